Background: an optimization exercise with open tools, aiming at small area, a short achievable clock period and few clock cycles per item. Do not read the settings as production practice.
At most, simulation tests tie the RTL to the original design; equivalence was not proved.
Runs are listed by start time; runs that overlapped did not see each other's results, and the first one shown may already differ from the original design.
Not every run is shown, and edits may drop behaviour that the tests do not exercise.
Function not checked in runs 1, 3, 5 to 10, 12 to 18 and 20: the RTL went through the layout flow alone.
Power figures rest on the tool's default switching activity, not on a simulated workload.

**flow/constraint.sdc**
```tcl
create_clock -name core_clock -period 11.0 [get_ports {i_clk}]
set_input_delay 2.2000 -clock core_clock [delete_from_list [all_inputs] [get_ports {i_clk}]]
set_output_delay 2.2000 -clock core_clock [all_outputs]
set_load 0.01 [all_outputs]
```
**flow/config.mk**
```make
export PLATFORM = sky130hd
export DESIGN_NAME = polynomial_share_generator_mod251
export DESIGN_NICKNAME = polynomial_share_generator_mod251
export VERILOG_FILES = /design/flow/design.v
export SDC_FILE = /design/flow/constraint.sdc
export NUM_CORES = 4
export LEC_CHECK = 0
export CAP_MARGIN = 20
export CORE_MARGIN = 2
export CORE_UTILIZATION = 40
export SLEW_MARGIN = 20
```
**flow/design.v**
```verilog
package psg_pkg;
    localparam int NUM_COEF_FIELDS = 8;
    localparam int COEF_W          = 8;
    localparam int THRESH_W        = 4;
    localparam int SHARE_CNT_W     = 5;
    localparam int SHARE_IDX_W     = 5;
    localparam int VALUE_W         = 8;
    localparam int CFG_DATA_W      = 5;
    localparam int CFG_IDX_W       = 1;
    localparam int SUM_W           = 14;
    localparam int DEF_MAX_COEFS  = 8;
    localparam int DEF_MAX_SHARES = 16;
    localparam int TOK_ACC_LSB   = 0;
    localparam int TOK_LAST_BIT  = VALUE_W;
    localparam int TOK_K_LSB     = VALUE_W + 1;
    localparam int TOK_COEF_LSB  = VALUE_W + 1 + THRESH_W;
    localparam int TOK_W         = TOK_COEF_LSB + NUM_COEF_FIELDS * COEF_W;
endpackage
module psg_cell #(
    parameter int IDX = 0,
    parameter int XW  = 5
) (
    input  logic                     i_clk,
    input  logic                     i_rst_n,
    input  logic                     i_adv,
    input  logic                     i_valid,
    input  logic [XW-1:0]            i_x,
    input  logic [psg_pkg::TOK_W-1:0] i_tok,
    output logic                     o_valid,
    output logic [XW-1:0]            o_x,
    output logic [psg_pkg::TOK_W-1:0] o_tok
);
    localparam int COEF_W   = psg_pkg::COEF_W;
    localparam int VALUE_W  = psg_pkg::VALUE_W;
    localparam int SUM_W    = psg_pkg::SUM_W;
    localparam int THRESH_W = psg_pkg::THRESH_W;
    logic                     r_valid;
    logic [XW-1:0]            r_x;
    logic [psg_pkg::TOK_W-1:0] r_tok;
    logic [COEF_W-1:0]        coef;
    logic [VALUE_W-1:0]       acc;
    logic [THRESH_W-1:0]      k;
    logic [SUM_W-1:0]         sum;
    logic [9:0]               f1;
    logic [8:0]               f2;
    logic [8:0]               f3;
    logic [psg_pkg::TOK_W-1:0] n_tok;
    assign acc = i_tok[psg_pkg::TOK_ACC_LSB +: VALUE_W];
    assign k   = i_tok[psg_pkg::TOK_K_LSB +: THRESH_W];
    generate
        if (IDX < psg_pkg::NUM_COEF_FIELDS) begin : g_coef
            assign coef = i_tok[psg_pkg::TOK_COEF_LSB + IDX*COEF_W +: COEF_W];
        end else begin : g_zero
            assign coef = '0;
        end
    endgenerate
    always_comb begin
        sum = SUM_W'(acc) * SUM_W'(i_x) + SUM_W'(coef);
        f1  = 10'(sum[SUM_W-1:8]) * 10'd5 + 10'(sum[7:0]);
        f2  = 9'(f1[9:8]) * 9'd5 + 9'(f1[7:0]);
        f3  = (f2 >= 9'd251) ? (f2 - 9'd251) : f2;
        n_tok = i_tok;
        if (32'(k) > IDX) begin
            n_tok[psg_pkg::TOK_ACC_LSB +: VALUE_W] = f3[VALUE_W-1:0];
        end
    end
    always_ff @(posedge i_clk) begin
        if (!i_rst_n) begin
            r_valid <= 1'b0;
        end else if (i_adv) begin
            r_valid <= i_valid;
        end
    end
    always_ff @(posedge i_clk) begin
        if (i_adv) begin
            r_x   <= i_x;
            r_tok <= n_tok;
        end
    end
    assign o_valid = r_valid;
    assign o_x     = r_x;
    assign o_tok   = r_tok;
endmodule
module psg_seq #(
    parameter int MAX_COEFS  = psg_pkg::DEF_MAX_COEFS,
    parameter int MAX_SHARES = psg_pkg::DEF_MAX_SHARES,
    parameter int XW         = $clog2(MAX_SHARES + 1)
) (
    input  logic                            i_clk,
    input  logic                            i_rst_n,
    input  logic                            i_valid,
    output logic                            o_ready,
    input  logic [63:0]                     i_item,
    input  logic [psg_pkg::THRESH_W-1:0]    i_threshold,
    input  logic [psg_pkg::SHARE_CNT_W-1:0] i_share_count,
    input  logic                            i_adv,
    output logic                            o_tok_valid,
    output logic [XW-1:0]                   o_tok_x,
    output logic [psg_pkg::TOK_W-1:0]       o_tok
);
    localparam int THRESH_W = psg_pkg::THRESH_W;
    localparam int NCF      = psg_pkg::NUM_COEF_FIELDS;
    localparam int COEF_W   = psg_pkg::COEF_W;
    logic                     r_busy;
    logic [NCF*COEF_W-1:0]    r_coefs;
    logic [THRESH_W-1:0]      r_k;
    logic [XW-1:0]            r_n;
    logic [XW-1:0]            r_x;
    logic [THRESH_W-1:0]      n_k;
    logic [XW-1:0]            n_n;
    logic                     tok_last;
    logic                     accept;
    always_comb begin
        if (i_threshold == '0) begin
            n_k = THRESH_W'(1);
        end else if (32'(i_threshold) > MAX_COEFS) begin
            n_k = THRESH_W'(MAX_COEFS);
        end else begin
            n_k = i_threshold;
        end
        if (i_share_count == '0) begin
            n_n = XW'(1);
        end else if (32'(i_share_count) > MAX_SHARES) begin
            n_n = XW'(MAX_SHARES);
        end else begin
            n_n = XW'(i_share_count);
        end
    end
    assign tok_last    = (r_x == r_n);
    assign o_ready     = !r_busy || (i_adv && tok_last);
    assign accept      = i_valid && o_ready;
    assign o_tok_valid = r_busy;
    assign o_tok_x     = r_x;
    assign o_tok       = {r_coefs, r_k, tok_last, 8'd0};
    always_ff @(posedge i_clk) begin
        if (!i_rst_n) begin
            r_busy <= 1'b0;
        end else if (accept) begin
            r_busy <= 1'b1;
        end else if (i_adv && tok_last) begin
            r_busy <= 1'b0;
        end
    end
    always_ff @(posedge i_clk) begin
        if (accept) begin
            for (int j = 0; j < NCF; j++) begin
                r_coefs[j*COEF_W +: COEF_W] <= i_item[(NCF-1-j)*COEF_W +: COEF_W];
            end
            r_k <= n_k;
            r_n <= n_n;
            r_x <= XW'(1);
        end else if (i_adv && r_busy) begin
            r_x <= r_x + XW'(1);
        end
    end
endmodule
module polynomial_share_generator_mod251 (
    input  logic        i_clk,
    input  logic        i_rst_n,
    input  logic        i_cfg_we,
    input  logic [0:0]  i_cfg_idx,
    input  logic [4:0]  i_cfg_data,
    input  logic        i_valid,
    output logic        o_ready,
    input  logic [63:0] i_item,
    output logic        o_valid,
    input  logic        i_ready,
    output logic [13:0] o_item
);
    localparam int MAX_COEFS   = psg_pkg::DEF_MAX_COEFS;
    localparam int MAX_SHARES  = psg_pkg::DEF_MAX_SHARES;
    localparam int XW          = $clog2(MAX_SHARES + 1);
    localparam int TOK_W       = psg_pkg::TOK_W;
    localparam int THRESH_W    = psg_pkg::THRESH_W;
    localparam int SHARE_CNT_W = psg_pkg::SHARE_CNT_W;
    logic [THRESH_W-1:0]    r_threshold;
    logic [SHARE_CNT_W-1:0] r_share_count;
    logic                   r_out_valid;
    logic [13:0]            r_out_item;
    logic                   adv;
    logic [MAX_COEFS:0]             chain_valid;
    logic [MAX_COEFS:0][XW-1:0]     chain_x;
    logic [MAX_COEFS:0][TOK_W-1:0]  chain_tok;
    always_ff @(posedge i_clk) begin
        if (!i_rst_n) begin
            r_threshold   <= 4'd2;
            r_share_count <= 5'd4;
        end else if (i_cfg_we) begin
            if (i_cfg_idx == 1'b0) begin
                r_threshold   <= i_cfg_data[THRESH_W-1:0];
            end else begin
                r_share_count <= i_cfg_data[SHARE_CNT_W-1:0];
            end
        end
    end
    assign adv = !r_out_valid || i_ready;
    psg_seq #(
        .MAX_COEFS  (MAX_COEFS),
        .MAX_SHARES (MAX_SHARES),
        .XW         (XW)
    ) u_seq (
        .i_clk         (i_clk),
        .i_rst_n       (i_rst_n),
        .i_valid       (i_valid),
        .o_ready       (o_ready),
        .i_item        (i_item),
        .i_threshold   (r_threshold),
        .i_share_count (r_share_count),
        .i_adv         (adv),
        .o_tok_valid   (chain_valid[0]),
        .o_tok_x       (chain_x[0]),
        .o_tok         (chain_tok[0])
    );
    generate
        for (genvar g = 0; g < MAX_COEFS; g++) begin : g_cell
            psg_cell #(
                .IDX (g),
                .XW  (XW)
            ) u_cell (
                .i_clk   (i_clk),
                .i_rst_n (i_rst_n),
                .i_adv   (adv),
                .i_valid (chain_valid[g]),
                .i_x     (chain_x[g]),
                .i_tok   (chain_tok[g]),
                .o_valid (chain_valid[g+1]),
                .o_x     (chain_x[g+1]),
                .o_tok   (chain_tok[g+1])
            );
        end
    endgenerate
    always_ff @(posedge i_clk) begin
        if (!i_rst_n) begin
            r_out_valid <= 1'b0;
        end else if (adv) begin
            r_out_valid <= chain_valid[MAX_COEFS];
        end
    end
    always_ff @(posedge i_clk) begin
        if (adv) begin
            r_out_item <= {5'(chain_x[MAX_COEFS]),
                           chain_tok[MAX_COEFS][psg_pkg::TOK_ACC_LSB +: psg_pkg::VALUE_W],
                           chain_tok[MAX_COEFS][psg_pkg::TOK_LAST_BIT]};
        end
    end
    assign o_valid = r_out_valid;
    assign o_item  = r_out_item;
endmodule
```
**flow/run.sh**
```bash
#!/bin/bash
# synth_recipe.tcl (not shown) runs the flow's synth.tcl, then flattens the netlist and writes it again
# the make line also repeats each setting of config.mk as NAME=value (left out here)
make -C /OpenROAD-flow-scripts/flow DESIGN_CONFIG=/design/flow/config.mk WORK_HOME=/design/flow/orfs CLKGATE_MAP_FILE= SYNTH_SCRIPT=/design/flow/synth_recipe.tcl finish
```
==> results.py, run 1 <==
metrics = {
    "run_status": {
        "status": "finished clean",
    },
    "min_path": {
        "hp-start": "g_cell[2].u_cell.r_tok[61]",
        "worstHoldPathType": "register to register",
    },
    "clocking": {
        "cts_sinks": 472,
        "clock_path_buffers": 3,
        "cts_inserted_buffers": 53,
        "htreeDepth": 2,
        "clkLatencyLatePin_ns": 0.61,
        "cts_tree": "built",
        "ctsHoldBuffers": 0,
        "cts_root_buf": "clkbuf_16",
        "clkTransAtPathRegs_ns": 0.07,
    },
    "die": {
        "fp.dieW_um": 293,
        "die-area_um2": 85600,
        "ios": 91,
        "coreArea_um2": 82200,
        "rows": 105,
        "initial_core_util": 0.405,
        "fp.dieH_um": 293,
    },
    "critical_path": {
        "worstSetupPathType": "register to register",
        "crit_top_cell": "ha_1",
        "cp_slowest_stage_delay_ns": 0.54,
        "endpoint_kind": "register",
        "crit_arrival_ns": 10.58,
        "cpMaxStageDelayCell": "fa_1",
        "crit_fanout": 9,
        "worst_r2r_startpoint": "g_cell[1].u_cell.r_x[3]",
        "crit_path_start": "g_cell[1].u_cell.r_x[3]",
        "start_kind": "register",
        "crit_required_ns": 11.35,
    },
    "synthesis": {
        "synth_common_cells": "edfxtp_1, ha_1, inv_1",
        "yosys.area.top_type": "edfxtp_1",
        "synthTopCellsByArea": "edfxtp_1, ha_1, fa_1",
        "yosysUniqueCellTypes": 88,
        "synth-edff-count": 448,
        "postSynthAreaPerCell_um2": 11.2,
        "yosys_warnings": 10,
        "yosysMostFrequentCell": "edfxtp_1",
        "async_reset_ff_frac": 0,
        "syn_area_um2": 33300,
        "yosys.area.top_type_share": 0.404,
        "synth_cells": 2977,
        "yosysSeqAreaShare": 0.418,
        "synth_ff_type": "edfxtp_1",
        "synth-seq-cells": 472,
        "synth_nets": 3581,
    },
    "global_routing": {
        "grt_pass1_wl_mm": 105,
        "first_global_vias": 21000,
        "grt_use_total": 0.149,
        "gr-total-overflow": 0,
        "grt_max_degree": 121,
        "antenna_found_initial": 0,
    },
    "routing": {
        "wire_per_inst_um": 14.7,
        "wirelength_mm": 62.0,
        "drc": 0,
        "num_vias": 21100,
        "viasPerCell": 4.99,
        "ant_nets": 0,
        "drtIter0Drc": 1065,
        "firstDrtPassIters": 5,
    },
    "timing": {
        "tns_ns": 0,
        "drv_slew": 0,
        "fmax_ghz": 0.0977,
        "rsz0062_at_grt": "false",
        "min_period_ns": 10.23,
        "period_share": 0.930,
        "setup_viol": 0,
        "finalHoldViolCount": 0,
        "maxSlewHeadroom": 0.401,
        "tightest_slew_ns": 0.899,
        "skew_ns": 0.0243,
    },
    "final_layout": {
        "layout-drive-gt1-share": 0.0419,
        "area_growth_pct": 12.0,
        "nNetsFinal": 3716,
        "nFillCells": 7666,
        "register_area_um2": 13900,
        "diodes": 0,
        "multi_input_area_um2": 18300,
    },
    "place": {
        "place_hpwl_mm": 47.8,
        "io_buffer_count": 90,
        "gp_congestion": 0.819,
    },
    "run": {
        "cap_violations": 0,
    },
}
-- cell usage in the layout (no fill, tap or decap), drive strengths merged, types with 15 or more instances in the layout --
| cell type | count |
|---|---|
| xor2 | 85 |
| a21boi | 21 |
| a21o | 69 |
| clkbuf | 61 |
| nand3 | 33 |
| nor3 | 46 |
| or3 | 15 |
| nor2b | 53 |
| edfxtp | 448 |
| nor2 | 161 |
| nand2 | 238 |
| clkdlybuf4s50 | 90 |
| inv | 290 |
| dfxtp | 24 |
| ha | 375 |
| o211ai | 20 |
| a21oi | 144 |
| a31oi | 18 |
| o21bai | 22 |
| a211oi | 27 |
| o21ai | 122 |
| o21a | 44 |
| clkinv | 19 |
| xnor2 | 171 |
| and2 | 194 |
| and3 | 17 |
| mux2i | 17 |
| fa | 154 |
-- critical path: cells and delay by family, from the launching register on --
| kind | cells | cell delay (ns) |
|---|---|---|
| xor+xnor | 3 | 0.65 |
| simple gates | 8 | 1.34 |
| compound gates | 12 | 2.64 |
| fa+ha+maj | 12 | 4.29 |
| flops | 1 | 0.51 |
| buf+inv | 7 | 0.52 |
-- per-layer routing --
metal | vias to the layer above | track usage | wire (um)
li1 | 10800 | - | -
met1 | 9954 | 0.204 | 29900
met2 | 230 | 0.246 | 28700
met3 | 80 | 0.0219 | 1950
met4 | 0 | 0.0399 | 1460
met5 | - | 0 | 0
-- registers in the layout, indices dropped and copies added, names as in the netlist --
signal / cells
r_out_item: 14
r_out_valid: 1
u_seq.r_x: 5
u_seq.r_coefs: 64
r_share_count: 5
g_cell.u_cell.r_x: 40
r_threshold: 4
g_cell.u_cell.r_valid: 8
g_cell.u_cell.r_tok: 321
u_seq.r_busy: 1
u_seq.r_n: 5
u_seq.r_k: 4
-- stage by stage --
stage | instance area, um2 | hold WS [ns] | cells | utilization | setup WS [ns]
after global routing | 37300 | 0.417 | 4223 | 0.453 | 0.0189
after floorplan | 33300 | 0.400 | 2977 | - | 1.23
after detailed placement | 35600 | 0.405 | 4126 | 0.432 | 0.382
after CTS | 37300 | 0.398 | 4222 | 0.453 | 0.374
after global placement | 35600 | 0.401 | 4126 | 0.432 | 0.607
final | 37300 | 0.393 | 4223 | 0.453 | 0.766
-- kinds of logic after synthesis --
kind of cell               after synthesis  synth area share
xor gates and xnor gates               259            0.0703
muxes                                   21           0.00646
DFF                                    472             0.418
adders and majority gates              539             0.236
and+or+nand+nor                        823             0.124
AOI/OAI and AO/OA                      562             0.110
buffers and inverters                  301            0.0340
-- worst paths after layout --
check,end,slack [ns],depth (start not counted)
worst max register to register,g_cell[2].u_cell.r_tok[2],0.77,42
worst min register to register,g_cell[3].u_cell.r_tok[61],0.39,0
worst min-delay path,g_cell[3].u_cell.r_tok[61],0.39,0
worst max-delay path,g_cell[2].u_cell.r_tok[2],0.77,42
-- timing repair --
action,4_1_cts,5_1_grt
resized for setup,0,5
setup buffers,0,1
setup endpoints to repair,0,11
-- area by class of cell --
class / instances / share of cell area
Timing Repair Buffer: 99 / 0.0260
Inverter: 282 / 0.0288
Multi-Input combinational cell: 2204 / 0.490
Clock buffer: 61 / 0.0364
Sequential cell: 472 / 0.374
Tap cell: 1070 / 0.0359
Clock inverter: 35 / 0.00943
Power of run 1 is not shown: default switching activity piles up to over one toggle a cycle in this logic, so the estimate is an artifact.
==> inputs of run 2 (changes only) <==
==> flow/design.v (replaced) <==
package psg_pkg;
    localparam int NUM_COEF_FIELDS = 8;
    localparam int COEF_W          = 8;
    localparam int THRESH_W        = 4;
    localparam int SHARE_CNT_W     = 5;
    localparam int VALUE_W         = 8;
    localparam int DEF_MAX_COEFS   = 8;
    localparam int DEF_MAX_SHARES  = 16;
endpackage
module psg_add2 (
    input  logic [7:0] i_a,
    input  logic [7:0] i_b,
    output logic [7:0] o_s
);
    logic [8:0] s;
    logic [9:0] t;
    always_comb begin
        s   = {1'b0, i_a} + {1'b0, i_b};
        t   = {1'b0, s} + 10'd5;
        o_s = (t[9:8] != 2'b00) ? t[7:0] : s[7:0];
    end
endmodule
module psg_add3 (
    input  logic [7:0] i_a,
    input  logic [7:0] i_b,
    input  logic [7:0] i_c,
    output logic [7:0] o_s
);
    logic [9:0] s;
    logic [8:0] f;
    logic [9:0] t;
    always_comb begin
        s   = {2'b0, i_a} + {2'b0, i_b} + {2'b0, i_c};
        f   = {1'b0, s[7:0]} + 9'(s[9:8]) * 9'd5;
        t   = {1'b0, f} + 10'd5;
        o_s = (t[9:8] != 2'b00) ? t[7:0] : f[7:0];
    end
endmodule
module psg_mulj #(
    parameter int J = 1
) (
    input  logic [7:0] i_a,
    input  logic [7:0] i_b,
    output logic [7:0] o_s
);
    logic [8:0]  s;
    logic [11:0] v;
    logic [8:0]  f;
    logic [9:0]  t;
    always_comb begin
        s   = {1'b0, i_a} + {1'b0, i_b};
        v   = 12'(s) * 12'(J);
        f   = {1'b0, v[7:0]} + 9'(v[11:8]) * 9'd5;
        t   = {1'b0, f} + 10'd5;
        o_s = (t[9:8] != 2'b00) ? t[7:0] : f[7:0];
    end
endmodule
module psg_seq (
    input  logic        i_clk,
    input  logic        i_rst_n,
    input  logic        i_accept,
    input  logic [63:0] i_item,
    input  logic [2:0]  i_deg,       
    input  logic [4:0]  i_n,
    input  logic        i_take,      
    output logic        o_full,
    output logic        o_done,
    output logic [4:0]  o_n,
    output logic [63:0] o_tab        
);
    logic        r_full;
    logic [2:0]  r_steps;
    logic [47:0] r_coefs;            
    logic [4:0]  r_n;
    logic [7:0][7:0] r_d;
    logic [7:0][7:0] n_d;
    assign o_full = r_full;
    assign o_done = r_full && (r_steps == 3'd0);
    assign o_n    = r_n;
    generate
        for (genvar j = 1; j < 7; j++) begin : g_mul
            psg_mulj #(.J(j)) u_mul (.i_a(r_d[j]), .i_b(r_d[j-1]), .o_s(n_d[j]));
        end
    endgenerate
    psg_mulj #(.J(7)) u_mul7 (.i_a(8'd0), .i_b(r_d[6]), .o_s(n_d[7]));
    assign n_d[0] = r_coefs[47:40];
    always_ff @(posedge i_clk) begin
        if (!i_rst_n) begin
            r_full <= 1'b0;
        end else if (i_accept) begin
            r_full <= 1'b1;
        end else if (i_take) begin
            r_full <= 1'b0;
        end
    end
    always_ff @(posedge i_clk) begin
        if (i_accept) begin
            r_steps <= (i_deg == 3'd0) ? 3'd0 : i_deg - 3'd1;
            r_coefs <= i_item[47:0];
            r_n     <= i_n;
            r_d[0]  <= (i_deg == 3'd0) ? i_item[63:56] : i_item[55:48];
            r_d[1]  <= (i_deg == 3'd0) ? 8'd0 : i_item[63:56];
            for (int j = 2; j < 8; j++) r_d[j] <= 8'd0;
        end else if (r_full && r_steps != 3'd0) begin
            r_steps <= r_steps - 3'd1;
            r_coefs <= {r_coefs[39:0], 8'd0};
            for (int j = 0; j < 8; j++) r_d[j] <= n_d[j];
        end
    end
    always_comb begin
        for (int j = 0; j < 8; j++) o_tab[8*j +: 8] = r_d[j];
    end
endmodule
module polynomial_share_generator_mod251 (
    input  logic        i_clk,
    input  logic        i_rst_n,
    input  logic        i_cfg_we,
    input  logic [0:0]  i_cfg_idx,
    input  logic [4:0]  i_cfg_data,
    input  logic        i_valid,
    output logic        o_ready,
    input  logic [63:0] i_item,
    output logic        o_valid,
    input  logic        i_ready,
    output logic [13:0] o_item
);
    logic [3:0]  r_threshold;
    logic [4:0]  r_share_count;
    logic [2:0]  deg;
    logic [4:0]  cnt;
    logic        accept;
    logic        a_full;
    logic        a_done;
    logic [4:0]  a_n;
    logic [63:0] a_tab;
    logic        load;
    always_ff @(posedge i_clk) begin
        if (!i_rst_n) begin
            r_threshold   <= 4'd2;
            r_share_count <= 5'd4;
        end else if (i_cfg_we) begin
            if (i_cfg_idx == 1'b0) begin
                r_threshold   <= i_cfg_data[3:0];
            end else begin
                r_share_count <= i_cfg_data;
            end
        end
    end
    always_comb begin
        if (r_threshold == 4'd0)     deg = 3'd0;
        else if (r_threshold > 4'd8) deg = 3'd7;
        else                         deg = 3'(r_threshold - 4'd1);
        if (r_share_count == 5'd0)       cnt = 5'd1;
        else if (r_share_count > 5'd16)  cnt = 5'd16;
        else                             cnt = r_share_count;
    end
    assign o_ready = !a_full;
    assign accept  = i_valid && !a_full;
    psg_seq u_seq (
        .i_clk    (i_clk),
        .i_rst_n  (i_rst_n),
        .i_accept (accept),
        .i_item   (i_item),
        .i_deg    (deg),
        .i_n      (cnt),
        .i_take   (load),
        .o_full   (a_full),
        .o_done   (a_done),
        .o_n      (a_n),
        .o_tab    (a_tab)
    );
    logic        r_valid;
    logic        r_last;
    logic [4:0]  r_x;
    logic [4:0]  r_n;
    logic [7:0]  r_out;
    logic [7:1][7:0] r_r;
    logic [6:1][7:0] n_r;
    logic [7:0]  n_out;
    logic        step;
    logic        sel_load;
    assign sel_load = a_done && (!r_valid || r_last);
    assign load = a_done && (!r_valid || (i_ready && r_last));
    assign step = r_valid && i_ready && !r_last;
    generate
        for (genvar j = 1; j < 7; j++) begin : g_add
            psg_add2 u_add (.i_a(r_r[j]), .i_b(r_r[j+1]), .o_s(n_r[j]));
        end
    endgenerate
    psg_add3 u_out (
        .i_a (sel_load ? a_tab[7:0]  : r_out),
        .i_b (sel_load ? a_tab[15:8] : r_r[1]),
        .i_c (sel_load ? 8'd0        : r_r[2]),
        .o_s (n_out)
    );
    always_ff @(posedge i_clk) begin
        if (!i_rst_n) begin
            r_valid <= 1'b0;
        end else if (load) begin
            r_valid <= 1'b1;
        end else if (i_ready) begin
            if (r_last) r_valid <= 1'b0;
        end
    end
    always_ff @(posedge i_clk) begin
        if (load) begin
            r_x    <= 5'd1;
            r_n    <= a_n;
            r_last <= (a_n == 5'd1);
            r_out  <= n_out;
            for (int j = 1; j < 8; j++) r_r[j] <= a_tab[8*j +: 8];
        end else if (step) begin
            r_x    <= r_x + 5'd1;
            r_last <= (r_x + 5'd1 == r_n);
            r_out  <= n_out;
            for (int j = 1; j < 7; j++) r_r[j] <= n_r[j];
        end
    end
    assign o_valid = r_valid;
    assign o_item  = {r_x, r_out, r_last};
endmodule
==> run 2 against run 1 <==
Effect of this change:
- critical path depth is 12 lower
- non-clock buffer count is 1 higher
- routed wire length is 25% lower
- largest cell class unchanged
==> results.py, run 2 <==
metrics = {
    "synthesis": {
        "synth_common_cells": "ha_1, nand2_1, nor2_1",
        "synth_nets": 2465,
        "synth-seq-cells": 206,
        "yosysUniqueCellTypes": 92,
        "yosysSeqAreaShare": 0.293,
        "postSynthAreaPerCell_um2": 8.97,
        "async_reset_ff_frac": 0,
        "yosysMostFrequentCell": "ha_1",
        "synth_ff_type": "edfxtp_1",
        "syn_area_um2": 18900,
        "synthTopCellsByArea": "edfxtp_1, ha_1, dfxtp_1",
        "synth_cells": 2112,
        "yosys.area.top_type_share": 0.225,
        "synth-edff-count": 142,
        "yosys.area.top_type": "edfxtp_1",
        "yosys_warnings": 11,
    },
    "critical_path": {
        "cp_slowest_stage_delay_ns": 0.41,
        "cpMaxStageDelayCell": "fa_1",
        "crit_buf_inv": 2,
        "crit_arrival_ns": 7.03,
        "crit_required_ns": 11.34,
        "crit_top_cell": "nor2_1",
        "crit_family": "compound AO/OA/AOI/OAI gates",
        "crit_fanout": 23,
        "worstSetupPathType": "register to register",
        "endpoint_kind": "register",
        "start_kind": "register",
    },
    "clocking": {
        "ctsHoldBuffers": 0,
        "clkTransAtPathRegs_ns": 0.06,
        "cts_tree": "built",
        "htreeDepth": 1,
        "cts_resized": 0,
        "postCtsSetupBuffers": 0,
        "cts_sinks": 206,
        "cts_inserted_buffers": 28,
        "clkLatencyLatePin_ns": 0.60,
        "cts_root_buf": "clkbuf_16",
        "clock_path_buffers": 3,
    },
    "final_layout": {
        "final_common_cell": "ha_1",
        "multi_input_area_um2": 12800,
        "reg.largest.list": "u_seq.r_d x64, r_r x56, u_seq.r_coefs x48",
        "register_area_um2": 5550,
        "area_growth_pct": 13.4,
        "fin_cells": 2824,
        "top_register": "u_seq.r_d",
        "utilization": 0.460,
        "nNetsFinal": 2548,
        "largest_reg_flops": 64,
        "nFillCells": 4528,
        "layout-drive-gt1-share": 0.0582,
        "final_cell_mix": "ha_1, nand2_1, nor2_1, a21oi_1, edfxtp_1",
        "diodes": 0,
    },
    "routing": {
        "drc": 0,
        "num_vias": 15400,
        "viasPerCell": 5.46,
        "drtIter0Drc": 1022,
        "firstDrtPassIters": 7,
        "wire_per_inst_um": 16.4,
        "ant_nets": 0,
        "wirelength_mm": 46.2,
    },
    "run": {
        "cap_violations": 0,
    },
    "timing": {
        "rsz0062_at_grt": "false",
        "drv_slew": 0,
        "tns_ns": 0,
        "fmax_ghz": 0.149,
        "setup_viol": 0,
        "maxSlewHeadroom": 0.408,
        "tightest_slew_ns": 0.888,
        "min_period_ns": 6.69,
        "period_share": 0.608,
        "skew_ns": 0.0637,
        "finalHoldViolCount": 0,
    },
    "place": {
        "dp.cells": 2772,
        "io_buffer_count": 90,
        "place_hpwl_mm": 35.1,
        "gp_congestion": 0.838,
    },
    "die": {
        "fp.dieH_um": 222,
        "fp.dieW_um": 222,
        "coreArea_um2": 46700,
        "die-area_um2": 49100,
        "initial_core_util": 0.406,
        "rows": 79,
        "ios": 91,
    },
    "global_routing": {
        "gr-total-overflow": 0,
        "grt_use_total": 0.187,
        "grt_max_degree": 86,
        "antenna_found_initial": 0,
        "grt_pass1_wl_mm": 76.8,
        "first_global_vias": 15300,
    },
    "min_path": {
        "worstHoldPathType": "register to register",
    },
    "run_status": {
        "status": "finished clean",
    },
}
run 2: worst paths after layout:
check                                 to  cells after the start  slack, ns             start
worst max register to register  r_out[1]                     30       4.31  u_seq.r_steps[0]
worst max-delay path            r_out[1]                     30       4.31  u_seq.r_steps[0]
worst min register to register   r_r[50]                      0       0.42     u_seq.r_d[58]
worst min-delay path             r_r[50]                      0       0.42     u_seq.r_d[58]
run 2: logic make-up (layout without fill, tap and decap cells):
logic type	after synthesis	after routing	share of synthesized area
buffers and inverters	158	263	0.0316
muxes	47	47	0.0264
adders and majority gates	279	279	0.200
xor gates and xnor gates	183	183	0.0853
DFF	206	206	0.293
and+or+nand+nor	656	656	0.163
AOI/OAI and AO/OA	583	583	0.201
run 2: layout make-up:
class / instances / area share
multi-input cells: 1748 / 0.596
flip-flops and latches: 206 / 0.258
repair buffers: 100 / 0.0454
well taps: 607 / 0.0354
clock buffers: 31 / 0.0341
inverters: 111 / 0.0194
clock inverters: 21 / 0.0115
run 2: metal layers:
layer | routed length (um) | part of all wire | vias up | GRT usage
li1 | - | - | 7836 | -
met1 | 22400 | 0.48 | 7259 | 0.259
met2 | 21200 | 0.46 | 261 | 0.309
met3 | 1770 | 0.038 | 59 | 0.0204
met4 | 874 | 0.019 | 0 | 0.0477
met5 | 0 | 0 | - | 0
run 2: per-stage QoR:
stage	area, um2	worst slack (ns)	hold slack (ns)
floorplan	18900	4.76	0.403
global placement	20500	4.47	0.413
detailed placement	20500	4.37	0.417
CTS	21500	4.29	0.423
global route	21500	3.63	0.432
finish	21500	4.31	0.422
run 2: worst reg2reg max path: cells and delay by family (launching register included):
kind | cells | cell delay (ns)
AOI/OAI and AO/OA | 9 | 1.62
and+or+nand+nor | 10 | 1.44
adders and majority gates | 5 | 1.40
muxes | 2 | 0.72
xor gates and xnor gates | 2 | 0.49
buffers and inverters | 2 | 0.40
DFF | 1 | 0.35
Testbench counts for the RTL of run 2, summed over its fixed seeds: cycles 13,096, shares 13,040.
Power of run 2 is left out for the same reason.
==> inputs of run 3 (changes only) <==
==> flow/design.v (replaced) <==
package psg_pkg;
    localparam int NUM_COEF_FIELDS = 8;
    localparam int COEF_W          = 8;
    localparam int THRESH_W        = 4;
    localparam int SHARE_CNT_W     = 5;
    localparam int VALUE_W         = 8;
    localparam int DEF_MAX_COEFS   = 8;
    localparam int DEF_MAX_SHARES  = 16;
endpackage
module psg_mulj #(
    parameter int J = 1
) (
    input  logic [8:0] i_a,
    input  logic [8:0] i_b,
    output logic [8:0] o_s
);
    logic [12:0] v;
    always_comb begin
        v   = 13'(J) * 13'(i_a) + 13'(J) * 13'(i_b);
        o_s = 9'(v[7:0]) + 9'(v[12:8]) + {2'b0, v[12:8], 2'b0};
    end
endmodule
module psg_red (
    input  logic [8:0] i_a,
    output logic [7:0] o_s
);
    logic [9:0] t;
    always_comb begin
        t   = 10'(i_a) + 10'd5;
        o_s = (t[9:8] != 2'b00) ? t[7:0] : i_a[7:0];
    end
endmodule
module psg_add2 (
    input  logic [7:0] i_a,
    input  logic [7:0] i_b,
    output logic [7:0] o_s
);
    logic [8:0] s;
    logic [8:0] t;
    always_comb begin
        s   = 9'(i_a) + 9'(i_b);
        t   = 9'(i_a) + 9'(i_b) + 9'd5;
        o_s = t[8] ? t[7:0] : s[7:0];
    end
endmodule
module psg_add3 (
    input  logic [8:0] i_a,
    input  logic [8:0] i_b,
    input  logic [8:0] i_c,
    output logic [7:0] o_s
);
    logic [9:0] s0;
    logic [9:0] s1;
    logic [9:0] s2;
    always_comb begin
        s0 = 10'(i_a) + 10'(i_b) + 10'(i_c);
        s1 = 10'(i_a) + 10'(i_b) + 10'(i_c) + 10'd5;      
        s2 = 10'(i_a) + 10'(i_b) + 10'(i_c) + 10'd10;     
        if (s2[9])                 o_s = s2[7:0];
        else if (s1[9:8] != 2'b00) o_s = s1[7:0];
        else                       o_s = s0[7:0];
    end
endmodule
module psg_seq (
    input  logic        i_clk,
    input  logic        i_rst_n,
    input  logic        i_valid,
    input  logic [63:0] i_item,
    input  logic [2:0]  i_deg,       
    input  logic [4:0]  i_n,
    input  logic        i_take,      
    output logic        o_full,
    output logic        o_done,
    output logic [4:0]  o_n,
    output logic [71:0] o_tab        
);
    logic        r_full;
    logic        r_done;
    logic [2:0]  r_steps;
    logic [47:0] r_coefs;            
    logic [4:0]  r_n;
    logic [7:0]  r_d0;
    logic [7:1][8:0] r_d;
    logic [7:1][8:0] n_d;
    assign o_full = r_full;
    assign o_done = r_done;
    assign o_n    = r_n;
    assign o_tab  = {r_d, r_d0};
    psg_mulj #(.J(1)) u_mul1 (.i_a(r_d[1]), .i_b({1'b0, r_d0}), .o_s(n_d[1]));
    generate
        for (genvar j = 2; j < 7; j++) begin : g_mul
            psg_mulj #(.J(j)) u_mul (.i_a(r_d[j]), .i_b(r_d[j-1]), .o_s(n_d[j]));
        end
    endgenerate
    psg_mulj #(.J(7)) u_mul7 (.i_a(9'd0), .i_b(r_d[6]), .o_s(n_d[7]));
    always_ff @(posedge i_clk) begin
        if (!i_rst_n) begin
            r_full <= 1'b0;
            r_done <= 1'b0;
        end else if (!r_full) begin
            r_full <= i_valid;
            r_done <= i_valid && (i_deg <= 3'd1);
        end else if (i_take) begin
            r_full <= 1'b0;
            r_done <= 1'b0;
        end else if (r_steps != 3'd0) begin
            r_done <= (r_steps == 3'd1);
        end
    end
    always_ff @(posedge i_clk) begin
        if (!r_full) begin
            r_steps <= (i_deg == 3'd0) ? 3'd0 : i_deg - 3'd1;
            r_coefs <= i_item[47:0];
            r_n     <= i_n;
            r_d0    <= (i_deg == 3'd0) ? i_item[63:56] : i_item[55:48];
            r_d[1]  <= (i_deg == 3'd0) ? 9'd0 : {1'b0, i_item[63:56]};
            for (int j = 2; j < 8; j++) r_d[j] <= 9'd0;
        end else if (r_steps != 3'd0) begin
            r_steps <= r_steps - 3'd1;
            r_coefs <= {r_coefs[39:0], 8'd0};
            r_d0    <= r_coefs[47:40];
            r_d     <= n_d;
        end
    end
endmodule
module polynomial_share_generator_mod251 (
    input  logic        i_clk,
    input  logic        i_rst_n,
    input  logic        i_cfg_we,
    input  logic [0:0]  i_cfg_idx,
    input  logic [4:0]  i_cfg_data,
    input  logic        i_valid,
    output logic        o_ready,
    input  logic [63:0] i_item,
    output logic        o_valid,
    input  logic        i_ready,
    output logic [13:0] o_item
);
    logic [3:0]  r_threshold;
    logic [4:0]  r_share_count;
    logic [2:0]  deg;
    logic [4:0]  cnt;
    logic        a_full;
    logic        a_done;
    logic [4:0]  a_n;
    logic [71:0] a_tab;
    logic        load;
    always_ff @(posedge i_clk) begin
        if (!i_rst_n) begin
            r_threshold   <= 4'd2;
            r_share_count <= 5'd4;
        end else if (i_cfg_we) begin
            if (i_cfg_idx == 1'b0) begin
                r_threshold   <= i_cfg_data[3:0];
            end else begin
                r_share_count <= i_cfg_data;
            end
        end
    end
    always_comb begin
        if (r_threshold == 4'd0)     deg = 3'd0;
        else if (r_threshold > 4'd8) deg = 3'd7;
        else                         deg = 3'(r_threshold - 4'd1);
        if (r_share_count == 5'd0)       cnt = 5'd1;
        else if (r_share_count > 5'd16)  cnt = 5'd16;
        else                             cnt = r_share_count;
    end
    assign o_ready = !a_full;
    psg_seq u_seq (
        .i_clk    (i_clk),
        .i_rst_n  (i_rst_n),
        .i_valid  (i_valid),
        .i_item   (i_item),
        .i_deg    (deg),
        .i_n      (cnt),
        .i_take   (load),
        .o_full   (a_full),
        .o_done   (a_done),
        .o_n      (a_n),
        .o_tab    (a_tab)
    );
    logic        r_valid;
    logic        r_last;
    logic [4:0]  r_x;
    logic [4:0]  r_n;
    logic [7:0]  r_out;
    logic [7:1][7:0] r_r;
    logic [7:1][7:0] ld_r;
    logic [6:1][7:0] st_r;
    logic [7:0]  ld_out;
    logic [7:0]  st_out;
    logic        step;
    logic        sel_load;
    logic        en;
    assign sel_load = a_done && (!r_valid || r_last);
    assign load = sel_load && (!r_valid || i_ready);
    assign step = r_valid && i_ready && !r_last;
    assign en   = load || step;
    generate
        for (genvar j = 1; j < 8; j++) begin : g_red
            psg_red u_red (.i_a(a_tab[9*j-1 +: 9]), .o_s(ld_r[j]));
        end
        for (genvar j = 1; j < 7; j++) begin : g_add
            psg_add2 u_add (.i_a(r_r[j]), .i_b(r_r[j+1]), .o_s(st_r[j]));
        end
    endgenerate
    psg_add3 u_out_ld (.i_a({1'b0, a_tab[7:0]}), .i_b(a_tab[16:8]), .i_c(9'd0), .o_s(ld_out));
    psg_add3 u_out_st (.i_a({1'b0, r_out}), .i_b({1'b0, r_r[1]}), .i_c({1'b0, r_r[2]}), .o_s(st_out));
    always_ff @(posedge i_clk) begin
        if (!i_rst_n) begin
            r_valid <= 1'b0;
        end else if (load) begin
            r_valid <= 1'b1;
        end else if (i_ready) begin
            if (r_last) r_valid <= 1'b0;
        end
    end
    always_ff @(posedge i_clk) begin
        if (en) begin
            r_x    <= sel_load ? 5'd1 : r_x + 5'd1;
            r_n    <= sel_load ? a_n : r_n;
            r_last <= sel_load ? (a_n == 5'd1) : (r_x + 5'd1 == r_n);
            r_out  <= sel_load ? ld_out : st_out;
            r_r    <= sel_load ? ld_r : {r_r[7], st_r};
        end
    end
    assign o_valid = r_valid;
    assign o_item  = {r_x, r_out, r_last};
endmodule
==> run 3 against run 2 <==
Effect of this change:
- flip-flop and latch count is 8 higher
- utilization is 0.50 points lower
- critical path depth is 5 lower
- global-route usage is 0.55 points lower
- final cell count is 6.0% higher
- sequential share of layout area is 1.0 points lower
- synthesized cell count is 4.5% higher
- clock-buffer cell count is 6 higher
- cell area is 8.3% higher
- synthesized area is 8.7% higher
- clock skew is 0.052 ns lower
==> results.py, run 3 <==
metrics = {
    "run": {
        "cap_violations": 0,
    },
    "die": {
        "fp.dieW_um": 231,
        "initial_core_util": 0.403,
        "ios": 91,
        "rows": 83,
        "die-area_um2": 53300,
        "coreArea_um2": 51100,
        "fp.dieH_um": 231,
    },
    "synthesis": {
        "synth-seq-cells": 214,
        "yosysUniqueCellTypes": 82,
        "yosysMostFrequentCell": "ha_1",
        "yosys.area.top_type": "edfxtp_1",
        "synth_nets": 2624,
        "postSynthAreaPerCell_um2": 9.33,
        "synth_common_cells": "ha_1, inv_1, nor2_1",
        "yosys.area.top_type_share": 0.216,
        "synth_ff_type": "edfxtp_1",
        "synth_cells": 2207,
        "yosys_warnings": 12,
        "async_reset_ff_frac": 0,
        "yosysSeqAreaShare": 0.280,
        "synth-edff-count": 148,
        "syn_area_um2": 20600,
        "synthTopCellsByArea": "edfxtp_1, ha_1, dfxtp_1",
    },
    "timing": {
        "skew_ns": 0.0112,
        "maxSlewHeadroom": 0.307,
        "tns_ns": 0,
        "fmax_ghz": 0.172,
        "period_share": 0.530,
        "drv_slew": 0,
        "setup_viol": 0,
        "tightest_slew_ns": 1.04,
        "min_period_ns": 5.83,
        "worst_hold_slack_ns": 0.452,
        "rsz0062_at_grt": "false",
        "finalHoldViolCount": 0,
    },
    "min_path": {
        "min_delay_path_depth": 0,
        "worstHoldPathType": "register to register",
        "min_to": "r_n[0]",
        "hp-start": "u_seq.r_n[0]",
    },
    "clocking": {
        "cts_resized": 0,
        "postCtsSetupBuffers": 0,
        "htreeDepth": 1,
        "clkTransAtPathRegs_ns": 0.06,
        "cts_inserted_buffers": 29,
        "clkLatencyLatePin_ns": 0.58,
        "clock_path_buffers": 3,
        "cts_sinks": 214,
        "cts_tree": "built",
        "ctsHoldBuffers": 0,
        "cts_root_buf": "clkbuf_16",
    },
    "critical_path": {
        "start_kind": "register",
        "r2r_end": "u_seq.r_d[44]",
        "ff2ff_setup_slack_ns": 5.17,
        "worstSetupPathType": "register to register",
        "crit_required_ns": 11.47,
        "worst_r2r_startpoint": "u_seq.r_d[37]",
        "worstRegToRegCells": 25,
        "endpoint_kind": "register",
        "crit_path_start": "u_seq.r_d[37]",
        "crit_fanout": 8,
        "crit_arrival_ns": 6.29,
    },
    "global_routing": {
        "gr-total-overflow": 0,
        "grt_pass1_wl_mm": 80.0,
        "first_global_vias": 16000,
        "grt_use_total": 0.181,
        "antenna_found_initial": 0,
        "grt_max_degree": 79,
    },
    "place": {
        "place_hpwl_mm": 36.5,
        "io_buffer_count": 90,
        "gp_congestion": 0.856,
        "place_area_um2": 22200,
        "dp.cells": 2939,
    },
    "routing": {
        "ant_nets": 0,
        "firstDrtPassIters": 5,
        "wirelength_mm": 47.5,
        "drtIter0Drc": 802,
        "viasPerCell": 5.29,
        "wire_per_inst_um": 15.9,
        "drc": 0,
        "num_vias": 15800,
    },
    "final_layout": {
        "top_register": "u_seq.r_d",
        "final_cell_mix": "ha_1, inv_1, nor2_1, edfxtp_1, a21oi_1",
        "reg.largest.list": "u_seq.r_d x63, r_r x56, u_seq.r_coefs x48",
        "fin_area_um2": 23300,
        "fin_cells": 2993,
        "diodes": 0,
        "nFillCells": 4910,
        "largest_reg_flops": 63,
        "layout-drive-gt1-share": 0.0627,
        "nNetsFinal": 2707,
        "area_growth_pct": 13.1,
        "final_common_cell": "ha_1",
    },
    "run_status": {
        "status": "finished clean",
    },
}
run 3: cell types whose count changed in the layout (fill, tap and decap cells not counted), moves of 8 or more:
| cell | previous run | this run |
|---|---|---|
| nand2_1 | 235 | 130 |
| inv_1 | 108 | 185 |
| ha_1 | 239 | 276 |
| xnor2_1 | 107 | 139 |
| fa_1 | 39 | 66 |
| mux2_2 | 19 | 46 |
| a211oi_1 | 30 | 11 |
| and2_1 | 25 | 6 |
| o21ai_1 | 21 | 3 |
| a22o_1 | 4 | 19 |
| o21bai_1 | 30 | 41 |
| o211ai_1 | 9 | 17 |
run 3: worst max-delay path, stage by stage, from the launching register on:
cell      delay [ns]
dfxtp_1         0.52
ha_1            0.30
ha_1            0.21
inv_1           0.07
fa_1            0.42
fa_1            0.50
inv_1           0.04
ha_1            0.31
o21ai_0         0.12
a21boi_0        0.24
o21ai_0         0.13
a21boi_0        0.25
o21ai_0         0.16
a21bo_2         0.24
and4b_1         0.21
nor3_1          0.21
fa_1            0.45
inv_1           0.07
ha_1            0.25
a21o_1          0.19
a21o_1          0.18
a21oi_1         0.21
nor2b_1         0.07
o21a_1          0.16
o21ai_0         0.14
nand2_1         0.06
run 3: cell families after synthesis:
group | Yosys count | synth area share
AO/OA/AOI/OAI | 573 | 0.183
adder cells (fa/ha/maj) | 342 | 0.232
XOR/XNOR | 220 | 0.0943
multiplexers | 74 | 0.0388
buffers and inverters | 233 | 0.0434
AND/OR/NAND/NOR | 551 | 0.129
flip-flops | 214 | 0.280
run 3: cell type report:
class	instances	area [um2]	share of cell area
multi-input cells	1760	13900	0.599
flip-flops and latches	214	5770	0.248
repair buffers	99	968	0.0416
well taps	680	851	0.0366
clock buffers	37	796	0.0342
inverters	186	699	0.0301
clock inverters	17	243	0.0104
run 3: worst max path at each step:
stage | endpoint | cells past startpoint | slack (ns)
after detailed placement | u_seq.r_d[44] | 25 | 5.20
after global placement | u_seq.r_d[44] | 25 | 5.27
after global routing | u_seq.r_d[43] | 25 | 4.57
after CTS | u_seq.r_d[44] | 25 | 5.16
after floorplan | r_last | 2 | 5.23
final | u_seq.r_d[44] | 25 | 5.17
run 3: metal layers:
layer | part of all wire | wire length (um) | global-route usage | vias up
li1 | - | - | - | 8081
met1 | 0.47 | 22400 | 0.241 | 7457
met2 | 0.47 | 22500 | 0.310 | 222
met3 | 0.029 | 1370 | 0.0189 | 77
met4 | 0.026 | 1220 | 0.0516 | 0
met5 | 0 | 0 | 0 | -
run 3: stage by stage:
| step | util | setup WS (ns) |
|---|---|---|
| final | 0.456 | 5.17 |
| after floorplan | - | 5.23 |
| after CTS | 0.456 | 5.16 |
| after detailed placement | 0.435 | 5.20 |
| after global routing | 0.456 | 4.57 |
| after global placement | 0.435 | 5.27 |
Power of run 3 is not shown: the default activity estimate is doubtful for this run.
==> inputs of run 4 (changes only) <==
--- a/flow/design.v
+++ b/flow/design.v
@@ -10,24 +10,22 @@
 module psg_mulj #(
     parameter int J = 1
 ) (
-    input  logic [8:0] i_a,
-    input  logic [8:0] i_b,
-    output logic [8:0] o_s
-);
-    logic [12:0] v;
-    always_comb begin
-        v   = 13'(J) * 13'(i_a) + 13'(J) * 13'(i_b);
-        o_s = 9'(v[7:0]) + 9'(v[12:8]) + {2'b0, v[12:8], 2'b0};
-    end
-endmodule
-module psg_red (
-    input  logic [8:0] i_a,
-    output logic [7:0] o_s
-);
+    input  logic [7:0]  i_a,
+    input  logic [7:0]  i_b,
+    output logic [11:0] o_v
+);
+    assign o_v = 12'(J) * 12'(i_a) + 12'(J) * 12'(i_b);
+endmodule
+module psg_fold (
+    input  logic [11:0] i_v,
+    output logic [7:0]  o_s
+);
+    logic [8:0] f;
     logic [9:0] t;
     always_comb begin
-        t   = 10'(i_a) + 10'd5;
-        o_s = (t[9:8] != 2'b00) ? t[7:0] : i_a[7:0];
+        f   = 9'(i_v[7:0]) + 9'(i_v[11:8]) + {3'b0, i_v[11:8], 2'b0};
+        t   = 10'(f) + 10'd5;
+        o_s = (t[9:8] != 2'b00) ? t[7:0] : f[7:0];
     end
 endmodule
 module psg_add2 (
@@ -70,56 +68,73 @@
     input  logic [4:0]  i_n,
     input  logic        i_take,      
     output logic        o_full,
+    output logic        o_ready,     
     output logic        o_done,
     output logic [4:0]  o_n,
-    output logic [71:0] o_tab        
+    output logic [63:0] o_tab        
 );
     logic        r_full;
+    logic        r_ready;
     logic        r_done;
+    logic        r_ph;               
     logic [2:0]  r_steps;
     logic [47:0] r_coefs;            
     logic [4:0]  r_n;
     logic [7:0]  r_d0;
-    logic [7:1][8:0] r_d;
-    logic [7:1][8:0] n_d;
-    assign o_full = r_full;
+    logic [7:1][7:0]  r_d;
+    logic [7:1][11:0] r_v;
+    logic [7:1][11:0] n_v;
+    logic [7:1][7:0]  n_d;
+    assign o_full  = r_full;
+    assign o_ready = r_ready;
     assign o_done = r_done;
     assign o_n    = r_n;
     assign o_tab  = {r_d, r_d0};
-    psg_mulj #(.J(1)) u_mul1 (.i_a(r_d[1]), .i_b({1'b0, r_d0}), .o_s(n_d[1]));
+    psg_mulj #(.J(1)) u_mul1 (.i_a(r_d[1]), .i_b(r_d0), .o_v(n_v[1]));
     generate
         for (genvar j = 2; j < 7; j++) begin : g_mul
-            psg_mulj #(.J(j)) u_mul (.i_a(r_d[j]), .i_b(r_d[j-1]), .o_s(n_d[j]));
+            psg_mulj #(.J(j)) u_mul (.i_a(r_d[j]), .i_b(r_d[j-1]), .o_v(n_v[j]));
+        end
+        for (genvar j = 1; j < 8; j++) begin : g_fold
+            psg_fold u_fold (.i_v(r_v[j]), .o_s(n_d[j]));
         end
     endgenerate
-    psg_mulj #(.J(7)) u_mul7 (.i_a(9'd0), .i_b(r_d[6]), .o_s(n_d[7]));
+    psg_mulj #(.J(7)) u_mul7 (.i_a(8'd0), .i_b(r_d[6]), .o_v(n_v[7]));
     always_ff @(posedge i_clk) begin
         if (!i_rst_n) begin
-            r_full <= 1'b0;
-            r_done <= 1'b0;
+            r_full  <= 1'b0;
+            r_ready <= 1'b1;
+            r_done  <= 1'b0;
         end else if (!r_full) begin
-            r_full <= i_valid;
-            r_done <= i_valid && (i_deg <= 3'd1);
+            r_full  <= i_valid;
+            r_ready <= !i_valid;
+            r_done  <= i_valid && (i_deg <= 3'd1);
         end else if (i_take) begin
-            r_full <= 1'b0;
-            r_done <= 1'b0;
-        end else if (r_steps != 3'd0) begin
+            r_full  <= 1'b0;
+            r_ready <= 1'b1;
+            r_done  <= 1'b0;
+        end else if (r_steps != 3'd0 && r_ph) begin
             r_done <= (r_steps == 3'd1);
         end
     end
     always_ff @(posedge i_clk) begin
+        r_v <= n_v;
         if (!r_full) begin
+            r_ph    <= 1'b0;
             r_steps <= (i_deg == 3'd0) ? 3'd0 : i_deg - 3'd1;
             r_coefs <= i_item[47:0];
             r_n     <= i_n;
             r_d0    <= (i_deg == 3'd0) ? i_item[63:56] : i_item[55:48];
-            r_d[1]  <= (i_deg == 3'd0) ? 9'd0 : {1'b0, i_item[63:56]};
-            for (int j = 2; j < 8; j++) r_d[j] <= 9'd0;
+            r_d[1]  <= (i_deg == 3'd0) ? 8'd0 : i_item[63:56];
+            for (int j = 2; j < 8; j++) r_d[j] <= 8'd0;
         end else if (r_steps != 3'd0) begin
-            r_steps <= r_steps - 3'd1;
-            r_coefs <= {r_coefs[39:0], 8'd0};
-            r_d0    <= r_coefs[47:40];
-            r_d     <= n_d;
+            r_ph <= !r_ph;
+            if (r_ph) begin
+                r_steps <= r_steps - 3'd1;
+                r_coefs <= {r_coefs[39:0], 8'd0};
+                r_d0    <= r_coefs[47:40];
+                r_d     <= n_d;
+            end
         end
     end
 endmodule
@@ -143,7 +158,7 @@
     logic        a_full;
     logic        a_done;
     logic [4:0]  a_n;
-    logic [71:0] a_tab;
+    logic [63:0] a_tab;
     logic        load;
     always_ff @(posedge i_clk) begin
         if (!i_rst_n) begin
@@ -165,7 +180,6 @@
         else if (r_share_count > 5'd16)  cnt = 5'd16;
         else                             cnt = r_share_count;
     end
-    assign o_ready = !a_full;
     psg_seq u_seq (
         .i_clk    (i_clk),
         .i_rst_n  (i_rst_n),
@@ -175,6 +189,7 @@
         .i_n      (cnt),
         .i_take   (load),
         .o_full   (a_full),
+        .o_ready  (o_ready),
         .o_done   (a_done),
         .o_n      (a_n),
         .o_tab    (a_tab)
@@ -185,8 +200,7 @@
     logic [4:0]  r_n;
     logic [7:0]  r_out;
     logic [7:1][7:0] r_r;
-    logic [7:1][7:0] ld_r;
-    logic [6:1][7:0] st_r;
+        logic [6:1][7:0] st_r;
     logic [7:0]  ld_out;
     logic [7:0]  st_out;
     logic        step;
@@ -197,14 +211,11 @@
     assign step = r_valid && i_ready && !r_last;
     assign en   = load || step;
     generate
-        for (genvar j = 1; j < 8; j++) begin : g_red
-            psg_red u_red (.i_a(a_tab[9*j-1 +: 9]), .o_s(ld_r[j]));
-        end
         for (genvar j = 1; j < 7; j++) begin : g_add
             psg_add2 u_add (.i_a(r_r[j]), .i_b(r_r[j+1]), .o_s(st_r[j]));
         end
     endgenerate
-    psg_add3 u_out_ld (.i_a({1'b0, a_tab[7:0]}), .i_b(a_tab[16:8]), .i_c(9'd0), .o_s(ld_out));
+    psg_add3 u_out_ld (.i_a({1'b0, a_tab[7:0]}), .i_b({1'b0, a_tab[15:8]}), .i_c(9'd0), .o_s(ld_out));
     psg_add3 u_out_st (.i_a({1'b0, r_out}), .i_b({1'b0, r_r[1]}), .i_c({1'b0, r_r[2]}), .o_s(st_out));
     always_ff @(posedge i_clk) begin
         if (!i_rst_n) begin
@@ -221,7 +232,7 @@
             r_n    <= sel_load ? a_n : r_n;
             r_last <= sel_load ? (a_n == 5'd1) : (r_x + 5'd1 == r_n);
             r_out  <= sel_load ? ld_out : st_out;
-            r_r    <= sel_load ? ld_r : {r_r[7], st_r};
+            r_r    <= sel_load ? a_tab[63:8] : {r_r[7], st_r};
         end
     end
     assign o_valid = r_valid;
==> run 4 against run 3 <==
Effect of this change:
- sequential share of layout area up 6.0 points
- synthesized area fell by 1.3%
- first-iteration DRC count increased by 11%
- clock skew increased by 0.0068 ns
- synthesized cell count fell by 6.6%
- worst hold slack worse by 0.016 ns
- utilization is 0.49 points higher
- final cell count down 4.8%
- routed wire length down 2.8%
- die area down 1.3%
- critical path depth down 14
==> results.py, run 4 <==
metrics = {
    "run_status": {
        "status": "finished clean",
    },
    "final_layout": {
        "reg.largest.list": "u_seq.r_v x72, r_r x56, u_seq.r_d x56",
        "diodes": 0,
        "fin_area_um2": 23100,
        "largest_reg_flops": 72,
        "final_common_cell": "ha_1",
        "top_register": "u_seq.r_v",
        "area_growth_pct": 13.7,
        "final_cell_mix": "ha_1, nand2_1, edfxtp_1, nor2_1",
        "layout-drive-gt1-share": 0.0593,
        "nNetsFinal": 2527,
    },
    "global_routing": {
        "antenna_found_initial": 0,
        "grt_use_total": 0.176,
        "grt_pass1_wl_mm": 75.9,
        "grt_max_degree": 74,
        "gr-total-overflow": 0,
        "first_global_vias": 14900,
    },
    "routing": {
        "drtIter0Drc": 891,
        "wire_per_inst_um": 16.2,
        "wirelength_mm": 46.1,
        "ant_nets": 0,
        "firstDrtPassIters": 5,
        "drc": 0,
        "num_vias": 15000,
        "viasPerCell": 5.25,
    },
    "synthesis": {
        "yosys.area.top_type": "edfxtp_1",
        "synth_compound_area_frac": 0.162,
        "yosys.area_share.adder": 0.213,
        "synth_nets": 2438,
        "yosys_warnings": 5,
        "synth_ff_type": "edfxtp_1",
        "syn_area_um2": 20300,
        "synth-seq-cells": 281,
        "async_reset_ff_frac": 0,
        "postSynthAreaPerCell_um2": 9.85,
        "synth-edff-count": 147,
        "synth-xor-area-share": 0.0806,
        "yosysMostFrequentCell": "ha_1",
        "yosys.area.top_type_share": 0.217,
        "yosysSeqAreaShare": 0.349,
        "yosys.area_share.simple": 0.123,
        "synth_common_cells": "ha_1, nand2_1, edfxtp_1",
        "synth_comb_area_leader": "adder cells",
        "muxShareOfSynthArea": 0.0376,
        "synth_cells": 2062,
        "yosysUniqueCellTypes": 79,
        "synthTopCellsByArea": "edfxtp_1, ha_1, dfxtp_1",
    },
    "critical_path": {
        "crit_path_start": "r_r[9]",
        "crit_buf_inv": 1,
        "cpMaxStageDelayCell": "xnor2_1",
        "crit_required_ns": 11.30,
        "cp_slowest_stage_delay_ns": 0.60,
        "worst-path-stages": 11,
        "crit_fanout": 11,
        "r2r_end": "r_out[1]",
        "worstPathCellList": "fa_1 -> ha_1 -> inv_1 -> fa_1 -> xnor2_1 -> o21ai_0 -> nor3_1 -> mux2i_1 -> nor2b_1 -> or3_1 -> a31o_1",
        "worst_r2r_startpoint": "r_r[9]",
        "crit_top_cell": "fa_1",
        "worstSetupPathType": "register to register",
        "ff2ff_setup_slack_ns": 6.68,
        "endpoint_kind": "register",
        "start_kind": "register",
        "endpoint": "r_out[1]",
        "crit_arrival_ns": 4.62,
        "worstRegToRegCells": 11,
        "crit_family": "adder cells",
    },
    "place": {
        "place_ws_ns": 6.75,
        "gp_congestion": 0.813,
        "place_hpwl_mm": 34.1,
        "io_buffer_count": 90,
        "place_area_um2": 22000,
    },
    "die": {
        "ios": 91,
        "die-area_um2": 52600,
        "fp.dieW_um": 229,
        "coreArea_um2": 50200,
        "initial_core_util": 0.405,
        "fp.dieH_um": 229,
        "rows": 82,
    },
    "timing": {
        "rsz0062_at_grt": "false",
        "setup_viol": 0,
        "worst_hold_slack_ns": 0.436,
        "skew_ns": 0.0180,
        "maxSlewHeadroom": 0.392,
        "finalHoldViolCount": 0,
        "min_period_ns": 4.32,
        "period_share": 0.392,
        "drv_slew": 0,
        "fmax_ghz": 0.232,
        "fin_ws_ns": 6.68,
        "tns_ns": 0,
        "tightest_slew_ns": 0.911,
    },
    "clocking": {
        "cts_sinks": 281,
        "cts_root_buf": "clkbuf_16",
        "htreeDepth": 2,
        "clock_path_buffers": 3,
        "cts_resized": 0,
        "ctsHoldBuffers": 0,
        "postCtsSetupBuffers": 0,
        "clkTransAtPathRegs_ns": 0.06,
        "cts_tree": "built",
        "clkLatencyLatePin_ns": 0.54,
        "cts_inserted_buffers": 35,
    },
    "run": {
        "cap_violations": 0,
    },
    "min_path": {
        "worstHoldPathType": "register to register",
    },
}
run 4: cell families after synthesis:
kind of cell	count (synthesis)
muxes	71
adders and majority gates	304
DFF	281
xor gates and xnor gates	187
buffers and inverters	183
and+or+nand+nor	514
AOI/OAI and AO/OA	522
run 4: cell type report:
cell class                      instances  area (um2)
Timing Repair Buffer                   98         961
Multi-Input combinational cell       1598       12500
Fill cell                            4670       27100
Tap cell                              672         841
Clock inverter                         19         206
Sequential cell                       281        7100
Inverter                              137         514
Clock buffer                           44         931
run 4: worst reg2reg max path: stages, from the launching register on:
cell and delay [ns]:
edfxtp_1 0.52, fa_1 0.56, ha_1 0.18, inv_1 0.06
fa_1 0.41, xnor2_1 0.60, o21ai_0 0.38, nor3_1 0.32
mux2i_1 0.41, nor2b_1 0.09, or3_1 0.32, a31o_1 0.22
run 4: how the worst min path moves through the flow:
stage                        startpoint       to  slack, ns  depth (start not counted)
after floorplan           u_seq.r_d[49]  r_r[49]       0.40                          0
after CTS                 u_seq.r_d[49]  r_r[49]       0.43                          0
after global placement    u_seq.r_d[49]  r_r[49]       0.41                          0
final                     u_seq.r_d[53]  r_r[53]       0.44                          0
after global routing      u_seq.r_d[49]  r_r[49]       0.44                          0
after detailed placement  u_seq.r_d[49]  r_r[49]       0.42                          0
run 4: layer usage:
metal	routed length [um]	vias to the layer above	GRT usage
met1	22100	7149	0.239
met2	21700	199	0.299
met3	1520	51	0.0244
li1	-	7571	-
met5	0	-	0
met4	817	0	0.0404
run 4: metrics by stage:
stage,instances,utilization
finish,2849,0.460
global route,2849,0.460
CTS,2849,0.460
detailed placement,2786,0.438
global placement,2786,0.438
floorplan,2062,-
Testbench counts for the RTL of run 4, summed over its fixed seeds: cycles 14,034, shares 13,040.
Power of run 4 is not shown: the default activity estimate is doubtful for this run.
==> inputs of run 5 (changes only) <==
--- a/flow/design.v
+++ b/flow/design.v
@@ -10,8 +10,8 @@
 module psg_mulj #(
     parameter int J = 1
 ) (
-    input  logic [7:0]  i_a,
-    input  logic [7:0]  i_b,
+    input  logic [8:0]  i_a,
+    input  logic [8:0]  i_b,
     output logic [11:0] o_v
 );
     assign o_v = 12'(J) * 12'(i_a) + 12'(J) * 12'(i_b);
@@ -57,6 +57,26 @@
         if (s2[9])                 o_s = s2[7:0];
         else if (s1[9:8] != 2'b00) o_s = s1[7:0];
         else                       o_s = s0[7:0];
+    end
+endmodule
+module psg_red4 (
+    input  logic [9:0] i_a,
+    output logic [7:0] o_s
+);
+    logic [9:0] s1;
+    logic [9:0] s2;
+    logic [9:0] s3;
+    logic [9:0] s4;
+    always_comb begin
+        s1 = i_a - 10'd251;
+        s2 = i_a - 10'd502;
+        s3 = i_a - 10'd753;
+        s4 = i_a - 10'd1004;
+        if (i_a >= 10'd1004)     o_s = s4[7:0];
+        else if (i_a >= 10'd753) o_s = s3[7:0];
+        else if (i_a >= 10'd502) o_s = s2[7:0];
+        else if (i_a >= 10'd251) o_s = s1[7:0];
+        else                     o_s = i_a[7:0];
     end
 endmodule
 module psg_seq (
@@ -69,9 +89,11 @@
     input  logic        i_take,      
     output logic        o_full,
     output logic        o_ready,     
-    output logic        o_done,
+    output logic        o_avail,     
     output logic [4:0]  o_n,
-    output logic [63:0] o_tab        
+    output logic [63:0] o_tab,       
+    output logic [7:0]  o_pa,        
+    output logic [9:0]  o_pb
 );
     logic        r_full;
     logic        r_ready;
@@ -81,25 +103,40 @@
     logic [47:0] r_coefs;            
     logic [4:0]  r_n;
     logic [7:0]  r_d0;
-    logic [7:1][7:0]  r_d;
+    logic [7:3][7:0]  r_d;           
+    logic [8:0]       r_d1;          
+    logic [8:0]       r_d2;
     logic [7:1][11:0] r_v;
     logic [7:1][11:0] n_v;
     logic [7:1][7:0]  n_d;
+    logic        fin;
+    logic        adv;
+    logic [7:0]  t_d0;
+    logic [8:0]  t_d1;
+    logic [8:0]  t_d2;
+    logic [7:3][7:0] t_d;
+    logic        pre;
+    assign adv     = r_full && r_ph && (r_steps != 3'd0);
+    assign fin     = r_full && r_ph && (r_steps == 3'd1);
     assign o_full  = r_full;
     assign o_ready = r_ready;
-    assign o_done = r_done;
-    assign o_n    = r_n;
-    assign o_tab  = {r_d, r_d0};
-    psg_mulj #(.J(1)) u_mul1 (.i_a(r_d[1]), .i_b(r_d0), .o_v(n_v[1]));
+    assign o_avail = r_done || fin;
+    assign o_n     = r_n;
+    assign o_tab   = {t_d, t_d2[7:0], t_d1[7:0], t_d0};
+    assign o_pa    = fin ? r_coefs[47:40] : r_d0;
+    assign o_pb    = fin ? r_v[1][9:0] : r_d1;
+    psg_mulj #(.J(1)) u_mul1 (.i_a(r_d1), .i_b({1'b0, r_d0}), .o_v(n_v[1]));
+    psg_mulj #(.J(2)) u_mul2 (.i_a(r_d2), .i_b(r_d1), .o_v(n_v[2]));
+    psg_mulj #(.J(3)) u_mul3 (.i_a({1'b0, r_d[3]}), .i_b(r_d2), .o_v(n_v[3]));
     generate
-        for (genvar j = 2; j < 7; j++) begin : g_mul
-            psg_mulj #(.J(j)) u_mul (.i_a(r_d[j]), .i_b(r_d[j-1]), .o_v(n_v[j]));
+        for (genvar j = 4; j < 7; j++) begin : g_mul
+            psg_mulj #(.J(j)) u_mul (.i_a({1'b0, r_d[j]}), .i_b({1'b0, r_d[j-1]}), .o_v(n_v[j]));
         end
         for (genvar j = 1; j < 8; j++) begin : g_fold
             psg_fold u_fold (.i_v(r_v[j]), .o_s(n_d[j]));
         end
     endgenerate
-    psg_mulj #(.J(7)) u_mul7 (.i_a(8'd0), .i_b(r_d[6]), .o_v(n_v[7]));
+    psg_mulj #(.J(7)) u_mul7 (.i_a(9'd0), .i_b({1'b0, r_d[6]}), .o_v(n_v[7]));
     always_ff @(posedge i_clk) begin
         if (!i_rst_n) begin
             r_full  <= 1'b0;
@@ -117,23 +154,42 @@
             r_done <= (r_steps == 3'd1);
         end
     end
-    always_ff @(posedge i_clk) begin
-        r_v <= n_v;
+    assign pre = (i_deg >= 3'd3);
+    always_comb begin
+        if (!r_full) begin
+            t_d0 = pre ? i_item[47:40] : (i_deg == 3'd0) ? i_item[63:56] : i_item[55:48];
+            t_d1 = pre ? 9'(i_item[63:56]) + 9'(i_item[55:48])
+                       : (i_deg == 3'd0) ? 9'd0 : {1'b0, i_item[63:56]};
+            t_d2 = pre ? {i_item[63:56], 1'b0} : 9'd0;
+            t_d  = '0;
+        end else if (adv) begin
+            t_d0 = r_coefs[47:40];
+            t_d1 = {1'b0, n_d[1]};
+            t_d2 = {1'b0, n_d[2]};
+            t_d  = n_d[7:3];
+        end else begin
+            t_d0 = r_d0;
+            t_d1 = r_d1;
+            t_d2 = r_d2;
+            t_d  = r_d;
+        end
+    end
+    always_ff @(posedge i_clk) begin
+        r_v  <= n_v;
+        r_d0 <= t_d0;
+        r_d1 <= t_d1;
+        r_d2 <= t_d2;
+        r_d  <= t_d;
         if (!r_full) begin
             r_ph    <= 1'b0;
-            r_steps <= (i_deg == 3'd0) ? 3'd0 : i_deg - 3'd1;
-            r_coefs <= i_item[47:0];
+            r_steps <= pre ? i_deg - 3'd2 : (i_deg == 3'd0) ? 3'd0 : i_deg - 3'd1;
+            r_coefs <= pre ? {i_item[39:0], 8'd0} : i_item[47:0];
             r_n     <= i_n;
-            r_d0    <= (i_deg == 3'd0) ? i_item[63:56] : i_item[55:48];
-            r_d[1]  <= (i_deg == 3'd0) ? 8'd0 : i_item[63:56];
-            for (int j = 2; j < 8; j++) r_d[j] <= 8'd0;
         end else if (r_steps != 3'd0) begin
             r_ph <= !r_ph;
             if (r_ph) begin
                 r_steps <= r_steps - 3'd1;
                 r_coefs <= {r_coefs[39:0], 8'd0};
-                r_d0    <= r_coefs[47:40];
-                r_d     <= n_d;
             end
         end
     end
@@ -156,7 +212,9 @@
     logic [2:0]  deg;
     logic [4:0]  cnt;
     logic        a_full;
-    logic        a_done;
+    logic        a_avail;
+    logic [7:0]  a_pa;
+    logic [9:0]  a_pb;
     logic [4:0]  a_n;
     logic [63:0] a_tab;
     logic        load;
@@ -190,9 +248,11 @@
         .i_take   (load),
         .o_full   (a_full),
         .o_ready  (o_ready),
-        .o_done   (a_done),
+        .o_avail  (a_avail),
         .o_n      (a_n),
-        .o_tab    (a_tab)
+        .o_tab    (a_tab),
+        .o_pa     (a_pa),
+        .o_pb     (a_pb)
     );
     logic        r_valid;
     logic        r_last;
@@ -206,7 +266,7 @@
     logic        step;
     logic        sel_load;
     logic        en;
-    assign sel_load = a_done && (!r_valid || r_last);
+    assign sel_load = a_avail && (!r_valid || r_last);
     assign load = sel_load && (!r_valid || i_ready);
     assign step = r_valid && i_ready && !r_last;
     assign en   = load || step;
@@ -215,7 +275,7 @@
             psg_add2 u_add (.i_a(r_r[j]), .i_b(r_r[j+1]), .o_s(st_r[j]));
         end
     endgenerate
-    psg_add3 u_out_ld (.i_a({1'b0, a_tab[7:0]}), .i_b({1'b0, a_tab[15:8]}), .i_c(9'd0), .o_s(ld_out));
+    psg_red4 u_out_ld (.i_a({2'b0, a_pa} + a_pb), .o_s(ld_out));
     psg_add3 u_out_st (.i_a({1'b0, r_out}), .i_b({1'b0, r_r[1]}), .i_c({1'b0, r_r[2]}), .o_s(st_out));
     always_ff @(posedge i_clk) begin
         if (!i_rst_n) begin
==> run 5 against run 4 <==
Effect of this change:
- flip-flop and latch count rose by 5
- largest cell class unchanged
- highest routed layer is now met5
- synthesized area rose by 12%
- critical path type unchanged
- cell area increased by 11%
- still clean
- synthesized cell count up 17%
- maximum frequency fell by 15%
- worst hold slack gained 0.0087 ns
- via count grew 19%
- die area grew 11%
- final cell count increased by 15%
==> results.py, run 5 <==
metrics = {
    "run_status": {
        "status": "finished clean",
    },
    "die": {
        "coreArea_um2": 56200,
        "rows": 87,
        "fp.dieH_um": 242,
        "initial_core_util": 0.404,
        "ios": 91,
        "fp.dieW_um": 242,
        "die-area_um2": 58600,
    },
    "synthesis": {
        "synth_common_cells": "ha_1, nand2_1, o21ai_0",
        "synth-edff-count": 141,
        "syn_area_um2": 22700,
        "synth-seq-cells": 286,
        "synthTopCellsByArea": "edfxtp_1, ha_1, dfxtp_1",
        "yosysSeqAreaShare": 0.315,
        "yosys_warnings": 6,
        "synth_cells": 2406,
        "yosys.area.top_type_share": 0.187,
        "synth_ff_type": "dfxtp_1",
        "yosys.area.top_type": "edfxtp_1",
        "yosysUniqueCellTypes": 84,
        "synth_nets": 2818,
        "postSynthAreaPerCell_um2": 9.43,
        "yosysMostFrequentCell": "ha_1",
        "async_reset_ff_frac": 0,
    },
    "final_layout": {
        "layout-drive-gt1-share": 0.0474,
        "nNetsFinal": 2895,
        "largest_reg_flops": 75,
        "final_cell_mix": "ha_1, nand2_1, o21ai_0, a21oi_1, nor2_1",
        "top_register": "u_seq.r_v",
        "area_growth_pct": 12.6,
        "reg.largest.list": "u_seq.r_v x75, r_r x56, u_seq.r_coefs x48",
        "final_common_cell": "ha_1",
        "nFillCells": 5413,
        "utilization": 0.455,
    },
    "timing": {
        "fmax_ghz": 0.197,
        "drv_slew": 0,
        "tightest_slew_ns": 1.01,
        "skew_ns": 0.0215,
        "worst_hold_slack_ns": 0.445,
        "maxSlewHeadroom": 0.329,
        "period_share": 0.462,
        "setup_viol": 0,
        "finalHoldViolCount": 0,
        "tns_ns": 0,
        "min_period_ns": 5.08,
        "rsz0062_at_grt": "false",
    },
    "critical_path": {
        "endpoint_kind": "register",
        "crit_path_start": "u_seq.r_full",
        "worst_r2r_startpoint": "u_seq.r_full",
        "crit_fanout": 28,
        "crit_arrival_ns": 5.37,
        "worstSetupPathType": "register to register",
        "start_kind": "register",
        "crit_required_ns": 11.29,
    },
    "clocking": {
        "postCtsSetupBuffers": 0,
        "cts_sinks": 286,
        "cts_resized": 0,
        "clkLatencyLatePin_ns": 0.56,
        "cts_inserted_buffers": 35,
        "ctsHoldBuffers": 0,
        "htreeDepth": 2,
        "clock_path_buffers": 3,
        "clkTransAtPathRegs_ns": 0.06,
        "cts_tree": "built",
        "cts_root_buf": "clkbuf_16",
    },
    "run": {
        "cap_violations": 0,
    },
    "routing": {
        "ant_nets": 0,
        "viasPerCell": 5.44,
        "num_vias": 17800,
        "drtIter0Drc": 1171,
        "drc": 0,
        "wirelength_mm": 58.7,
        "firstDrtPassIters": 7,
        "wire_per_inst_um": 18.0,
    },
    "global_routing": {
        "grt_pass1_wl_mm": 94.4,
        "gr-total-overflow": 0,
        "grt_max_degree": 102,
        "antenna_found_initial": 4,
        "first_global_vias": 17500,
        "grt_use_total": 0.199,
    },
    "place": {
        "io_buffer_count": 90,
        "place_hpwl_mm": 44.8,
        "gp_congestion": 0.884,
    },
    "min_path": {
        "worstHoldPathType": "register to register",
        "hp-start": "u_seq.r_n[0]",
    },
}
-- run 5: cell types whose count changed after synthesis, moves of 22 or more --
cell / delta
a21oi_1: +32
mux2i_1: +39
ha_1: +31
mux2_2: -22
o21ai_0: +55
nand2_1: +48
-- run 5: critical path: stages, from the launching register on --
cell       delay [ns]
dfxtp_4          0.59
nand4b_1         0.70
nand2_1          0.25
nand2_1          0.08
ha_1             0.24
fa_1             0.43
xor2_1           0.52
inv_1            0.32
ha_1             0.28
a21boi_0         0.35
or3b_2           0.50
o2111ai_1        0.19
a31oi_1          0.07
xnor2_1          0.16
o22ai_1          0.09
-- run 5: kinds of logic (layout without fill, tap and decap cells) --
kind of cell    Yosys count  count (layout)  synth area share
xor+xnor                204             204            0.0788
other cells               0               2                 0
buf+inv                 204             308            0.0339
compound gates          664             664             0.187
mux                      88              88            0.0405
simple gates            622             622             0.133
fa+ha+maj               338             338             0.212
flops                   286             286             0.315
-- run 5: worst paths after layout --
kind                   end  slack [ns]  depth (start not counted)
hold / removal      r_n[0]        0.45                          0
setup reg to reg  r_out[7]        5.92                         14
setup / recovery  r_out[7]        5.92                         14
hold reg to reg     r_n[0]        0.45                          0
-- run 5: through the flow --
step | instances | setup slack (ns) | instance area, um2
2_1_floorplan | 2406 | 5.23 | 22700
3_3_place_gp | 3202 | 5.95 | 24400
3_5_place_dp | 3202 | 5.79 | 24400
4_1_cts | 3266 | 5.96 | 25500
5_1_grt | 3266 | 5.51 | 25500
6_report | 3268 | 5.92 | 25500
-- run 5: area by class of cell --
cell class              instances  area, um2  share of cell area
well taps                     756        946              0.0370
repair buffers                100        976              0.0382
flip-flops and latches        286       7140               0.280
clock inverters                10        110             0.00431
inverters                     144        542              0.0212
multi-input cells            1916      14800               0.580
clock buffers                  54       1020              0.0399
diodes                          2       5.00            0.000196
-- run 5: per-layer routing --
layer,global-route usage,vias up,part of all wire
li1,-,8877,-
met1,0.278,8461,0.48
met2,0.323,355,0.45
met3,0.0275,80,0.045
met4,0.0565,2,0.022
met5,0,-,0.00034
Power of run 5 is not shown: the default activity estimate is doubtful for this run.
==> inputs of run 6 (changes only) <==
==> flow/design.v (replaced) <==
package psg_pkg;
    localparam int NUM_COEF_FIELDS = 8;
    localparam int COEF_W          = 8;
    localparam int THRESH_W        = 4;
    localparam int SHARE_CNT_W     = 5;
    localparam int VALUE_W         = 8;
    localparam int DEF_MAX_COEFS   = 8;
    localparam int DEF_MAX_SHARES  = 16;
endpackage
module psg_mulj #(
    parameter int J = 1
) (
    input  logic [7:0]  i_a,
    input  logic [8:0]  i_b,
    output logic [11:0] o_v
);
    assign o_v = 12'(J + 1) * 12'(i_a) + 12'(J) * 12'(i_b);
endmodule
module psg_fold (
    input  logic [11:0] i_v,
    output logic [7:0]  o_s
);
    logic [8:0] f;
    logic [9:0] t;
    always_comb begin
        f   = 9'(i_v[7:0]) + 9'(i_v[11:8]) + {3'b0, i_v[11:8], 2'b0};
        t   = 10'(f) + 10'd5;
        o_s = (t[9:8] != 2'b00) ? t[7:0] : f[7:0];
    end
endmodule
module psg_add2 (
    input  logic [7:0] i_a,
    input  logic [7:0] i_b,
    output logic [7:0] o_s
);
    logic [8:0] s;
    logic [8:0] t;
    always_comb begin
        s   = 9'(i_a) + 9'(i_b);
        t   = 9'(i_a) + 9'(i_b) + 9'd5;      
        o_s = t[8] ? t[7:0] : s[7:0];
    end
endmodule
module psg_red (
    input  logic [8:0] i_a,
    output logic [7:0] o_s
);
    logic [8:0] s1;
    logic [8:0] s2;
    always_comb begin
        s1 = i_a - 9'd251;
        s2 = i_a - 9'd502;
        if (i_a >= 9'd502)      o_s = s2[7:0];
        else if (i_a >= 9'd251) o_s = s1[7:0];
        else                    o_s = i_a[7:0];
    end
endmodule
module psg_seq (
    input  logic        i_clk,
    input  logic        i_rst_n,
    input  logic        i_valid,
    input  logic [63:0] i_item,
    input  logic [2:0]  i_deg,       
    input  logic [4:0]  i_n,
    input  logic        i_take,      
    output logic        o_ready,     
    output logic        o_done,      
    output logic [4:0]  o_n,
    output logic [8:0]  o_d0,
    output logic [7:1][7:0] o_d
);
    logic        r_full;
    logic        r_ready;
    logic        r_done;
    logic        r_ph;               
    logic [2:0]  r_steps;
    logic [47:0] r_coefs;            
    logic [4:0]  r_n;
    logic [8:0]  r_d0;
    logic [7:1][7:0]  r_d;
    logic [7:1][11:0] r_v;
    logic [7:1][11:0] n_v;
    logic [7:1][7:0]  n_d;
    logic [9:0]  s0;
    logic [8:0]  n_d0;
    assign o_ready = r_ready;
    assign o_done  = r_done;
    assign o_n     = r_n;
    assign o_d0    = r_d0;
    assign o_d     = r_d;
    generate
        for (genvar j = 1; j < 7; j++) begin : g_mul
            psg_mulj #(.J(j)) u_mul (
                .i_a (r_d[j]),
                .i_b ((j == 1) ? r_d0 : {1'b0, r_d[j-1]}),
                .o_v (n_v[j])
            );
        end
        for (genvar j = 1; j < 8; j++) begin : g_fold
            psg_fold u_fold (.i_v(r_v[j]), .o_s(n_d[j]));
        end
    endgenerate
    psg_mulj #(.J(7)) u_mul7 (.i_a(8'd0), .i_b({1'b0, r_d[6]}), .o_v(n_v[7]));
    assign s0   = 10'(r_d0) + 10'(r_coefs[47:40]);
    assign n_d0 = 9'(s0[7:0]) + 9'(s0[9:8]) + {5'b0, s0[9:8], 2'b0};
    always_ff @(posedge i_clk) begin
        if (!i_rst_n) begin
            r_full  <= 1'b0;
            r_ready <= 1'b1;
            r_done  <= 1'b0;
        end else if (!r_full) begin
            r_full  <= i_valid;
            r_ready <= !i_valid;
            r_done  <= i_valid && (i_deg <= 3'd1);
        end else if (i_take) begin
            r_full  <= 1'b0;
            r_ready <= 1'b1;
            r_done  <= 1'b0;
        end else if (r_steps != 3'd0 && r_ph) begin
            r_done  <= (r_steps == 3'd1);
        end
    end
    always_ff @(posedge i_clk) begin
        r_v <= n_v;
        if (!r_full) begin
            r_ph    <= 1'b0;
            r_steps <= (i_deg == 3'd0) ? 3'd0 : i_deg - 3'd1;
            r_coefs <= i_item[47:0];
            r_n     <= i_n;
            r_d0    <= (i_deg == 3'd0) ? {1'b0, i_item[63:56]} : 9'(i_item[63:56]) + 9'(i_item[55:48]);
            r_d[1]  <= (i_deg == 3'd0) ? 8'd0 : i_item[63:56];
            for (int j = 2; j < 8; j++) r_d[j] <= 8'd0;
        end else if (r_steps != 3'd0) begin
            r_ph <= !r_ph;
            if (r_ph) begin
                r_steps <= r_steps - 3'd1;
                r_coefs <= {r_coefs[39:0], 8'd0};
                r_d0    <= n_d0;
                r_d     <= n_d;
            end
        end
    end
endmodule
module polynomial_share_generator_mod251 (
    input  logic        i_clk,
    input  logic        i_rst_n,
    input  logic        i_cfg_we,
    input  logic [0:0]  i_cfg_idx,
    input  logic [4:0]  i_cfg_data,
    input  logic        i_valid,
    output logic        o_ready,
    input  logic [63:0] i_item,
    output logic        o_valid,
    input  logic        i_ready,
    output logic [13:0] o_item
);
    logic [3:0]  r_threshold;
    logic [4:0]  r_share_count;
    logic [2:0]  deg;
    logic [4:0]  cnt;
    logic        a_done;
    logic [4:0]  a_n;
    logic [8:0]  a_d0;
    logic [7:1][7:0] a_d;
    logic        load;
    always_ff @(posedge i_clk) begin
        if (!i_rst_n) begin
            r_threshold   <= 4'd2;
            r_share_count <= 5'd4;
        end else if (i_cfg_we) begin
            if (i_cfg_idx == 1'b0) begin
                r_threshold   <= i_cfg_data[3:0];
            end else begin
                r_share_count <= i_cfg_data;
            end
        end
    end
    always_comb begin
        if (r_threshold == 4'd0)     deg = 3'd0;
        else if (r_threshold > 4'd8) deg = 3'd7;
        else                         deg = 3'(r_threshold - 4'd1);
        if (r_share_count == 5'd0)       cnt = 5'd1;
        else if (r_share_count > 5'd16)  cnt = 5'd16;
        else                             cnt = r_share_count;
    end
    psg_seq u_seq (
        .i_clk    (i_clk),
        .i_rst_n  (i_rst_n),
        .i_valid  (i_valid),
        .i_item   (i_item),
        .i_deg    (deg),
        .i_n      (cnt),
        .i_take   (load),
        .o_ready  (o_ready),
        .o_done   (a_done),
        .o_n      (a_n),
        .o_d0     (a_d0),
        .o_d      (a_d)
    );
    logic        r_valid;
    logic        r_last;
    logic [4:0]  r_x;
    logic [4:0]  r_n;
    logic [7:0]  r_out;
    logic [7:1][7:0] r_r;
    logic [7:1][7:0] ld_r;
    logic [6:1][7:0] st_r;
    logic [7:0]  ld_out;
    logic [7:0]  st_out;
    logic        step;
    logic        sel_load;
    logic        en;
    assign sel_load = a_done && (!r_valid || r_last);
    assign load = sel_load && (!r_valid || i_ready);
    assign step = r_valid && i_ready && !r_last;
    assign en   = load || step;
    psg_red u_ld_out (.i_a(a_d0), .o_s(ld_out));
    psg_red u_ld_r1 (.i_a({1'b0, a_d[1]}), .o_s(ld_r[1]));
    assign ld_r[7:2] = a_d[7:2];
    psg_add2 u_out (.i_a(r_out), .i_b(r_r[1]), .o_s(st_out));
    generate
        for (genvar j = 1; j < 7; j++) begin : g_add
            psg_add2 u_add (.i_a(r_r[j]), .i_b(r_r[j+1]), .o_s(st_r[j]));
        end
    endgenerate
    always_ff @(posedge i_clk) begin
        if (!i_rst_n) begin
            r_valid <= 1'b0;
        end else if (load) begin
            r_valid <= 1'b1;
        end else if (i_ready) begin
            if (r_last) r_valid <= 1'b0;
        end
    end
    always_ff @(posedge i_clk) begin
        if (en) begin
            r_x    <= sel_load ? 5'd1 : r_x + 5'd1;
            r_n    <= sel_load ? a_n : r_n;
            r_last <= sel_load ? (a_n == 5'd1) : (r_x + 5'd1 == r_n);
            r_out  <= sel_load ? ld_out : st_out;
            r_r    <= sel_load ? ld_r : {r_r[7], st_r};
        end
    end
    assign o_valid = r_valid;
    assign o_item  = {r_x, r_out, r_last};
endmodule
==> run 6 against run 5 <==
Effect of this change:
- global-route usage is 0.71 points lower
- critical endpoint is now u_seq.r_d0[6]
- critical path type is now primary input to register
- still clean
- sequential share of layout area is 1.2 points higher
- synthesized area is 3.3% lower
- non-clock buffer count stayed put
==> results.py, run 6 <==
metrics = {
    "global_routing": {
        "grt_use_total": 0.192,
        "grt_pass1_wl_mm": 88.3,
        "first_global_vias": 17000,
        "grt_max_degree": 76,
        "gr-total-overflow": 0,
        "antenna_found_initial": 1,
    },
    "clocking": {
        "clkTransAtPathRegs_ns": 0.06,
        "ctsHoldBuffers": 0,
        "cts_resized": 0,
        "clock_path_buffers": 3,
        "cts_inserted_buffers": 35,
        "postCtsSetupBuffers": 0,
        "cts_sinks": 286,
        "cts_tree": "built",
        "clkLatencyLatePin_ns": 0.56,
        "htreeDepth": 2,
        "cts_root_buf": "clkbuf_16",
    },
    "die": {
        "die-area_um2": 56700,
        "coreArea_um2": 54000,
        "ios": 91,
        "fp.dieW_um": 238,
        "initial_core_util": 0.406,
        "rows": 85,
        "fp.dieH_um": 238,
    },
    "timing": {
        "drv_slew": 0,
        "skew_ns": 0.0309,
        "period_share": 0.387,
        "fin_ws_ns": 6.74,
        "tightest_slew_ns": 0.928,
        "setup_viol": 0,
        "tns_ns": 0,
        "maxSlewHeadroom": 0.377,
        "rsz0062_at_grt": "false",
        "fmax_ghz": 0.235,
        "min_period_ns": 4.26,
        "finalHoldViolCount": 0,
    },
    "routing": {
        "wirelength_mm": 54.2,
        "viasPerCell": 5.53,
        "ant_nets": 0,
        "wire_per_inst_um": 17.4,
        "num_vias": 17200,
        "firstDrtPassIters": 5,
        "drc": 0,
        "drtIter0Drc": 1102,
    },
    "critical_path": {
        "crit_fanout": 3,
        "worst_r2r_startpoint": "u_seq.r_d0[1]",
        "start_kind": "primary input",
        "crit_required_ns": 11.25,
        "r2r_end": "u_seq.r_d0[6]",
        "worstSetupPathType": "primary input to register",
        "endpoint_kind": "register",
        "ff2ff_setup_slack_ns": 7.07,
        "worstRegToRegCells": 17,
        "crit_arrival_ns": 4.51,
    },
    "synthesis": {
        "yosysSeqAreaShare": 0.329,
        "synth_common_cells": "ha_1, a21oi_1, inv_1",
        "synth_cells": 2301,
        "synth-seq-cells": 286,
        "yosys.area.top_type_share": 0.203,
        "synth_comb_area_leader": "compound AO/OA/AOI/OAI gates",
        "yosys_warnings": 5,
        "yosys.area_share.simple": 0.125,
        "synthTopCellsByArea": "edfxtp_1, ha_1, dfxtp_1",
        "yosysMostFrequentCell": "ha_1",
        "yosysUniqueCellTypes": 94,
        "synth_compound_area_frac": 0.213,
        "yosys.area.top_type": "edfxtp_1",
        "muxShareOfSynthArea": 0.0355,
        "syn_area_um2": 21900,
        "synth_nets": 2674,
        "synth_ff_type": "edfxtp_1",
        "synth-edff-count": 148,
        "yosys.area_share.adder": 0.187,
        "synth-xor-area-share": 0.0761,
        "postSynthAreaPerCell_um2": 9.53,
        "async_reset_ff_frac": 0,
    },
    "run_status": {
        "status": "finished clean",
    },
    "final_layout": {
        "largest_reg_flops": 76,
        "diodes": 0,
        "area_growth_pct": 12.9,
        "reg.largest.list": "u_seq.r_v x76, r_r x56, u_seq.r_d x56",
        "top_register": "u_seq.r_v",
        "final_common_cell": "ha_1",
        "layout-drive-gt1-share": 0.0697,
        "final_cell_mix": "ha_1, a21oi_1, inv_1, o21ai_0, edfxtp_1",
        "nNetsFinal": 2758,
    },
    "pwr": {
        "power.density_nw_per_um2": 295,
        "ir_worst_vdd_mv": 0.109,
        "cellLeakagePower_uw": 0.0104,
        "total_power_uw": 7310,
    },
    "place": {
        "gp_congestion": 0.884,
        "place_ws_ns": 6.16,
        "io_buffer_count": 90,
        "place_hpwl_mm": 41.6,
    },
    "min_path": {
        "worstHoldPathType": "register to register",
        "min_delay_path_depth": 0,
        "min_to": "r_r[52]",
        "hp-start": "u_seq.r_d[52]",
    },
    "run": {
        "cap_violations": 0,
    },
}
[run 6: changes by cell type in the layout (fill, tap and decap cells not counted), moves of 19 or more]
cell | previous run | this run
a211oi_1 | 16 | 35
o21ai_0 | 190 | 149
nand2_1 | 200 | 128
a21oi_1 | 165 | 190
fa_1 | 76 | 43
mux2_2 | 20 | 46
mux2i_1 | 67 | 26
nor2_1 | 155 | 132
[run 6: through the flow]
stage                     cell area, um2  hold slack, ns  instances  utilization
after floorplan                    21900           0.369       2301            -
after global placement             23600           0.415       3044        0.437
after detailed placement           23600           0.409       3044        0.437
after CTS                          24800           0.400       3107        0.458
after global routing               24800           0.415       3107        0.458
final                              24800           0.404       3107        0.458
[run 6: cells by family after synthesis]
group	after synthesis
compound gates	701
simple gates	551
fa+ha+maj	302
flops	286
buf+inv	204
xor+xnor	185
mux	72
[run 6: critical path: stages]
cell,delay [ns]
clkdlybuf4s50_1,0.50
ha_1,0.18
inv_1,0.05
fa_1,0.37
nor2b_1,0.16
o21ai_0,0.12
a21boi_0,0.27
o21ai_0,0.13
nand2b_1,0.12
xnor2_1,0.12
o21ai_0,0.11
a21boi_0,0.16
[run 6: worst max-delay path by stage]
stage	from	to	slack [ns]	cells past startpoint
finish	i_item[56]	u_seq.r_d0[6]	6.74	12
global route	i_item[56]	u_seq.r_d0[6]	6.51	12
CTS	i_item[56]	u_seq.r_d0[6]	6.76	12
detailed placement	i_item[56]	u_seq.r_d0[6]	6.16	12
global placement	i_item[56]	u_seq.r_d0[6]	6.28	12
floorplan	i_ready	r_last	5.23	2
[run 6: final cells by class]
cell class / instances / area (um2)
Clock buffer: 44 / 993
Clock inverter: 19 / 169
Fill cell: 5151 / 29300
Inverter: 151 / 567
Multi-Input combinational cell: 1811 / 14000
Sequential cell: 286 / 7210
Tap cell: 696 / 871
Timing Repair Buffer: 100 / 976
[run 6: metal layers]
metal | share of wire | up-vias | GRT usage
met5 | 0 | - | 0
met4 | 0.024 | 0 | 0.0536
met3 | 0.038 | 76 | 0.0312
met2 | 0.46 | 290 | 0.316
met1 | 0.48 | 8140 | 0.262
li1 | - | 8661 | -
[run 6: where the power goes]
group	switching, uW	internal (uW)	total (uW)
combinational	2470	1870	4350
clock	478	692	1170
sequential	257	1530	1790
total	3210	4100	7310
==> inputs of run 7 (changes only) <==
--- a/flow/design.v
+++ b/flow/design.v
@@ -42,17 +42,17 @@
     end
 endmodule
 module psg_red (
-    input  logic [8:0] i_a,
+    input  logic [9:0] i_a,
     output logic [7:0] o_s
 );
-    logic [8:0] s1;
-    logic [8:0] s2;
-    always_comb begin
-        s1 = i_a - 9'd251;
-        s2 = i_a - 9'd502;
-        if (i_a >= 9'd502)      o_s = s2[7:0];
-        else if (i_a >= 9'd251) o_s = s1[7:0];
-        else                    o_s = i_a[7:0];
+    logic [9:0] s1;
+    logic [9:0] s2;
+    always_comb begin
+        s1 = i_a - 10'd251;
+        s2 = i_a - 10'd502;
+        if (i_a >= 10'd502)      o_s = s2[7:0];
+        else if (i_a >= 10'd251) o_s = s1[7:0];
+        else                     o_s = i_a[7:0];
     end
 endmodule
 module psg_seq (
@@ -66,8 +66,9 @@
     output logic        o_ready,     
     output logic        o_done,      
     output logic [4:0]  o_n,
-    output logic [8:0]  o_d0,
-    output logic [7:1][7:0] o_d
+    output logic [8:0]  o_e,
+    output logic [8:0]  o_d1,
+    output logic [7:2][7:0] o_d
 );
     logic        r_full;
     logic        r_ready;
@@ -76,33 +77,36 @@
     logic [2:0]  r_steps;
     logic [47:0] r_coefs;            
     logic [4:0]  r_n;
-    logic [8:0]  r_d0;
-    logic [7:1][7:0]  r_d;
-    logic [7:1][11:0] r_v;
-    logic [7:1][11:0] n_v;
-    logic [7:1][7:0]  n_d;
+    logic [8:0]  r_e;
+    logic [8:0]  r_d1;
+    logic [7:2][7:0]  r_d;
+    logic [7:2][11:0] r_v;
+    logic [7:2][11:0] n_v;
+    logic [7:2][7:0]  n_d;
     logic [9:0]  s0;
-    logic [8:0]  n_d0;
+    logic [8:0]  n_e;
+    logic [10:0] s1;
+    logic [8:0]  n_d1;
     assign o_ready = r_ready;
     assign o_done  = r_done;
     assign o_n     = r_n;
-    assign o_d0    = r_d0;
+    assign o_e     = r_e;
+    assign o_d1    = r_d1;
     assign o_d     = r_d;
+    psg_mulj #(.J(2)) u_mul2 (.i_a(r_d[2]), .i_b(r_d1), .o_v(n_v[2]));
     generate
-        for (genvar j = 1; j < 7; j++) begin : g_mul
-            psg_mulj #(.J(j)) u_mul (
-                .i_a (r_d[j]),
-                .i_b ((j == 1) ? r_d0 : {1'b0, r_d[j-1]}),
-                .o_v (n_v[j])
-            );
-        end
-        for (genvar j = 1; j < 8; j++) begin : g_fold
+        for (genvar j = 3; j < 7; j++) begin : g_mul
+            psg_mulj #(.J(j)) u_mul (.i_a(r_d[j]), .i_b({1'b0, r_d[j-1]}), .o_v(n_v[j]));
+        end
+        for (genvar j = 2; j < 8; j++) begin : g_fold
             psg_fold u_fold (.i_v(r_v[j]), .o_s(n_d[j]));
         end
     endgenerate
     psg_mulj #(.J(7)) u_mul7 (.i_a(8'd0), .i_b({1'b0, r_d[6]}), .o_v(n_v[7]));
-    assign s0   = 10'(r_d0) + 10'(r_coefs[47:40]);
-    assign n_d0 = 9'(s0[7:0]) + 9'(s0[9:8]) + {5'b0, s0[9:8], 2'b0};
+    assign s0   = 10'(r_coefs[47:40]) + 10'd753 - {r_d1, 1'b0};
+    assign n_e  = 9'(s0[7:0]) + 9'(s0[9:8]) + {5'b0, s0[9:8], 2'b0};
+    assign s1   = 11'(r_d1) + {1'b0, r_d1, 1'b0} + 11'(r_e);
+    assign n_d1 = 9'(s1[7:0]) + 9'(s1[10:8]) + {4'b0, s1[10:8], 2'b0};
     always_ff @(posedge i_clk) begin
         if (!i_rst_n) begin
             r_full  <= 1'b0;
@@ -121,21 +125,24 @@
         end
     end
     always_ff @(posedge i_clk) begin
-        r_v <= n_v;
         if (!r_full) begin
-            r_ph    <= 1'b0;
+            r_v     <= '0;
+            r_v[2]  <= {3'b0, i_item[63:56], 1'b0};
+            r_ph    <= 1'b1;
             r_steps <= (i_deg == 3'd0) ? 3'd0 : i_deg - 3'd1;
             r_coefs <= i_item[47:0];
             r_n     <= i_n;
-            r_d0    <= (i_deg == 3'd0) ? {1'b0, i_item[63:56]} : 9'(i_item[63:56]) + 9'(i_item[55:48]);
-            r_d[1]  <= (i_deg == 3'd0) ? 8'd0 : i_item[63:56];
-            for (int j = 2; j < 8; j++) r_d[j] <= 8'd0;
+            r_e     <= (i_deg == 3'd0) ? {1'b0, i_item[63:56]} : {1'b0, i_item[55:48]};
+            r_d1    <= (i_deg == 3'd0) ? 9'd0 : {1'b0, i_item[63:56]};
+            r_d     <= '0;
         end else if (r_steps != 3'd0) begin
+            r_v  <= n_v;
             r_ph <= !r_ph;
             if (r_ph) begin
                 r_steps <= r_steps - 3'd1;
                 r_coefs <= {r_coefs[39:0], 8'd0};
-                r_d0    <= n_d0;
+                r_e     <= n_e;
+                r_d1    <= n_d1;
                 r_d     <= n_d;
             end
         end
@@ -160,8 +167,9 @@
     logic [4:0]  cnt;
     logic        a_done;
     logic [4:0]  a_n;
-    logic [8:0]  a_d0;
-    logic [7:1][7:0] a_d;
+    logic [8:0]  a_e;
+    logic [8:0]  a_d1;
+    logic [7:2][7:0] a_d;
     logic        load;
     always_ff @(posedge i_clk) begin
         if (!i_rst_n) begin
@@ -194,7 +202,8 @@
         .o_ready  (o_ready),
         .o_done   (a_done),
         .o_n      (a_n),
-        .o_d0     (a_d0),
+        .o_e      (a_e),
+        .o_d1     (a_d1),
         .o_d      (a_d)
     );
     logic        r_valid;
@@ -214,8 +223,8 @@
     assign load = sel_load && (!r_valid || i_ready);
     assign step = r_valid && i_ready && !r_last;
     assign en   = load || step;
-    psg_red u_ld_out (.i_a(a_d0), .o_s(ld_out));
-    psg_red u_ld_r1 (.i_a({1'b0, a_d[1]}), .o_s(ld_r[1]));
+    psg_red u_ld_out (.i_a(10'(a_e) + 10'(a_d1)), .o_s(ld_out));
+    psg_red u_ld_r1 (.i_a({1'b0, a_d1}), .o_s(ld_r[1]));
     assign ld_r[7:2] = a_d[7:2];
     psg_add2 u_out (.i_a(r_out), .i_b(r_r[1]), .o_s(st_out));
     generate
==> run 7 against run 6 <==
Effect of this change:
- still clean on timing, DRC and antenna
- routed wire length down 0.51%
- utilization up 0.17 points
- critical path depth up 9
- synthesized area up 0.33%
- die area up 0.32%
- final cell count up 0.51%
- sequential share of layout area down 0.54 points
- clock skew down 0.012 ns
- largest cell class unchanged
- highest routed layer unchanged
==> results.py, run 7 <==
metrics = {
    "run_status": {
        "status": "finished clean",
    },
    "timing": {
        "min_period_ns": 5.03,
        "drv_slew": 0,
        "skew_ns": 0.0187,
        "rsz0062_at_grt": "false",
        "tns_ns": 0,
        "finalHoldViolCount": 0,
        "fmax_ghz": 0.199,
        "maxSlewHeadroom": 0.366,
        "tightest_slew_ns": 0.951,
        "period_share": 0.457,
        "setup_viol": 0,
    },
    "clocking": {
        "cts_tree": "built",
        "cts_resized": 0,
        "ctsHoldBuffers": 0,
        "cts_sinks": 277,
        "htreeDepth": 2,
        "clock_path_buffers": 3,
        "clkLatencyLatePin_ns": 0.55,
        "postCtsSetupBuffers": 0,
        "cts_root_buf": "clkbuf_16",
        "cts_inserted_buffers": 36,
        "clkTransAtPathRegs_ns": 0.06,
    },
    "critical_path": {
        "crit_family": "adder cells",
        "cpMaxStageDelayCell": "edfxtp_1",
        "crit_required_ns": 11.26,
        "start_kind": "register",
        "endpoint_kind": "register",
        "worstRegToRegCells": 21,
        "worstSetupPathType": "register to register",
        "crit_buf_inv": 1,
        "worst-path-stages": 21,
        "worstPathCellList": "fa_1 -> ha_1 -> a21o_1 -> a21oi_1 -> o21bai_1 -> a21oi_1 -> o21bai_1 -> a21oi_1 -> nor2b_1 -> o21ai_0 -> nand2b_1 -> fa_1 -> inv_1 -> fa_1 -> nor2b_1 -> o21ai_0 -> nand2b_1 -> a21oi_1 -> nor2_1 -> xor2_1 -> o22ai_1",
        "crit_arrival_ns": 5.29,
        "crit_fanout": 12,
        "cp_slowest_stage_delay_ns": 0.65,
        "crit_top_cell": "a21oi_1",
    },
    "synthesis": {
        "synth_comb_area_leader": "adder cells",
        "async_reset_ff_frac": 0,
        "yosys.area_share.adder": 0.209,
        "synth_compound_area_frac": 0.175,
        "yosysMostFrequentCell": "ha_1",
        "synth-seq-cells": 277,
        "synth_common_cells": "ha_1, nand2_1, o21ai_0",
        "synth_nets": 2724,
        "yosysSeqAreaShare": 0.323,
        "yosys.area.top_type": "edfxtp_1",
        "synth-edff-count": 157,
        "syn_area_um2": 22000,
        "synth_ff_type": "edfxtp_1",
        "yosysUniqueCellTypes": 86,
        "yosys_warnings": 5,
        "yosys.area_share.simple": 0.128,
        "synth-xor-area-share": 0.0887,
        "muxShareOfSynthArea": 0.0386,
        "synthTopCellsByArea": "edfxtp_1, ha_1, dfxtp_1",
        "yosys.area.top_type_share": 0.214,
        "synth_cells": 2314,
        "postSynthAreaPerCell_um2": 9.51,
    },
    "routing": {
        "wirelength_mm": 53.9,
        "viasPerCell": 5.40,
        "ant_nets": 0,
        "drtIter0Drc": 1125,
        "wire_per_inst_um": 17.3,
        "firstDrtPassIters": 7,
        "num_vias": 16900,
        "drc": 0,
    },
    "global_routing": {
        "grt_pass1_wl_mm": 87.7,
        "grt_max_degree": 80,
        "first_global_vias": 16700,
        "grt_use_total": 0.191,
        "gr-total-overflow": 0,
        "antenna_found_initial": 0,
    },
    "min_path": {
        "min_delay_path_depth": 0,
        "worstHoldPathType": "register to register",
    },
    "die": {
        "fp.dieW_um": 239,
        "initial_core_util": 0.406,
        "ios": 91,
        "rows": 85,
        "coreArea_um2": 54100,
        "fp.dieH_um": 239,
        "die-area_um2": 56900,
    },
    "final_layout": {
        "fin_cells": 3123,
        "reg.largest.list": "u_seq.r_v x66, r_r x56",
        "final_common_cell": "ha_1",
        "nFillCells": 5002,
        "nNetsFinal": 2809,
        "top_register": "u_seq.r_v",
        "diodes": 0,
        "area_growth_pct": 13.1,
        "largest_reg_flops": 66,
        "final_cell_mix": "ha_1, nand2_1, o21ai_0, edfxtp_1, inv_1",
        "utilization": 0.460,
        "layout-drive-gt1-share": 0.0647,
    },
    "place": {
        "place_hpwl_mm": 41.1,
        "gp_congestion": 0.869,
        "io_buffer_count": 90,
        "dp.cells": 3057,
    },
    "run": {
        "cap_violations": 0,
    },
}
==> run 7: per-stage QoR <==
stage / hold WS (ns) / area (um2) / worst slack, ns
3_5_place_dp: 0.425 / 23700 / 5.96
3_3_place_gp: 0.420 / 23700 / 5.98
6_report: 0.438 / 24900 / 5.97
4_1_cts: 0.438 / 24900 / 5.97
2_1_floorplan: 0.408 / 22000 / 5.23
5_1_grt: 0.449 / 24900 / 5.44
==> run 7: area by class of cell <==
type	count	area (um2)	share of cell area
multi-input combinational	1827	14100	0.566
sequential	277	7120	0.286
clock buffer	51	1060	0.0426
timing repair buffer	101	983	0.0395
tap	696	871	0.0350
inverter	156	586	0.0235
clock inverter	15	181	0.00729
==> run 7: final timing paths <==
check | startpoint | end | slack, ns
worst min register to register | u_seq.r_d[46] | r_r[54] | 0.44
worst max-delay path | u_seq.r_d1[1] | u_seq.r_d1[7] | 5.97
worst max register to register | u_seq.r_d1[1] | u_seq.r_d1[7] | 5.97
worst min-delay path | u_seq.r_d[46] | r_r[54] | 0.44
==> run 7: cell families (layout without fill, tap and decap cells) <==
family | count (synthesis) | in the layout
xor+xnor | 218 | 218
fa+ha+maj | 336 | 336
flops | 277 | 277
mux | 79 | 79
buf+inv | 210 | 323
compound gates | 611 | 611
simple gates | 583 | 583
==> run 7: layer usage <==
metal	GRT usage	share of wire	vias up
met5	0	0	-
li1	-	-	8504
met3	0.0275	0.047	56
met4	0.0426	0.017	0
met2	0.311	0.45	360
met1	0.270	0.48	7957
Power of run 7 is not shown: the default activity estimate is doubtful for this run.
==> inputs of run 8 (changes only) <==
--- a/flow/design.v
+++ b/flow/design.v
@@ -42,17 +42,17 @@
     end
 endmodule
 module psg_red (
-    input  logic [9:0] i_a,
+    input  logic [8:0] i_a,
     output logic [7:0] o_s
 );
-    logic [9:0] s1;
-    logic [9:0] s2;
-    always_comb begin
-        s1 = i_a - 10'd251;
-        s2 = i_a - 10'd502;
-        if (i_a >= 10'd502)      o_s = s2[7:0];
-        else if (i_a >= 10'd251) o_s = s1[7:0];
-        else                     o_s = i_a[7:0];
+    logic [8:0] s1;
+    logic [8:0] s2;
+    always_comb begin
+        s1 = i_a - 9'd251;
+        s2 = i_a - 9'd502;
+        if (i_a >= 9'd502)      o_s = s2[7:0];
+        else if (i_a >= 9'd251) o_s = s1[7:0];
+        else                    o_s = i_a[7:0];
     end
 endmodule
 module psg_seq (
@@ -66,84 +66,106 @@
     output logic        o_ready,     
     output logic        o_done,      
     output logic [4:0]  o_n,
-    output logic [8:0]  o_e,
-    output logic [8:0]  o_d1,
-    output logic [7:2][7:0] o_d
-);
-    logic        r_full;
-    logic        r_ready;
+    output logic [8:0]  o_d0,
+    output logic [7:1][7:0] o_d
+);
+    logic        r_ready;            
+    logic        r_wait;             
+    logic [63:0] r_c;                
+    logic [2:0]  r_cdeg;
+    logic [4:0]  r_cn;
+    logic        r_busy;             
     logic        r_done;
     logic        r_ph;               
     logic [2:0]  r_steps;
-    logic [47:0] r_coefs;            
     logic [4:0]  r_n;
-    logic [8:0]  r_e;
-    logic [8:0]  r_d1;
-    logic [7:2][7:0]  r_d;
-    logic [7:2][11:0] r_v;
-    logic [7:2][11:0] n_v;
-    logic [7:2][7:0]  n_d;
+    logic [8:0]  r_d0;
+    logic [7:1][7:0]  r_d;
+    logic [7:1][11:0] r_v;
+    logic [7:1][11:0] n_v;
+    logic [7:1][7:0]  n_d;
     logic [9:0]  s0;
-    logic [8:0]  n_e;
-    logic [10:0] s1;
-    logic [8:0]  n_d1;
+    logic [8:0]  n_d0;
+    logic        start;
+    logic        upd;
+    logic        last;
     assign o_ready = r_ready;
     assign o_done  = r_done;
     assign o_n     = r_n;
-    assign o_e     = r_e;
-    assign o_d1    = r_d1;
+    assign o_d0    = r_d0;
     assign o_d     = r_d;
-    psg_mulj #(.J(2)) u_mul2 (.i_a(r_d[2]), .i_b(r_d1), .o_v(n_v[2]));
+    psg_mulj #(.J(1)) u_mul1 (.i_a(r_d[1]), .i_b(r_d0), .o_v(n_v[1]));
     generate
-        for (genvar j = 3; j < 7; j++) begin : g_mul
+        for (genvar j = 2; j < 7; j++) begin : g_mul
             psg_mulj #(.J(j)) u_mul (.i_a(r_d[j]), .i_b({1'b0, r_d[j-1]}), .o_v(n_v[j]));
         end
-        for (genvar j = 2; j < 8; j++) begin : g_fold
+        for (genvar j = 1; j < 8; j++) begin : g_fold
             psg_fold u_fold (.i_v(r_v[j]), .o_s(n_d[j]));
         end
     endgenerate
     psg_mulj #(.J(7)) u_mul7 (.i_a(8'd0), .i_b({1'b0, r_d[6]}), .o_v(n_v[7]));
-    assign s0   = 10'(r_coefs[47:40]) + 10'd753 - {r_d1, 1'b0};
-    assign n_e  = 9'(s0[7:0]) + 9'(s0[9:8]) + {5'b0, s0[9:8], 2'b0};
-    assign s1   = 11'(r_d1) + {1'b0, r_d1, 1'b0} + 11'(r_e);
-    assign n_d1 = 9'(s1[7:0]) + 9'(s1[10:8]) + {4'b0, s1[10:8], 2'b0};
+    assign s0   = 10'(r_d0) + 10'(r_c[63:56]);
+    assign n_d0 = 9'(s0[7:0]) + 9'(s0[9:8]) + {5'b0, s0[9:8], 2'b0};
+    assign start = r_wait && !r_busy && !r_done;
+    assign upd   = r_busy && r_ph;
+    assign last  = upd && (r_steps == 3'd1);
     always_ff @(posedge i_clk) begin
         if (!i_rst_n) begin
-            r_full  <= 1'b0;
             r_ready <= 1'b1;
+            r_wait  <= 1'b0;
+            r_busy  <= 1'b0;
             r_done  <= 1'b0;
-        end else if (!r_full) begin
-            r_full  <= i_valid;
-            r_ready <= !i_valid;
-            r_done  <= i_valid && (i_deg <= 3'd1);
-        end else if (i_take) begin
-            r_full  <= 1'b0;
-            r_ready <= 1'b1;
-            r_done  <= 1'b0;
-        end else if (r_steps != 3'd0 && r_ph) begin
-            r_done  <= (r_steps == 3'd1);
-        end
-    end
-    always_ff @(posedge i_clk) begin
-        if (!r_full) begin
+        end else begin
+            if (r_ready) begin
+                r_ready <= !i_valid;
+                r_wait  <= i_valid;
+            end else if (start) begin
+                r_wait  <= 1'b0;
+                r_ready <= (r_cdeg <= 3'd1);
+            end else if (last) begin
+                r_ready <= 1'b1;
+            end
+            if (start) begin
+                r_busy <= (r_cdeg >= 3'd2);
+                r_done <= (r_cdeg <= 3'd1);
+            end else if (last) begin
+                r_busy <= 1'b0;
+                r_done <= 1'b1;
+            end else if (i_take) begin
+                r_done <= 1'b0;
+            end
+        end
+    end
+    always_ff @(posedge i_clk) begin
+        if (r_ready) begin
+            r_c    <= i_item;
+            r_cdeg <= i_deg;
+            r_cn   <= i_n;
+        end else if (start) begin
+            r_c    <= {r_c[47:0], 16'd0};
+        end else if (upd) begin
+            r_c    <= {r_c[55:0], 8'd0};
+        end
+    end
+    always_ff @(posedge i_clk) begin
+        if (start) begin
+            r_ph    <= 1'b1;
+            r_steps <= r_cdeg - 3'd1;
+            r_n     <= r_cn;
+            r_d0    <= (r_cdeg == 3'd0) ? {1'b0, r_c[63:56]} : 9'(r_c[63:56]) + 9'(r_c[55:48]);
+            r_d     <= '0;
+            r_d[1]  <= (r_cdeg == 3'd0) ? 8'd0 : r_c[63:56];
             r_v     <= '0;
-            r_v[2]  <= {3'b0, i_item[63:56], 1'b0};
-            r_ph    <= 1'b1;
-            r_steps <= (i_deg == 3'd0) ? 3'd0 : i_deg - 3'd1;
-            r_coefs <= i_item[47:0];
-            r_n     <= i_n;
-            r_e     <= (i_deg == 3'd0) ? {1'b0, i_item[63:56]} : {1'b0, i_item[55:48]};
-            r_d1    <= (i_deg == 3'd0) ? 9'd0 : {1'b0, i_item[63:56]};
-            r_d     <= '0;
-        end else if (r_steps != 3'd0) begin
-            r_v  <= n_v;
+            r_v[1]  <= 12'(r_c[63:56]) * 12'd3 + 12'(r_c[55:48]);
+            r_v[2]  <= {3'b0, r_c[63:56], 1'b0};
+        end else if (r_busy) begin
             r_ph <= !r_ph;
             if (r_ph) begin
                 r_steps <= r_steps - 3'd1;
-                r_coefs <= {r_coefs[39:0], 8'd0};
-                r_e     <= n_e;
-                r_d1    <= n_d1;
+                r_d0    <= n_d0;
                 r_d     <= n_d;
+            end else begin
+                r_v     <= n_v;
             end
         end
     end
@@ -167,9 +189,8 @@
     logic [4:0]  cnt;
     logic        a_done;
     logic [4:0]  a_n;
-    logic [8:0]  a_e;
-    logic [8:0]  a_d1;
-    logic [7:2][7:0] a_d;
+    logic [8:0]  a_d0;
+    logic [7:1][7:0] a_d;
     logic        load;
     always_ff @(posedge i_clk) begin
         if (!i_rst_n) begin
@@ -202,8 +223,7 @@
         .o_ready  (o_ready),
         .o_done   (a_done),
         .o_n      (a_n),
-        .o_e      (a_e),
-        .o_d1     (a_d1),
+        .o_d0     (a_d0),
         .o_d      (a_d)
     );
     logic        r_valid;
@@ -223,8 +243,8 @@
     assign load = sel_load && (!r_valid || i_ready);
     assign step = r_valid && i_ready && !r_last;
     assign en   = load || step;
-    psg_red u_ld_out (.i_a(10'(a_e) + 10'(a_d1)), .o_s(ld_out));
-    psg_red u_ld_r1 (.i_a({1'b0, a_d1}), .o_s(ld_r[1]));
+    psg_red u_ld_out (.i_a(a_d0), .o_s(ld_out));
+    psg_red u_ld_r1 (.i_a({1'b0, a_d[1]}), .o_s(ld_r[1]));
     assign ld_r[7:2] = a_d[7:2];
     psg_add2 u_out (.i_a(r_out), .i_b(r_r[1]), .o_s(st_out));
     generate
==> run 8 against run 7 <==
Effect of this change:
- register-to-register slack better by 1.1 ns
- routed wire length up 16%
- clock-buffer cell count unchanged
- first-iteration DRC count up 16%
- worst hold slack worse by 0.020 ns
- sequential share of layout area up 0.87 points
- final cell count up 15%
- cell area up 11%
- die area up 12%
- maximum frequency up 28%
- flip-flop and latch count up 35
- critical endpoint is now u_seq.r_d0[6]
==> results.py, run 8 <==
metrics = {
    "run_status": {
        "status": "finished clean",
    },
    "synthesis": {
        "synth_ff_type": "edfxtp_1",
        "yosysUniqueCellTypes": 91,
        "syn_area_um2": 24800,
        "postSynthAreaPerCell_um2": 9.10,
        "synth-edff-count": 191,
        "yosysMostFrequentCell": "ha_1",
        "yosys_warnings": 5,
        "yosysSeqAreaShare": 0.330,
        "synthTopCellsByArea": "edfxtp_1, ha_1, dfxtp_1",
        "synth_common_cells": "ha_1, o21ai_0, nand2_1",
        "synth_nets": 3119,
        "yosys.area.top_type": "edfxtp_1",
        "synth-seq-cells": 312,
        "yosys.area.top_type_share": 0.232,
        "async_reset_ff_frac": 0,
        "synth_cells": 2721,
    },
    "die": {
        "ios": 91,
        "rows": 91,
        "coreArea_um2": 61500,
        "initial_core_util": 0.403,
        "fp.dieH_um": 253,
        "fp.dieW_um": 253,
        "die-area_um2": 63900,
    },
    "routing": {
        "drtIter0Drc": 1309,
        "ant_nets": 0,
        "wirelength_mm": 62.5,
        "firstDrtPassIters": 5,
        "num_vias": 20000,
        "drc": 0,
        "viasPerCell": 5.57,
        "wire_per_inst_um": 17.4,
    },
    "timing": {
        "skew_ns": 0.0318,
        "fmax_ghz": 0.255,
        "fin_ws_ns": 7.07,
        "drv_slew": 0,
        "maxSlewHeadroom": 0.303,
        "setup_viol": 0,
        "tightest_slew_ns": 1.05,
        "period_share": 0.357,
        "rsz0062_at_grt": "false",
        "tns_ns": 0,
        "finalHoldViolCount": 0,
        "min_period_ns": 3.93,
    },
    "clocking": {
        "postCtsSetupBuffers": 0,
        "cts_sinks": 312,
        "cts_inserted_buffers": 38,
        "ctsHoldBuffers": 0,
        "cts_resized": 0,
        "clkLatencyLatePin_ns": 0.57,
        "htreeDepth": 2,
        "clkTransAtPathRegs_ns": 0.06,
        "cts_tree": "built",
        "cts_root_buf": "clkbuf_16",
        "clock_path_buffers": 3,
    },
    "pwr": {
        "p_switching_uw": 1830,
        "switching_share": 0.375,
        "ir_worst_vdd_mv": 0.0984,
        "p_comb_frac": 0.410,
        "pwr-share-clk": 0.256,
        "seqPwrFrac": 0.335,
        "internal-power_uw": 3050,
        "cellLeakagePower_uw": 0.0115,
        "power.density_nw_per_um2": 176,
    },
    "global_routing": {
        "grt_max_degree": 125,
        "grt_use_total": 0.195,
        "grt_pass1_wl_mm": 101,
        "first_global_vias": 19400,
        "gr-total-overflow": 0,
        "antenna_found_initial": 1,
    },
    "final_layout": {
        "final_cell_mix": "ha_1, o21ai_0, nand2_1, edfxtp_1, a21oi_1",
        "fin_cells": 3601,
        "utilization": 0.451,
        "reg.largest.list": "u_seq.r_v x77, u_seq.r_c x64",
        "diodes": 0,
        "largest_reg_flops": 77,
        "top_register": "u_seq.r_v",
        "layout-drive-gt1-share": 0.0452,
        "nNetsFinal": 3179,
        "area_growth_pct": 11.9,
        "final_common_cell": "ha_1",
    },
    "critical_path": {
        "worstSetupPathType": "register to register",
        "crit_fanout": 6,
        "crit_arrival_ns": 4.22,
        "endpoint_kind": "register",
        "start_kind": "register",
        "crit_required_ns": 11.30,
        "ff2ff_setup_slack_ns": 7.07,
    },
    "place": {
        "place_ws_ns": 7.00,
        "dp.cells": 3530,
        "io_buffer_count": 90,
        "gp_congestion": 0.880,
        "place_hpwl_mm": 46.4,
    },
    "min_path": {
        "worstHoldPathType": "register to register",
    },
    "run": {
        "cap_violations": 0,
    },
}
==> run 8: area by class of cell <==
cell class | instances | area (um2)
clock buffers | 51 | 1020
inverters | 163 | 614
clock inverters | 19 | 194
fillers | 5897 | 33800
flip-flops and latches | 312 | 8160
repair buffers | 106 | 1040
multi-input cells | 2160 | 15700
well taps | 790 | 988
==> run 8: final timing paths <==
check                      from             to  cells past startpoint
hold reg to reg   u_seq.r_cn[0]   u_seq.r_n[0]                      0
setup reg to reg  u_seq.r_c[56]  u_seq.r_d0[6]                     17
hold / removal    u_seq.r_cn[0]   u_seq.r_n[0]                      0
setup / recovery  u_seq.r_c[56]  u_seq.r_d0[6]                     17
==> run 8: stage by stage <==
step / area (um2) / power (uW) / hold slack [ns]
2_1_floorplan: 24800 / 3120 / 0.400
3_5_place_dp: 26500 / 3620 / 0.407
4_1_cts: 27700 / 4890 / 0.421
5_1_grt: 27700 / 5220 / 0.422
3_3_place_gp: 26500 / 3560 / 0.404
6_report: 27700 / 4880 / 0.418
==> run 8: layer usage <==
metal / part of all wire / track usage / vias to the layer above
li1: - / - / 10100
met1: 0.49 / 0.282 / 9456
met2: 0.43 / 0.306 / 466
met3: 0.056 / 0.0310 / 69
met4: 0.017 / 0.0423 / 2
met5: 0.00019 / 0 / -
==> run 8: power by group through the flow <==
stage / registers [uW] / clock network (uW) / logic, uW
after floorplan: 1570 / 0 / 1540
after global placement: 1650 / 0 / 1910
after detailed placement: 1660 / 0 / 1960
after CTS: 1630 / 1280 / 1980
after global routing: 1650 / 1320 / 2240
final: 1630 / 1250 / 2000
==> run 8: cells by family after synthesis <==
family / Yosys count / synth area share
compound gates: 811 / 0.207
buf+inv: 249 / 0.0380
xor+xnor: 205 / 0.0728
flops: 312 / 0.330
simple gates: 746 / 0.145
fa+ha+maj: 324 / 0.178
mux: 74 / 0.0300
==> run 8: worst max-delay path, stage by stage, from the launching register on <==
cell and delay, ns:
edfxtp_1 0.48, ha_1 0.25, inv_1 0.07, fa_1 0.40, nor2b_1 0.12, o21ai_0 0.10
a21oi_1 0.25, o311a_1 0.23, o21a_1 0.12, nor2_1 0.05, xnor2_1 0.15, ha_1 0.26
fa_1 0.41, a21o_1 0.17, a21oi_1 0.21, nand3b_1 0.19, xnor2_1 0.14, a21oi_1 0.08
==> inputs of run 9 (changes only) <==
==> flow/flow/run.sh (new file) <==
#!/bin/bash
# Standard layout, with timing repair asked to leave 7.5 ns of setup slack at the design's
# clock period (the standard flow stops repairing once the design meets the period).
set -euo pipefail
bash standard.sh SETUP_SLACK_MARGIN=7.5 finish > flow_standard.log 2>&1
==> flow/standard.sh (new file) <==
#!/bin/bash
# synth_recipe.tcl (not shown) runs the flow's synth.tcl, then flattens the netlist and writes it again
# the make line also repeats each setting of config.mk as NAME=value (left out here)
make -C /OpenROAD-flow-scripts/flow DESIGN_CONFIG=/design/flow/config.mk WORK_HOME=/design/flow/orfs CLKGATE_MAP_FILE= SYNTH_SCRIPT=/design/flow/synth_recipe.tcl "${@:-finish}"
removed: flow/run.sh
==> run 9 against run 8 <==
Effect of this change:
- largest cell class unchanged
- worst hold slack lost 0.0061 ns
- clock skew fell by 0.0032 ns
- highest routed layer is now met4
- setup slack improved by 0.35 ns
- final cell count rose by 0.94%
==> results.py, run 9 <==
metrics = {
    "die": {
        "initial_core_util": 0.403,
        "fp.dieW_um": 253,
        "ios": 91,
        "die-area_um2": 63900,
        "coreArea_um2": 61500,
        "fp.dieH_um": 253,
        "rows": 91,
    },
    "timing": {
        "rsz0062_at_grt": "true",
        "finalHoldViolCount": 0,
        "tns_ns": 0,
        "drv_slew": 0,
        "tightest_slew_ns": 1.03,
        "min_period_ns": 3.57,
        "fmax_ghz": 0.280,
        "period_share": 0.325,
        "maxSlewHeadroom": 0.314,
        "setup_viol": 0,
        "fin_ws_ns": 7.43,
        "skew_ns": 0.0286,
    },
    "critical_path": {
        "worstPathCellList": "ha_1 -> nor2b_1 -> o21ai_1 -> a21oi_2 -> o311a_1 -> o21a_1 -> nor2_2 -> xnor2_2 -> ha_2 -> fa_2 -> a21o_1 -> a21oi_2 -> nand3b_1 -> xnor2_1 -> a21oi_1",
        "worstSetupPathType": "register to register",
        "crit_arrival_ns": 3.83,
        "start_kind": "register",
        "cp_slowest_stage_delay_ns": 0.44,
        "crit_family": "compound AO/OA/AOI/OAI gates",
        "crit_top_cell": "a21oi_2",
        "endpoint_kind": "register",
        "crit_fanout": 4,
        "cpMaxStageDelayCell": "edfxtp_1",
        "crit_buf_inv": 0,
        "crit_required_ns": 11.26,
    },
    "clocking": {
        "cts_root_buf": "clkbuf_16",
        "clkLatencyLatePin_ns": 0.56,
        "clock_path_buffers": 3,
        "cts_inserted_buffers": 38,
        "htreeDepth": 2,
        "clkTransAtPathRegs_ns": 0.06,
        "cts_sinks": 312,
        "cts_tree": "built",
    },
    "global_routing": {
        "antenna_found_initial": 1,
        "grt_max_degree": 121,
        "gr-total-overflow": 0,
        "grt_use_total": 0.195,
        "first_global_vias": 19600,
        "grt_pass1_wl_mm": 101,
    },
    "routing": {
        "firstDrtPassIters": 5,
        "drtIter0Drc": 1340,
        "ant_nets": 0,
        "wire_per_inst_um": 17.3,
        "wirelength_mm": 62.8,
        "num_vias": 20100,
        "drc": 0,
        "viasPerCell": 5.53,
    },
    "place": {
        "place_hpwl_mm": 46.0,
        "io_buffer_count": 90,
        "gp_congestion": 0.858,
        "place_ws_ns": 6.96,
    },
    "synthesis": {
        "yosysSeqAreaShare": 0.330,
        "yosysMostFrequentCell": "ha_1",
        "yosys_warnings": 5,
        "synth_ff_type": "edfxtp_1",
        "synth_nets": 3119,
        "postSynthAreaPerCell_um2": 9.10,
        "syn_area_um2": 24800,
        "synth-edff-count": 191,
        "yosysUniqueCellTypes": 91,
        "synth_cells": 2721,
        "synthTopCellsByArea": "edfxtp_1, ha_1, dfxtp_1",
        "yosys.area.top_type": "edfxtp_1",
        "async_reset_ff_frac": 0,
        "synth-seq-cells": 312,
        "synth_common_cells": "ha_1, o21ai_0, nand2_1",
        "yosys.area.top_type_share": 0.232,
    },
    "final_layout": {
        "top_register": "u_seq.r_v",
        "final_common_cell": "ha_1",
        "diodes": 0,
        "area_growth_pct": 15.3,
        "nNetsFinal": 3215,
        "layout-drive-gt1-share": 0.0935,
        "nFillCells": 5807,
        "final_cell_mix": "ha_1, o21ai_0, nand2_1, edfxtp_1, a21oi_1",
        "largest_reg_flops": 77,
        "reg.largest.list": "u_seq.r_v x77, u_seq.r_c x64",
    },
    "pwr": {
        "cellLeakagePower_uw": 0.0119,
        "ir_worst_vdd_mv": 0.111,
        "power.density_nw_per_um2": 179,
    },
    "min_path": {
        "worstHoldPathType": "register to register",
    },
    "run_status": {
        "status": "finished clean",
    },
    "run": {
        "cap_violations": 0,
    },
}
## run 9: cell counts after synthesis
Identical to the previous run, type by type.
## run 9: path summary, 6_finish.rpt
check	from	endpoint	slack, ns	cells past startpoint
setup reg to reg	u_seq.r_c[58]	u_seq.r_d0[6]	7.43	15
setup / recovery	u_seq.r_c[58]	u_seq.r_d0[6]	7.43	15
hold / removal	u_seq.r_cn[2]	u_seq.r_n[2]	0.41	0
hold reg to reg	u_seq.r_cn[2]	u_seq.r_n[2]	0.41	0
## run 9: repair_timing
item,CTS,global route
pin swaps,3,38
hold buffers,0,0
gates resized for setup,46,109
endpoints found under the setup margin,31,132
setup buffers,15,24
gates cloned,0,0
## run 9: worst reg2reg max path: cells and delay by family (launching register included)
family	cells	cell delay, ns
simple gates	3	0.44
flops	1	0.44
xor+xnor	2	0.22
compound gates	7	1.24
fa+ha+maj	3	0.94
## run 9: layout make-up
| cell class | instances | area (um2) | share of cell area |
|---|---|---|---|
| clock buffers | 55 | 1190 | 0.0419 |
| flip-flops and latches | 312 | 8180 | 0.287 |
| inverters | 163 | 614 | 0.0215 |
| multi-input cells | 2160 | 16200 | 0.566 |
| well taps | 790 | 988 | 0.0346 |
| clock inverters | 13 | 125 | 0.00438 |
| repair buffers | 142 | 1270 | 0.0445 |
## run 9: cell families (layout without fill, tap and decap cells)
family | count (synthesis) | count (layout) | share of synthesized area
buf+inv | 249 | 373 | 0.0380
flops | 312 | 312 | 0.330
compound gates | 811 | 811 | 0.207
xor+xnor | 205 | 205 | 0.0728
fa+ha+maj | 324 | 324 | 0.178
mux | 74 | 74 | 0.0300
simple gates | 746 | 746 | 0.145
## run 9: stage by stage
step	std cells	hold slack, ns	utilization	instance area [um2]	power (uW)
floorplan	2721	0.400	-	24800	3120
global placement	3528	0.404	0.430	26400	3560
detailed placement	3528	0.405	0.430	26400	3620
CTS	3611	0.417	0.454	27900	4990
global route	3635	0.428	0.464	28500	5460
finish	3635	0.412	0.464	28500	5120
## run 9: routing by layer
layer | part of all wire | GRT usage | vias up | wire, um
met4 | 0.021 | 0.0504 | 0 | 1300
met3 | 0.047 | 0.0254 | 90 | 2960
li1 | - | - | 10100 | -
met2 | 0.45 | 0.312 | 427 | 28200
met1 | 0.48 | 0.276 | 9466 | 30400
met5 | 0 | 0 | - | 0
## run 9: report_power, final
| group | leakage (uW) | internal, uW | switching [uW] | total, uW |
|---|---|---|---|---|
| Combinational | 0.00837 | 957 | 1220 | 2180 |
| Clock | 0.000658 | 803 | 516 | 1320 |
| Sequential | 0.00284 | 1460 | 164 | 1620 |
| Total | 0.0119 | 3220 | 1900 | 5120 |
==> inputs of run 10 (changes only) <==
==> flow/flow/run.sh (replaced) <==
#!/bin/bash
# Standard layout, with timing repair asked to leave 8.5 ns of setup slack at the design's
# clock period (the standard flow stops repairing once the design meets the period).
set -euo pipefail
bash standard.sh SETUP_SLACK_MARGIN=8.5 finish > flow_standard.log 2>&1
==> run 10 against run 9 <==
Effect of this change:
- sequential share of layout area shrank 5.3 points
- flip-flop and latch count stayed put
- still clean
- routed wire length increased by 17%
- clock skew grew 0.0086 ns
- critical path depth up 2
- utilization grew 11 points
- die area stayed put
==> results.py, run 10 <==
metrics = {
    "run_status": {
        "status": "finished clean",
    },
    "synthesis": {
        "yosys.area.top_type": "edfxtp_1",
        "async_reset_ff_frac": 0,
        "synth_nets": 3119,
        "synth-edff-count": 191,
        "yosysUniqueCellTypes": 91,
        "synth_ff_type": "edfxtp_1",
        "synthTopCellsByArea": "edfxtp_1, ha_1, dfxtp_1",
        "synth_cells": 2721,
        "synth_common_cells": "ha_1, o21ai_0, nand2_1",
        "synth-seq-cells": 312,
        "yosys.area.top_type_share": 0.232,
        "postSynthAreaPerCell_um2": 9.10,
        "yosys_warnings": 5,
        "yosysMostFrequentCell": "ha_1",
        "syn_area_um2": 24800,
        "yosysSeqAreaShare": 0.330,
    },
    "final_layout": {
        "nNetsFinal": 3506,
        "layout-drive-gt1-share": 0.360,
        "largest_reg_flops": 77,
        "fin_cells": 3929,
        "utilization": 0.574,
        "final_cell_mix": "buf_4, ha_1, edfxtp_1, nand2_1, o21ai_1",
        "top_register": "u_seq.r_v",
        "nFillCells": 5089,
        "final_common_cell": "buf_4",
        "multi_input_area_um2": 20100,
        "reg.largest.list": "u_seq.r_v x77, u_seq.r_c x64",
        "diodes": 0,
        "area_growth_pct": 42.5,
        "register_area_um2": 8240,
    },
    "timing": {
        "min_period_ns": 3.48,
        "period_share": 0.316,
        "rsz0062_at_grt": "true",
        "maxSlewHeadroom": 0.379,
        "setup_viol": 0,
        "tns_ns": 0,
        "drv_slew": 0,
        "skew_ns": 0.0372,
        "tightest_slew_ns": 0.931,
        "finalHoldViolCount": 0,
        "fmax_ghz": 0.288,
    },
    "clocking": {
        "clock_path_buffers": 3,
        "cts_inserted_buffers": 39,
        "clkTransAtPathRegs_ns": 0.06,
        "cts_sinks": 312,
        "htreeDepth": 2,
        "cts_root_buf": "clkbuf_16",
        "clkLatencyLatePin_ns": 0.58,
        "cts_tree": "built",
    },
    "place": {
        "gp_congestion": 0.866,
        "io_buffer_count": 90,
        "dp.cells": 3530,
        "place_hpwl_mm": 47.4,
    },
    "global_routing": {
        "antenna_found_initial": 1,
        "first_global_vias": 21700,
        "grt_use_total": 0.221,
        "gr-total-overflow": 0,
        "grt_max_degree": 92,
        "grt_pass1_wl_mm": 114,
    },
    "critical_path": {
        "crit_required_ns": 11.29,
        "start_kind": "register",
        "worstSetupPathType": "register to register",
        "endpoint_kind": "register",
        "crit_fanout": 3,
        "crit_arrival_ns": 3.77,
    },
    "die": {
        "coreArea_um2": 61500,
        "ios": 91,
        "fp.dieW_um": 253,
        "initial_core_util": 0.403,
        "die-area_um2": 63900,
        "rows": 91,
        "fp.dieH_um": 253,
    },
    "routing": {
        "viasPerCell": 5.58,
        "wire_per_inst_um": 18.8,
        "drtIter0Drc": 1356,
        "drc": 0,
        "ant_nets": 0,
        "wirelength_mm": 73.7,
        "num_vias": 21900,
        "firstDrtPassIters": 5,
    },
    "pwr": {
        "cellLeakagePower_uw": 0.0144,
        "power.density_nw_per_um2": 173,
        "ir_worst_vdd_mv": 0.110,
    },
    "min_path": {
        "worstHoldPathType": "register to register",
    },
    "run": {
        "cap_violations": 0,
    },
}
==> run 10: changes by cell type in the layout (fill, tap and decap cells not counted), moves of 34 or more <==
cell,change
ha_4,+59
o21ai_0,-180
buf_4,+169
o21ai_1,+142
buf_6,+105
ha_1,-69
a21oi_1,-71
xnor2_2,+37
a21oi_2,+54
nand2_1,-65
nand2_4,+59
o21ai_2,+34
xnor2_1,-48
==> run 10: critical path, cell delays in order, from the launching register on <==
cell      delay [ns]
edfxtp_1        0.44
ha_2            0.22
inv_2           0.05
fa_2            0.20
nor2b_2         0.04
o21ai_2         0.16
a21oi_2         0.09
o311a_1         0.37
o21a_1          0.19
nor2_2          0.12
xnor2_2         0.09
ha_2            0.21
fa_2            0.33
a21o_1          0.17
a21oi_2         0.13
nand3b_1        0.16
xnor2_1         0.13
a21oi_1         0.08
==> run 10: what timing repair did <==
action | 4_1_cts | 5_1_grt
hold buffers | 0 | 0
setup endpoints to repair | 396 | 325
setup buffers | 222 | 95
resized for setup | 458 | 295
pin swaps | 290 | 273
gates cloned | 7 | 3
==> run 10: power by group <==
part           leakage (uW)  switching [uW]  internal (uW)
sequential          0.00286             175           1460
combinational        0.0109            1610           1510
clock              0.000651             545            780
==> run 10: layout make-up <==
type / count / area share
inverter: 163 / 0.0179
sequential: 312 / 0.234
tap: 790 / 0.0280
multi-input combinational: 2163 / 0.569
timing repair buffer: 429 / 0.115
clock inverter: 22 / 0.00507
clock buffer: 50 / 0.0321
==> run 10: path summary, 6_finish.rpt <==
path                                     from             to  slack, ns  cells after the start
worst min register to register  u_seq.r_cn[2]   u_seq.r_n[2]       0.42                      0
worst max register to register  u_seq.r_c[56]  u_seq.r_d0[6]       7.52                     17
worst max-delay path            u_seq.r_c[56]  u_seq.r_d0[6]       7.52                     17
worst min-delay path            u_seq.r_cn[2]   u_seq.r_n[2]       0.42                      0
==> run 10: cell families (layout without fill, tap and decap cells) <==
family	count (synthesis)	count (layout)	synth area share
AOI/OAI and AO/OA	811	811	0.207
and+or+nand+nor	746	749	0.145
xor gates and xnor gates	205	205	0.0728
adders and majority gates	324	324	0.178
muxes	74	74	0.0300
buffers and inverters	249	664	0.0380
DFF	312	312	0.330
==> run 10: metrics by stage <==
step                      area [um2]  hold WS [ns]  power (uW)  setup slack (ns)
after global placement         28200         0.409        3790              6.93
after CTS                      33200         0.421        5720              7.55
after detailed placement       28200         0.407        3850              6.89
after global routing           35300         0.438        6440              7.32
final                          35300         0.422        6090              7.52
after floorplan                26600         0.400        3320              7.33
==> run 10: per-layer routing <==
layer / wire length, um / GRT usage / up-vias
met1: 33500 / 0.304 / 10600
met4: 1970 / 0.0595 / 0
li1: - / - / 10700
met5: 0 / 0 / -
met3: 3590 / 0.0335 / 131
met2: 34600 / 0.360 / 486
==> inputs of run 11 (changes only) <==
==> flow/design.v: back to that of run 4 <==
==> flow/flow/run.sh (replaced) <==
#!/bin/bash
# Standard layout, with timing repair asked to leave 7.5 ns of setup slack at the design's
# clock period (the standard flow stops repairing once the design meets the period).
set -euo pipefail
bash standard.sh SETUP_SLACK_MARGIN=7.5 finish > flow_standard.log 2>&1
==> run 11 against run 10 <==
Effect of this change:
- utilization shrank 9.7 points
- clock skew shrank 0.013 ns
- non-clock buffer count decreased by 289
- register-to-register slack lost 0.05 ns
- critical path depth decreased by 5
- first-iteration DRC count fell by 41%
- via count shrank 31%
- setup slack worse by 0.046 ns
- die area fell by 18%
- sequential share of layout area is 6.4 points higher
- cell area is 32% lower
- critical path type unchanged
- critical endpoint is now r_out[1]
- largest cell class unchanged
- highest routed layer unchanged
==> results.py, run 11 <==
metrics = {
    "run_status": {
        "status": "finished clean",
    },
    "final_layout": {
        "diodes": 0,
        "reg.largest.list": "u_seq.r_v x72, r_r x56, u_seq.r_d x56",
        "largest_reg_flops": 72,
        "area_growth_pct": 17.7,
        "layout-drive-gt1-share": 0.117,
        "final_cell_mix": "ha_1, nand2_1, edfxtp_1, nor2_1, o21ai_0",
        "final_common_cell": "ha_1",
        "nNetsFinal": 2569,
        "top_register": "u_seq.r_v",
    },
    "critical_path": {
        "start_kind": "register",
        "endpoint_kind": "register",
        "worstSetupPathType": "register to register",
        "crit_arrival_ns": 3.84,
        "crit_required_ns": 11.32,
        "crit_fanout": 7,
        "worstRegToRegCells": 12,
    },
    "synthesis": {
        "synth-seq-cells": 281,
        "yosysSeqAreaShare": 0.349,
        "synth_common_cells": "ha_1, nand2_1, edfxtp_1",
        "postSynthAreaPerCell_um2": 9.85,
        "async_reset_ff_frac": 0,
        "synth_nets": 2438,
        "yosys.area.top_type": "edfxtp_1",
        "synthTopCellsByArea": "edfxtp_1, ha_1, dfxtp_1",
        "yosysMostFrequentCell": "ha_1",
        "yosys.area.top_type_share": 0.217,
        "yosys_warnings": 5,
        "yosysUniqueCellTypes": 79,
        "syn_area_um2": 20300,
        "synth_ff_type": "edfxtp_1",
        "synth-edff-count": 147,
        "synth_cells": 2062,
    },
    "clocking": {
        "clock_path_buffers": 3,
        "cts_root_buf": "clkbuf_16",
        "htreeDepth": 2,
        "clkLatencyLatePin_ns": 0.57,
        "cts_tree": "built",
        "cts_inserted_buffers": 35,
        "cts_sinks": 281,
        "clkTransAtPathRegs_ns": 0.06,
        "ctsHoldBuffers": 0,
    },
    "global_routing": {
        "gr-total-overflow": 0,
        "grt_use_total": 0.178,
        "first_global_vias": 15200,
        "grt_max_degree": 75,
        "grt_pass1_wl_mm": 76.9,
        "antenna_found_initial": 0,
    },
    "timing": {
        "fmax_ghz": 0.284,
        "tns_ns": 0,
        "finalHoldViolCount": 0,
        "rsz0062_at_grt": "true",
        "period_share": 0.320,
        "min_period_ns": 3.52,
        "tightest_slew_ns": 0.924,
        "drv_slew": 0,
        "maxSlewHeadroom": 0.384,
        "setup_viol": 0,
        "skew_ns": 0.0244,
    },
    "place": {
        "io_buffer_count": 90,
        "place_hpwl_mm": 34.3,
        "gp_congestion": 0.825,
    },
    "die": {
        "coreArea_um2": 50200,
        "fp.dieH_um": 229,
        "rows": 82,
        "ios": 91,
        "fp.dieW_um": 229,
        "die-area_um2": 52600,
        "initial_core_util": 0.405,
    },
    "routing": {
        "ant_nets": 0,
        "drc": 0,
        "viasPerCell": 5.27,
        "wirelength_mm": 47.5,
        "firstDrtPassIters": 5,
        "wire_per_inst_um": 16.4,
        "num_vias": 15200,
        "drtIter0Drc": 800,
    },
    "min_path": {
        "worstHoldPathType": "register to register",
        "min_delay_path_depth": 0,
    },
    "run": {
        "cap_violations": 0,
    },
}
==> run 11: cell types whose count changed after synthesis, sizes merged, moves of 15 or more <==
cell / change
o21ai: -120
inv: -26
mux2i: -44
mux2: +41
nor3: -37
clkbuf: -38
fa: +25
nand2: -90
o21a: -15
a21oi: -50
nand3: -65
ha: -47
edfxtp: -44
==> run 11: routing by layer <==
| metal | wire (um) | GRT usage | vias up |
|---|---|---|---|
| met1 | 21800 | 0.234 | 7296 |
| met3 | 1480 | 0.0222 | 79 |
| met5 | 0 | 0 | - |
| met4 | 1350 | 0.0550 | 0 |
| li1 | - | - | 7633 |
| met2 | 22900 | 0.307 | 234 |
==> run 11: logic make-up (layout without fill, tap and decap cells) <==
logic type / count (synthesis) / count (layout) / share of synthesized area
compound gates: 522 / 522 / 0.162
fa+ha+maj: 304 / 304 / 0.213
buf+inv: 183 / 339 / 0.0342
xor+xnor: 187 / 187 / 0.0806
mux: 71 / 71 / 0.0376
flops: 281 / 281 / 0.349
simple gates: 514 / 514 / 0.123
==> run 11: metrics by stage <==
step | area (um2) | std cells | worst slack (ns) | utilization | hold slack (ns)
3_5_place_dp | 22000 | 2785 | 6.79 | 0.439 | 0.422
5_1_grt | 23900 | 2890 | 7.33 | 0.477 | 0.458
3_3_place_gp | 22000 | 2785 | 6.82 | 0.439 | 0.412
4_1_cts | 23400 | 2864 | 7.38 | 0.466 | 0.438
6_report | 23900 | 2890 | 7.48 | 0.477 | 0.437
2_1_floorplan | 20400 | 2062 | 7.33 | - | 0.403
==> run 11: what timing repair did <==
item | in CTS | in global routing
pin swaps | 11 | 35
endpoints found under the setup margin | 35 | 119
gates resized for setup | 59 | 76
gates cloned | 0 | 0
setup buffers | 17 | 26
==> run 11: cell type report <==
type                            instances  area, um2
Multi-Input combinational cell       1598      13100
Clock buffer                           51        996
Sequential cell                       281       7110
Timing Repair Buffer                  140       1260
Clock inverter                         11        140
Tap cell                              672        841
Inverter                              137        514
Fill cell                            4619      26300
==> run 11: final timing paths <==
kind	startpoint	endpoint	slack (ns)
worst max register to register	r_out[6]	r_out[1]	7.48
worst max-delay path	r_out[6]	r_out[1]	7.48
worst min-delay path	u_seq.r_d[52]	r_r[52]	0.44
worst min register to register	u_seq.r_d[52]	r_r[52]	0.44
==> run 11: worst max-delay path, stage by stage (launching register included) <==
cell and delay (ns):
edfxtp_1 0.38, buf_4 0.16, fa_1 0.47, ha_1 0.25
or2_1 0.24, nor2_1 0.26, a31oi_4 0.17, xnor2_4 0.22
or2_1 0.31, mux2i_2 0.23, nor2b_1 0.06, or3_1 0.31
a31o_1 0.22
Testbench counts for the RTL of run 11, summed over its fixed seeds: cycles 14,034, shares 13,040.
Power of run 11 is not shown: the default activity estimate is doubtful for this run.
==> inputs of run 12 (changes only) <==
--- a/flow/design.v
+++ b/flow/design.v
@@ -57,6 +57,20 @@
         if (s2[9])                 o_s = s2[7:0];
         else if (s1[9:8] != 2'b00) o_s = s1[7:0];
         else                       o_s = s0[7:0];
+    end
+endmodule
+module psg_red2 (
+    input  logic [8:0] i_a,
+    output logic [7:0] o_s
+);
+    logic [9:0] s1;
+    logic [9:0] s2;
+    always_comb begin
+        s1 = 10'(i_a) + 10'd5;       
+        s2 = 10'(i_a) + 10'd10;      
+        if (s2[9])                 o_s = s2[7:0];
+        else if (s1[9:8] != 2'b00) o_s = s1[7:0];
+        else                       o_s = i_a[7:0];
     end
 endmodule
 module psg_seq (
@@ -90,12 +104,15 @@
     assign o_done = r_done;
     assign o_n    = r_n;
     assign o_tab  = {r_d, r_d0};
-    psg_mulj #(.J(1)) u_mul1 (.i_a(r_d[1]), .i_b(r_d0), .o_v(n_v[1]));
+    logic [8:0] s1;
+    assign s1 = 9'(r_d[1]) + 9'(r_d0);
+    psg_red2 u_red1 (.i_a(s1), .o_s(n_d[1]));
+    assign n_v[1] = '0;
     generate
         for (genvar j = 2; j < 7; j++) begin : g_mul
             psg_mulj #(.J(j)) u_mul (.i_a(r_d[j]), .i_b(r_d[j-1]), .o_v(n_v[j]));
         end
-        for (genvar j = 1; j < 8; j++) begin : g_fold
+        for (genvar j = 2; j < 8; j++) begin : g_fold
             psg_fold u_fold (.i_v(r_v[j]), .o_s(n_d[j]));
         end
     endgenerate
@@ -118,9 +135,10 @@
         end
     end
     always_ff @(posedge i_clk) begin
-        r_v <= n_v;
         if (!r_full) begin
-            r_ph    <= 1'b0;
+            r_v     <= '0;
+            r_v[2]  <= {3'b0, i_item[63:56], 1'b0};
+            r_ph    <= 1'b1;
             r_steps <= (i_deg == 3'd0) ? 3'd0 : i_deg - 3'd1;
             r_coefs <= i_item[47:0];
             r_n     <= i_n;
@@ -128,6 +146,7 @@
             r_d[1]  <= (i_deg == 3'd0) ? 8'd0 : i_item[63:56];
             for (int j = 2; j < 8; j++) r_d[j] <= 8'd0;
         end else if (r_steps != 3'd0) begin
+            r_v  <= n_v;
             r_ph <= !r_ph;
             if (r_ph) begin
                 r_steps <= r_steps - 3'd1;
==> run 12 against run 11 <==
Effect of this change:
- synthesized area up 1.2%
- clock skew down 0.0035 ns
- non-clock buffer count up 8
- die area up 1.2%
- global-route usage up 1.0 points
- routed wire length up 6.5%
- first-iteration DRC count up 19%
- critical endpoint unchanged
- largest cell class unchanged
- highest routed layer unchanged
==> results.py, run 12 <==
metrics = {
    "synthesis": {
        "synthTopCellsByArea": "edfxtp_1, ha_1, dfxtp_1",
        "yosys.area.top_type": "edfxtp_1",
        "syn_area_um2": 20600,
        "async_reset_ff_frac": 0,
        "synth_nets": 2500,
        "yosysMostFrequentCell": "ha_1",
        "synth-edff-count": 155,
        "synth_cells": 2128,
        "synth_ff_type": "edfxtp_1",
        "synth_common_cells": "ha_1, nand2_1, a21oi_1",
        "postSynthAreaPerCell_um2": 9.66,
        "yosys_warnings": 6,
        "yosys.area.top_type_share": 0.226,
        "yosysSeqAreaShare": 0.340,
        "yosysUniqueCellTypes": 78,
        "synth-seq-cells": 272,
    },
    "clocking": {
        "clkLatencyLatePin_ns": 0.58,
        "clock_path_buffers": 3,
        "cts_inserted_buffers": 31,
        "cts_tree": "built",
        "clkTransAtPathRegs_ns": 0.06,
        "cts_root_buf": "clkbuf_16",
        "cts_sinks": 272,
        "htreeDepth": 1,
    },
    "routing": {
        "firstDrtPassIters": 5,
        "viasPerCell": 5.33,
        "drc": 0,
        "wire_per_inst_um": 17.2,
        "ant_nets": 0,
        "wirelength_mm": 50.6,
        "num_vias": 15700,
        "drtIter0Drc": 951,
    },
    "critical_path": {
        "endpoint_kind": "register",
        "start_kind": "register",
        "cp_slowest_stage_delay_ns": 0.47,
        "crit_buf_inv": 2,
        "crit_family": "compound AO/OA/AOI/OAI gates",
        "worst_r2r_startpoint": "r_out[6]",
        "r2r_end": "r_out[1]",
        "ff2ff_setup_slack_ns": 7.25,
        "crit_arrival_ns": 4.05,
        "crit_required_ns": 11.30,
        "worstRegToRegCells": 13,
        "crit_fanout": 5,
        "worstPathCellList": "buf_4 -> fa_1 -> ha_1 -> o21ai_0 -> a21oi_1 -> o41ai_4 -> xor2_2 -> buf_4 -> or3_4 -> a2111oi_2 -> a21oi_2 -> a21oi_2 -> a21oi_1",
        "worstSetupPathType": "register to register",
        "cpMaxStageDelayCell": "fa_1",
    },
    "die": {
        "fp.dieW_um": 231,
        "die-area_um2": 53200,
        "rows": 83,
        "coreArea_um2": 51100,
        "ios": 91,
        "initial_core_util": 0.402,
        "fp.dieH_um": 231,
    },
    "global_routing": {
        "first_global_vias": 15600,
        "gr-total-overflow": 0,
        "grt_pass1_wl_mm": 81.3,
        "grt_use_total": 0.188,
        "grt_max_degree": 86,
        "antenna_found_initial": 0,
    },
    "timing": {
        "rsz0062_at_grt": "true",
        "min_period_ns": 3.75,
        "period_share": 0.341,
        "drv_slew": 0,
        "tns_ns": 0,
        "tightest_slew_ns": 0.967,
        "maxSlewHeadroom": 0.355,
        "finalHoldViolCount": 0,
        "skew_ns": 0.0209,
        "fmax_ghz": 0.267,
        "setup_viol": 0,
    },
    "final_layout": {
        "layout-drive-gt1-share": 0.128,
        "nNetsFinal": 2615,
        "reg.largest.list": "u_seq.r_v x63, r_r x56, u_seq.r_d x56",
        "largest_reg_flops": 63,
        "final_common_cell": "ha_1",
        "area_growth_pct": 18.5,
        "nFillCells": 4754,
        "diodes": 0,
        "top_register": "u_seq.r_v",
        "utilization": 0.477,
        "final_cell_mix": "ha_1, nand2_1, edfxtp_1, a21oi_1, o21ai_0",
    },
    "run_status": {
        "status": "finished clean",
    },
    "min_path": {
        "min_to": "r_r[50]",
        "min_delay_path_depth": 0,
        "worstHoldPathType": "register to register",
        "hp-start": "u_seq.r_d[50]",
    },
    "place": {
        "io_buffer_count": 90,
        "place_hpwl_mm": 36.7,
        "gp_congestion": 0.828,
    },
    "run": {
        "cap_violations": 0,
    },
}
[run 12: how the worst max path moves through the flow]
| stage | start | endpoint | slack [ns] | cells past startpoint |
|---|---|---|---|---|
| CTS | r_r[1] | r_out[4] | 7.29 | 14 |
| detailed placement | i_ready | u_seq.r_done | 6.72 | 6 |
| global placement | i_ready | u_seq.r_done | 6.80 | 6 |
| floorplan | i_ready | r_last | 7.33 | 2 |
| finish | r_out[6] | r_out[1] | 7.25 | 13 |
| global route | r_r[9] | r_out[1] | 7.10 | 13 |
[run 12: area by class of cell]
| cell class | instances | area, um2 | share of cell area |
|---|---|---|---|
| timing repair buffer | 148 | 1330 | 0.0547 |
| sequential | 272 | 7040 | 0.289 |
| inverter | 130 | 488 | 0.0200 |
| tap | 680 | 851 | 0.0349 |
| clock buffer | 39 | 816 | 0.0335 |
| clock inverter | 18 | 258 | 0.0106 |
| multi-input combinational | 1660 | 13600 | 0.557 |
[run 12: through the flow]
step           cells  setup WS, ns  area [um2]  hold WS [ns]
6_report        2947          7.25       24400         0.434
5_1_grt         2947          7.10       24400         0.441
4_1_cts         2924          7.29       23800         0.438
3_5_place_dp    2843          6.72       22300         0.423
3_3_place_gp    2843          6.80       22300         0.422
2_1_floorplan   2128          7.33       20700         0.403
[run 12: kinds of logic (layout without fill, tap and decap cells)]
kind of cell / after synthesis / in the layout / share of synthesized area
flip-flops: 272 / 272 / 0.340
multiplexers: 82 / 82 / 0.0433
XOR/XNOR: 184 / 185 / 0.0795
AND/OR/NAND/NOR: 562 / 562 / 0.130
AO/OA/AOI/OAI: 530 / 530 / 0.162
adder cells (fa/ha/maj): 301 / 301 / 0.209
buffers and inverters: 197 / 335 / 0.0361
[run 12: repair_timing]
action	CTS	global route
setup endpoints to repair	110	119
pin swaps	26	40
resized for setup	79	92
setup buffers	24	22
gates cloned	0	1
hold buffers	0	0
[run 12: worst reg2reg max path: stages, from the launching register on]
cell	delay, ns
edfxtp_1	0.38
buf_4	0.16
fa_1	0.47
ha_1	0.41
o21ai_0	0.18
a21oi_1	0.28
o41ai_4	0.17
xor2_2	0.19
buf_4	0.19
or3_4	0.38
a2111oi_2	0.36
a21oi_2	0.08
a21oi_2	0.17
a21oi_1	0.05
[run 12: layer usage]
layer,global-route usage,vias up,routed length (um)
met2,0.306,235,23200
li1,-,7860,-
met3,0.0237,61,2000
met4,0.0456,0,1010
met1,0.267,7545,24500
met5,0,-,0
Power of run 12 is not shown: the default activity estimate is doubtful for this run.
==> inputs of run 13 (changes only) <==
--- a/flow/design.v
+++ b/flow/design.v
@@ -92,25 +92,35 @@
     logic        r_done;
     logic        r_ph;               
     logic [2:0]  r_steps;
-    logic [47:0] r_coefs;            
+    logic [7:2]  r_live;             
     logic [4:0]  r_n;
     logic [7:0]  r_d0;
     logic [7:1][7:0]  r_d;
-    logic [7:1][11:0] r_v;
-    logic [7:1][11:0] n_v;
+    logic [7:2][11:0] r_v;
+    logic [7:2][11:0] n_v;
     logic [7:1][7:0]  n_d;
+    logic [7:2][7:0]  m_d;           
+    logic [7:2]       we;            
+    logic [7:0]       coef;          
+    logic [8:0]       s1;
     assign o_full  = r_full;
     assign o_ready = r_ready;
-    assign o_done = r_done;
-    assign o_n    = r_n;
-    assign o_tab  = {r_d, r_d0};
-    logic [8:0] s1;
+    assign o_done  = r_done;
+    assign o_n     = r_n;
+    assign o_tab   = {m_d, r_d[1], r_d0};
+    always_comb begin
+        for (int j = 2; j < 8; j++) m_d[j] = r_live[j] ? r_d[j] : 8'd0;
+        we[2] = 1'b1;
+        for (int j = 3; j < 8; j++) we[j] = r_live[j-1];
+        coef = 8'd0;
+        for (int j = 2; j < 8; j++) if (we[j] && !r_live[j]) coef = r_d[j];
+    end
     assign s1 = 9'(r_d[1]) + 9'(r_d0);
     psg_red2 u_red1 (.i_a(s1), .o_s(n_d[1]));
-    assign n_v[1] = '0;
+    psg_mulj #(.J(2)) u_mul2 (.i_a(m_d[2]), .i_b(r_d[1]), .o_v(n_v[2]));
     generate
-        for (genvar j = 2; j < 7; j++) begin : g_mul
-            psg_mulj #(.J(j)) u_mul (.i_a(r_d[j]), .i_b(r_d[j-1]), .o_v(n_v[j]));
+        for (genvar j = 3; j < 7; j++) begin : g_mul
+            psg_mulj #(.J(j)) u_mul (.i_a(m_d[j]), .i_b(r_d[j-1]), .o_v(n_v[j]));
         end
         for (genvar j = 2; j < 8; j++) begin : g_fold
             psg_fold u_fold (.i_v(r_v[j]), .o_s(n_d[j]));
@@ -139,20 +149,21 @@
             r_v     <= '0;
             r_v[2]  <= {3'b0, i_item[63:56], 1'b0};
             r_ph    <= 1'b1;
+            r_live  <= '0;
             r_steps <= (i_deg == 3'd0) ? 3'd0 : i_deg - 3'd1;
-            r_coefs <= i_item[47:0];
             r_n     <= i_n;
             r_d0    <= (i_deg == 3'd0) ? i_item[63:56] : i_item[55:48];
             r_d[1]  <= (i_deg == 3'd0) ? 8'd0 : i_item[63:56];
-            for (int j = 2; j < 8; j++) r_d[j] <= 8'd0;
+            for (int j = 2; j < 8; j++) r_d[j] <= i_item[(7-j)*8 +: 8];
         end else if (r_steps != 3'd0) begin
             r_v  <= n_v;
             r_ph <= !r_ph;
             if (r_ph) begin
                 r_steps <= r_steps - 3'd1;
-                r_coefs <= {r_coefs[39:0], 8'd0};
-                r_d0    <= r_coefs[47:40];
-                r_d     <= n_d;
+                r_live  <= {r_live[6:2], 1'b1};
+                r_d0    <= coef;
+                r_d[1]  <= n_d[1];
+                for (int j = 2; j < 8; j++) if (we[j]) r_d[j] <= n_d[j];
             end
         end
     end
==> run 13 against run 12 <==
Effect of this change:
- still clean on timing, DRC and antenna
- synthesized area decreased by 1.1%
- die area decreased by 1.1%
- flip-flop and latch count decreased by 42
- first-iteration DRC count decreased by 4.5%
- critical path depth increased by 3
- utilization increased by 0.81 points
- clock skew increased by 0.0091 ns
- critical endpoint is now r_out[4]
==> results.py, run 13 <==
metrics = {
    "place": {
        "gp_congestion": 0.858,
        "place_area_um2": 22000,
        "place_hpwl_mm": 40.9,
        "io_buffer_count": 90,
        "dp.cells": 2900,
    },
    "critical_path": {
        "endpoint_kind": "register",
        "crit_fanout": 4,
        "worstSetupPathType": "register to register",
        "start_kind": "register",
        "crit_arrival_ns": 4.28,
        "crit_required_ns": 11.33,
    },
    "run": {
        "cap_violations": 0,
    },
    "timing": {
        "tightest_slew_ns": 1.00,
        "maxSlewHeadroom": 0.331,
        "tns_ns": 0,
        "rsz0062_at_grt": "true",
        "min_period_ns": 3.95,
        "period_share": 0.359,
        "fmax_ghz": 0.253,
        "skew_ns": 0.0300,
        "drv_slew": 0,
        "finalHoldViolCount": 0,
        "setup_viol": 0,
    },
    "synthesis": {
        "yosys_warnings": 6,
        "synth_common_cells": "ha_1, nand2_1, a21oi_1",
        "synth_compound_area_frac": 0.181,
        "yosys.area_share.adder": 0.210,
        "yosys.area.top_type": "edfxtp_1",
        "synth_ff_type": "edfxtp_1",
        "yosysUniqueCellTypes": 94,
        "postSynthAreaPerCell_um2": 9.25,
        "syn_area_um2": 20300,
        "synth_nets": 2576,
        "muxShareOfSynthArea": 0.0320,
        "synth-xor-area-share": 0.0843,
        "yosysMostFrequentCell": "ha_1",
        "synth-seq-cells": 230,
        "yosys.area.top_type_share": 0.229,
        "synthTopCellsByArea": "edfxtp_1, ha_1, dfxtp_1",
        "synth-edff-count": 155,
        "synth_comb_area_leader": "adder cells",
        "yosys.area_share.simple": 0.152,
        "yosysSeqAreaShare": 0.303,
        "synth_cells": 2199,
        "async_reset_ff_frac": 0,
    },
    "die": {
        "fp.dieH_um": 229,
        "die-area_um2": 52600,
        "coreArea_um2": 50200,
        "ios": 91,
        "initial_core_util": 0.405,
        "fp.dieW_um": 229,
        "rows": 82,
    },
    "routing": {
        "wirelength_mm": 54.9,
        "viasPerCell": 5.45,
        "drc": 0,
        "num_vias": 16500,
        "drtIter0Drc": 908,
        "firstDrtPassIters": 6,
        "wire_per_inst_um": 18.1,
        "ant_nets": 0,
    },
    "final_layout": {
        "fin_area_um2": 24300,
        "area_growth_pct": 19.6,
        "final_common_cell": "ha_1",
        "fin_cells": 3035,
        "reg.largest.list": "u_seq.r_v x63, r_r x56, u_seq.r_d x56",
        "largest_reg_flops": 63,
        "layout-drive-gt1-share": 0.140,
        "nNetsFinal": 2715,
        "final_cell_mix": "ha_1, nand2_1, edfxtp_1, nor2_1, a21oi_1",
        "top_register": "u_seq.r_v",
    },
    "run_status": {
        "status": "finished clean",
    },
    "clocking": {
        "clock_path_buffers": 3,
        "cts_tree": "built",
        "cts_inserted_buffers": 30,
        "clkTransAtPathRegs_ns": 0.06,
        "cts_sinks": 230,
        "cts_root_buf": "clkbuf_16",
        "htreeDepth": 1,
        "clkLatencyLatePin_ns": 0.58,
    },
    "global_routing": {
        "grt_use_total": 0.203,
        "first_global_vias": 16300,
        "grt_max_degree": 89,
        "grt_pass1_wl_mm": 86.6,
        "antenna_found_initial": 0,
        "gr-total-overflow": 0,
    },
    "min_path": {
        "worstHoldPathType": "register to register",
    },
}
==> run 13: cell types whose count changed after synthesis, moves of 12 or more <==
cell | previous run | this run
o211ai_1 | 12 | 36
a21oi_1 | 161 | 180
dfxtp_1 | 117 | 75
nand3_1 | 51 | 37
nor2_1 | 124 | 156
and2_1 | 9 | 53
ha_1 | 226 | 238
mux2_2 | 50 | 22
==> run 13: critical path, stage by stage (launching register included) <==
cell	delay, ns
edfxtp_1	0.40
ha_2	0.21
fa_2	0.37
a21o_1	0.18
a21oi_2	0.14
xnor2_1	0.09
ha_2	0.36
nand2_4	0.07
nor3_2	0.29
o21ai_2	0.15
o2bb2ai_4	0.17
buf_4	0.17
o41a_1	0.45
nand4b_1	0.17
nand2_1	0.08
xor2_1	0.15
mux2_2	0.26
==> run 13: final cells by class <==
| cell class | count | area [um2] |
|---|---|---|
| clock inverters | 15 | 160 |
| flip-flops and latches | 230 | 6180 |
| well taps | 672 | 841 |
| diodes | 1 | 2.50 |
| inverters | 136 | 510 |
| multi-input cells | 1764 | 14100 |
| fillers | 4696 | 25800 |
| repair buffers | 176 | 1580 |
| clock buffers | 41 | 928 |
==> run 13: layer usage <==
layer / GRT usage / up-vias / share of wire
li1: - / 8161 / -
met1: 0.281 / 7935 / 0.47
met2: 0.328 / 364 / 0.46
met3: 0.0251 / 84 / 0.046
met4: 0.0672 / 0 / 0.031
met5: 0 / - / 0
==> run 13: kinds of logic after synthesis <==
group                    after synthesis
buffers and inverters                205
AO/OA/AOI/OAI                        573
multiplexers                          62
adder cells (fa/ha/maj)              303
flip-flops                           230
XOR/XNOR                             194
AND/OR/NAND/NOR                      632
==> run 13: final timing paths <==
| kind | from | to | slack [ns] | cells after the start |
|---|---|---|---|---|
| worst min-delay path | u_seq.r_n[3] | r_n[3] | 0.45 | 0 |
| worst min register to register | u_seq.r_n[3] | r_n[3] | 0.45 | 0 |
| worst max-delay path | r_r[0] | r_out[4] | 7.05 | 16 |
| worst max register to register | r_r[0] | r_out[4] | 7.05 | 16 |
==> run 13: what timing repair did <==
| action | CTS | global route |
|---|---|---|
| hold endpoints to repair | 0 | 0 |
| setup buffers | 44 | 34 |
| pin swaps | 58 | 70 |
| hold buffers | 0 | 0 |
| gates cloned | 0 | 0 |
| endpoints found under the setup margin | 60 | 150 |
| resized for setup | 90 | 91 |
==> run 13: through the flow <==
| stage | utilization | worst slack (ns) | hold WS [ns] |
|---|---|---|---|
| 2_1_floorplan | - | 7.13 | 0.426 |
| 4_1_cts | 0.472 | 7.00 | 0.446 |
| 3_3_place_gp | 0.438 | 6.80 | 0.436 |
| 5_1_grt | 0.485 | 6.86 | 0.464 |
| 6_report | 0.485 | 7.05 | 0.445 |
| 3_5_place_dp | 0.438 | 6.77 | 0.434 |
Power of run 13 is not shown: the default activity estimate is doubtful for this run.
==> inputs of run 14 (changes only) <==
--- a/flow/design.v
+++ b/flow/design.v
@@ -233,6 +233,7 @@
         logic [6:1][7:0] st_r;
     logic [7:0]  ld_out;
     logic [7:0]  st_out;
+    logic [8:0]  r_q;                
     logic        step;
     logic        sel_load;
     logic        en;
@@ -246,7 +247,7 @@
         end
     endgenerate
     psg_add3 u_out_ld (.i_a({1'b0, a_tab[7:0]}), .i_b({1'b0, a_tab[15:8]}), .i_c(9'd0), .o_s(ld_out));
-    psg_add3 u_out_st (.i_a({1'b0, r_out}), .i_b({1'b0, r_r[1]}), .i_c({1'b0, r_r[2]}), .o_s(st_out));
+    psg_add3 u_out_st (.i_a({1'b0, r_out}), .i_b(r_q), .i_c(9'd0), .o_s(st_out));
     always_ff @(posedge i_clk) begin
         if (!i_rst_n) begin
             r_valid <= 1'b0;
@@ -263,6 +264,7 @@
             r_last <= sel_load ? (a_n == 5'd1) : (r_x + 5'd1 == r_n);
             r_out  <= sel_load ? ld_out : st_out;
             r_r    <= sel_load ? a_tab[63:8] : {r_r[7], st_r};
+            r_q    <= sel_load ? 9'(a_tab[15:8]) + 9'(a_tab[23:16]) : 9'(st_r[1]) + 9'(st_r[2]);
         end
     end
     assign o_valid = r_valid;
==> run 14 against run 13 <==
Effect of this change:
- utilization up 1.4 points
- routed wire length up 3.5%
- synthesized area up 1.4%
- register-to-register slack worse by 0.56 ns
- first-iteration DRC count up 6.6%
- maximum frequency down 12%
- via count up 1.8%
- critical endpoint is now r_q[7]
- largest cell class unchanged
==> results.py, run 14 <==
metrics = {
    "run_status": {
        "status": "finished clean",
    },
    "synthesis": {
        "synth_common_cells": "ha_1, a21oi_1, nand2_1",
        "yosys.area_share.simple": 0.147,
        "synth-xor-area-share": 0.0875,
        "yosys.area.top_type_share": 0.239,
        "yosysSeqAreaShare": 0.312,
        "synth_nets": 2593,
        "yosys_warnings": 6,
        "synth_comb_area_leader": "adder cells",
        "yosysMostFrequentCell": "ha_1",
        "synth-seq-cells": 239,
        "yosysUniqueCellTypes": 94,
        "synth-edff-count": 164,
        "postSynthAreaPerCell_um2": 9.29,
        "synth_cells": 2218,
        "syn_area_um2": 20600,
        "synth_compound_area_frac": 0.180,
        "async_reset_ff_frac": 0,
        "muxShareOfSynthArea": 0.0288,
        "yosys.area.top_type": "edfxtp_1",
        "yosys.area_share.adder": 0.208,
        "synthTopCellsByArea": "edfxtp_1, ha_1, dfxtp_1",
        "synth_ff_type": "edfxtp_1",
    },
    "timing": {
        "finalHoldViolCount": 0,
        "tns_ns": 0,
        "skew_ns": 0.0221,
        "fmax_ghz": 0.221,
        "period_share": 0.411,
        "setup_viol": 0,
        "tightest_slew_ns": 0.806,
        "min_period_ns": 4.52,
        "rsz0062_at_grt": "true",
        "drv_slew": 0,
        "maxSlewHeadroom": 0.459,
    },
    "critical_path": {
        "cp_slowest_stage_delay_ns": 0.57,
        "worstRegToRegCells": 16,
        "endpoint_kind": "register",
        "crit_buf_inv": 0,
        "crit_arrival_ns": 4.96,
        "worstSetupPathType": "register to register",
        "worst_r2r_startpoint": "r_r[8]",
        "start_kind": "register",
        "ff2ff_setup_slack_ns": 6.48,
        "crit_family": "simple AND/OR/NAND/NOR gates",
        "crit_required_ns": 11.44,
        "cpMaxStageDelayCell": "fa_2",
        "crit_fanout": 3,
        "r2r_end": "r_q[7]",
        "crit_top_cell": "ha_4",
        "worstPathCellList": "ha_4 -> fa_2 -> ha_4 -> nor2_2 -> nor3_2 -> or3b_4 -> or3_4 -> nand2_4 -> mux2_4 -> ha_4 -> a21oi_2 -> maj3_2 -> o31ai_4 -> a21oi_2 -> or4b_1 -> nand3_1",
    },
    "die": {
        "ios": 91,
        "die-area_um2": 53400,
        "rows": 83,
        "fp.dieH_um": 231,
        "fp.dieW_um": 231,
        "initial_core_util": 0.403,
        "coreArea_um2": 51100,
    },
    "final_layout": {
        "area_growth_pct": 23.6,
        "nFillCells": 4709,
        "largest_reg_flops": 63,
        "utilization": 0.499,
        "layout-drive-gt1-share": 0.193,
        "register_area_um2": 6450,
        "final_common_cell": "ha_1",
        "multi_input_area_um2": 14700,
        "top_register": "u_seq.r_v",
        "nNetsFinal": 2783,
        "reg.largest.list": "u_seq.r_v x63, r_r x56, u_seq.r_d x56",
        "diodes": 0,
        "final_cell_mix": "ha_1, nand2_1, a21oi_1, edfxtp_1, nor2_1",
    },
    "clocking": {
        "cts_sinks": 239,
        "ctsHoldBuffers": 0,
        "cts_inserted_buffers": 28,
        "clkLatencyLatePin_ns": 0.58,
        "clkTransAtPathRegs_ns": 0.07,
        "cts_root_buf": "clkbuf_16",
        "clock_path_buffers": 3,
        "cts_tree": "built",
        "htreeDepth": 1,
    },
    "min_path": {
        "worstHoldPathType": "register to register",
        "min_delay_path_depth": 0,
        "min_to": "r_n[2]",
        "hp-start": "u_seq.r_n[2]",
    },
    "place": {
        "io_buffer_count": 90,
        "place_hpwl_mm": 41.8,
        "gp_congestion": 0.911,
    },
    "run": {
        "cap_violations": 0,
    },
    "routing": {
        "wire_per_inst_um": 18.3,
        "drc": 0,
        "drtIter0Drc": 968,
        "wirelength_mm": 56.8,
        "firstDrtPassIters": 6,
        "ant_nets": 0,
        "viasPerCell": 5.42,
        "num_vias": 16800,
    },
    "global_routing": {
        "met1_usage": 0.287,
        "grt.busiest_layer": "met2",
        "antenna_found_initial": 0,
        "grt_pass1_wl_mm": 88.8,
        "grt_use_total": 0.207,
        "globalRouteMet3Util": 0.0189,
        "gr-total-overflow": 0,
        "first_global_vias": 16600,
        "use_met2": 0.341,
        "grt_max_degree": 73,
    },
}
## run 14: per-stage QoR
step / hold slack, ns / instance area [um2] / worst slack (ns) / cells
6_report: 0.450 / 25500 / 6.48 / 3110
5_1_grt: 0.467 / 25500 / 6.38 / 3110
2_1_floorplan: 0.426 / 20900 / 6.70 / 2218
4_1_cts: 0.456 / 24400 / 6.56 / 3055
3_3_place_gp: 0.432 / 22400 / 6.48 / 2925
3_5_place_dp: 0.448 / 22400 / 6.43 / 2925
## run 14: routing by layer
metal,vias up,part of all wire
li1,8321,-
met4,0,0.035
met1,8086,0.46
met2,344,0.47
met5,-,0
met3,98,0.040
## run 14: worst max path at each step
stage	start	endpoint	depth (start not counted)
2_1_floorplan	r_r[8]	r_q[7]	16
3_3_place_gp	r_r[8]	r_q[7]	16
3_5_place_dp	r_r[16]	r_q[7]	16
4_1_cts	r_r[8]	r_q[6]	16
5_1_grt	r_r[8]	r_q[7]	16
6_report	r_r[8]	r_q[7]	16
## run 14: area by class of cell
type / instances / area share
sequential: 239 / 0.253
clock inverter: 14 / 0.00560
clock buffer: 38 / 0.0302
multi-input combinational: 1779 / 0.579
tap: 680 / 0.0334
timing repair buffer: 233 / 0.0799
inverter: 127 / 0.0189
## run 14: cell families after synthesis
group | Yosys count
AND/OR/NAND/NOR | 627
AO/OA/AOI/OAI | 586
adder cells (fa/ha/maj) | 305
flip-flops | 239
XOR/XNOR | 205
buffers and inverters | 200
multiplexers | 56
## run 14: timing repair
| action | CTS | global route |
|---|---|---|
| setup buffers | 78 | 55 |
| pin swaps | 61 | 91 |
| setup endpoints to repair | 136 | 103 |
| gates resized for setup | 130 | 164 |
Power of run 14 is not shown: the default activity estimate is doubtful for this run.
==> inputs of run 15 (changes only) <==
--- a/flow/design.v
+++ b/flow/design.v
@@ -41,6 +41,42 @@
         o_s = t[8] ? t[7:0] : s[7:0];
     end
 endmodule
+module psg_add3c (
+    input  logic [8:0] i_a,
+    input  logic [8:0] i_b,
+    input  logic [8:0] i_c,
+    output logic [7:0] o_s
+);
+    logic [8:0] x;
+    logic [9:0] y;
+    logic [9:0] s0;
+    logic [9:0] s1;
+    logic [9:0] s2;
+    always_comb begin
+        x  = i_a ^ i_b ^ i_c;
+        y  = {(i_a & i_b) | (i_a & i_c) | (i_b & i_c), 1'b0};
+        s0 = 10'(x) + y;
+        s1 = 10'(x) + y + 10'd5;      
+        s2 = 10'(x) + y + 10'd10;     
+        if (s2[9])                 o_s = s2[7:0];
+        else if (s1[9:8] != 2'b00) o_s = s1[7:0];
+        else                       o_s = s0[7:0];
+    end
+endmodule
+module psg_red2 (
+    input  logic [8:0] i_a,
+    output logic [7:0] o_s
+);
+    logic [9:0] s1;
+    logic [9:0] s2;
+    always_comb begin
+        s1 = 10'(i_a) + 10'd5;       
+        s2 = 10'(i_a) + 10'd10;      
+        if (s2[9])                 o_s = s2[7:0];
+        else if (s1[9:8] != 2'b00) o_s = s1[7:0];
+        else                       o_s = i_a[7:0];
+    end
+endmodule
 module psg_add3 (
     input  logic [8:0] i_a,
     input  logic [8:0] i_b,
@@ -57,20 +93,6 @@
         if (s2[9])                 o_s = s2[7:0];
         else if (s1[9:8] != 2'b00) o_s = s1[7:0];
         else                       o_s = s0[7:0];
-    end
-endmodule
-module psg_red2 (
-    input  logic [8:0] i_a,
-    output logic [7:0] o_s
-);
-    logic [9:0] s1;
-    logic [9:0] s2;
-    always_comb begin
-        s1 = 10'(i_a) + 10'd5;       
-        s2 = 10'(i_a) + 10'd10;      
-        if (s2[9])                 o_s = s2[7:0];
-        else if (s1[9:8] != 2'b00) o_s = s1[7:0];
-        else                       o_s = i_a[7:0];
     end
 endmodule
 module psg_seq (
@@ -233,7 +255,6 @@
         logic [6:1][7:0] st_r;
     logic [7:0]  ld_out;
     logic [7:0]  st_out;
-    logic [8:0]  r_q;                
     logic        step;
     logic        sel_load;
     logic        en;
@@ -247,7 +268,7 @@
         end
     endgenerate
     psg_add3 u_out_ld (.i_a({1'b0, a_tab[7:0]}), .i_b({1'b0, a_tab[15:8]}), .i_c(9'd0), .o_s(ld_out));
-    psg_add3 u_out_st (.i_a({1'b0, r_out}), .i_b(r_q), .i_c(9'd0), .o_s(st_out));
+    psg_add3c u_out_st (.i_a({1'b0, r_out}), .i_b({1'b0, r_r[1]}), .i_c({1'b0, r_r[2]}), .o_s(st_out));
     always_ff @(posedge i_clk) begin
         if (!i_rst_n) begin
             r_valid <= 1'b0;
@@ -264,7 +285,6 @@
             r_last <= sel_load ? (a_n == 5'd1) : (r_x + 5'd1 == r_n);
             r_out  <= sel_load ? ld_out : st_out;
             r_r    <= sel_load ? a_tab[63:8] : {r_r[7], st_r};
-            r_q    <= sel_load ? 9'(a_tab[15:8]) + 9'(a_tab[23:16]) : 9'(st_r[1]) + 9'(st_r[2]);
         end
     end
     assign o_valid = r_valid;
==> flow/flow/run.sh (replaced) <==
#!/bin/bash
# Standard layout, with timing repair asked to leave 7.0 ns of setup slack at the design's
# clock period (the standard flow stops repairing once the design meets the period).
set -euo pipefail
bash standard.sh SETUP_SLACK_MARGIN=7.0 finish > flow_standard.log 2>&1
==> run 15 against run 14 <==
Effect of this change:
- flip-flop and latch count fell by 9
- critical path type unchanged
- clock skew rose by 0.0027 ns
- critical endpoint is now r_out[4]
- sequential share of layout area rose by 1.8 points
- cell area fell by 11%
- utilization fell by 4.2 points
- non-clock buffer count fell by 122
- clock-buffer cell count fell by 5
- worst hold slack got worse by 0.0038 ns
- maximum frequency rose by 12%
- still clean
- final cell count fell by 6.4%
- via count fell by 5.9%
- register-to-register slack improved by 0.47 ns
==> results.py, run 15 <==
metrics = {
    "synthesis": {
        "yosysSeqAreaShare": 0.307,
        "async_reset_ff_frac": 0,
        "synth-seq-cells": 230,
        "postSynthAreaPerCell_um2": 9.32,
        "synth_ff_type": "edfxtp_1",
        "synth-xor-area-share": 0.0826,
        "synth_cells": 2151,
        "synth_common_cells": "ha_1, nand2_1, a21oi_1",
        "yosys_warnings": 7,
        "synth_nets": 2525,
        "yosysMostFrequentCell": "ha_1",
        "yosys.area_share.simple": 0.149,
        "yosys.area.top_type": "edfxtp_1",
        "muxShareOfSynthArea": 0.0316,
        "synth_compound_area_frac": 0.179,
        "syn_area_um2": 20000,
        "yosys.area.top_type_share": 0.232,
        "synthTopCellsByArea": "edfxtp_1, ha_1, dfxtp_1",
        "yosys.area_share.adder": 0.214,
        "yosysUniqueCellTypes": 84,
        "synth-edff-count": 155,
        "synth_comb_area_leader": "adder cells",
    },
    "clocking": {
        "cts_root_buf": "clkbuf_16",
        "cts_sinks": 230,
        "cts_tree": "built",
        "htreeDepth": 1,
        "clock_path_buffers": 3,
        "clkLatencyLatePin_ns": 0.58,
        "clkTransAtPathRegs_ns": 0.06,
        "cts_inserted_buffers": 29,
    },
    "die": {
        "ios": 91,
        "coreArea_um2": 49800,
        "die-area_um2": 51900,
        "initial_core_util": 0.403,
        "rows": 82,
        "fp.dieH_um": 228,
        "fp.dieW_um": 228,
    },
    "timing": {
        "fmax_ghz": 0.247,
        "tightest_slew_ns": 0.912,
        "rsz0062_at_grt": "true",
        "period_share": 0.368,
        "min_period_ns": 4.04,
        "maxSlewHeadroom": 0.390,
        "setup_viol": 0,
        "drv_slew": 0,
        "tns_ns": 0,
        "finalHoldViolCount": 0,
        "skew_ns": 0.0248,
    },
    "critical_path": {
        "cp_slowest_stage_delay_ns": 0.56,
        "worstPathCellList": "fa_1 -> ha_2 -> inv_2 -> fa_2 -> nand2b_4 -> a21oi_4 -> o32ai_2 -> or3_1 -> or4_4 -> a32o_2 -> a22oi_2 -> xnor2_1 -> mux2_4",
        "endpoint_kind": "register",
        "crit_arrival_ns": 4.38,
        "crit_required_ns": 11.34,
        "ff2ff_setup_slack_ns": 6.96,
        "crit_fanout": 4,
        "cpMaxStageDelayCell": "fa_1",
        "start_kind": "register",
        "worstSetupPathType": "register to register",
    },
    "global_routing": {
        "grt_use_total": 0.201,
        "gr-total-overflow": 0,
        "antenna_found_initial": 0,
        "grt_max_degree": 71,
        "first_global_vias": 15700,
        "grt_pass1_wl_mm": 84.6,
    },
    "final_layout": {
        "layout-drive-gt1-share": 0.0661,
        "nNetsFinal": 2590,
        "top_register": "u_seq.r_v",
        "final_cell_mix": "ha_1, nand2_1, a21oi_1, edfxtp_1, nor2_1",
        "reg.largest.list": "u_seq.r_v x63, r_r x56, u_seq.r_d x56",
        "area_growth_pct": 13.4,
        "final_common_cell": "ha_1",
        "largest_reg_flops": 63,
        "utilization": 0.457,
        "fin_cells": 2912,
    },
    "routing": {
        "firstDrtPassIters": 5,
        "ant_nets": 0,
        "num_vias": 15900,
        "wirelength_mm": 53.1,
        "wire_per_inst_um": 18.2,
        "viasPerCell": 5.45,
        "drtIter0Drc": 1070,
        "drc": 0,
    },
    "place": {
        "dp.cells": 2846,
        "io_buffer_count": 90,
        "gp_congestion": 0.864,
        "place_hpwl_mm": 40.9,
    },
    "run": {
        "cap_violations": 0,
    },
    "run_status": {
        "status": "finished clean",
    },
    "min_path": {
        "worstHoldPathType": "register to register",
    },
}
==> run 15: cell types whose count changed in the layout (fill, tap and decap cells not counted), moves of 18 or more <==
| cell | before | now |
|---|---|---|
| o21ai_1 | 22 | 0 |
| xnor2_2 | 24 | 0 |
| a21oi_2 | 42 | 4 |
| buf_6 | 18 | 0 |
| xnor2_1 | 113 | 133 |
| nor3_1 | 18 | 42 |
| fa_1 | 49 | 69 |
| buf_4 | 124 | 21 |
| o21ai_0 | 82 | 118 |
==> run 15: kinds of logic (layout without fill, tap and decap cells) <==
kind of cell | count (synthesis) | after routing
AND/OR/NAND/NOR | 614 | 614
flip-flops | 230 | 230
other | 0 | 1
XOR/XNOR | 189 | 189
adder cells (fa/ha/maj) | 300 | 300
AO/OA/AOI/OAI | 561 | 561
multiplexers | 60 | 60
buffers and inverters | 197 | 285
==> run 15: what timing repair did <==
item,CTS,global route
pin swaps,4,6
endpoints found under the setup margin,10,26
hold buffers,0,0
setup buffers,3,8
resized for setup,12,21
==> run 15: area by class of cell <==
class	count	area [um2]
fillers	4805	27000
multi-input cells	1724	13300
flip-flops and latches	230	6160
repair buffers	111	1060
well taps	672	841
clock buffers	33	771
inverters	120	450
clock inverters	21	149
diodes	1	2.50
==> run 15: stage by stage <==
stage / setup slack, ns / hold slack, ns / instance area, um2
after global routing: 6.82 / 0.478 / 22700
after global placement: 6.80 / 0.443 / 21600
final: 6.96 / 0.446 / 22700
after detailed placement: 6.69 / 0.434 / 21600
after CTS: 7.01 / 0.448 / 22600
after floorplan: 7.01 / 0.426 / 20100
==> run 15: routing by layer <==
metal / GRT usage / up-vias / wire (um)
li1: - / 7863 / -
met1: 0.278 / 7618 / 25000
met2: 0.336 / 315 / 24700
met3: 0.0218 / 67 / 2200
met4: 0.0478 / 0 / 1150
met5: 0 / - / 0
==> run 15: path summary, 6_finish.rpt <==
path | startpoint | endpoint | cells after the start
max | r_out[1] | r_out[4] | 13
min reg2reg | u_seq.r_n[0] | r_n[0] | 0
max reg2reg | r_out[1] | r_out[4] | 13
min | u_seq.r_n[0] | r_n[0] | 0
==> run 15: worst max-delay path: cells and delay by family (launching register included) <==
kind                     cells  cell delay, ns
flip-flops                   1            0.43
multiplexers                 1            0.27
AND/OR/NAND/NOR              3            1.14
XOR/XNOR                     1            0.09
buffers and inverters        1            0.04
AO/OA/AOI/OAI                4            0.70
adder cells (fa/ha/maj)      3            1.12
Power of run 15 is not shown: the default activity estimate is doubtful for this run.
==> inputs of run 16 (changes only) <==
==> flow/flow/run.sh (replaced) <==
#!/bin/bash
# Standard layout, with timing repair asked to leave 7.5 ns of setup slack at the design's
# clock period (the standard flow stops repairing once the design meets the period).
set -euo pipefail
bash standard.sh SETUP_SLACK_MARGIN=7.5 finish > flow_standard.log 2>&1
==> run 16 against run 15 <==
Effect of this change:
- still clean on timing, DRC and antenna
- flip-flop and latch count stayed put
- worst hold slack better by 0.0082 ns
- global-route usage is 0.47 points higher
- cell area is 5.6% higher
==> results.py, run 16 <==
metrics = {
    "routing": {
        "firstDrtPassIters": 10,
        "ant_nets": 0,
        "wire_per_inst_um": 18.3,
        "viasPerCell": 5.46,
        "drc": 0,
        "drtIter0Drc": 1085,
        "wirelength_mm": 54.6,
        "num_vias": 16300,
    },
    "global_routing": {
        "grt_pass1_wl_mm": 86.6,
        "grt_max_degree": 81,
        "first_global_vias": 16300,
        "antenna_found_initial": 0,
        "grt_use_total": 0.205,
        "gr-total-overflow": 0,
    },
    "critical_path": {
        "worst_r2r_startpoint": "r_r[1]",
        "worstRegToRegCells": 13,
        "worstPathCellList": "fa_1 -> ha_2 -> inv_2 -> fa_2 -> nand2b_4 -> a21oi_4 -> o32ai_2 -> or3_1 -> or4_4 -> a32o_2 -> a22oi_2 -> xnor2_1 -> mux2_4",
        "crit_fanout": 4,
        "crit_required_ns": 11.33,
        "endpoint_kind": "register",
        "cp_slowest_stage_delay_ns": 0.55,
        "r2r_end": "r_out[4]",
        "worstSetupPathType": "register to register",
        "ff2ff_setup_slack_ns": 7.02,
        "crit_arrival_ns": 4.31,
        "cpMaxStageDelayCell": "fa_1",
        "start_kind": "register",
    },
    "timing": {
        "period_share": 0.362,
        "rsz0062_at_grt": "true",
        "fmax_ghz": 0.251,
        "drv_slew": 0,
        "skew_ns": 0.0247,
        "tns_ns": 0,
        "fin_ws_ns": 7.02,
        "tightest_slew_ns": 0.886,
        "min_period_ns": 3.98,
        "maxSlewHeadroom": 0.407,
        "setup_viol": 0,
        "finalHoldViolCount": 0,
    },
    "clocking": {
        "clkTransAtPathRegs_ns": 0.06,
        "clkLatencyLatePin_ns": 0.58,
        "htreeDepth": 1,
        "cts_tree": "built",
        "cts_inserted_buffers": 29,
        "ctsHoldBuffers": 0,
        "cts_sinks": 230,
        "cts_root_buf": "clkbuf_16",
        "clock_path_buffers": 3,
    },
    "min_path": {
        "min_delay_path_depth": 0,
        "hp-start": "u_seq.r_n[2]",
        "min_to": "r_n[2]",
        "worstHoldPathType": "register to register",
    },
    "final_layout": {
        "utilization": 0.482,
        "final_cell_mix": "ha_1, nand2_1, a21oi_1, edfxtp_1, nor2_1",
        "nNetsFinal": 2659,
        "largest_reg_flops": 63,
        "top_register": "u_seq.r_v",
        "area_growth_pct": 19.7,
        "final_common_cell": "ha_1",
        "layout-drive-gt1-share": 0.140,
        "reg.largest.list": "u_seq.r_v x63, r_r x56, u_seq.r_d x56",
        "diodes": 0,
    },
    "synthesis": {
        "yosys.area_share.adder": 0.214,
        "yosysSeqAreaShare": 0.307,
        "synth-edff-count": 155,
        "synth_common_cells": "ha_1, nand2_1, a21oi_1",
        "async_reset_ff_frac": 0,
        "synth_nets": 2525,
        "muxShareOfSynthArea": 0.0316,
        "synth_cells": 2151,
        "synth_ff_type": "edfxtp_1",
        "synth-xor-area-share": 0.0826,
        "postSynthAreaPerCell_um2": 9.32,
        "synth_comb_area_leader": "adder cells",
        "yosys_warnings": 7,
        "yosys.area.top_type": "edfxtp_1",
        "yosysMostFrequentCell": "ha_1",
        "syn_area_um2": 20000,
        "yosys.area_share.simple": 0.149,
        "yosys.area.top_type_share": 0.232,
        "synthTopCellsByArea": "edfxtp_1, ha_1, dfxtp_1",
        "yosysUniqueCellTypes": 84,
        "synth-seq-cells": 230,
        "synth_compound_area_frac": 0.179,
    },
    "place": {
        "gp_congestion": 0.882,
        "io_buffer_count": 90,
        "place_hpwl_mm": 40.6,
        "place_ws_ns": 6.74,
    },
    "run_status": {
        "status": "finished clean",
    },
    "die": {
        "rows": 82,
        "coreArea_um2": 49800,
        "die-area_um2": 51900,
        "ios": 91,
        "fp.dieH_um": 228,
        "fp.dieW_um": 228,
        "initial_core_util": 0.403,
    },
    "run": {
        "cap_violations": 0,
    },
}
run 16: cell counts after synthesis:
No cell type changed its count.
run 16: timing repair:
item                                   4_1_cts  5_1_grt
gates resized for setup                    107      103
pin swaps                                   40       54
setup buffers                               42       39
endpoints found under the hold margin        0        0
setup endpoints to repair                   98      150
run 16: worst max-delay path by stage:
stage          cells past startpoint            to  startpoint  slack [ns]
2_1_floorplan                     13      r_out[4]      r_r[9]        7.13
3_3_place_gp                       5  u_seq.r_full     i_ready        6.78
3_5_place_dp                       5  u_seq.r_full     i_ready        6.74
4_1_cts                           13      r_out[4]      r_r[1]        7.04
5_1_grt                           13      r_out[6]      r_r[1]        6.92
6_report                          13      r_out[4]      r_r[1]        7.02
run 16: critical path, delay by kind of cell, from the launching register on:
| kind | cells | cell delay (ns) |
|---|---|---|
| simple gates | 3 | 1.11 |
| compound gates | 4 | 0.70 |
| xor+xnor | 1 | 0.10 |
| buf+inv | 1 | 0.04 |
| flops | 1 | 0.42 |
| fa+ha+maj | 3 | 1.10 |
| mux | 1 | 0.26 |
run 16: kinds of logic (layout without fill, tap and decap cells):
group,Yosys count,in the layout
multiplexers,60,60
AO/OA/AOI/OAI,561,561
AND/OR/NAND/NOR,614,614
flip-flops,230,230
XOR/XNOR,189,189
adder cells (fa/ha/maj),300,300
buffers and inverters,197,354
run 16: per-layer routing:
layer,global-route usage,share of wire,vias up
li1,-,-,7989
met1,0.277,0.45,7791
met2,0.351,0.48,397
met3,0.0215,0.047,89
met4,0.0547,0.025,0
met5,0,0,-
run 16: cell type report:
cell class / instances / area [um2]
repair buffers: 180 / 1570
well taps: 672 / 841
flip-flops and latches: 230 / 6180
clock buffers: 37 / 776
clock inverters: 17 / 260
fillers: 4646 / 25800
inverters: 120 / 450
multi-input cells: 1724 / 13900
run 16: metrics by stage:
stage	instance area, um2	hold slack (ns)	instances
floorplan	20100	0.426	2151
global placement	21600	0.439	2845
detailed placement	21600	0.444	2845
CTS	23300	0.457	2941
global route	24000	0.473	2980
finish	24000	0.455	2980
Power of run 16 is not shown: the default activity estimate is doubtful for this run.
==> inputs of run 17 (changes only) <==
==> flow/design.v (replaced) <==
package psg_pkg;
    localparam int NUM_COEF_FIELDS = 8;
    localparam int COEF_W          = 8;
    localparam int THRESH_W        = 4;
    localparam int SHARE_CNT_W     = 5;
    localparam int VALUE_W         = 8;
    localparam int DEF_MAX_COEFS   = 8;
    localparam int DEF_MAX_SHARES  = 16;
endpackage
module psg_mulj #(
    parameter int J = 1
) (
    input  logic [7:0]  i_a,
    input  logic [8:0]  i_b,
    output logic [11:0] o_v
);
    assign o_v = (J == 1) ? 12'(i_a) * 12'd3 + 12'(i_b) : 12'(J + 1) * 12'(i_a) + 12'(J) * 12'(i_b);
endmodule
module psg_fold (
    input  logic [11:0] i_v,
    output logic [7:0]  o_s
);
    logic [8:0] f;
    logic [9:0] t;
    always_comb begin
        f   = 9'(i_v[7:0]) + 9'(i_v[11:8]) + {3'b0, i_v[11:8], 2'b0};
        t   = 10'(f) + 10'd5;
        o_s = (t[9:8] != 2'b00) ? t[7:0] : f[7:0];
    end
endmodule
module psg_add2 (
    input  logic [7:0] i_a,
    input  logic [7:0] i_b,
    output logic [7:0] o_s
);
    logic [8:0] s;
    logic [8:0] t;
    always_comb begin
        s   = 9'(i_a) + 9'(i_b);
        t   = 9'(i_a) + 9'(i_b) + 9'd5;      
        o_s = t[8] ? t[7:0] : s[7:0];
    end
endmodule
module psg_red (
    input  logic [9:0] i_a,
    output logic [7:0] o_s
);
    logic [9:0] s1;
    logic [9:0] s2;
    always_comb begin
        s1 = i_a - 10'd251;
        s2 = i_a - 10'd502;
        if (i_a >= 10'd502)      o_s = s2[7:0];
        else if (i_a >= 10'd251) o_s = s1[7:0];
        else                    o_s = i_a[7:0];
    end
endmodule
module psg_seq (
    input  logic        i_clk,
    input  logic        i_rst_n,
    input  logic        i_valid,
    input  logic [63:0] i_item,
    input  logic [2:0]  i_deg,       
    input  logic [4:0]  i_n,
    input  logic        i_take,      
    output logic        o_ready,     
    output logic        o_done,      
    output logic [4:0]  o_n,
    output logic [8:0]  o_e,
    output logic [7:1][7:0] o_d
);
    logic        r_full;
    logic        r_ready;
    logic        r_done;
    logic        r_ph;               
    logic [2:0]  r_steps;
    logic [47:0] r_coefs;            
    logic [4:0]  r_n;
    logic [8:0]  r_e;
    logic [7:1][7:0]  r_d;
    logic [7:1][11:0] r_v;
    logic [7:1][11:0] n_v;
    logic [7:1][7:0]  n_d;
    logic [9:0]  s0;
    logic [8:0]  n_e;
    assign o_ready = r_ready;
    assign o_done  = r_done;
    assign o_n     = r_n;
    assign o_e     = r_e;
    assign o_d     = r_d;
    generate
        for (genvar j = 1; j < 7; j++) begin : g_mul
            psg_mulj #(.J(j)) u_mul (
                .i_a (r_d[j]),
                .i_b ((j == 1) ? r_e : {1'b0, r_d[j-1]}),
                .o_v (n_v[j])
            );
        end
        for (genvar j = 1; j < 8; j++) begin : g_fold
            psg_fold u_fold (.i_v(r_v[j]), .o_s(n_d[j]));
        end
    endgenerate
    psg_mulj #(.J(7)) u_mul7 (.i_a(8'd0), .i_b({1'b0, r_d[6]}), .o_v(n_v[7]));
    assign s0   = 10'(r_coefs[47:40]) + 10'd753 - {1'b0, r_d[1], 1'b0};
    assign n_e  = 9'(s0[7:0]) + 9'(s0[9:8]) + {5'b0, s0[9:8], 2'b0};
    always_ff @(posedge i_clk) begin
        if (!i_rst_n) begin
            r_full  <= 1'b0;
            r_ready <= 1'b1;
            r_done  <= 1'b0;
        end else if (!r_full) begin
            r_full  <= i_valid;
            r_ready <= !i_valid;
            r_done  <= i_valid && (i_deg <= 3'd1);
        end else if (i_take) begin
            r_full  <= 1'b0;
            r_ready <= 1'b1;
            r_done  <= 1'b0;
        end else if (r_steps != 3'd0 && r_ph) begin
            r_done  <= (r_steps == 3'd1);
        end
    end
    always_ff @(posedge i_clk) begin
        r_v <= n_v;
        if (!r_full) begin
            r_ph    <= 1'b0;
            r_steps <= (i_deg == 3'd0) ? 3'd0 : i_deg - 3'd1;
            r_coefs <= i_item[47:0];
            r_n     <= i_n;
            r_e     <= (i_deg == 3'd0) ? {1'b0, i_item[63:56]} : {1'b0, i_item[55:48]};
            r_d[1]  <= (i_deg == 3'd0) ? 8'd0 : i_item[63:56];
            for (int j = 2; j < 8; j++) r_d[j] <= 8'd0;
        end else if (r_steps != 3'd0) begin
            r_ph <= !r_ph;
            if (r_ph) begin
                r_steps <= r_steps - 3'd1;
                r_coefs <= {r_coefs[39:0], 8'd0};
                r_e     <= n_e;
                r_d     <= n_d;
            end
        end
    end
endmodule
module polynomial_share_generator_mod251 (
    input  logic        i_clk,
    input  logic        i_rst_n,
    input  logic        i_cfg_we,
    input  logic [0:0]  i_cfg_idx,
    input  logic [4:0]  i_cfg_data,
    input  logic        i_valid,
    output logic        o_ready,
    input  logic [63:0] i_item,
    output logic        o_valid,
    input  logic        i_ready,
    output logic [13:0] o_item
);
    logic [3:0]  r_threshold;
    logic [4:0]  r_share_count;
    logic [2:0]  deg;
    logic [4:0]  cnt;
    logic        a_done;
    logic [4:0]  a_n;
    logic [8:0]  a_e;
    logic [7:1][7:0] a_d;
    logic        load;
    always_ff @(posedge i_clk) begin
        if (!i_rst_n) begin
            r_threshold   <= 4'd2;
            r_share_count <= 5'd4;
        end else if (i_cfg_we) begin
            if (i_cfg_idx == 1'b0) begin
                r_threshold   <= i_cfg_data[3:0];
            end else begin
                r_share_count <= i_cfg_data;
            end
        end
    end
    always_comb begin
        if (r_threshold == 4'd0)     deg = 3'd0;
        else if (r_threshold > 4'd8) deg = 3'd7;
        else                         deg = 3'(r_threshold - 4'd1);
        if (r_share_count == 5'd0)       cnt = 5'd1;
        else if (r_share_count > 5'd16)  cnt = 5'd16;
        else                             cnt = r_share_count;
    end
    psg_seq u_seq (
        .i_clk    (i_clk),
        .i_rst_n  (i_rst_n),
        .i_valid  (i_valid),
        .i_item   (i_item),
        .i_deg    (deg),
        .i_n      (cnt),
        .i_take   (load),
        .o_ready  (o_ready),
        .o_done   (a_done),
        .o_n      (a_n),
        .o_e      (a_e),
        .o_d      (a_d)
    );
    logic        r_valid;
    logic        r_last;
    logic [4:0]  r_x;
    logic [4:0]  r_n;
    logic [7:0]  r_out;
    logic [7:1][7:0] r_r;
    logic [7:1][7:0] ld_r;
    logic [6:1][7:0] st_r;
    logic [7:0]  ld_out;
    logic [7:0]  st_out;
    logic        step;
    logic        sel_load;
    logic        en;
    assign sel_load = a_done && (!r_valid || r_last);
    assign load = sel_load && (!r_valid || i_ready);
    assign step = r_valid && i_ready && !r_last;
    assign en   = load || step;
    psg_red u_ld_out (.i_a(10'(a_e) + 10'(a_d[1])), .o_s(ld_out));
    psg_red u_ld_r1 (.i_a({2'b0, a_d[1]}), .o_s(ld_r[1]));
    assign ld_r[7:2] = a_d[7:2];
    psg_add2 u_out (.i_a(r_out), .i_b(r_r[1]), .o_s(st_out));
    generate
        for (genvar j = 1; j < 7; j++) begin : g_add
            psg_add2 u_add (.i_a(r_r[j]), .i_b(r_r[j+1]), .o_s(st_r[j]));
        end
    endgenerate
    always_ff @(posedge i_clk) begin
        if (!i_rst_n) begin
            r_valid <= 1'b0;
        end else if (load) begin
            r_valid <= 1'b1;
        end else if (i_ready) begin
            if (r_last) r_valid <= 1'b0;
        end
    end
    always_ff @(posedge i_clk) begin
        if (en) begin
            r_x    <= sel_load ? 5'd1 : r_x + 5'd1;
            r_n    <= sel_load ? a_n : r_n;
            r_last <= sel_load ? (a_n == 5'd1) : (r_x + 5'd1 == r_n);
            r_out  <= sel_load ? ld_out : st_out;
            r_r    <= sel_load ? ld_r : {r_r[7], st_r};
        end
    end
    assign o_valid = r_valid;
    assign o_item  = {r_x, r_out, r_last};
endmodule
==> run 17 against run 16 <==
Effect of this change:
- synthesized cell count increased by 5.9%
- clock skew is 0.0015 ns lower
- die area up 7.6%
- flip-flop and latch count up 57
- via count is 2.6% higher
- non-clock buffer count is 6 lower
- clock-buffer cell count grew 18
- final cell count is 6.4% higher
- register-to-register slack improved by 0.38 ns
- routed wire length shrank 2.9%
- sequential share of layout area rose by 2.5 points
==> results.py, run 17 <==
metrics = {
    "die": {
        "fp.dieH_um": 236,
        "rows": 85,
        "initial_core_util": 0.403,
        "coreArea_um2": 53600,
        "fp.dieW_um": 236,
        "ios": 91,
        "die-area_um2": 55900,
    },
    "clocking": {
        "ctsHoldBuffers": 0,
        "clock_path_buffers": 3,
        "cts_root_buf": "clkbuf_16",
        "clkLatencyLatePin_ns": 0.56,
        "cts_tree": "built",
        "clkTransAtPathRegs_ns": 0.06,
        "cts_sinks": 287,
        "cts_inserted_buffers": 37,
        "htreeDepth": 2,
    },
    "critical_path": {
        "worstSetupPathType": "register to register",
        "endpoint_kind": "register",
        "crit_required_ns": 11.28,
        "worstPathCellList": "ha_1 -> inv_2 -> ha_4 -> fa_2 -> a21oi_2 -> nor2_2 -> nor2_2 -> o21bai_1 -> a21oi_2 -> nor2b_1 -> o21ai_1 -> nand2b_1 -> buf_4 -> fa_2 -> a21o_1 -> a21oi_2 -> nor2_2 -> xor2_1 -> nand2_1 -> o21ai_1",
        "cp_slowest_stage_delay_ns": 0.42,
        "cpMaxStageDelayCell": "edfxtp_1",
        "crit_buf_inv": 2,
        "crit_family": "adder cells",
        "start_kind": "register",
        "crit_fanout": 2,
        "crit_arrival_ns": 3.87,
    },
    "timing": {
        "period_share": 0.327,
        "setup_viol": 0,
        "skew_ns": 0.0232,
        "tightest_slew_ns": 0.973,
        "rsz0062_at_grt": "true",
        "finalHoldViolCount": 0,
        "fmax_ghz": 0.278,
        "min_period_ns": 3.60,
        "maxSlewHeadroom": 0.352,
        "tns_ns": 0,
        "drv_slew": 0,
    },
    "synthesis": {
        "yosysUniqueCellTypes": 75,
        "yosysSeqAreaShare": 0.335,
        "synth-edff-count": 148,
        "yosysMostFrequentCell": "ha_1",
        "synth_common_cells": "ha_1, o21ai_0, a21oi_1",
        "synth_cells": 2278,
        "synthTopCellsByArea": "edfxtp_1, ha_1, dfxtp_1",
        "postSynthAreaPerCell_um2": 9.48,
        "yosys_warnings": 5,
        "synth_nets": 2677,
        "synth_ff_type": "edfxtp_1",
        "yosys.area.top_type_share": 0.206,
        "syn_area_um2": 21600,
        "yosys.area.top_type": "edfxtp_1",
        "synth-seq-cells": 287,
        "async_reset_ff_frac": 0,
    },
    "final_layout": {
        "multi_input_area_um2": 14100,
        "area_growth_pct": 18.4,
        "reg.largest.list": "u_seq.r_v x77, r_r x56, u_seq.r_d x56",
        "register_area_um2": 7240,
        "top_register": "u_seq.r_v",
        "diodes": 0,
        "nFillCells": 5013,
        "layout-drive-gt1-share": 0.118,
        "final_common_cell": "ha_1",
        "nNetsFinal": 2847,
        "final_cell_mix": "ha_1, o21ai_0, inv_1, xnor2_1, a21oi_1",
        "largest_reg_flops": 77,
    },
    "global_routing": {
        "grt_max_degree": 79,
        "grt_use_total": 0.188,
        "antenna_found_initial": 0,
        "gr-total-overflow": 0,
        "first_global_vias": 16400,
        "grt_pass1_wl_mm": 84.7,
    },
    "place": {
        "gp_congestion": 0.859,
        "place_hpwl_mm": 39.3,
        "io_buffer_count": 90,
    },
    "routing": {
        "wire_per_inst_um": 16.7,
        "firstDrtPassIters": 5,
        "drc": 0,
        "ant_nets": 0,
        "drtIter0Drc": 861,
        "viasPerCell": 5.26,
        "num_vias": 16700,
        "wirelength_mm": 53.0,
    },
    "run": {
        "cap_violations": 0,
    },
    "min_path": {
        "worstHoldPathType": "register to register",
    },
    "run_status": {
        "status": "finished clean",
    },
}
-- run 17: per-layer routing --
| metal | vias to the layer above | part of all wire | routed length, um | track usage |
|---|---|---|---|---|
| met3 | 81 | 0.044 | 2350 | 0.0331 |
| met5 | - | 0 | 0 | 0 |
| li1 | 8445 | - | - | - |
| met4 | 0 | 0.023 | 1200 | 0.0510 |
| met1 | 7881 | 0.49 | 25800 | 0.264 |
| met2 | 278 | 0.45 | 23600 | 0.297 |
-- run 17: repair_timing --
item / in CTS / in global routing
endpoints found under the hold margin: 0 / 0
gates resized for setup: 63 / 80
pin swaps: 25 / 37
setup buffers: 53 / 22
endpoints found under the setup margin: 90 / 159
gates cloned: 1 / 0
-- run 17: final timing paths --
check             cells past startpoint       endpoint         start  slack, ns
setup / recovery                     20   u_seq.r_e[6]  u_seq.r_d[0]       7.40
hold / removal                        0  u_seq.r_v[24]  u_seq.r_d[8]       0.40
setup reg to reg                     20   u_seq.r_e[6]  u_seq.r_d[0]       7.40
hold reg to reg                       0  u_seq.r_v[24]  u_seq.r_d[8]       0.40
-- run 17: logic make-up (layout without fill, tap and decap cells) --
kind of cell             Yosys count  in the layout  synth area share
AO/OA/AOI/OAI                    604            605             0.171
AND/OR/NAND/NOR                  528            528             0.119
adder cells (fa/ha/maj)          327            327             0.205
flip-flops                       287            287             0.335
XOR/XNOR                         240            240            0.0973
buffers and inverters            223            419            0.0390
multiplexers                      69             69            0.0343
-- run 17: cell type report --
cell class / count / share of cell area
Tap cell: 696 / 0.0340
Inverter: 179 / 0.0263
Multi-Input combinational cell: 1769 / 0.551
Timing Repair Buffer: 174 / 0.0604
Sequential cell: 287 / 0.283
Clock buffer: 55 / 0.0420
Clock inverter: 11 / 0.00333
-- run 17: worst register-to-register path: stages (launching register included) --
cell      delay [ns]
edfxtp_1        0.42
ha_1            0.31
inv_2           0.05
ha_4            0.16
fa_2            0.35
a21oi_2         0.15
nor2_2          0.05
nor2_2          0.13
o21bai_1        0.10
a21oi_2         0.15
nor2b_1         0.06
o21ai_1         0.11
nand2b_1        0.08
buf_4           0.16
fa_2            0.35
a21o_1          0.18
a21oi_2         0.16
nor2_2          0.06
xor2_1          0.13
nand2_1         0.09
o21ai_1         0.07
-- run 17: per-stage QoR --
step	hold slack [ns]	cells	instance area (um2)	setup WS [ns]	util
finish	0.400	3171	25600	7.40	0.477
global route	0.419	3171	25600	7.20	0.477
CTS	0.397	3149	25100	7.43	0.467
detailed placement	0.388	3029	23300	6.43	0.436
global placement	0.394	3029	23300	6.46	0.436
floorplan	0.368	2278	21700	7.33	-
Power of run 17 is not shown: the default activity estimate is doubtful for this run.
==> inputs of run 18 (changes only) <==
==> flow/design.v (replaced) <==
package psg_pkg;
    localparam int NUM_COEF_FIELDS = 8;
    localparam int COEF_W          = 8;
    localparam int THRESH_W        = 4;
    localparam int SHARE_CNT_W     = 5;
    localparam int VALUE_W         = 8;
    localparam int DEF_MAX_COEFS   = 8;
    localparam int DEF_MAX_SHARES  = 16;
endpackage
module psg_mulj #(
    parameter int J = 1
) (
    input  logic [7:0]  i_a,
    input  logic [7:0]  i_b,
    output logic [11:0] o_v
);
    assign o_v = 12'(J) * 12'(i_a) + 12'(J) * 12'(i_b);
endmodule
module psg_fold (
    input  logic [11:0] i_v,
    output logic [7:0]  o_s
);
    logic [8:0] f;
    logic [9:0] t;
    always_comb begin
        f   = 9'(i_v[7:0]) + 9'(i_v[11:8]) + {3'b0, i_v[11:8], 2'b0};
        t   = 10'(f) + 10'd5;
        o_s = (t[9:8] != 2'b00) ? t[7:0] : f[7:0];
    end
endmodule
module psg_add2 (
    input  logic [7:0] i_a,
    input  logic [7:0] i_b,
    output logic [7:0] o_s
);
    logic [8:0] s;
    logic [8:0] t;
    always_comb begin
        s   = 9'(i_a) + 9'(i_b);
        t   = 9'(i_a) + 9'(i_b) + 9'd5;
        o_s = t[8] ? t[7:0] : s[7:0];
    end
endmodule
module psg_add3c (
    input  logic [8:0] i_a,
    input  logic [8:0] i_b,
    input  logic [8:0] i_c,
    output logic [7:0] o_s
);
    logic [8:0] x;
    logic [9:0] y;
    logic [9:0] s0;
    logic [9:0] s1;
    logic [9:0] s2;
    always_comb begin
        x  = i_a ^ i_b ^ i_c;
        y  = {(i_a & i_b) | (i_a & i_c) | (i_b & i_c), 1'b0};
        s0 = 10'(x) + y;
        s1 = 10'(x) + y + 10'd5;      
        s2 = 10'(x) + y + 10'd10;     
        if (s2[9])                 o_s = s2[7:0];
        else if (s1[9:8] != 2'b00) o_s = s1[7:0];
        else                       o_s = s0[7:0];
    end
endmodule
module psg_red2 (
    input  logic [8:0] i_a,
    output logic [7:0] o_s
);
    logic [9:0] s1;
    logic [9:0] s2;
    always_comb begin
        s1 = 10'(i_a) + 10'd5;       
        s2 = 10'(i_a) + 10'd10;      
        if (s2[9])                 o_s = s2[7:0];
        else if (s1[9:8] != 2'b00) o_s = s1[7:0];
        else                       o_s = i_a[7:0];
    end
endmodule
module psg_add3 (
    input  logic [8:0] i_a,
    input  logic [8:0] i_b,
    input  logic [8:0] i_c,
    output logic [7:0] o_s
);
    logic [9:0] s0;
    logic [9:0] s1;
    logic [9:0] s2;
    always_comb begin
        s0 = 10'(i_a) + 10'(i_b) + 10'(i_c);
        s1 = 10'(i_a) + 10'(i_b) + 10'(i_c) + 10'd5;      
        s2 = 10'(i_a) + 10'(i_b) + 10'(i_c) + 10'd10;     
        if (s2[9])                 o_s = s2[7:0];
        else if (s1[9:8] != 2'b00) o_s = s1[7:0];
        else                       o_s = s0[7:0];
    end
endmodule
module psg_seq (
    input  logic        i_clk,
    input  logic        i_rst_n,
    input  logic        i_valid,
    input  logic [63:0] i_item,
    input  logic [2:0]  i_deg,       
    input  logic [4:0]  i_n,
    input  logic        i_take,      
    input  logic        i_bvalid_n,  
    output logic        o_full,
    output logic        o_ready,     
    output logic        o_done,
    output logic [4:0]  o_n,
    output logic [63:0] o_tab        
);
    logic        r_full;
    logic        r_ready;
    logic        r_done;
    logic        r_ph;               
    logic [2:0]  r_steps;
    logic [7:2]  r_live;             
    logic [4:0]  r_n;
    logic [7:0]  r_d0;
    logic [7:1][7:0]  r_d;
    logic [7:2][11:0] r_v;
    logic [7:2][11:0] n_v;
    logic [7:1][7:0]  n_d;
    logic [7:2][7:0]  m_d;           
    logic [7:2]       we;            
    logic [7:0]       coef;          
    logic [8:0]       s1;
    assign o_full  = r_full;
    assign o_ready = r_ready;
    assign o_done  = r_done;
    assign o_n     = r_n;
    assign o_tab   = {m_d, r_d[1], r_d0};
    always_comb begin
        for (int j = 2; j < 8; j++) m_d[j] = r_live[j] ? r_d[j] : 8'd0;
        we[2] = 1'b1;
        for (int j = 3; j < 8; j++) we[j] = r_live[j-1];
        coef = 8'd0;
        for (int j = 2; j < 8; j++) if (we[j] && !r_live[j]) coef = r_d[j];
    end
    assign s1 = 9'(r_d[1]) + 9'(r_d0);
    psg_red2 u_red1 (.i_a(s1), .o_s(n_d[1]));
    psg_mulj #(.J(2)) u_mul2 (.i_a(m_d[2]), .i_b(r_d[1]), .o_v(n_v[2]));
    generate
        for (genvar j = 3; j < 7; j++) begin : g_mul
            psg_mulj #(.J(j)) u_mul (.i_a(m_d[j]), .i_b(r_d[j-1]), .o_v(n_v[j]));
        end
        for (genvar j = 2; j < 8; j++) begin : g_fold
            psg_fold u_fold (.i_v(r_v[j]), .o_s(n_d[j]));
        end
    endgenerate
    psg_mulj #(.J(7)) u_mul7 (.i_a(8'd0), .i_b(r_d[6]), .o_v(n_v[7]));
    logic full_n;
    logic done_n;
    always_comb begin
        full_n = r_full;
        done_n = r_done;
        if (r_ready) begin
            full_n = i_valid;
            done_n = i_valid && (i_deg <= 3'd1);
        end else if (i_take) begin
            full_n = 1'b0;
            done_n = 1'b0;
        end else if (r_steps != 3'd0 && r_ph) begin
            done_n = (r_steps == 3'd1);
        end
    end
    always_ff @(posedge i_clk) begin
        if (!i_rst_n) begin
            r_full  <= 1'b0;
            r_ready <= 1'b1;
            r_done  <= 1'b0;
        end else begin
            r_full  <= full_n;
            r_done  <= done_n;
            r_ready <= !full_n || (done_n && !i_bvalid_n);
        end
    end
    always_ff @(posedge i_clk) begin
        if (r_ready) begin
            r_v     <= '0;
            r_v[2]  <= {3'b0, i_item[63:56], 1'b0};
            r_ph    <= 1'b1;
            r_live  <= '0;
            r_steps <= (i_deg == 3'd0) ? 3'd0 : i_deg - 3'd1;
            r_n     <= i_n;
            r_d0    <= (i_deg == 3'd0) ? i_item[63:56] : i_item[55:48];
            r_d[1]  <= (i_deg == 3'd0) ? 8'd0 : i_item[63:56];
            for (int j = 2; j < 8; j++) r_d[j] <= i_item[(7-j)*8 +: 8];
        end else if (r_steps != 3'd0) begin
            r_v  <= n_v;
            r_ph <= !r_ph;
            if (r_ph) begin
                r_steps <= r_steps - 3'd1;
                r_live  <= {r_live[6:2], 1'b1};
                r_d0    <= coef;
                r_d[1]  <= n_d[1];
                for (int j = 2; j < 8; j++) if (we[j]) r_d[j] <= n_d[j];
            end
        end
    end
endmodule
module polynomial_share_generator_mod251 (
    input  logic        i_clk,
    input  logic        i_rst_n,
    input  logic        i_cfg_we,
    input  logic [0:0]  i_cfg_idx,
    input  logic [4:0]  i_cfg_data,
    input  logic        i_valid,
    output logic        o_ready,
    input  logic [63:0] i_item,
    output logic        o_valid,
    input  logic        i_ready,
    output logic [13:0] o_item
);
    logic [3:0]  r_threshold;
    logic [4:0]  r_share_count;
    logic [2:0]  deg;
    logic [4:0]  cnt;
    logic        a_full;
    logic        a_done;
    logic [4:0]  a_n;
    logic [63:0] a_tab;
    logic        load;
    logic        r_valid;
    logic        valid_n;
    always_ff @(posedge i_clk) begin
        if (!i_rst_n) begin
            r_threshold   <= 4'd2;
            r_share_count <= 5'd4;
        end else if (i_cfg_we) begin
            if (i_cfg_idx == 1'b0) begin
                r_threshold   <= i_cfg_data[3:0];
            end else begin
                r_share_count <= i_cfg_data;
            end
        end
    end
    always_comb begin
        if (r_threshold == 4'd0)     deg = 3'd0;
        else if (r_threshold > 4'd8) deg = 3'd7;
        else                         deg = 3'(r_threshold - 4'd1);
        if (r_share_count == 5'd0)       cnt = 5'd1;
        else if (r_share_count > 5'd16)  cnt = 5'd16;
        else                             cnt = r_share_count;
    end
    psg_seq u_seq (
        .i_clk    (i_clk),
        .i_rst_n  (i_rst_n),
        .i_valid  (i_valid),
        .i_item   (i_item),
        .i_deg    (deg),
        .i_n      (cnt),
        .i_take   (load),
        .i_bvalid_n (valid_n),
        .o_full   (a_full),
        .o_ready  (o_ready),
        .o_done   (a_done),
        .o_n      (a_n),
        .o_tab    (a_tab)
    );
    logic        r_last;
    logic [4:0]  r_x;
    logic [4:0]  r_n;
    logic [7:0]  r_out;
    logic [7:1][7:0] r_r;
        logic [6:1][7:0] st_r;
    logic [7:0]  ld_out;
    logic [7:0]  st_out;
    logic        step;
    logic        sel_load;
    logic        en;
    assign valid_n = load || (r_valid && !(i_ready && r_last));
    assign sel_load = a_done && (!r_valid || r_last);
    assign load = sel_load && (!r_valid || i_ready);
    assign step = r_valid && i_ready && !r_last;
    assign en   = load || step;
    generate
        for (genvar j = 1; j < 7; j++) begin : g_add
            psg_add2 u_add (.i_a(r_r[j]), .i_b(r_r[j+1]), .o_s(st_r[j]));
        end
    endgenerate
    psg_add3 u_out_ld (.i_a({1'b0, a_tab[7:0]}), .i_b({1'b0, a_tab[15:8]}), .i_c(9'd0), .o_s(ld_out));
    psg_add3c u_out_st (.i_a({1'b0, r_out}), .i_b({1'b0, r_r[1]}), .i_c({1'b0, r_r[2]}), .o_s(st_out));
    always_ff @(posedge i_clk) begin
        if (!i_rst_n) begin
            r_valid <= 1'b0;
        end else begin
            r_valid <= valid_n;
        end
    end
    always_ff @(posedge i_clk) begin
        if (en) begin
            r_x    <= sel_load ? 5'd1 : r_x + 5'd1;
            r_n    <= sel_load ? a_n : r_n;
            r_last <= sel_load ? (a_n == 5'd1) : (r_x + 5'd1 == r_n);
            r_out  <= sel_load ? ld_out : st_out;
            r_r    <= sel_load ? a_tab[63:8] : {r_r[7], st_r};
        end
    end
    assign o_valid = r_valid;
    assign o_item  = {r_x, r_out, r_last};
endmodule
==> run 18 against run 17 <==
Effect of this change:
- register-to-register slack lost 0.10 ns
- critical path depth shrank 7
- cell area shrank 4.6%
- setup slack lost 0.10 ns
- still clean on timing, DRC and antenna
- utilization grew 0.14 points
- worst hold slack gained 0.046 ns
==> results.py, run 18 <==
metrics = {
    "run_status": {
        "status": "finished clean",
    },
    "clocking": {
        "ctsHoldBuffers": 0,
        "clock_path_buffers": 3,
        "htreeDepth": 1,
        "cts_inserted_buffers": 29,
        "cts_root_buf": "clkbuf_16",
        "cts_tree": "built",
        "clkTransAtPathRegs_ns": 0.06,
        "clkLatencyLatePin_ns": 0.58,
        "cts_sinks": 230,
    },
    "final_layout": {
        "layout-drive-gt1-share": 0.131,
        "final_cell_mix": "nand2_1, ha_1, edfxtp_1, a21oi_1",
        "diodes": 0,
        "nFillCells": 4747,
        "final_common_cell": "nand2_1",
        "largest_reg_flops": 63,
        "nNetsFinal": 2752,
        "top_register": "u_seq.r_v",
        "area_growth_pct": 18.9,
        "reg.largest.list": "u_seq.r_v x63, r_r x56, u_seq.r_d x56",
    },
    "die": {
        "rows": 83,
        "coreArea_um2": 51000,
        "fp.dieH_um": 231,
        "initial_core_util": 0.403,
        "die-area_um2": 53200,
        "ios": 91,
        "fp.dieW_um": 231,
    },
    "critical_path": {
        "start_kind": "register",
        "worstRegToRegCells": 13,
        "worstSetupPathType": "register to register",
        "endpoint_kind": "register",
        "ff2ff_setup_slack_ns": 7.30,
        "worst_r2r_startpoint": "r_r[9]",
        "crit_fanout": 5,
        "crit_buf_inv": 1,
        "worstPathCellList": "fa_1 -> ha_2 -> inv_2 -> fa_2 -> and2b_2 -> o221ai_4 -> a21oi_2 -> nand3b_1 -> o21ba_4 -> o21ai_4 -> a31oi_1 -> xnor2_1 -> mux2_4",
        "crit_required_ns": 11.32,
        "crit_arrival_ns": 4.02,
        "crit_family": "adder cells",
        "cp_slowest_stage_delay_ns": 0.56,
        "cpMaxStageDelayCell": "fa_1",
        "r2r_end": "r_out[3]",
    },
    "run": {
        "cap_violations": 0,
    },
    "global_routing": {
        "grt_use_total": 0.207,
        "grt_max_degree": 71,
        "first_global_vias": 16700,
        "antenna_found_initial": 1,
        "gr-total-overflow": 0,
        "grt_pass1_wl_mm": 88.8,
    },
    "timing": {
        "tightest_slew_ns": 0.813,
        "period_share": 0.336,
        "drv_slew": 0,
        "min_period_ns": 3.70,
        "setup_viol": 0,
        "tns_ns": 0,
        "rsz0062_at_grt": "true",
        "skew_ns": 0.0176,
        "maxSlewHeadroom": 0.452,
        "finalHoldViolCount": 0,
        "fmax_ghz": 0.270,
        "worst_hold_slack_ns": 0.447,
    },
    "place": {
        "io_buffer_count": 90,
        "gp_congestion": 0.862,
        "place_hpwl_mm": 41.4,
    },
    "synthesis": {
        "synth-edff-count": 155,
        "yosys.area.top_type": "edfxtp_1",
        "synth_ff_type": "edfxtp_1",
        "synth_nets": 2622,
        "async_reset_ff_frac": 0,
        "syn_area_um2": 20500,
        "synth-seq-cells": 230,
        "yosysSeqAreaShare": 0.300,
        "yosysMostFrequentCell": "nand2_1",
        "yosys.area.top_type_share": 0.227,
        "synthTopCellsByArea": "edfxtp_1, ha_1, dfxtp_1",
        "yosys_warnings": 7,
        "synth_cells": 2248,
        "yosysUniqueCellTypes": 100,
        "postSynthAreaPerCell_um2": 9.13,
        "synth_common_cells": "nand2_1, ha_1, a21oi_1",
    },
    "min_path": {
        "min_to": "r_n[1]",
        "min_delay_path_depth": 0,
        "hp-start": "u_seq.r_n[1]",
        "worstHoldPathType": "register to register",
    },
    "routing": {
        "drtIter0Drc": 1142,
        "ant_nets": 0,
        "firstDrtPassIters": 8,
        "viasPerCell": 5.48,
        "wire_per_inst_um": 18.0,
        "num_vias": 16900,
        "wirelength_mm": 55.6,
        "drc": 0,
    },
}
==> run 18: changes by cell type after synthesis, sizes merged, moves of 11 or more <==
cell,before,now
mux2,40,17
ha,279,228
nand2,144,244
and2,14,58
xnor2,169,112
inv,178,136
o211ai,13,26
dfxtp,139,75
nor2b,54,25
fa,45,71
o21ai,190,169
clkbuf,40,57
buf,4,15
o21bai,43,32
==> run 18: repair_timing <==
| action | 4_1_cts | 5_1_grt |
|---|---|---|
| gates resized for setup | 67 | 87 |
| endpoints found under the setup margin | 52 | 108 |
| endpoints found under the hold margin | 0 | 0 |
| cloned | 0 | 0 |
| pin swaps | 26 | 37 |
| setup buffers | 42 | 30 |
==> run 18: cell type report <==
type	instances	area (um2)	share of cell area
Tap cell	680	851	0.0349
Timing Repair Buffer	171	1520	0.0623
Clock inverter	15	195	0.00800
Clock buffer	39	855	0.0350
Sequential cell	230	6170	0.253
Multi-Input combinational cell	1809	14300	0.586
Inverter	137	514	0.0211
==> run 18: how the worst max path moves through the flow <==
stage / depth (start not counted) / from / slack (ns) / endpoint
3_3_place_gp: 5 / i_ready / 6.84 / u_seq.r_done
5_1_grt: 13 / r_r[9] / 7.19 / r_out[3]
2_1_floorplan: 2 / i_ready / 7.33 / r_last
4_1_cts: 1 / u_seq.r_ready / 7.31 / o_ready
6_report: 13 / r_r[9] / 7.30 / r_out[3]
3_5_place_dp: 5 / i_ready / 6.78 / u_seq.r_done
==> run 18: stage by stage <==
stage	utilization	cell area (um2)	worst slack [ns]	cells
3_3_place_gp	0.435	22200	6.84	2955
6_report	0.479	24400	7.30	3081
3_5_place_dp	0.435	22200	6.78	2955
2_1_floorplan	-	20700	7.33	2248
4_1_cts	0.466	23800	7.31	3051
5_1_grt	0.479	24400	7.19	3081
==> run 18: kinds of logic after synthesis <==
kind of cell             Yosys count  synth area share
flip-flops                       230             0.300
adder cells (fa/ha/maj)          300             0.209
buffers and inverters            209            0.0386
AO/OA/AOI/OAI                    622             0.197
multiplexers                      50            0.0254
XOR/XNOR                         173            0.0749
AND/OR/NAND/NOR                  664             0.155
==> run 18: per-layer routing <==
metal,global-route usage,wire length (um),vias up
li1,-,-,8342
met1,0.282,25700,8077
met2,0.331,25100,349
met3,0.0226,2200,110
met4,0.0950,2580,0
met5,0,0,-
Power of run 18 is not shown: the default activity estimate is doubtful for this run.
==> inputs of run 19 (changes only) <==
--- a/flow/design.v
+++ b/flow/design.v
@@ -41,42 +41,6 @@
         o_s = t[8] ? t[7:0] : s[7:0];
     end
 endmodule
-module psg_add3c (
-    input  logic [8:0] i_a,
-    input  logic [8:0] i_b,
-    input  logic [8:0] i_c,
-    output logic [7:0] o_s
-);
-    logic [8:0] x;
-    logic [9:0] y;
-    logic [9:0] s0;
-    logic [9:0] s1;
-    logic [9:0] s2;
-    always_comb begin
-        x  = i_a ^ i_b ^ i_c;
-        y  = {(i_a & i_b) | (i_a & i_c) | (i_b & i_c), 1'b0};
-        s0 = 10'(x) + y;
-        s1 = 10'(x) + y + 10'd5;      
-        s2 = 10'(x) + y + 10'd10;     
-        if (s2[9])                 o_s = s2[7:0];
-        else if (s1[9:8] != 2'b00) o_s = s1[7:0];
-        else                       o_s = s0[7:0];
-    end
-endmodule
-module psg_red2 (
-    input  logic [8:0] i_a,
-    output logic [7:0] o_s
-);
-    logic [9:0] s1;
-    logic [9:0] s2;
-    always_comb begin
-        s1 = 10'(i_a) + 10'd5;       
-        s2 = 10'(i_a) + 10'd10;      
-        if (s2[9])                 o_s = s2[7:0];
-        else if (s1[9:8] != 2'b00) o_s = s1[7:0];
-        else                       o_s = i_a[7:0];
-    end
-endmodule
 module psg_add3 (
     input  logic [8:0] i_a,
     input  logic [8:0] i_b,
@@ -115,37 +79,24 @@
     logic        r_done;
     logic        r_ph;               
     logic [2:0]  r_steps;
-    logic [7:2]  r_live;             
+    logic [47:0] r_coefs;            
     logic [4:0]  r_n;
     logic [7:0]  r_d0;
     logic [7:1][7:0]  r_d;
-    logic [7:2][11:0] r_v;
-    logic [7:2][11:0] n_v;
+    logic [7:1][11:0] r_v;
+    logic [7:1][11:0] n_v;
     logic [7:1][7:0]  n_d;
-    logic [7:2][7:0]  m_d;           
-    logic [7:2]       we;            
-    logic [7:0]       coef;          
-    logic [8:0]       s1;
     assign o_full  = r_full;
     assign o_ready = r_ready;
-    assign o_done  = r_done;
-    assign o_n     = r_n;
-    assign o_tab   = {m_d, r_d[1], r_d0};
-    always_comb begin
-        for (int j = 2; j < 8; j++) m_d[j] = r_live[j] ? r_d[j] : 8'd0;
-        we[2] = 1'b1;
-        for (int j = 3; j < 8; j++) we[j] = r_live[j-1];
-        coef = 8'd0;
-        for (int j = 2; j < 8; j++) if (we[j] && !r_live[j]) coef = r_d[j];
-    end
-    assign s1 = 9'(r_d[1]) + 9'(r_d0);
-    psg_red2 u_red1 (.i_a(s1), .o_s(n_d[1]));
-    psg_mulj #(.J(2)) u_mul2 (.i_a(m_d[2]), .i_b(r_d[1]), .o_v(n_v[2]));
+    assign o_done = r_done;
+    assign o_n    = r_n;
+    assign o_tab  = {r_d, r_d0};
+    psg_mulj #(.J(1)) u_mul1 (.i_a(r_d[1]), .i_b(r_d0), .o_v(n_v[1]));
     generate
-        for (genvar j = 3; j < 7; j++) begin : g_mul
-            psg_mulj #(.J(j)) u_mul (.i_a(m_d[j]), .i_b(r_d[j-1]), .o_v(n_v[j]));
-        end
-        for (genvar j = 2; j < 8; j++) begin : g_fold
+        for (genvar j = 2; j < 7; j++) begin : g_mul
+            psg_mulj #(.J(j)) u_mul (.i_a(r_d[j]), .i_b(r_d[j-1]), .o_v(n_v[j]));
+        end
+        for (genvar j = 1; j < 8; j++) begin : g_fold
             psg_fold u_fold (.i_v(r_v[j]), .o_s(n_d[j]));
         end
     endgenerate
@@ -177,25 +128,22 @@
         end
     end
     always_ff @(posedge i_clk) begin
+        r_v <= n_v;
         if (r_ready) begin
-            r_v     <= '0;
-            r_v[2]  <= {3'b0, i_item[63:56], 1'b0};
-            r_ph    <= 1'b1;
-            r_live  <= '0;
+            r_ph    <= 1'b0;
             r_steps <= (i_deg == 3'd0) ? 3'd0 : i_deg - 3'd1;
+            r_coefs <= i_item[47:0];
             r_n     <= i_n;
             r_d0    <= (i_deg == 3'd0) ? i_item[63:56] : i_item[55:48];
             r_d[1]  <= (i_deg == 3'd0) ? 8'd0 : i_item[63:56];
-            for (int j = 2; j < 8; j++) r_d[j] <= i_item[(7-j)*8 +: 8];
+            for (int j = 2; j < 8; j++) r_d[j] <= 8'd0;
         end else if (r_steps != 3'd0) begin
-            r_v  <= n_v;
             r_ph <= !r_ph;
             if (r_ph) begin
                 r_steps <= r_steps - 3'd1;
-                r_live  <= {r_live[6:2], 1'b1};
-                r_d0    <= coef;
-                r_d[1]  <= n_d[1];
-                for (int j = 2; j < 8; j++) if (we[j]) r_d[j] <= n_d[j];
+                r_coefs <= {r_coefs[39:0], 8'd0};
+                r_d0    <= r_coefs[47:40];
+                r_d     <= n_d;
             end
         end
     end
@@ -281,7 +229,7 @@
         end
     endgenerate
     psg_add3 u_out_ld (.i_a({1'b0, a_tab[7:0]}), .i_b({1'b0, a_tab[15:8]}), .i_c(9'd0), .o_s(ld_out));
-    psg_add3c u_out_st (.i_a({1'b0, r_out}), .i_b({1'b0, r_r[1]}), .i_c({1'b0, r_r[2]}), .o_s(st_out));
+    psg_add3 u_out_st (.i_a({1'b0, r_out}), .i_b({1'b0, r_r[1]}), .i_c({1'b0, r_r[2]}), .o_s(st_out));
     always_ff @(posedge i_clk) begin
         if (!i_rst_n) begin
             r_valid <= 1'b0;
==> run 19 against run 18 <==
Effect of this change:
- synthesized cell count is 9.3% lower
- worst hold slack worse by 0.015 ns
- flip-flop and latch count is 51 higher
- register-to-register slack better by 0.17 ns
- via count is 11% lower
- routed wire length is 16% lower
- setup slack better by 0.17 ns
- final cell count is 6.5% lower
- cell area is 2.5% lower
- highest routed layer is now met5
- non-clock buffer count is 23 lower
- first-iteration DRC count is 29% lower
- largest cell class unchanged
==> results.py, run 19 <==
metrics = {
    "routing": {
        "wl_met2_mm": 20.7,
        "viasPerCell": 5.23,
        "highest_layer": "met5",
        "ant_nets": 0,
        "drtIter0Drc": 814,
        "drt-met1-wl_mm": 23.0,
        "drc": 0,
        "wire_per_inst_um": 16.2,
        "num_vias": 15100,
        "wirelength_mm": 46.6,
        "firstDrtPassIters": 5,
        "wl_met3_mm": 2.04,
    },
    "run": {
        "cap_violations": 0,
    },
    "final_layout": {
        "layout-drive-gt1-share": 0.126,
        "nNetsFinal": 2559,
        "reg.largest.list": "u_seq.r_v x72, r_r x56, u_seq.r_d x56",
        "diodes": 0,
        "final_common_cell": "ha_1",
        "nFillCells": 4728,
        "largest_reg_flops": 72,
        "fin_area_um2": 23800,
        "final_cell_mix": "ha_1, nand2_1, inv_1, edfxtp_1, o21ai_0",
        "top_register": "u_seq.r_v",
        "area_growth_pct": 17.7,
    },
    "clocking": {
        "clkTransAtPathRegs_ns": 0.06,
        "htreeDepth": 1,
        "clock_path_buffers": 3,
        "ctsHoldBuffers": 0,
        "cts_tree": "built",
        "cts_sinks": 281,
        "clkLatencyLatePin_ns": 0.60,
        "cts_root_buf": "clkbuf_16",
        "cts_inserted_buffers": 31,
    },
    "critical_path": {
        "start_kind": "register",
        "crit_arrival_ns": 3.88,
        "crit_required_ns": 11.35,
        "worstSetupPathType": "register to register",
        "endpoint_kind": "register",
        "crit_fanout": 6,
    },
    "synthesis": {
        "syn_area_um2": 20200,
        "yosysSeqAreaShare": 0.351,
        "yosys.area.top_type_share": 0.218,
        "synth_nets": 2416,
        "yosys.area.top_type": "edfxtp_1",
        "synth_ff_type": "edfxtp_1",
        "synth-edff-count": 147,
        "yosysMostFrequentCell": "ha_1",
        "yosysUniqueCellTypes": 82,
        "synth_cells": 2040,
        "yosys_warnings": 5,
        "synthTopCellsByArea": "edfxtp_1, ha_1, dfxtp_1",
        "postSynthAreaPerCell_um2": 9.91,
        "synth_common_cells": "ha_1, nand2_1, inv_1",
        "synth-seq-cells": 281,
        "async_reset_ff_frac": 0,
    },
    "place": {
        "place_hpwl_mm": 34.0,
        "gp_congestion": 0.825,
        "place_area_um2": 21900,
        "io_buffer_count": 90,
    },
    "global_routing": {
        "grt_pass1_wl_mm": 77.5,
        "grt_use_total": 0.178,
        "antenna_found_initial": 1,
        "gr-total-overflow": 0,
        "first_global_vias": 15100,
        "grt_max_degree": 88,
    },
    "timing": {
        "tns_ns": 0,
        "skew_ns": 0.0194,
        "fmax_ghz": 0.284,
        "drv_slew": 0,
        "period_share": 0.320,
        "maxSlewHeadroom": 0.278,
        "setup_viol": 0,
        "rsz0062_at_grt": "true",
        "min_period_ns": 3.52,
        "tightest_slew_ns": 1.08,
        "finalHoldViolCount": 0,
    },
    "die": {
        "rows": 82,
        "die-area_um2": 52300,
        "ios": 91,
        "initial_core_util": 0.404,
        "fp.dieW_um": 229,
        "fp.dieH_um": 229,
        "coreArea_um2": 50100,
    },
    "pwr": {
        "cellLeakagePower_uw": 0.0100,
        "ir_worst_vdd_mv": 0.358,
        "seqPwrFrac": 0.222,
        "p_switching_uw": 3080,
        "power.density_nw_per_um2": 302,
        "pwr-share-clk": 0.139,
        "p_comb_frac": 0.639,
        "switching_share": 0.429,
        "internal-power_uw": 4100,
    },
    "run_status": {
        "status": "finished clean",
    },
    "min_path": {
        "worstHoldPathType": "register to register",
    },
}
[run 19: cell types whose count changed in the layout (fill, tap and decap cells not counted), moves of 12 or more]
cell      previous run  this run
inv_1              132       147
buf_4               77        57
nor2_1             149       119
o21ai_0            149       136
and2_1              51        19
a21oi_1            150        98
a21oi_2             26        14
xnor2_1             99       128
o211ai_1            26         4
nor2b_1             22        36
mux2_2              16        41
nand2_1            241       158
dfxtp_1             71       127
[run 19: cells by family (layout without fill, tap and decap cells)]
family          count (synthesis)  count (layout)  synth area share
xor+xnor                      201             201            0.0875
simple gates                  501             501             0.119
flops                         281             281             0.351
buf+inv                       188             356            0.0352
compound gates                498             498             0.157
mux                            69              69            0.0367
fa+ha+maj                     302             302             0.213
[run 19: timing repair]
item                                   in CTS  in global routing
gates resized for setup                   104                 74
endpoints found under the hold margin       0                  0
setup buffers                              26                 24
pin swaps                                  16                 54
gates cloned                                0                  0
setup endpoints to repair                 110                 72
[run 19: power by group through the flow]
stage	sequential (uW)	clock, uW	combinational [uW]
detailed placement	1630	0	3700
finish	1590	999	4590
CTS	1600	1020	4150
floorplan	1580	0	3000
global placement	1620	0	3630
global route	1620	1070	5080
[run 19: critical path, stage by stage (launching register included)]
cell,delay [ns]
edfxtp_1,0.38
buf_4,0.15
fa_1,0.52
ha_4,0.32
o211ai_1,0.11
or2_2,0.32
a221oi_4,0.35
buf_4,0.18
o41ai_4,0.09
buf_4,0.20
buf_4,0.14
or3_1,0.34
nand4_1,0.11
nand2_1,0.05
[run 19: final timing paths]
path | from | end | slack [ns] | depth (start not counted)
setup / recovery | r_out[5] | r_out[1] | 7.48 | 13
hold / removal | u_seq.r_d[51] | r_r[51] | 0.43 | 0
setup reg to reg | r_out[5] | r_out[1] | 7.48 | 13
hold reg to reg | u_seq.r_d[51] | r_r[51] | 0.43 | 0
[run 19: metrics by stage]
stage	util	hold WS, ns	std cells	worst slack (ns)	power [uW]
final	0.475	0.432	2880	7.48	7180
after global routing	0.475	0.438	2880	7.36	7760
after CTS	0.465	0.432	2856	7.48	6780
after detailed placement	0.438	0.418	2772	6.81	5330
after global placement	0.438	0.416	2772	6.89	5250
after floorplan	-	0.408	2040	7.33	4580
[run 19: cell type report]
class                           instances  area, um2  area share
Sequential cell                       281       7110       0.299
Clock inverter                         15       88.8     0.00373
Multi-Input combinational cell       1571      13000       0.547
Clock buffer                           43        872      0.0367
Timing Repair Buffer                  148       1290      0.0541
Inverter                              150        564      0.0237
Tap cell                              672        841      0.0353
[run 19: metal layers]
layer,vias to the layer above,track usage
met4,2,0.0402
met2,260,0.288
met3,64,0.0246
met5,-,0
li1,7573,-
met1,7155,0.254
Testbench counts for the RTL of run 19, summed over its fixed seeds: cycles 13,700, shares 13,040.
==> inputs of run 20 (changes only) <==
--- a/flow/design.v
+++ b/flow/design.v
@@ -57,6 +57,20 @@
         if (s2[9])                 o_s = s2[7:0];
         else if (s1[9:8] != 2'b00) o_s = s1[7:0];
         else                       o_s = s0[7:0];
+    end
+endmodule
+module psg_red2 (
+    input  logic [8:0] i_a,
+    output logic [7:0] o_s
+);
+    logic [9:0] s1;
+    logic [9:0] s2;
+    always_comb begin
+        s1 = 10'(i_a) + 10'd5;       
+        s2 = 10'(i_a) + 10'd10;      
+        if (s2[9])                 o_s = s2[7:0];
+        else if (s1[9:8] != 2'b00) o_s = s1[7:0];
+        else                       o_s = i_a[7:0];
     end
 endmodule
 module psg_seq (
@@ -91,12 +105,15 @@
     assign o_done = r_done;
     assign o_n    = r_n;
     assign o_tab  = {r_d, r_d0};
-    psg_mulj #(.J(1)) u_mul1 (.i_a(r_d[1]), .i_b(r_d0), .o_v(n_v[1]));
+    logic [8:0] s1;
+    assign s1 = 9'(r_d[1]) + 9'(r_d0);
+    psg_red2 u_red1 (.i_a(s1), .o_s(n_d[1]));
+    assign n_v[1] = '0;
     generate
         for (genvar j = 2; j < 7; j++) begin : g_mul
             psg_mulj #(.J(j)) u_mul (.i_a(r_d[j]), .i_b(r_d[j-1]), .o_v(n_v[j]));
         end
-        for (genvar j = 1; j < 8; j++) begin : g_fold
+        for (genvar j = 2; j < 8; j++) begin : g_fold
             psg_fold u_fold (.i_v(r_v[j]), .o_s(n_d[j]));
         end
     endgenerate
@@ -128,9 +145,14 @@
         end
     end
     always_ff @(posedge i_clk) begin
-        r_v <= n_v;
         if (r_ready) begin
-            r_ph    <= 1'b0;
+            r_v     <= '0;
+            r_v[2]  <= {3'b0, i_item[63:56], 1'b0};
+        end else begin
+            r_v     <= n_v;
+        end
+        if (r_ready) begin
+            r_ph    <= 1'b1;
             r_steps <= (i_deg == 3'd0) ? 3'd0 : i_deg - 3'd1;
             r_coefs <= i_item[47:0];
             r_n     <= i_n;
==> run 20 against run 19 <==
Effect of this change:
- maximum frequency is 14% lower
- critical path depth is 5 higher
- final cell count is 1.6% higher
- non-clock buffer count is 13 higher
- synthesized cell count is 2.1% higher
- global-route usage is 0.60 points higher
- cell area is 1.3% higher
- setup slack worse by 0.58 ns
- routed wire length is 5.0% higher
- worst hold slack worse by 0.0081 ns
- critical path type unchanged
==> results.py, run 20 <==
metrics = {
    "routing": {
        "wl_met3_mm": 1.95,
        "wire_per_inst_um": 16.7,
        "drt-met1-wl_mm": 23.9,
        "num_vias": 15400,
        "drc": 0,
        "viasPerCell": 5.28,
        "wirelength_mm": 48.9,
        "ant_nets": 0,
        "firstDrtPassIters": 6,
        "highest_layer": "met4",
        "drtIter0Drc": 1069,
        "wl_met2_mm": 21.9,
    },
    "place": {
        "place_hpwl_mm": 35.3,
        "gp_congestion": 0.819,
        "io_buffer_count": 90,
    },
    "clocking": {
        "cts_root_buf": "clkbuf_16",
        "clkLatencyLatePin_ns": 0.56,
        "cts_tree": "built",
        "cts_inserted_buffers": 35,
        "clock_path_buffers": 3,
        "htreeDepth": 2,
        "clkTransAtPathRegs_ns": 0.06,
        "cts_sinks": 272,
    },
    "die": {
        "coreArea_um2": 50100,
        "initial_core_util": 0.405,
        "ios": 91,
        "rows": 82,
        "die-area_um2": 52500,
        "fp.dieW_um": 229,
        "fp.dieH_um": 229,
    },
    "critical_path": {
        "worstSetupPathType": "register to register",
        "endpoint_kind": "register",
        "cp_slowest_stage_delay_ns": 0.44,
        "crit_fanout": 5,
        "crit_arrival_ns": 4.37,
        "start_kind": "register",
        "crit_required_ns": 11.26,
        "worstPathCellList": "ha_1 -> a21o_1 -> a21oi_2 -> o21bai_1 -> a21oi_2 -> o21bai_1 -> a21oi_1 -> xnor2_1 -> ha_2 -> buf_4 -> a211oi_2 -> o211a_1 -> o211ai_4 -> or2_4 -> a21boi_4 -> o32a_1 -> a211oi_2 -> a211oi_1",
        "cpMaxStageDelayCell": "edfxtp_1",
    },
    "synthesis": {
        "yosys.area_share.simple": 0.133,
        "synth-seq-cells": 272,
        "synth_nets": 2457,
        "yosysMostFrequentCell": "ha_1",
        "synthTopCellsByArea": "edfxtp_1, ha_1, dfxtp_1",
        "yosys_warnings": 6,
        "synth_comb_area_leader": "adder cells",
        "yosys.area_share.adder": 0.209,
        "async_reset_ff_frac": 0,
        "synth_compound_area_frac": 0.154,
        "synth_common_cells": "ha_1, nand2_1, edfxtp_1, o21ai_0, nor2_1",
        "yosys.area.top_type": "edfxtp_1",
        "synth-xor-area-share": 0.0875,
        "postSynthAreaPerCell_um2": 9.74,
        "yosysUniqueCellTypes": 87,
        "muxShareOfSynthArea": 0.0396,
        "synth_cells": 2082,
        "yosys.area.top_type_share": 0.218,
        "syn_area_um2": 20300,
        "yosysSeqAreaShare": 0.341,
        "synth-edff-count": 147,
        "synth_ff_type": "edfxtp_1",
    },
    "final_layout": {
        "largest_reg_flops": 63,
        "reg.largest.list": "u_seq.r_v x63, r_r x56, u_seq.r_d x56",
        "layout-drive-gt1-share": 0.131,
        "top_register": "u_seq.r_v",
        "nNetsFinal": 2603,
        "area_growth_pct": 18.9,
        "nFillCells": 4702,
        "final_cell_mix": "ha_1, nand2_1, edfxtp_1, nor2_1, o21ai_0",
        "final_common_cell": "ha_1",
    },
    "timing": {
        "skew_ns": 0.0194,
        "tns_ns": 0,
        "fmax_ghz": 0.243,
        "period_share": 0.373,
        "maxSlewHeadroom": 0.293,
        "tightest_slew_ns": 1.06,
        "rsz0062_at_grt": "true",
        "drv_slew": 0,
        "setup_viol": 0,
        "min_period_ns": 4.11,
        "finalHoldViolCount": 0,
    },
    "min_path": {
        "worstHoldPathType": "register to register",
    },
    "global_routing": {
        "grt_pass1_wl_mm": 78.7,
        "gr-total-overflow": 0,
        "antenna_found_initial": 0,
        "grt_max_degree": 97,
        "grt_use_total": 0.184,
        "first_global_vias": 15000,
    },
    "run": {
        "cap_violations": 0,
    },
    "run_status": {
        "status": "finished clean",
    },
}
run 20: cell families (layout without fill, tap and decap cells):
group,after synthesis,in the layout
and+or+nand+nor,554,554
AOI/OAI and AO/OA,499,499
muxes,74,74
other,0,1
DFF,272,272
buffers and inverters,183,355
adders and majority gates,301,301
xor gates and xnor gates,199,199
run 20: area by class of cell:
class | instances | area (um2) | area share
inverters | 131 | 493 | 0.0205
clock buffers | 48 | 975 | 0.0404
multi-input cells | 1627 | 13200 | 0.549
well taps | 672 | 841 | 0.0349
clock inverters | 15 | 160 | 0.00664
flip-flops and latches | 272 | 6940 | 0.288
diodes | 1 | 2.50 | 0.000104
repair buffers | 161 | 1460 | 0.0605
run 20: metrics by stage:
step | setup WS, ns | utilization | cells | hold slack (ns) | area, um2
6_report | 6.89 | 0.481 | 2927 | 0.424 | 24100
5_1_grt | 6.67 | 0.481 | 2926 | 0.442 | 24100
4_1_cts | 6.92 | 0.467 | 2889 | 0.423 | 23400
3_5_place_dp | 6.73 | 0.438 | 2801 | 0.419 | 21900
3_3_place_gp | 6.83 | 0.438 | 2801 | 0.414 | 21900
2_1_floorplan | 7.07 | - | 2082 | 0.408 | 20300
run 20: routing by layer:
layer	vias to the layer above	global-route usage
met5	-	0
met4	0	0.0574
met3	71	0.0233
met2	299	0.289
met1	7340	0.264
li1	7732	-
run 20: worst max-delay path: cells and delay by family, from the launching register on:
kind                       cells  cell delay, ns
adders and majority gates      2            0.65
buffers and inverters          1            0.15
DFF                            1            0.44
and+or+nand+nor                1            0.27
AOI/OAI and AO/OA             13            2.15
xor gates and xnor gates       1            0.16
run 20: path summary, 6_finish.rpt:
check / from / endpoint / slack [ns] / cells past startpoint
worst max-delay path: r_out[1] / r_out[4] / 6.89 / 18
worst min-delay path: u_seq.r_d[53] / r_r[53] / 0.42 / 0
worst max register to register: r_out[1] / r_out[4] / 6.89 / 18
worst min register to register: u_seq.r_d[53] / r_r[53] / 0.42 / 0
run 20: what timing repair did:
action | 4_1_cts | 5_1_grt
setup buffers | 25 | 37
pin swaps | 17 | 41
hold buffers | 0 | 0
setup endpoints to repair | 45 | 133
gates resized for setup | 55 | 84
endpoints found under the hold margin | 0 | 0
Power of run 20 is not shown: the default activity estimate is doubtful for this run.
==> inputs of run 21 (changes only) <==
--- a/flow/design.v
+++ b/flow/design.v
@@ -93,25 +93,35 @@
     logic        r_done;
     logic        r_ph;               
     logic [2:0]  r_steps;
-    logic [47:0] r_coefs;            
+    logic [7:2]  r_live;             
     logic [4:0]  r_n;
     logic [7:0]  r_d0;
     logic [7:1][7:0]  r_d;
-    logic [7:1][11:0] r_v;
-    logic [7:1][11:0] n_v;
+    logic [7:2][11:0] r_v;
+    logic [7:2][11:0] n_v;
     logic [7:1][7:0]  n_d;
+    logic [7:2][7:0]  m_d;           
+    logic [7:2]       we;            
+    logic [7:0]       coef;          
+    logic [8:0]       s1;
     assign o_full  = r_full;
     assign o_ready = r_ready;
-    assign o_done = r_done;
-    assign o_n    = r_n;
-    assign o_tab  = {r_d, r_d0};
-    logic [8:0] s1;
+    assign o_done  = r_done;
+    assign o_n     = r_n;
+    assign o_tab   = {m_d, r_d[1], r_d0};
+    always_comb begin
+        for (int j = 2; j < 8; j++) m_d[j] = r_live[j] ? r_d[j] : 8'd0;
+        we[2] = 1'b1;
+        for (int j = 3; j < 8; j++) we[j] = r_live[j-1];
+        coef = 8'd0;
+        for (int j = 2; j < 8; j++) if (we[j] && !r_live[j]) coef = r_d[j];
+    end
     assign s1 = 9'(r_d[1]) + 9'(r_d0);
     psg_red2 u_red1 (.i_a(s1), .o_s(n_d[1]));
-    assign n_v[1] = '0;
+    psg_mulj #(.J(2)) u_mul2 (.i_a(m_d[2]), .i_b(r_d[1]), .o_v(n_v[2]));
     generate
-        for (genvar j = 2; j < 7; j++) begin : g_mul
-            psg_mulj #(.J(j)) u_mul (.i_a(r_d[j]), .i_b(r_d[j-1]), .o_v(n_v[j]));
+        for (genvar j = 3; j < 7; j++) begin : g_mul
+            psg_mulj #(.J(j)) u_mul (.i_a(m_d[j]), .i_b(r_d[j-1]), .o_v(n_v[j]));
         end
         for (genvar j = 2; j < 8; j++) begin : g_fold
             psg_fold u_fold (.i_v(r_v[j]), .o_s(n_d[j]));
@@ -153,19 +163,20 @@
         end
         if (r_ready) begin
             r_ph    <= 1'b1;
+            r_live  <= '0;
             r_steps <= (i_deg == 3'd0) ? 3'd0 : i_deg - 3'd1;
-            r_coefs <= i_item[47:0];
             r_n     <= i_n;
             r_d0    <= (i_deg == 3'd0) ? i_item[63:56] : i_item[55:48];
             r_d[1]  <= (i_deg == 3'd0) ? 8'd0 : i_item[63:56];
-            for (int j = 2; j < 8; j++) r_d[j] <= 8'd0;
+            for (int j = 2; j < 8; j++) r_d[j] <= i_item[(7-j)*8 +: 8];
         end else if (r_steps != 3'd0) begin
             r_ph <= !r_ph;
             if (r_ph) begin
                 r_steps <= r_steps - 3'd1;
-                r_coefs <= {r_coefs[39:0], 8'd0};
-                r_d0    <= r_coefs[47:40];
-                r_d     <= n_d;
+                r_live  <= {r_live[6:2], 1'b1};
+                r_d0    <= coef;
+                r_d[1]  <= n_d[1];
+                for (int j = 2; j < 8; j++) if (we[j]) r_d[j] <= n_d[j];
             end
         end
     end
==> run 21 against run 20 <==
Effect of this change:
- still clean on timing, DRC and antenna
- synthesized cell count is 2.0% higher
- final cell count up 1.4%
- cell area down 1.7%
- critical path type unchanged
==> results.py, run 21 <==
metrics = {
    "clocking": {
        "clock_path_buffers": 3,
        "cts_inserted_buffers": 28,
        "htreeDepth": 1,
        "cts_root_buf": "clkbuf_16",
        "ctsHoldBuffers": 0,
        "cts_sinks": 230,
        "clkTransAtPathRegs_ns": 0.06,
        "clkLatencyLatePin_ns": 0.59,
        "cts_tree": "built",
    },
    "synthesis": {
        "async_reset_ff_frac": 0,
        "yosys.area_share.adder": 0.217,
        "synth_nets": 2498,
        "synth-edff-count": 147,
        "yosysUniqueCellTypes": 84,
        "synthTopCellsByArea": "edfxtp_1, ha_1, dfxtp_1",
        "yosys_warnings": 6,
        "synth_compound_area_frac": 0.175,
        "yosys.area.top_type": "edfxtp_1",
        "synth-seq-cells": 230,
        "synth_ff_type": "edfxtp_1",
        "yosysSeqAreaShare": 0.307,
        "yosys.area.top_type_share": 0.223,
        "synth_common_cells": "ha_1, nand2_1, nor2_1",
        "syn_area_um2": 19800,
        "synth-xor-area-share": 0.0827,
        "postSynthAreaPerCell_um2": 9.31,
        "yosysMostFrequentCell": "ha_1",
        "muxShareOfSynthArea": 0.0273,
        "synth_comb_area_leader": "adder cells",
        "synth_cells": 2124,
        "yosys.area_share.simple": 0.156,
    },
    "critical_path": {
        "start_kind": "register",
        "ff2ff_setup_slack_ns": 7.37,
        "crit_arrival_ns": 3.96,
        "crit_fanout": 6,
        "worstRegToRegCells": 12,
        "crit_required_ns": 11.34,
        "worstSetupPathType": "register to register",
        "worst_r2r_startpoint": "r_out[5]",
        "r2r_end": "r_out[7]",
        "endpoint_kind": "register",
    },
    "final_layout": {
        "final_cell_mix": "ha_1, nand2_1, nor2_1, o21ai_0, edfxtp_1",
        "utilization": 0.485,
        "nNetsFinal": 2655,
        "final_common_cell": "ha_1",
        "top_register": "u_seq.r_v",
        "layout-drive-gt1-share": 0.128,
        "diodes": 0,
        "area_growth_pct": 19.9,
        "reg.largest.list": "u_seq.r_v x63, r_r x56, u_seq.r_d x56",
        "largest_reg_flops": 63,
    },
    "timing": {
        "period_share": 0.330,
        "tns_ns": 0,
        "finalHoldViolCount": 0,
        "skew_ns": 0.0365,
        "tightest_slew_ns": 0.967,
        "fmax_ghz": 0.276,
        "min_period_ns": 3.63,
        "drv_slew": 0,
        "worst_hold_slack_ns": 0.481,
        "rsz0062_at_grt": "true",
        "setup_viol": 0,
        "maxSlewHeadroom": 0.355,
    },
    "place": {
        "gp_congestion": 0.860,
        "place_hpwl_mm": 39.8,
        "io_buffer_count": 90,
    },
    "die": {
        "rows": 81,
        "initial_core_util": 0.405,
        "ios": 91,
        "die-area_um2": 51200,
        "fp.dieH_um": 226,
        "coreArea_um2": 48800,
        "fp.dieW_um": 226,
    },
    "global_routing": {
        "grt_pass1_wl_mm": 82.9,
        "use_met2": 0.330,
        "gr-total-overflow": 0,
        "grt_max_degree": 197,
        "met1_usage": 0.295,
        "globalRouteMet3Util": 0.0231,
        "first_global_vias": 15600,
        "antenna_found_initial": 1,
        "grt_use_total": 0.204,
        "grt.busiest_layer": "met2",
    },
    "routing": {
        "ant_nets": 0,
        "firstDrtPassIters": 7,
        "num_vias": 15900,
        "drc": 0,
        "wirelength_mm": 52.5,
        "wire_per_inst_um": 17.7,
        "viasPerCell": 5.37,
        "drtIter0Drc": 1072,
    },
    "min_path": {
        "min_delay_path_depth": 0,
        "hp-start": "u_seq.r_n[4]",
        "min_to": "r_n[4]",
        "worstHoldPathType": "register to register",
    },
    "run_status": {
        "status": "finished clean",
    },
    "run": {
        "cap_violations": 0,
    },
}
run 21: cell count changes after synthesis, sizes merged, moves of 15 or more:
cell    change
nor2       +17
nand2      +24
xor2       -16
o211ai     +15
and2       +37
mux2       -23
dfxtp      -42
run 21: what timing repair did:
action | CTS | global route
endpoints found under the hold margin | 0 | 0
setup buffers | 40 | 49
pin swaps | 14 | 46
setup endpoints to repair | 64 | 84
gates resized for setup | 79 | 101
run 21: worst max-delay path by stage:
stage	start	to	slack, ns
after global placement	i_ready	r_r[46]	6.98
after detailed placement	i_ready	r_r[43]	6.93
after CTS	r_out[1]	r_out[7]	7.29
after floorplan	i_ready	r_last	7.33
final	r_out[5]	r_out[7]	7.37
after global routing	r_out[5]	r_out[7]	7.26
run 21: cell families after synthesis:
logic type / Yosys count
compound gates: 542
xor+xnor: 185
fa+ha+maj: 300
buf+inv: 181
flops: 230
mux: 51
simple gates: 635
run 21: final cells by class:
type                       count  area [um2]
fill                        4608       25100
tap                          664         831
inverter                     122         458
multi-input combinational   1713       13700
clock buffer                  40         837
sequential                   230        6090
clock inverter                12         116
timing repair buffer         186        1660
run 21: through the flow:
step	setup WS [ns]	instances	area (um2)
3_5_place_dp	6.93	2826	21400
4_1_cts	7.29	2918	22800
3_3_place_gp	6.98	2826	21400
5_1_grt	7.26	2967	23700
2_1_floorplan	7.33	2124	19800
6_report	7.37	2967	23700
run 21: metal layers:
| metal | vias to the layer above | share of wire |
|---|---|---|
| li1 | 7929 | - |
| met1 | 7613 | 0.48 |
| met2 | 353 | 0.45 |
| met3 | 48 | 0.050 |
| met4 | 0 | 0.016 |
| met5 | - | 0 |
run 21: worst max-delay path, cell delays in order, from the launching register on:
cell and delay (ns):
edfxtp_1 0.42, buf_4 0.16, fa_1 0.54, ha_2 0.32, a21oi_1 0.17, and2_1 0.21, nand2_2 0.13, xnor2_4 0.19
o41ai_4 0.42, o21bai_4 0.19, a22oi_1 0.09, o31a_1 0.25, o31a_1 0.28
Testbench counts for the RTL of run 21, summed over its fixed seeds: cycles 13,393, shares 13,040.
Power of run 21 is not shown: the default activity estimate is doubtful for this run.
==> inputs of run 22 (changes only) <==
==> flow/flow/run.sh (replaced) <==
#!/bin/bash
# Standard layout, with timing repair asked to leave 7.7 ns of setup slack at the design's
# clock period (the standard flow stops repairing once the design meets the period).
set -euo pipefail
bash standard.sh SETUP_SLACK_MARGIN=7.7 finish > flow_standard.log 2>&1
==> run 22 against run 21 <==
Effect of this change:
- worst hold slack gained 0.0018 ns
- global-route usage up 0.82 points
- synthesized cell count unchanged
- setup slack got worse by 0.090 ns
- clock-buffer cell count fell by 10
- clock skew shrank 0.017 ns
- die area unchanged
- utilization up 2.1 points
- critical endpoint unchanged
==> results.py, run 22 <==
metrics = {
    "timing": {
        "rsz0062_at_grt": "true",
        "skew_ns": 0.0200,
        "tns_ns": 0,
        "setup_viol": 0,
        "min_period_ns": 3.72,
        "fmax_ghz": 0.269,
        "period_share": 0.338,
        "finalHoldViolCount": 0,
        "fin_ws_ns": 7.28,
        "drv_slew": 0,
        "tightest_slew_ns": 0.898,
        "maxSlewHeadroom": 0.402,
    },
    "clocking": {
        "cts_sinks": 230,
        "cts_tree": "built",
        "clkTransAtPathRegs_ns": 0.06,
        "cts_inserted_buffers": 28,
        "clkLatencyLatePin_ns": 0.57,
        "ctsHoldBuffers": 0,
        "clock_path_buffers": 3,
        "htreeDepth": 1,
        "cts_root_buf": "clkbuf_16",
    },
    "global_routing": {
        "grt_use_total": 0.213,
        "grt_pass1_wl_mm": 85.8,
        "gr-total-overflow": 0,
        "antenna_found_initial": 0,
        "grt_max_degree": 86,
        "first_global_vias": 15900,
    },
    "die": {
        "die-area_um2": 51200,
        "initial_core_util": 0.405,
        "coreArea_um2": 48800,
        "ios": 91,
        "rows": 81,
        "fp.dieW_um": 226,
        "fp.dieH_um": 226,
    },
    "final_layout": {
        "layout-drive-gt1-share": 0.191,
        "reg.largest.list": "u_seq.r_v x63, r_r x56, u_seq.r_d x56",
        "final_common_cell": "ha_1",
        "area_growth_pct": 25.0,
        "fin_cells": 3026,
        "top_register": "u_seq.r_v",
        "fin_area_um2": 24700,
        "final_cell_mix": "ha_1, nand2_1, nor2_1, edfxtp_1, buf_4",
        "nNetsFinal": 2714,
        "largest_reg_flops": 63,
        "diodes": 0,
    },
    "critical_path": {
        "r2r_end": "r_out[7]",
        "worstRegToRegCells": 15,
        "ff2ff_setup_slack_ns": 7.28,
        "crit_required_ns": 11.43,
        "crit_arrival_ns": 4.15,
        "endpoint_kind": "register",
        "worstSetupPathType": "register to register",
        "start_kind": "register",
        "crit_fanout": 3,
        "worst_r2r_startpoint": "r_r[1]",
    },
    "min_path": {
        "min_delay_path_depth": 2,
        "min_to": "r_share_count[3]",
        "worstHoldPathType": "register to register",
        "hp-start": "r_share_count[3]",
    },
    "place": {
        "place_ws_ns": 6.98,
        "place_hpwl_mm": 40.7,
        "dp.cells": 2829,
        "io_buffer_count": 90,
        "place_area_um2": 21500,
        "gp_congestion": 0.850,
    },
    "synthesis": {
        "yosysUniqueCellTypes": 84,
        "postSynthAreaPerCell_um2": 9.31,
        "yosysSeqAreaShare": 0.307,
        "synth_nets": 2498,
        "yosysMostFrequentCell": "ha_1",
        "yosys.area.top_type": "edfxtp_1",
        "synthTopCellsByArea": "edfxtp_1, ha_1, dfxtp_1",
        "yosys_warnings": 6,
        "synth-edff-count": 147,
        "synth_common_cells": "ha_1, nand2_1, nor2_1",
        "async_reset_ff_frac": 0,
        "synth_ff_type": "edfxtp_1",
        "yosys.area.top_type_share": 0.223,
        "synth-seq-cells": 230,
        "syn_area_um2": 19800,
        "synth_cells": 2124,
    },
    "routing": {
        "wirelength_mm": 56.2,
        "ant_nets": 0,
        "viasPerCell": 5.45,
        "drc": 0,
        "wire_per_inst_um": 18.6,
        "num_vias": 16500,
        "firstDrtPassIters": 6,
        "drtIter0Drc": 1043,
    },
    "run_status": {
        "status": "finished clean",
    },
    "run": {
        "cap_violations": 0,
    },
}
[run 22: cell counts after synthesis]
Identical to the previous run, type by type.
[run 22: metrics by stage]
step                       util  hold WS, ns
after floorplan               -        0.426
after global placement    0.439        0.475
after detailed placement  0.439        0.479
after CTS                 0.479        0.490
after global routing      0.506        0.506
final                     0.506        0.483
[run 22: cells by family (layout without fill, tap and decap cells)]
group	count (synthesis)	after routing	share of synthesized area
DFF	230	230	0.307
buffers and inverters	181	418	0.0346
adders and majority gates	300	300	0.217
xor gates and xnor gates	185	186	0.0827
AOI/OAI and AO/OA	542	542	0.175
and+or+nand+nor	635	635	0.156
muxes	51	51	0.0273
[run 22: worst max-delay path, stage by stage, from the launching register on]
cell	delay, ns
edfxtp_1	0.42
fa_1	0.56
ha_2	0.18
inv_2	0.04
fa_2	0.36
nand2b_4	0.15
a21oi_2	0.14
xor2_1	0.19
buf_4	0.16
inv_4	0.04
o41ai_4	0.40
o21bai_4	0.21
a22oi_2	0.09
buf_4	0.15
nor4_2	0.26
o31a_1	0.20
[run 22: worst max-delay path by stage]
| stage | from | end | slack, ns | cells after the start |
|---|---|---|---|---|
| 6_report | r_r[1] | r_out[7] | 7.28 | 15 |
| 3_3_place_gp | i_ready | r_r[30] | 7.00 | 4 |
| 5_1_grt | r_r[1] | r_out[7] | 7.17 | 14 |
| 4_1_cts | r_out[1] | r_out[7] | 7.41 | 14 |
| 3_5_place_dp | i_ready | r_r[30] | 6.98 | 4 |
| 2_1_floorplan | i_ready | r_last | 7.33 | 2 |
[run 22: what timing repair did]
item | in CTS | in global routing
setup buffers | 74 | 70
resized for setup | 162 | 166
gates cloned | 1 | 0
pin swaps | 39 | 98
endpoints found under the setup margin | 155 | 136
[run 22: area by class of cell]
| cell class | instances | area (um2) |
|---|---|---|
| inverters | 122 | 460 |
| well taps | 664 | 831 |
| fillers | 4508 | 24100 |
| clock buffers | 30 | 708 |
| repair buffers | 244 | 2050 |
| flip-flops and latches | 230 | 6100 |
| multi-input cells | 1714 | 14300 |
| clock inverters | 22 | 270 |
[run 22: routing by layer]
layer,part of all wire,track usage,wire (um),up-vias
li1,-,-,-,8041
met1,0.46,0.300,25900,7946
met2,0.47,0.347,26200,409
met3,0.046,0.0241,2600,87
met4,0.026,0.0535,1460,0
met5,0,0,0,-
Power of run 22 is not shown: the default activity estimate is doubtful for this run.
==> inputs of run 23 (changes only) <==
==> flow/design.v: back to that of run 19 <==
==> flow/flow/run.sh (replaced) <==
#!/bin/bash
# Standard layout, with timing repair asked to leave 7.5 ns of setup slack at the design's
# clock period (the standard flow stops repairing once the design meets the period).
set -euo pipefail
bash standard.sh SETUP_SLACK_MARGIN=7.5 finish > flow_standard.log 2>&1
--- a/flow/config.mk
+++ b/flow/config.mk
@@ -7,5 +7,5 @@
 export LEC_CHECK = 0
 export CAP_MARGIN = 20
 export CORE_MARGIN = 2
-export CORE_UTILIZATION = 40
+export CORE_UTILIZATION = 60
 export SLEW_MARGIN = 20
==> run 23 against run 22 <==
Effect of this change:
- worst hold slack worse by 0.050 ns
- synthesized area up 2.3%
- cell area is 3.5% lower
- non-clock buffer count down 87
- global-route usage rose by 5.2 points
- largest cell class unchanged
- setup slack improved by 0.055 ns
- die area decreased by 31%
- clock skew shrank 0.0055 ns
- first-iteration DRC count fell by 4.5%
- maximum frequency up 1.5%
==> results.py, run 23 <==
metrics = {
    "run_status": {
        "status": "finished clean",
    },
    "die": {
        "initial_core_util": 0.606,
        "ios": 91,
        "fp.dieH_um": 188,
        "die-area_um2": 35200,
        "fp.dieW_um": 188,
        "coreArea_um2": 33400,
        "rows": 67,
    },
    "final_layout": {
        "register_area_um2": 7120,
        "layout-drive-gt1-share": 0.128,
        "utilization": 0.715,
        "nNetsFinal": 2571,
        "final_common_cell": "ha_1",
        "largest_reg_flops": 72,
        "final_cell_mix": "ha_1, nand2_1, edfxtp_1, inv_1, o21ai_0",
        "reg.largest.list": "u_seq.r_v x72, r_r x56, u_seq.r_d x56",
        "nFillCells": 2549,
        "diodes": 0,
        "area_growth_pct": 18.0,
        "multi_input_area_um2": 13000,
        "top_register": "u_seq.r_v",
    },
    "clocking": {
        "clock_path_buffers": 3,
        "cts_sinks": 281,
        "clkLatencyLatePin_ns": 0.53,
        "cts_root_buf": "clkbuf_16",
        "clkTransAtPathRegs_ns": 0.06,
        "htreeDepth": 2,
        "cts_inserted_buffers": 34,
        "cts_tree": "built",
    },
    "routing": {
        "ant_nets": 0,
        "firstDrtPassIters": 7,
        "drtIter0Drc": 996,
        "viasPerCell": 5.77,
        "wirelength_mm": 47.2,
        "num_vias": 15400,
        "wire_per_inst_um": 17.7,
        "drc": 0,
    },
    "place": {
        "gp_congestion": 0.885,
        "place_ws_ns": 6.83,
        "io_buffer_count": 90,
        "place_hpwl_mm": 33.5,
    },
    "global_routing": {
        "grt_pass1_wl_mm": 75.6,
        "first_global_vias": 15000,
        "grt_use_total": 0.264,
        "antenna_found_initial": 0,
        "grt_max_degree": 91,
        "gr-total-overflow": 0,
    },
    "timing": {
        "min_period_ns": 3.66,
        "fin_ws_ns": 7.34,
        "finalHoldViolCount": 0,
        "period_share": 0.333,
        "skew_ns": 0.0144,
        "fmax_ghz": 0.273,
        "maxSlewHeadroom": 0.360,
        "rsz0062_at_grt": "true",
        "tightest_slew_ns": 0.960,
        "setup_viol": 0,
        "drv_slew": 0,
        "tns_ns": 0,
    },
    "synthesis": {
        "yosysSeqAreaShare": 0.351,
        "synth-seq-cells": 281,
        "yosysUniqueCellTypes": 82,
        "syn_area_um2": 20200,
        "synth_ff_type": "edfxtp_1",
        "yosysMostFrequentCell": "ha_1",
        "synth-edff-count": 147,
        "async_reset_ff_frac": 0,
        "synth_common_cells": "ha_1, nand2_1, inv_1",
        "synth_cells": 2040,
        "yosys.area.top_type": "edfxtp_1",
        "synthTopCellsByArea": "edfxtp_1, ha_1, dfxtp_1",
        "postSynthAreaPerCell_um2": 9.91,
        "yosys_warnings": 5,
        "yosys.area.top_type_share": 0.218,
        "synth_nets": 2416,
    },
    "critical_path": {
        "worstPathCellList": "buf_6 -> fa_1 -> ha_2 -> inv_2 -> fa_2 -> nor2b_4 -> o311a_1 -> o32a_1 -> nand2_2 -> o41ai_4 -> buf_6 -> nand2b_4 -> o31ai_4 -> xnor2_1 -> a21oi_1",
        "crit_fanout": 8,
        "crit_family": "adder cells",
        "start_kind": "register",
        "crit_buf_inv": 3,
        "crit_arrival_ns": 3.93,
        "cpMaxStageDelayCell": "fa_1",
        "worstSetupPathType": "register to register",
        "crit_required_ns": 11.27,
        "endpoint_kind": "register",
        "crit_top_cell": "buf_6",
        "cp_slowest_stage_delay_ns": 0.54,
    },
    "run": {
        "cap_violations": 0,
    },
    "min_path": {
        "worstHoldPathType": "register to register",
    },
}
-- run 23: worst paths after layout --
kind / depth (start not counted) / slack, ns / from / end
worst min-delay path: 0 / 0.43 / u_seq.r_d[48] / r_r[48]
worst max-delay path: 15 / 7.34 / r_out[1] / r_out[3]
worst max register to register: 15 / 7.34 / r_out[1] / r_out[3]
worst min register to register: 0 / 0.43 / u_seq.r_d[48] / r_r[48]
-- run 23: per-layer routing --
metal	up-vias	global-route usage	wire length (um)
met5	-	0	0
met4	0	0.0660	983
met3	83	0.0436	2610
li1	7614	-	-
met2	375	0.417	21300
met1	7323	0.380	22300
-- run 23: per-stage QoR --
stage,cells,hold WS [ns],instance area [um2]
2_1_floorplan,2040,0.408,20200
3_3_place_gp,2548,0.417,21600
3_5_place_dp,2548,0.420,21600
4_1_cts,2629,0.432,23100
5_1_grt,2668,0.441,23900
6_report,2668,0.433,23900
-- run 23: what timing repair did --
action                     CTS  global route
setup endpoints to repair   67           135
resized for setup           71            95
setup buffers               18            38
hold buffers                 0             0
cloned                       2             1
pin swaps                   13            46
-- run 23: area by class of cell --
type	count	area share
multi-input cells	1571	0.546
clock buffers	44	0.0407
well taps	448	0.0235
flip-flops and latches	281	0.298
inverters	150	0.0238
repair buffers	157	0.0627
clock inverters	17	0.00467
-- run 23: logic make-up after synthesis --
family	count (synthesis)	share of synthesized area
AND/OR/NAND/NOR	501	0.119
AO/OA/AOI/OAI	498	0.157
adder cells (fa/ha/maj)	302	0.213
flip-flops	281	0.351
XOR/XNOR	201	0.0875
buffers and inverters	188	0.0352
multiplexers	69	0.0367
Testbench counts for the RTL of run 23, summed over its fixed seeds: cycles 13,700, shares 13,040.
Power of run 23 is not shown: the default activity estimate is doubtful for this run.
==> inputs of run 24 (changes only) <==
==> flow/design.v: back to that of run 21 <==
==> flow/flow/run.sh (replaced) <==
#!/bin/bash
# Standard layout, with timing repair asked to leave 7.3 ns of setup slack at the design's
# clock period (the standard flow stops repairing once the design meets the period).
set -euo pipefail
bash standard.sh SETUP_SLACK_MARGIN=7.3 finish > flow_standard.log 2>&1
--- a/flow/config.mk
+++ b/flow/config.mk
@@ -7,5 +7,5 @@
 export LEC_CHECK = 0
 export CAP_MARGIN = 20
 export CORE_MARGIN = 2
-export CORE_UTILIZATION = 60
+export CORE_UTILIZATION = 40
 export SLEW_MARGIN = 20
==> run 24 against run 23 <==
Effect of this change:
- synthesized area shrank 2.2%
- register-to-register slack improved by 0.07 ns
- critical endpoint is now o_item[2]
- clock-buffer cell count down 10
- first-iteration DRC count grew 24%
- global-route usage fell by 5.8 points
- clock skew increased by 0.0068 ns
- routed wire length grew 12%
==> results.py, run 24 <==
metrics = {
    "timing": {
        "period_share": 0.332,
        "tightest_slew_ns": 1.00,
        "min_period_ns": 3.65,
        "maxSlewHeadroom": 0.333,
        "setup_viol": 0,
        "drv_slew": 0,
        "skew_ns": 0.0212,
        "fin_ws_ns": 7.35,
        "tns_ns": 0,
        "fmax_ghz": 0.274,
        "rsz0062_at_grt": "true",
        "finalHoldViolCount": 0,
    },
    "synthesis": {
        "yosysSeqAreaShare": 0.307,
        "yosys.area.top_type_share": 0.223,
        "postSynthAreaPerCell_um2": 9.31,
        "yosysUniqueCellTypes": 84,
        "yosys_warnings": 6,
        "synth_ff_type": "edfxtp_1",
        "syn_area_um2": 19800,
        "synth-seq-cells": 230,
        "synth_nets": 2498,
        "yosys.area.top_type": "edfxtp_1",
        "synth-edff-count": 147,
        "synth_common_cells": "ha_1, nand2_1, nor2_1",
        "async_reset_ff_frac": 0,
        "yosysMostFrequentCell": "ha_1",
        "synthTopCellsByArea": "edfxtp_1, ha_1, dfxtp_1",
        "synth_cells": 2124,
    },
    "global_routing": {
        "first_global_vias": 15400,
        "grt_use_total": 0.206,
        "grt_pass1_wl_mm": 83.3,
        "gr-total-overflow": 0,
        "antenna_found_initial": 1,
        "grt_max_degree": 106,
    },
    "critical_path": {
        "crit_fanout": 2,
        "crit_arrival_ns": 1.45,
        "worstSetupPathType": "register to output pin",
        "worstRegToRegCells": 13,
        "crit_required_ns": 8.80,
        "ff2ff_setup_slack_ns": 7.41,
        "endpoint_kind": "output pin",
        "start_kind": "register",
        "r2r_end": "r_out[7]",
        "worst_r2r_startpoint": "r_r[9]",
    },
    "die": {
        "coreArea_um2": 48800,
        "initial_core_util": 0.405,
        "die-area_um2": 51200,
        "rows": 81,
        "fp.dieH_um": 226,
        "ios": 91,
        "fp.dieW_um": 226,
    },
    "run": {
        "cap_violations": 0,
    },
    "final_layout": {
        "largest_reg_flops": 63,
        "nNetsFinal": 2614,
        "final_cell_mix": "ha_1, nand2_1, nor2_1, o21ai_0, edfxtp_1",
        "final_common_cell": "ha_1",
        "area_growth_pct": 16.8,
        "diodes": 0,
        "top_register": "u_seq.r_v",
        "layout-drive-gt1-share": 0.0901,
        "fin_cells": 2927,
        "reg.largest.list": "u_seq.r_v x63, r_r x56, u_seq.r_d x56",
        "utilization": 0.473,
    },
    "routing": {
        "wirelength_mm": 52.9,
        "ant_nets": 0,
        "num_vias": 15900,
        "wire_per_inst_um": 18.1,
        "drtIter0Drc": 1236,
        "drc": 0,
        "viasPerCell": 5.42,
        "firstDrtPassIters": 5,
    },
    "clocking": {
        "cts_tree": "built",
        "cts_inserted_buffers": 29,
        "clock_path_buffers": 3,
        "cts_root_buf": "clkbuf_16",
        "cts_sinks": 230,
        "clkLatencyLatePin_ns": 0.59,
        "htreeDepth": 1,
        "clkTransAtPathRegs_ns": 0.06,
    },
    "place": {
        "place_ws_ns": 6.58,
        "place_hpwl_mm": 40.6,
        "io_buffer_count": 90,
        "dp.cells": 2826,
        "gp_congestion": 0.890,
    },
    "min_path": {
        "worstHoldPathType": "register to register",
        "min_to": "r_n[1]",
        "min_delay_path_depth": 0,
        "hp-start": "u_seq.r_n[1]",
    },
    "run_status": {
        "status": "finished clean",
    },
}
## run 24: worst max-delay path, cell delays in order, from the launching register on
cell and delay, ns:
edfxtp_1 0.42, buf_4 0.16, dlygate4sd2_1 0.28
## run 24: worst max-delay path by stage
stage / end / slack, ns / startpoint / cells after the start
after detailed placement: u_seq.r_done / 6.58 / i_ready / 5
after global routing: u_seq.r_v[47] / 7.20 / u_seq.r_d[35] / 16
after CTS: u_seq.r_v[47] / 7.21 / u_seq.r_d[35] / 16
after floorplan: r_out[7] / 7.31 / r_r[9] / 13
final: o_item[2] / 7.35 / r_out[1] / 2
after global placement: u_seq.r_done / 6.66 / i_ready / 5
## run 24: final cells by class
class                           instances  area [um2]
Fill cell                            4766       25800
Tap cell                              664         831
Sequential cell                       230        6090
Clock buffer                           34         786
Clock inverter                         20         264
Timing Repair Buffer                  144        1290
Multi-Input combinational cell       1713       13400
Inverter                              122         458
## run 24: what timing repair did
item,in CTS,in global routing
gates resized for setup,32,56
hold buffers,0,0
pin swaps,5,24
setup buffers,21,26
endpoints found under the setup margin,37,53
## run 24: logic make-up (layout without fill, tap and decap cells)
| family | Yosys count | count (layout) | share of synthesized area |
|---|---|---|---|
| simple gates | 635 | 635 | 0.156 |
| compound gates | 542 | 542 | 0.175 |
| fa+ha+maj | 300 | 300 | 0.217 |
| flops | 230 | 230 | 0.307 |
| xor+xnor | 185 | 185 | 0.0827 |
| buf+inv | 181 | 320 | 0.0346 |
| mux | 51 | 51 | 0.0273 |
## run 24: through the flow
| step | hold WS [ns] | instance area, um2 |
|---|---|---|
| 6_report | 0.469 | 23100 |
| 5_1_grt | 0.484 | 23100 |
| 4_1_cts | 0.469 | 22600 |
| 3_5_place_dp | 0.452 | 21300 |
| 3_3_place_gp | 0.449 | 21300 |
| 2_1_floorplan | 0.426 | 19800 |
## run 24: layer usage
layer | up-vias | part of all wire | global-route usage
li1 | 7835 | - | -
met1 | 7575 | 0.48 | 0.296
met3 | 73 | 0.053 | 0.0284
met5 | - | 0 | 0
met4 | 0 | 0.028 | 0.0603
met2 | 382 | 0.44 | 0.322
Testbench counts for the RTL of run 24, summed over its fixed seeds: cycles 13,393, shares 13,040.
Power of run 24 is not shown: the default activity estimate is doubtful for this run.
==> inputs of run 25 (changes only) <==
==> flow/flow/run.sh (replaced) <==
#!/bin/bash
# Standard layout, with timing repair asked to leave 7.0 ns of setup slack at the design's
# clock period (the standard flow stops repairing once the design meets the period).
set -euo pipefail
bash standard.sh SETUP_SLACK_MARGIN=7.0 finish > flow_standard.log 2>&1
==> run 25 against run 24 <==
Effect of this change:
- cell area shrank 2.6%
- synthesized area is the same
- utilization shrank 1.2 points
- critical path type unchanged
- largest cell class unchanged
- highest routed layer unchanged
==> results.py, run 25 <==
metrics = {
    "critical_path": {
        "start_kind": "register",
        "crit_fanout": 34,
        "worst_r2r_startpoint": "u_seq.r_d[35]",
        "crit_path_start": "u_seq.r_ready",
        "cpMaxStageDelayCell": "clkdlybuf4s50_1",
        "crit_arrival_ns": 1.76,
        "cp_slowest_stage_delay_ns": 0.61,
        "worstPathCellList": "clkdlybuf4s50_1",
        "crit_buf_inv": 1,
        "crit_required_ns": 8.80,
        "endpoint_kind": "output pin",
        "worstSetupPathType": "register to output pin",
        "crit_family": "buffers and inverters",
    },
    "run_status": {
        "status": "finished clean",
    },
    "die": {
        "fp.dieH_um": 226,
        "rows": 81,
        "coreArea_um2": 48800,
        "initial_core_util": 0.405,
        "fp.dieW_um": 226,
        "ios": 91,
        "die-area_um2": 51200,
    },
    "synthesis": {
        "yosys.area.top_type": "edfxtp_1",
        "synth_cells": 2124,
        "yosysUniqueCellTypes": 84,
        "synth-edff-count": 147,
        "yosysSeqAreaShare": 0.307,
        "postSynthAreaPerCell_um2": 9.31,
        "synth_nets": 2498,
        "synth_ff_type": "edfxtp_1",
        "synth-seq-cells": 230,
        "yosys_warnings": 6,
        "yosysMostFrequentCell": "ha_1",
        "synth_common_cells": "ha_1, nand2_1, nor2_1",
        "yosys.area.top_type_share": 0.223,
        "synthTopCellsByArea": "edfxtp_1, ha_1, dfxtp_1",
        "async_reset_ff_frac": 0,
        "syn_area_um2": 19800,
    },
    "global_routing": {
        "gr-total-overflow": 0,
        "use_met2": 0.309,
        "grt_pass1_wl_mm": 81.4,
        "first_global_vias": 15100,
        "antenna_found_initial": 1,
        "grt.busiest_layer": "met2",
        "grt_max_degree": 66,
        "globalRouteMet3Util": 0.0229,
        "grt_use_total": 0.201,
        "met1_usage": 0.301,
    },
    "final_layout": {
        "area_growth_pct": 13.7,
        "nFillCells": 4748,
        "top_register": "u_seq.r_v",
        "largest_reg_flops": 63,
        "nNetsFinal": 2580,
        "layout-drive-gt1-share": 0.0557,
        "final_common_cell": "ha_1",
        "reg.largest.list": "u_seq.r_v x63, r_r x56, u_seq.r_d x56",
        "diodes": 0,
        "final_cell_mix": "ha_1, nand2_1, nor2_1, o21ai_0, edfxtp_1",
    },
    "place": {
        "place_hpwl_mm": 40.7,
        "io_buffer_count": 90,
        "place_ws_ns": 6.72,
        "gp_congestion": 0.905,
    },
    "routing": {
        "drc": 0,
        "num_vias": 15600,
        "wirelength_mm": 51.7,
        "wire_per_inst_um": 17.9,
        "firstDrtPassIters": 7,
        "viasPerCell": 5.39,
        "ant_nets": 0,
        "drtIter0Drc": 963,
    },
    "min_path": {
        "hp-start": "u_seq.r_n[0]",
        "worstHoldPathType": "register to register",
    },
    "timing": {
        "maxSlewHeadroom": 0.417,
        "rsz0062_at_grt": "true",
        "finalHoldViolCount": 0,
        "worst_hold_slack_ns": 0.455,
        "tns_ns": 0,
        "drv_slew": 0,
        "setup_viol": 0,
        "skew_ns": 0.0107,
        "min_period_ns": 3.96,
        "period_share": 0.360,
        "tightest_slew_ns": 0.874,
        "fmax_ghz": 0.253,
        "fin_ws_ns": 7.04,
    },
    "clocking": {
        "cts_tree": "built",
        "htreeDepth": 1,
        "clock_path_buffers": 3,
        "ctsHoldBuffers": 0,
        "clkLatencyLatePin_ns": 0.57,
        "clkTransAtPathRegs_ns": 0.06,
        "cts_sinks": 230,
        "cts_root_buf": "clkbuf_16",
        "cts_inserted_buffers": 28,
    },
    "run": {
        "cap_violations": 0,
    },
}
==> run 25: changes by cell type in the layout (fill, tap and decap cells not counted), moves of 4 or more <==
cell,delta
a21oi_1,+7
dlygate4sd2_1,-15
a21oi_2,-5
o21ai_0,+4
clkdlybuf4s50_1,+16
and2_1,+4
buf_4,-32
xnor2_2,-5
xnor2_1,+6
==> run 25: worst register-to-register path, stage by stage (launching register included) <==
cell and delay [ns]:
edfxtp_1 0.47, and2_4 0.21, ha_1 0.28, inv_1 0.07, fa_1 0.43, fa_1 0.55
inv_1 0.07, ha_1 0.30, a21o_1 0.19, a21oi_1 0.22, o21bai_1 0.11, a21oi_2 0.17
nor2b_1 0.06, o21ai_0 0.15, nand2b_1 0.11, a211oi_1 0.27, nor3_1 0.08
==> run 25: timing repair <==
| action | 4_1_cts | 5_1_grt |
|---|---|---|
| gates resized for setup | 4 | 12 |
| endpoints found under the hold margin | 0 | 0 |
| pin swaps | 0 | 2 |
| setup buffers | 0 | 11 |
| setup endpoints to repair | 5 | 18 |
| gates cloned | 0 | 0 |
==> run 25: cell families (layout without fill, tap and decap cells) <==
| logic type | Yosys count | in the layout | share of synthesized area |
|---|---|---|---|
| AND/OR/NAND/NOR | 635 | 635 | 0.156 |
| adder cells (fa/ha/maj) | 300 | 300 | 0.217 |
| AO/OA/AOI/OAI | 542 | 542 | 0.175 |
| buffers and inverters | 181 | 285 | 0.0346 |
| XOR/XNOR | 185 | 185 | 0.0827 |
| flip-flops | 230 | 230 | 0.307 |
| multiplexers | 51 | 51 | 0.0273 |
==> run 25: path summary, 6_finish.rpt <==
| kind | endpoint | slack [ns] | depth (start not counted) |
|---|---|---|---|
| worst max-delay path | o_ready | 7.04 | 1 |
| worst max register to register | u_seq.r_v[47] | 7.14 | 16 |
| worst min-delay path | r_n[0] | 0.46 | 0 |
| worst min register to register | r_n[0] | 0.46 | 0 |
==> run 25: cell type report <==
| cell class | instances | area [um2] | share of cell area |
|---|---|---|---|
| clock buffer | 36 | 783 | 0.0348 |
| multi-input combinational | 1713 | 13100 | 0.582 |
| tap | 664 | 831 | 0.0370 |
| inverter | 122 | 458 | 0.0204 |
| clock inverter | 16 | 179 | 0.00796 |
| timing repair buffer | 111 | 1060 | 0.0471 |
| sequential | 230 | 6090 | 0.271 |
==> run 25: stage by stage <==
stage,instance area (um2),utilization,instances
3_5_place_dp,21400,0.437,2829
5_1_grt,22500,0.460,2892
6_report,22500,0.460,2892
3_3_place_gp,21400,0.437,2829
4_1_cts,22300,0.457,2881
2_1_floorplan,19800,-,2124
==> run 25: per-layer routing <==
layer / routed length (um) / vias up
met2: 22400 / 348
met3: 2480 / 53
li1: - / 7768
met5: 0 / -
met4: 1140 / 0
met1: 25700 / 7416
Power of run 25 is not shown: the default activity estimate is doubtful for this run.
==> inputs of run 26 (changes only) <==
==> flow/flow/run.sh (replaced) <==
#!/bin/bash
# Standard layout, with timing repair asked to leave 7.4 ns of setup slack at the design's
# clock period (the standard flow stops repairing once the design meets the period).
set -euo pipefail
bash standard.sh SETUP_SLACK_MARGIN=7.4 finish > flow_standard.log 2>&1
==> run 26 against run 25 <==
Effect of this change:
- critical path type is now register to register
- cell area grew 3.7%
- still clean on timing, DRC and antenna
- routed wire length increased by 1.1%
- non-clock buffer count is 55 higher
- final cell count increased by 2.0%
- register-to-register slack gained 0.13 ns
- global-route usage increased by 0.11 points
- critical endpoint is now r_out[7]
- largest cell class unchanged
- synthesized area is the same
- critical path depth increased by 12
- via count increased by 2.4%
- highest routed layer unchanged
- first-iteration DRC count up 15%
==> results.py, run 26 <==
metrics = {
    "min_path": {
        "min_to": "r_n[1]",
        "hp-start": "u_seq.r_n[1]",
        "worstHoldPathType": "register to register",
        "min_delay_path_depth": 0,
    },
    "critical_path": {
        "crit_fanout": 3,
        "endpoint_kind": "register",
        "worstRegToRegCells": 13,
        "crit_buf_inv": 2,
        "start_kind": "register",
        "worstSetupPathType": "register to register",
        "crit_arrival_ns": 4.06,
        "cpMaxStageDelayCell": "fa_1",
        "cp_slowest_stage_delay_ns": 0.55,
        "crit_family": "compound AO/OA/AOI/OAI gates",
        "crit_required_ns": 11.33,
        "ff2ff_setup_slack_ns": 7.27,
        "r2r_end": "r_out[7]",
        "worstPathCellList": "fa_1 -> ha_2 -> inv_2 -> fa_2 -> nand2b_4 -> a21oi_4 -> xor2_2 -> inv_2 -> o41ai_4 -> o21bai_4 -> a22oi_2 -> o31a_1 -> o31a_1",
        "worst_r2r_startpoint": "r_out[1]",
    },
    "routing": {
        "firstDrtPassIters": 5,
        "ant_nets": 0,
        "drtIter0Drc": 1109,
        "viasPerCell": 5.41,
        "num_vias": 16000,
        "wirelength_mm": 52.2,
        "wire_per_inst_um": 17.7,
        "drc": 0,
    },
    "die": {
        "fp.dieH_um": 226,
        "rows": 81,
        "die-area_um2": 51200,
        "ios": 91,
        "coreArea_um2": 48800,
        "initial_core_util": 0.405,
        "fp.dieW_um": 226,
    },
    "clocking": {
        "clkLatencyLatePin_ns": 0.57,
        "cts_sinks": 230,
        "cts_inserted_buffers": 29,
        "clock_path_buffers": 3,
        "htreeDepth": 1,
        "cts_root_buf": "clkbuf_16",
        "clkTransAtPathRegs_ns": 0.06,
        "cts_tree": "built",
        "ctsHoldBuffers": 0,
    },
    "final_layout": {
        "reg.largest.list": "u_seq.r_v x63, r_r x56, u_seq.r_d x56",
        "layout-drive-gt1-share": 0.109,
        "final_common_cell": "ha_1",
        "area_growth_pct": 18.0,
        "diodes": 0,
        "nNetsFinal": 2638,
        "final_cell_mix": "ha_1, nand2_1, nor2_1, o21ai_0, edfxtp_1",
        "largest_reg_flops": 63,
        "top_register": "u_seq.r_v",
    },
    "synthesis": {
        "yosysSeqAreaShare": 0.307,
        "synth_nets": 2498,
        "synthTopCellsByArea": "edfxtp_1, ha_1, dfxtp_1",
        "postSynthAreaPerCell_um2": 9.31,
        "synth_cells": 2124,
        "async_reset_ff_frac": 0,
        "syn_area_um2": 19800,
        "synth-edff-count": 147,
        "synth_ff_type": "edfxtp_1",
        "yosys_warnings": 6,
        "synth-seq-cells": 230,
        "yosysMostFrequentCell": "ha_1",
        "synth_common_cells": "ha_1, nand2_1, nor2_1",
        "yosys.area.top_type": "edfxtp_1",
        "yosys.area.top_type_share": 0.223,
        "yosysUniqueCellTypes": 84,
    },
    "place": {
        "place_hpwl_mm": 40.0,
        "gp_congestion": 0.888,
        "io_buffer_count": 90,
    },
    "global_routing": {
        "first_global_vias": 15400,
        "antenna_found_initial": 0,
        "gr-total-overflow": 0,
        "grt_use_total": 0.202,
        "grt_pass1_wl_mm": 82.1,
        "grt_max_degree": 82,
    },
    "timing": {
        "fmax_ghz": 0.268,
        "rsz0062_at_grt": "true",
        "skew_ns": 0.0232,
        "setup_viol": 0,
        "tns_ns": 0,
        "period_share": 0.339,
        "drv_slew": 0,
        "maxSlewHeadroom": 0.340,
        "tightest_slew_ns": 0.988,
        "finalHoldViolCount": 0,
        "min_period_ns": 3.73,
    },
    "run": {
        "cap_violations": 0,
    },
    "run_status": {
        "status": "finished clean",
    },
}
-- run 26: metal layers --
layer | GRT usage | part of all wire | up-vias
li1 | - | - | 7902
met1 | 0.289 | 0.47 | 7609
met2 | 0.324 | 0.46 | 378
met3 | 0.0232 | 0.048 | 74
met4 | 0.0541 | 0.022 | 0
met5 | 0 | 0 | -
-- run 26: worst max path at each step --
stage | from | to | slack (ns) | depth (start not counted)
2_1_floorplan | i_ready | r_last | 7.33 | 2
3_3_place_gp | i_ready | r_r[40] | 6.48 | 4
3_5_place_dp | i_ready | r_r[42] | 6.44 | 4
4_1_cts | u_seq.r_d[35] | u_seq.r_v[47] | 7.30 | 16
5_1_grt | r_out[1] | r_out[7] | 7.17 | 13
6_report | r_out[1] | r_out[7] | 7.27 | 13
-- run 26: cells by family after synthesis --
group,after synthesis,synth area share
multiplexers,51,0.0273
adder cells (fa/ha/maj),300,0.217
XOR/XNOR,185,0.0827
buffers and inverters,181,0.0346
AND/OR/NAND/NOR,635,0.156
AO/OA/AOI/OAI,542,0.175
flip-flops,230,0.307
-- run 26: worst register-to-register path, stage by stage, from the launching register on --
cell,delay [ns]
edfxtp_1,0.41
fa_1,0.55
ha_2,0.18
inv_2,0.04
fa_2,0.43
nand2b_4,0.18
a21oi_4,0.18
xor2_2,0.22
inv_2,0.09
o41ai_4,0.40
o21bai_4,0.20
a22oi_2,0.09
o31a_1,0.29
o31a_1,0.23
-- run 26: repair_timing --
action                     CTS  global route
setup endpoints to repair   83            60
pin swaps                    6            44
resized for setup           38            81
setup buffers               20            47
cloned                       1             1
-- run 26: cell type report --
type	count	area [um2]
sequential	230	6090
timing repair buffer	166	1460
clock buffer	33	761
tap	664	831
fill	4656	25500
clock inverter	21	159
inverter	122	458
multi-input combinational	1715	13600
-- run 26: stage by stage --
stage	area (um2)	setup WS [ns]	util	cells	hold WS (ns)
6_report	23300	7.27	0.477	2951	0.471
5_1_grt	23300	7.17	0.477	2951	0.489
4_1_cts	22500	7.30	0.461	2903	0.469
3_5_place_dp	21400	6.44	0.438	2828	0.459
3_3_place_gp	21400	6.48	0.438	2828	0.438
2_1_floorplan	19800	7.33	-	2124	0.426
Power of run 26 is not shown: the default activity estimate is doubtful for this run.
==> inputs of run 27 (changes only) <==
==> flow/flow/run.sh (replaced) <==
#!/bin/bash
# Standard layout, with timing repair asked to leave 7.2 ns of setup slack at the design's
# clock period (the standard flow stops repairing once the design meets the period).
set -euo pipefail
bash standard.sh SETUP_SLACK_MARGIN=7.2 finish > flow_standard.log 2>&1
==> run 27 against run 26 <==
Effect of this change:
- register-to-register slack gained 0.04 ns
- setup slack worse by 0.011 ns
- final cell count fell by 1.8%
- still clean
- utilization is 1.3 points lower
- clock-buffer cell count decreased by 2
- via count shrank 1.8%
- routed wire length is essentially flat
- largest cell class unchanged
- die area unchanged
- critical endpoint is now o_item[3]
- clock skew fell by 0.0048 ns
- worst hold slack got worse by 0.017 ns
- non-clock buffer count decreased by 47
==> results.py, run 27 <==
metrics = {
    "run_status": {
        "status": "finished clean",
    },
    "synthesis": {
        "yosys.area.top_type_share": 0.223,
        "yosys.area.top_type": "edfxtp_1",
        "synth_cells": 2124,
        "async_reset_ff_frac": 0,
        "syn_area_um2": 19800,
        "synth_ff_type": "edfxtp_1",
        "yosysSeqAreaShare": 0.307,
        "yosys_warnings": 6,
        "postSynthAreaPerCell_um2": 9.31,
        "synth-edff-count": 147,
        "synthTopCellsByArea": "edfxtp_1, ha_1, dfxtp_1",
        "synth_nets": 2498,
        "synth_common_cells": "ha_1, nand2_1, nor2_1",
        "synth-seq-cells": 230,
        "yosysMostFrequentCell": "ha_1",
        "yosysUniqueCellTypes": 84,
    },
    "routing": {
        "wl_met2_mm": 23.0,
        "ant_nets": 0,
        "firstDrtPassIters": 7,
        "drtIter0Drc": 1049,
        "wirelength_mm": 52.2,
        "drt-met1-wl_mm": 25.5,
        "num_vias": 15700,
        "highest_layer": "met4",
        "wl_met3_mm": 2.52,
        "viasPerCell": 5.41,
        "drc": 0,
        "wire_per_inst_um": 18.0,
    },
    "timing": {
        "period_share": 0.340,
        "tns_ns": 0,
        "drv_slew": 0,
        "maxSlewHeadroom": 0.431,
        "finalHoldViolCount": 0,
        "rsz0062_at_grt": "true",
        "min_period_ns": 3.74,
        "setup_viol": 0,
        "tightest_slew_ns": 0.854,
        "fmax_ghz": 0.267,
        "skew_ns": 0.0184,
    },
    "clocking": {
        "cts_inserted_buffers": 27,
        "htreeDepth": 1,
        "cts_sinks": 230,
        "cts_root_buf": "clkbuf_16",
        "clkLatencyLatePin_ns": 0.57,
        "cts_tree": "built",
        "clkTransAtPathRegs_ns": 0.07,
        "clock_path_buffers": 3,
        "ctsHoldBuffers": 0,
    },
    "run": {
        "cap_violations": 0,
    },
    "critical_path": {
        "worst-path-stages": 1,
        "start_kind": "register",
        "crit_arrival_ns": 1.54,
        "worst_r2r_startpoint": "r_out[1]",
        "endpoint_kind": "output pin",
        "worstPathCellList": "clkdlybuf4s50_1",
        "crit_path_start": "r_out[2]",
        "ff2ff_setup_slack_ns": 7.31,
        "crit_required_ns": 8.80,
        "cp_slowest_stage_delay_ns": 0.60,
        "endpoint": "o_item[3]",
        "worstRegToRegCells": 14,
        "crit_buf_inv": 1,
        "cpMaxStageDelayCell": "clkdlybuf4s50_1",
        "worstSetupPathType": "register to output pin",
        "crit_family": "buffers and inverters",
        "r2r_end": "r_out[7]",
        "crit_fanout": 2,
    },
    "final_layout": {
        "final_cell_mix": "ha_1, nand2_1, nor2_1, o21ai_0, edfxtp_1",
        "fin_area_um2": 22700,
        "diodes": 0,
        "top_register": "u_seq.r_v",
        "area_growth_pct": 14.7,
        "largest_reg_flops": 63,
        "nNetsFinal": 2587,
        "layout-drive-gt1-share": 0.0671,
        "reg.largest.list": "u_seq.r_v x63, r_r x56, u_seq.r_d x56",
        "final_common_cell": "ha_1",
    },
    "global_routing": {
        "grt_pass1_wl_mm": 81.6,
        "grt_use_total": 0.202,
        "grt_max_degree": 75,
        "gr-total-overflow": 0,
        "antenna_found_initial": 1,
        "first_global_vias": 15100,
    },
    "place": {
        "place_area_um2": 21400,
        "io_buffer_count": 90,
        "place_hpwl_mm": 40.8,
        "gp_congestion": 0.887,
    },
    "die": {
        "fp.dieH_um": 226,
        "rows": 81,
        "die-area_um2": 51200,
        "coreArea_um2": 48800,
        "ios": 91,
        "initial_core_util": 0.405,
        "fp.dieW_um": 226,
    },
    "min_path": {
        "min_delay_path_depth": 0,
        "worstHoldPathType": "register to register",
    },
}
[run 27: cell counts after synthesis]
No cell type changed its count.
[run 27: stage by stage]
| step | utilization | worst slack [ns] | cells | hold slack, ns |
|---|---|---|---|---|
| detailed placement | 0.437 | 6.62 | 2828 | 0.441 |
| global placement | 0.437 | 6.67 | 2828 | 0.439 |
| floorplan | - | 7.20 | 2124 | 0.426 |
| CTS | 0.458 | 7.16 | 2886 | 0.458 |
| finish | 0.464 | 7.26 | 2898 | 0.454 |
| global route | 0.464 | 7.14 | 2898 | 0.484 |
[run 27: timing repair]
item                       CTS  global route
pin swaps                    0            13
setup endpoints to repair   17            42
gates resized for setup      9            38
setup buffers                8            12
[run 27: how the worst min path moves through the flow]
stage,from,end,slack (ns)
floorplan,u_seq.r_n[0],r_n[0],0.43
global placement,u_seq.r_n[3],r_n[3],0.44
detailed placement,u_seq.r_n[4],r_n[4],0.44
CTS,u_seq.r_n[4],r_n[4],0.46
global route,u_seq.r_n[2],r_n[2],0.48
finish,u_seq.r_n[4],r_n[4],0.45
[run 27: final cells by class]
| cell class | count | area (um2) |
|---|---|---|
| Fill cell | 4677 | 26200 |
| Multi-Input combinational cell | 1713 | 13200 |
| Sequential cell | 230 | 6090 |
| Timing Repair Buffer | 119 | 1130 |
| Tap cell | 664 | 831 |
| Clock buffer | 31 | 701 |
| Inverter | 122 | 458 |
| Clock inverter | 19 | 230 |
[run 27: metal layers]
metal / vias up / track usage
met5: - / 0
li1: 7791 / -
met3: 59 / 0.0211
met1: 7461 / 0.299
met2: 366 / 0.311
met4: 0 / 0.0573
[run 27: kinds of logic (layout without fill, tap and decap cells)]
group | Yosys count | count (layout) | synth area share
multiplexers | 51 | 51 | 0.0273
AND/OR/NAND/NOR | 635 | 635 | 0.156
flip-flops | 230 | 230 | 0.307
buffers and inverters | 181 | 291 | 0.0346
XOR/XNOR | 185 | 185 | 0.0827
AO/OA/AOI/OAI | 542 | 542 | 0.175
adder cells (fa/ha/maj) | 300 | 300 | 0.217
Power of run 27 is not shown: the default activity estimate is doubtful for this run.

==> static timing again, ports no longer ideal <==
In the flow no input, the clock included, has a driving cell. The finished layouts below were timed again as built, in two steps.
Step 1, drivers: a clkbuf_16 drives i_clk and a buf_2 each remaining input, both assumed.
Step 2 also shifts input and output timing later by t, the mid clock arrival at the registers, as if the neighbouring blocks saw the same clock.
Slacks: ideal ports / drivers / drivers and shift; pairs: ideal ports / drivers.
| run | shift t [ns] | slack for setup (ns) | latest minus earliest clock arrival (ns) | slew at the worst register clock pin (ns) |
|---|---|---|---|---|
| run 1 | 0.670 | 0.766 / 0.766 / 0.766 | 0.027 / 0.028 | 0.07 / 0.07 |
| run 2 | 0.617 | 4.310 / 4.310 / 4.310 | 0.064 / 0.064 | 0.07 / 0.07 |
| run 3 | 0.629 | 5.171 / 5.171 / 5.171 | 0.012 / 0.011 | 0.07 / 0.07 |
| run 4 | 0.588 | 6.684 / 6.684 / 6.684 | 0.023 / 0.022 | 0.06 / 0.06 |
| run 5 | 0.605 | 5.923 / 5.923 / 5.726 | 0.023 / 0.023 | 0.06 / 0.06 |
| run 6 | 0.610 | 6.739 / 6.779 / 6.169 | 0.031 / 0.032 | 0.07 / 0.07 |
| run 7 | 0.596 | 5.968 / 5.968 / 5.968 | 0.020 / 0.020 | 0.06 / 0.06 |
| run 8 | 0.615 | 7.075 / 7.075 / 6.933 | 0.033 / 0.033 | 0.06 / 0.06 |
| run 9 | 0.601 | 7.425 / 7.425 / 7.121 | 0.032 / 0.031 | 0.06 / 0.06 |
| run 10 | 0.619 | 7.523 / 7.514 / 7.523 | 0.038 / 0.038 | 0.06 / 0.06 |
| run 11 | 0.611 | 7.477 / 7.477 / 7.080 | 0.029 / 0.029 | 0.06 / 0.06 |
| run 12 | 0.632 | 7.252 / 7.252 / 7.006 | 0.022 / 0.022 | 0.07 / 0.07 |
| run 13 | 0.624 | 7.046 / 7.046 / 7.046 | 0.031 / 0.030 | 0.06 / 0.06 |
| run 14 | 0.627 | 6.483 / 6.483 / 6.483 | 0.026 / 0.026 | 0.07 / 0.07 |
| run 15 | 0.619 | 6.957 / 6.957 / 6.957 | 0.029 / 0.029 | 0.06 / 0.06 |
| run 16 | 0.617 | 7.018 / 7.018 / 7.018 | 0.027 / 0.028 | 0.07 / 0.07 |
| run 17 | 0.605 | 7.403 / 7.403 / 7.033 | 0.024 / 0.025 | 0.06 / 0.06 |
| run 18 | 0.625 | 7.302 / 7.302 / 7.119 | 0.018 / 0.017 | 0.07 / 0.07 |
| run 19 | 0.641 | 7.477 / 7.477 / 7.000 | 0.022 / 0.022 | 0.07 / 0.07 |
| run 20 | 0.609 | 6.893 / 6.893 / 6.893 | 0.021 / 0.022 | 0.06 / 0.06 |
| run 21 | 0.629 | 7.374 / 7.360 / 7.101 | 0.038 / 0.038 | 0.06 / 0.06 |
| run 22 | 0.624 | 7.284 / 7.284 / 7.154 | 0.020 / 0.020 | 0.06 / 0.06 |
| run 23 | 0.579 | 7.339 / 7.339 / 7.144 | 0.015 / 0.016 | 0.06 / 0.06 |
| run 24 | 0.637 | 7.347 / 7.292 / 6.792 | 0.023 / 0.023 | 0.07 / 0.07 |
| run 25 | 0.617 | 7.040 / 6.986 / 6.862 | 0.012 / 0.011 | 0.06 / 0.06 |
| run 26 | 0.619 | 7.269 / 7.269 / 6.911 | 0.026 / 0.026 | 0.06 / 0.06 |
| run 27 | 0.612 | 7.258 / 7.201 / 6.879 | 0.024 / 0.024 | 0.07 / 0.07 |
After both steps every run listed still meets setup and hold. The setup slack of run 6, which loses most, moves by +0.040 ns with the drivers and by -0.570 ns with both steps.
